This design comes from an exercise in tuning for small area and few clock cycles per item on the open sky130 flow, not from production work. RTL that was checked went through simulation tests only; none was proved equivalent to the original. Runs are listed by start time; runs that overlapped did not see each other's results, and the first one shown may already differ from the original design. Not every run is shown, and edits may drop behaviour that the tests do not exercise. Only the layout flow was run in run 10; the RTL was not checked for function there. Power figures rest on the tool's default switching activity, not on a simulated workload.

--- flow/config.mk ---
export PLATFORM = sky130hd
export DESIGN_NAME = argb_unpremultiply_pixel_top
export DESIGN_NICKNAME = argb_unpremultiply_pixel_top
export VERILOG_FILES = /design/flow/design.v
export SDC_FILE = /design/flow/constraint.sdc
export NUM_CORES = 4
export LEC_CHECK = 0
export CAP_MARGIN = 20
export CORE_MARGIN = 2
export CORE_UTILIZATION = 40
export PLACE_DENSITY = 0.6
export SLEW_MARGIN = 20
--- flow/constraint.sdc ---
create_clock -name core_clock -period 9.5 [get_ports {i_clk}]
set_input_delay 1.9000 -clock core_clock [delete_from_list [all_inputs] [get_ports {i_clk}]]
set_output_delay 1.9000 -clock core_clock [all_outputs]
set_load 0.01 [all_outputs]
--- flow/design.v ---
module aup_div_stage (
    input  logic         i_clk,
    input  logic         i_rst_n,
    input  logic         i_valid,
    input  logic [107:0] i_data,
    input  logic         i_next_stall,
    output logic         o_valid,
    output logic [107:0] o_data,
    output logic         o_stall
);
    localparam int CH_W            = 8;
    localparam int NUM_CH          = 3;
    localparam int DIVIDEND_W      = 2 * CH_W;
    localparam int LANE_W          = CH_W + DIVIDEND_W;
    localparam int STEPS_PER_STAGE = 4;
    localparam int LANE_LSB        = 26;
    localparam int ALPHA_LSB       = 98;
    logic         r_valid;
    logic [107:0] r_data;
    logic [107:0] n_data;
    function automatic logic [LANE_W-1:0] div_steps(input logic [LANE_W-1:0] l,
                                                    input logic [CH_W-1:0]   d);
        logic [CH_W-1:0]       rem;
        logic [DIVIDEND_W-1:0] nq;
        logic [CH_W:0]         t;
        logic [CH_W:0]         diff;
        rem = l[LANE_W-1:DIVIDEND_W];
        nq  = l[DIVIDEND_W-1:0];
        for (int s = 0; s < STEPS_PER_STAGE; s++) begin
            t    = {rem, nq[DIVIDEND_W-1]};
            diff = t - {1'b0, d};
            if (t >= {1'b0, d}) begin
                rem = diff[CH_W-1:0];
                nq  = {nq[DIVIDEND_W-2:0], 1'b1};
            end else begin
                rem = t[CH_W-1:0];
                nq  = {nq[DIVIDEND_W-2:0], 1'b0};
            end
        end
        div_steps = {rem, nq};
    endfunction
    assign o_stall = r_valid && i_next_stall;
    assign o_valid = r_valid;
    assign o_data  = r_data;
    always_comb begin
        n_data = i_data;
        for (int c = 0; c < NUM_CH; c++) begin
            n_data[LANE_LSB + c*LANE_W +: LANE_W] =
                div_steps(i_data[LANE_LSB + c*LANE_W +: LANE_W], i_data[ALPHA_LSB +: CH_W]);
        end
    end
    always_ff @(posedge i_clk) begin
        if (!i_rst_n) begin
            r_valid <= 1'b0;
        end else if (!o_stall) begin
            r_valid <= i_valid;
        end
    end
    always_ff @(posedge i_clk) begin
        if (!o_stall && i_valid) begin
            r_data <= n_data;
        end
    end
endmodule
module argb_unpremultiply_pixel_top (
    input  logic       i_clk,
    input  logic       i_rst_n,
    input  logic       i_valid,
    output logic       o_stall,
    input  logic [7:0] i_alpha,
    input  logic [7:0] i_red_in,
    input  logic [7:0] i_green_in,
    input  logic [7:0] i_blue_in,
    input  logic       i_region_end_in,
    output logic       o_valid,
    input  logic       i_stall,
    output logic [7:0] o_red_out,
    output logic [7:0] o_green_out,
    output logic [7:0] o_blue_out,
    output logic       o_wrapped,
    output logic       o_region_end_out
);
    localparam int CH_W           = 8;
    localparam int NUM_CH         = 3;
    localparam int DIVIDEND_W     = 2 * CH_W;
    localparam int LANE_W         = CH_W + DIVIDEND_W;
    localparam int NUM_DIV_STAGES = 4;
    localparam int DIV_W          = 108;
    localparam int MODE_LSB  = 106;
    localparam int ALPHA_LSB = 98;
    localparam int LANE_LSB  = 26;
    localparam int PASS_LSB  = 2;
    localparam int WRAP_BIT  = 1;
    localparam int END_BIT   = 0;
    localparam logic [1:0] MODE_DIV   = 2'd0;
    localparam logic [1:0] MODE_PASS  = 2'd1;
    localparam logic [1:0] MODE_WHITE = 2'd2;
    localparam logic [CH_W-1:0] CH_MAX = {CH_W{1'b1}};
    localparam logic [CH_W-1:0] CH_MIN = '0;
    logic                        r_entry_valid;
    logic [DIV_W-1:0]            r_entry;
    logic [DIV_W-1:0]            n_entry;
    logic [NUM_CH-1:0][CH_W-1:0] w_ch;
    logic [NUM_CH-1:0]           w_above;
    logic [1:0]                  w_mode;
    logic [NUM_DIV_STAGES:0]             w_valid;
    logic [NUM_DIV_STAGES:0][DIV_W-1:0]  w_data;
    logic [NUM_DIV_STAGES:0]             w_stall;
    logic [DIV_W-1:0]                    w_last;
    logic [1:0]                          w_last_mode;
    logic                        r_out_valid;
    logic [NUM_CH-1:0][CH_W-1:0] r_rgb;
    logic [NUM_CH-1:0][CH_W-1:0] n_rgb;
    logic                        r_wrapped;
    logic                        r_region_end;
    logic                        w_out_stall;
    assign w_ch[0] = i_red_in;
    assign w_ch[1] = i_green_in;
    assign w_ch[2] = i_blue_in;
    always_comb begin
        if (i_alpha == CH_MAX) begin
            w_mode = MODE_PASS;
        end else if (i_alpha == CH_MIN) begin
            w_mode = MODE_WHITE;
        end else begin
            w_mode = MODE_DIV;
        end
        n_entry                             = '0;
        n_entry[MODE_LSB +: 2]              = w_mode;
        n_entry[ALPHA_LSB +: CH_W]          = i_alpha;
        n_entry[END_BIT]                    = i_region_end_in;
        for (int c = 0; c < NUM_CH; c++) begin
            w_above[c]                         = w_ch[c] > i_alpha;
            n_entry[PASS_LSB + c*CH_W +: CH_W] = w_ch[c];
            n_entry[LANE_LSB + c*LANE_W +: LANE_W] =
                {{CH_W{1'b0}}, {w_ch[c], {CH_W{1'b0}}} - {{CH_W{1'b0}}, w_ch[c]}};
        end
        n_entry[WRAP_BIT] = (w_mode == MODE_DIV) && (|w_above);
    end
    assign o_stall = r_entry_valid && w_stall[0];
    always_ff @(posedge i_clk) begin
        if (!i_rst_n) begin
            r_entry_valid <= 1'b0;
        end else if (!o_stall) begin
            r_entry_valid <= i_valid;
        end
    end
    always_ff @(posedge i_clk) begin
        if (!o_stall && i_valid) begin
            r_entry <= n_entry;
        end
    end
    assign w_valid[0] = r_entry_valid;
    assign w_data[0]  = r_entry;
    for (genvar k = 0; k < NUM_DIV_STAGES; k++) begin : g_div
        aup_div_stage u_stage (
            .i_clk       (i_clk),
            .i_rst_n     (i_rst_n),
            .i_valid     (w_valid[k]),
            .i_data      (w_data[k]),
            .i_next_stall(w_stall[k+1]),
            .o_valid     (w_valid[k+1]),
            .o_data      (w_data[k+1]),
            .o_stall     (w_stall[k])
        );
    end
    assign w_last      = w_data[NUM_DIV_STAGES];
    assign w_last_mode = w_last[MODE_LSB +: 2];
    assign w_out_stall             = r_out_valid && i_stall;
    assign w_stall[NUM_DIV_STAGES] = w_out_stall;
    always_comb begin
        for (int c = 0; c < NUM_CH; c++) begin
            case (w_last_mode)
                MODE_PASS:  n_rgb[c] = w_last[PASS_LSB + c*CH_W +: CH_W];
                MODE_WHITE: n_rgb[c] = CH_MAX;
                default:    n_rgb[c] = w_last[LANE_LSB + c*LANE_W +: CH_W];
            endcase
        end
    end
    always_ff @(posedge i_clk) begin
        if (!i_rst_n) begin
            r_out_valid <= 1'b0;
        end else if (!w_out_stall) begin
            r_out_valid <= w_valid[NUM_DIV_STAGES];
        end
    end
    always_ff @(posedge i_clk) begin
        if (!w_out_stall && w_valid[NUM_DIV_STAGES]) begin
            r_rgb        <= n_rgb;
            r_wrapped    <= w_last[WRAP_BIT];
            r_region_end <= w_last[END_BIT];
        end
    end
    assign o_valid          = r_out_valid;
    assign o_red_out        = r_rgb[0];
    assign o_green_out      = r_rgb[1];
    assign o_blue_out       = r_rgb[2];
    assign o_wrapped        = r_wrapped;
    assign o_region_end_out = r_region_end;
endmodule
--- flow/run.sh ---
#!/bin/bash
# synth_recipe.tcl (not shown) runs the flow's synth.tcl, then flattens the netlist and writes it again
# the make line also repeats each setting of config.mk as NAME=value (left out here)
make -C /OpenROAD-flow-scripts/flow DESIGN_CONFIG=/design/flow/config.mk WORK_HOME=/design/flow/orfs CLKGATE_MAP_FILE= SYNTH_SCRIPT=/design/flow/synth_recipe.tcl finish
==> results.sh, run 1 <==
export IMPL_avgSynthCellArea_um2=10.3
export IMPL_critPathSlowestCell="or3_1"
export IMPL_wl_per_cell_um=18.5
export IMPL_initial_core_util=0.405
export IMPL_ant_nets=0
export IMPL_final_cells=4415
export IMPL_max_freq_mhz=111
export IMPL_grt_max_degree=82
export IMPL_setup_viol=0
export IMPL_final_util=0.454
export IMPL_crit_fanout=12
export IMPL_slowest_delay_ps=410
export IMPL_core_um2=80500
export IMPL_final_cell_mix="edfxtp_1 (414), ha_1 (395), inv_1 (269), a21oi_1 (227), nor2_1 (222)"
export IMPL_clockBufferDepth=3
export IMPL_ios=65
export IMPL_period_needed_ps=8980
export IMPL_cpMostUsedCell="ha_1"
export IMPL_drt_iter0_drc=1633
export IMPL_die_height_um=289
export IMPL_numCtsBuffers=43
export IMPL_root_buffer="clkbuf_16"
export IMPL_synth_net_count=3649
export IMPL_fin_skew_ps=37.4
export IMPL_diodes=0
export IMPL_gp_congestion=0.879
export IMPL_grt_first_pass_wirelength_um=128000
export IMPL_antenna_found_initial=2
export IMPL_yosysUniqueCellTypes=83
export IMPL_layout_setup_ws_ps=524
export IMPL_cp_arrival_ps=9290
export IMPL_grt_pass1_vias=23000
export IMPL_relSlewSlack=0.299
export IMPL_drive_gt1_frac=0.0978
export IMPL_setup_tns_ps=0
export IMPL_die_width_um=289
export IMPL_overflow=0
export IMPL_syn_area_um2=32600
export IMPL_cts_sinks=420
export IMPL_worstPathRequired_ps=9820
export IMPL_worstSkewPairLatency_ps=600
export IMPL_synth_seq_cells=420
export IMPL_dp_hpwl_um=63600
export IMPL_grtUsageTotal=0.193
export IMPL_worst_pin_slew_ps=1050
export IMPL_synthTopCellsByArea="edfxtp_1 (38%), ha_1 (15%), mux2_2 (3.7%)"
export IMPL_clk_pin_slew_ps=70
export IMPL_syn_inst=3175
export IMPL_final_nets=3795
export IMPL_p_leak_nw=15.1
export IMPL_rows=104
export IMPL_drt_wl_total_um=81700
export IMPL_drc=0
export IMPL_io_buffers=64
export IMPL_hold_viol=0
export IMPL_area_growth_syn_to_layout_pct=12.2
export IMPL_crit_type="register to register"
export IMPL_use_met1=0.262
export IMPL_drv_slew=0
export IMPL_yosys_warnings=2
export IMPL_maxCapViolCount=0
export IMPL_ir_drop_mv=0.204
export IMPL_cts_tree="done"
export IMPL_met3_usage=0.0217
export IMPL_place_ws_ps=-117
export IMPL_synth_top_cell_by_area="edfxtp_1"
export IMPL_vias=24100
export IMPL_power_density_nw_per_um2=283
export IMPL_place_inst=4332
export IMPL_die_area_um2=83800
export IMPL_htreeDepth=2
export IMPL_ctsHoldBuffers=0
export IMPL_synth_edf_count=414
export IMPL_seq_area_frac_synth=0.385
export IMPL_worstSetupEndpointType="register"
export IMPL_period_share=0.945
export IMPL_synthArstFlopShare=0
export IMPL_vias_per_cell=5.47
export IMPL_cp_start_kind="register"
export IMPL_mostFrequentLayoutCell="edfxtp_1"
export IMPL_top_usage_layer="met2"
export IMPL_whs_ps=407
export IMPL_hp_class="register to register"
export IMPL_drt_first_pass_iters=5
export IMPL_ys_flop_type="edfxtp_1"
export IMPL_use_met2=0.331
export IMPL_yosysTopAreaCellShare=0.381
export IMPL_status="no timing/DRC/antenna violations"
## Yosys cell counts (14+ instances only)
master and n:
o21ai_0 215, inv_1 271, clkbuf_1 22, nand3_1 46, nor3_1 60, o21a_1 57, and3_1 19, nor2_1 223
o21bai_1 22, ha_1 395, mux2i_1 62, xor2_1 76, a21o_1 89, mux2_2 107, or3_1 18, nand2_1 172
edfxtp_1 414, a21oi_1 230, a211o_1 14, o221ai_1 17, nand2b_1 43, and2_1 14, xnor2_1 130, a21boi_0 19
o211ai_1 19, fa_1 42, a31oi_1 21, nor2b_1 81, o31a_1 18, nand4_1 39
## through the flow
stage | power [W] | area, µm²
6_report | 0.0104 | 36600
5_1_grt | 0.0112 | 36600
4_1_cts | 0.0103 | 36400
3_5_place_dp | 0.00859 | 35000
3_3_place_gp | 0.00854 | 35000
2_1_floorplan | 0.00724 | 32600
## logic make-up (layout without fill, tap and decap cells)
group | count (synthesis) | count (layout) | share of synthesized area
buffers and inverters | 311 | 491 | 0.0363
flip-flops | 420 | 420 | 0.385
AO/OA/AOI/OAI | 851 | 851 | 0.170
multiplexers | 171 | 171 | 0.0569
adder cells (fa/ha/maj) | 437 | 437 | 0.177
XOR/XNOR | 206 | 206 | 0.0554
AND/OR/NAND/NOR | 779 | 779 | 0.118
## worst max-delay path, delay by kind of cell, from the launching register on
family | cells | cell delay [ps]
fa+ha+maj | 4 | 1350
simple gates | 8 | 1840
flops | 1 | 380
buf+inv | 7 | 1240
compound gates | 13 | 2880
mux | 3 | 1000
## power by group
group	internal (W)	switching [W]	leakage, nW
sequential	0.00237	0.0000655	3.91
clock	0.000932	0.000742	0.677
combinational	0.00279	0.00347	10.5
total	0.00609	0.00427	15.1
## cell type report
type	instances	area, µm²
Clock inverter	30	302
Tap cell	1060	1330
Fill cell	7587	44000
Multi-Input combinational cell	2444	19100
Sequential cell	420	12600
Clock buffer	49	1100
Timing Repair Buffer	137	1190
Inverter	275	1040
## worst paths after layout
path	from	endpoint	slack (ps)	cells after the start
worst max-delay path	g_div[1].u_stage.r_data[100]	g_div[2].u_stage.r_data[96]	520	35
worst min-delay path	g_div[1].u_stage.r_data[102]	g_div[2].u_stage.r_data[102]	410	0
worst max register to register	g_div[1].u_stage.r_data[100]	g_div[2].u_stage.r_data[96]	520	35
worst min register to register	g_div[1].u_stage.r_data[102]	g_div[2].u_stage.r_data[102]	410	0
## flip-flops by register name, summed over array words and instances, names as in the netlist
signal,flops
r_entry,81
r_entry_valid,1
r_wrapped,1
g_div.u_stage.r_data,307
r_rgb,24
r_out_valid,1
r_region_end,1
g_div.u_stage.r_valid,4
## repair_timing
action / CTS / global route
setup endpoints to repair: 7 / 49
pin swaps: 0 / 2
setup buffers: 0 / 4
resized for setup: 3 / 41
## routing by layer
metal / share of wire / vias up
li1: - / 12100
met5: 0.00016 / -
met4: 0.016 / 2
met3: 0.034 / 79
met1: 0.47 / 11500
met2: 0.48 / 437
Testbench counts, summed over its fixed seeds: cycles 12,048, items 12,000.
==> run 2, diff against run 1 <==
==> flow/design.v (replaced) <==
module argb_unpremultiply_pixel_top (
    input  logic       i_clk,
    input  logic       i_rst_n,
    input  logic       i_valid,
    output logic       o_stall,
    input  logic [7:0] i_alpha,
    input  logic [7:0] i_red_in,
    input  logic [7:0] i_green_in,
    input  logic [7:0] i_blue_in,
    input  logic       i_region_end_in,
    output logic       o_valid,
    input  logic       i_stall,
    output logic [7:0] o_red_out,
    output logic [7:0] o_green_out,
    output logic [7:0] o_blue_out,
    output logic       o_wrapped,
    output logic       o_region_end_out
);
    wire adv = !i_stall;
    assign o_stall = i_stall;
    wire [7:0] r_h0 = i_red_in - {7'd0, |i_red_in};
    wire [7:0] r_l0 = 8'd0 - i_red_in;
    wire [0:0] r_t0 = r_h0[7];
    wire [1:0] r_d0 = {1'b0, r_t0} - {1'b0, i_alpha[0:0]};
    wire r_q0 = (i_alpha[7:1] == 0) && !r_d0[1];
    wire [0:0] r_r0 = r_q0 ? r_d0[0:0] : r_t0;
    wire [7:0] g_h0 = i_green_in - {7'd0, |i_green_in};
    wire [7:0] g_l0 = 8'd0 - i_green_in;
    wire [0:0] g_t0 = g_h0[7];
    wire [1:0] g_d0 = {1'b0, g_t0} - {1'b0, i_alpha[0:0]};
    wire g_q0 = (i_alpha[7:1] == 0) && !g_d0[1];
    wire [0:0] g_r0 = g_q0 ? g_d0[0:0] : g_t0;
    wire [7:0] b_h0 = i_blue_in - {7'd0, |i_blue_in};
    wire [7:0] b_l0 = 8'd0 - i_blue_in;
    wire [0:0] b_t0 = b_h0[7];
    wire [1:0] b_d0 = {1'b0, b_t0} - {1'b0, i_alpha[0:0]};
    wire b_q0 = (i_alpha[7:1] == 0) && !b_d0[1];
    wire [0:0] b_r0 = b_q0 ? b_d0[0:0] : b_t0;
    wire qor0 = r_q0 | g_q0 | b_q0;
    wire [1:0] r_t1 = {r_r0, r_h0[6]};
    wire [2:0] r_d1 = {1'b0, r_t1} - {1'b0, i_alpha[1:0]};
    wire r_q1 = (i_alpha[7:2] == 0) && !r_d1[2];
    wire [1:0] r_r1 = r_q1 ? r_d1[1:0] : r_t1;
    wire [1:0] g_t1 = {g_r0, g_h0[6]};
    wire [2:0] g_d1 = {1'b0, g_t1} - {1'b0, i_alpha[1:0]};
    wire g_q1 = (i_alpha[7:2] == 0) && !g_d1[2];
    wire [1:0] g_r1 = g_q1 ? g_d1[1:0] : g_t1;
    wire [1:0] b_t1 = {b_r0, b_h0[6]};
    wire [2:0] b_d1 = {1'b0, b_t1} - {1'b0, i_alpha[1:0]};
    wire b_q1 = (i_alpha[7:2] == 0) && !b_d1[2];
    wire [1:0] b_r1 = b_q1 ? b_d1[1:0] : b_t1;
    wire qor1 = qor0 | r_q1 | g_q1 | b_q1;
    wire [2:0] r_t2 = {r_r1, r_h0[5]};
    wire [3:0] r_d2 = {1'b0, r_t2} - {1'b0, i_alpha[2:0]};
    wire r_q2 = (i_alpha[7:3] == 0) && !r_d2[3];
    wire [2:0] r_r2 = r_q2 ? r_d2[2:0] : r_t2;
    wire [2:0] g_t2 = {g_r1, g_h0[5]};
    wire [3:0] g_d2 = {1'b0, g_t2} - {1'b0, i_alpha[2:0]};
    wire g_q2 = (i_alpha[7:3] == 0) && !g_d2[3];
    wire [2:0] g_r2 = g_q2 ? g_d2[2:0] : g_t2;
    wire [2:0] b_t2 = {b_r1, b_h0[5]};
    wire [3:0] b_d2 = {1'b0, b_t2} - {1'b0, i_alpha[2:0]};
    wire b_q2 = (i_alpha[7:3] == 0) && !b_d2[3];
    wire [2:0] b_r2 = b_q2 ? b_d2[2:0] : b_t2;
    wire qor2 = qor1 | r_q2 | g_q2 | b_q2;
    logic s1_valid;
    logic [7:0] s1_a;
    logic [0:0] s1_end;
    logic [0:0] s1_qor;
    logic [7:0] s1_r_c;
    logic [2:0] s1_r_rem;
    logic [7:0] s1_g_c;
    logic [2:0] s1_g_rem;
    logic [7:0] s1_b_c;
    logic [2:0] s1_b_rem;
    always_ff @(posedge i_clk) begin
        if (!i_rst_n) s1_valid <= 1'b0;
        else if (adv) s1_valid <= i_valid;
    end
    always_ff @(posedge i_clk) begin
        if (adv) begin
            s1_a <= i_alpha;
            s1_end <= i_region_end_in;
            s1_qor <= qor2;
            s1_r_c <= i_red_in;
            s1_r_rem <= r_r2;
            s1_g_c <= i_green_in;
            s1_g_rem <= g_r2;
            s1_b_c <= i_blue_in;
            s1_b_rem <= b_r2;
        end
    end
    wire [7:0] r_h1 = s1_r_c - {7'd0, |s1_r_c};
    wire [7:0] r_l1 = 8'd0 - s1_r_c;
    wire [3:0] r_t3 = {s1_r_rem, r_h1[4]};
    wire [4:0] r_d3 = {1'b0, r_t3} - {1'b0, s1_a[3:0]};
    wire r_q3 = (s1_a[7:4] == 0) && !r_d3[4];
    wire [3:0] r_r3 = r_q3 ? r_d3[3:0] : r_t3;
    wire [7:0] g_h1 = s1_g_c - {7'd0, |s1_g_c};
    wire [7:0] g_l1 = 8'd0 - s1_g_c;
    wire [3:0] g_t3 = {s1_g_rem, g_h1[4]};
    wire [4:0] g_d3 = {1'b0, g_t3} - {1'b0, s1_a[3:0]};
    wire g_q3 = (s1_a[7:4] == 0) && !g_d3[4];
    wire [3:0] g_r3 = g_q3 ? g_d3[3:0] : g_t3;
    wire [7:0] b_h1 = s1_b_c - {7'd0, |s1_b_c};
    wire [7:0] b_l1 = 8'd0 - s1_b_c;
    wire [3:0] b_t3 = {s1_b_rem, b_h1[4]};
    wire [4:0] b_d3 = {1'b0, b_t3} - {1'b0, s1_a[3:0]};
    wire b_q3 = (s1_a[7:4] == 0) && !b_d3[4];
    wire [3:0] b_r3 = b_q3 ? b_d3[3:0] : b_t3;
    wire qor3 = s1_qor | r_q3 | g_q3 | b_q3;
    wire [4:0] r_t4 = {r_r3, r_h1[3]};
    wire [5:0] r_d4 = {1'b0, r_t4} - {1'b0, s1_a[4:0]};
    wire r_q4 = (s1_a[7:5] == 0) && !r_d4[5];
    wire [4:0] r_r4 = r_q4 ? r_d4[4:0] : r_t4;
    wire [4:0] g_t4 = {g_r3, g_h1[3]};
    wire [5:0] g_d4 = {1'b0, g_t4} - {1'b0, s1_a[4:0]};
    wire g_q4 = (s1_a[7:5] == 0) && !g_d4[5];
    wire [4:0] g_r4 = g_q4 ? g_d4[4:0] : g_t4;
    wire [4:0] b_t4 = {b_r3, b_h1[3]};
    wire [5:0] b_d4 = {1'b0, b_t4} - {1'b0, s1_a[4:0]};
    wire b_q4 = (s1_a[7:5] == 0) && !b_d4[5];
    wire [4:0] b_r4 = b_q4 ? b_d4[4:0] : b_t4;
    wire qor4 = qor3 | r_q4 | g_q4 | b_q4;
    wire [5:0] r_t5 = {r_r4, r_h1[2]};
    wire [6:0] r_d5 = {1'b0, r_t5} - {1'b0, s1_a[5:0]};
    wire r_q5 = (s1_a[7:6] == 0) && !r_d5[6];
    wire [5:0] r_r5 = r_q5 ? r_d5[5:0] : r_t5;
    wire [5:0] g_t5 = {g_r4, g_h1[2]};
    wire [6:0] g_d5 = {1'b0, g_t5} - {1'b0, s1_a[5:0]};
    wire g_q5 = (s1_a[7:6] == 0) && !g_d5[6];
    wire [5:0] g_r5 = g_q5 ? g_d5[5:0] : g_t5;
    wire [5:0] b_t5 = {b_r4, b_h1[2]};
    wire [6:0] b_d5 = {1'b0, b_t5} - {1'b0, s1_a[5:0]};
    wire b_q5 = (s1_a[7:6] == 0) && !b_d5[6];
    wire [5:0] b_r5 = b_q5 ? b_d5[5:0] : b_t5;
    wire qor5 = qor4 | r_q5 | g_q5 | b_q5;
    wire [6:0] r_t6 = {r_r5, r_h1[1]};
    wire [7:0] r_d6 = {1'b0, r_t6} - {1'b0, s1_a[6:0]};
    wire r_q6 = (s1_a[7:7] == 0) && !r_d6[7];
    wire [6:0] r_r6 = r_q6 ? r_d6[6:0] : r_t6;
    wire [6:0] g_t6 = {g_r5, g_h1[1]};
    wire [7:0] g_d6 = {1'b0, g_t6} - {1'b0, s1_a[6:0]};
    wire g_q6 = (s1_a[7:7] == 0) && !g_d6[7];
    wire [6:0] g_r6 = g_q6 ? g_d6[6:0] : g_t6;
    wire [6:0] b_t6 = {b_r5, b_h1[1]};
    wire [7:0] b_d6 = {1'b0, b_t6} - {1'b0, s1_a[6:0]};
    wire b_q6 = (s1_a[7:7] == 0) && !b_d6[7];
    wire [6:0] b_r6 = b_q6 ? b_d6[6:0] : b_t6;
    wire qor6 = qor5 | r_q6 | g_q6 | b_q6;
    wire [7:0] r_t7 = {r_r6, r_h1[0]};
    wire [8:0] r_d7 = {1'b0, r_t7} - {1'b0, s1_a[7:0]};
    wire r_q7 = !r_d7[8];
    wire [7:0] r_r7 = r_q7 ? r_d7[7:0] : r_t7;
    wire [7:0] g_t7 = {g_r6, g_h1[0]};
    wire [8:0] g_d7 = {1'b0, g_t7} - {1'b0, s1_a[7:0]};
    wire g_q7 = !g_d7[8];
    wire [7:0] g_r7 = g_q7 ? g_d7[7:0] : g_t7;
    wire [7:0] b_t7 = {b_r6, b_h1[0]};
    wire [8:0] b_d7 = {1'b0, b_t7} - {1'b0, s1_a[7:0]};
    wire b_q7 = !b_d7[8];
    wire [7:0] b_r7 = b_q7 ? b_d7[7:0] : b_t7;
    wire qor7 = qor6 | r_q7 | g_q7 | b_q7;
    logic s2_valid;
    logic [7:0] s2_a;
    logic [0:0] s2_end;
    logic [0:0] s2_qor;
    logic [7:0] s2_r_c;
    logic [7:0] s2_r_rem;
    logic [7:0] s2_g_c;
    logic [7:0] s2_g_rem;
    logic [7:0] s2_b_c;
    logic [7:0] s2_b_rem;
    always_ff @(posedge i_clk) begin
        if (!i_rst_n) s2_valid <= 1'b0;
        else if (adv) s2_valid <= s1_valid;
    end
    always_ff @(posedge i_clk) begin
        if (adv) begin
            s2_a <= s1_a;
            s2_end <= s1_end;
            s2_qor <= qor7;
            s2_r_c <= s1_r_c;
            s2_r_rem <= r_r7;
            s2_g_c <= s1_g_c;
            s2_g_rem <= g_r7;
            s2_b_c <= s1_b_c;
            s2_b_rem <= b_r7;
        end
    end
    wire [7:0] r_l2 = 8'd0 - s2_r_c;
    wire [8:0] r_t8 = {s2_r_rem, r_l2[7]};
    wire [9:0] r_d8 = {1'b0, r_t8} - {2'b0, s2_a};
    wire r_q8 = !r_d8[9];
    wire [7:0] r_r8 = r_q8 ? r_d8[7:0] : r_t8[7:0];
    wire [6:0] r_lr8 = r_l2[6:0];
    wire [0:0] r_Q8 = r_q8;
    wire [7:0] g_l2 = 8'd0 - s2_g_c;
    wire [8:0] g_t8 = {s2_g_rem, g_l2[7]};
    wire [9:0] g_d8 = {1'b0, g_t8} - {2'b0, s2_a};
    wire g_q8 = !g_d8[9];
    wire [7:0] g_r8 = g_q8 ? g_d8[7:0] : g_t8[7:0];
    wire [6:0] g_lr8 = g_l2[6:0];
    wire [0:0] g_Q8 = g_q8;
    wire [7:0] b_l2 = 8'd0 - s2_b_c;
    wire [8:0] b_t8 = {s2_b_rem, b_l2[7]};
    wire [9:0] b_d8 = {1'b0, b_t8} - {2'b0, s2_a};
    wire b_q8 = !b_d8[9];
    wire [7:0] b_r8 = b_q8 ? b_d8[7:0] : b_t8[7:0];
    wire [6:0] b_lr8 = b_l2[6:0];
    wire [0:0] b_Q8 = b_q8;
    wire [8:0] r_t9 = {r_r8, r_lr8[6]};
    wire [9:0] r_d9 = {1'b0, r_t9} - {2'b0, s2_a};
    wire r_q9 = !r_d9[9];
    wire [7:0] r_r9 = r_q9 ? r_d9[7:0] : r_t9[7:0];
    wire [5:0] r_lr9 = r_lr8[5:0];
    wire [1:0] r_Q9 = {r_Q8, r_q9};
    wire [8:0] g_t9 = {g_r8, g_lr8[6]};
    wire [9:0] g_d9 = {1'b0, g_t9} - {2'b0, s2_a};
    wire g_q9 = !g_d9[9];
    wire [7:0] g_r9 = g_q9 ? g_d9[7:0] : g_t9[7:0];
    wire [5:0] g_lr9 = g_lr8[5:0];
    wire [1:0] g_Q9 = {g_Q8, g_q9};
    wire [8:0] b_t9 = {b_r8, b_lr8[6]};
    wire [9:0] b_d9 = {1'b0, b_t9} - {2'b0, s2_a};
    wire b_q9 = !b_d9[9];
    wire [7:0] b_r9 = b_q9 ? b_d9[7:0] : b_t9[7:0];
    wire [5:0] b_lr9 = b_lr8[5:0];
    wire [1:0] b_Q9 = {b_Q8, b_q9};
    wire [8:0] r_t10 = {r_r9, r_lr9[5]};
    wire [9:0] r_d10 = {1'b0, r_t10} - {2'b0, s2_a};
    wire r_q10 = !r_d10[9];
    wire [7:0] r_r10 = r_q10 ? r_d10[7:0] : r_t10[7:0];
    wire [4:0] r_lr10 = r_lr9[4:0];
    wire [2:0] r_Q10 = {r_Q9, r_q10};
    wire [8:0] g_t10 = {g_r9, g_lr9[5]};
    wire [9:0] g_d10 = {1'b0, g_t10} - {2'b0, s2_a};
    wire g_q10 = !g_d10[9];
    wire [7:0] g_r10 = g_q10 ? g_d10[7:0] : g_t10[7:0];
    wire [4:0] g_lr10 = g_lr9[4:0];
    wire [2:0] g_Q10 = {g_Q9, g_q10};
    wire [8:0] b_t10 = {b_r9, b_lr9[5]};
    wire [9:0] b_d10 = {1'b0, b_t10} - {2'b0, s2_a};
    wire b_q10 = !b_d10[9];
    wire [7:0] b_r10 = b_q10 ? b_d10[7:0] : b_t10[7:0];
    wire [4:0] b_lr10 = b_lr9[4:0];
    wire [2:0] b_Q10 = {b_Q9, b_q10};
    wire [8:0] r_t11 = {r_r10, r_lr10[4]};
    wire [9:0] r_d11 = {1'b0, r_t11} - {2'b0, s2_a};
    wire r_q11 = !r_d11[9];
    wire [7:0] r_r11 = r_q11 ? r_d11[7:0] : r_t11[7:0];
    wire [3:0] r_lr11 = r_lr10[3:0];
    wire [3:0] r_Q11 = {r_Q10, r_q11};
    wire [8:0] g_t11 = {g_r10, g_lr10[4]};
    wire [9:0] g_d11 = {1'b0, g_t11} - {2'b0, s2_a};
    wire g_q11 = !g_d11[9];
    wire [7:0] g_r11 = g_q11 ? g_d11[7:0] : g_t11[7:0];
    wire [3:0] g_lr11 = g_lr10[3:0];
    wire [3:0] g_Q11 = {g_Q10, g_q11};
    wire [8:0] b_t11 = {b_r10, b_lr10[4]};
    wire [9:0] b_d11 = {1'b0, b_t11} - {2'b0, s2_a};
    wire b_q11 = !b_d11[9];
    wire [7:0] b_r11 = b_q11 ? b_d11[7:0] : b_t11[7:0];
    wire [3:0] b_lr11 = b_lr10[3:0];
    wire [3:0] b_Q11 = {b_Q10, b_q11};
    logic s3_valid;
    logic [7:0] s3_a;
    logic [0:0] s3_end;
    logic [0:0] s3_qor;
    logic [7:0] s3_r_rem;
    logic [3:0] s3_r_l;
    logic [3:0] s3_r_Q;
    logic [7:0] s3_g_rem;
    logic [3:0] s3_g_l;
    logic [3:0] s3_g_Q;
    logic [7:0] s3_b_rem;
    logic [3:0] s3_b_l;
    logic [3:0] s3_b_Q;
    always_ff @(posedge i_clk) begin
        if (!i_rst_n) s3_valid <= 1'b0;
        else if (adv) s3_valid <= s2_valid;
    end
    always_ff @(posedge i_clk) begin
        if (adv) begin
            s3_a <= s2_a;
            s3_end <= s2_end;
            s3_qor <= s2_qor;
            s3_r_rem <= r_r11;
            s3_r_l <= r_lr11;
            s3_r_Q <= r_Q11;
            s3_g_rem <= g_r11;
            s3_g_l <= g_lr11;
            s3_g_Q <= g_Q11;
            s3_b_rem <= b_r11;
            s3_b_l <= b_lr11;
            s3_b_Q <= b_Q11;
        end
    end
    wire [8:0] r_t12 = {s3_r_rem, s3_r_l[3]};
    wire [9:0] r_d12 = {1'b0, r_t12} - {2'b0, s3_a};
    wire r_q12 = !r_d12[9];
    wire [7:0] r_r12 = r_q12 ? r_d12[7:0] : r_t12[7:0];
    wire [2:0] r_lr12 = s3_r_l[2:0];
    wire [4:0] r_Q12 = {s3_r_Q, r_q12};
    wire [8:0] g_t12 = {s3_g_rem, s3_g_l[3]};
    wire [9:0] g_d12 = {1'b0, g_t12} - {2'b0, s3_a};
    wire g_q12 = !g_d12[9];
    wire [7:0] g_r12 = g_q12 ? g_d12[7:0] : g_t12[7:0];
    wire [2:0] g_lr12 = s3_g_l[2:0];
    wire [4:0] g_Q12 = {s3_g_Q, g_q12};
    wire [8:0] b_t12 = {s3_b_rem, s3_b_l[3]};
    wire [9:0] b_d12 = {1'b0, b_t12} - {2'b0, s3_a};
    wire b_q12 = !b_d12[9];
    wire [7:0] b_r12 = b_q12 ? b_d12[7:0] : b_t12[7:0];
    wire [2:0] b_lr12 = s3_b_l[2:0];
    wire [4:0] b_Q12 = {s3_b_Q, b_q12};
    wire [8:0] r_t13 = {r_r12, r_lr12[2]};
    wire [9:0] r_d13 = {1'b0, r_t13} - {2'b0, s3_a};
    wire r_q13 = !r_d13[9];
    wire [7:0] r_r13 = r_q13 ? r_d13[7:0] : r_t13[7:0];
    wire [1:0] r_lr13 = r_lr12[1:0];
    wire [5:0] r_Q13 = {r_Q12, r_q13};
    wire [8:0] g_t13 = {g_r12, g_lr12[2]};
    wire [9:0] g_d13 = {1'b0, g_t13} - {2'b0, s3_a};
    wire g_q13 = !g_d13[9];
    wire [7:0] g_r13 = g_q13 ? g_d13[7:0] : g_t13[7:0];
    wire [1:0] g_lr13 = g_lr12[1:0];
    wire [5:0] g_Q13 = {g_Q12, g_q13};
    wire [8:0] b_t13 = {b_r12, b_lr12[2]};
    wire [9:0] b_d13 = {1'b0, b_t13} - {2'b0, s3_a};
    wire b_q13 = !b_d13[9];
    wire [7:0] b_r13 = b_q13 ? b_d13[7:0] : b_t13[7:0];
    wire [1:0] b_lr13 = b_lr12[1:0];
    wire [5:0] b_Q13 = {b_Q12, b_q13};
    wire [8:0] r_t14 = {r_r13, r_lr13[1]};
    wire [9:0] r_d14 = {1'b0, r_t14} - {2'b0, s3_a};
    wire r_q14 = !r_d14[9];
    wire [7:0] r_r14 = r_q14 ? r_d14[7:0] : r_t14[7:0];
    wire [0:0] r_lr14 = r_lr13[0:0];
    wire [6:0] r_Q14 = {r_Q13, r_q14};
    wire [8:0] g_t14 = {g_r13, g_lr13[1]};
    wire [9:0] g_d14 = {1'b0, g_t14} - {2'b0, s3_a};
    wire g_q14 = !g_d14[9];
    wire [7:0] g_r14 = g_q14 ? g_d14[7:0] : g_t14[7:0];
    wire [0:0] g_lr14 = g_lr13[0:0];
    wire [6:0] g_Q14 = {g_Q13, g_q14};
    wire [8:0] b_t14 = {b_r13, b_lr13[1]};
    wire [9:0] b_d14 = {1'b0, b_t14} - {2'b0, s3_a};
    wire b_q14 = !b_d14[9];
    wire [7:0] b_r14 = b_q14 ? b_d14[7:0] : b_t14[7:0];
    wire [0:0] b_lr14 = b_lr13[0:0];
    wire [6:0] b_Q14 = {b_Q13, b_q14};
    wire [8:0] r_t15 = {r_r14, r_lr14[0]};
    wire [9:0] r_d15 = {1'b0, r_t15} - {2'b0, s3_a};
    wire r_q15 = !r_d15[9];
    wire [7:0] r_Q15 = {r_Q14, r_q15};
    wire [8:0] g_t15 = {g_r14, g_lr14[0]};
    wire [9:0] g_d15 = {1'b0, g_t15} - {2'b0, s3_a};
    wire g_q15 = !g_d15[9];
    wire [7:0] g_Q15 = {g_Q14, g_q15};
    wire [8:0] b_t15 = {b_r14, b_lr14[0]};
    wire [9:0] b_d15 = {1'b0, b_t15} - {2'b0, s3_a};
    wire b_q15 = !b_d15[9];
    wire [7:0] b_Q15 = {b_Q14, b_q15};
    assign o_valid          = s3_valid;
    assign o_red_out        = r_Q15;
    assign o_green_out      = g_Q15;
    assign o_blue_out       = b_Q15;
    assign o_wrapped        = s3_qor && (s3_a != 8'd0);
    assign o_region_end_out = s3_end;
endmodule
--- a/flow/config.mk
+++ b/flow/config.mk
@@ -5,6 +5,7 @@
 export SDC_FILE = /design/flow/constraint.sdc
 export NUM_CORES = 4
 export LEC_CHECK = 0
+export ABC_AREA = 1
 export CAP_MARGIN = 20
 export CORE_MARGIN = 2
 export CORE_UTILIZATION = 40
==> results.sh, run 2 <==
export IMPL_htreeDepth=4
export IMPL_setup_tns_ps=0
export IMPL_die_area_um2=52100
export IMPL_dp_hpwl_um=39900
export IMPL_drv_slew=0
export IMPL_worstPathRequired_ps=7600
export IMPL_synth_xor_area_frac=0.0822
export IMPL_root_buffer="clkbuf_16"
export IMPL_fin_skew_ps=16.3
export IMPL_period_share=0.937
export IMPL_seq_area_frac_synth=0.240
export IMPL_hp_class="register to register"
export IMPL_diodes=0
export IMPL_avgSynthCellArea_um2=7.69
export IMPL_synth_seq_cells=162
export IMPL_yosysTopAreaCellShare=0.237
export IMPL_die_height_um=228
export IMPL_slowest_delay_ps=490
export IMPL_place_ws_ps=-190
export IMPL_vias_per_cell=5.04
export IMPL_register_area_um2=4830
export IMPL_synth_net_count=3001
export IMPL_crit_fanout=14
export IMPL_antenna_found_initial=0
export IMPL_yosys_area_share_simple=0.239
export IMPL_place_inst=3356
export IMPL_multi_input_area_um2=14000
export IMPL_gp_congestion=0.885
export IMPL_nFillCells=4922
export IMPL_clockBufferDepth=2
export IMPL_overflow=0
export IMPL_synth_comb_area_leader="simple AND/OR/NAND/NOR gates"
export IMPL_ys_flop_type="edfxtp_1"
export IMPL_drt_wl_total_um=49900
export IMPL_drive_gt1_frac=0.0924
export IMPL_ff2ff_path_depth=52
export IMPL_synth_area_mux_share=0.00758
export IMPL_wl_per_cell_um=14.6
export IMPL_rsz0062_at_grt="yes"
export IMPL_synth_top_cell_by_area="edfxtp_1"
export IMPL_synth_edf_count=159
export IMPL_grt_pass1_vias=16700
export IMPL_crit_type="register to output port"
export IMPL_syn_inst=2619
export IMPL_reg2reg_from="s1_g_c[4]"
export IMPL_ctsHoldBuffers=0
export IMPL_grt_max_degree=110
export IMPL_mostFrequentLayoutCell="nand2_1"
export IMPL_final_cells=3420
export IMPL_hold_viol=0
export IMPL_synthTopCellsByArea="edfxtp_1 (24%), ha_1 (19%), nand2_1 (12%)"
export IMPL_drt_iter0_drc=918
export IMPL_ios=65
export IMPL_worstHoldStart="s2_end"
export IMPL_drt_first_pass_iters=7
export IMPL_regToRegEndpoint="s2_g_rem[5]"
export IMPL_numCtsBuffers=17
export IMPL_worstSkewPairLatency_ps=470
export IMPL_cpMostUsedCell="nand2_1"
export IMPL_io_buffers=64
export IMPL_cts_tree="done"
export IMPL_grt_first_pass_wirelength_um=81200
export IMPL_area_growth_syn_to_layout_pct=12.9
export IMPL_hold_end="s3_end"
export IMPL_vias=17200
export IMPL_clk_pin_slew_ps=70
export IMPL_synthTopCellsByCount="nand2_1 (670), inv_1 (366), ha_1 (303)"
export IMPL_syn_area_um2=20100
export IMPL_yosysUniqueCellTypes=54
export IMPL_synth_compound_area_frac=0.120
export IMPL_period_needed_ps=8900
export IMPL_hold_depth=0
export IMPL_worstSetupEndpointType="output port"
export IMPL_ant_nets=0
export IMPL_cp_start_kind="register"
export IMPL_critPathSlowestCell="clkdlybuf4s50_1"
export IMPL_max_freq_mhz=112
export IMPL_cts_sinks=162
export IMPL_die_width_um=228
export IMPL_layout_setup_ws_ps=598
export IMPL_drc=0
export IMPL_grtUsageTotal=0.189
export IMPL_worst_pin_slew_ps=976
export IMPL_final_cell_mix="nand2_1 (658), inv_1 (357), ha_1 (302), a21oi_1 (162), edfxtp_1 (159)"
export IMPL_rows=82
export IMPL_maxCapViolCount=0
export IMPL_cp_arrival_ps=7000
export IMPL_rrSetupSlack_ps=750
export IMPL_synthArstFlopShare=0
export IMPL_setup_viol=0
export IMPL_core_um2=50000
export IMPL_final_nets=3117
export IMPL_yosysMostFrequentCell="nand2_1"
export IMPL_relSlewSlack=0.349
export IMPL_yosys_area_share_adder=0.230
export IMPL_yosys_warnings=1
export IMPL_status="no timing/DRC/antenna violations"
export IMPL_initial_core_util=0.403
-- run 2: critical path, delay by kind of cell, from the launching register on --
family                     cells  cell delay (ps)
AOI/OAI and AO/OA             12             1670
adders and majority gates      4             1240
buffers and inverters          7             1010
DFF                            1              380
and+or+nand+nor               22             2230
-- run 2: worst max-delay path by stage --
stage | start | endpoint | cells past startpoint
after floorplan | s1_g_c[4] | s2_qor | 54
after global placement | s1_g_c[4] | s2_qor | 52
after detailed placement | s1_g_c[4] | s2_qor | 52
after CTS | s3_a[1] | o_blue_out[0] | 41
after global routing | s1_b_c[5] | s2_qor | 54
final | s3_a[2] | o_red_out[0] | 45
-- run 2: kinds of logic after synthesis --
group / count (synthesis)
xor+xnor: 189
mux: 15
simple gates: 1073
compound gates: 428
buf+inv: 407
flops: 162
fa+ha+maj: 345
-- run 2: cell type report --
type                       instances  area share
sequential                       162       0.213
clock buffer                      22      0.0200
timing repair buffer             123      0.0478
clock inverter                    10     0.00451
timing repair inverter             1    0.000220
multi-input combinational       2053       0.614
inverter                         377      0.0633
tap                              672      0.0370
-- run 2: per-stage QoR --
step | utilization | cell area, µm² | hold slack [ps]
global placement | 0.433 | 21600 | 402
global route | 0.455 | 22700 | 440
finish | 0.455 | 22700 | 421
floorplan | - | 20100 | 400
detailed placement | 0.433 | 21600 | 407
CTS | 0.445 | 22200 | 424
-- run 2: metal layers --
| layer | GRT usage | vias to the layer above | routed length [µm] |
|---|---|---|---|
| met3 | 0.0191 | 59 | 1480 |
| met4 | 0.0582 | 0 | 1080 |
| met1 | 0.238 | 7918 | 22500 |
| li1 | - | 9013 | - |
| met5 | 0 | - | 0 |
| met2 | 0.341 | 242 | 24900 |
-- run 2: what timing repair did --
action	in CTS	in global routing
cloned	0	5
pin swaps	0	12
setup endpoints to repair	19	28
endpoints found under the hold margin	0	0
setup buffers	2	25
resized for setup	10	90
Testbench counts for the RTL of run 2, summed over its fixed seeds: cycles 12,024, items 12,000.
Power of run 2 is left out: the tool's default activity adds up to more than one toggle a clock period on the data nets, which glitch-free logic cannot reach.
==> run 3, diff against run 2 <==
--- a/flow/config.mk
+++ b/flow/config.mk
@@ -5,7 +5,6 @@
 export SDC_FILE = /design/flow/constraint.sdc
 export NUM_CORES = 4
 export LEC_CHECK = 0
-export ABC_AREA = 1
 export CAP_MARGIN = 20
 export CORE_MARGIN = 2
 export CORE_UTILIZATION = 40
==> results.sh, run 3 <==
export IMPL_drt_wl_total_um=49800
export IMPL_worstSetupEndpointType="output port"
export IMPL_synth_seq_cells=162
export IMPL_final_nets=2710
export IMPL_synth_net_count=2443
export IMPL_wl_per_cell_um=16.8
export IMPL_status="no timing/DRC/antenna violations"
export IMPL_cts_tree="done"
export IMPL_yosysMostFrequentCell="ha_1"
export IMPL_period_needed_ps=9150
export IMPL_syn_area_um2=19300
export IMPL_clockBufferDepth=2
export IMPL_ios=65
export IMPL_whs_ps=421
export IMPL_root_buffer="clkbuf_16"
export IMPL_vias_per_cell=5.43
export IMPL_die_width_um=224
export IMPL_avgSynthCellArea_um2=9.36
export IMPL_synthTopCellsByCount="ha_1 (303), inv_1 (193), edfxtp_1 (159), nor2_1 (159), a21oi_1 (153)"
export IMPL_drc=0
export IMPL_yosys_warnings=1
export IMPL_final_cell_mix="ha_1 (294), buf_4 (206), inv_1 (188), edfxtp_1 (159), nor2_1 (155)"
export IMPL_relSlewSlack=0.416
export IMPL_slowest_delay_ps=500
export IMPL_grtUsageTotal=0.197
export IMPL_setup_tns_ps=0
export IMPL_period_share=0.963
export IMPL_hp_class="register to register"
export IMPL_placed_cell_area_um2=21800
export IMPL_seq_area_frac_synth=0.251
export IMPL_gp_congestion=0.904
export IMPL_syn_inst=2061
export IMPL_numCtsBuffers=17
export IMPL_area_growth_syn_to_layout_pct=21.3
export IMPL_cts_sinks=162
export IMPL_die_height_um=224
export IMPL_diodes=0
export IMPL_die_area_um2=50000
export IMPL_ant_nets=0
export IMPL_ys_flop_type="edfxtp_1"
export IMPL_htreeDepth=4
export IMPL_grt_pass1_vias=15800
export IMPL_cp_start_kind="register"
export IMPL_final_util=0.491
export IMPL_drv_slew=0
export IMPL_drive_gt1_frac=0.212
export IMPL_setup_viol=0
export IMPL_worstPathRequired_ps=7600
export IMPL_cpLargestDelayFamily="compound AO/OA/AOI/OAI gates"
export IMPL_yosysUniqueCellTypes=76
export IMPL_path_buf_inv=4
export IMPL_io_buffers=64
export IMPL_hold_viol=0
export IMPL_antenna_found_initial=0
export IMPL_grt_first_pass_wirelength_um=79300
export IMPL_design_area_um2=23400
export IMPL_drt_first_pass_iters=5
export IMPL_drt_iter0_drc=862
export IMPL_max_freq_mhz=109
export IMPL_mostFrequentLayoutCell="ha_1"
export IMPL_rows=80
export IMPL_crit_type="register to output port"
export IMPL_overflow=0
export IMPL_crit_fanout=5
export IMPL_rsz0062_at_grt="yes"
export IMPL_synthArstFlopShare=0
export IMPL_critPathSlowestCell="a311o_2"
export IMPL_worst_pin_slew_ps=875
export IMPL_worstSkewPairLatency_ps=460
export IMPL_nFillCells=4399
export IMPL_yosysTopAreaCellShare=0.248
export IMPL_dp_hpwl_um=39200
export IMPL_synthTopCellsByArea="edfxtp_1 (25%), ha_1 (20%), mux2_2 (6.8%)"
export IMPL_clk_pin_slew_ps=70
export IMPL_ctsHoldBuffers=0
export IMPL_grt_max_degree=99
export IMPL_fin_skew_ps=12.0
export IMPL_synth_edf_count=159
export IMPL_initial_core_util=0.405
export IMPL_vias=16000
export IMPL_cp_arrival_ps=7250
export IMPL_maxCapViolCount=0
export IMPL_synth_top_cell_by_area="edfxtp_1"
export IMPL_core_um2=47600
## run 3: per-layer routing
metal | vias up | part of all wire | GRT usage
met5 | - | 0 | 0
met4 | 0 | 0.024 | 0.0544
met3 | 77 | 0.023 | 0.0220
met2 | 246 | 0.50 | 0.354
met1 | 7663 | 0.45 | 0.249
li1 | 8056 | - | -
## run 3: kinds of logic (layout without fill, tap and decap cells)
kind of cell             count (synthesis)  count (layout)  synth area share
XOR/XNOR                               152             152            0.0690
adder cells (fa/ha/maj)                345             345             0.240
AND/OR/NAND/NOR                        477             477             0.120
AO/OA/AOI/OAI                          524             526             0.173
buffers and inverters                  223             501            0.0472
multiplexers                           178             178             0.100
flip-flops                             162             162             0.251
## run 3: area by class of cell
type                    count  area [µm²]  area share
clock inverters            14         193     0.00824
flip-flops and latches    162        4830       0.207
well taps                 615         769      0.0329
inverters                 194         744      0.0318
clock buffers              18         439      0.0188
repair buffers            275        2240      0.0959
multi-input cells        1678       14200       0.606
## run 3: worst paths after layout
| path | depth (start not counted) | slack [ps] | end | from |
|---|---|---|---|---|
| worst max-delay path | 34 | 350 | o_red_out[0] | s3_a[1] |
| worst min-delay path | 0 | 420 | s2_end | s1_end |
| worst max register to register | 44 | 420 | s2_b_rem[0] | s1_b_c[7] |
| worst min register to register | 0 | 420 | s2_end | s1_end |
## run 3: timing repair
item | in CTS | in global routing
setup buffers | 11 | 44
setup endpoints to repair | 30 | 46
resized for setup | 28 | 150
pin swaps | 10 | 72
gates cloned | 0 | 2
## run 3: through the flow
step,setup slack [ps],instances
3_5_place_dp,-299,2867
2_1_floorplan,-115,2061
6_report,349,2956
4_1_cts,0.303,2910
3_3_place_gp,-102,2867
5_1_grt,-168,2956
Power of run 3 is left out for the same reason.
==> run 4, diff against run 3 <==
==> flow/design.v (replaced) <==
module argb_unpremultiply_pixel_top (
    input  logic       i_clk,
    input  logic       i_rst_n,
    input  logic       i_valid,
    output logic       o_stall,
    input  logic [7:0] i_alpha,
    input  logic [7:0] i_red_in,
    input  logic [7:0] i_green_in,
    input  logic [7:0] i_blue_in,
    input  logic       i_region_end_in,
    output logic       o_valid,
    input  logic       i_stall,
    output logic [7:0] o_red_out,
    output logic [7:0] o_green_out,
    output logic [7:0] o_blue_out,
    output logic       o_wrapped,
    output logic       o_region_end_out
);
    wire adv = !i_stall;
    assign o_stall = i_stall;
    wire [7:0] r_h0 = i_red_in - {7'd0, |i_red_in};
    wire [7:0] r_l0 = 8'd0 - i_red_in;
    wire [0:0] r_t0 = r_h0[7];
    wire [1:0] r_b0;
    assign r_b0[0] = 1'b0;
    assign r_b0[1] = (!r_t0[0] && i_alpha[0]) || ((!r_t0[0] || i_alpha[0]) && r_b0[0]);
    wire r_q0 = (i_alpha[7:1] == 0) && !r_b0[1];
    wire [0:0] r_r0;
    assign r_r0[0] = r_t0[0] ^ (r_q0 && (i_alpha[0] ^ r_b0[0]));
    wire [7:0] g_h0 = i_green_in - {7'd0, |i_green_in};
    wire [7:0] g_l0 = 8'd0 - i_green_in;
    wire [0:0] g_t0 = g_h0[7];
    wire [1:0] g_b0;
    assign g_b0[0] = 1'b0;
    assign g_b0[1] = (!g_t0[0] && i_alpha[0]) || ((!g_t0[0] || i_alpha[0]) && g_b0[0]);
    wire g_q0 = (i_alpha[7:1] == 0) && !g_b0[1];
    wire [0:0] g_r0;
    assign g_r0[0] = g_t0[0] ^ (g_q0 && (i_alpha[0] ^ g_b0[0]));
    wire [7:0] b_h0 = i_blue_in - {7'd0, |i_blue_in};
    wire [7:0] b_l0 = 8'd0 - i_blue_in;
    wire [0:0] b_t0 = b_h0[7];
    wire [1:0] b_b0;
    assign b_b0[0] = 1'b0;
    assign b_b0[1] = (!b_t0[0] && i_alpha[0]) || ((!b_t0[0] || i_alpha[0]) && b_b0[0]);
    wire b_q0 = (i_alpha[7:1] == 0) && !b_b0[1];
    wire [0:0] b_r0;
    assign b_r0[0] = b_t0[0] ^ (b_q0 && (i_alpha[0] ^ b_b0[0]));
    wire qor0 = r_q0 | g_q0 | b_q0;
    wire [1:0] r_t1 = {r_r0, r_h0[6]};
    wire [2:0] r_b1;
    assign r_b1[0] = 1'b0;
    assign r_b1[1] = (!r_t1[0] && i_alpha[0]) || ((!r_t1[0] || i_alpha[0]) && r_b1[0]);
    assign r_b1[2] = (!r_t1[1] && i_alpha[1]) || ((!r_t1[1] || i_alpha[1]) && r_b1[1]);
    wire r_q1 = (i_alpha[7:2] == 0) && !r_b1[2];
    wire [1:0] r_r1;
    assign r_r1[0] = r_t1[0] ^ (r_q1 && (i_alpha[0] ^ r_b1[0]));
    assign r_r1[1] = r_t1[1] ^ (r_q1 && (i_alpha[1] ^ r_b1[1]));
    wire [1:0] g_t1 = {g_r0, g_h0[6]};
    wire [2:0] g_b1;
    assign g_b1[0] = 1'b0;
    assign g_b1[1] = (!g_t1[0] && i_alpha[0]) || ((!g_t1[0] || i_alpha[0]) && g_b1[0]);
    assign g_b1[2] = (!g_t1[1] && i_alpha[1]) || ((!g_t1[1] || i_alpha[1]) && g_b1[1]);
    wire g_q1 = (i_alpha[7:2] == 0) && !g_b1[2];
    wire [1:0] g_r1;
    assign g_r1[0] = g_t1[0] ^ (g_q1 && (i_alpha[0] ^ g_b1[0]));
    assign g_r1[1] = g_t1[1] ^ (g_q1 && (i_alpha[1] ^ g_b1[1]));
    wire [1:0] b_t1 = {b_r0, b_h0[6]};
    wire [2:0] b_b1;
    assign b_b1[0] = 1'b0;
    assign b_b1[1] = (!b_t1[0] && i_alpha[0]) || ((!b_t1[0] || i_alpha[0]) && b_b1[0]);
    assign b_b1[2] = (!b_t1[1] && i_alpha[1]) || ((!b_t1[1] || i_alpha[1]) && b_b1[1]);
    wire b_q1 = (i_alpha[7:2] == 0) && !b_b1[2];
    wire [1:0] b_r1;
    assign b_r1[0] = b_t1[0] ^ (b_q1 && (i_alpha[0] ^ b_b1[0]));
    assign b_r1[1] = b_t1[1] ^ (b_q1 && (i_alpha[1] ^ b_b1[1]));
    wire qor1 = qor0 | r_q1 | g_q1 | b_q1;
    wire [2:0] r_t2 = {r_r1, r_h0[5]};
    wire [3:0] r_b2;
    assign r_b2[0] = 1'b0;
    assign r_b2[1] = (!r_t2[0] && i_alpha[0]) || ((!r_t2[0] || i_alpha[0]) && r_b2[0]);
    assign r_b2[2] = (!r_t2[1] && i_alpha[1]) || ((!r_t2[1] || i_alpha[1]) && r_b2[1]);
    assign r_b2[3] = (!r_t2[2] && i_alpha[2]) || ((!r_t2[2] || i_alpha[2]) && r_b2[2]);
    wire r_q2 = (i_alpha[7:3] == 0) && !r_b2[3];
    wire [2:0] r_r2;
    assign r_r2[0] = r_t2[0] ^ (r_q2 && (i_alpha[0] ^ r_b2[0]));
    assign r_r2[1] = r_t2[1] ^ (r_q2 && (i_alpha[1] ^ r_b2[1]));
    assign r_r2[2] = r_t2[2] ^ (r_q2 && (i_alpha[2] ^ r_b2[2]));
    wire [2:0] g_t2 = {g_r1, g_h0[5]};
    wire [3:0] g_b2;
    assign g_b2[0] = 1'b0;
    assign g_b2[1] = (!g_t2[0] && i_alpha[0]) || ((!g_t2[0] || i_alpha[0]) && g_b2[0]);
    assign g_b2[2] = (!g_t2[1] && i_alpha[1]) || ((!g_t2[1] || i_alpha[1]) && g_b2[1]);
    assign g_b2[3] = (!g_t2[2] && i_alpha[2]) || ((!g_t2[2] || i_alpha[2]) && g_b2[2]);
    wire g_q2 = (i_alpha[7:3] == 0) && !g_b2[3];
    wire [2:0] g_r2;
    assign g_r2[0] = g_t2[0] ^ (g_q2 && (i_alpha[0] ^ g_b2[0]));
    assign g_r2[1] = g_t2[1] ^ (g_q2 && (i_alpha[1] ^ g_b2[1]));
    assign g_r2[2] = g_t2[2] ^ (g_q2 && (i_alpha[2] ^ g_b2[2]));
    wire [2:0] b_t2 = {b_r1, b_h0[5]};
    wire [3:0] b_b2;
    assign b_b2[0] = 1'b0;
    assign b_b2[1] = (!b_t2[0] && i_alpha[0]) || ((!b_t2[0] || i_alpha[0]) && b_b2[0]);
    assign b_b2[2] = (!b_t2[1] && i_alpha[1]) || ((!b_t2[1] || i_alpha[1]) && b_b2[1]);
    assign b_b2[3] = (!b_t2[2] && i_alpha[2]) || ((!b_t2[2] || i_alpha[2]) && b_b2[2]);
    wire b_q2 = (i_alpha[7:3] == 0) && !b_b2[3];
    wire [2:0] b_r2;
    assign b_r2[0] = b_t2[0] ^ (b_q2 && (i_alpha[0] ^ b_b2[0]));
    assign b_r2[1] = b_t2[1] ^ (b_q2 && (i_alpha[1] ^ b_b2[1]));
    assign b_r2[2] = b_t2[2] ^ (b_q2 && (i_alpha[2] ^ b_b2[2]));
    wire qor2 = qor1 | r_q2 | g_q2 | b_q2;
    wire [3:0] r_t3 = {r_r2, r_h0[4]};
    wire [4:0] r_b3;
    assign r_b3[0] = 1'b0;
    assign r_b3[1] = (!r_t3[0] && i_alpha[0]) || ((!r_t3[0] || i_alpha[0]) && r_b3[0]);
    assign r_b3[2] = (!r_t3[1] && i_alpha[1]) || ((!r_t3[1] || i_alpha[1]) && r_b3[1]);
    assign r_b3[3] = (!r_t3[2] && i_alpha[2]) || ((!r_t3[2] || i_alpha[2]) && r_b3[2]);
    assign r_b3[4] = (!r_t3[3] && i_alpha[3]) || ((!r_t3[3] || i_alpha[3]) && r_b3[3]);
    wire r_q3 = (i_alpha[7:4] == 0) && !r_b3[4];
    wire [3:0] r_r3;
    assign r_r3[0] = r_t3[0] ^ (r_q3 && (i_alpha[0] ^ r_b3[0]));
    assign r_r3[1] = r_t3[1] ^ (r_q3 && (i_alpha[1] ^ r_b3[1]));
    assign r_r3[2] = r_t3[2] ^ (r_q3 && (i_alpha[2] ^ r_b3[2]));
    assign r_r3[3] = r_t3[3] ^ (r_q3 && (i_alpha[3] ^ r_b3[3]));
    wire [3:0] g_t3 = {g_r2, g_h0[4]};
    wire [4:0] g_b3;
    assign g_b3[0] = 1'b0;
    assign g_b3[1] = (!g_t3[0] && i_alpha[0]) || ((!g_t3[0] || i_alpha[0]) && g_b3[0]);
    assign g_b3[2] = (!g_t3[1] && i_alpha[1]) || ((!g_t3[1] || i_alpha[1]) && g_b3[1]);
    assign g_b3[3] = (!g_t3[2] && i_alpha[2]) || ((!g_t3[2] || i_alpha[2]) && g_b3[2]);
    assign g_b3[4] = (!g_t3[3] && i_alpha[3]) || ((!g_t3[3] || i_alpha[3]) && g_b3[3]);
    wire g_q3 = (i_alpha[7:4] == 0) && !g_b3[4];
    wire [3:0] g_r3;
    assign g_r3[0] = g_t3[0] ^ (g_q3 && (i_alpha[0] ^ g_b3[0]));
    assign g_r3[1] = g_t3[1] ^ (g_q3 && (i_alpha[1] ^ g_b3[1]));
    assign g_r3[2] = g_t3[2] ^ (g_q3 && (i_alpha[2] ^ g_b3[2]));
    assign g_r3[3] = g_t3[3] ^ (g_q3 && (i_alpha[3] ^ g_b3[3]));
    wire [3:0] b_t3 = {b_r2, b_h0[4]};
    wire [4:0] b_b3;
    assign b_b3[0] = 1'b0;
    assign b_b3[1] = (!b_t3[0] && i_alpha[0]) || ((!b_t3[0] || i_alpha[0]) && b_b3[0]);
    assign b_b3[2] = (!b_t3[1] && i_alpha[1]) || ((!b_t3[1] || i_alpha[1]) && b_b3[1]);
    assign b_b3[3] = (!b_t3[2] && i_alpha[2]) || ((!b_t3[2] || i_alpha[2]) && b_b3[2]);
    assign b_b3[4] = (!b_t3[3] && i_alpha[3]) || ((!b_t3[3] || i_alpha[3]) && b_b3[3]);
    wire b_q3 = (i_alpha[7:4] == 0) && !b_b3[4];
    wire [3:0] b_r3;
    assign b_r3[0] = b_t3[0] ^ (b_q3 && (i_alpha[0] ^ b_b3[0]));
    assign b_r3[1] = b_t3[1] ^ (b_q3 && (i_alpha[1] ^ b_b3[1]));
    assign b_r3[2] = b_t3[2] ^ (b_q3 && (i_alpha[2] ^ b_b3[2]));
    assign b_r3[3] = b_t3[3] ^ (b_q3 && (i_alpha[3] ^ b_b3[3]));
    wire qor3 = qor2 | r_q3 | g_q3 | b_q3;
    wire [4:0] r_t4 = {r_r3, r_h0[3]};
    wire [5:0] r_b4;
    assign r_b4[0] = 1'b0;
    assign r_b4[1] = (!r_t4[0] && i_alpha[0]) || ((!r_t4[0] || i_alpha[0]) && r_b4[0]);
    assign r_b4[2] = (!r_t4[1] && i_alpha[1]) || ((!r_t4[1] || i_alpha[1]) && r_b4[1]);
    assign r_b4[3] = (!r_t4[2] && i_alpha[2]) || ((!r_t4[2] || i_alpha[2]) && r_b4[2]);
    assign r_b4[4] = (!r_t4[3] && i_alpha[3]) || ((!r_t4[3] || i_alpha[3]) && r_b4[3]);
    assign r_b4[5] = (!r_t4[4] && i_alpha[4]) || ((!r_t4[4] || i_alpha[4]) && r_b4[4]);
    wire r_q4 = (i_alpha[7:5] == 0) && !r_b4[5];
    wire [4:0] r_r4;
    assign r_r4[0] = r_t4[0] ^ (r_q4 && (i_alpha[0] ^ r_b4[0]));
    assign r_r4[1] = r_t4[1] ^ (r_q4 && (i_alpha[1] ^ r_b4[1]));
    assign r_r4[2] = r_t4[2] ^ (r_q4 && (i_alpha[2] ^ r_b4[2]));
    assign r_r4[3] = r_t4[3] ^ (r_q4 && (i_alpha[3] ^ r_b4[3]));
    assign r_r4[4] = r_t4[4] ^ (r_q4 && (i_alpha[4] ^ r_b4[4]));
    wire [4:0] g_t4 = {g_r3, g_h0[3]};
    wire [5:0] g_b4;
    assign g_b4[0] = 1'b0;
    assign g_b4[1] = (!g_t4[0] && i_alpha[0]) || ((!g_t4[0] || i_alpha[0]) && g_b4[0]);
    assign g_b4[2] = (!g_t4[1] && i_alpha[1]) || ((!g_t4[1] || i_alpha[1]) && g_b4[1]);
    assign g_b4[3] = (!g_t4[2] && i_alpha[2]) || ((!g_t4[2] || i_alpha[2]) && g_b4[2]);
    assign g_b4[4] = (!g_t4[3] && i_alpha[3]) || ((!g_t4[3] || i_alpha[3]) && g_b4[3]);
    assign g_b4[5] = (!g_t4[4] && i_alpha[4]) || ((!g_t4[4] || i_alpha[4]) && g_b4[4]);
    wire g_q4 = (i_alpha[7:5] == 0) && !g_b4[5];
    wire [4:0] g_r4;
    assign g_r4[0] = g_t4[0] ^ (g_q4 && (i_alpha[0] ^ g_b4[0]));
    assign g_r4[1] = g_t4[1] ^ (g_q4 && (i_alpha[1] ^ g_b4[1]));
    assign g_r4[2] = g_t4[2] ^ (g_q4 && (i_alpha[2] ^ g_b4[2]));
    assign g_r4[3] = g_t4[3] ^ (g_q4 && (i_alpha[3] ^ g_b4[3]));
    assign g_r4[4] = g_t4[4] ^ (g_q4 && (i_alpha[4] ^ g_b4[4]));
    wire [4:0] b_t4 = {b_r3, b_h0[3]};
    wire [5:0] b_b4;
    assign b_b4[0] = 1'b0;
    assign b_b4[1] = (!b_t4[0] && i_alpha[0]) || ((!b_t4[0] || i_alpha[0]) && b_b4[0]);
    assign b_b4[2] = (!b_t4[1] && i_alpha[1]) || ((!b_t4[1] || i_alpha[1]) && b_b4[1]);
    assign b_b4[3] = (!b_t4[2] && i_alpha[2]) || ((!b_t4[2] || i_alpha[2]) && b_b4[2]);
    assign b_b4[4] = (!b_t4[3] && i_alpha[3]) || ((!b_t4[3] || i_alpha[3]) && b_b4[3]);
    assign b_b4[5] = (!b_t4[4] && i_alpha[4]) || ((!b_t4[4] || i_alpha[4]) && b_b4[4]);
    wire b_q4 = (i_alpha[7:5] == 0) && !b_b4[5];
    wire [4:0] b_r4;
    assign b_r4[0] = b_t4[0] ^ (b_q4 && (i_alpha[0] ^ b_b4[0]));
    assign b_r4[1] = b_t4[1] ^ (b_q4 && (i_alpha[1] ^ b_b4[1]));
    assign b_r4[2] = b_t4[2] ^ (b_q4 && (i_alpha[2] ^ b_b4[2]));
    assign b_r4[3] = b_t4[3] ^ (b_q4 && (i_alpha[3] ^ b_b4[3]));
    assign b_r4[4] = b_t4[4] ^ (b_q4 && (i_alpha[4] ^ b_b4[4]));
    wire qor4 = qor3 | r_q4 | g_q4 | b_q4;
    logic s1_valid;
    logic [7:0] s1_a;
    logic [0:0] s1_end;
    logic [0:0] s1_qor;
    logic [7:0] s1_r_c;
    logic [4:0] s1_r_rem;
    logic [7:0] s1_g_c;
    logic [4:0] s1_g_rem;
    logic [7:0] s1_b_c;
    logic [4:0] s1_b_rem;
    always_ff @(posedge i_clk) begin
        if (!i_rst_n) s1_valid <= 1'b0;
        else if (adv) s1_valid <= i_valid;
    end
    always_ff @(posedge i_clk) begin
        if (adv) begin
            s1_a <= i_alpha;
            s1_end <= i_region_end_in;
            s1_qor <= qor4;
            s1_r_c <= i_red_in;
            s1_r_rem <= r_r4;
            s1_g_c <= i_green_in;
            s1_g_rem <= g_r4;
            s1_b_c <= i_blue_in;
            s1_b_rem <= b_r4;
        end
    end
    wire [7:0] r_h1 = s1_r_c - {7'd0, |s1_r_c};
    wire [7:0] r_l1 = 8'd0 - s1_r_c;
    wire [5:0] r_t5 = {s1_r_rem, r_h1[2]};
    wire [6:0] r_b5;
    assign r_b5[0] = 1'b0;
    assign r_b5[1] = (!r_t5[0] && s1_a[0]) || ((!r_t5[0] || s1_a[0]) && r_b5[0]);
    assign r_b5[2] = (!r_t5[1] && s1_a[1]) || ((!r_t5[1] || s1_a[1]) && r_b5[1]);
    assign r_b5[3] = (!r_t5[2] && s1_a[2]) || ((!r_t5[2] || s1_a[2]) && r_b5[2]);
    assign r_b5[4] = (!r_t5[3] && s1_a[3]) || ((!r_t5[3] || s1_a[3]) && r_b5[3]);
    assign r_b5[5] = (!r_t5[4] && s1_a[4]) || ((!r_t5[4] || s1_a[4]) && r_b5[4]);
    assign r_b5[6] = (!r_t5[5] && s1_a[5]) || ((!r_t5[5] || s1_a[5]) && r_b5[5]);
    wire r_q5 = (s1_a[7:6] == 0) && !r_b5[6];
    wire [5:0] r_r5;
    assign r_r5[0] = r_t5[0] ^ (r_q5 && (s1_a[0] ^ r_b5[0]));
    assign r_r5[1] = r_t5[1] ^ (r_q5 && (s1_a[1] ^ r_b5[1]));
    assign r_r5[2] = r_t5[2] ^ (r_q5 && (s1_a[2] ^ r_b5[2]));
    assign r_r5[3] = r_t5[3] ^ (r_q5 && (s1_a[3] ^ r_b5[3]));
    assign r_r5[4] = r_t5[4] ^ (r_q5 && (s1_a[4] ^ r_b5[4]));
    assign r_r5[5] = r_t5[5] ^ (r_q5 && (s1_a[5] ^ r_b5[5]));
    wire [7:0] g_h1 = s1_g_c - {7'd0, |s1_g_c};
    wire [7:0] g_l1 = 8'd0 - s1_g_c;
    wire [5:0] g_t5 = {s1_g_rem, g_h1[2]};
    wire [6:0] g_b5;
    assign g_b5[0] = 1'b0;
    assign g_b5[1] = (!g_t5[0] && s1_a[0]) || ((!g_t5[0] || s1_a[0]) && g_b5[0]);
    assign g_b5[2] = (!g_t5[1] && s1_a[1]) || ((!g_t5[1] || s1_a[1]) && g_b5[1]);
    assign g_b5[3] = (!g_t5[2] && s1_a[2]) || ((!g_t5[2] || s1_a[2]) && g_b5[2]);
    assign g_b5[4] = (!g_t5[3] && s1_a[3]) || ((!g_t5[3] || s1_a[3]) && g_b5[3]);
    assign g_b5[5] = (!g_t5[4] && s1_a[4]) || ((!g_t5[4] || s1_a[4]) && g_b5[4]);
    assign g_b5[6] = (!g_t5[5] && s1_a[5]) || ((!g_t5[5] || s1_a[5]) && g_b5[5]);
    wire g_q5 = (s1_a[7:6] == 0) && !g_b5[6];
    wire [5:0] g_r5;
    assign g_r5[0] = g_t5[0] ^ (g_q5 && (s1_a[0] ^ g_b5[0]));
    assign g_r5[1] = g_t5[1] ^ (g_q5 && (s1_a[1] ^ g_b5[1]));
    assign g_r5[2] = g_t5[2] ^ (g_q5 && (s1_a[2] ^ g_b5[2]));
    assign g_r5[3] = g_t5[3] ^ (g_q5 && (s1_a[3] ^ g_b5[3]));
    assign g_r5[4] = g_t5[4] ^ (g_q5 && (s1_a[4] ^ g_b5[4]));
    assign g_r5[5] = g_t5[5] ^ (g_q5 && (s1_a[5] ^ g_b5[5]));
    wire [7:0] b_h1 = s1_b_c - {7'd0, |s1_b_c};
    wire [7:0] b_l1 = 8'd0 - s1_b_c;
    wire [5:0] b_t5 = {s1_b_rem, b_h1[2]};
    wire [6:0] b_b5;
    assign b_b5[0] = 1'b0;
    assign b_b5[1] = (!b_t5[0] && s1_a[0]) || ((!b_t5[0] || s1_a[0]) && b_b5[0]);
    assign b_b5[2] = (!b_t5[1] && s1_a[1]) || ((!b_t5[1] || s1_a[1]) && b_b5[1]);
    assign b_b5[3] = (!b_t5[2] && s1_a[2]) || ((!b_t5[2] || s1_a[2]) && b_b5[2]);
    assign b_b5[4] = (!b_t5[3] && s1_a[3]) || ((!b_t5[3] || s1_a[3]) && b_b5[3]);
    assign b_b5[5] = (!b_t5[4] && s1_a[4]) || ((!b_t5[4] || s1_a[4]) && b_b5[4]);
    assign b_b5[6] = (!b_t5[5] && s1_a[5]) || ((!b_t5[5] || s1_a[5]) && b_b5[5]);
    wire b_q5 = (s1_a[7:6] == 0) && !b_b5[6];
    wire [5:0] b_r5;
    assign b_r5[0] = b_t5[0] ^ (b_q5 && (s1_a[0] ^ b_b5[0]));
    assign b_r5[1] = b_t5[1] ^ (b_q5 && (s1_a[1] ^ b_b5[1]));
    assign b_r5[2] = b_t5[2] ^ (b_q5 && (s1_a[2] ^ b_b5[2]));
    assign b_r5[3] = b_t5[3] ^ (b_q5 && (s1_a[3] ^ b_b5[3]));
    assign b_r5[4] = b_t5[4] ^ (b_q5 && (s1_a[4] ^ b_b5[4]));
    assign b_r5[5] = b_t5[5] ^ (b_q5 && (s1_a[5] ^ b_b5[5]));
    wire qor5 = s1_qor | r_q5 | g_q5 | b_q5;
    wire [6:0] r_t6 = {r_r5, r_h1[1]};
    wire [7:0] r_b6;
    assign r_b6[0] = 1'b0;
    assign r_b6[1] = (!r_t6[0] && s1_a[0]) || ((!r_t6[0] || s1_a[0]) && r_b6[0]);
    assign r_b6[2] = (!r_t6[1] && s1_a[1]) || ((!r_t6[1] || s1_a[1]) && r_b6[1]);
    assign r_b6[3] = (!r_t6[2] && s1_a[2]) || ((!r_t6[2] || s1_a[2]) && r_b6[2]);
    assign r_b6[4] = (!r_t6[3] && s1_a[3]) || ((!r_t6[3] || s1_a[3]) && r_b6[3]);
    assign r_b6[5] = (!r_t6[4] && s1_a[4]) || ((!r_t6[4] || s1_a[4]) && r_b6[4]);
    assign r_b6[6] = (!r_t6[5] && s1_a[5]) || ((!r_t6[5] || s1_a[5]) && r_b6[5]);
    assign r_b6[7] = (!r_t6[6] && s1_a[6]) || ((!r_t6[6] || s1_a[6]) && r_b6[6]);
    wire r_q6 = (s1_a[7:7] == 0) && !r_b6[7];
    wire [6:0] r_r6;
    assign r_r6[0] = r_t6[0] ^ (r_q6 && (s1_a[0] ^ r_b6[0]));
    assign r_r6[1] = r_t6[1] ^ (r_q6 && (s1_a[1] ^ r_b6[1]));
    assign r_r6[2] = r_t6[2] ^ (r_q6 && (s1_a[2] ^ r_b6[2]));
    assign r_r6[3] = r_t6[3] ^ (r_q6 && (s1_a[3] ^ r_b6[3]));
    assign r_r6[4] = r_t6[4] ^ (r_q6 && (s1_a[4] ^ r_b6[4]));
    assign r_r6[5] = r_t6[5] ^ (r_q6 && (s1_a[5] ^ r_b6[5]));
    assign r_r6[6] = r_t6[6] ^ (r_q6 && (s1_a[6] ^ r_b6[6]));
    wire [6:0] g_t6 = {g_r5, g_h1[1]};
    wire [7:0] g_b6;
    assign g_b6[0] = 1'b0;
    assign g_b6[1] = (!g_t6[0] && s1_a[0]) || ((!g_t6[0] || s1_a[0]) && g_b6[0]);
    assign g_b6[2] = (!g_t6[1] && s1_a[1]) || ((!g_t6[1] || s1_a[1]) && g_b6[1]);
    assign g_b6[3] = (!g_t6[2] && s1_a[2]) || ((!g_t6[2] || s1_a[2]) && g_b6[2]);
    assign g_b6[4] = (!g_t6[3] && s1_a[3]) || ((!g_t6[3] || s1_a[3]) && g_b6[3]);
    assign g_b6[5] = (!g_t6[4] && s1_a[4]) || ((!g_t6[4] || s1_a[4]) && g_b6[4]);
    assign g_b6[6] = (!g_t6[5] && s1_a[5]) || ((!g_t6[5] || s1_a[5]) && g_b6[5]);
    assign g_b6[7] = (!g_t6[6] && s1_a[6]) || ((!g_t6[6] || s1_a[6]) && g_b6[6]);
    wire g_q6 = (s1_a[7:7] == 0) && !g_b6[7];
    wire [6:0] g_r6;
    assign g_r6[0] = g_t6[0] ^ (g_q6 && (s1_a[0] ^ g_b6[0]));
    assign g_r6[1] = g_t6[1] ^ (g_q6 && (s1_a[1] ^ g_b6[1]));
    assign g_r6[2] = g_t6[2] ^ (g_q6 && (s1_a[2] ^ g_b6[2]));
    assign g_r6[3] = g_t6[3] ^ (g_q6 && (s1_a[3] ^ g_b6[3]));
    assign g_r6[4] = g_t6[4] ^ (g_q6 && (s1_a[4] ^ g_b6[4]));
    assign g_r6[5] = g_t6[5] ^ (g_q6 && (s1_a[5] ^ g_b6[5]));
    assign g_r6[6] = g_t6[6] ^ (g_q6 && (s1_a[6] ^ g_b6[6]));
    wire [6:0] b_t6 = {b_r5, b_h1[1]};
    wire [7:0] b_b6;
    assign b_b6[0] = 1'b0;
    assign b_b6[1] = (!b_t6[0] && s1_a[0]) || ((!b_t6[0] || s1_a[0]) && b_b6[0]);
    assign b_b6[2] = (!b_t6[1] && s1_a[1]) || ((!b_t6[1] || s1_a[1]) && b_b6[1]);
    assign b_b6[3] = (!b_t6[2] && s1_a[2]) || ((!b_t6[2] || s1_a[2]) && b_b6[2]);
    assign b_b6[4] = (!b_t6[3] && s1_a[3]) || ((!b_t6[3] || s1_a[3]) && b_b6[3]);
    assign b_b6[5] = (!b_t6[4] && s1_a[4]) || ((!b_t6[4] || s1_a[4]) && b_b6[4]);
    assign b_b6[6] = (!b_t6[5] && s1_a[5]) || ((!b_t6[5] || s1_a[5]) && b_b6[5]);
    assign b_b6[7] = (!b_t6[6] && s1_a[6]) || ((!b_t6[6] || s1_a[6]) && b_b6[6]);
    wire b_q6 = (s1_a[7:7] == 0) && !b_b6[7];
    wire [6:0] b_r6;
    assign b_r6[0] = b_t6[0] ^ (b_q6 && (s1_a[0] ^ b_b6[0]));
    assign b_r6[1] = b_t6[1] ^ (b_q6 && (s1_a[1] ^ b_b6[1]));
    assign b_r6[2] = b_t6[2] ^ (b_q6 && (s1_a[2] ^ b_b6[2]));
    assign b_r6[3] = b_t6[3] ^ (b_q6 && (s1_a[3] ^ b_b6[3]));
    assign b_r6[4] = b_t6[4] ^ (b_q6 && (s1_a[4] ^ b_b6[4]));
    assign b_r6[5] = b_t6[5] ^ (b_q6 && (s1_a[5] ^ b_b6[5]));
    assign b_r6[6] = b_t6[6] ^ (b_q6 && (s1_a[6] ^ b_b6[6]));
    wire qor6 = qor5 | r_q6 | g_q6 | b_q6;
    wire [7:0] r_t7 = {r_r6, r_h1[0]};
    wire [8:0] r_b7;
    assign r_b7[0] = 1'b0;
    assign r_b7[1] = (!r_t7[0] && s1_a[0]) || ((!r_t7[0] || s1_a[0]) && r_b7[0]);
    assign r_b7[2] = (!r_t7[1] && s1_a[1]) || ((!r_t7[1] || s1_a[1]) && r_b7[1]);
    assign r_b7[3] = (!r_t7[2] && s1_a[2]) || ((!r_t7[2] || s1_a[2]) && r_b7[2]);
    assign r_b7[4] = (!r_t7[3] && s1_a[3]) || ((!r_t7[3] || s1_a[3]) && r_b7[3]);
    assign r_b7[5] = (!r_t7[4] && s1_a[4]) || ((!r_t7[4] || s1_a[4]) && r_b7[4]);
    assign r_b7[6] = (!r_t7[5] && s1_a[5]) || ((!r_t7[5] || s1_a[5]) && r_b7[5]);
    assign r_b7[7] = (!r_t7[6] && s1_a[6]) || ((!r_t7[6] || s1_a[6]) && r_b7[6]);
    assign r_b7[8] = (!r_t7[7] && s1_a[7]) || ((!r_t7[7] || s1_a[7]) && r_b7[7]);
    wire r_q7 = !r_b7[8];
    wire [7:0] r_r7;
    assign r_r7[0] = r_t7[0] ^ (r_q7 && (s1_a[0] ^ r_b7[0]));
    assign r_r7[1] = r_t7[1] ^ (r_q7 && (s1_a[1] ^ r_b7[1]));
    assign r_r7[2] = r_t7[2] ^ (r_q7 && (s1_a[2] ^ r_b7[2]));
    assign r_r7[3] = r_t7[3] ^ (r_q7 && (s1_a[3] ^ r_b7[3]));
    assign r_r7[4] = r_t7[4] ^ (r_q7 && (s1_a[4] ^ r_b7[4]));
    assign r_r7[5] = r_t7[5] ^ (r_q7 && (s1_a[5] ^ r_b7[5]));
    assign r_r7[6] = r_t7[6] ^ (r_q7 && (s1_a[6] ^ r_b7[6]));
    assign r_r7[7] = r_t7[7] ^ (r_q7 && (s1_a[7] ^ r_b7[7]));
    wire [7:0] g_t7 = {g_r6, g_h1[0]};
    wire [8:0] g_b7;
    assign g_b7[0] = 1'b0;
    assign g_b7[1] = (!g_t7[0] && s1_a[0]) || ((!g_t7[0] || s1_a[0]) && g_b7[0]);
    assign g_b7[2] = (!g_t7[1] && s1_a[1]) || ((!g_t7[1] || s1_a[1]) && g_b7[1]);
    assign g_b7[3] = (!g_t7[2] && s1_a[2]) || ((!g_t7[2] || s1_a[2]) && g_b7[2]);
    assign g_b7[4] = (!g_t7[3] && s1_a[3]) || ((!g_t7[3] || s1_a[3]) && g_b7[3]);
    assign g_b7[5] = (!g_t7[4] && s1_a[4]) || ((!g_t7[4] || s1_a[4]) && g_b7[4]);
    assign g_b7[6] = (!g_t7[5] && s1_a[5]) || ((!g_t7[5] || s1_a[5]) && g_b7[5]);
    assign g_b7[7] = (!g_t7[6] && s1_a[6]) || ((!g_t7[6] || s1_a[6]) && g_b7[6]);
    assign g_b7[8] = (!g_t7[7] && s1_a[7]) || ((!g_t7[7] || s1_a[7]) && g_b7[7]);
    wire g_q7 = !g_b7[8];
    wire [7:0] g_r7;
    assign g_r7[0] = g_t7[0] ^ (g_q7 && (s1_a[0] ^ g_b7[0]));
    assign g_r7[1] = g_t7[1] ^ (g_q7 && (s1_a[1] ^ g_b7[1]));
    assign g_r7[2] = g_t7[2] ^ (g_q7 && (s1_a[2] ^ g_b7[2]));
    assign g_r7[3] = g_t7[3] ^ (g_q7 && (s1_a[3] ^ g_b7[3]));
    assign g_r7[4] = g_t7[4] ^ (g_q7 && (s1_a[4] ^ g_b7[4]));
    assign g_r7[5] = g_t7[5] ^ (g_q7 && (s1_a[5] ^ g_b7[5]));
    assign g_r7[6] = g_t7[6] ^ (g_q7 && (s1_a[6] ^ g_b7[6]));
    assign g_r7[7] = g_t7[7] ^ (g_q7 && (s1_a[7] ^ g_b7[7]));
    wire [7:0] b_t7 = {b_r6, b_h1[0]};
    wire [8:0] b_b7;
    assign b_b7[0] = 1'b0;
    assign b_b7[1] = (!b_t7[0] && s1_a[0]) || ((!b_t7[0] || s1_a[0]) && b_b7[0]);
    assign b_b7[2] = (!b_t7[1] && s1_a[1]) || ((!b_t7[1] || s1_a[1]) && b_b7[1]);
    assign b_b7[3] = (!b_t7[2] && s1_a[2]) || ((!b_t7[2] || s1_a[2]) && b_b7[2]);
    assign b_b7[4] = (!b_t7[3] && s1_a[3]) || ((!b_t7[3] || s1_a[3]) && b_b7[3]);
    assign b_b7[5] = (!b_t7[4] && s1_a[4]) || ((!b_t7[4] || s1_a[4]) && b_b7[4]);
    assign b_b7[6] = (!b_t7[5] && s1_a[5]) || ((!b_t7[5] || s1_a[5]) && b_b7[5]);
    assign b_b7[7] = (!b_t7[6] && s1_a[6]) || ((!b_t7[6] || s1_a[6]) && b_b7[6]);
    assign b_b7[8] = (!b_t7[7] && s1_a[7]) || ((!b_t7[7] || s1_a[7]) && b_b7[7]);
    wire b_q7 = !b_b7[8];
    wire [7:0] b_r7;
    assign b_r7[0] = b_t7[0] ^ (b_q7 && (s1_a[0] ^ b_b7[0]));
    assign b_r7[1] = b_t7[1] ^ (b_q7 && (s1_a[1] ^ b_b7[1]));
    assign b_r7[2] = b_t7[2] ^ (b_q7 && (s1_a[2] ^ b_b7[2]));
    assign b_r7[3] = b_t7[3] ^ (b_q7 && (s1_a[3] ^ b_b7[3]));
    assign b_r7[4] = b_t7[4] ^ (b_q7 && (s1_a[4] ^ b_b7[4]));
    assign b_r7[5] = b_t7[5] ^ (b_q7 && (s1_a[5] ^ b_b7[5]));
    assign b_r7[6] = b_t7[6] ^ (b_q7 && (s1_a[6] ^ b_b7[6]));
    assign b_r7[7] = b_t7[7] ^ (b_q7 && (s1_a[7] ^ b_b7[7]));
    wire qor7 = qor6 | r_q7 | g_q7 | b_q7;
    wire [8:0] r_t8 = {r_r7, r_l1[7]};
    wire [9:0] r_b8;
    assign r_b8[0] = 1'b0;
    assign r_b8[1] = (!r_t8[0] && s1_a[0]) || ((!r_t8[0] || s1_a[0]) && r_b8[0]);
    assign r_b8[2] = (!r_t8[1] && s1_a[1]) || ((!r_t8[1] || s1_a[1]) && r_b8[1]);
    assign r_b8[3] = (!r_t8[2] && s1_a[2]) || ((!r_t8[2] || s1_a[2]) && r_b8[2]);
    assign r_b8[4] = (!r_t8[3] && s1_a[3]) || ((!r_t8[3] || s1_a[3]) && r_b8[3]);
    assign r_b8[5] = (!r_t8[4] && s1_a[4]) || ((!r_t8[4] || s1_a[4]) && r_b8[4]);
    assign r_b8[6] = (!r_t8[5] && s1_a[5]) || ((!r_t8[5] || s1_a[5]) && r_b8[5]);
    assign r_b8[7] = (!r_t8[6] && s1_a[6]) || ((!r_t8[6] || s1_a[6]) && r_b8[6]);
    assign r_b8[8] = (!r_t8[7] && s1_a[7]) || ((!r_t8[7] || s1_a[7]) && r_b8[7]);
    assign r_b8[9] = !r_t8[8] && r_b8[8];
    wire r_q8 = !r_b8[9];
    wire [7:0] r_r8;
    assign r_r8[0] = r_t8[0] ^ (r_q8 && (s1_a[0] ^ r_b8[0]));
    assign r_r8[1] = r_t8[1] ^ (r_q8 && (s1_a[1] ^ r_b8[1]));
    assign r_r8[2] = r_t8[2] ^ (r_q8 && (s1_a[2] ^ r_b8[2]));
    assign r_r8[3] = r_t8[3] ^ (r_q8 && (s1_a[3] ^ r_b8[3]));
    assign r_r8[4] = r_t8[4] ^ (r_q8 && (s1_a[4] ^ r_b8[4]));
    assign r_r8[5] = r_t8[5] ^ (r_q8 && (s1_a[5] ^ r_b8[5]));
    assign r_r8[6] = r_t8[6] ^ (r_q8 && (s1_a[6] ^ r_b8[6]));
    assign r_r8[7] = r_t8[7] ^ (r_q8 && (s1_a[7] ^ r_b8[7]));
    wire [6:0] r_lr8 = r_l1[6:0];
    wire [0:0] r_Q8 = r_q8;
    wire [8:0] g_t8 = {g_r7, g_l1[7]};
    wire [9:0] g_b8;
    assign g_b8[0] = 1'b0;
    assign g_b8[1] = (!g_t8[0] && s1_a[0]) || ((!g_t8[0] || s1_a[0]) && g_b8[0]);
    assign g_b8[2] = (!g_t8[1] && s1_a[1]) || ((!g_t8[1] || s1_a[1]) && g_b8[1]);
    assign g_b8[3] = (!g_t8[2] && s1_a[2]) || ((!g_t8[2] || s1_a[2]) && g_b8[2]);
    assign g_b8[4] = (!g_t8[3] && s1_a[3]) || ((!g_t8[3] || s1_a[3]) && g_b8[3]);
    assign g_b8[5] = (!g_t8[4] && s1_a[4]) || ((!g_t8[4] || s1_a[4]) && g_b8[4]);
    assign g_b8[6] = (!g_t8[5] && s1_a[5]) || ((!g_t8[5] || s1_a[5]) && g_b8[5]);
    assign g_b8[7] = (!g_t8[6] && s1_a[6]) || ((!g_t8[6] || s1_a[6]) && g_b8[6]);
    assign g_b8[8] = (!g_t8[7] && s1_a[7]) || ((!g_t8[7] || s1_a[7]) && g_b8[7]);
    assign g_b8[9] = !g_t8[8] && g_b8[8];
    wire g_q8 = !g_b8[9];
    wire [7:0] g_r8;
    assign g_r8[0] = g_t8[0] ^ (g_q8 && (s1_a[0] ^ g_b8[0]));
    assign g_r8[1] = g_t8[1] ^ (g_q8 && (s1_a[1] ^ g_b8[1]));
    assign g_r8[2] = g_t8[2] ^ (g_q8 && (s1_a[2] ^ g_b8[2]));
    assign g_r8[3] = g_t8[3] ^ (g_q8 && (s1_a[3] ^ g_b8[3]));
    assign g_r8[4] = g_t8[4] ^ (g_q8 && (s1_a[4] ^ g_b8[4]));
    assign g_r8[5] = g_t8[5] ^ (g_q8 && (s1_a[5] ^ g_b8[5]));
    assign g_r8[6] = g_t8[6] ^ (g_q8 && (s1_a[6] ^ g_b8[6]));
    assign g_r8[7] = g_t8[7] ^ (g_q8 && (s1_a[7] ^ g_b8[7]));
    wire [6:0] g_lr8 = g_l1[6:0];
    wire [0:0] g_Q8 = g_q8;
    wire [8:0] b_t8 = {b_r7, b_l1[7]};
    wire [9:0] b_b8;
    assign b_b8[0] = 1'b0;
    assign b_b8[1] = (!b_t8[0] && s1_a[0]) || ((!b_t8[0] || s1_a[0]) && b_b8[0]);
    assign b_b8[2] = (!b_t8[1] && s1_a[1]) || ((!b_t8[1] || s1_a[1]) && b_b8[1]);
    assign b_b8[3] = (!b_t8[2] && s1_a[2]) || ((!b_t8[2] || s1_a[2]) && b_b8[2]);
    assign b_b8[4] = (!b_t8[3] && s1_a[3]) || ((!b_t8[3] || s1_a[3]) && b_b8[3]);
    assign b_b8[5] = (!b_t8[4] && s1_a[4]) || ((!b_t8[4] || s1_a[4]) && b_b8[4]);
    assign b_b8[6] = (!b_t8[5] && s1_a[5]) || ((!b_t8[5] || s1_a[5]) && b_b8[5]);
    assign b_b8[7] = (!b_t8[6] && s1_a[6]) || ((!b_t8[6] || s1_a[6]) && b_b8[6]);
    assign b_b8[8] = (!b_t8[7] && s1_a[7]) || ((!b_t8[7] || s1_a[7]) && b_b8[7]);
    assign b_b8[9] = !b_t8[8] && b_b8[8];
    wire b_q8 = !b_b8[9];
    wire [7:0] b_r8;
    assign b_r8[0] = b_t8[0] ^ (b_q8 && (s1_a[0] ^ b_b8[0]));
    assign b_r8[1] = b_t8[1] ^ (b_q8 && (s1_a[1] ^ b_b8[1]));
    assign b_r8[2] = b_t8[2] ^ (b_q8 && (s1_a[2] ^ b_b8[2]));
    assign b_r8[3] = b_t8[3] ^ (b_q8 && (s1_a[3] ^ b_b8[3]));
    assign b_r8[4] = b_t8[4] ^ (b_q8 && (s1_a[4] ^ b_b8[4]));
    assign b_r8[5] = b_t8[5] ^ (b_q8 && (s1_a[5] ^ b_b8[5]));
    assign b_r8[6] = b_t8[6] ^ (b_q8 && (s1_a[6] ^ b_b8[6]));
    assign b_r8[7] = b_t8[7] ^ (b_q8 && (s1_a[7] ^ b_b8[7]));
    wire [6:0] b_lr8 = b_l1[6:0];
    wire [0:0] b_Q8 = b_q8;
    wire [8:0] r_t9 = {r_r8, r_lr8[6]};
    wire [9:0] r_b9;
    assign r_b9[0] = 1'b0;
    assign r_b9[1] = (!r_t9[0] && s1_a[0]) || ((!r_t9[0] || s1_a[0]) && r_b9[0]);
    assign r_b9[2] = (!r_t9[1] && s1_a[1]) || ((!r_t9[1] || s1_a[1]) && r_b9[1]);
    assign r_b9[3] = (!r_t9[2] && s1_a[2]) || ((!r_t9[2] || s1_a[2]) && r_b9[2]);
    assign r_b9[4] = (!r_t9[3] && s1_a[3]) || ((!r_t9[3] || s1_a[3]) && r_b9[3]);
    assign r_b9[5] = (!r_t9[4] && s1_a[4]) || ((!r_t9[4] || s1_a[4]) && r_b9[4]);
    assign r_b9[6] = (!r_t9[5] && s1_a[5]) || ((!r_t9[5] || s1_a[5]) && r_b9[5]);
    assign r_b9[7] = (!r_t9[6] && s1_a[6]) || ((!r_t9[6] || s1_a[6]) && r_b9[6]);
    assign r_b9[8] = (!r_t9[7] && s1_a[7]) || ((!r_t9[7] || s1_a[7]) && r_b9[7]);
    assign r_b9[9] = !r_t9[8] && r_b9[8];
    wire r_q9 = !r_b9[9];
    wire [7:0] r_r9;
    assign r_r9[0] = r_t9[0] ^ (r_q9 && (s1_a[0] ^ r_b9[0]));
    assign r_r9[1] = r_t9[1] ^ (r_q9 && (s1_a[1] ^ r_b9[1]));
    assign r_r9[2] = r_t9[2] ^ (r_q9 && (s1_a[2] ^ r_b9[2]));
    assign r_r9[3] = r_t9[3] ^ (r_q9 && (s1_a[3] ^ r_b9[3]));
    assign r_r9[4] = r_t9[4] ^ (r_q9 && (s1_a[4] ^ r_b9[4]));
    assign r_r9[5] = r_t9[5] ^ (r_q9 && (s1_a[5] ^ r_b9[5]));
    assign r_r9[6] = r_t9[6] ^ (r_q9 && (s1_a[6] ^ r_b9[6]));
    assign r_r9[7] = r_t9[7] ^ (r_q9 && (s1_a[7] ^ r_b9[7]));
    wire [5:0] r_lr9 = r_lr8[5:0];
    wire [1:0] r_Q9 = {r_Q8, r_q9};
    wire [8:0] g_t9 = {g_r8, g_lr8[6]};
    wire [9:0] g_b9;
    assign g_b9[0] = 1'b0;
    assign g_b9[1] = (!g_t9[0] && s1_a[0]) || ((!g_t9[0] || s1_a[0]) && g_b9[0]);
    assign g_b9[2] = (!g_t9[1] && s1_a[1]) || ((!g_t9[1] || s1_a[1]) && g_b9[1]);
    assign g_b9[3] = (!g_t9[2] && s1_a[2]) || ((!g_t9[2] || s1_a[2]) && g_b9[2]);
    assign g_b9[4] = (!g_t9[3] && s1_a[3]) || ((!g_t9[3] || s1_a[3]) && g_b9[3]);
    assign g_b9[5] = (!g_t9[4] && s1_a[4]) || ((!g_t9[4] || s1_a[4]) && g_b9[4]);
    assign g_b9[6] = (!g_t9[5] && s1_a[5]) || ((!g_t9[5] || s1_a[5]) && g_b9[5]);
    assign g_b9[7] = (!g_t9[6] && s1_a[6]) || ((!g_t9[6] || s1_a[6]) && g_b9[6]);
    assign g_b9[8] = (!g_t9[7] && s1_a[7]) || ((!g_t9[7] || s1_a[7]) && g_b9[7]);
    assign g_b9[9] = !g_t9[8] && g_b9[8];
    wire g_q9 = !g_b9[9];
    wire [7:0] g_r9;
    assign g_r9[0] = g_t9[0] ^ (g_q9 && (s1_a[0] ^ g_b9[0]));
    assign g_r9[1] = g_t9[1] ^ (g_q9 && (s1_a[1] ^ g_b9[1]));
    assign g_r9[2] = g_t9[2] ^ (g_q9 && (s1_a[2] ^ g_b9[2]));
    assign g_r9[3] = g_t9[3] ^ (g_q9 && (s1_a[3] ^ g_b9[3]));
    assign g_r9[4] = g_t9[4] ^ (g_q9 && (s1_a[4] ^ g_b9[4]));
    assign g_r9[5] = g_t9[5] ^ (g_q9 && (s1_a[5] ^ g_b9[5]));
    assign g_r9[6] = g_t9[6] ^ (g_q9 && (s1_a[6] ^ g_b9[6]));
    assign g_r9[7] = g_t9[7] ^ (g_q9 && (s1_a[7] ^ g_b9[7]));
    wire [5:0] g_lr9 = g_lr8[5:0];
    wire [1:0] g_Q9 = {g_Q8, g_q9};
    wire [8:0] b_t9 = {b_r8, b_lr8[6]};
    wire [9:0] b_b9;
    assign b_b9[0] = 1'b0;
    assign b_b9[1] = (!b_t9[0] && s1_a[0]) || ((!b_t9[0] || s1_a[0]) && b_b9[0]);
    assign b_b9[2] = (!b_t9[1] && s1_a[1]) || ((!b_t9[1] || s1_a[1]) && b_b9[1]);
    assign b_b9[3] = (!b_t9[2] && s1_a[2]) || ((!b_t9[2] || s1_a[2]) && b_b9[2]);
    assign b_b9[4] = (!b_t9[3] && s1_a[3]) || ((!b_t9[3] || s1_a[3]) && b_b9[3]);
    assign b_b9[5] = (!b_t9[4] && s1_a[4]) || ((!b_t9[4] || s1_a[4]) && b_b9[4]);
    assign b_b9[6] = (!b_t9[5] && s1_a[5]) || ((!b_t9[5] || s1_a[5]) && b_b9[5]);
    assign b_b9[7] = (!b_t9[6] && s1_a[6]) || ((!b_t9[6] || s1_a[6]) && b_b9[6]);
    assign b_b9[8] = (!b_t9[7] && s1_a[7]) || ((!b_t9[7] || s1_a[7]) && b_b9[7]);
    assign b_b9[9] = !b_t9[8] && b_b9[8];
    wire b_q9 = !b_b9[9];
    wire [7:0] b_r9;
    assign b_r9[0] = b_t9[0] ^ (b_q9 && (s1_a[0] ^ b_b9[0]));
    assign b_r9[1] = b_t9[1] ^ (b_q9 && (s1_a[1] ^ b_b9[1]));
    assign b_r9[2] = b_t9[2] ^ (b_q9 && (s1_a[2] ^ b_b9[2]));
    assign b_r9[3] = b_t9[3] ^ (b_q9 && (s1_a[3] ^ b_b9[3]));
    assign b_r9[4] = b_t9[4] ^ (b_q9 && (s1_a[4] ^ b_b9[4]));
    assign b_r9[5] = b_t9[5] ^ (b_q9 && (s1_a[5] ^ b_b9[5]));
    assign b_r9[6] = b_t9[6] ^ (b_q9 && (s1_a[6] ^ b_b9[6]));
    assign b_r9[7] = b_t9[7] ^ (b_q9 && (s1_a[7] ^ b_b9[7]));
    wire [5:0] b_lr9 = b_lr8[5:0];
    wire [1:0] b_Q9 = {b_Q8, b_q9};
    wire [8:0] r_t10 = {r_r9, r_lr9[5]};
    wire [9:0] r_b10;
    assign r_b10[0] = 1'b0;
    assign r_b10[1] = (!r_t10[0] && s1_a[0]) || ((!r_t10[0] || s1_a[0]) && r_b10[0]);
    assign r_b10[2] = (!r_t10[1] && s1_a[1]) || ((!r_t10[1] || s1_a[1]) && r_b10[1]);
    assign r_b10[3] = (!r_t10[2] && s1_a[2]) || ((!r_t10[2] || s1_a[2]) && r_b10[2]);
    assign r_b10[4] = (!r_t10[3] && s1_a[3]) || ((!r_t10[3] || s1_a[3]) && r_b10[3]);
    assign r_b10[5] = (!r_t10[4] && s1_a[4]) || ((!r_t10[4] || s1_a[4]) && r_b10[4]);
    assign r_b10[6] = (!r_t10[5] && s1_a[5]) || ((!r_t10[5] || s1_a[5]) && r_b10[5]);
    assign r_b10[7] = (!r_t10[6] && s1_a[6]) || ((!r_t10[6] || s1_a[6]) && r_b10[6]);
    assign r_b10[8] = (!r_t10[7] && s1_a[7]) || ((!r_t10[7] || s1_a[7]) && r_b10[7]);
    assign r_b10[9] = !r_t10[8] && r_b10[8];
    wire r_q10 = !r_b10[9];
    wire [7:0] r_r10;
    assign r_r10[0] = r_t10[0] ^ (r_q10 && (s1_a[0] ^ r_b10[0]));
    assign r_r10[1] = r_t10[1] ^ (r_q10 && (s1_a[1] ^ r_b10[1]));
    assign r_r10[2] = r_t10[2] ^ (r_q10 && (s1_a[2] ^ r_b10[2]));
    assign r_r10[3] = r_t10[3] ^ (r_q10 && (s1_a[3] ^ r_b10[3]));
    assign r_r10[4] = r_t10[4] ^ (r_q10 && (s1_a[4] ^ r_b10[4]));
    assign r_r10[5] = r_t10[5] ^ (r_q10 && (s1_a[5] ^ r_b10[5]));
    assign r_r10[6] = r_t10[6] ^ (r_q10 && (s1_a[6] ^ r_b10[6]));
    assign r_r10[7] = r_t10[7] ^ (r_q10 && (s1_a[7] ^ r_b10[7]));
    wire [4:0] r_lr10 = r_lr9[4:0];
    wire [2:0] r_Q10 = {r_Q9, r_q10};
    wire [8:0] g_t10 = {g_r9, g_lr9[5]};
    wire [9:0] g_b10;
    assign g_b10[0] = 1'b0;
    assign g_b10[1] = (!g_t10[0] && s1_a[0]) || ((!g_t10[0] || s1_a[0]) && g_b10[0]);
    assign g_b10[2] = (!g_t10[1] && s1_a[1]) || ((!g_t10[1] || s1_a[1]) && g_b10[1]);
    assign g_b10[3] = (!g_t10[2] && s1_a[2]) || ((!g_t10[2] || s1_a[2]) && g_b10[2]);
    assign g_b10[4] = (!g_t10[3] && s1_a[3]) || ((!g_t10[3] || s1_a[3]) && g_b10[3]);
    assign g_b10[5] = (!g_t10[4] && s1_a[4]) || ((!g_t10[4] || s1_a[4]) && g_b10[4]);
    assign g_b10[6] = (!g_t10[5] && s1_a[5]) || ((!g_t10[5] || s1_a[5]) && g_b10[5]);
    assign g_b10[7] = (!g_t10[6] && s1_a[6]) || ((!g_t10[6] || s1_a[6]) && g_b10[6]);
    assign g_b10[8] = (!g_t10[7] && s1_a[7]) || ((!g_t10[7] || s1_a[7]) && g_b10[7]);
    assign g_b10[9] = !g_t10[8] && g_b10[8];
    wire g_q10 = !g_b10[9];
    wire [7:0] g_r10;
    assign g_r10[0] = g_t10[0] ^ (g_q10 && (s1_a[0] ^ g_b10[0]));
    assign g_r10[1] = g_t10[1] ^ (g_q10 && (s1_a[1] ^ g_b10[1]));
    assign g_r10[2] = g_t10[2] ^ (g_q10 && (s1_a[2] ^ g_b10[2]));
    assign g_r10[3] = g_t10[3] ^ (g_q10 && (s1_a[3] ^ g_b10[3]));
    assign g_r10[4] = g_t10[4] ^ (g_q10 && (s1_a[4] ^ g_b10[4]));
    assign g_r10[5] = g_t10[5] ^ (g_q10 && (s1_a[5] ^ g_b10[5]));
    assign g_r10[6] = g_t10[6] ^ (g_q10 && (s1_a[6] ^ g_b10[6]));
    assign g_r10[7] = g_t10[7] ^ (g_q10 && (s1_a[7] ^ g_b10[7]));
    wire [4:0] g_lr10 = g_lr9[4:0];
    wire [2:0] g_Q10 = {g_Q9, g_q10};
    wire [8:0] b_t10 = {b_r9, b_lr9[5]};
    wire [9:0] b_b10;
    assign b_b10[0] = 1'b0;
    assign b_b10[1] = (!b_t10[0] && s1_a[0]) || ((!b_t10[0] || s1_a[0]) && b_b10[0]);
    assign b_b10[2] = (!b_t10[1] && s1_a[1]) || ((!b_t10[1] || s1_a[1]) && b_b10[1]);
    assign b_b10[3] = (!b_t10[2] && s1_a[2]) || ((!b_t10[2] || s1_a[2]) && b_b10[2]);
    assign b_b10[4] = (!b_t10[3] && s1_a[3]) || ((!b_t10[3] || s1_a[3]) && b_b10[3]);
    assign b_b10[5] = (!b_t10[4] && s1_a[4]) || ((!b_t10[4] || s1_a[4]) && b_b10[4]);
    assign b_b10[6] = (!b_t10[5] && s1_a[5]) || ((!b_t10[5] || s1_a[5]) && b_b10[5]);
    assign b_b10[7] = (!b_t10[6] && s1_a[6]) || ((!b_t10[6] || s1_a[6]) && b_b10[6]);
    assign b_b10[8] = (!b_t10[7] && s1_a[7]) || ((!b_t10[7] || s1_a[7]) && b_b10[7]);
    assign b_b10[9] = !b_t10[8] && b_b10[8];
    wire b_q10 = !b_b10[9];
    wire [7:0] b_r10;
    assign b_r10[0] = b_t10[0] ^ (b_q10 && (s1_a[0] ^ b_b10[0]));
    assign b_r10[1] = b_t10[1] ^ (b_q10 && (s1_a[1] ^ b_b10[1]));
    assign b_r10[2] = b_t10[2] ^ (b_q10 && (s1_a[2] ^ b_b10[2]));
    assign b_r10[3] = b_t10[3] ^ (b_q10 && (s1_a[3] ^ b_b10[3]));
    assign b_r10[4] = b_t10[4] ^ (b_q10 && (s1_a[4] ^ b_b10[4]));
    assign b_r10[5] = b_t10[5] ^ (b_q10 && (s1_a[5] ^ b_b10[5]));
    assign b_r10[6] = b_t10[6] ^ (b_q10 && (s1_a[6] ^ b_b10[6]));
    assign b_r10[7] = b_t10[7] ^ (b_q10 && (s1_a[7] ^ b_b10[7]));
    wire [4:0] b_lr10 = b_lr9[4:0];
    wire [2:0] b_Q10 = {b_Q9, b_q10};
    logic s2_valid;
    logic [7:0] s2_a;
    logic [0:0] s2_end;
    logic [0:0] s2_qor;
    logic [7:0] s2_r_rem;
    logic [4:0] s2_r_l;
    logic [2:0] s2_r_Q;
    logic [7:0] s2_g_rem;
    logic [4:0] s2_g_l;
    logic [2:0] s2_g_Q;
    logic [7:0] s2_b_rem;
    logic [4:0] s2_b_l;
    logic [2:0] s2_b_Q;
    always_ff @(posedge i_clk) begin
        if (!i_rst_n) s2_valid <= 1'b0;
        else if (adv) s2_valid <= s1_valid;
    end
    always_ff @(posedge i_clk) begin
        if (adv) begin
            s2_a <= s1_a;
            s2_end <= s1_end;
            s2_qor <= qor7;
            s2_r_rem <= r_r10;
            s2_r_l <= r_lr10;
            s2_r_Q <= r_Q10;
            s2_g_rem <= g_r10;
            s2_g_l <= g_lr10;
            s2_g_Q <= g_Q10;
            s2_b_rem <= b_r10;
            s2_b_l <= b_lr10;
            s2_b_Q <= b_Q10;
        end
    end
    wire [8:0] r_t11 = {s2_r_rem, s2_r_l[4]};
    wire [9:0] r_b11;
    assign r_b11[0] = 1'b0;
    assign r_b11[1] = (!r_t11[0] && s2_a[0]) || ((!r_t11[0] || s2_a[0]) && r_b11[0]);
    assign r_b11[2] = (!r_t11[1] && s2_a[1]) || ((!r_t11[1] || s2_a[1]) && r_b11[1]);
    assign r_b11[3] = (!r_t11[2] && s2_a[2]) || ((!r_t11[2] || s2_a[2]) && r_b11[2]);
    assign r_b11[4] = (!r_t11[3] && s2_a[3]) || ((!r_t11[3] || s2_a[3]) && r_b11[3]);
    assign r_b11[5] = (!r_t11[4] && s2_a[4]) || ((!r_t11[4] || s2_a[4]) && r_b11[4]);
    assign r_b11[6] = (!r_t11[5] && s2_a[5]) || ((!r_t11[5] || s2_a[5]) && r_b11[5]);
    assign r_b11[7] = (!r_t11[6] && s2_a[6]) || ((!r_t11[6] || s2_a[6]) && r_b11[6]);
    assign r_b11[8] = (!r_t11[7] && s2_a[7]) || ((!r_t11[7] || s2_a[7]) && r_b11[7]);
    assign r_b11[9] = !r_t11[8] && r_b11[8];
    wire r_q11 = !r_b11[9];
    wire [7:0] r_r11;
    assign r_r11[0] = r_t11[0] ^ (r_q11 && (s2_a[0] ^ r_b11[0]));
    assign r_r11[1] = r_t11[1] ^ (r_q11 && (s2_a[1] ^ r_b11[1]));
    assign r_r11[2] = r_t11[2] ^ (r_q11 && (s2_a[2] ^ r_b11[2]));
    assign r_r11[3] = r_t11[3] ^ (r_q11 && (s2_a[3] ^ r_b11[3]));
    assign r_r11[4] = r_t11[4] ^ (r_q11 && (s2_a[4] ^ r_b11[4]));
    assign r_r11[5] = r_t11[5] ^ (r_q11 && (s2_a[5] ^ r_b11[5]));
    assign r_r11[6] = r_t11[6] ^ (r_q11 && (s2_a[6] ^ r_b11[6]));
    assign r_r11[7] = r_t11[7] ^ (r_q11 && (s2_a[7] ^ r_b11[7]));
    wire [3:0] r_lr11 = s2_r_l[3:0];
    wire [3:0] r_Q11 = {s2_r_Q, r_q11};
    wire [8:0] g_t11 = {s2_g_rem, s2_g_l[4]};
    wire [9:0] g_b11;
    assign g_b11[0] = 1'b0;
    assign g_b11[1] = (!g_t11[0] && s2_a[0]) || ((!g_t11[0] || s2_a[0]) && g_b11[0]);
    assign g_b11[2] = (!g_t11[1] && s2_a[1]) || ((!g_t11[1] || s2_a[1]) && g_b11[1]);
    assign g_b11[3] = (!g_t11[2] && s2_a[2]) || ((!g_t11[2] || s2_a[2]) && g_b11[2]);
    assign g_b11[4] = (!g_t11[3] && s2_a[3]) || ((!g_t11[3] || s2_a[3]) && g_b11[3]);
    assign g_b11[5] = (!g_t11[4] && s2_a[4]) || ((!g_t11[4] || s2_a[4]) && g_b11[4]);
    assign g_b11[6] = (!g_t11[5] && s2_a[5]) || ((!g_t11[5] || s2_a[5]) && g_b11[5]);
    assign g_b11[7] = (!g_t11[6] && s2_a[6]) || ((!g_t11[6] || s2_a[6]) && g_b11[6]);
    assign g_b11[8] = (!g_t11[7] && s2_a[7]) || ((!g_t11[7] || s2_a[7]) && g_b11[7]);
    assign g_b11[9] = !g_t11[8] && g_b11[8];
    wire g_q11 = !g_b11[9];
    wire [7:0] g_r11;
    assign g_r11[0] = g_t11[0] ^ (g_q11 && (s2_a[0] ^ g_b11[0]));
    assign g_r11[1] = g_t11[1] ^ (g_q11 && (s2_a[1] ^ g_b11[1]));
    assign g_r11[2] = g_t11[2] ^ (g_q11 && (s2_a[2] ^ g_b11[2]));
    assign g_r11[3] = g_t11[3] ^ (g_q11 && (s2_a[3] ^ g_b11[3]));
    assign g_r11[4] = g_t11[4] ^ (g_q11 && (s2_a[4] ^ g_b11[4]));
    assign g_r11[5] = g_t11[5] ^ (g_q11 && (s2_a[5] ^ g_b11[5]));
    assign g_r11[6] = g_t11[6] ^ (g_q11 && (s2_a[6] ^ g_b11[6]));
    assign g_r11[7] = g_t11[7] ^ (g_q11 && (s2_a[7] ^ g_b11[7]));
    wire [3:0] g_lr11 = s2_g_l[3:0];
    wire [3:0] g_Q11 = {s2_g_Q, g_q11};
    wire [8:0] b_t11 = {s2_b_rem, s2_b_l[4]};
    wire [9:0] b_b11;
    assign b_b11[0] = 1'b0;
    assign b_b11[1] = (!b_t11[0] && s2_a[0]) || ((!b_t11[0] || s2_a[0]) && b_b11[0]);
    assign b_b11[2] = (!b_t11[1] && s2_a[1]) || ((!b_t11[1] || s2_a[1]) && b_b11[1]);
    assign b_b11[3] = (!b_t11[2] && s2_a[2]) || ((!b_t11[2] || s2_a[2]) && b_b11[2]);
    assign b_b11[4] = (!b_t11[3] && s2_a[3]) || ((!b_t11[3] || s2_a[3]) && b_b11[3]);
    assign b_b11[5] = (!b_t11[4] && s2_a[4]) || ((!b_t11[4] || s2_a[4]) && b_b11[4]);
    assign b_b11[6] = (!b_t11[5] && s2_a[5]) || ((!b_t11[5] || s2_a[5]) && b_b11[5]);
    assign b_b11[7] = (!b_t11[6] && s2_a[6]) || ((!b_t11[6] || s2_a[6]) && b_b11[6]);
    assign b_b11[8] = (!b_t11[7] && s2_a[7]) || ((!b_t11[7] || s2_a[7]) && b_b11[7]);
    assign b_b11[9] = !b_t11[8] && b_b11[8];
    wire b_q11 = !b_b11[9];
    wire [7:0] b_r11;
    assign b_r11[0] = b_t11[0] ^ (b_q11 && (s2_a[0] ^ b_b11[0]));
    assign b_r11[1] = b_t11[1] ^ (b_q11 && (s2_a[1] ^ b_b11[1]));
    assign b_r11[2] = b_t11[2] ^ (b_q11 && (s2_a[2] ^ b_b11[2]));
    assign b_r11[3] = b_t11[3] ^ (b_q11 && (s2_a[3] ^ b_b11[3]));
    assign b_r11[4] = b_t11[4] ^ (b_q11 && (s2_a[4] ^ b_b11[4]));
    assign b_r11[5] = b_t11[5] ^ (b_q11 && (s2_a[5] ^ b_b11[5]));
    assign b_r11[6] = b_t11[6] ^ (b_q11 && (s2_a[6] ^ b_b11[6]));
    assign b_r11[7] = b_t11[7] ^ (b_q11 && (s2_a[7] ^ b_b11[7]));
    wire [3:0] b_lr11 = s2_b_l[3:0];
    wire [3:0] b_Q11 = {s2_b_Q, b_q11};
    wire [8:0] r_t12 = {r_r11, r_lr11[3]};
    wire [9:0] r_b12;
    assign r_b12[0] = 1'b0;
    assign r_b12[1] = (!r_t12[0] && s2_a[0]) || ((!r_t12[0] || s2_a[0]) && r_b12[0]);
    assign r_b12[2] = (!r_t12[1] && s2_a[1]) || ((!r_t12[1] || s2_a[1]) && r_b12[1]);
    assign r_b12[3] = (!r_t12[2] && s2_a[2]) || ((!r_t12[2] || s2_a[2]) && r_b12[2]);
    assign r_b12[4] = (!r_t12[3] && s2_a[3]) || ((!r_t12[3] || s2_a[3]) && r_b12[3]);
    assign r_b12[5] = (!r_t12[4] && s2_a[4]) || ((!r_t12[4] || s2_a[4]) && r_b12[4]);
    assign r_b12[6] = (!r_t12[5] && s2_a[5]) || ((!r_t12[5] || s2_a[5]) && r_b12[5]);
    assign r_b12[7] = (!r_t12[6] && s2_a[6]) || ((!r_t12[6] || s2_a[6]) && r_b12[6]);
    assign r_b12[8] = (!r_t12[7] && s2_a[7]) || ((!r_t12[7] || s2_a[7]) && r_b12[7]);
    assign r_b12[9] = !r_t12[8] && r_b12[8];
    wire r_q12 = !r_b12[9];
    wire [7:0] r_r12;
    assign r_r12[0] = r_t12[0] ^ (r_q12 && (s2_a[0] ^ r_b12[0]));
    assign r_r12[1] = r_t12[1] ^ (r_q12 && (s2_a[1] ^ r_b12[1]));
    assign r_r12[2] = r_t12[2] ^ (r_q12 && (s2_a[2] ^ r_b12[2]));
    assign r_r12[3] = r_t12[3] ^ (r_q12 && (s2_a[3] ^ r_b12[3]));
    assign r_r12[4] = r_t12[4] ^ (r_q12 && (s2_a[4] ^ r_b12[4]));
    assign r_r12[5] = r_t12[5] ^ (r_q12 && (s2_a[5] ^ r_b12[5]));
    assign r_r12[6] = r_t12[6] ^ (r_q12 && (s2_a[6] ^ r_b12[6]));
    assign r_r12[7] = r_t12[7] ^ (r_q12 && (s2_a[7] ^ r_b12[7]));
    wire [2:0] r_lr12 = r_lr11[2:0];
    wire [4:0] r_Q12 = {r_Q11, r_q12};
    wire [8:0] g_t12 = {g_r11, g_lr11[3]};
    wire [9:0] g_b12;
    assign g_b12[0] = 1'b0;
    assign g_b12[1] = (!g_t12[0] && s2_a[0]) || ((!g_t12[0] || s2_a[0]) && g_b12[0]);
    assign g_b12[2] = (!g_t12[1] && s2_a[1]) || ((!g_t12[1] || s2_a[1]) && g_b12[1]);
    assign g_b12[3] = (!g_t12[2] && s2_a[2]) || ((!g_t12[2] || s2_a[2]) && g_b12[2]);
    assign g_b12[4] = (!g_t12[3] && s2_a[3]) || ((!g_t12[3] || s2_a[3]) && g_b12[3]);
    assign g_b12[5] = (!g_t12[4] && s2_a[4]) || ((!g_t12[4] || s2_a[4]) && g_b12[4]);
    assign g_b12[6] = (!g_t12[5] && s2_a[5]) || ((!g_t12[5] || s2_a[5]) && g_b12[5]);
    assign g_b12[7] = (!g_t12[6] && s2_a[6]) || ((!g_t12[6] || s2_a[6]) && g_b12[6]);
    assign g_b12[8] = (!g_t12[7] && s2_a[7]) || ((!g_t12[7] || s2_a[7]) && g_b12[7]);
    assign g_b12[9] = !g_t12[8] && g_b12[8];
    wire g_q12 = !g_b12[9];
    wire [7:0] g_r12;
    assign g_r12[0] = g_t12[0] ^ (g_q12 && (s2_a[0] ^ g_b12[0]));
    assign g_r12[1] = g_t12[1] ^ (g_q12 && (s2_a[1] ^ g_b12[1]));
    assign g_r12[2] = g_t12[2] ^ (g_q12 && (s2_a[2] ^ g_b12[2]));
    assign g_r12[3] = g_t12[3] ^ (g_q12 && (s2_a[3] ^ g_b12[3]));
    assign g_r12[4] = g_t12[4] ^ (g_q12 && (s2_a[4] ^ g_b12[4]));
    assign g_r12[5] = g_t12[5] ^ (g_q12 && (s2_a[5] ^ g_b12[5]));
    assign g_r12[6] = g_t12[6] ^ (g_q12 && (s2_a[6] ^ g_b12[6]));
    assign g_r12[7] = g_t12[7] ^ (g_q12 && (s2_a[7] ^ g_b12[7]));
    wire [2:0] g_lr12 = g_lr11[2:0];
    wire [4:0] g_Q12 = {g_Q11, g_q12};
    wire [8:0] b_t12 = {b_r11, b_lr11[3]};
    wire [9:0] b_b12;
    assign b_b12[0] = 1'b0;
    assign b_b12[1] = (!b_t12[0] && s2_a[0]) || ((!b_t12[0] || s2_a[0]) && b_b12[0]);
    assign b_b12[2] = (!b_t12[1] && s2_a[1]) || ((!b_t12[1] || s2_a[1]) && b_b12[1]);
    assign b_b12[3] = (!b_t12[2] && s2_a[2]) || ((!b_t12[2] || s2_a[2]) && b_b12[2]);
    assign b_b12[4] = (!b_t12[3] && s2_a[3]) || ((!b_t12[3] || s2_a[3]) && b_b12[3]);
    assign b_b12[5] = (!b_t12[4] && s2_a[4]) || ((!b_t12[4] || s2_a[4]) && b_b12[4]);
    assign b_b12[6] = (!b_t12[5] && s2_a[5]) || ((!b_t12[5] || s2_a[5]) && b_b12[5]);
    assign b_b12[7] = (!b_t12[6] && s2_a[6]) || ((!b_t12[6] || s2_a[6]) && b_b12[6]);
    assign b_b12[8] = (!b_t12[7] && s2_a[7]) || ((!b_t12[7] || s2_a[7]) && b_b12[7]);
    assign b_b12[9] = !b_t12[8] && b_b12[8];
    wire b_q12 = !b_b12[9];
    wire [7:0] b_r12;
    assign b_r12[0] = b_t12[0] ^ (b_q12 && (s2_a[0] ^ b_b12[0]));
    assign b_r12[1] = b_t12[1] ^ (b_q12 && (s2_a[1] ^ b_b12[1]));
    assign b_r12[2] = b_t12[2] ^ (b_q12 && (s2_a[2] ^ b_b12[2]));
    assign b_r12[3] = b_t12[3] ^ (b_q12 && (s2_a[3] ^ b_b12[3]));
    assign b_r12[4] = b_t12[4] ^ (b_q12 && (s2_a[4] ^ b_b12[4]));
    assign b_r12[5] = b_t12[5] ^ (b_q12 && (s2_a[5] ^ b_b12[5]));
    assign b_r12[6] = b_t12[6] ^ (b_q12 && (s2_a[6] ^ b_b12[6]));
    assign b_r12[7] = b_t12[7] ^ (b_q12 && (s2_a[7] ^ b_b12[7]));
    wire [2:0] b_lr12 = b_lr11[2:0];
    wire [4:0] b_Q12 = {b_Q11, b_q12};
    wire [8:0] r_t13 = {r_r12, r_lr12[2]};
    wire [9:0] r_b13;
    assign r_b13[0] = 1'b0;
    assign r_b13[1] = (!r_t13[0] && s2_a[0]) || ((!r_t13[0] || s2_a[0]) && r_b13[0]);
    assign r_b13[2] = (!r_t13[1] && s2_a[1]) || ((!r_t13[1] || s2_a[1]) && r_b13[1]);
    assign r_b13[3] = (!r_t13[2] && s2_a[2]) || ((!r_t13[2] || s2_a[2]) && r_b13[2]);
    assign r_b13[4] = (!r_t13[3] && s2_a[3]) || ((!r_t13[3] || s2_a[3]) && r_b13[3]);
    assign r_b13[5] = (!r_t13[4] && s2_a[4]) || ((!r_t13[4] || s2_a[4]) && r_b13[4]);
    assign r_b13[6] = (!r_t13[5] && s2_a[5]) || ((!r_t13[5] || s2_a[5]) && r_b13[5]);
    assign r_b13[7] = (!r_t13[6] && s2_a[6]) || ((!r_t13[6] || s2_a[6]) && r_b13[6]);
    assign r_b13[8] = (!r_t13[7] && s2_a[7]) || ((!r_t13[7] || s2_a[7]) && r_b13[7]);
    assign r_b13[9] = !r_t13[8] && r_b13[8];
    wire r_q13 = !r_b13[9];
    wire [7:0] r_r13;
    assign r_r13[0] = r_t13[0] ^ (r_q13 && (s2_a[0] ^ r_b13[0]));
    assign r_r13[1] = r_t13[1] ^ (r_q13 && (s2_a[1] ^ r_b13[1]));
    assign r_r13[2] = r_t13[2] ^ (r_q13 && (s2_a[2] ^ r_b13[2]));
    assign r_r13[3] = r_t13[3] ^ (r_q13 && (s2_a[3] ^ r_b13[3]));
    assign r_r13[4] = r_t13[4] ^ (r_q13 && (s2_a[4] ^ r_b13[4]));
    assign r_r13[5] = r_t13[5] ^ (r_q13 && (s2_a[5] ^ r_b13[5]));
    assign r_r13[6] = r_t13[6] ^ (r_q13 && (s2_a[6] ^ r_b13[6]));
    assign r_r13[7] = r_t13[7] ^ (r_q13 && (s2_a[7] ^ r_b13[7]));
    wire [1:0] r_lr13 = r_lr12[1:0];
    wire [5:0] r_Q13 = {r_Q12, r_q13};
    wire [8:0] g_t13 = {g_r12, g_lr12[2]};
    wire [9:0] g_b13;
    assign g_b13[0] = 1'b0;
    assign g_b13[1] = (!g_t13[0] && s2_a[0]) || ((!g_t13[0] || s2_a[0]) && g_b13[0]);
    assign g_b13[2] = (!g_t13[1] && s2_a[1]) || ((!g_t13[1] || s2_a[1]) && g_b13[1]);
    assign g_b13[3] = (!g_t13[2] && s2_a[2]) || ((!g_t13[2] || s2_a[2]) && g_b13[2]);
    assign g_b13[4] = (!g_t13[3] && s2_a[3]) || ((!g_t13[3] || s2_a[3]) && g_b13[3]);
    assign g_b13[5] = (!g_t13[4] && s2_a[4]) || ((!g_t13[4] || s2_a[4]) && g_b13[4]);
    assign g_b13[6] = (!g_t13[5] && s2_a[5]) || ((!g_t13[5] || s2_a[5]) && g_b13[5]);
    assign g_b13[7] = (!g_t13[6] && s2_a[6]) || ((!g_t13[6] || s2_a[6]) && g_b13[6]);
    assign g_b13[8] = (!g_t13[7] && s2_a[7]) || ((!g_t13[7] || s2_a[7]) && g_b13[7]);
    assign g_b13[9] = !g_t13[8] && g_b13[8];
    wire g_q13 = !g_b13[9];
    wire [7:0] g_r13;
    assign g_r13[0] = g_t13[0] ^ (g_q13 && (s2_a[0] ^ g_b13[0]));
    assign g_r13[1] = g_t13[1] ^ (g_q13 && (s2_a[1] ^ g_b13[1]));
    assign g_r13[2] = g_t13[2] ^ (g_q13 && (s2_a[2] ^ g_b13[2]));
    assign g_r13[3] = g_t13[3] ^ (g_q13 && (s2_a[3] ^ g_b13[3]));
    assign g_r13[4] = g_t13[4] ^ (g_q13 && (s2_a[4] ^ g_b13[4]));
    assign g_r13[5] = g_t13[5] ^ (g_q13 && (s2_a[5] ^ g_b13[5]));
    assign g_r13[6] = g_t13[6] ^ (g_q13 && (s2_a[6] ^ g_b13[6]));
    assign g_r13[7] = g_t13[7] ^ (g_q13 && (s2_a[7] ^ g_b13[7]));
    wire [1:0] g_lr13 = g_lr12[1:0];
    wire [5:0] g_Q13 = {g_Q12, g_q13};
    wire [8:0] b_t13 = {b_r12, b_lr12[2]};
    wire [9:0] b_b13;
    assign b_b13[0] = 1'b0;
    assign b_b13[1] = (!b_t13[0] && s2_a[0]) || ((!b_t13[0] || s2_a[0]) && b_b13[0]);
    assign b_b13[2] = (!b_t13[1] && s2_a[1]) || ((!b_t13[1] || s2_a[1]) && b_b13[1]);
    assign b_b13[3] = (!b_t13[2] && s2_a[2]) || ((!b_t13[2] || s2_a[2]) && b_b13[2]);
    assign b_b13[4] = (!b_t13[3] && s2_a[3]) || ((!b_t13[3] || s2_a[3]) && b_b13[3]);
    assign b_b13[5] = (!b_t13[4] && s2_a[4]) || ((!b_t13[4] || s2_a[4]) && b_b13[4]);
    assign b_b13[6] = (!b_t13[5] && s2_a[5]) || ((!b_t13[5] || s2_a[5]) && b_b13[5]);
    assign b_b13[7] = (!b_t13[6] && s2_a[6]) || ((!b_t13[6] || s2_a[6]) && b_b13[6]);
    assign b_b13[8] = (!b_t13[7] && s2_a[7]) || ((!b_t13[7] || s2_a[7]) && b_b13[7]);
    assign b_b13[9] = !b_t13[8] && b_b13[8];
    wire b_q13 = !b_b13[9];
    wire [7:0] b_r13;
    assign b_r13[0] = b_t13[0] ^ (b_q13 && (s2_a[0] ^ b_b13[0]));
    assign b_r13[1] = b_t13[1] ^ (b_q13 && (s2_a[1] ^ b_b13[1]));
    assign b_r13[2] = b_t13[2] ^ (b_q13 && (s2_a[2] ^ b_b13[2]));
    assign b_r13[3] = b_t13[3] ^ (b_q13 && (s2_a[3] ^ b_b13[3]));
    assign b_r13[4] = b_t13[4] ^ (b_q13 && (s2_a[4] ^ b_b13[4]));
    assign b_r13[5] = b_t13[5] ^ (b_q13 && (s2_a[5] ^ b_b13[5]));
    assign b_r13[6] = b_t13[6] ^ (b_q13 && (s2_a[6] ^ b_b13[6]));
    assign b_r13[7] = b_t13[7] ^ (b_q13 && (s2_a[7] ^ b_b13[7]));
    wire [1:0] b_lr13 = b_lr12[1:0];
    wire [5:0] b_Q13 = {b_Q12, b_q13};
    wire [8:0] r_t14 = {r_r13, r_lr13[1]};
    wire [9:0] r_b14;
    assign r_b14[0] = 1'b0;
    assign r_b14[1] = (!r_t14[0] && s2_a[0]) || ((!r_t14[0] || s2_a[0]) && r_b14[0]);
    assign r_b14[2] = (!r_t14[1] && s2_a[1]) || ((!r_t14[1] || s2_a[1]) && r_b14[1]);
    assign r_b14[3] = (!r_t14[2] && s2_a[2]) || ((!r_t14[2] || s2_a[2]) && r_b14[2]);
    assign r_b14[4] = (!r_t14[3] && s2_a[3]) || ((!r_t14[3] || s2_a[3]) && r_b14[3]);
    assign r_b14[5] = (!r_t14[4] && s2_a[4]) || ((!r_t14[4] || s2_a[4]) && r_b14[4]);
    assign r_b14[6] = (!r_t14[5] && s2_a[5]) || ((!r_t14[5] || s2_a[5]) && r_b14[5]);
    assign r_b14[7] = (!r_t14[6] && s2_a[6]) || ((!r_t14[6] || s2_a[6]) && r_b14[6]);
    assign r_b14[8] = (!r_t14[7] && s2_a[7]) || ((!r_t14[7] || s2_a[7]) && r_b14[7]);
    assign r_b14[9] = !r_t14[8] && r_b14[8];
    wire r_q14 = !r_b14[9];
    wire [7:0] r_r14;
    assign r_r14[0] = r_t14[0] ^ (r_q14 && (s2_a[0] ^ r_b14[0]));
    assign r_r14[1] = r_t14[1] ^ (r_q14 && (s2_a[1] ^ r_b14[1]));
    assign r_r14[2] = r_t14[2] ^ (r_q14 && (s2_a[2] ^ r_b14[2]));
    assign r_r14[3] = r_t14[3] ^ (r_q14 && (s2_a[3] ^ r_b14[3]));
    assign r_r14[4] = r_t14[4] ^ (r_q14 && (s2_a[4] ^ r_b14[4]));
    assign r_r14[5] = r_t14[5] ^ (r_q14 && (s2_a[5] ^ r_b14[5]));
    assign r_r14[6] = r_t14[6] ^ (r_q14 && (s2_a[6] ^ r_b14[6]));
    assign r_r14[7] = r_t14[7] ^ (r_q14 && (s2_a[7] ^ r_b14[7]));
    wire [0:0] r_lr14 = r_lr13[0:0];
    wire [6:0] r_Q14 = {r_Q13, r_q14};
    wire [8:0] g_t14 = {g_r13, g_lr13[1]};
    wire [9:0] g_b14;
    assign g_b14[0] = 1'b0;
    assign g_b14[1] = (!g_t14[0] && s2_a[0]) || ((!g_t14[0] || s2_a[0]) && g_b14[0]);
    assign g_b14[2] = (!g_t14[1] && s2_a[1]) || ((!g_t14[1] || s2_a[1]) && g_b14[1]);
    assign g_b14[3] = (!g_t14[2] && s2_a[2]) || ((!g_t14[2] || s2_a[2]) && g_b14[2]);
    assign g_b14[4] = (!g_t14[3] && s2_a[3]) || ((!g_t14[3] || s2_a[3]) && g_b14[3]);
    assign g_b14[5] = (!g_t14[4] && s2_a[4]) || ((!g_t14[4] || s2_a[4]) && g_b14[4]);
    assign g_b14[6] = (!g_t14[5] && s2_a[5]) || ((!g_t14[5] || s2_a[5]) && g_b14[5]);
    assign g_b14[7] = (!g_t14[6] && s2_a[6]) || ((!g_t14[6] || s2_a[6]) && g_b14[6]);
    assign g_b14[8] = (!g_t14[7] && s2_a[7]) || ((!g_t14[7] || s2_a[7]) && g_b14[7]);
    assign g_b14[9] = !g_t14[8] && g_b14[8];
    wire g_q14 = !g_b14[9];
    wire [7:0] g_r14;
    assign g_r14[0] = g_t14[0] ^ (g_q14 && (s2_a[0] ^ g_b14[0]));
    assign g_r14[1] = g_t14[1] ^ (g_q14 && (s2_a[1] ^ g_b14[1]));
    assign g_r14[2] = g_t14[2] ^ (g_q14 && (s2_a[2] ^ g_b14[2]));
    assign g_r14[3] = g_t14[3] ^ (g_q14 && (s2_a[3] ^ g_b14[3]));
    assign g_r14[4] = g_t14[4] ^ (g_q14 && (s2_a[4] ^ g_b14[4]));
    assign g_r14[5] = g_t14[5] ^ (g_q14 && (s2_a[5] ^ g_b14[5]));
    assign g_r14[6] = g_t14[6] ^ (g_q14 && (s2_a[6] ^ g_b14[6]));
    assign g_r14[7] = g_t14[7] ^ (g_q14 && (s2_a[7] ^ g_b14[7]));
    wire [0:0] g_lr14 = g_lr13[0:0];
    wire [6:0] g_Q14 = {g_Q13, g_q14};
    wire [8:0] b_t14 = {b_r13, b_lr13[1]};
    wire [9:0] b_b14;
    assign b_b14[0] = 1'b0;
    assign b_b14[1] = (!b_t14[0] && s2_a[0]) || ((!b_t14[0] || s2_a[0]) && b_b14[0]);
    assign b_b14[2] = (!b_t14[1] && s2_a[1]) || ((!b_t14[1] || s2_a[1]) && b_b14[1]);
    assign b_b14[3] = (!b_t14[2] && s2_a[2]) || ((!b_t14[2] || s2_a[2]) && b_b14[2]);
    assign b_b14[4] = (!b_t14[3] && s2_a[3]) || ((!b_t14[3] || s2_a[3]) && b_b14[3]);
    assign b_b14[5] = (!b_t14[4] && s2_a[4]) || ((!b_t14[4] || s2_a[4]) && b_b14[4]);
    assign b_b14[6] = (!b_t14[5] && s2_a[5]) || ((!b_t14[5] || s2_a[5]) && b_b14[5]);
    assign b_b14[7] = (!b_t14[6] && s2_a[6]) || ((!b_t14[6] || s2_a[6]) && b_b14[6]);
    assign b_b14[8] = (!b_t14[7] && s2_a[7]) || ((!b_t14[7] || s2_a[7]) && b_b14[7]);
    assign b_b14[9] = !b_t14[8] && b_b14[8];
    wire b_q14 = !b_b14[9];
    wire [7:0] b_r14;
    assign b_r14[0] = b_t14[0] ^ (b_q14 && (s2_a[0] ^ b_b14[0]));
    assign b_r14[1] = b_t14[1] ^ (b_q14 && (s2_a[1] ^ b_b14[1]));
    assign b_r14[2] = b_t14[2] ^ (b_q14 && (s2_a[2] ^ b_b14[2]));
    assign b_r14[3] = b_t14[3] ^ (b_q14 && (s2_a[3] ^ b_b14[3]));
    assign b_r14[4] = b_t14[4] ^ (b_q14 && (s2_a[4] ^ b_b14[4]));
    assign b_r14[5] = b_t14[5] ^ (b_q14 && (s2_a[5] ^ b_b14[5]));
    assign b_r14[6] = b_t14[6] ^ (b_q14 && (s2_a[6] ^ b_b14[6]));
    assign b_r14[7] = b_t14[7] ^ (b_q14 && (s2_a[7] ^ b_b14[7]));
    wire [0:0] b_lr14 = b_lr13[0:0];
    wire [6:0] b_Q14 = {b_Q13, b_q14};
    wire [8:0] r_t15 = {r_r14, r_lr14[0]};
    wire [9:0] r_b15;
    assign r_b15[0] = 1'b0;
    assign r_b15[1] = (!r_t15[0] && s2_a[0]) || ((!r_t15[0] || s2_a[0]) && r_b15[0]);
    assign r_b15[2] = (!r_t15[1] && s2_a[1]) || ((!r_t15[1] || s2_a[1]) && r_b15[1]);
    assign r_b15[3] = (!r_t15[2] && s2_a[2]) || ((!r_t15[2] || s2_a[2]) && r_b15[2]);
    assign r_b15[4] = (!r_t15[3] && s2_a[3]) || ((!r_t15[3] || s2_a[3]) && r_b15[3]);
    assign r_b15[5] = (!r_t15[4] && s2_a[4]) || ((!r_t15[4] || s2_a[4]) && r_b15[4]);
    assign r_b15[6] = (!r_t15[5] && s2_a[5]) || ((!r_t15[5] || s2_a[5]) && r_b15[5]);
    assign r_b15[7] = (!r_t15[6] && s2_a[6]) || ((!r_t15[6] || s2_a[6]) && r_b15[6]);
    assign r_b15[8] = (!r_t15[7] && s2_a[7]) || ((!r_t15[7] || s2_a[7]) && r_b15[7]);
    assign r_b15[9] = !r_t15[8] && r_b15[8];
    wire r_q15 = !r_b15[9];
    wire [7:0] r_Q15 = {r_Q14, r_q15};
    wire [8:0] g_t15 = {g_r14, g_lr14[0]};
    wire [9:0] g_b15;
    assign g_b15[0] = 1'b0;
    assign g_b15[1] = (!g_t15[0] && s2_a[0]) || ((!g_t15[0] || s2_a[0]) && g_b15[0]);
    assign g_b15[2] = (!g_t15[1] && s2_a[1]) || ((!g_t15[1] || s2_a[1]) && g_b15[1]);
    assign g_b15[3] = (!g_t15[2] && s2_a[2]) || ((!g_t15[2] || s2_a[2]) && g_b15[2]);
    assign g_b15[4] = (!g_t15[3] && s2_a[3]) || ((!g_t15[3] || s2_a[3]) && g_b15[3]);
    assign g_b15[5] = (!g_t15[4] && s2_a[4]) || ((!g_t15[4] || s2_a[4]) && g_b15[4]);
    assign g_b15[6] = (!g_t15[5] && s2_a[5]) || ((!g_t15[5] || s2_a[5]) && g_b15[5]);
    assign g_b15[7] = (!g_t15[6] && s2_a[6]) || ((!g_t15[6] || s2_a[6]) && g_b15[6]);
    assign g_b15[8] = (!g_t15[7] && s2_a[7]) || ((!g_t15[7] || s2_a[7]) && g_b15[7]);
    assign g_b15[9] = !g_t15[8] && g_b15[8];
    wire g_q15 = !g_b15[9];
    wire [7:0] g_Q15 = {g_Q14, g_q15};
    wire [8:0] b_t15 = {b_r14, b_lr14[0]};
    wire [9:0] b_b15;
    assign b_b15[0] = 1'b0;
    assign b_b15[1] = (!b_t15[0] && s2_a[0]) || ((!b_t15[0] || s2_a[0]) && b_b15[0]);
    assign b_b15[2] = (!b_t15[1] && s2_a[1]) || ((!b_t15[1] || s2_a[1]) && b_b15[1]);
    assign b_b15[3] = (!b_t15[2] && s2_a[2]) || ((!b_t15[2] || s2_a[2]) && b_b15[2]);
    assign b_b15[4] = (!b_t15[3] && s2_a[3]) || ((!b_t15[3] || s2_a[3]) && b_b15[3]);
    assign b_b15[5] = (!b_t15[4] && s2_a[4]) || ((!b_t15[4] || s2_a[4]) && b_b15[4]);
    assign b_b15[6] = (!b_t15[5] && s2_a[5]) || ((!b_t15[5] || s2_a[5]) && b_b15[5]);
    assign b_b15[7] = (!b_t15[6] && s2_a[6]) || ((!b_t15[6] || s2_a[6]) && b_b15[6]);
    assign b_b15[8] = (!b_t15[7] && s2_a[7]) || ((!b_t15[7] || s2_a[7]) && b_b15[7]);
    assign b_b15[9] = !b_t15[8] && b_b15[8];
    wire b_q15 = !b_b15[9];
    wire [7:0] b_Q15 = {b_Q14, b_q15};
    assign o_valid          = s2_valid;
    assign o_red_out        = r_Q15;
    assign o_green_out      = g_Q15;
    assign o_blue_out       = b_Q15;
    assign o_wrapped        = s2_qor && (s2_a != 8'd0);
    assign o_region_end_out = s2_end;
endmodule
--- a/flow/config.mk
+++ b/flow/config.mk
@@ -5,6 +5,7 @@
 export SDC_FILE = /design/flow/constraint.sdc
 export NUM_CORES = 4
 export LEC_CHECK = 0
+export ABC_AREA = 1
 export CAP_MARGIN = 20
 export CORE_MARGIN = 2
 export CORE_UTILIZATION = 40
==> results.sh, run 4 <==
export IMPL_status="no timing/DRC/antenna violations"
export IMPL_rows=74
export IMPL_synthTopCellsByArea="nand2_1 (21%), edfxtp_1 (19%), nand3_1 (11%)"
export IMPL_cts_tree="done"
export IMPL_synth_edf_count=107
export IMPL_cts_sinks=109
export IMPL_dp_hpwl_um=35000
export IMPL_gp_congestion=0.843
export IMPL_cp_start_kind="register"
export IMPL_syn_area_um2=16700
export IMPL_worstPathRequired_ps=7600
export IMPL_area_growth_syn_to_layout_pct=12.8
export IMPL_ios=65
export IMPL_htreeDepth=3
export IMPL_hold_viol=0
export IMPL_grtUsageTotal=0.206
export IMPL_drive_gt1_frac=0.184
export IMPL_hold_end="s2_end"
export IMPL_grt_max_degree=62
export IMPL_diodes=0
export IMPL_cp_arrival_ps=7170
export IMPL_numCtsBuffers=9
export IMPL_hp_class="register to register"
export IMPL_cpMostUsedCell="nand2_2"
export IMPL_worstSetupEndpointType="output port"
export IMPL_maxCapViolCount=0
export IMPL_crit_fanout=23
export IMPL_final_cell_mix="nand2_1 (892), nand3_1 (334), inv_1 (305), xor2_1 (187), nand2_2 (139)"
export IMPL_avgSynthCellArea_um2=6.19
export IMPL_mostFrequentLayoutCell="nand2_1"
export IMPL_yosysUniqueCellTypes=49
export IMPL_final_nets=2785
export IMPL_synth_seq_cells=109
export IMPL_worst_pin_slew_ps=857
export IMPL_synth_net_count=2750
export IMPL_drc=0
export IMPL_vias=16500
export IMPL_critPathSlowestCell="edfxtp_1"
export IMPL_regToRegEndpoint="s2_g_rem[0]"
export IMPL_ff2ff_path_depth=70
export IMPL_fin_skew_ps=22.8
export IMPL_synth_top_cell_by_area="nand2_1"
export IMPL_ys_flop_type="edfxtp_1"
export IMPL_rrSetupSlack_ps=1080
export IMPL_setup_tns_ps=0
export IMPL_initial_core_util=0.408
export IMPL_seq_area_frac_synth=0.194
export IMPL_relSlewSlack=0.429
export IMPL_grt_pass1_vias=15100
export IMPL_wl_per_cell_um=14.0
export IMPL_drt_iter0_drc=838
export IMPL_setup_viol=0
export IMPL_clockBufferDepth=2
export IMPL_root_buffer="clkbuf_16"
export IMPL_hold_depth=0
export IMPL_ctsHoldBuffers=0
export IMPL_die_width_um=209
export IMPL_period_needed_ps=9070
export IMPL_worstSkewPairLatency_ps=390
export IMPL_grt_first_pass_wirelength_um=74200
export IMPL_yosysTopAreaCellShare=0.212
export IMPL_clk_pin_slew_ps=80
export IMPL_reg2reg_from="s1_g_c[0]"
export IMPL_final_util=0.460
export IMPL_max_freq_mhz=110
export IMPL_yosysMostFrequentCell="nand2_1"
export IMPL_overflow=0
export IMPL_vias_per_cell=5.05
export IMPL_syn_inst=2704
export IMPL_ant_nets=0
export IMPL_io_buffers=64
export IMPL_worstHoldStart="s1_end"
export IMPL_synthTopCellsByCount="nand2_1 (946), nand3_1 (352), inv_1 (309)"
export IMPL_synthArstFlopShare=0
export IMPL_rsz0062_at_grt="yes"
export IMPL_period_share=0.954
export IMPL_core_um2=41000
export IMPL_crit_type="register to output port"
export IMPL_drt_wl_total_um=46000
export IMPL_antenna_found_initial=0
export IMPL_die_area_um2=43500
export IMPL_drt_first_pass_iters=5
export IMPL_slowest_delay_ps=390
export IMPL_yosys_warnings=1
export IMPL_drv_slew=0
export IMPL_die_height_um=209
-- run 4: cell types whose count changed in the layout (fill, tap and decap cells not counted), moves of 109 or more --
cell and delta:
xor2_1 +136, nand3_2 +111, buf_4 -137, nand2_2 +135, mux2_2 -109, nand2_1 +790
nand3_1 +314, inv_1 +117, ha_1 -285
-- run 4: routing by layer --
metal  up-vias  global-route usage  part of all wire
met3        33              0.0157             0.030
met5         -                   0                 0
met1      7632               0.257              0.45
met2       265               0.389              0.51
li1       8605                   -                 -
met4         0              0.0419             0.011
-- run 4: worst max path at each step --
| stage | end | startpoint | slack (ps) |
|---|---|---|---|
| final | o_green_out[0] | s2_a[1] | 430 |
| after CTS | o_blue_out[0] | s2_a[1] | 10 |
| after global routing | o_red_out[0] | s2_a[0] | -180 |
| after detailed placement | o_red_out[0] | s2_a[1] | 140 |
| after floorplan | o_blue_out[0] | s2_a[0] | 1790 |
| after global placement | o_red_out[0] | s2_a[1] | 260 |
-- run 4: timing repair --
item / in CTS / in global routing
endpoints found under the hold margin: 0 / 0
setup buffers: 3 / 37
gates resized for setup: 5 / 144
pin swaps: 2 / 77
gates cloned: 0 / 6
setup endpoints to repair: 2 / 11
-- run 4: stage by stage --
stage	cells	worst slack, ps	cell area (µm²)	hold slack [ps]
final	3276	435	18900	447
after global routing	3276	-179	18900	457
after CTS	3233	11.7	17900	444
after detailed placement	3214	143	17600	406
after global placement	3214	263	17600	417
after floorplan	2704	1790	16700	400
-- run 4: logic make-up (layout without fill, tap and decap cells) --
logic type,after synthesis,in the layout,share of synthesized area
simple gates,1747,1752,0.499
buf+inv,457,492,0.120
xor+xnor,241,241,0.130
compound gates,140,140,0.0497
flops,109,109,0.194
fa+ha+maj,10,10,0.00733
-- run 4: final cells by class --
class | instances | area [µm²]
Inverter | 336 | 1270
Tap cell | 532 | 666
Sequential cell | 109 | 3250
Multi-Input combinational cell | 2143 | 12100
Clock inverter | 7 | 101
Clock buffer | 9 | 225
Timing Repair Buffer | 140 | 1260
Fill cell | 4200 | 22100
-- run 4: worst max-delay path: cells and delay by family (launching register included) --
kind | cells | cell delay (ps)
AO/OA/AOI/OAI | 9 | 750
flip-flops | 1 | 390
AND/OR/NAND/NOR | 55 | 4640
XOR/XNOR | 2 | 310
buffers and inverters | 7 | 680
Testbench counts for the RTL of run 4, summed over its fixed seeds: cycles 12,016, items 12,000.
Power of run 4 is left out for the same reason.
==> run 5, diff against run 4 <==
--- a/flow/design.v
+++ b/flow/design.v
@@ -194,16 +194,68 @@
     assign b_r4[3] = b_t4[3] ^ (b_q4 && (i_alpha[3] ^ b_b4[3]));
     assign b_r4[4] = b_t4[4] ^ (b_q4 && (i_alpha[4] ^ b_b4[4]));
     wire qor4 = qor3 | r_q4 | g_q4 | b_q4;
+    wire [5:0] r_t5 = {r_r4, r_h0[2]};
+    wire [6:0] r_b5;
+    assign r_b5[0] = 1'b0;
+    assign r_b5[1] = (!r_t5[0] && i_alpha[0]) || ((!r_t5[0] || i_alpha[0]) && r_b5[0]);
+    assign r_b5[2] = (!r_t5[1] && i_alpha[1]) || ((!r_t5[1] || i_alpha[1]) && r_b5[1]);
+    assign r_b5[3] = (!r_t5[2] && i_alpha[2]) || ((!r_t5[2] || i_alpha[2]) && r_b5[2]);
+    assign r_b5[4] = (!r_t5[3] && i_alpha[3]) || ((!r_t5[3] || i_alpha[3]) && r_b5[3]);
+    assign r_b5[5] = (!r_t5[4] && i_alpha[4]) || ((!r_t5[4] || i_alpha[4]) && r_b5[4]);
+    assign r_b5[6] = (!r_t5[5] && i_alpha[5]) || ((!r_t5[5] || i_alpha[5]) && r_b5[5]);
+    wire r_q5 = (i_alpha[7:6] == 0) && !r_b5[6];
+    wire [5:0] r_r5;
+    assign r_r5[0] = r_t5[0] ^ (r_q5 && (i_alpha[0] ^ r_b5[0]));
+    assign r_r5[1] = r_t5[1] ^ (r_q5 && (i_alpha[1] ^ r_b5[1]));
+    assign r_r5[2] = r_t5[2] ^ (r_q5 && (i_alpha[2] ^ r_b5[2]));
+    assign r_r5[3] = r_t5[3] ^ (r_q5 && (i_alpha[3] ^ r_b5[3]));
+    assign r_r5[4] = r_t5[4] ^ (r_q5 && (i_alpha[4] ^ r_b5[4]));
+    assign r_r5[5] = r_t5[5] ^ (r_q5 && (i_alpha[5] ^ r_b5[5]));
+    wire [5:0] g_t5 = {g_r4, g_h0[2]};
+    wire [6:0] g_b5;
+    assign g_b5[0] = 1'b0;
+    assign g_b5[1] = (!g_t5[0] && i_alpha[0]) || ((!g_t5[0] || i_alpha[0]) && g_b5[0]);
+    assign g_b5[2] = (!g_t5[1] && i_alpha[1]) || ((!g_t5[1] || i_alpha[1]) && g_b5[1]);
+    assign g_b5[3] = (!g_t5[2] && i_alpha[2]) || ((!g_t5[2] || i_alpha[2]) && g_b5[2]);
+    assign g_b5[4] = (!g_t5[3] && i_alpha[3]) || ((!g_t5[3] || i_alpha[3]) && g_b5[3]);
+    assign g_b5[5] = (!g_t5[4] && i_alpha[4]) || ((!g_t5[4] || i_alpha[4]) && g_b5[4]);
+    assign g_b5[6] = (!g_t5[5] && i_alpha[5]) || ((!g_t5[5] || i_alpha[5]) && g_b5[5]);
+    wire g_q5 = (i_alpha[7:6] == 0) && !g_b5[6];
+    wire [5:0] g_r5;
+    assign g_r5[0] = g_t5[0] ^ (g_q5 && (i_alpha[0] ^ g_b5[0]));
+    assign g_r5[1] = g_t5[1] ^ (g_q5 && (i_alpha[1] ^ g_b5[1]));
+    assign g_r5[2] = g_t5[2] ^ (g_q5 && (i_alpha[2] ^ g_b5[2]));
+    assign g_r5[3] = g_t5[3] ^ (g_q5 && (i_alpha[3] ^ g_b5[3]));
+    assign g_r5[4] = g_t5[4] ^ (g_q5 && (i_alpha[4] ^ g_b5[4]));
+    assign g_r5[5] = g_t5[5] ^ (g_q5 && (i_alpha[5] ^ g_b5[5]));
+    wire [5:0] b_t5 = {b_r4, b_h0[2]};
+    wire [6:0] b_b5;
+    assign b_b5[0] = 1'b0;
+    assign b_b5[1] = (!b_t5[0] && i_alpha[0]) || ((!b_t5[0] || i_alpha[0]) && b_b5[0]);
+    assign b_b5[2] = (!b_t5[1] && i_alpha[1]) || ((!b_t5[1] || i_alpha[1]) && b_b5[1]);
+    assign b_b5[3] = (!b_t5[2] && i_alpha[2]) || ((!b_t5[2] || i_alpha[2]) && b_b5[2]);
+    assign b_b5[4] = (!b_t5[3] && i_alpha[3]) || ((!b_t5[3] || i_alpha[3]) && b_b5[3]);
+    assign b_b5[5] = (!b_t5[4] && i_alpha[4]) || ((!b_t5[4] || i_alpha[4]) && b_b5[4]);
+    assign b_b5[6] = (!b_t5[5] && i_alpha[5]) || ((!b_t5[5] || i_alpha[5]) && b_b5[5]);
+    wire b_q5 = (i_alpha[7:6] == 0) && !b_b5[6];
+    wire [5:0] b_r5;
+    assign b_r5[0] = b_t5[0] ^ (b_q5 && (i_alpha[0] ^ b_b5[0]));
+    assign b_r5[1] = b_t5[1] ^ (b_q5 && (i_alpha[1] ^ b_b5[1]));
+    assign b_r5[2] = b_t5[2] ^ (b_q5 && (i_alpha[2] ^ b_b5[2]));
+    assign b_r5[3] = b_t5[3] ^ (b_q5 && (i_alpha[3] ^ b_b5[3]));
+    assign b_r5[4] = b_t5[4] ^ (b_q5 && (i_alpha[4] ^ b_b5[4]));
+    assign b_r5[5] = b_t5[5] ^ (b_q5 && (i_alpha[5] ^ b_b5[5]));
+    wire qor5 = qor4 | r_q5 | g_q5 | b_q5;
     logic s1_valid;
     logic [7:0] s1_a;
     logic [0:0] s1_end;
     logic [0:0] s1_qor;
     logic [7:0] s1_r_c;
-    logic [4:0] s1_r_rem;
+    logic [5:0] s1_r_rem;
     logic [7:0] s1_g_c;
-    logic [4:0] s1_g_rem;
+    logic [5:0] s1_g_rem;
     logic [7:0] s1_b_c;
-    logic [4:0] s1_b_rem;
+    logic [5:0] s1_b_rem;
     always_ff @(posedge i_clk) begin
         if (!i_rst_n) s1_valid <= 1'b0;
         else if (adv) s1_valid <= i_valid;
@@ -212,74 +264,18 @@
         if (adv) begin
             s1_a <= i_alpha;
             s1_end <= i_region_end_in;
-            s1_qor <= qor4;
+            s1_qor <= qor5;
             s1_r_c <= i_red_in;
-            s1_r_rem <= r_r4;
+            s1_r_rem <= r_r5;
             s1_g_c <= i_green_in;
-            s1_g_rem <= g_r4;
+            s1_g_rem <= g_r5;
             s1_b_c <= i_blue_in;
-            s1_b_rem <= b_r4;
+            s1_b_rem <= b_r5;
         end
     end
     wire [7:0] r_h1 = s1_r_c - {7'd0, |s1_r_c};
     wire [7:0] r_l1 = 8'd0 - s1_r_c;
-    wire [5:0] r_t5 = {s1_r_rem, r_h1[2]};
-    wire [6:0] r_b5;
-    assign r_b5[0] = 1'b0;
-    assign r_b5[1] = (!r_t5[0] && s1_a[0]) || ((!r_t5[0] || s1_a[0]) && r_b5[0]);
-    assign r_b5[2] = (!r_t5[1] && s1_a[1]) || ((!r_t5[1] || s1_a[1]) && r_b5[1]);
-    assign r_b5[3] = (!r_t5[2] && s1_a[2]) || ((!r_t5[2] || s1_a[2]) && r_b5[2]);
-    assign r_b5[4] = (!r_t5[3] && s1_a[3]) || ((!r_t5[3] || s1_a[3]) && r_b5[3]);
-    assign r_b5[5] = (!r_t5[4] && s1_a[4]) || ((!r_t5[4] || s1_a[4]) && r_b5[4]);
-    assign r_b5[6] = (!r_t5[5] && s1_a[5]) || ((!r_t5[5] || s1_a[5]) && r_b5[5]);
-    wire r_q5 = (s1_a[7:6] == 0) && !r_b5[6];
-    wire [5:0] r_r5;
-    assign r_r5[0] = r_t5[0] ^ (r_q5 && (s1_a[0] ^ r_b5[0]));
-    assign r_r5[1] = r_t5[1] ^ (r_q5 && (s1_a[1] ^ r_b5[1]));
-    assign r_r5[2] = r_t5[2] ^ (r_q5 && (s1_a[2] ^ r_b5[2]));
-    assign r_r5[3] = r_t5[3] ^ (r_q5 && (s1_a[3] ^ r_b5[3]));
-    assign r_r5[4] = r_t5[4] ^ (r_q5 && (s1_a[4] ^ r_b5[4]));
-    assign r_r5[5] = r_t5[5] ^ (r_q5 && (s1_a[5] ^ r_b5[5]));
-    wire [7:0] g_h1 = s1_g_c - {7'd0, |s1_g_c};
-    wire [7:0] g_l1 = 8'd0 - s1_g_c;
-    wire [5:0] g_t5 = {s1_g_rem, g_h1[2]};
-    wire [6:0] g_b5;
-    assign g_b5[0] = 1'b0;
-    assign g_b5[1] = (!g_t5[0] && s1_a[0]) || ((!g_t5[0] || s1_a[0]) && g_b5[0]);
-    assign g_b5[2] = (!g_t5[1] && s1_a[1]) || ((!g_t5[1] || s1_a[1]) && g_b5[1]);
-    assign g_b5[3] = (!g_t5[2] && s1_a[2]) || ((!g_t5[2] || s1_a[2]) && g_b5[2]);
-    assign g_b5[4] = (!g_t5[3] && s1_a[3]) || ((!g_t5[3] || s1_a[3]) && g_b5[3]);
-    assign g_b5[5] = (!g_t5[4] && s1_a[4]) || ((!g_t5[4] || s1_a[4]) && g_b5[4]);
-    assign g_b5[6] = (!g_t5[5] && s1_a[5]) || ((!g_t5[5] || s1_a[5]) && g_b5[5]);
-    wire g_q5 = (s1_a[7:6] == 0) && !g_b5[6];
-    wire [5:0] g_r5;
-    assign g_r5[0] = g_t5[0] ^ (g_q5 && (s1_a[0] ^ g_b5[0]));
-    assign g_r5[1] = g_t5[1] ^ (g_q5 && (s1_a[1] ^ g_b5[1]));
-    assign g_r5[2] = g_t5[2] ^ (g_q5 && (s1_a[2] ^ g_b5[2]));
-    assign g_r5[3] = g_t5[3] ^ (g_q5 && (s1_a[3] ^ g_b5[3]));
-    assign g_r5[4] = g_t5[4] ^ (g_q5 && (s1_a[4] ^ g_b5[4]));
-    assign g_r5[5] = g_t5[5] ^ (g_q5 && (s1_a[5] ^ g_b5[5]));
-    wire [7:0] b_h1 = s1_b_c - {7'd0, |s1_b_c};
-    wire [7:0] b_l1 = 8'd0 - s1_b_c;
-    wire [5:0] b_t5 = {s1_b_rem, b_h1[2]};
-    wire [6:0] b_b5;
-    assign b_b5[0] = 1'b0;
-    assign b_b5[1] = (!b_t5[0] && s1_a[0]) || ((!b_t5[0] || s1_a[0]) && b_b5[0]);
-    assign b_b5[2] = (!b_t5[1] && s1_a[1]) || ((!b_t5[1] || s1_a[1]) && b_b5[1]);
-    assign b_b5[3] = (!b_t5[2] && s1_a[2]) || ((!b_t5[2] || s1_a[2]) && b_b5[2]);
-    assign b_b5[4] = (!b_t5[3] && s1_a[3]) || ((!b_t5[3] || s1_a[3]) && b_b5[3]);
-    assign b_b5[5] = (!b_t5[4] && s1_a[4]) || ((!b_t5[4] || s1_a[4]) && b_b5[4]);
-    assign b_b5[6] = (!b_t5[5] && s1_a[5]) || ((!b_t5[5] || s1_a[5]) && b_b5[5]);
-    wire b_q5 = (s1_a[7:6] == 0) && !b_b5[6];
-    wire [5:0] b_r5;
-    assign b_r5[0] = b_t5[0] ^ (b_q5 && (s1_a[0] ^ b_b5[0]));
-    assign b_r5[1] = b_t5[1] ^ (b_q5 && (s1_a[1] ^ b_b5[1]));
-    assign b_r5[2] = b_t5[2] ^ (b_q5 && (s1_a[2] ^ b_b5[2]));
-    assign b_r5[3] = b_t5[3] ^ (b_q5 && (s1_a[3] ^ b_b5[3]));
-    assign b_r5[4] = b_t5[4] ^ (b_q5 && (s1_a[4] ^ b_b5[4]));
-    assign b_r5[5] = b_t5[5] ^ (b_q5 && (s1_a[5] ^ b_b5[5]));
-    wire qor5 = s1_qor | r_q5 | g_q5 | b_q5;
-    wire [6:0] r_t6 = {r_r5, r_h1[1]};
+    wire [6:0] r_t6 = {s1_r_rem, r_h1[1]};
     wire [7:0] r_b6;
     assign r_b6[0] = 1'b0;
     assign r_b6[1] = (!r_t6[0] && s1_a[0]) || ((!r_t6[0] || s1_a[0]) && r_b6[0]);
@@ -298,7 +294,9 @@
     assign r_r6[4] = r_t6[4] ^ (r_q6 && (s1_a[4] ^ r_b6[4]));
     assign r_r6[5] = r_t6[5] ^ (r_q6 && (s1_a[5] ^ r_b6[5]));
     assign r_r6[6] = r_t6[6] ^ (r_q6 && (s1_a[6] ^ r_b6[6]));
-    wire [6:0] g_t6 = {g_r5, g_h1[1]};
+    wire [7:0] g_h1 = s1_g_c - {7'd0, |s1_g_c};
+    wire [7:0] g_l1 = 8'd0 - s1_g_c;
+    wire [6:0] g_t6 = {s1_g_rem, g_h1[1]};
     wire [7:0] g_b6;
     assign g_b6[0] = 1'b0;
     assign g_b6[1] = (!g_t6[0] && s1_a[0]) || ((!g_t6[0] || s1_a[0]) && g_b6[0]);
@@ -317,7 +315,9 @@
     assign g_r6[4] = g_t6[4] ^ (g_q6 && (s1_a[4] ^ g_b6[4]));
     assign g_r6[5] = g_t6[5] ^ (g_q6 && (s1_a[5] ^ g_b6[5]));
     assign g_r6[6] = g_t6[6] ^ (g_q6 && (s1_a[6] ^ g_b6[6]));
-    wire [6:0] b_t6 = {b_r5, b_h1[1]};
+    wire [7:0] b_h1 = s1_b_c - {7'd0, |s1_b_c};
+    wire [7:0] b_l1 = 8'd0 - s1_b_c;
+    wire [6:0] b_t6 = {s1_b_rem, b_h1[1]};
     wire [7:0] b_b6;
     assign b_b6[0] = 1'b0;
     assign b_b6[1] = (!b_t6[0] && s1_a[0]) || ((!b_t6[0] || s1_a[0]) && b_b6[0]);
@@ -336,7 +336,7 @@
     assign b_r6[4] = b_t6[4] ^ (b_q6 && (s1_a[4] ^ b_b6[4]));
     assign b_r6[5] = b_t6[5] ^ (b_q6 && (s1_a[5] ^ b_b6[5]));
     assign b_r6[6] = b_t6[6] ^ (b_q6 && (s1_a[6] ^ b_b6[6]));
-    wire qor6 = qor5 | r_q6 | g_q6 | b_q6;
+    wire qor6 = s1_qor | r_q6 | g_q6 | b_q6;
     wire [7:0] r_t7 = {r_r6, r_h1[0]};
     wire [8:0] r_b7;
     assign r_b7[0] = 1'b0;
@@ -617,19 +617,91 @@
     assign b_r10[7] = b_t10[7] ^ (b_q10 && (s1_a[7] ^ b_b10[7]));
     wire [4:0] b_lr10 = b_lr9[4:0];
     wire [2:0] b_Q10 = {b_Q9, b_q10};
+    wire [8:0] r_t11 = {r_r10, r_lr10[4]};
+    wire [9:0] r_b11;
+    assign r_b11[0] = 1'b0;
+    assign r_b11[1] = (!r_t11[0] && s1_a[0]) || ((!r_t11[0] || s1_a[0]) && r_b11[0]);
+    assign r_b11[2] = (!r_t11[1] && s1_a[1]) || ((!r_t11[1] || s1_a[1]) && r_b11[1]);
+    assign r_b11[3] = (!r_t11[2] && s1_a[2]) || ((!r_t11[2] || s1_a[2]) && r_b11[2]);
+    assign r_b11[4] = (!r_t11[3] && s1_a[3]) || ((!r_t11[3] || s1_a[3]) && r_b11[3]);
+    assign r_b11[5] = (!r_t11[4] && s1_a[4]) || ((!r_t11[4] || s1_a[4]) && r_b11[4]);
+    assign r_b11[6] = (!r_t11[5] && s1_a[5]) || ((!r_t11[5] || s1_a[5]) && r_b11[5]);
+    assign r_b11[7] = (!r_t11[6] && s1_a[6]) || ((!r_t11[6] || s1_a[6]) && r_b11[6]);
+    assign r_b11[8] = (!r_t11[7] && s1_a[7]) || ((!r_t11[7] || s1_a[7]) && r_b11[7]);
+    assign r_b11[9] = !r_t11[8] && r_b11[8];
+    wire r_q11 = !r_b11[9];
+    wire [7:0] r_r11;
+    assign r_r11[0] = r_t11[0] ^ (r_q11 && (s1_a[0] ^ r_b11[0]));
+    assign r_r11[1] = r_t11[1] ^ (r_q11 && (s1_a[1] ^ r_b11[1]));
+    assign r_r11[2] = r_t11[2] ^ (r_q11 && (s1_a[2] ^ r_b11[2]));
+    assign r_r11[3] = r_t11[3] ^ (r_q11 && (s1_a[3] ^ r_b11[3]));
+    assign r_r11[4] = r_t11[4] ^ (r_q11 && (s1_a[4] ^ r_b11[4]));
+    assign r_r11[5] = r_t11[5] ^ (r_q11 && (s1_a[5] ^ r_b11[5]));
+    assign r_r11[6] = r_t11[6] ^ (r_q11 && (s1_a[6] ^ r_b11[6]));
+    assign r_r11[7] = r_t11[7] ^ (r_q11 && (s1_a[7] ^ r_b11[7]));
+    wire [3:0] r_lr11 = r_lr10[3:0];
+    wire [3:0] r_Q11 = {r_Q10, r_q11};
+    wire [8:0] g_t11 = {g_r10, g_lr10[4]};
+    wire [9:0] g_b11;
+    assign g_b11[0] = 1'b0;
+    assign g_b11[1] = (!g_t11[0] && s1_a[0]) || ((!g_t11[0] || s1_a[0]) && g_b11[0]);
+    assign g_b11[2] = (!g_t11[1] && s1_a[1]) || ((!g_t11[1] || s1_a[1]) && g_b11[1]);
+    assign g_b11[3] = (!g_t11[2] && s1_a[2]) || ((!g_t11[2] || s1_a[2]) && g_b11[2]);
+    assign g_b11[4] = (!g_t11[3] && s1_a[3]) || ((!g_t11[3] || s1_a[3]) && g_b11[3]);
+    assign g_b11[5] = (!g_t11[4] && s1_a[4]) || ((!g_t11[4] || s1_a[4]) && g_b11[4]);
+    assign g_b11[6] = (!g_t11[5] && s1_a[5]) || ((!g_t11[5] || s1_a[5]) && g_b11[5]);
+    assign g_b11[7] = (!g_t11[6] && s1_a[6]) || ((!g_t11[6] || s1_a[6]) && g_b11[6]);
+    assign g_b11[8] = (!g_t11[7] && s1_a[7]) || ((!g_t11[7] || s1_a[7]) && g_b11[7]);
+    assign g_b11[9] = !g_t11[8] && g_b11[8];
+    wire g_q11 = !g_b11[9];
+    wire [7:0] g_r11;
+    assign g_r11[0] = g_t11[0] ^ (g_q11 && (s1_a[0] ^ g_b11[0]));
+    assign g_r11[1] = g_t11[1] ^ (g_q11 && (s1_a[1] ^ g_b11[1]));
+    assign g_r11[2] = g_t11[2] ^ (g_q11 && (s1_a[2] ^ g_b11[2]));
+    assign g_r11[3] = g_t11[3] ^ (g_q11 && (s1_a[3] ^ g_b11[3]));
+    assign g_r11[4] = g_t11[4] ^ (g_q11 && (s1_a[4] ^ g_b11[4]));
+    assign g_r11[5] = g_t11[5] ^ (g_q11 && (s1_a[5] ^ g_b11[5]));
+    assign g_r11[6] = g_t11[6] ^ (g_q11 && (s1_a[6] ^ g_b11[6]));
+    assign g_r11[7] = g_t11[7] ^ (g_q11 && (s1_a[7] ^ g_b11[7]));
+    wire [3:0] g_lr11 = g_lr10[3:0];
+    wire [3:0] g_Q11 = {g_Q10, g_q11};
+    wire [8:0] b_t11 = {b_r10, b_lr10[4]};
+    wire [9:0] b_b11;
+    assign b_b11[0] = 1'b0;
+    assign b_b11[1] = (!b_t11[0] && s1_a[0]) || ((!b_t11[0] || s1_a[0]) && b_b11[0]);
+    assign b_b11[2] = (!b_t11[1] && s1_a[1]) || ((!b_t11[1] || s1_a[1]) && b_b11[1]);
+    assign b_b11[3] = (!b_t11[2] && s1_a[2]) || ((!b_t11[2] || s1_a[2]) && b_b11[2]);
+    assign b_b11[4] = (!b_t11[3] && s1_a[3]) || ((!b_t11[3] || s1_a[3]) && b_b11[3]);
+    assign b_b11[5] = (!b_t11[4] && s1_a[4]) || ((!b_t11[4] || s1_a[4]) && b_b11[4]);
+    assign b_b11[6] = (!b_t11[5] && s1_a[5]) || ((!b_t11[5] || s1_a[5]) && b_b11[5]);
+    assign b_b11[7] = (!b_t11[6] && s1_a[6]) || ((!b_t11[6] || s1_a[6]) && b_b11[6]);
+    assign b_b11[8] = (!b_t11[7] && s1_a[7]) || ((!b_t11[7] || s1_a[7]) && b_b11[7]);
+    assign b_b11[9] = !b_t11[8] && b_b11[8];
+    wire b_q11 = !b_b11[9];
+    wire [7:0] b_r11;
+    assign b_r11[0] = b_t11[0] ^ (b_q11 && (s1_a[0] ^ b_b11[0]));
+    assign b_r11[1] = b_t11[1] ^ (b_q11 && (s1_a[1] ^ b_b11[1]));
+    assign b_r11[2] = b_t11[2] ^ (b_q11 && (s1_a[2] ^ b_b11[2]));
+    assign b_r11[3] = b_t11[3] ^ (b_q11 && (s1_a[3] ^ b_b11[3]));
+    assign b_r11[4] = b_t11[4] ^ (b_q11 && (s1_a[4] ^ b_b11[4]));
+    assign b_r11[5] = b_t11[5] ^ (b_q11 && (s1_a[5] ^ b_b11[5]));
+    assign b_r11[6] = b_t11[6] ^ (b_q11 && (s1_a[6] ^ b_b11[6]));
+    assign b_r11[7] = b_t11[7] ^ (b_q11 && (s1_a[7] ^ b_b11[7]));
+    wire [3:0] b_lr11 = b_lr10[3:0];
+    wire [3:0] b_Q11 = {b_Q10, b_q11};
     logic s2_valid;
     logic [7:0] s2_a;
     logic [0:0] s2_end;
     logic [0:0] s2_qor;
     logic [7:0] s2_r_rem;
-    logic [4:0] s2_r_l;
-    logic [2:0] s2_r_Q;
+    logic [3:0] s2_r_l;
+    logic [3:0] s2_r_Q;
     logic [7:0] s2_g_rem;
-    logic [4:0] s2_g_l;
-    logic [2:0] s2_g_Q;
+    logic [3:0] s2_g_l;
+    logic [3:0] s2_g_Q;
     logic [7:0] s2_b_rem;
-    logic [4:0] s2_b_l;
-    logic [2:0] s2_b_Q;
+    logic [3:0] s2_b_l;
+    logic [3:0] s2_b_Q;
     always_ff @(posedge i_clk) begin
         if (!i_rst_n) s2_valid <= 1'b0;
         else if (adv) s2_valid <= s1_valid;
@@ -639,90 +711,18 @@
             s2_a <= s1_a;
             s2_end <= s1_end;
             s2_qor <= qor7;
-            s2_r_rem <= r_r10;
-            s2_r_l <= r_lr10;
-            s2_r_Q <= r_Q10;
-            s2_g_rem <= g_r10;
-            s2_g_l <= g_lr10;
-            s2_g_Q <= g_Q10;
-            s2_b_rem <= b_r10;
-            s2_b_l <= b_lr10;
-            s2_b_Q <= b_Q10;
+            s2_r_rem <= r_r11;
+            s2_r_l <= r_lr11;
+            s2_r_Q <= r_Q11;
+            s2_g_rem <= g_r11;
+            s2_g_l <= g_lr11;
+            s2_g_Q <= g_Q11;
+            s2_b_rem <= b_r11;
+            s2_b_l <= b_lr11;
+            s2_b_Q <= b_Q11;
         end
     end
-    wire [8:0] r_t11 = {s2_r_rem, s2_r_l[4]};
-    wire [9:0] r_b11;
-    assign r_b11[0] = 1'b0;
-    assign r_b11[1] = (!r_t11[0] && s2_a[0]) || ((!r_t11[0] || s2_a[0]) && r_b11[0]);
-    assign r_b11[2] = (!r_t11[1] && s2_a[1]) || ((!r_t11[1] || s2_a[1]) && r_b11[1]);
-    assign r_b11[3] = (!r_t11[2] && s2_a[2]) || ((!r_t11[2] || s2_a[2]) && r_b11[2]);
-    assign r_b11[4] = (!r_t11[3] && s2_a[3]) || ((!r_t11[3] || s2_a[3]) && r_b11[3]);
-    assign r_b11[5] = (!r_t11[4] && s2_a[4]) || ((!r_t11[4] || s2_a[4]) && r_b11[4]);
-    assign r_b11[6] = (!r_t11[5] && s2_a[5]) || ((!r_t11[5] || s2_a[5]) && r_b11[5]);
-    assign r_b11[7] = (!r_t11[6] && s2_a[6]) || ((!r_t11[6] || s2_a[6]) && r_b11[6]);
-    assign r_b11[8] = (!r_t11[7] && s2_a[7]) || ((!r_t11[7] || s2_a[7]) && r_b11[7]);
-    assign r_b11[9] = !r_t11[8] && r_b11[8];
-    wire r_q11 = !r_b11[9];
-    wire [7:0] r_r11;
-    assign r_r11[0] = r_t11[0] ^ (r_q11 && (s2_a[0] ^ r_b11[0]));
-    assign r_r11[1] = r_t11[1] ^ (r_q11 && (s2_a[1] ^ r_b11[1]));
-    assign r_r11[2] = r_t11[2] ^ (r_q11 && (s2_a[2] ^ r_b11[2]));
-    assign r_r11[3] = r_t11[3] ^ (r_q11 && (s2_a[3] ^ r_b11[3]));
-    assign r_r11[4] = r_t11[4] ^ (r_q11 && (s2_a[4] ^ r_b11[4]));
-    assign r_r11[5] = r_t11[5] ^ (r_q11 && (s2_a[5] ^ r_b11[5]));
-    assign r_r11[6] = r_t11[6] ^ (r_q11 && (s2_a[6] ^ r_b11[6]));
-    assign r_r11[7] = r_t11[7] ^ (r_q11 && (s2_a[7] ^ r_b11[7]));
-    wire [3:0] r_lr11 = s2_r_l[3:0];
-    wire [3:0] r_Q11 = {s2_r_Q, r_q11};
-    wire [8:0] g_t11 = {s2_g_rem, s2_g_l[4]};
-    wire [9:0] g_b11;
-    assign g_b11[0] = 1'b0;
-    assign g_b11[1] = (!g_t11[0] && s2_a[0]) || ((!g_t11[0] || s2_a[0]) && g_b11[0]);
-    assign g_b11[2] = (!g_t11[1] && s2_a[1]) || ((!g_t11[1] || s2_a[1]) && g_b11[1]);
-    assign g_b11[3] = (!g_t11[2] && s2_a[2]) || ((!g_t11[2] || s2_a[2]) && g_b11[2]);
-    assign g_b11[4] = (!g_t11[3] && s2_a[3]) || ((!g_t11[3] || s2_a[3]) && g_b11[3]);
-    assign g_b11[5] = (!g_t11[4] && s2_a[4]) || ((!g_t11[4] || s2_a[4]) && g_b11[4]);
-    assign g_b11[6] = (!g_t11[5] && s2_a[5]) || ((!g_t11[5] || s2_a[5]) && g_b11[5]);
-    assign g_b11[7] = (!g_t11[6] && s2_a[6]) || ((!g_t11[6] || s2_a[6]) && g_b11[6]);
-    assign g_b11[8] = (!g_t11[7] && s2_a[7]) || ((!g_t11[7] || s2_a[7]) && g_b11[7]);
-    assign g_b11[9] = !g_t11[8] && g_b11[8];
-    wire g_q11 = !g_b11[9];
-    wire [7:0] g_r11;
-    assign g_r11[0] = g_t11[0] ^ (g_q11 && (s2_a[0] ^ g_b11[0]));
-    assign g_r11[1] = g_t11[1] ^ (g_q11 && (s2_a[1] ^ g_b11[1]));
-    assign g_r11[2] = g_t11[2] ^ (g_q11 && (s2_a[2] ^ g_b11[2]));
-    assign g_r11[3] = g_t11[3] ^ (g_q11 && (s2_a[3] ^ g_b11[3]));
-    assign g_r11[4] = g_t11[4] ^ (g_q11 && (s2_a[4] ^ g_b11[4]));
-    assign g_r11[5] = g_t11[5] ^ (g_q11 && (s2_a[5] ^ g_b11[5]));
-    assign g_r11[6] = g_t11[6] ^ (g_q11 && (s2_a[6] ^ g_b11[6]));
-    assign g_r11[7] = g_t11[7] ^ (g_q11 && (s2_a[7] ^ g_b11[7]));
-    wire [3:0] g_lr11 = s2_g_l[3:0];
-    wire [3:0] g_Q11 = {s2_g_Q, g_q11};
-    wire [8:0] b_t11 = {s2_b_rem, s2_b_l[4]};
-    wire [9:0] b_b11;
-    assign b_b11[0] = 1'b0;
-    assign b_b11[1] = (!b_t11[0] && s2_a[0]) || ((!b_t11[0] || s2_a[0]) && b_b11[0]);
-    assign b_b11[2] = (!b_t11[1] && s2_a[1]) || ((!b_t11[1] || s2_a[1]) && b_b11[1]);
-    assign b_b11[3] = (!b_t11[2] && s2_a[2]) || ((!b_t11[2] || s2_a[2]) && b_b11[2]);
-    assign b_b11[4] = (!b_t11[3] && s2_a[3]) || ((!b_t11[3] || s2_a[3]) && b_b11[3]);
-    assign b_b11[5] = (!b_t11[4] && s2_a[4]) || ((!b_t11[4] || s2_a[4]) && b_b11[4]);
-    assign b_b11[6] = (!b_t11[5] && s2_a[5]) || ((!b_t11[5] || s2_a[5]) && b_b11[5]);
-    assign b_b11[7] = (!b_t11[6] && s2_a[6]) || ((!b_t11[6] || s2_a[6]) && b_b11[6]);
-    assign b_b11[8] = (!b_t11[7] && s2_a[7]) || ((!b_t11[7] || s2_a[7]) && b_b11[7]);
-    assign b_b11[9] = !b_t11[8] && b_b11[8];
-    wire b_q11 = !b_b11[9];
-    wire [7:0] b_r11;
-    assign b_r11[0] = b_t11[0] ^ (b_q11 && (s2_a[0] ^ b_b11[0]));
-    assign b_r11[1] = b_t11[1] ^ (b_q11 && (s2_a[1] ^ b_b11[1]));
-    assign b_r11[2] = b_t11[2] ^ (b_q11 && (s2_a[2] ^ b_b11[2]));
-    assign b_r11[3] = b_t11[3] ^ (b_q11 && (s2_a[3] ^ b_b11[3]));
-    assign b_r11[4] = b_t11[4] ^ (b_q11 && (s2_a[4] ^ b_b11[4]));
-    assign b_r11[5] = b_t11[5] ^ (b_q11 && (s2_a[5] ^ b_b11[5]));
-    assign b_r11[6] = b_t11[6] ^ (b_q11 && (s2_a[6] ^ b_b11[6]));
-    assign b_r11[7] = b_t11[7] ^ (b_q11 && (s2_a[7] ^ b_b11[7]));
-    wire [3:0] b_lr11 = s2_b_l[3:0];
-    wire [3:0] b_Q11 = {s2_b_Q, b_q11};
-    wire [8:0] r_t12 = {r_r11, r_lr11[3]};
+    wire [8:0] r_t12 = {s2_r_rem, s2_r_l[3]};
     wire [9:0] r_b12;
     assign r_b12[0] = 1'b0;
     assign r_b12[1] = (!r_t12[0] && s2_a[0]) || ((!r_t12[0] || s2_a[0]) && r_b12[0]);
@@ -744,9 +744,9 @@
     assign r_r12[5] = r_t12[5] ^ (r_q12 && (s2_a[5] ^ r_b12[5]));
     assign r_r12[6] = r_t12[6] ^ (r_q12 && (s2_a[6] ^ r_b12[6]));
     assign r_r12[7] = r_t12[7] ^ (r_q12 && (s2_a[7] ^ r_b12[7]));
-    wire [2:0] r_lr12 = r_lr11[2:0];
-    wire [4:0] r_Q12 = {r_Q11, r_q12};
-    wire [8:0] g_t12 = {g_r11, g_lr11[3]};
+    wire [2:0] r_lr12 = s2_r_l[2:0];
+    wire [4:0] r_Q12 = {s2_r_Q, r_q12};
+    wire [8:0] g_t12 = {s2_g_rem, s2_g_l[3]};
     wire [9:0] g_b12;
     assign g_b12[0] = 1'b0;
     assign g_b12[1] = (!g_t12[0] && s2_a[0]) || ((!g_t12[0] || s2_a[0]) && g_b12[0]);
@@ -768,9 +768,9 @@
     assign g_r12[5] = g_t12[5] ^ (g_q12 && (s2_a[5] ^ g_b12[5]));
     assign g_r12[6] = g_t12[6] ^ (g_q12 && (s2_a[6] ^ g_b12[6]));
     assign g_r12[7] = g_t12[7] ^ (g_q12 && (s2_a[7] ^ g_b12[7]));
-    wire [2:0] g_lr12 = g_lr11[2:0];
-    wire [4:0] g_Q12 = {g_Q11, g_q12};
-    wire [8:0] b_t12 = {b_r11, b_lr11[3]};
+    wire [2:0] g_lr12 = s2_g_l[2:0];
+    wire [4:0] g_Q12 = {s2_g_Q, g_q12};
+    wire [8:0] b_t12 = {s2_b_rem, s2_b_l[3]};
     wire [9:0] b_b12;
     assign b_b12[0] = 1'b0;
     assign b_b12[1] = (!b_t12[0] && s2_a[0]) || ((!b_t12[0] || s2_a[0]) && b_b12[0]);
@@ -792,8 +792,8 @@
     assign b_r12[5] = b_t12[5] ^ (b_q12 && (s2_a[5] ^ b_b12[5]));
     assign b_r12[6] = b_t12[6] ^ (b_q12 && (s2_a[6] ^ b_b12[6]));
     assign b_r12[7] = b_t12[7] ^ (b_q12 && (s2_a[7] ^ b_b12[7]));
-    wire [2:0] b_lr12 = b_lr11[2:0];
-    wire [4:0] b_Q12 = {b_Q11, b_q12};
+    wire [2:0] b_lr12 = s2_b_l[2:0];
+    wire [4:0] b_Q12 = {s2_b_Q, b_q12};
     wire [8:0] r_t13 = {r_r12, r_lr12[2]};
     wire [9:0] r_b13;
     assign r_b13[0] = 1'b0;
==> results.sh, run 5 <==
export IMPL_worstSetupEndpointType="output port"
export IMPL_register_area_um2=3340
export IMPL_regToRegEndpoint="s2_g_rem[2]"
export IMPL_initial_core_util=0.406
export IMPL_setup_viol=0
export IMPL_avgSynthCellArea_um2=6.43
export IMPL_drc=0
export IMPL_drt_iter0_drc=951
export IMPL_htreeDepth=3
export IMPL_rows=73
export IMPL_synth_net_count=2556
export IMPL_final_cell_mix="nand2_1 (814), nand3_1 (349), inv_1 (286), xor2_1 (185), edfxtp_1 (110)"
export IMPL_reg2reg_from="s1_g_c[0]"
export IMPL_ant_nets=0
export IMPL_rrSetupSlack_ps=830
export IMPL_multi_input_area_um2=11400
export IMPL_final_util=0.460
export IMPL_cp_endpoint="o_green_out[0]"
export IMPL_cts_sinks=112
export IMPL_drt_wl_total_um=45700
export IMPL_grtUsageTotal=0.217
export IMPL_core_um2=39800
export IMPL_yosysUniqueCellTypes=57
export IMPL_clockBufferDepth=2
export IMPL_worst_pin_slew_ps=983
export IMPL_diodes=0
export IMPL_synthTopCellsByCount="nand2_1 (867), nand3_1 (360), inv_1 (290)"
export IMPL_drt_first_pass_iters=5
export IMPL_fin_skew_ps=16.5
export IMPL_drive_gt1_frac=0.184
export IMPL_numCtsBuffers=9
export IMPL_cts_tree="done"
export IMPL_final_nets=2631
export IMPL_synthArstFlopShare=0
export IMPL_die_width_um=205
export IMPL_cp_arrival_ps=7260
export IMPL_crit_fanout=7
export IMPL_worstHoldStart="s1_end"
export IMPL_io_buffers=64
export IMPL_seq_area_frac_synth=0.207
export IMPL_grt_max_degree=62
export IMPL_syn_area_um2=16100
export IMPL_nFillCells=4118
export IMPL_place_ws_ps=-9.09
export IMPL_die_area_um2=42000
export IMPL_synth_seq_cells=112
export IMPL_period_share=0.964
export IMPL_hold_viol=0
export IMPL_slowest_delay_ps=410
export IMPL_ios=65
export IMPL_area_growth_syn_to_layout_pct=13.4
export IMPL_ys_flop_type="edfxtp_1"
export IMPL_max_freq_mhz=109
export IMPL_cp_start_kind="register"
export IMPL_die_height_um=205
export IMPL_yosysTopAreaCellShare=0.205
export IMPL_syn_inst=2513
export IMPL_vias=15800
export IMPL_overflow=0
export IMPL_grt_first_pass_wirelength_um=73600
export IMPL_synth_edf_count=110
export IMPL_worstSkewPairLatency_ps=380
export IMPL_drv_slew=0
export IMPL_worstPathRequired_ps=7600
export IMPL_crit_start="s2_a[0]"
export IMPL_antenna_found_initial=0
export IMPL_gp_congestion=0.884
export IMPL_clk_pin_slew_ps=80
export IMPL_yosysMostFrequentCell="nand2_1"
export IMPL_wl_per_cell_um=14.7
export IMPL_root_buffer="clkbuf_16"
export IMPL_period_needed_ps=9160
export IMPL_rsz0062_at_grt="yes"
export IMPL_critPathSlowestCell="edfxtp_1"
export IMPL_mostFrequentLayoutCell="nand2_1"
export IMPL_relSlewSlack=0.345
export IMPL_status="no timing/DRC/antenna violations"
export IMPL_yosys_warnings=1
export IMPL_ff2ff_path_depth=76
export IMPL_vias_per_cell=5.07
export IMPL_synthTopCellsByArea="edfxtp_1 (20%), nand2_1 (20%), nand3_1 (11%)"
export IMPL_dp_hpwl_um=34400
export IMPL_maxCapViolCount=0
export IMPL_grt_pass1_vias=14800
export IMPL_hp_class="register to register"
export IMPL_synth_top_cell_by_area="edfxtp_1"
export IMPL_layout_setup_ws_ps=338
export IMPL_crit_type="register to output port"
run 5: changes by cell type after synthesis, sizes merged, moves of 10 or more:
cell,delta
a21boi,+10
a21oi,+13
buf,-29
clkbuf,+10
inv,-25
nand2,-136
nand3,-12
nor2,-29
run 5: layout make-up:
cell class,count,share of cell area
multi-input combinational,1989,0.623
tap,525,0.0359
inverter,312,0.0642
clock inverter,6,0.00424
sequential,112,0.183
timing repair buffer,164,0.0775
clock buffer,10,0.0125
run 5: kinds of logic (layout without fill, tap and decap cells):
group                      count (synthesis)  count (layout)  synth area share
AOI/OAI and AO/OA                        163             163            0.0611
xor gates and xnor gates                 246             246             0.136
adders and majority gates                  8               8           0.00597
and+or+nand+nor                         1571            1572             0.459
buffers and inverters                    413             492             0.131
DFF                                      112             112             0.207
run 5: how the worst min path moves through the flow:
stage,to,slack (ps),cells after the start
after global placement,s2_end,410,0
final,s2_end,420,0
after CTS,s2_end,420,0
after detailed placement,s2_end,410,0
after floorplan,s2_end,400,0
after global routing,s2_end,450,0
run 5: critical path, delay by kind of cell, from the launching register on:
kind	cells	cell delay [ps]
AND/OR/NAND/NOR	40	3670
AO/OA/AOI/OAI	15	1910
XOR/XNOR	3	440
buffers and inverters	4	430
flip-flops	1	410
run 5: metal layers:
| metal | track usage | vias to the layer above | wire, µm |
|---|---|---|---|
| met5 | 0 | - | 0 |
| met4 | 0.0552 | 0 | 1070 |
| met3 | 0.0199 | 75 | 1210 |
| met2 | 0.408 | 242 | 23400 |
| met1 | 0.262 | 7325 | 20000 |
| li1 | - | 8156 | - |
run 5: timing repair:
item                                   in CTS  in global routing
setup endpoints to repair                   2                 49
resized for setup                           7                179
pin swaps                                   0                 73
endpoints found under the hold margin       0                  0
gates cloned                                0                  1
hold buffers                                0                  0
setup buffers                               1                 60
run 5: through the flow:
step                      setup TNS, ps  cells  area (µm²)  hold slack [ps]
after CTS                             0   3057       17100              424
final                                 0   3118       18300              422
after detailed placement          -15.4   3040       16800              406
after global placement                0   3040       16800              407
after global routing               -995   3118       18300              449
after floorplan                       0   2513       16100              400
Testbench counts for the RTL of run 5, summed over its fixed seeds: cycles 12,016, items 12,000.
Power of run 5 is left out for the same reason.
==> run 6, diff against run 5 <==
--- a/flow/design.v
+++ b/flow/design.v
@@ -246,162 +246,157 @@
     assign b_r5[4] = b_t5[4] ^ (b_q5 && (i_alpha[4] ^ b_b5[4]));
     assign b_r5[5] = b_t5[5] ^ (b_q5 && (i_alpha[5] ^ b_b5[5]));
     wire qor5 = qor4 | r_q5 | g_q5 | b_q5;
-    logic s1_valid;
-    logic [7:0] s1_a;
-    logic [0:0] s1_end;
-    logic [0:0] s1_qor;
-    logic [7:0] s1_r_c;
-    logic [5:0] s1_r_rem;
-    logic [7:0] s1_g_c;
-    logic [5:0] s1_g_rem;
-    logic [7:0] s1_b_c;
-    logic [5:0] s1_b_rem;
-    always_ff @(posedge i_clk) begin
-        if (!i_rst_n) s1_valid <= 1'b0;
-        else if (adv) s1_valid <= i_valid;
-    end
-    always_ff @(posedge i_clk) begin
-        if (adv) begin
-            s1_a <= i_alpha;
-            s1_end <= i_region_end_in;
-            s1_qor <= qor5;
-            s1_r_c <= i_red_in;
-            s1_r_rem <= r_r5;
-            s1_g_c <= i_green_in;
-            s1_g_rem <= g_r5;
-            s1_b_c <= i_blue_in;
-            s1_b_rem <= b_r5;
-        end
-    end
-    wire [7:0] r_h1 = s1_r_c - {7'd0, |s1_r_c};
-    wire [7:0] r_l1 = 8'd0 - s1_r_c;
-    wire [6:0] r_t6 = {s1_r_rem, r_h1[1]};
+    wire [6:0] r_t6 = {r_r5, r_h0[1]};
     wire [7:0] r_b6;
     assign r_b6[0] = 1'b0;
-    assign r_b6[1] = (!r_t6[0] && s1_a[0]) || ((!r_t6[0] || s1_a[0]) && r_b6[0]);
-    assign r_b6[2] = (!r_t6[1] && s1_a[1]) || ((!r_t6[1] || s1_a[1]) && r_b6[1]);
-    assign r_b6[3] = (!r_t6[2] && s1_a[2]) || ((!r_t6[2] || s1_a[2]) && r_b6[2]);
-    assign r_b6[4] = (!r_t6[3] && s1_a[3]) || ((!r_t6[3] || s1_a[3]) && r_b6[3]);
-    assign r_b6[5] = (!r_t6[4] && s1_a[4]) || ((!r_t6[4] || s1_a[4]) && r_b6[4]);
-    assign r_b6[6] = (!r_t6[5] && s1_a[5]) || ((!r_t6[5] || s1_a[5]) && r_b6[5]);
-    assign r_b6[7] = (!r_t6[6] && s1_a[6]) || ((!r_t6[6] || s1_a[6]) && r_b6[6]);
-    wire r_q6 = (s1_a[7:7] == 0) && !r_b6[7];
+    assign r_b6[1] = (!r_t6[0] && i_alpha[0]) || ((!r_t6[0] || i_alpha[0]) && r_b6[0]);
+    assign r_b6[2] = (!r_t6[1] && i_alpha[1]) || ((!r_t6[1] || i_alpha[1]) && r_b6[1]);
+    assign r_b6[3] = (!r_t6[2] && i_alpha[2]) || ((!r_t6[2] || i_alpha[2]) && r_b6[2]);
+    assign r_b6[4] = (!r_t6[3] && i_alpha[3]) || ((!r_t6[3] || i_alpha[3]) && r_b6[3]);
+    assign r_b6[5] = (!r_t6[4] && i_alpha[4]) || ((!r_t6[4] || i_alpha[4]) && r_b6[4]);
+    assign r_b6[6] = (!r_t6[5] && i_alpha[5]) || ((!r_t6[5] || i_alpha[5]) && r_b6[5]);
+    assign r_b6[7] = (!r_t6[6] && i_alpha[6]) || ((!r_t6[6] || i_alpha[6]) && r_b6[6]);
+    wire r_q6 = (i_alpha[7:7] == 0) && !r_b6[7];
     wire [6:0] r_r6;
-    assign r_r6[0] = r_t6[0] ^ (r_q6 && (s1_a[0] ^ r_b6[0]));
-    assign r_r6[1] = r_t6[1] ^ (r_q6 && (s1_a[1] ^ r_b6[1]));
-    assign r_r6[2] = r_t6[2] ^ (r_q6 && (s1_a[2] ^ r_b6[2]));
-    assign r_r6[3] = r_t6[3] ^ (r_q6 && (s1_a[3] ^ r_b6[3]));
-    assign r_r6[4] = r_t6[4] ^ (r_q6 && (s1_a[4] ^ r_b6[4]));
-    assign r_r6[5] = r_t6[5] ^ (r_q6 && (s1_a[5] ^ r_b6[5]));
-    assign r_r6[6] = r_t6[6] ^ (r_q6 && (s1_a[6] ^ r_b6[6]));
-    wire [7:0] g_h1 = s1_g_c - {7'd0, |s1_g_c};
-    wire [7:0] g_l1 = 8'd0 - s1_g_c;
-    wire [6:0] g_t6 = {s1_g_rem, g_h1[1]};
+    assign r_r6[0] = r_t6[0] ^ (r_q6 && (i_alpha[0] ^ r_b6[0]));
+    assign r_r6[1] = r_t6[1] ^ (r_q6 && (i_alpha[1] ^ r_b6[1]));
+    assign r_r6[2] = r_t6[2] ^ (r_q6 && (i_alpha[2] ^ r_b6[2]));
+    assign r_r6[3] = r_t6[3] ^ (r_q6 && (i_alpha[3] ^ r_b6[3]));
+    assign r_r6[4] = r_t6[4] ^ (r_q6 && (i_alpha[4] ^ r_b6[4]));
+    assign r_r6[5] = r_t6[5] ^ (r_q6 && (i_alpha[5] ^ r_b6[5]));
+    assign r_r6[6] = r_t6[6] ^ (r_q6 && (i_alpha[6] ^ r_b6[6]));
+    wire [6:0] g_t6 = {g_r5, g_h0[1]};
     wire [7:0] g_b6;
     assign g_b6[0] = 1'b0;
-    assign g_b6[1] = (!g_t6[0] && s1_a[0]) || ((!g_t6[0] || s1_a[0]) && g_b6[0]);
-    assign g_b6[2] = (!g_t6[1] && s1_a[1]) || ((!g_t6[1] || s1_a[1]) && g_b6[1]);
-    assign g_b6[3] = (!g_t6[2] && s1_a[2]) || ((!g_t6[2] || s1_a[2]) && g_b6[2]);
-    assign g_b6[4] = (!g_t6[3] && s1_a[3]) || ((!g_t6[3] || s1_a[3]) && g_b6[3]);
-    assign g_b6[5] = (!g_t6[4] && s1_a[4]) || ((!g_t6[4] || s1_a[4]) && g_b6[4]);
-    assign g_b6[6] = (!g_t6[5] && s1_a[5]) || ((!g_t6[5] || s1_a[5]) && g_b6[5]);
-    assign g_b6[7] = (!g_t6[6] && s1_a[6]) || ((!g_t6[6] || s1_a[6]) && g_b6[6]);
-    wire g_q6 = (s1_a[7:7] == 0) && !g_b6[7];
+    assign g_b6[1] = (!g_t6[0] && i_alpha[0]) || ((!g_t6[0] || i_alpha[0]) && g_b6[0]);
+    assign g_b6[2] = (!g_t6[1] && i_alpha[1]) || ((!g_t6[1] || i_alpha[1]) && g_b6[1]);
+    assign g_b6[3] = (!g_t6[2] && i_alpha[2]) || ((!g_t6[2] || i_alpha[2]) && g_b6[2]);
+    assign g_b6[4] = (!g_t6[3] && i_alpha[3]) || ((!g_t6[3] || i_alpha[3]) && g_b6[3]);
+    assign g_b6[5] = (!g_t6[4] && i_alpha[4]) || ((!g_t6[4] || i_alpha[4]) && g_b6[4]);
+    assign g_b6[6] = (!g_t6[5] && i_alpha[5]) || ((!g_t6[5] || i_alpha[5]) && g_b6[5]);
+    assign g_b6[7] = (!g_t6[6] && i_alpha[6]) || ((!g_t6[6] || i_alpha[6]) && g_b6[6]);
+    wire g_q6 = (i_alpha[7:7] == 0) && !g_b6[7];
     wire [6:0] g_r6;
-    assign g_r6[0] = g_t6[0] ^ (g_q6 && (s1_a[0] ^ g_b6[0]));
-    assign g_r6[1] = g_t6[1] ^ (g_q6 && (s1_a[1] ^ g_b6[1]));
-    assign g_r6[2] = g_t6[2] ^ (g_q6 && (s1_a[2] ^ g_b6[2]));
-    assign g_r6[3] = g_t6[3] ^ (g_q6 && (s1_a[3] ^ g_b6[3]));
-    assign g_r6[4] = g_t6[4] ^ (g_q6 && (s1_a[4] ^ g_b6[4]));
-    assign g_r6[5] = g_t6[5] ^ (g_q6 && (s1_a[5] ^ g_b6[5]));
-    assign g_r6[6] = g_t6[6] ^ (g_q6 && (s1_a[6] ^ g_b6[6]));
-    wire [7:0] b_h1 = s1_b_c - {7'd0, |s1_b_c};
-    wire [7:0] b_l1 = 8'd0 - s1_b_c;
-    wire [6:0] b_t6 = {s1_b_rem, b_h1[1]};
+    assign g_r6[0] = g_t6[0] ^ (g_q6 && (i_alpha[0] ^ g_b6[0]));
+    assign g_r6[1] = g_t6[1] ^ (g_q6 && (i_alpha[1] ^ g_b6[1]));
+    assign g_r6[2] = g_t6[2] ^ (g_q6 && (i_alpha[2] ^ g_b6[2]));
+    assign g_r6[3] = g_t6[3] ^ (g_q6 && (i_alpha[3] ^ g_b6[3]));
+    assign g_r6[4] = g_t6[4] ^ (g_q6 && (i_alpha[4] ^ g_b6[4]));
+    assign g_r6[5] = g_t6[5] ^ (g_q6 && (i_alpha[5] ^ g_b6[5]));
+    assign g_r6[6] = g_t6[6] ^ (g_q6 && (i_alpha[6] ^ g_b6[6]));
+    wire [6:0] b_t6 = {b_r5, b_h0[1]};
     wire [7:0] b_b6;
     assign b_b6[0] = 1'b0;
-    assign b_b6[1] = (!b_t6[0] && s1_a[0]) || ((!b_t6[0] || s1_a[0]) && b_b6[0]);
-    assign b_b6[2] = (!b_t6[1] && s1_a[1]) || ((!b_t6[1] || s1_a[1]) && b_b6[1]);
-    assign b_b6[3] = (!b_t6[2] && s1_a[2]) || ((!b_t6[2] || s1_a[2]) && b_b6[2]);
-    assign b_b6[4] = (!b_t6[3] && s1_a[3]) || ((!b_t6[3] || s1_a[3]) && b_b6[3]);
-    assign b_b6[5] = (!b_t6[4] && s1_a[4]) || ((!b_t6[4] || s1_a[4]) && b_b6[4]);
-    assign b_b6[6] = (!b_t6[5] && s1_a[5]) || ((!b_t6[5] || s1_a[5]) && b_b6[5]);
-    assign b_b6[7] = (!b_t6[6] && s1_a[6]) || ((!b_t6[6] || s1_a[6]) && b_b6[6]);
-    wire b_q6 = (s1_a[7:7] == 0) && !b_b6[7];
+    assign b_b6[1] = (!b_t6[0] && i_alpha[0]) || ((!b_t6[0] || i_alpha[0]) && b_b6[0]);
+    assign b_b6[2] = (!b_t6[1] && i_alpha[1]) || ((!b_t6[1] || i_alpha[1]) && b_b6[1]);
+    assign b_b6[3] = (!b_t6[2] && i_alpha[2]) || ((!b_t6[2] || i_alpha[2]) && b_b6[2]);
+    assign b_b6[4] = (!b_t6[3] && i_alpha[3]) || ((!b_t6[3] || i_alpha[3]) && b_b6[3]);
+    assign b_b6[5] = (!b_t6[4] && i_alpha[4]) || ((!b_t6[4] || i_alpha[4]) && b_b6[4]);
+    assign b_b6[6] = (!b_t6[5] && i_alpha[5]) || ((!b_t6[5] || i_alpha[5]) && b_b6[5]);
+    assign b_b6[7] = (!b_t6[6] && i_alpha[6]) || ((!b_t6[6] || i_alpha[6]) && b_b6[6]);
+    wire b_q6 = (i_alpha[7:7] == 0) && !b_b6[7];
     wire [6:0] b_r6;
-    assign b_r6[0] = b_t6[0] ^ (b_q6 && (s1_a[0] ^ b_b6[0]));
-    assign b_r6[1] = b_t6[1] ^ (b_q6 && (s1_a[1] ^ b_b6[1]));
-    assign b_r6[2] = b_t6[2] ^ (b_q6 && (s1_a[2] ^ b_b6[2]));
-    assign b_r6[3] = b_t6[3] ^ (b_q6 && (s1_a[3] ^ b_b6[3]));
-    assign b_r6[4] = b_t6[4] ^ (b_q6 && (s1_a[4] ^ b_b6[4]));
-    assign b_r6[5] = b_t6[5] ^ (b_q6 && (s1_a[5] ^ b_b6[5]));
-    assign b_r6[6] = b_t6[6] ^ (b_q6 && (s1_a[6] ^ b_b6[6]));
-    wire qor6 = s1_qor | r_q6 | g_q6 | b_q6;
-    wire [7:0] r_t7 = {r_r6, r_h1[0]};
+    assign b_r6[0] = b_t6[0] ^ (b_q6 && (i_alpha[0] ^ b_b6[0]));
+    assign b_r6[1] = b_t6[1] ^ (b_q6 && (i_alpha[1] ^ b_b6[1]));
+    assign b_r6[2] = b_t6[2] ^ (b_q6 && (i_alpha[2] ^ b_b6[2]));
+    assign b_r6[3] = b_t6[3] ^ (b_q6 && (i_alpha[3] ^ b_b6[3]));
+    assign b_r6[4] = b_t6[4] ^ (b_q6 && (i_alpha[4] ^ b_b6[4]));
+    assign b_r6[5] = b_t6[5] ^ (b_q6 && (i_alpha[5] ^ b_b6[5]));
+    assign b_r6[6] = b_t6[6] ^ (b_q6 && (i_alpha[6] ^ b_b6[6]));
+    wire qor6 = qor5 | r_q6 | g_q6 | b_q6;
+    wire [7:0] r_t7 = {r_r6, r_h0[0]};
     wire [8:0] r_b7;
     assign r_b7[0] = 1'b0;
-    assign r_b7[1] = (!r_t7[0] && s1_a[0]) || ((!r_t7[0] || s1_a[0]) && r_b7[0]);
-    assign r_b7[2] = (!r_t7[1] && s1_a[1]) || ((!r_t7[1] || s1_a[1]) && r_b7[1]);
-    assign r_b7[3] = (!r_t7[2] && s1_a[2]) || ((!r_t7[2] || s1_a[2]) && r_b7[2]);
-    assign r_b7[4] = (!r_t7[3] && s1_a[3]) || ((!r_t7[3] || s1_a[3]) && r_b7[3]);
-    assign r_b7[5] = (!r_t7[4] && s1_a[4]) || ((!r_t7[4] || s1_a[4]) && r_b7[4]);
-    assign r_b7[6] = (!r_t7[5] && s1_a[5]) || ((!r_t7[5] || s1_a[5]) && r_b7[5]);
-    assign r_b7[7] = (!r_t7[6] && s1_a[6]) || ((!r_t7[6] || s1_a[6]) && r_b7[6]);
-    assign r_b7[8] = (!r_t7[7] && s1_a[7]) || ((!r_t7[7] || s1_a[7]) && r_b7[7]);
+    assign r_b7[1] = (!r_t7[0] && i_alpha[0]) || ((!r_t7[0] || i_alpha[0]) && r_b7[0]);
+    assign r_b7[2] = (!r_t7[1] && i_alpha[1]) || ((!r_t7[1] || i_alpha[1]) && r_b7[1]);
+    assign r_b7[3] = (!r_t7[2] && i_alpha[2]) || ((!r_t7[2] || i_alpha[2]) && r_b7[2]);
+    assign r_b7[4] = (!r_t7[3] && i_alpha[3]) || ((!r_t7[3] || i_alpha[3]) && r_b7[3]);
+    assign r_b7[5] = (!r_t7[4] && i_alpha[4]) || ((!r_t7[4] || i_alpha[4]) && r_b7[4]);
+    assign r_b7[6] = (!r_t7[5] && i_alpha[5]) || ((!r_t7[5] || i_alpha[5]) && r_b7[5]);
+    assign r_b7[7] = (!r_t7[6] && i_alpha[6]) || ((!r_t7[6] || i_alpha[6]) && r_b7[6]);
+    assign r_b7[8] = (!r_t7[7] && i_alpha[7]) || ((!r_t7[7] || i_alpha[7]) && r_b7[7]);
     wire r_q7 = !r_b7[8];
     wire [7:0] r_r7;
-    assign r_r7[0] = r_t7[0] ^ (r_q7 && (s1_a[0] ^ r_b7[0]));
-    assign r_r7[1] = r_t7[1] ^ (r_q7 && (s1_a[1] ^ r_b7[1]));
-    assign r_r7[2] = r_t7[2] ^ (r_q7 && (s1_a[2] ^ r_b7[2]));
-    assign r_r7[3] = r_t7[3] ^ (r_q7 && (s1_a[3] ^ r_b7[3]));
-    assign r_r7[4] = r_t7[4] ^ (r_q7 && (s1_a[4] ^ r_b7[4]));
-    assign r_r7[5] = r_t7[5] ^ (r_q7 && (s1_a[5] ^ r_b7[5]));
-    assign r_r7[6] = r_t7[6] ^ (r_q7 && (s1_a[6] ^ r_b7[6]));
-    assign r_r7[7] = r_t7[7] ^ (r_q7 && (s1_a[7] ^ r_b7[7]));
-    wire [7:0] g_t7 = {g_r6, g_h1[0]};
+    assign r_r7[0] = r_t7[0] ^ (r_q7 && (i_alpha[0] ^ r_b7[0]));
+    assign r_r7[1] = r_t7[1] ^ (r_q7 && (i_alpha[1] ^ r_b7[1]));
+    assign r_r7[2] = r_t7[2] ^ (r_q7 && (i_alpha[2] ^ r_b7[2]));
+    assign r_r7[3] = r_t7[3] ^ (r_q7 && (i_alpha[3] ^ r_b7[3]));
+    assign r_r7[4] = r_t7[4] ^ (r_q7 && (i_alpha[4] ^ r_b7[4]));
+    assign r_r7[5] = r_t7[5] ^ (r_q7 && (i_alpha[5] ^ r_b7[5]));
+    assign r_r7[6] = r_t7[6] ^ (r_q7 && (i_alpha[6] ^ r_b7[6]));
+    assign r_r7[7] = r_t7[7] ^ (r_q7 && (i_alpha[7] ^ r_b7[7]));
+    wire [7:0] g_t7 = {g_r6, g_h0[0]};
     wire [8:0] g_b7;
     assign g_b7[0] = 1'b0;
-    assign g_b7[1] = (!g_t7[0] && s1_a[0]) || ((!g_t7[0] || s1_a[0]) && g_b7[0]);
-    assign g_b7[2] = (!g_t7[1] && s1_a[1]) || ((!g_t7[1] || s1_a[1]) && g_b7[1]);
-    assign g_b7[3] = (!g_t7[2] && s1_a[2]) || ((!g_t7[2] || s1_a[2]) && g_b7[2]);
-    assign g_b7[4] = (!g_t7[3] && s1_a[3]) || ((!g_t7[3] || s1_a[3]) && g_b7[3]);
-    assign g_b7[5] = (!g_t7[4] && s1_a[4]) || ((!g_t7[4] || s1_a[4]) && g_b7[4]);
-    assign g_b7[6] = (!g_t7[5] && s1_a[5]) || ((!g_t7[5] || s1_a[5]) && g_b7[5]);
-    assign g_b7[7] = (!g_t7[6] && s1_a[6]) || ((!g_t7[6] || s1_a[6]) && g_b7[6]);
-    assign g_b7[8] = (!g_t7[7] && s1_a[7]) || ((!g_t7[7] || s1_a[7]) && g_b7[7]);
+    assign g_b7[1] = (!g_t7[0] && i_alpha[0]) || ((!g_t7[0] || i_alpha[0]) && g_b7[0]);
+    assign g_b7[2] = (!g_t7[1] && i_alpha[1]) || ((!g_t7[1] || i_alpha[1]) && g_b7[1]);
+    assign g_b7[3] = (!g_t7[2] && i_alpha[2]) || ((!g_t7[2] || i_alpha[2]) && g_b7[2]);
+    assign g_b7[4] = (!g_t7[3] && i_alpha[3]) || ((!g_t7[3] || i_alpha[3]) && g_b7[3]);
+    assign g_b7[5] = (!g_t7[4] && i_alpha[4]) || ((!g_t7[4] || i_alpha[4]) && g_b7[4]);
+    assign g_b7[6] = (!g_t7[5] && i_alpha[5]) || ((!g_t7[5] || i_alpha[5]) && g_b7[5]);
+    assign g_b7[7] = (!g_t7[6] && i_alpha[6]) || ((!g_t7[6] || i_alpha[6]) && g_b7[6]);
+    assign g_b7[8] = (!g_t7[7] && i_alpha[7]) || ((!g_t7[7] || i_alpha[7]) && g_b7[7]);
     wire g_q7 = !g_b7[8];
     wire [7:0] g_r7;
-    assign g_r7[0] = g_t7[0] ^ (g_q7 && (s1_a[0] ^ g_b7[0]));
-    assign g_r7[1] = g_t7[1] ^ (g_q7 && (s1_a[1] ^ g_b7[1]));
-    assign g_r7[2] = g_t7[2] ^ (g_q7 && (s1_a[2] ^ g_b7[2]));
-    assign g_r7[3] = g_t7[3] ^ (g_q7 && (s1_a[3] ^ g_b7[3]));
-    assign g_r7[4] = g_t7[4] ^ (g_q7 && (s1_a[4] ^ g_b7[4]));
-    assign g_r7[5] = g_t7[5] ^ (g_q7 && (s1_a[5] ^ g_b7[5]));
-    assign g_r7[6] = g_t7[6] ^ (g_q7 && (s1_a[6] ^ g_b7[6]));
-    assign g_r7[7] = g_t7[7] ^ (g_q7 && (s1_a[7] ^ g_b7[7]));
-    wire [7:0] b_t7 = {b_r6, b_h1[0]};
+    assign g_r7[0] = g_t7[0] ^ (g_q7 && (i_alpha[0] ^ g_b7[0]));
+    assign g_r7[1] = g_t7[1] ^ (g_q7 && (i_alpha[1] ^ g_b7[1]));
+    assign g_r7[2] = g_t7[2] ^ (g_q7 && (i_alpha[2] ^ g_b7[2]));
+    assign g_r7[3] = g_t7[3] ^ (g_q7 && (i_alpha[3] ^ g_b7[3]));
+    assign g_r7[4] = g_t7[4] ^ (g_q7 && (i_alpha[4] ^ g_b7[4]));
+    assign g_r7[5] = g_t7[5] ^ (g_q7 && (i_alpha[5] ^ g_b7[5]));
+    assign g_r7[6] = g_t7[6] ^ (g_q7 && (i_alpha[6] ^ g_b7[6]));
+    assign g_r7[7] = g_t7[7] ^ (g_q7 && (i_alpha[7] ^ g_b7[7]));
+    wire [7:0] b_t7 = {b_r6, b_h0[0]};
     wire [8:0] b_b7;
     assign b_b7[0] = 1'b0;
-    assign b_b7[1] = (!b_t7[0] && s1_a[0]) || ((!b_t7[0] || s1_a[0]) && b_b7[0]);
-    assign b_b7[2] = (!b_t7[1] && s1_a[1]) || ((!b_t7[1] || s1_a[1]) && b_b7[1]);
-    assign b_b7[3] = (!b_t7[2] && s1_a[2]) || ((!b_t7[2] || s1_a[2]) && b_b7[2]);
-    assign b_b7[4] = (!b_t7[3] && s1_a[3]) || ((!b_t7[3] || s1_a[3]) && b_b7[3]);
-    assign b_b7[5] = (!b_t7[4] && s1_a[4]) || ((!b_t7[4] || s1_a[4]) && b_b7[4]);
-    assign b_b7[6] = (!b_t7[5] && s1_a[5]) || ((!b_t7[5] || s1_a[5]) && b_b7[5]);
-    assign b_b7[7] = (!b_t7[6] && s1_a[6]) || ((!b_t7[6] || s1_a[6]) && b_b7[6]);
-    assign b_b7[8] = (!b_t7[7] && s1_a[7]) || ((!b_t7[7] || s1_a[7]) && b_b7[7]);
+    assign b_b7[1] = (!b_t7[0] && i_alpha[0]) || ((!b_t7[0] || i_alpha[0]) && b_b7[0]);
+    assign b_b7[2] = (!b_t7[1] && i_alpha[1]) || ((!b_t7[1] || i_alpha[1]) && b_b7[1]);
+    assign b_b7[3] = (!b_t7[2] && i_alpha[2]) || ((!b_t7[2] || i_alpha[2]) && b_b7[2]);
+    assign b_b7[4] = (!b_t7[3] && i_alpha[3]) || ((!b_t7[3] || i_alpha[3]) && b_b7[3]);
+    assign b_b7[5] = (!b_t7[4] && i_alpha[4]) || ((!b_t7[4] || i_alpha[4]) && b_b7[4]);
+    assign b_b7[6] = (!b_t7[5] && i_alpha[5]) || ((!b_t7[5] || i_alpha[5]) && b_b7[5]);
+    assign b_b7[7] = (!b_t7[6] && i_alpha[6]) || ((!b_t7[6] || i_alpha[6]) && b_b7[6]);
+    assign b_b7[8] = (!b_t7[7] && i_alpha[7]) || ((!b_t7[7] || i_alpha[7]) && b_b7[7]);
     wire b_q7 = !b_b7[8];
     wire [7:0] b_r7;
-    assign b_r7[0] = b_t7[0] ^ (b_q7 && (s1_a[0] ^ b_b7[0]));
-    assign b_r7[1] = b_t7[1] ^ (b_q7 && (s1_a[1] ^ b_b7[1]));
-    assign b_r7[2] = b_t7[2] ^ (b_q7 && (s1_a[2] ^ b_b7[2]));
-    assign b_r7[3] = b_t7[3] ^ (b_q7 && (s1_a[3] ^ b_b7[3]));
-    assign b_r7[4] = b_t7[4] ^ (b_q7 && (s1_a[4] ^ b_b7[4]));
-    assign b_r7[5] = b_t7[5] ^ (b_q7 && (s1_a[5] ^ b_b7[5]));
-    assign b_r7[6] = b_t7[6] ^ (b_q7 && (s1_a[6] ^ b_b7[6]));
-    assign b_r7[7] = b_t7[7] ^ (b_q7 && (s1_a[7] ^ b_b7[7]));
+    assign b_r7[0] = b_t7[0] ^ (b_q7 && (i_alpha[0] ^ b_b7[0]));
+    assign b_r7[1] = b_t7[1] ^ (b_q7 && (i_alpha[1] ^ b_b7[1]));
+    assign b_r7[2] = b_t7[2] ^ (b_q7 && (i_alpha[2] ^ b_b7[2]));
+    assign b_r7[3] = b_t7[3] ^ (b_q7 && (i_alpha[3] ^ b_b7[3]));
+    assign b_r7[4] = b_t7[4] ^ (b_q7 && (i_alpha[4] ^ b_b7[4]));
+    assign b_r7[5] = b_t7[5] ^ (b_q7 && (i_alpha[5] ^ b_b7[5]));
+    assign b_r7[6] = b_t7[6] ^ (b_q7 && (i_alpha[6] ^ b_b7[6]));
+    assign b_r7[7] = b_t7[7] ^ (b_q7 && (i_alpha[7] ^ b_b7[7]));
     wire qor7 = qor6 | r_q7 | g_q7 | b_q7;
-    wire [8:0] r_t8 = {r_r7, r_l1[7]};
+    logic s1_valid;
+    logic [7:0] s1_a;
+    logic [0:0] s1_end;
+    logic [0:0] s1_qor;
+    logic [7:0] s1_r_c;
+    logic [7:0] s1_r_rem;
+    logic [7:0] s1_g_c;
+    logic [7:0] s1_g_rem;
+    logic [7:0] s1_b_c;
+    logic [7:0] s1_b_rem;
+    always_ff @(posedge i_clk) begin
+        if (!i_rst_n) s1_valid <= 1'b0;
+        else if (adv) s1_valid <= i_valid;
+    end
+    always_ff @(posedge i_clk) begin
+        if (adv) begin
+            s1_a <= i_alpha;
+            s1_end <= i_region_end_in;
+            s1_qor <= qor7;
+            s1_r_c <= i_red_in;
+            s1_r_rem <= r_r7;
+            s1_g_c <= i_green_in;
+            s1_g_rem <= g_r7;
+            s1_b_c <= i_blue_in;
+            s1_b_rem <= b_r7;
+        end
+    end
+    wire [7:0] r_l1 = 8'd0 - s1_r_c;
+    wire [8:0] r_t8 = {s1_r_rem, r_l1[7]};
     wire [9:0] r_b8;
     assign r_b8[0] = 1'b0;
     assign r_b8[1] = (!r_t8[0] && s1_a[0]) || ((!r_t8[0] || s1_a[0]) && r_b8[0]);
@@ -425,7 +420,8 @@
     assign r_r8[7] = r_t8[7] ^ (r_q8 && (s1_a[7] ^ r_b8[7]));
     wire [6:0] r_lr8 = r_l1[6:0];
     wire [0:0] r_Q8 = r_q8;
-    wire [8:0] g_t8 = {g_r7, g_l1[7]};
+    wire [7:0] g_l1 = 8'd0 - s1_g_c;
+    wire [8:0] g_t8 = {s1_g_rem, g_l1[7]};
     wire [9:0] g_b8;
     assign g_b8[0] = 1'b0;
     assign g_b8[1] = (!g_t8[0] && s1_a[0]) || ((!g_t8[0] || s1_a[0]) && g_b8[0]);
@@ -449,7 +445,8 @@
     assign g_r8[7] = g_t8[7] ^ (g_q8 && (s1_a[7] ^ g_b8[7]));
     wire [6:0] g_lr8 = g_l1[6:0];
     wire [0:0] g_Q8 = g_q8;
-    wire [8:0] b_t8 = {b_r7, b_l1[7]};
+    wire [7:0] b_l1 = 8'd0 - s1_b_c;
+    wire [8:0] b_t8 = {s1_b_rem, b_l1[7]};
     wire [9:0] b_b8;
     assign b_b8[0] = 1'b0;
     assign b_b8[1] = (!b_t8[0] && s1_a[0]) || ((!b_t8[0] || s1_a[0]) && b_b8[0]);
@@ -689,301 +686,285 @@
     assign b_r11[7] = b_t11[7] ^ (b_q11 && (s1_a[7] ^ b_b11[7]));
     wire [3:0] b_lr11 = b_lr10[3:0];
     wire [3:0] b_Q11 = {b_Q10, b_q11};
-    logic s2_valid;
-    logic [7:0] s2_a;
-    logic [0:0] s2_end;
-    logic [0:0] s2_qor;
-    logic [7:0] s2_r_rem;
-    logic [3:0] s2_r_l;
-    logic [3:0] s2_r_Q;
-    logic [7:0] s2_g_rem;
-    logic [3:0] s2_g_l;
-    logic [3:0] s2_g_Q;
-    logic [7:0] s2_b_rem;
-    logic [3:0] s2_b_l;
-    logic [3:0] s2_b_Q;
-    always_ff @(posedge i_clk) begin
-        if (!i_rst_n) s2_valid <= 1'b0;
-        else if (adv) s2_valid <= s1_valid;
-    end
-    always_ff @(posedge i_clk) begin
-        if (adv) begin
-            s2_a <= s1_a;
-            s2_end <= s1_end;
-            s2_qor <= qor7;
-            s2_r_rem <= r_r11;
-            s2_r_l <= r_lr11;
-            s2_r_Q <= r_Q11;
-            s2_g_rem <= g_r11;
-            s2_g_l <= g_lr11;
-            s2_g_Q <= g_Q11;
-            s2_b_rem <= b_r11;
-            s2_b_l <= b_lr11;
-            s2_b_Q <= b_Q11;
-        end
-    end
-    wire [8:0] r_t12 = {s2_r_rem, s2_r_l[3]};
+    wire [8:0] r_t12 = {r_r11, r_lr11[3]};
     wire [9:0] r_b12;
     assign r_b12[0] = 1'b0;
-    assign r_b12[1] = (!r_t12[0] && s2_a[0]) || ((!r_t12[0] || s2_a[0]) && r_b12[0]);
-    assign r_b12[2] = (!r_t12[1] && s2_a[1]) || ((!r_t12[1] || s2_a[1]) && r_b12[1]);
-    assign r_b12[3] = (!r_t12[2] && s2_a[2]) || ((!r_t12[2] || s2_a[2]) && r_b12[2]);
-    assign r_b12[4] = (!r_t12[3] && s2_a[3]) || ((!r_t12[3] || s2_a[3]) && r_b12[3]);
-    assign r_b12[5] = (!r_t12[4] && s2_a[4]) || ((!r_t12[4] || s2_a[4]) && r_b12[4]);
-    assign r_b12[6] = (!r_t12[5] && s2_a[5]) || ((!r_t12[5] || s2_a[5]) && r_b12[5]);
-    assign r_b12[7] = (!r_t12[6] && s2_a[6]) || ((!r_t12[6] || s2_a[6]) && r_b12[6]);
-    assign r_b12[8] = (!r_t12[7] && s2_a[7]) || ((!r_t12[7] || s2_a[7]) && r_b12[7]);
+    assign r_b12[1] = (!r_t12[0] && s1_a[0]) || ((!r_t12[0] || s1_a[0]) && r_b12[0]);
+    assign r_b12[2] = (!r_t12[1] && s1_a[1]) || ((!r_t12[1] || s1_a[1]) && r_b12[1]);
+    assign r_b12[3] = (!r_t12[2] && s1_a[2]) || ((!r_t12[2] || s1_a[2]) && r_b12[2]);
+    assign r_b12[4] = (!r_t12[3] && s1_a[3]) || ((!r_t12[3] || s1_a[3]) && r_b12[3]);
+    assign r_b12[5] = (!r_t12[4] && s1_a[4]) || ((!r_t12[4] || s1_a[4]) && r_b12[4]);
+    assign r_b12[6] = (!r_t12[5] && s1_a[5]) || ((!r_t12[5] || s1_a[5]) && r_b12[5]);
+    assign r_b12[7] = (!r_t12[6] && s1_a[6]) || ((!r_t12[6] || s1_a[6]) && r_b12[6]);
+    assign r_b12[8] = (!r_t12[7] && s1_a[7]) || ((!r_t12[7] || s1_a[7]) && r_b12[7]);
     assign r_b12[9] = !r_t12[8] && r_b12[8];
     wire r_q12 = !r_b12[9];
     wire [7:0] r_r12;
-    assign r_r12[0] = r_t12[0] ^ (r_q12 && (s2_a[0] ^ r_b12[0]));
-    assign r_r12[1] = r_t12[1] ^ (r_q12 && (s2_a[1] ^ r_b12[1]));
-    assign r_r12[2] = r_t12[2] ^ (r_q12 && (s2_a[2] ^ r_b12[2]));
-    assign r_r12[3] = r_t12[3] ^ (r_q12 && (s2_a[3] ^ r_b12[3]));
-    assign r_r12[4] = r_t12[4] ^ (r_q12 && (s2_a[4] ^ r_b12[4]));
-    assign r_r12[5] = r_t12[5] ^ (r_q12 && (s2_a[5] ^ r_b12[5]));
-    assign r_r12[6] = r_t12[6] ^ (r_q12 && (s2_a[6] ^ r_b12[6]));
-    assign r_r12[7] = r_t12[7] ^ (r_q12 && (s2_a[7] ^ r_b12[7]));
-    wire [2:0] r_lr12 = s2_r_l[2:0];
-    wire [4:0] r_Q12 = {s2_r_Q, r_q12};
-    wire [8:0] g_t12 = {s2_g_rem, s2_g_l[3]};
+    assign r_r12[0] = r_t12[0] ^ (r_q12 && (s1_a[0] ^ r_b12[0]));
+    assign r_r12[1] = r_t12[1] ^ (r_q12 && (s1_a[1] ^ r_b12[1]));
+    assign r_r12[2] = r_t12[2] ^ (r_q12 && (s1_a[2] ^ r_b12[2]));
+    assign r_r12[3] = r_t12[3] ^ (r_q12 && (s1_a[3] ^ r_b12[3]));
+    assign r_r12[4] = r_t12[4] ^ (r_q12 && (s1_a[4] ^ r_b12[4]));
+    assign r_r12[5] = r_t12[5] ^ (r_q12 && (s1_a[5] ^ r_b12[5]));
+    assign r_r12[6] = r_t12[6] ^ (r_q12 && (s1_a[6] ^ r_b12[6]));
+    assign r_r12[7] = r_t12[7] ^ (r_q12 && (s1_a[7] ^ r_b12[7]));
+    wire [2:0] r_lr12 = r_lr11[2:0];
+    wire [4:0] r_Q12 = {r_Q11, r_q12};
+    wire [8:0] g_t12 = {g_r11, g_lr11[3]};
     wire [9:0] g_b12;
     assign g_b12[0] = 1'b0;
-    assign g_b12[1] = (!g_t12[0] && s2_a[0]) || ((!g_t12[0] || s2_a[0]) && g_b12[0]);
-    assign g_b12[2] = (!g_t12[1] && s2_a[1]) || ((!g_t12[1] || s2_a[1]) && g_b12[1]);
-    assign g_b12[3] = (!g_t12[2] && s2_a[2]) || ((!g_t12[2] || s2_a[2]) && g_b12[2]);
-    assign g_b12[4] = (!g_t12[3] && s2_a[3]) || ((!g_t12[3] || s2_a[3]) && g_b12[3]);
-    assign g_b12[5] = (!g_t12[4] && s2_a[4]) || ((!g_t12[4] || s2_a[4]) && g_b12[4]);
-    assign g_b12[6] = (!g_t12[5] && s2_a[5]) || ((!g_t12[5] || s2_a[5]) && g_b12[5]);
-    assign g_b12[7] = (!g_t12[6] && s2_a[6]) || ((!g_t12[6] || s2_a[6]) && g_b12[6]);
-    assign g_b12[8] = (!g_t12[7] && s2_a[7]) || ((!g_t12[7] || s2_a[7]) && g_b12[7]);
+    assign g_b12[1] = (!g_t12[0] && s1_a[0]) || ((!g_t12[0] || s1_a[0]) && g_b12[0]);
+    assign g_b12[2] = (!g_t12[1] && s1_a[1]) || ((!g_t12[1] || s1_a[1]) && g_b12[1]);
+    assign g_b12[3] = (!g_t12[2] && s1_a[2]) || ((!g_t12[2] || s1_a[2]) && g_b12[2]);
+    assign g_b12[4] = (!g_t12[3] && s1_a[3]) || ((!g_t12[3] || s1_a[3]) && g_b12[3]);
+    assign g_b12[5] = (!g_t12[4] && s1_a[4]) || ((!g_t12[4] || s1_a[4]) && g_b12[4]);
+    assign g_b12[6] = (!g_t12[5] && s1_a[5]) || ((!g_t12[5] || s1_a[5]) && g_b12[5]);
+    assign g_b12[7] = (!g_t12[6] && s1_a[6]) || ((!g_t12[6] || s1_a[6]) && g_b12[6]);
+    assign g_b12[8] = (!g_t12[7] && s1_a[7]) || ((!g_t12[7] || s1_a[7]) && g_b12[7]);
     assign g_b12[9] = !g_t12[8] && g_b12[8];
     wire g_q12 = !g_b12[9];
     wire [7:0] g_r12;
-    assign g_r12[0] = g_t12[0] ^ (g_q12 && (s2_a[0] ^ g_b12[0]));
-    assign g_r12[1] = g_t12[1] ^ (g_q12 && (s2_a[1] ^ g_b12[1]));
-    assign g_r12[2] = g_t12[2] ^ (g_q12 && (s2_a[2] ^ g_b12[2]));
-    assign g_r12[3] = g_t12[3] ^ (g_q12 && (s2_a[3] ^ g_b12[3]));
-    assign g_r12[4] = g_t12[4] ^ (g_q12 && (s2_a[4] ^ g_b12[4]));
-    assign g_r12[5] = g_t12[5] ^ (g_q12 && (s2_a[5] ^ g_b12[5]));
-    assign g_r12[6] = g_t12[6] ^ (g_q12 && (s2_a[6] ^ g_b12[6]));
-    assign g_r12[7] = g_t12[7] ^ (g_q12 && (s2_a[7] ^ g_b12[7]));
-    wire [2:0] g_lr12 = s2_g_l[2:0];
-    wire [4:0] g_Q12 = {s2_g_Q, g_q12};
-    wire [8:0] b_t12 = {s2_b_rem, s2_b_l[3]};
+    assign g_r12[0] = g_t12[0] ^ (g_q12 && (s1_a[0] ^ g_b12[0]));
+    assign g_r12[1] = g_t12[1] ^ (g_q12 && (s1_a[1] ^ g_b12[1]));
+    assign g_r12[2] = g_t12[2] ^ (g_q12 && (s1_a[2] ^ g_b12[2]));
+    assign g_r12[3] = g_t12[3] ^ (g_q12 && (s1_a[3] ^ g_b12[3]));
+    assign g_r12[4] = g_t12[4] ^ (g_q12 && (s1_a[4] ^ g_b12[4]));
+    assign g_r12[5] = g_t12[5] ^ (g_q12 && (s1_a[5] ^ g_b12[5]));
+    assign g_r12[6] = g_t12[6] ^ (g_q12 && (s1_a[6] ^ g_b12[6]));
+    assign g_r12[7] = g_t12[7] ^ (g_q12 && (s1_a[7] ^ g_b12[7]));
+    wire [2:0] g_lr12 = g_lr11[2:0];
+    wire [4:0] g_Q12 = {g_Q11, g_q12};
+    wire [8:0] b_t12 = {b_r11, b_lr11[3]};
     wire [9:0] b_b12;
     assign b_b12[0] = 1'b0;
-    assign b_b12[1] = (!b_t12[0] && s2_a[0]) || ((!b_t12[0] || s2_a[0]) && b_b12[0]);
-    assign b_b12[2] = (!b_t12[1] && s2_a[1]) || ((!b_t12[1] || s2_a[1]) && b_b12[1]);
-    assign b_b12[3] = (!b_t12[2] && s2_a[2]) || ((!b_t12[2] || s2_a[2]) && b_b12[2]);
-    assign b_b12[4] = (!b_t12[3] && s2_a[3]) || ((!b_t12[3] || s2_a[3]) && b_b12[3]);
-    assign b_b12[5] = (!b_t12[4] && s2_a[4]) || ((!b_t12[4] || s2_a[4]) && b_b12[4]);
-    assign b_b12[6] = (!b_t12[5] && s2_a[5]) || ((!b_t12[5] || s2_a[5]) && b_b12[5]);
-    assign b_b12[7] = (!b_t12[6] && s2_a[6]) || ((!b_t12[6] || s2_a[6]) && b_b12[6]);
-    assign b_b12[8] = (!b_t12[7] && s2_a[7]) || ((!b_t12[7] || s2_a[7]) && b_b12[7]);
+    assign b_b12[1] = (!b_t12[0] && s1_a[0]) || ((!b_t12[0] || s1_a[0]) && b_b12[0]);
+    assign b_b12[2] = (!b_t12[1] && s1_a[1]) || ((!b_t12[1] || s1_a[1]) && b_b12[1]);
+    assign b_b12[3] = (!b_t12[2] && s1_a[2]) || ((!b_t12[2] || s1_a[2]) && b_b12[2]);
+    assign b_b12[4] = (!b_t12[3] && s1_a[3]) || ((!b_t12[3] || s1_a[3]) && b_b12[3]);
+    assign b_b12[5] = (!b_t12[4] && s1_a[4]) || ((!b_t12[4] || s1_a[4]) && b_b12[4]);
+    assign b_b12[6] = (!b_t12[5] && s1_a[5]) || ((!b_t12[5] || s1_a[5]) && b_b12[5]);
+    assign b_b12[7] = (!b_t12[6] && s1_a[6]) || ((!b_t12[6] || s1_a[6]) && b_b12[6]);
+    assign b_b12[8] = (!b_t12[7] && s1_a[7]) || ((!b_t12[7] || s1_a[7]) && b_b12[7]);
     assign b_b12[9] = !b_t12[8] && b_b12[8];
     wire b_q12 = !b_b12[9];
     wire [7:0] b_r12;
-    assign b_r12[0] = b_t12[0] ^ (b_q12 && (s2_a[0] ^ b_b12[0]));
-    assign b_r12[1] = b_t12[1] ^ (b_q12 && (s2_a[1] ^ b_b12[1]));
-    assign b_r12[2] = b_t12[2] ^ (b_q12 && (s2_a[2] ^ b_b12[2]));
-    assign b_r12[3] = b_t12[3] ^ (b_q12 && (s2_a[3] ^ b_b12[3]));
-    assign b_r12[4] = b_t12[4] ^ (b_q12 && (s2_a[4] ^ b_b12[4]));
-    assign b_r12[5] = b_t12[5] ^ (b_q12 && (s2_a[5] ^ b_b12[5]));
-    assign b_r12[6] = b_t12[6] ^ (b_q12 && (s2_a[6] ^ b_b12[6]));
-    assign b_r12[7] = b_t12[7] ^ (b_q12 && (s2_a[7] ^ b_b12[7]));
-    wire [2:0] b_lr12 = s2_b_l[2:0];
-    wire [4:0] b_Q12 = {s2_b_Q, b_q12};
+    assign b_r12[0] = b_t12[0] ^ (b_q12 && (s1_a[0] ^ b_b12[0]));
+    assign b_r12[1] = b_t12[1] ^ (b_q12 && (s1_a[1] ^ b_b12[1]));
+    assign b_r12[2] = b_t12[2] ^ (b_q12 && (s1_a[2] ^ b_b12[2]));
+    assign b_r12[3] = b_t12[3] ^ (b_q12 && (s1_a[3] ^ b_b12[3]));
+    assign b_r12[4] = b_t12[4] ^ (b_q12 && (s1_a[4] ^ b_b12[4]));
+    assign b_r12[5] = b_t12[5] ^ (b_q12 && (s1_a[5] ^ b_b12[5]));
+    assign b_r12[6] = b_t12[6] ^ (b_q12 && (s1_a[6] ^ b_b12[6]));
+    assign b_r12[7] = b_t12[7] ^ (b_q12 && (s1_a[7] ^ b_b12[7]));
+    wire [2:0] b_lr12 = b_lr11[2:0];
+    wire [4:0] b_Q12 = {b_Q11, b_q12};
     wire [8:0] r_t13 = {r_r12, r_lr12[2]};
     wire [9:0] r_b13;
     assign r_b13[0] = 1'b0;
-    assign r_b13[1] = (!r_t13[0] && s2_a[0]) || ((!r_t13[0] || s2_a[0]) && r_b13[0]);
-    assign r_b13[2] = (!r_t13[1] && s2_a[1]) || ((!r_t13[1] || s2_a[1]) && r_b13[1]);
-    assign r_b13[3] = (!r_t13[2] && s2_a[2]) || ((!r_t13[2] || s2_a[2]) && r_b13[2]);
-    assign r_b13[4] = (!r_t13[3] && s2_a[3]) || ((!r_t13[3] || s2_a[3]) && r_b13[3]);
-    assign r_b13[5] = (!r_t13[4] && s2_a[4]) || ((!r_t13[4] || s2_a[4]) && r_b13[4]);
-    assign r_b13[6] = (!r_t13[5] && s2_a[5]) || ((!r_t13[5] || s2_a[5]) && r_b13[5]);
-    assign r_b13[7] = (!r_t13[6] && s2_a[6]) || ((!r_t13[6] || s2_a[6]) && r_b13[6]);
-    assign r_b13[8] = (!r_t13[7] && s2_a[7]) || ((!r_t13[7] || s2_a[7]) && r_b13[7]);
+    assign r_b13[1] = (!r_t13[0] && s1_a[0]) || ((!r_t13[0] || s1_a[0]) && r_b13[0]);
+    assign r_b13[2] = (!r_t13[1] && s1_a[1]) || ((!r_t13[1] || s1_a[1]) && r_b13[1]);
+    assign r_b13[3] = (!r_t13[2] && s1_a[2]) || ((!r_t13[2] || s1_a[2]) && r_b13[2]);
+    assign r_b13[4] = (!r_t13[3] && s1_a[3]) || ((!r_t13[3] || s1_a[3]) && r_b13[3]);
+    assign r_b13[5] = (!r_t13[4] && s1_a[4]) || ((!r_t13[4] || s1_a[4]) && r_b13[4]);
+    assign r_b13[6] = (!r_t13[5] && s1_a[5]) || ((!r_t13[5] || s1_a[5]) && r_b13[5]);
+    assign r_b13[7] = (!r_t13[6] && s1_a[6]) || ((!r_t13[6] || s1_a[6]) && r_b13[6]);
+    assign r_b13[8] = (!r_t13[7] && s1_a[7]) || ((!r_t13[7] || s1_a[7]) && r_b13[7]);
     assign r_b13[9] = !r_t13[8] && r_b13[8];
     wire r_q13 = !r_b13[9];
     wire [7:0] r_r13;
-    assign r_r13[0] = r_t13[0] ^ (r_q13 && (s2_a[0] ^ r_b13[0]));
-    assign r_r13[1] = r_t13[1] ^ (r_q13 && (s2_a[1] ^ r_b13[1]));
-    assign r_r13[2] = r_t13[2] ^ (r_q13 && (s2_a[2] ^ r_b13[2]));
-    assign r_r13[3] = r_t13[3] ^ (r_q13 && (s2_a[3] ^ r_b13[3]));
-    assign r_r13[4] = r_t13[4] ^ (r_q13 && (s2_a[4] ^ r_b13[4]));
-    assign r_r13[5] = r_t13[5] ^ (r_q13 && (s2_a[5] ^ r_b13[5]));
-    assign r_r13[6] = r_t13[6] ^ (r_q13 && (s2_a[6] ^ r_b13[6]));
-    assign r_r13[7] = r_t13[7] ^ (r_q13 && (s2_a[7] ^ r_b13[7]));
+    assign r_r13[0] = r_t13[0] ^ (r_q13 && (s1_a[0] ^ r_b13[0]));
+    assign r_r13[1] = r_t13[1] ^ (r_q13 && (s1_a[1] ^ r_b13[1]));
+    assign r_r13[2] = r_t13[2] ^ (r_q13 && (s1_a[2] ^ r_b13[2]));
+    assign r_r13[3] = r_t13[3] ^ (r_q13 && (s1_a[3] ^ r_b13[3]));
+    assign r_r13[4] = r_t13[4] ^ (r_q13 && (s1_a[4] ^ r_b13[4]));
+    assign r_r13[5] = r_t13[5] ^ (r_q13 && (s1_a[5] ^ r_b13[5]));
+    assign r_r13[6] = r_t13[6] ^ (r_q13 && (s1_a[6] ^ r_b13[6]));
+    assign r_r13[7] = r_t13[7] ^ (r_q13 && (s1_a[7] ^ r_b13[7]));
     wire [1:0] r_lr13 = r_lr12[1:0];
     wire [5:0] r_Q13 = {r_Q12, r_q13};
     wire [8:0] g_t13 = {g_r12, g_lr12[2]};
     wire [9:0] g_b13;
     assign g_b13[0] = 1'b0;
-    assign g_b13[1] = (!g_t13[0] && s2_a[0]) || ((!g_t13[0] || s2_a[0]) && g_b13[0]);
-    assign g_b13[2] = (!g_t13[1] && s2_a[1]) || ((!g_t13[1] || s2_a[1]) && g_b13[1]);
-    assign g_b13[3] = (!g_t13[2] && s2_a[2]) || ((!g_t13[2] || s2_a[2]) && g_b13[2]);
-    assign g_b13[4] = (!g_t13[3] && s2_a[3]) || ((!g_t13[3] || s2_a[3]) && g_b13[3]);
-    assign g_b13[5] = (!g_t13[4] && s2_a[4]) || ((!g_t13[4] || s2_a[4]) && g_b13[4]);
-    assign g_b13[6] = (!g_t13[5] && s2_a[5]) || ((!g_t13[5] || s2_a[5]) && g_b13[5]);
-    assign g_b13[7] = (!g_t13[6] && s2_a[6]) || ((!g_t13[6] || s2_a[6]) && g_b13[6]);
-    assign g_b13[8] = (!g_t13[7] && s2_a[7]) || ((!g_t13[7] || s2_a[7]) && g_b13[7]);
+    assign g_b13[1] = (!g_t13[0] && s1_a[0]) || ((!g_t13[0] || s1_a[0]) && g_b13[0]);
+    assign g_b13[2] = (!g_t13[1] && s1_a[1]) || ((!g_t13[1] || s1_a[1]) && g_b13[1]);
+    assign g_b13[3] = (!g_t13[2] && s1_a[2]) || ((!g_t13[2] || s1_a[2]) && g_b13[2]);
+    assign g_b13[4] = (!g_t13[3] && s1_a[3]) || ((!g_t13[3] || s1_a[3]) && g_b13[3]);
+    assign g_b13[5] = (!g_t13[4] && s1_a[4]) || ((!g_t13[4] || s1_a[4]) && g_b13[4]);
+    assign g_b13[6] = (!g_t13[5] && s1_a[5]) || ((!g_t13[5] || s1_a[5]) && g_b13[5]);
+    assign g_b13[7] = (!g_t13[6] && s1_a[6]) || ((!g_t13[6] || s1_a[6]) && g_b13[6]);
+    assign g_b13[8] = (!g_t13[7] && s1_a[7]) || ((!g_t13[7] || s1_a[7]) && g_b13[7]);
     assign g_b13[9] = !g_t13[8] && g_b13[8];
     wire g_q13 = !g_b13[9];
     wire [7:0] g_r13;
-    assign g_r13[0] = g_t13[0] ^ (g_q13 && (s2_a[0] ^ g_b13[0]));
-    assign g_r13[1] = g_t13[1] ^ (g_q13 && (s2_a[1] ^ g_b13[1]));
-    assign g_r13[2] = g_t13[2] ^ (g_q13 && (s2_a[2] ^ g_b13[2]));
-    assign g_r13[3] = g_t13[3] ^ (g_q13 && (s2_a[3] ^ g_b13[3]));
-    assign g_r13[4] = g_t13[4] ^ (g_q13 && (s2_a[4] ^ g_b13[4]));
-    assign g_r13[5] = g_t13[5] ^ (g_q13 && (s2_a[5] ^ g_b13[5]));
-    assign g_r13[6] = g_t13[6] ^ (g_q13 && (s2_a[6] ^ g_b13[6]));
-    assign g_r13[7] = g_t13[7] ^ (g_q13 && (s2_a[7] ^ g_b13[7]));
+    assign g_r13[0] = g_t13[0] ^ (g_q13 && (s1_a[0] ^ g_b13[0]));
+    assign g_r13[1] = g_t13[1] ^ (g_q13 && (s1_a[1] ^ g_b13[1]));
+    assign g_r13[2] = g_t13[2] ^ (g_q13 && (s1_a[2] ^ g_b13[2]));
+    assign g_r13[3] = g_t13[3] ^ (g_q13 && (s1_a[3] ^ g_b13[3]));
+    assign g_r13[4] = g_t13[4] ^ (g_q13 && (s1_a[4] ^ g_b13[4]));
+    assign g_r13[5] = g_t13[5] ^ (g_q13 && (s1_a[5] ^ g_b13[5]));
+    assign g_r13[6] = g_t13[6] ^ (g_q13 && (s1_a[6] ^ g_b13[6]));
+    assign g_r13[7] = g_t13[7] ^ (g_q13 && (s1_a[7] ^ g_b13[7]));
     wire [1:0] g_lr13 = g_lr12[1:0];
     wire [5:0] g_Q13 = {g_Q12, g_q13};
     wire [8:0] b_t13 = {b_r12, b_lr12[2]};
     wire [9:0] b_b13;
     assign b_b13[0] = 1'b0;
-    assign b_b13[1] = (!b_t13[0] && s2_a[0]) || ((!b_t13[0] || s2_a[0]) && b_b13[0]);
-    assign b_b13[2] = (!b_t13[1] && s2_a[1]) || ((!b_t13[1] || s2_a[1]) && b_b13[1]);
-    assign b_b13[3] = (!b_t13[2] && s2_a[2]) || ((!b_t13[2] || s2_a[2]) && b_b13[2]);
-    assign b_b13[4] = (!b_t13[3] && s2_a[3]) || ((!b_t13[3] || s2_a[3]) && b_b13[3]);
-    assign b_b13[5] = (!b_t13[4] && s2_a[4]) || ((!b_t13[4] || s2_a[4]) && b_b13[4]);
-    assign b_b13[6] = (!b_t13[5] && s2_a[5]) || ((!b_t13[5] || s2_a[5]) && b_b13[5]);
-    assign b_b13[7] = (!b_t13[6] && s2_a[6]) || ((!b_t13[6] || s2_a[6]) && b_b13[6]);
-    assign b_b13[8] = (!b_t13[7] && s2_a[7]) || ((!b_t13[7] || s2_a[7]) && b_b13[7]);
+    assign b_b13[1] = (!b_t13[0] && s1_a[0]) || ((!b_t13[0] || s1_a[0]) && b_b13[0]);
+    assign b_b13[2] = (!b_t13[1] && s1_a[1]) || ((!b_t13[1] || s1_a[1]) && b_b13[1]);
+    assign b_b13[3] = (!b_t13[2] && s1_a[2]) || ((!b_t13[2] || s1_a[2]) && b_b13[2]);
+    assign b_b13[4] = (!b_t13[3] && s1_a[3]) || ((!b_t13[3] || s1_a[3]) && b_b13[3]);
+    assign b_b13[5] = (!b_t13[4] && s1_a[4]) || ((!b_t13[4] || s1_a[4]) && b_b13[4]);
+    assign b_b13[6] = (!b_t13[5] && s1_a[5]) || ((!b_t13[5] || s1_a[5]) && b_b13[5]);
+    assign b_b13[7] = (!b_t13[6] && s1_a[6]) || ((!b_t13[6] || s1_a[6]) && b_b13[6]);
+    assign b_b13[8] = (!b_t13[7] && s1_a[7]) || ((!b_t13[7] || s1_a[7]) && b_b13[7]);
     assign b_b13[9] = !b_t13[8] && b_b13[8];
     wire b_q13 = !b_b13[9];
     wire [7:0] b_r13;
-    assign b_r13[0] = b_t13[0] ^ (b_q13 && (s2_a[0] ^ b_b13[0]));
-    assign b_r13[1] = b_t13[1] ^ (b_q13 && (s2_a[1] ^ b_b13[1]));
-    assign b_r13[2] = b_t13[2] ^ (b_q13 && (s2_a[2] ^ b_b13[2]));
-    assign b_r13[3] = b_t13[3] ^ (b_q13 && (s2_a[3] ^ b_b13[3]));
-    assign b_r13[4] = b_t13[4] ^ (b_q13 && (s2_a[4] ^ b_b13[4]));
-    assign b_r13[5] = b_t13[5] ^ (b_q13 && (s2_a[5] ^ b_b13[5]));
-    assign b_r13[6] = b_t13[6] ^ (b_q13 && (s2_a[6] ^ b_b13[6]));
-    assign b_r13[7] = b_t13[7] ^ (b_q13 && (s2_a[7] ^ b_b13[7]));
+    assign b_r13[0] = b_t13[0] ^ (b_q13 && (s1_a[0] ^ b_b13[0]));
+    assign b_r13[1] = b_t13[1] ^ (b_q13 && (s1_a[1] ^ b_b13[1]));
+    assign b_r13[2] = b_t13[2] ^ (b_q13 && (s1_a[2] ^ b_b13[2]));
+    assign b_r13[3] = b_t13[3] ^ (b_q13 && (s1_a[3] ^ b_b13[3]));
+    assign b_r13[4] = b_t13[4] ^ (b_q13 && (s1_a[4] ^ b_b13[4]));
+    assign b_r13[5] = b_t13[5] ^ (b_q13 && (s1_a[5] ^ b_b13[5]));
+    assign b_r13[6] = b_t13[6] ^ (b_q13 && (s1_a[6] ^ b_b13[6]));
+    assign b_r13[7] = b_t13[7] ^ (b_q13 && (s1_a[7] ^ b_b13[7]));
     wire [1:0] b_lr13 = b_lr12[1:0];
     wire [5:0] b_Q13 = {b_Q12, b_q13};
     wire [8:0] r_t14 = {r_r13, r_lr13[1]};
     wire [9:0] r_b14;
     assign r_b14[0] = 1'b0;
-    assign r_b14[1] = (!r_t14[0] && s2_a[0]) || ((!r_t14[0] || s2_a[0]) && r_b14[0]);
-    assign r_b14[2] = (!r_t14[1] && s2_a[1]) || ((!r_t14[1] || s2_a[1]) && r_b14[1]);
-    assign r_b14[3] = (!r_t14[2] && s2_a[2]) || ((!r_t14[2] || s2_a[2]) && r_b14[2]);
-    assign r_b14[4] = (!r_t14[3] && s2_a[3]) || ((!r_t14[3] || s2_a[3]) && r_b14[3]);
-    assign r_b14[5] = (!r_t14[4] && s2_a[4]) || ((!r_t14[4] || s2_a[4]) && r_b14[4]);
-    assign r_b14[6] = (!r_t14[5] && s2_a[5]) || ((!r_t14[5] || s2_a[5]) && r_b14[5]);
-    assign r_b14[7] = (!r_t14[6] && s2_a[6]) || ((!r_t14[6] || s2_a[6]) && r_b14[6]);
-    assign r_b14[8] = (!r_t14[7] && s2_a[7]) || ((!r_t14[7] || s2_a[7]) && r_b14[7]);
+    assign r_b14[1] = (!r_t14[0] && s1_a[0]) || ((!r_t14[0] || s1_a[0]) && r_b14[0]);
+    assign r_b14[2] = (!r_t14[1] && s1_a[1]) || ((!r_t14[1] || s1_a[1]) && r_b14[1]);
+    assign r_b14[3] = (!r_t14[2] && s1_a[2]) || ((!r_t14[2] || s1_a[2]) && r_b14[2]);
+    assign r_b14[4] = (!r_t14[3] && s1_a[3]) || ((!r_t14[3] || s1_a[3]) && r_b14[3]);
+    assign r_b14[5] = (!r_t14[4] && s1_a[4]) || ((!r_t14[4] || s1_a[4]) && r_b14[4]);
+    assign r_b14[6] = (!r_t14[5] && s1_a[5]) || ((!r_t14[5] || s1_a[5]) && r_b14[5]);
+    assign r_b14[7] = (!r_t14[6] && s1_a[6]) || ((!r_t14[6] || s1_a[6]) && r_b14[6]);
+    assign r_b14[8] = (!r_t14[7] && s1_a[7]) || ((!r_t14[7] || s1_a[7]) && r_b14[7]);
     assign r_b14[9] = !r_t14[8] && r_b14[8];
     wire r_q14 = !r_b14[9];
     wire [7:0] r_r14;
-    assign r_r14[0] = r_t14[0] ^ (r_q14 && (s2_a[0] ^ r_b14[0]));
-    assign r_r14[1] = r_t14[1] ^ (r_q14 && (s2_a[1] ^ r_b14[1]));
-    assign r_r14[2] = r_t14[2] ^ (r_q14 && (s2_a[2] ^ r_b14[2]));
-    assign r_r14[3] = r_t14[3] ^ (r_q14 && (s2_a[3] ^ r_b14[3]));
-    assign r_r14[4] = r_t14[4] ^ (r_q14 && (s2_a[4] ^ r_b14[4]));
-    assign r_r14[5] = r_t14[5] ^ (r_q14 && (s2_a[5] ^ r_b14[5]));
-    assign r_r14[6] = r_t14[6] ^ (r_q14 && (s2_a[6] ^ r_b14[6]));
-    assign r_r14[7] = r_t14[7] ^ (r_q14 && (s2_a[7] ^ r_b14[7]));
+    assign r_r14[0] = r_t14[0] ^ (r_q14 && (s1_a[0] ^ r_b14[0]));
+    assign r_r14[1] = r_t14[1] ^ (r_q14 && (s1_a[1] ^ r_b14[1]));
+    assign r_r14[2] = r_t14[2] ^ (r_q14 && (s1_a[2] ^ r_b14[2]));
+    assign r_r14[3] = r_t14[3] ^ (r_q14 && (s1_a[3] ^ r_b14[3]));
+    assign r_r14[4] = r_t14[4] ^ (r_q14 && (s1_a[4] ^ r_b14[4]));
+    assign r_r14[5] = r_t14[5] ^ (r_q14 && (s1_a[5] ^ r_b14[5]));
+    assign r_r14[6] = r_t14[6] ^ (r_q14 && (s1_a[6] ^ r_b14[6]));
+    assign r_r14[7] = r_t14[7] ^ (r_q14 && (s1_a[7] ^ r_b14[7]));
     wire [0:0] r_lr14 = r_lr13[0:0];
     wire [6:0] r_Q14 = {r_Q13, r_q14};
     wire [8:0] g_t14 = {g_r13, g_lr13[1]};
     wire [9:0] g_b14;
     assign g_b14[0] = 1'b0;
-    assign g_b14[1] = (!g_t14[0] && s2_a[0]) || ((!g_t14[0] || s2_a[0]) && g_b14[0]);
-    assign g_b14[2] = (!g_t14[1] && s2_a[1]) || ((!g_t14[1] || s2_a[1]) && g_b14[1]);
-    assign g_b14[3] = (!g_t14[2] && s2_a[2]) || ((!g_t14[2] || s2_a[2]) && g_b14[2]);
-    assign g_b14[4] = (!g_t14[3] && s2_a[3]) || ((!g_t14[3] || s2_a[3]) && g_b14[3]);
-    assign g_b14[5] = (!g_t14[4] && s2_a[4]) || ((!g_t14[4] || s2_a[4]) && g_b14[4]);
-    assign g_b14[6] = (!g_t14[5] && s2_a[5]) || ((!g_t14[5] || s2_a[5]) && g_b14[5]);
-    assign g_b14[7] = (!g_t14[6] && s2_a[6]) || ((!g_t14[6] || s2_a[6]) && g_b14[6]);
-    assign g_b14[8] = (!g_t14[7] && s2_a[7]) || ((!g_t14[7] || s2_a[7]) && g_b14[7]);
+    assign g_b14[1] = (!g_t14[0] && s1_a[0]) || ((!g_t14[0] || s1_a[0]) && g_b14[0]);
+    assign g_b14[2] = (!g_t14[1] && s1_a[1]) || ((!g_t14[1] || s1_a[1]) && g_b14[1]);
+    assign g_b14[3] = (!g_t14[2] && s1_a[2]) || ((!g_t14[2] || s1_a[2]) && g_b14[2]);
+    assign g_b14[4] = (!g_t14[3] && s1_a[3]) || ((!g_t14[3] || s1_a[3]) && g_b14[3]);
+    assign g_b14[5] = (!g_t14[4] && s1_a[4]) || ((!g_t14[4] || s1_a[4]) && g_b14[4]);
+    assign g_b14[6] = (!g_t14[5] && s1_a[5]) || ((!g_t14[5] || s1_a[5]) && g_b14[5]);
+    assign g_b14[7] = (!g_t14[6] && s1_a[6]) || ((!g_t14[6] || s1_a[6]) && g_b14[6]);
+    assign g_b14[8] = (!g_t14[7] && s1_a[7]) || ((!g_t14[7] || s1_a[7]) && g_b14[7]);
     assign g_b14[9] = !g_t14[8] && g_b14[8];
     wire g_q14 = !g_b14[9];
     wire [7:0] g_r14;
-    assign g_r14[0] = g_t14[0] ^ (g_q14 && (s2_a[0] ^ g_b14[0]));
-    assign g_r14[1] = g_t14[1] ^ (g_q14 && (s2_a[1] ^ g_b14[1]));
-    assign g_r14[2] = g_t14[2] ^ (g_q14 && (s2_a[2] ^ g_b14[2]));
-    assign g_r14[3] = g_t14[3] ^ (g_q14 && (s2_a[3] ^ g_b14[3]));
-    assign g_r14[4] = g_t14[4] ^ (g_q14 && (s2_a[4] ^ g_b14[4]));
-    assign g_r14[5] = g_t14[5] ^ (g_q14 && (s2_a[5] ^ g_b14[5]));
-    assign g_r14[6] = g_t14[6] ^ (g_q14 && (s2_a[6] ^ g_b14[6]));
-    assign g_r14[7] = g_t14[7] ^ (g_q14 && (s2_a[7] ^ g_b14[7]));
+    assign g_r14[0] = g_t14[0] ^ (g_q14 && (s1_a[0] ^ g_b14[0]));
+    assign g_r14[1] = g_t14[1] ^ (g_q14 && (s1_a[1] ^ g_b14[1]));
+    assign g_r14[2] = g_t14[2] ^ (g_q14 && (s1_a[2] ^ g_b14[2]));
+    assign g_r14[3] = g_t14[3] ^ (g_q14 && (s1_a[3] ^ g_b14[3]));
+    assign g_r14[4] = g_t14[4] ^ (g_q14 && (s1_a[4] ^ g_b14[4]));
+    assign g_r14[5] = g_t14[5] ^ (g_q14 && (s1_a[5] ^ g_b14[5]));
+    assign g_r14[6] = g_t14[6] ^ (g_q14 && (s1_a[6] ^ g_b14[6]));
+    assign g_r14[7] = g_t14[7] ^ (g_q14 && (s1_a[7] ^ g_b14[7]));
     wire [0:0] g_lr14 = g_lr13[0:0];
     wire [6:0] g_Q14 = {g_Q13, g_q14};
     wire [8:0] b_t14 = {b_r13, b_lr13[1]};
     wire [9:0] b_b14;
     assign b_b14[0] = 1'b0;
-    assign b_b14[1] = (!b_t14[0] && s2_a[0]) || ((!b_t14[0] || s2_a[0]) && b_b14[0]);
-    assign b_b14[2] = (!b_t14[1] && s2_a[1]) || ((!b_t14[1] || s2_a[1]) && b_b14[1]);
-    assign b_b14[3] = (!b_t14[2] && s2_a[2]) || ((!b_t14[2] || s2_a[2]) && b_b14[2]);
-    assign b_b14[4] = (!b_t14[3] && s2_a[3]) || ((!b_t14[3] || s2_a[3]) && b_b14[3]);
-    assign b_b14[5] = (!b_t14[4] && s2_a[4]) || ((!b_t14[4] || s2_a[4]) && b_b14[4]);
-    assign b_b14[6] = (!b_t14[5] && s2_a[5]) || ((!b_t14[5] || s2_a[5]) && b_b14[5]);
-    assign b_b14[7] = (!b_t14[6] && s2_a[6]) || ((!b_t14[6] || s2_a[6]) && b_b14[6]);
-    assign b_b14[8] = (!b_t14[7] && s2_a[7]) || ((!b_t14[7] || s2_a[7]) && b_b14[7]);
+    assign b_b14[1] = (!b_t14[0] && s1_a[0]) || ((!b_t14[0] || s1_a[0]) && b_b14[0]);
+    assign b_b14[2] = (!b_t14[1] && s1_a[1]) || ((!b_t14[1] || s1_a[1]) && b_b14[1]);
+    assign b_b14[3] = (!b_t14[2] && s1_a[2]) || ((!b_t14[2] || s1_a[2]) && b_b14[2]);
+    assign b_b14[4] = (!b_t14[3] && s1_a[3]) || ((!b_t14[3] || s1_a[3]) && b_b14[3]);
+    assign b_b14[5] = (!b_t14[4] && s1_a[4]) || ((!b_t14[4] || s1_a[4]) && b_b14[4]);
+    assign b_b14[6] = (!b_t14[5] && s1_a[5]) || ((!b_t14[5] || s1_a[5]) && b_b14[5]);
+    assign b_b14[7] = (!b_t14[6] && s1_a[6]) || ((!b_t14[6] || s1_a[6]) && b_b14[6]);
+    assign b_b14[8] = (!b_t14[7] && s1_a[7]) || ((!b_t14[7] || s1_a[7]) && b_b14[7]);
     assign b_b14[9] = !b_t14[8] && b_b14[8];
     wire b_q14 = !b_b14[9];
     wire [7:0] b_r14;
-    assign b_r14[0] = b_t14[0] ^ (b_q14 && (s2_a[0] ^ b_b14[0]));
-    assign b_r14[1] = b_t14[1] ^ (b_q14 && (s2_a[1] ^ b_b14[1]));
-    assign b_r14[2] = b_t14[2] ^ (b_q14 && (s2_a[2] ^ b_b14[2]));
-    assign b_r14[3] = b_t14[3] ^ (b_q14 && (s2_a[3] ^ b_b14[3]));
-    assign b_r14[4] = b_t14[4] ^ (b_q14 && (s2_a[4] ^ b_b14[4]));
-    assign b_r14[5] = b_t14[5] ^ (b_q14 && (s2_a[5] ^ b_b14[5]));
-    assign b_r14[6] = b_t14[6] ^ (b_q14 && (s2_a[6] ^ b_b14[6]));
-    assign b_r14[7] = b_t14[7] ^ (b_q14 && (s2_a[7] ^ b_b14[7]));
+    assign b_r14[0] = b_t14[0] ^ (b_q14 && (s1_a[0] ^ b_b14[0]));
+    assign b_r14[1] = b_t14[1] ^ (b_q14 && (s1_a[1] ^ b_b14[1]));
+    assign b_r14[2] = b_t14[2] ^ (b_q14 && (s1_a[2] ^ b_b14[2]));
+    assign b_r14[3] = b_t14[3] ^ (b_q14 && (s1_a[3] ^ b_b14[3]));
+    assign b_r14[4] = b_t14[4] ^ (b_q14 && (s1_a[4] ^ b_b14[4]));
+    assign b_r14[5] = b_t14[5] ^ (b_q14 && (s1_a[5] ^ b_b14[5]));
+    assign b_r14[6] = b_t14[6] ^ (b_q14 && (s1_a[6] ^ b_b14[6]));
+    assign b_r14[7] = b_t14[7] ^ (b_q14 && (s1_a[7] ^ b_b14[7]));
     wire [0:0] b_lr14 = b_lr13[0:0];
     wire [6:0] b_Q14 = {b_Q13, b_q14};
     wire [8:0] r_t15 = {r_r14, r_lr14[0]};
     wire [9:0] r_b15;
     assign r_b15[0] = 1'b0;
-    assign r_b15[1] = (!r_t15[0] && s2_a[0]) || ((!r_t15[0] || s2_a[0]) && r_b15[0]);
-    assign r_b15[2] = (!r_t15[1] && s2_a[1]) || ((!r_t15[1] || s2_a[1]) && r_b15[1]);
-    assign r_b15[3] = (!r_t15[2] && s2_a[2]) || ((!r_t15[2] || s2_a[2]) && r_b15[2]);
-    assign r_b15[4] = (!r_t15[3] && s2_a[3]) || ((!r_t15[3] || s2_a[3]) && r_b15[3]);
-    assign r_b15[5] = (!r_t15[4] && s2_a[4]) || ((!r_t15[4] || s2_a[4]) && r_b15[4]);
-    assign r_b15[6] = (!r_t15[5] && s2_a[5]) || ((!r_t15[5] || s2_a[5]) && r_b15[5]);
-    assign r_b15[7] = (!r_t15[6] && s2_a[6]) || ((!r_t15[6] || s2_a[6]) && r_b15[6]);
-    assign r_b15[8] = (!r_t15[7] && s2_a[7]) || ((!r_t15[7] || s2_a[7]) && r_b15[7]);
+    assign r_b15[1] = (!r_t15[0] && s1_a[0]) || ((!r_t15[0] || s1_a[0]) && r_b15[0]);
+    assign r_b15[2] = (!r_t15[1] && s1_a[1]) || ((!r_t15[1] || s1_a[1]) && r_b15[1]);
+    assign r_b15[3] = (!r_t15[2] && s1_a[2]) || ((!r_t15[2] || s1_a[2]) && r_b15[2]);
+    assign r_b15[4] = (!r_t15[3] && s1_a[3]) || ((!r_t15[3] || s1_a[3]) && r_b15[3]);
+    assign r_b15[5] = (!r_t15[4] && s1_a[4]) || ((!r_t15[4] || s1_a[4]) && r_b15[4]);
+    assign r_b15[6] = (!r_t15[5] && s1_a[5]) || ((!r_t15[5] || s1_a[5]) && r_b15[5]);
+    assign r_b15[7] = (!r_t15[6] && s1_a[6]) || ((!r_t15[6] || s1_a[6]) && r_b15[6]);
+    assign r_b15[8] = (!r_t15[7] && s1_a[7]) || ((!r_t15[7] || s1_a[7]) && r_b15[7]);
     assign r_b15[9] = !r_t15[8] && r_b15[8];
     wire r_q15 = !r_b15[9];
     wire [7:0] r_Q15 = {r_Q14, r_q15};
     wire [8:0] g_t15 = {g_r14, g_lr14[0]};
     wire [9:0] g_b15;
     assign g_b15[0] = 1'b0;
-    assign g_b15[1] = (!g_t15[0] && s2_a[0]) || ((!g_t15[0] || s2_a[0]) && g_b15[0]);
-    assign g_b15[2] = (!g_t15[1] && s2_a[1]) || ((!g_t15[1] || s2_a[1]) && g_b15[1]);
-    assign g_b15[3] = (!g_t15[2] && s2_a[2]) || ((!g_t15[2] || s2_a[2]) && g_b15[2]);
-    assign g_b15[4] = (!g_t15[3] && s2_a[3]) || ((!g_t15[3] || s2_a[3]) && g_b15[3]);
-    assign g_b15[5] = (!g_t15[4] && s2_a[4]) || ((!g_t15[4] || s2_a[4]) && g_b15[4]);
-    assign g_b15[6] = (!g_t15[5] && s2_a[5]) || ((!g_t15[5] || s2_a[5]) && g_b15[5]);
-    assign g_b15[7] = (!g_t15[6] && s2_a[6]) || ((!g_t15[6] || s2_a[6]) && g_b15[6]);
-    assign g_b15[8] = (!g_t15[7] && s2_a[7]) || ((!g_t15[7] || s2_a[7]) && g_b15[7]);
+    assign g_b15[1] = (!g_t15[0] && s1_a[0]) || ((!g_t15[0] || s1_a[0]) && g_b15[0]);
+    assign g_b15[2] = (!g_t15[1] && s1_a[1]) || ((!g_t15[1] || s1_a[1]) && g_b15[1]);
+    assign g_b15[3] = (!g_t15[2] && s1_a[2]) || ((!g_t15[2] || s1_a[2]) && g_b15[2]);
+    assign g_b15[4] = (!g_t15[3] && s1_a[3]) || ((!g_t15[3] || s1_a[3]) && g_b15[3]);
+    assign g_b15[5] = (!g_t15[4] && s1_a[4]) || ((!g_t15[4] || s1_a[4]) && g_b15[4]);
+    assign g_b15[6] = (!g_t15[5] && s1_a[5]) || ((!g_t15[5] || s1_a[5]) && g_b15[5]);
+    assign g_b15[7] = (!g_t15[6] && s1_a[6]) || ((!g_t15[6] || s1_a[6]) && g_b15[6]);
+    assign g_b15[8] = (!g_t15[7] && s1_a[7]) || ((!g_t15[7] || s1_a[7]) && g_b15[7]);
     assign g_b15[9] = !g_t15[8] && g_b15[8];
     wire g_q15 = !g_b15[9];
     wire [7:0] g_Q15 = {g_Q14, g_q15};
     wire [8:0] b_t15 = {b_r14, b_lr14[0]};
     wire [9:0] b_b15;
     assign b_b15[0] = 1'b0;
-    assign b_b15[1] = (!b_t15[0] && s2_a[0]) || ((!b_t15[0] || s2_a[0]) && b_b15[0]);
-    assign b_b15[2] = (!b_t15[1] && s2_a[1]) || ((!b_t15[1] || s2_a[1]) && b_b15[1]);
-    assign b_b15[3] = (!b_t15[2] && s2_a[2]) || ((!b_t15[2] || s2_a[2]) && b_b15[2]);
-    assign b_b15[4] = (!b_t15[3] && s2_a[3]) || ((!b_t15[3] || s2_a[3]) && b_b15[3]);
-    assign b_b15[5] = (!b_t15[4] && s2_a[4]) || ((!b_t15[4] || s2_a[4]) && b_b15[4]);
-    assign b_b15[6] = (!b_t15[5] && s2_a[5]) || ((!b_t15[5] || s2_a[5]) && b_b15[5]);
-    assign b_b15[7] = (!b_t15[6] && s2_a[6]) || ((!b_t15[6] || s2_a[6]) && b_b15[6]);
-    assign b_b15[8] = (!b_t15[7] && s2_a[7]) || ((!b_t15[7] || s2_a[7]) && b_b15[7]);
+    assign b_b15[1] = (!b_t15[0] && s1_a[0]) || ((!b_t15[0] || s1_a[0]) && b_b15[0]);
+    assign b_b15[2] = (!b_t15[1] && s1_a[1]) || ((!b_t15[1] || s1_a[1]) && b_b15[1]);
+    assign b_b15[3] = (!b_t15[2] && s1_a[2]) || ((!b_t15[2] || s1_a[2]) && b_b15[2]);
+    assign b_b15[4] = (!b_t15[3] && s1_a[3]) || ((!b_t15[3] || s1_a[3]) && b_b15[3]);
+    assign b_b15[5] = (!b_t15[4] && s1_a[4]) || ((!b_t15[4] || s1_a[4]) && b_b15[4]);
+    assign b_b15[6] = (!b_t15[5] && s1_a[5]) || ((!b_t15[5] || s1_a[5]) && b_b15[5]);
+    assign b_b15[7] = (!b_t15[6] && s1_a[6]) || ((!b_t15[6] || s1_a[6]) && b_b15[6]);
+    assign b_b15[8] = (!b_t15[7] && s1_a[7]) || ((!b_t15[7] || s1_a[7]) && b_b15[7]);
     assign b_b15[9] = !b_t15[8] && b_b15[8];
     wire b_q15 = !b_b15[9];
     wire [7:0] b_Q15 = {b_Q14, b_q15};
-    assign o_valid          = s2_valid;
-    assign o_red_out        = r_Q15;
-    assign o_green_out      = g_Q15;
-    assign o_blue_out       = b_Q15;
-    assign o_wrapped        = s2_qor && (s2_a != 8'd0);
-    assign o_region_end_out = s2_end;
+    logic o_v_q, o_w_q, o_e_q;
+    logic [7:0] o_r_q;
+    logic [7:0] o_g_q;
+    logic [7:0] o_b_q;
+    always_ff @(posedge i_clk) begin
+        if (!i_rst_n) o_v_q <= 1'b0;
+        else if (adv) o_v_q <= s1_valid;
+    end
+    always_ff @(posedge i_clk) begin
+        if (adv) begin
+            o_w_q <= s1_qor && (s1_a != 8'd0);
+            o_e_q <= s1_end;
+            o_r_q <= r_Q15;
+            o_g_q <= g_Q15;
+            o_b_q <= b_Q15;
+        end
+    end
+    assign o_valid          = o_v_q;
+    assign o_red_out        = o_r_q;
+    assign o_green_out      = o_g_q;
+    assign o_blue_out       = o_b_q;
+    assign o_wrapped        = o_w_q;
+    assign o_region_end_out = o_e_q;
 endmodule
==> results.sh, run 6 <==
export IMPL_period_share=1.22
export IMPL_nFillCells=3356
export IMPL_clockBufferDepth=2
export IMPL_core_um2=38600
export IMPL_grt_pass1_vias=18600
export IMPL_route_met2_wl_um=30900
export IMPL_hp_class="register to register"
export IMPL_m1WireLength_um=23600
export IMPL_cp_start_kind="primary input"
export IMPL_cp_arrival_ps=11750
export IMPL_final_cell_mix="buf_4 (774), nand2_1 (712), inv_1 (335), nand3_1 (308), nand2_2 (215)"
export IMPL_crit_type="primary input to register"
export IMPL_max_freq_mhz=86.2
export IMPL_root_buffer="clkbuf_16"
export IMPL_drv_slew=0
export IMPL_setup_tns_ps=-45360
export IMPL_cpMostUsedCell="nand2_1"
export IMPL_relSlewSlack=0.363
export IMPL_worstSkewPairLatency_ps=390
export IMPL_final_cells=3914
export IMPL_synthArstFlopShare=0
export IMPL_final_nets=3437
export IMPL_rows=72
export IMPL_critPathSlowestCell="dlygate4sd2_1"
export IMPL_overflow=0
export IMPL_yosysMostFrequentCell="nand2_1"
export IMPL_wl_per_cell_um=15.5
export IMPL_drt_first_pass_iters=6
export IMPL_initial_core_util=0.404
export IMPL_ctsHoldBuffers=0
export IMPL_synth_net_count=2669
export IMPL_synthTopCellsByArea="nand2_1 (22%), edfxtp_1 (16%), nand3_1 (14%)"
export IMPL_ys_flop_type="edfxtp_1"
export IMPL_synth_seq_cells=86
export IMPL_cts_tree="done"
export IMPL_fin_skew_ps=9.20
export IMPL_grt_max_degree=69
export IMPL_so_faults="setup timing"
export IMPL_mostFrequentLayoutCell="buf_4"
export IMPL_numCtsBuffers=9
export IMPL_clk_pin_slew_ps=70
export IMPL_place_inst=3615
export IMPL_maxUsedRoutingLayer="met4"
export IMPL_drt_iter0_drc=1312
export IMPL_crit_fanout=7
export IMPL_yosysTopAreaCellShare=0.220
export IMPL_diodes=0
export IMPL_drt_wl_total_um=60700
export IMPL_period_needed_ps=11600
export IMPL_grtUsageTotal=0.269
export IMPL_register_area_um2=2560
export IMPL_met3_length_um=2750
export IMPL_area_growth_syn_to_layout_pct=59.3
export IMPL_cts_sinks=86
export IMPL_synth_top_cell_by_area="nand2_1"
export IMPL_setup_viol=25
export IMPL_grt_first_pass_wirelength_um=89000
export IMPL_syn_inst=2623
export IMPL_maxCapViolCount=0
export IMPL_multi_input_area_um2=13200
export IMPL_htreeDepth=3
export IMPL_rsz0062_at_grt="yes"
export IMPL_dp_hpwl_um=39000
export IMPL_synth_edf_count=84
export IMPL_placed_cell_area_um2=20100
export IMPL_cpLargestDelayFamily="simple AND/OR/NAND/NOR gates"
export IMPL_die_height_um=201
export IMPL_io_buffers=64
export IMPL_die_area_um2=40600
export IMPL_drc=0
export IMPL_vias=20000
export IMPL_hold_viol=0
export IMPL_status="failed layout checks"
export IMPL_syn_area_um2=15600
export IMPL_path_buf_inv=17
export IMPL_vias_per_cell=5.12
export IMPL_whs_ps=449
export IMPL_avgSynthCellArea_um2=5.94
export IMPL_drive_gt1_frac=0.430
export IMPL_die_width_um=201
export IMPL_worstSetupEndpointType="register"
export IMPL_worstPathRequired_ps=9640
export IMPL_design_area_um2=24800
export IMPL_yosys_warnings=1
export IMPL_worst_pin_slew_ps=955
export IMPL_layout_setup_ws_ps=-2100
export IMPL_yosysUniqueCellTypes=51
export IMPL_antenna_found_initial=0
export IMPL_gp_congestion=0.930
export IMPL_slowest_delay_ps=260
export IMPL_seq_area_frac_synth=0.164
export IMPL_ios=65
export IMPL_synthTopCellsByCount="nand2_1 (915), nand3_1 (422), inv_1 (353)"
export IMPL_ant_nets=0
==> run 6: cell types whose count changed after synthesis, moves of 12 or more <==
cell,previous run,this run
buf_6,19,51
clkbuf_1,17,5
clkbuf_8,33,2
edfxtp_1,110,84
inv_1,290,353
nand2_1,867,915
nand3_1,360,422
nand3_2,89,47
or2_2,35,6
==> run 6: per-stage QoR <==
step | util | worst slack [ps]
finish | 0.644 | -2100
global route | 0.644 | -2640
CTS | 0.571 | -1490
detailed placement | 0.520 | -2200
global placement | 0.520 | -1920
floorplan | - | -701
==> run 6: what timing repair did <==
item / in CTS / in global routing
pin swaps: 40 / 278
setup endpoints to repair: 28 / 31
cloned: 2 / 6
setup buffers: 162 / 114
resized for setup: 107 / 534
==> run 6: cell type report <==
cell class | instances | area share
multi-input combinational | 2064 | 0.530
timing repair buffer | 852 | 0.267
sequential | 86 | 0.103
inverter | 378 | 0.0591
tap | 518 | 0.0261
clock buffer | 9 | 0.00907
clock inverter | 7 | 0.00484
==> run 6: layer usage <==
| layer | GRT usage | vias up |
|---|---|---|
| met1 | 0.295 | 9320 |
| li1 | - | 9767 |
| met4 | 0.150 | 0 |
| met3 | 0.0382 | 274 |
| met5 | 0 | - |
| met2 | 0.495 | 666 |
==> run 6: path summary, 6_finish.rpt <==
path | start | endpoint | slack (ps) | depth (start not counted)
worst min register to register | s1_end | o_e_q | 450 | 0
worst max register to register | s1_r_c[4] | o_r_q[0] | 210 | 91
worst max-delay path | i_green_in[2] | s1_g_rem[0] | -2100 | 89
worst min-delay path | s1_end | o_e_q | 450 | 0
==> run 6: cells by family after synthesis <==
group	count (synthesis)	synth area share
adders and majority gates	9	0.00723
AOI/OAI and AO/OA	188	0.0721
and+or+nand+nor	1613	0.466
DFF	86	0.164
xor gates and xnor gates	247	0.141
buffers and inverters	480	0.150
Testbench counts for the RTL of run 6, summed over its fixed seeds: cycles 12,016, items 12,000.
Power of run 6 is left out for the same reason.
==> run 7, diff against run 6 <==
==> flow/design.v: back to that of run 5 <==
==> flow/flow/run.sh (new file) <==
#!/bin/bash
# Own layout flow: the standard flow (standard.sh, all ORFS steps) with two changes:
#  1. synthesis: ABC maps the logic with flow/abc_map.script instead of ORFS's script
#     (every other synthesis step, the flip-flop mapping included, is synth_recipe.tcl's);
#  2. the port buffers that global placement inserts are sky130_fd_sc_hd__buf_1.
# make's full output goes to own_flow.log; ORFS keeps each step's log under orfs/logs/.
set -euo pipefail
W=$PWD
F=$W/flow
{
  printf 'proc abc {args} {\n'
  printf '  set i [lsearch -exact $args -script]\n'
  printf '  if {$i >= 0} { lset args [expr {$i + 1}] %s }\n' "$F/abc_map.script"
  printf '  yosys abc {*}$args\n'
  printf '}\n'
  cat "$W/synth_recipe.tcl"
} > "$W/own_synth.tcl"
python3 - "$W" <<'PY'
import sys, re, shlex
w = sys.argv[1]
s = open(w + "/standard.sh").read()
s, n = re.subn(r"SYNTH_SCRIPT=\S+", "SYNTH_SCRIPT=" + shlex.quote(w + "/own_synth.tcl")
               + " " + shlex.quote("BUFFER_PORTS_ARGS=-buffer_cell sky130_fd_sc_hd__buf_1"), s)
assert n == 1, "SYNTH_SCRIPT not found in standard.sh"
open(w + "/own_standard.sh", "w").write(s)
PY
bash "$W/own_standard.sh" > "$W/own_flow.log" 2>&1
==> flow/flow/abc_map.script (new file) <==
strash; dch; map; topo; dnsize -c; stime -c
==> flow/standard.sh (new file) <==
#!/bin/bash
# synth_recipe.tcl (not shown) runs the flow's synth.tcl, then flattens the netlist and writes it again
# the make line also repeats each setting of config.mk as NAME=value (left out here)
make -C /OpenROAD-flow-scripts/flow DESIGN_CONFIG=/design/flow/config.mk WORK_HOME=/design/flow/orfs CLKGATE_MAP_FILE= SYNTH_SCRIPT=/design/flow/synth_recipe.tcl "${@:-finish}"
--- a/flow/config.mk
+++ b/flow/config.mk
@@ -5,7 +5,6 @@
 export SDC_FILE = /design/flow/constraint.sdc
 export NUM_CORES = 4
 export LEC_CHECK = 0
-export ABC_AREA = 1
 export CAP_MARGIN = 20
 export CORE_MARGIN = 2
 export CORE_UTILIZATION = 40
removed: flow/run.sh
==> results.sh, run 7 <==
export IMPL_status="no timing/DRC/antenna violations"
export IMPL_syn_inst=2457
export IMPL_drc=0
export IMPL_layout_setup_ws_ps=599
export IMPL_synth_edf_count=110
export IMPL_ctsHoldBuffers=0
export IMPL_drt_wl_total_um=45700
export IMPL_worst_pin_slew_ps=1100
export IMPL_yosysTopAreaCellShare=0.218
export IMPL_final_nets=2682
export IMPL_htreeDepth=3
export IMPL_final_cell_mix="nand2_1 (734), clkinv_1 (275), nand3_1 (266), xor2_1 (214), nor2_1 (191)"
export IMPL_cp_start_kind="register"
export IMPL_rows=71
export IMPL_yosysUniqueCellTypes=43
export IMPL_slowest_delay_ps=420
export IMPL_period_needed_ps=8900
export IMPL_dp_hpwl_um=34700
export IMPL_cts_tree="done"
export IMPL_met3_length_um=1700
export IMPL_grt_pass1_vias=14900
export IMPL_worstSkewPairLatency_ps=370
export IMPL_grt_first_pass_wirelength_um=73500
export IMPL_place_ws_ps=-129
export IMPL_setup_viol=0
export IMPL_mostFrequentLayoutCell="nand2_1"
export IMPL_drive_gt1_frac=0.134
export IMPL_max_freq_mhz=112
export IMPL_gp_congestion=0.925
export IMPL_worstPathRequired_ps=7600
export IMPL_crit_type="register to output port"
export IMPL_antenna_found_initial=0
export IMPL_diodes=0
export IMPL_vias=16500
export IMPL_numCtsBuffers=9
export IMPL_io_buffers=64
export IMPL_die_height_um=199
export IMPL_initial_core_util=0.405
export IMPL_ys_flop_type="edfxtp_1"
export IMPL_yosys_warnings=1
export IMPL_overflow=0
export IMPL_die_area_um2=39500
export IMPL_core_um2=37500
export IMPL_die_width_um=199
export IMPL_grtUsageTotal=0.229
export IMPL_worstSetupEndpointType="output port"
export IMPL_multi_input_area_um2=11700
export IMPL_syn_area_um2=15200
export IMPL_critPathSlowestCell="edfxtp_1"
export IMPL_synth_net_count=2500
export IMPL_drv_slew=0
export IMPL_nFillCells=3863
export IMPL_clockBufferDepth=2
export IMPL_wl_per_cell_um=14.5
export IMPL_route_met2_wl_um=21900
export IMPL_cpMostUsedCell="nand2_1"
export IMPL_root_buffer="clkbuf_16"
export IMPL_ant_nets=0
export IMPL_period_share=0.937
export IMPL_vias_per_cell=5.24
export IMPL_drt_iter0_drc=828
export IMPL_clk_pin_slew_ps=70
export IMPL_area_growth_syn_to_layout_pct=19.6
export IMPL_synthTopCellsByCount="nand2_1 (762), nand3_1 (282), clkinv_1 (279)"
export IMPL_maxCapViolCount=0
export IMPL_ios=65
export IMPL_relSlewSlack=0.245
export IMPL_crit_fanout=7
export IMPL_synth_top_cell_by_area="edfxtp_1"
export IMPL_avgSynthCellArea_um2=6.18
export IMPL_hp_class="register to register"
export IMPL_whs_ps=446
export IMPL_grt_max_degree=58
export IMPL_cts_sinks=112
export IMPL_yosysMostFrequentCell="nand2_1"
export IMPL_rsz0062_at_grt="yes"
export IMPL_synthTopCellsByArea="edfxtp_1 (22%), nand2_1 (19%), xor2_1 (13%)"
export IMPL_cp_arrival_ps=7000
export IMPL_fin_skew_ps=11.0
export IMPL_m1WireLength_um=20900
export IMPL_register_area_um2=3340
export IMPL_drt_first_pass_iters=5
export IMPL_maxUsedRoutingLayer="met4"
export IMPL_final_util=0.484
export IMPL_synthArstFlopShare=0
export IMPL_seq_area_frac_synth=0.220
export IMPL_synth_seq_cells=112
export IMPL_hold_viol=0
==> run 7: cell count changes in the layout (fill, tap and decap cells not counted), moves of 31 or more <==
cell             change
nand3_2            -123
inv_1              -335
clkdlybuf4s50_1     -36
nor2_1             +118
clkinv_1           +271
nand2_4             -48
buf_1               +60
nand3_1             -42
nand4_1             +46
xor2_2              -35
nand2_2            -190
xor2_1              +57
buf_4              -662
a21oi_1             +31
==> run 7: critical path, delay by kind of cell, from the launching register on <==
| family | cells | cell delay, ps |
|---|---|---|
| buffers and inverters | 5 | 820 |
| xor gates and xnor gates | 3 | 480 |
| adders and majority gates | 2 | 570 |
| and+or+nand+nor | 17 | 1680 |
| DFF | 1 | 420 |
| AOI/OAI and AO/OA | 25 | 2650 |
==> run 7: routing by layer <==
layer	up-vias	GRT usage
li1	8638	-
met1	7516	0.300
met2	305	0.397
met3	67	0.0193
met4	0	0.0763
met5	-	0
==> run 7: area by class of cell <==
type,count,share of cell area
inverters,279,0.0581
clock inverters,6,0.00241
clock buffers,10,0.0126
multi-input cells,2055,0.644
well taps,511,0.0352
repair buffers,182,0.0638
flip-flops and latches,112,0.184
==> run 7: final timing paths <==
check | from | endpoint | slack [ps] | depth (start not counted)
worst min register to register | s1_end | s2_end | 450 | 0
worst min-delay path | s1_end | s2_end | 450 | 0
worst max-delay path | s2_a[0] | o_blue_out[0] | 600 | 52
worst max register to register | s1_g_c[1] | s2_g_rem[0] | 730 | 60
==> run 7: kinds of logic (layout without fill, tap and decap cells) <==
| group | Yosys count | count (layout) | share of synthesized area |
|---|---|---|---|
| adders and majority gates | 13 | 13 | 0.00957 |
| buffers and inverters | 292 | 477 | 0.0755 |
| and+or+nand+nor | 1404 | 1404 | 0.395 |
| xor gates and xnor gates | 263 | 263 | 0.152 |
| DFF | 112 | 112 | 0.220 |
| AOI/OAI and AO/OA | 373 | 375 | 0.148 |
==> run 7: per-stage QoR <==
stage | std cells | setup TNS, ps | cell area [µm²]
after global routing | 3155 | -3590 | 18100
final | 3155 | 0 | 18100
after floorplan | 2457 | 0 | 15200
after global placement | 3094 | -2.08 | 16500
after detailed placement | 3095 | -180 | 16500
after CTS | 3111 | 0 | 16800
==> run 7: repair_timing <==
action,4_1_cts,5_1_grt
setup buffers,0,41
pin swaps,1,68
gates resized for setup,12,250
setup endpoints to repair,3,52
gates cloned,0,3
Testbench counts for the RTL of run 7, summed over its fixed seeds: cycles 12,016, items 12,000.
Power of run 7 is not shown: the default activity estimate is doubtful for this run.
==> run 8, diff against run 7 <==
==> flow/run.sh (new file) <==
#!/bin/bash
# synth_recipe.tcl (not shown) runs the flow's synth.tcl, then flattens the netlist and writes it again
# the make line also repeats each setting of config.mk as NAME=value (left out here)
make -C /OpenROAD-flow-scripts/flow DESIGN_CONFIG=/design/flow/config.mk WORK_HOME=/design/flow/orfs CLKGATE_MAP_FILE= SYNTH_SCRIPT=/design/flow/synth_recipe.tcl finish
--- a/flow/config.mk
+++ b/flow/config.mk
@@ -5,8 +5,9 @@
 export SDC_FILE = /design/flow/constraint.sdc
 export NUM_CORES = 4
 export LEC_CHECK = 0
+export ABC_AREA = 1
 export CAP_MARGIN = 20
 export CORE_MARGIN = 2
-export CORE_UTILIZATION = 40
-export PLACE_DENSITY = 0.6
+export CORE_UTILIZATION = 60
+export PLACE_DENSITY = 0.75
 export SLEW_MARGIN = 20
removed: flow/flow/run.sh
removed: flow/flow/abc_map.script
removed: flow/standard.sh
==> results.sh, run 8 <==
export IMPL_wl_per_cell_um=14.8
export IMPL_grt_max_degree=67
export IMPL_worstHoldStart="s1_end"
export IMPL_vias_per_cell=5.46
export IMPL_layout_setup_ws_ps=337
export IMPL_dp_hpwl_um=32000
export IMPL_hold_viol=0
export IMPL_grtUsageTotal=0.292
export IMPL_period_share=0.964
export IMPL_synthTopCellsByArea="edfxtp_1 (20%), nand2_1 (20%), nand3_1 (11%)"
export IMPL_yosysMostFrequentCell="nand2_1"
export IMPL_worstSetupEndpointType="output port"
export IMPL_fin_skew_ps=17.5
export IMPL_cp_start_kind="register"
export IMPL_setup_viol=0
export IMPL_cts_tree="done"
export IMPL_ant_nets=0
export IMPL_max_freq_mhz=109
export IMPL_syn_inst=2513
export IMPL_htreeDepth=3
export IMPL_area_growth_syn_to_layout_pct=10.2
export IMPL_seq_area_frac_synth=0.207
export IMPL_multi_input_area_um2=11400
export IMPL_worstSkewPairLatency_ps=360
export IMPL_die_height_um=168
export IMPL_synth_top_cell_by_area="edfxtp_1"
export IMPL_regToRegEndpoint="s2_g_rem[5]"
export IMPL_die_width_um=168
export IMPL_ctsHoldBuffers=0
export IMPL_drt_first_pass_iters=6
export IMPL_gp_congestion=0.915
export IMPL_critPathSlowestCell="edfxtp_1"
export IMPL_ios=65
export IMPL_drt_wl_total_um=42800
export IMPL_slowest_delay_ps=460
export IMPL_hold_depth=0
export IMPL_crit_type="register to output port"
export IMPL_vias=15800
export IMPL_ys_flop_type="edfxtp_1"
export IMPL_synth_seq_cells=112
export IMPL_clk_pin_slew_ps=80
export IMPL_place_inst=2842
export IMPL_antenna_found_initial=0
export IMPL_cpMostUsedCell="nand2_2"
export IMPL_drc=0
export IMPL_yosysUniqueCellTypes=57
export IMPL_yosysTopAreaCellShare=0.205
export IMPL_worst_pin_slew_ps=1010
export IMPL_grt_pass1_vias=14400
export IMPL_ff2ff_path_depth=74
export IMPL_drt_iter0_drc=1155
export IMPL_final_cells=2902
export IMPL_drive_gt1_frac=0.174
export IMPL_worstPathRequired_ps=7600
export IMPL_place_ws_ps=-56.7
export IMPL_period_needed_ps=9160
export IMPL_cts_sinks=112
export IMPL_yosys_warnings=1
export IMPL_hp_class="register to register"
export IMPL_diodes=0
export IMPL_die_area_um2=28200
export IMPL_register_area_um2=3340
export IMPL_maxCapViolCount=0
export IMPL_hold_end="s2_end"
export IMPL_synthArstFlopShare=0
export IMPL_nFillCells=2406
export IMPL_io_buffers=64
export IMPL_rows=60
export IMPL_avgSynthCellArea_um2=6.43
export IMPL_drv_slew=0
export IMPL_rsz0062_at_grt="yes"
export IMPL_cp_arrival_ps=7260
export IMPL_synth_net_count=2556
export IMPL_root_buffer="clkbuf_16"
export IMPL_grt_first_pass_wirelength_um=68000
export IMPL_final_cell_mix="nand2_1 (813), nand3_1 (349), inv_1 (287), xor2_1 (184), edfxtp_1 (110)"
export IMPL_status="no timing/DRC/antenna violations"
export IMPL_rrSetupSlack_ps=930
export IMPL_relSlewSlack=0.328
export IMPL_crit_fanout=8
export IMPL_synth_edf_count=110
export IMPL_initial_core_util=0.604
export IMPL_synthTopCellsByCount="nand2_1 (867), nand3_1 (360), inv_1 (290)"
export IMPL_numCtsBuffers=9
export IMPL_final_nets=2599
export IMPL_core_um2=26700
export IMPL_mostFrequentLayoutCell="nand2_1"
export IMPL_clockBufferDepth=2
export IMPL_syn_area_um2=16100
export IMPL_overflow=0
export IMPL_reg2reg_from="s1_g_c[0]"
[run 8: cells by family after synthesis]
group / after synthesis / synth area share
simple gates: 1571 / 0.459
buf+inv: 413 / 0.131
flops: 112 / 0.207
fa+ha+maj: 8 / 0.00597
xor+xnor: 246 / 0.136
compound gates: 163 / 0.0611
[run 8: per-layer routing]
metal  track usage  up-vias  wire length [µm]
li1              -     8112                 -
met1         0.358     7257             18200
met2         0.531      397             21300
met3        0.0268       81              1960
met4         0.113        0              1340
met5             0        -                 0
[run 8: what timing repair did]
action / 4_1_cts / 5_1_grt
hold endpoints to repair: 0 / 0
pin swaps: 0 / 77
setup buffers: 4 / 36
setup endpoints to repair: 3 / 45
gates cloned: 0 / 4
resized for setup: 8 / 177
[run 8: critical path: cells and delay by family, from the launching register on]
| family | cells | cell delay [ps] |
|---|---|---|
| simple gates | 40 | 3700 |
| compound gates | 18 | 1950 |
| buf+inv | 4 | 480 |
| flops | 1 | 460 |
| xor+xnor | 2 | 320 |
[run 8: how the worst max path moves through the flow]
stage	start	to	slack (ps)	cells past startpoint
2_1_floorplan	i_blue_in[5]	s1_b_rem[2]	1460	51
3_3_place_gp	i_alpha[6]	s1_b_rem[1]	60	55
3_5_place_dp	i_blue_in[5]	s1_b_rem[1]	-60	52
4_1_cts	s2_a[1]	o_red_out[0]	10	60
5_1_grt	s2_a[0]	o_green_out[0]	-230	60
6_report	s2_a[0]	o_blue_out[0]	340	64
[run 8: cell type report]
cell class / instances / area share
repair buffers: 129 / 0.0638
repair inverters: 1 / 0.000422
inverters: 312 / 0.0665
flip-flops and latches: 112 / 0.188
multi-input cells: 1991 / 0.641
clock inverters: 6 / 0.00373
well taps: 341 / 0.0240
clock buffers: 10 / 0.0129
[run 8: metrics by stage]
step / TNS (ps) / hold WS (ps) / instance area, µm² / utilization
6_report: 0 / 426 / 17800 / 0.666
5_1_grt: -654 / 447 / 17800 / 0.666
4_1_cts: 0 / 423 / 16800 / 0.629
3_5_place_dp: -227 / 405 / 16500 / 0.616
3_3_place_gp: 0 / 402 / 16500 / 0.616
2_1_floorplan: 0 / 400 / 16100 / -
Power of run 8 is left out: the tool's default activity adds up to more than one toggle a clock period on the data nets, which glitch-free logic cannot reach.
==> run 9, diff against run 8 <==
==> flow/flow/run.sh (new file) <==
#!/bin/bash
# Own layout flow: the standard flow (standard.sh, all ORFS steps) with two changes:
#  1. synthesis: ABC maps the logic with flow/abc_map.script instead of ORFS's script
#     (every other synthesis step, the flip-flop mapping included, is synth_recipe.tcl's);
#  2. the port buffers that global placement inserts are sky130_fd_sc_hd__buf_1.
# make's full output goes to own_flow.log; ORFS keeps each step's log under orfs/logs/.
set -euo pipefail
W=$PWD
F=$W/flow
{
  printf 'proc abc {args} {\n'
  printf '  set i [lsearch -exact $args -script]\n'
  printf '  if {$i >= 0} { lset args [expr {$i + 1}] %s }\n' "$F/abc_map.script"
  printf '  yosys abc {*}$args\n'
  printf '}\n'
  cat "$W/synth_recipe.tcl"
} > "$W/own_synth.tcl"
python3 - "$W" <<'PY'
import sys, re, shlex
w = sys.argv[1]
s = open(w + "/standard.sh").read()
s, n = re.subn(r"SYNTH_SCRIPT=\S+", "SYNTH_SCRIPT=" + shlex.quote(w + "/own_synth.tcl")
               + " " + shlex.quote("BUFFER_PORTS_ARGS=-buffer_cell sky130_fd_sc_hd__buf_1"), s)
assert n == 1, "SYNTH_SCRIPT not found in standard.sh"
open(w + "/own_standard.sh", "w").write(s)
PY
bash "$W/own_standard.sh" > "$W/own_flow.log" 2>&1
==> flow/flow/abc_map.script (new file) <==
strash; dch; map; topo; dnsize -c; stime -c
==> flow/standard.sh (new file) <==
#!/bin/bash
# synth_recipe.tcl (not shown) runs the flow's synth.tcl, then flattens the netlist and writes it again
# the make line also repeats each setting of config.mk as NAME=value (left out here)
make -C /OpenROAD-flow-scripts/flow DESIGN_CONFIG=/design/flow/config.mk WORK_HOME=/design/flow/orfs CLKGATE_MAP_FILE= SYNTH_SCRIPT=/design/flow/synth_recipe.tcl "${@:-finish}"
--- a/flow/config.mk
+++ b/flow/config.mk
@@ -5,7 +5,6 @@
 export SDC_FILE = /design/flow/constraint.sdc
 export NUM_CORES = 4
 export LEC_CHECK = 0
-export ABC_AREA = 1
 export CAP_MARGIN = 20
 export CORE_MARGIN = 2
 export CORE_UTILIZATION = 60
removed: flow/run.sh
==> results.sh, run 9 <==
export IMPL_syn_area_um2=15200
export IMPL_hold_viol=0
export IMPL_core_um2=25000
export IMPL_relSlewSlack=0.385
export IMPL_drt_iter0_drc=1234
export IMPL_die_width_um=163
export IMPL_synth_top_cell_by_area="edfxtp_1"
export IMPL_whs_ps=427
export IMPL_area_growth_syn_to_layout_pct=17.5
export IMPL_final_cells=2960
export IMPL_grtUsageTotal=0.320
export IMPL_reg2reg_from="s1_r_c[1]"
export IMPL_worst_pin_slew_ps=923
export IMPL_diodes=0
export IMPL_cts_tree="done"
export IMPL_rows=58
export IMPL_drive_gt1_frac=0.127
export IMPL_period_share=0.948
export IMPL_crit_type="register to output port"
export IMPL_numCtsBuffers=9
export IMPL_yosysMostFrequentCell="nand2_1"
export IMPL_htreeDepth=3
export IMPL_fin_skew_ps=11.4
export IMPL_dp_hpwl_um=32500
export IMPL_setup_tns_ps=0
export IMPL_yosysUniqueCellTypes=43
export IMPL_final_cell_mix="nand2_1 (742), clkinv_1 (272), nand3_1 (266), xor2_1 (215), nor2_1 (188)"
export IMPL_vias=17000
export IMPL_final_nets=2668
export IMPL_grt_first_pass_wirelength_um=69500
export IMPL_mostFrequentLayoutCell="nand2_1"
export IMPL_setup_viol=0
export IMPL_synthTopCellsByCount="nand2_1 (762), nand3_1 (282), clkinv_1 (279)"
export IMPL_placed_cell_area_um2=16200
export IMPL_synthTopCellsByArea="edfxtp_1 (22%), nand2_1 (19%), xor2_1 (13%)"
export IMPL_synth_net_count=2500
export IMPL_cpMostUsedCell="nand2_1"
export IMPL_critPathSlowestCell="edfxtp_1"
export IMPL_worstHoldStart="s1_end"
export IMPL_vias_per_cell=5.73
export IMPL_synth_edf_count=110
export IMPL_cp_start_kind="register"
export IMPL_period_needed_ps=9010
export IMPL_place_inst=2894
export IMPL_antenna_found_initial=0
export IMPL_clockBufferDepth=2
export IMPL_synth_seq_cells=112
export IMPL_die_height_um=163
export IMPL_ctsHoldBuffers=0
export IMPL_initial_core_util=0.606
export IMPL_yosys_warnings=1
export IMPL_die_area_um2=26600
export IMPL_drc=0
export IMPL_design_area_um2=17800
export IMPL_crit_fanout=8
export IMPL_cp_arrival_ps=7110
export IMPL_io_buffers=64
export IMPL_drt_wl_total_um=44600
export IMPL_wl_per_cell_um=15.1
export IMPL_worstPathRequired_ps=7600
export IMPL_ys_flop_type="edfxtp_1"
export IMPL_ff2ff_path_depth=59
export IMPL_drv_slew=0
export IMPL_ant_nets=0
export IMPL_avgSynthCellArea_um2=6.18
export IMPL_gp_congestion=0.925
export IMPL_seq_area_frac_synth=0.220
export IMPL_hold_depth=0
export IMPL_worstSetupEndpointType="output port"
export IMPL_grt_max_degree=58
export IMPL_overflow=0
export IMPL_root_buffer="clkbuf_16"
export IMPL_crit_start="s2_a[0]"
export IMPL_synthArstFlopShare=0
export IMPL_cts_sinks=112
export IMPL_yosysTopAreaCellShare=0.218
export IMPL_worstSkewPairLatency_ps=370
export IMPL_slowest_delay_ps=380
export IMPL_rsz0062_at_grt="yes"
export IMPL_hp_class="register to register"
export IMPL_max_freq_mhz=111
export IMPL_maxCapViolCount=0
export IMPL_clk_pin_slew_ps=80
export IMPL_grt_pass1_vias=14900
export IMPL_status="no timing/DRC/antenna violations"
export IMPL_syn_inst=2457
export IMPL_ios=65
export IMPL_drt_first_pass_iters=7
run 9: kinds of logic after synthesis:
group | Yosys count | share of synthesized area
xor gates and xnor gates | 263 | 0.152
and+or+nand+nor | 1404 | 0.395
buffers and inverters | 292 | 0.0755
AOI/OAI and AO/OA | 373 | 0.148
DFF | 112 | 0.220
adders and majority gates | 13 | 0.00957
run 9: path summary, 6_finish.rpt:
kind              slack [ps]      endpoint
setup reg to reg         680   s2_r_rem[0]
hold / removal           430        s2_end
hold reg to reg          430        s2_end
setup / recovery         490  o_red_out[0]
run 9: per-layer routing:
layer  routed length [µm]  up-vias  GRT usage
li1                     -     8620          -
met1                19000     7733      0.406
met2                21900      516      0.574
met3                 2370       81     0.0216
met4                 1340        0      0.114
met5                    0        -          0
run 9: critical path, delay by kind of cell (launching register included):
kind                       cells  cell delay, ps
and+or+nand+nor               21            1880
DFF                            1             380
xor gates and xnor gates       2             340
AOI/OAI and AO/OA             28            3300
adders and majority gates      1             250
buffers and inverters          5             610
run 9: area by class of cell:
class	instances	area (µm²)
multi-input combinational	2055	11700
timing repair buffer	168	1030
inverter	279	1060
fill	2192	7200
tap	330	413
clock inverter	7	95.1
clock buffer	9	225
sequential	112	3340
run 9: through the flow:
stage | util | setup slack, ps
finish | 0.712 | 492
floorplan | - | 205
global route | 0.712 | -186
global placement | 0.645 | -65.8
CTS | 0.660 | -34.5
detailed placement | 0.645 | -202
run 9: repair_timing:
item / in CTS / in global routing
setup buffers: 0 / 47
gates cloned: 0 / 3
hold endpoints to repair: 0 / 0
gates resized for setup: 17 / 240
pin swaps: 0 / 47
setup endpoints to repair: 17 / 52
Power of run 9 is not shown: the default activity estimate is doubtful for this run.
==> run 10, diff against run 9 <==
--- a/flow/design.v
+++ b/flow/design.v
@@ -1,23 +1,13 @@
-module argb_unpremultiply_pixel_top (
-    input  logic       i_clk,
-    input  logic       i_rst_n,
-    input  logic       i_valid,
-    output logic       o_stall,
+module aup_seg0 (
     input  logic [7:0] i_alpha,
-    input  logic [7:0] i_red_in,
-    input  logic [7:0] i_green_in,
     input  logic [7:0] i_blue_in,
-    input  logic       i_region_end_in,
-    output logic       o_valid,
-    input  logic       i_stall,
-    output logic [7:0] o_red_out,
-    output logic [7:0] o_green_out,
-    output logic [7:0] o_blue_out,
-    output logic       o_wrapped,
-    output logic       o_region_end_out
+    input  logic [7:0] i_green_in,
+    input  logic [7:0] i_red_in,
+    output logic [5:0] o_r_r5,
+    output logic [5:0] o_g_r5,
+    output logic [5:0] o_b_r5,
+    output logic [0:0] o_qor5
 );
-    wire adv = !i_stall;
-    assign o_stall = i_stall;
     wire [7:0] r_h0 = i_red_in - {7'd0, |i_red_in};
     wire [7:0] r_l0 = 8'd0 - i_red_in;
     wire [0:0] r_t0 = r_h0[7];
@@ -246,33 +236,31 @@
     assign b_r5[4] = b_t5[4] ^ (b_q5 && (i_alpha[4] ^ b_b5[4]));
     assign b_r5[5] = b_t5[5] ^ (b_q5 && (i_alpha[5] ^ b_b5[5]));
     wire qor5 = qor4 | r_q5 | g_q5 | b_q5;
-    logic s1_valid;
-    logic [7:0] s1_a;
-    logic [0:0] s1_end;
-    logic [0:0] s1_qor;
-    logic [7:0] s1_r_c;
-    logic [5:0] s1_r_rem;
-    logic [7:0] s1_g_c;
-    logic [5:0] s1_g_rem;
-    logic [7:0] s1_b_c;
-    logic [5:0] s1_b_rem;
-    always_ff @(posedge i_clk) begin
-        if (!i_rst_n) s1_valid <= 1'b0;
-        else if (adv) s1_valid <= i_valid;
-    end
-    always_ff @(posedge i_clk) begin
-        if (adv) begin
-            s1_a <= i_alpha;
-            s1_end <= i_region_end_in;
-            s1_qor <= qor5;
-            s1_r_c <= i_red_in;
-            s1_r_rem <= r_r5;
-            s1_g_c <= i_green_in;
-            s1_g_rem <= g_r5;
-            s1_b_c <= i_blue_in;
-            s1_b_rem <= b_r5;
-        end
-    end
+    assign o_r_r5 = r_r5;
+    assign o_g_r5 = g_r5;
+    assign o_b_r5 = b_r5;
+    assign o_qor5 = qor5;
+endmodule
+module aup_seg1 (
+    input  logic [7:0] s1_a,
+    input  logic [7:0] s1_b_c,
+    input  logic [5:0] s1_b_rem,
+    input  logic [7:0] s1_g_c,
+    input  logic [5:0] s1_g_rem,
+    input  logic [0:0] s1_qor,
+    input  logic [7:0] s1_r_c,
+    input  logic [5:0] s1_r_rem,
+    output logic [0:0] o_qor7,
+    output logic [7:0] o_r_r11,
+    output logic [3:0] o_r_lr11,
+    output logic [3:0] o_r_Q11,
+    output logic [7:0] o_g_r11,
+    output logic [3:0] o_g_lr11,
+    output logic [3:0] o_g_Q11,
+    output logic [7:0] o_b_r11,
+    output logic [3:0] o_b_lr11,
+    output logic [3:0] o_b_Q11
+);
     wire [7:0] r_h1 = s1_r_c - {7'd0, |s1_r_c};
     wire [7:0] r_l1 = 8'd0 - s1_r_c;
     wire [6:0] r_t6 = {s1_r_rem, r_h1[1]};
@@ -689,39 +677,32 @@
     assign b_r11[7] = b_t11[7] ^ (b_q11 && (s1_a[7] ^ b_b11[7]));
     wire [3:0] b_lr11 = b_lr10[3:0];
     wire [3:0] b_Q11 = {b_Q10, b_q11};
-    logic s2_valid;
-    logic [7:0] s2_a;
-    logic [0:0] s2_end;
-    logic [0:0] s2_qor;
-    logic [7:0] s2_r_rem;
-    logic [3:0] s2_r_l;
-    logic [3:0] s2_r_Q;
-    logic [7:0] s2_g_rem;
-    logic [3:0] s2_g_l;
-    logic [3:0] s2_g_Q;
-    logic [7:0] s2_b_rem;
-    logic [3:0] s2_b_l;
-    logic [3:0] s2_b_Q;
-    always_ff @(posedge i_clk) begin
-        if (!i_rst_n) s2_valid <= 1'b0;
-        else if (adv) s2_valid <= s1_valid;
-    end
-    always_ff @(posedge i_clk) begin
-        if (adv) begin
-            s2_a <= s1_a;
-            s2_end <= s1_end;
-            s2_qor <= qor7;
-            s2_r_rem <= r_r11;
-            s2_r_l <= r_lr11;
-            s2_r_Q <= r_Q11;
-            s2_g_rem <= g_r11;
-            s2_g_l <= g_lr11;
-            s2_g_Q <= g_Q11;
-            s2_b_rem <= b_r11;
-            s2_b_l <= b_lr11;
-            s2_b_Q <= b_Q11;
-        end
-    end
+    assign o_qor7 = qor7;
+    assign o_r_r11 = r_r11;
+    assign o_r_lr11 = r_lr11;
+    assign o_r_Q11 = r_Q11;
+    assign o_g_r11 = g_r11;
+    assign o_g_lr11 = g_lr11;
+    assign o_g_Q11 = g_Q11;
+    assign o_b_r11 = b_r11;
+    assign o_b_lr11 = b_lr11;
+    assign o_b_Q11 = b_Q11;
+endmodule
+module aup_seg2 (
+    input  logic [7:0] s2_a,
+    input  logic [3:0] s2_b_Q,
+    input  logic [3:0] s2_b_l,
+    input  logic [7:0] s2_b_rem,
+    input  logic [3:0] s2_g_Q,
+    input  logic [3:0] s2_g_l,
+    input  logic [7:0] s2_g_rem,
+    input  logic [3:0] s2_r_Q,
+    input  logic [3:0] s2_r_l,
+    input  logic [7:0] s2_r_rem,
+    output logic [7:0] o_r_Q15,
+    output logic [7:0] o_g_Q15,
+    output logic [7:0] o_b_Q15
+);
     wire [8:0] r_t12 = {s2_r_rem, s2_r_l[3]};
     wire [9:0] r_b12;
     assign r_b12[0] = 1'b0;
@@ -980,6 +961,152 @@
     assign b_b15[9] = !b_t15[8] && b_b15[8];
     wire b_q15 = !b_b15[9];
     wire [7:0] b_Q15 = {b_Q14, b_q15};
+    assign o_r_Q15 = r_Q15;
+    assign o_g_Q15 = g_Q15;
+    assign o_b_Q15 = b_Q15;
+endmodule
+module argb_unpremultiply_pixel_top (
+    input  logic       i_clk,
+    input  logic       i_rst_n,
+    input  logic       i_valid,
+    output logic       o_stall,
+    input  logic [7:0] i_alpha,
+    input  logic [7:0] i_red_in,
+    input  logic [7:0] i_green_in,
+    input  logic [7:0] i_blue_in,
+    input  logic       i_region_end_in,
+    output logic       o_valid,
+    input  logic       i_stall,
+    output logic [7:0] o_red_out,
+    output logic [7:0] o_green_out,
+    output logic [7:0] o_blue_out,
+    output logic       o_wrapped,
+    output logic       o_region_end_out
+);
+    wire adv = !i_stall;
+    assign o_stall = i_stall;
+    wire [5:0] r_r5;
+    wire [5:0] g_r5;
+    wire [5:0] b_r5;
+    wire [0:0] qor5;
+    aup_seg0 u_aup_seg0 (
+        .i_alpha(i_alpha),
+        .i_blue_in(i_blue_in),
+        .i_green_in(i_green_in),
+        .i_red_in(i_red_in),
+        .o_r_r5(r_r5),
+        .o_g_r5(g_r5),
+        .o_b_r5(b_r5),
+        .o_qor5(qor5)
+    );
+    logic s1_valid;
+    logic [7:0] s1_a;
+    logic [0:0] s1_end;
+    logic [0:0] s1_qor;
+    logic [7:0] s1_r_c;
+    logic [5:0] s1_r_rem;
+    logic [7:0] s1_g_c;
+    logic [5:0] s1_g_rem;
+    logic [7:0] s1_b_c;
+    logic [5:0] s1_b_rem;
+    always_ff @(posedge i_clk) begin
+        if (!i_rst_n) s1_valid <= 1'b0;
+        else if (adv) s1_valid <= i_valid;
+    end
+    always_ff @(posedge i_clk) begin
+        if (adv) begin
+            s1_a <= i_alpha;
+            s1_end <= i_region_end_in;
+            s1_qor <= qor5;
+            s1_r_c <= i_red_in;
+            s1_r_rem <= r_r5;
+            s1_g_c <= i_green_in;
+            s1_g_rem <= g_r5;
+            s1_b_c <= i_blue_in;
+            s1_b_rem <= b_r5;
+        end
+    end
+    wire [0:0] qor7;
+    wire [7:0] r_r11;
+    wire [3:0] r_lr11;
+    wire [3:0] r_Q11;
+    wire [7:0] g_r11;
+    wire [3:0] g_lr11;
+    wire [3:0] g_Q11;
+    wire [7:0] b_r11;
+    wire [3:0] b_lr11;
+    wire [3:0] b_Q11;
+    aup_seg1 u_aup_seg1 (
+        .s1_a(s1_a),
+        .s1_b_c(s1_b_c),
+        .s1_b_rem(s1_b_rem),
+        .s1_g_c(s1_g_c),
+        .s1_g_rem(s1_g_rem),
+        .s1_qor(s1_qor),
+        .s1_r_c(s1_r_c),
+        .s1_r_rem(s1_r_rem),
+        .o_qor7(qor7),
+        .o_r_r11(r_r11),
+        .o_r_lr11(r_lr11),
+        .o_r_Q11(r_Q11),
+        .o_g_r11(g_r11),
+        .o_g_lr11(g_lr11),
+        .o_g_Q11(g_Q11),
+        .o_b_r11(b_r11),
+        .o_b_lr11(b_lr11),
+        .o_b_Q11(b_Q11)
+    );
+    logic s2_valid;
+    logic [7:0] s2_a;
+    logic [0:0] s2_end;
+    logic [0:0] s2_qor;
+    logic [7:0] s2_r_rem;
+    logic [3:0] s2_r_l;
+    logic [3:0] s2_r_Q;
+    logic [7:0] s2_g_rem;
+    logic [3:0] s2_g_l;
+    logic [3:0] s2_g_Q;
+    logic [7:0] s2_b_rem;
+    logic [3:0] s2_b_l;
+    logic [3:0] s2_b_Q;
+    always_ff @(posedge i_clk) begin
+        if (!i_rst_n) s2_valid <= 1'b0;
+        else if (adv) s2_valid <= s1_valid;
+    end
+    always_ff @(posedge i_clk) begin
+        if (adv) begin
+            s2_a <= s1_a;
+            s2_end <= s1_end;
+            s2_qor <= qor7;
+            s2_r_rem <= r_r11;
+            s2_r_l <= r_lr11;
+            s2_r_Q <= r_Q11;
+            s2_g_rem <= g_r11;
+            s2_g_l <= g_lr11;
+            s2_g_Q <= g_Q11;
+            s2_b_rem <= b_r11;
+            s2_b_l <= b_lr11;
+            s2_b_Q <= b_Q11;
+        end
+    end
+    wire [7:0] r_Q15;
+    wire [7:0] g_Q15;
+    wire [7:0] b_Q15;
+    aup_seg2 u_aup_seg2 (
+        .s2_a(s2_a),
+        .s2_b_Q(s2_b_Q),
+        .s2_b_l(s2_b_l),
+        .s2_b_rem(s2_b_rem),
+        .s2_g_Q(s2_g_Q),
+        .s2_g_l(s2_g_l),
+        .s2_g_rem(s2_g_rem),
+        .s2_r_Q(s2_r_Q),
+        .s2_r_l(s2_r_l),
+        .s2_r_rem(s2_r_rem),
+        .o_r_Q15(r_Q15),
+        .o_g_Q15(g_Q15),
+        .o_b_Q15(b_Q15)
+    );
     assign o_valid          = s2_valid;
     assign o_red_out        = r_Q15;
     assign o_green_out      = g_Q15;
==> flow/flow/run.sh (replaced) <==
#!/bin/bash
# Own layout flow: the standard flow (standard.sh, all ORFS steps) with these changes:
#  1. synthesis keeps the combinational segment modules (aup_seg*) apart until after ABC
#     (SYNTH_HIERARCHICAL=1 for this run only) and ABC maps each module on its own with
#     flow/abc_map.script and the delay target flow/targets.txt gives it; synth_recipe.tcl
#     then flattens the design as usual, so the registers (all in the top module) keep the
#     standard synthesis's names and cells;
#  2. the port buffers that global placement inserts are sky130_fd_sc_hd__buf_1.
# make's full output goes to own_flow.log; ORFS keeps each step's log under orfs/logs/.
set -euo pipefail
W=$PWD
F=$W/flow
{
  cp "$F/abc_map.script" "$W/own_abc.script"
  printf 'set own_script %s\n' "$W/own_abc.script"
  printf 'set own_targets {%s}\n' "$(tr '\n' ' ' < "$F/targets.txt")"
  cat <<'TCL'
proc abc {args} {
  global own_script own_targets
  set i [lsearch -exact $args -script]
  if {$i >= 0} { lset args [expr {$i + 1}] $own_script }
  set j [lsearch -exact $args -D]
  if {$j >= 0} { set args [lreplace $args $j [expr {$j + 1}]] }
  set f [open $own_script r]; set body [read $f]; close $f
  foreach {mod d} $own_targets {
    set path [file rootname $own_script]_$mod.script
    set f [open $path w]; puts -nonewline $f [string map [list "{D}" $d] $body]; close $f
    lset args [expr {$i + 1}] $path
    yosys abc {*}$args -D $d $mod
  }
}
TCL
  cat "$W/synth_recipe.tcl"
} > "$W/own_synth.tcl"
python3 - "$W" <<'PY'
import sys, re, shlex
w = sys.argv[1]
s = open(w + "/standard.sh").read()
s, n = re.subn(r"SYNTH_SCRIPT=\S+", "SYNTH_SCRIPT=" + shlex.quote(w + "/own_synth.tcl")
               + " SYNTH_HIERARCHICAL=1 "
               + shlex.quote("BUFFER_PORTS_ARGS=-buffer_cell sky130_fd_sc_hd__buf_1"), s)
assert n == 1, "SYNTH_SCRIPT not found in standard.sh"
open(w + "/own_standard.sh", "w").write(s)
PY
bash "$W/own_standard.sh" > "$W/own_flow.log" 2>&1
==> flow/flow/abc_map.script (replaced) <==
strash
dch
map -D {D}
topo
stime -c
==> flow/flow/targets.txt (new file) <==
argb_unpremultiply_pixel_top 5000
aup_seg0 7000
aup_seg1 9000
aup_seg2 6500
==> results.sh, run 10 <==
export IMPL_yosysUniqueCellTypes=34
export IMPL_avgSynthCellArea_um2=6.99
export IMPL_grt_pass1_vias=22000
export IMPL_initial_core_util=0.611
export IMPL_grtUsageTotal=0.671
export IMPL_synth_seq_cells=112
export IMPL_syn_inst=1902
export IMPL_cts_sinks=112
export IMPL_root_buffer="clkbuf_16"
export IMPL_overflow=15
export IMPL_dp_hpwl_um=31000
export IMPL_gp_congestion=0.950
export IMPL_status="did not finish"
export IMPL_syn_area_um2=13300
export IMPL_grt_first_pass_wirelength_um=123000
export IMPL_yosysMostFrequentCell="nand2_1"
export IMPL_synth_net_count=1945
export IMPL_synth_top_cell_by_area="edfxtp_1"
export IMPL_seq_area_frac_synth=0.252
export IMPL_numCtsBuffers=9
export IMPL_die_width_um=153
export IMPL_yosys_warnings=7
export IMPL_clockBufferDepth=2
export IMPL_htreeDepth=3
export IMPL_error="[ERROR GRT-0116] Global routing finished with congestion. Check the congestion regions in the DRC Viewer."
export IMPL_stop_stage="global routing"
export IMPL_yosysTopAreaCellShare=0.249
export IMPL_ios=65
export IMPL_io_buffers=64
export IMPL_synth_edf_count=110
export IMPL_synthArstFlopShare=0
export IMPL_die_height_um=153
export IMPL_ys_flop_type="edfxtp_1"
export IMPL_synthTopCellsByCount="nand2_1 (448), xor2_1 (336), nor2_1 (235)"
export IMPL_grt_max_degree=67
export IMPL_rows=54
export IMPL_synthTopCellsByArea="edfxtp_1 (25%), xor2_1 (22%), nand2_1 (13%)"
## run 10: worst max-delay path by stage
stage / end / slack, ps / depth (start not counted)
after floorplan: s2_r_rem[1] / -2620 / 90
after global placement: s2_b_rem[0] / -2550 / 83
after detailed placement: s2_b_rem[0] / -2850 / 85
after CTS: s2_b_rem[1] / -1790 / 86
## run 10: cell families after synthesis
logic type	synth area share
AO/OA/AOI/OAI	0.127
XOR/XNOR	0.268
adder cells (fa/ha/maj)	0.0298
buffers and inverters	0.0726
flip-flops	0.252
AND/OR/NAND/NOR	0.251
## run 10: modules after synthesis, one instance, submodules excluded
module,cells inside,times used
argb_unpremultiply_pixel_top,123,1
aup_seg2,463,1
aup_seg0,426,1
aup_seg1,890,1
## run 10: layer usage
metal  GRT usage  GRT overflow
met5       0.112             0
met1       0.679             0
met2       0.918             7
met4       0.679             8
met3       0.404             0
## run 10: per-stage QoR
stage	util	TNS, ps	std cells	cell area, µm²	setup slack, ps
after floorplan	-	-71980	1902	13700	-2620
after global placement	0.789	-54990	2619	17200	-2550
after detailed placement	0.789	-72430	2619	17200	-2850
after CTS	0.924	-47790	2934	20100	-1790
## run 10: what timing repair did
item | CTS
pin swaps | 148
gates resized for setup | 120
setup buffers | 302
endpoints found under the setup margin | 33
hold buffers | 0
gates cloned | 1
==> run 11, diff against run 10 <==
==> flow/design.v: back to that of run 5 <==
==> flow/flow/run.sh (replaced) <==
#!/bin/bash
# Own layout flow: the standard flow (standard.sh, all ORFS steps) with two changes:
#  1. synthesis: ABC maps the logic with flow/abc_map.script instead of ORFS's script
#     (every other synthesis step, the flip-flop mapping included, is synth_recipe.tcl's);
#  2. the port buffers that global placement inserts are sky130_fd_sc_hd__buf_1.
# make's full output goes to own_flow.log; ORFS keeps each step's log under orfs/logs/.
set -euo pipefail
W=$PWD
F=$W/flow
{
  printf 'proc abc {args} {\n'
  printf '  set i [lsearch -exact $args -script]\n'
  printf '  if {$i >= 0} { lset args [expr {$i + 1}] %s }\n' "$F/abc_map.script"
  printf '  yosys abc {*}$args\n'
  printf '}\n'
  cat "$W/synth_recipe.tcl"
} > "$W/own_synth.tcl"
python3 - "$W" <<'PY'
import sys, re, shlex
w = sys.argv[1]
s = open(w + "/standard.sh").read()
s, n = re.subn(r"SYNTH_SCRIPT=\S+", "SYNTH_SCRIPT=" + shlex.quote(w + "/own_synth.tcl")
               + " " + shlex.quote("BUFFER_PORTS_ARGS=-buffer_cell sky130_fd_sc_hd__buf_1"), s)
assert n == 1, "SYNTH_SCRIPT not found in standard.sh"
open(w + "/own_standard.sh", "w").write(s)
PY
bash "$W/own_standard.sh" > "$W/own_flow.log" 2>&1
==> flow/flow/abc_map.script (replaced) <==
strash
dch
map -D 5000
topo
buffer -c
topo
dnsize -c -D 5000
stime -c
removed: flow/flow/targets.txt
==> results.sh, run 11 <==
export IMPL_area_growth_syn_to_layout_pct=17.6
export IMPL_yosys_warnings=1
export IMPL_drv_slew=0
export IMPL_synth_compound_area_frac=0.144
export IMPL_synth_net_count=2603
export IMPL_worst_pin_slew_ps=1050
export IMPL_period_needed_ps=9110
export IMPL_yosysUniqueCellTypes=52
export IMPL_crit_type="register to output port"
export IMPL_synthTopCellsByCount="nand2_1 (762), nand3_1 (282), inv_1 (274)"
export IMPL_layout_setup_ws_ps=393
export IMPL_critPathSlowestCell="edfxtp_1"
export IMPL_die_width_um=165
export IMPL_synth_area_mux_share=0
export IMPL_root_buffer="clkbuf_16"
export IMPL_ff2ff_path_depth=63
export IMPL_ios=65
export IMPL_synth_xor_area_frac=0.148
export IMPL_gp_congestion=0.970
export IMPL_final_cells=3019
export IMPL_numCtsBuffers=9
export IMPL_use_met1=0.434
export IMPL_met3_usage=0.0350
export IMPL_status="no timing/DRC/antenna violations"
export IMPL_grt_max_degree=58
export IMPL_grt_pass1_vias=14900
export IMPL_drt_first_pass_iters=6
export IMPL_placed_cell_area_um2=16500
export IMPL_slowest_delay_ps=480
export IMPL_rsz0062_at_grt="yes"
export IMPL_yosysTopAreaCellShare=0.212
export IMPL_cp_start_kind="register"
export IMPL_final_cell_mix="nand2_1 (733), inv_1 (270), nand3_1 (259), xor2_1 (214), nor2_1 (189)"
export IMPL_dp_hpwl_um=35700
export IMPL_cpMostUsedCell="nand2_1"
export IMPL_nFillCells=2170
export IMPL_fin_skew_ps=16.4
export IMPL_clk_pin_slew_ps=80
export IMPL_clockBufferDepth=2
export IMPL_use_met2=0.582
export IMPL_worstPathRequired_ps=7600
export IMPL_setup_viol=0
export IMPL_grt_first_pass_wirelength_um=73700
export IMPL_synthTopCellsByArea="edfxtp_1 (21%), nand2_1 (18%), xor2_1 (13%)"
export IMPL_overflow=0
export IMPL_vias=17500
export IMPL_ant_nets=0
export IMPL_grtUsageTotal=0.339
export IMPL_final_util=0.724
export IMPL_worstSkewPairLatency_ps=380
export IMPL_place_ws_ps=-174
export IMPL_relSlewSlack=0.297
export IMPL_drt_iter0_drc=1640
export IMPL_yosysMostFrequentCell="nand2_1"
export IMPL_syn_inst=2560
export IMPL_synth_edf_count=110
export IMPL_initial_core_util=0.615
export IMPL_drc=0
export IMPL_cts_tree="done"
export IMPL_yosys_area_share_adder=0.00931
export IMPL_ys_flop_type="edfxtp_1"
export IMPL_die_height_um=165
export IMPL_mostFrequentLayoutCell="nand2_1"
export IMPL_hold_depth=0
export IMPL_period_share=0.959
export IMPL_register_area_um2=3340
export IMPL_drt_wl_total_um=49200
export IMPL_hp_class="register to register"
export IMPL_cts_sinks=112
export IMPL_design_area_um2=18300
export IMPL_cp_arrival_ps=7210
export IMPL_diodes=0
export IMPL_final_nets=2727
export IMPL_synth_comb_area_leader="simple AND/OR/NAND/NOR gates"
export IMPL_io_buffers=64
export IMPL_worstSetupEndpointType="output port"
export IMPL_htreeDepth=3
export IMPL_core_um2=25300
export IMPL_seq_area_frac_synth=0.215
export IMPL_wl_per_cell_um=16.3
export IMPL_multi_input_area_um2=11700
export IMPL_crit_fanout=7
export IMPL_die_area_um2=27300
export IMPL_hold_viol=0
export IMPL_drive_gt1_frac=0.152
export IMPL_synthArstFlopShare=0
export IMPL_synth_top_cell_by_area="edfxtp_1"
export IMPL_top_usage_layer="met2"
export IMPL_vias_per_cell=5.80
export IMPL_avgSynthCellArea_um2=6.09
export IMPL_synth_seq_cells=112
export IMPL_maxCapViolCount=0
export IMPL_place_inst=2939
export IMPL_antenna_found_initial=0
export IMPL_yosys_area_share_simple=0.385
export IMPL_max_freq_mhz=110
export IMPL_syn_area_um2=15600
export IMPL_rows=58
[run 11: cell types whose count changed after synthesis, sizes merged, moves of 33 or more]
cell    change
nand2     +314
inv       +276
nand3     +227
clkinv    -174
xor2      -112
clkbuf     +74
nand4      +54
o21ai      -48
a31oi      +36
o21bai     +34
nor2       -33
[run 11: what timing repair did]
item,CTS,global route
pin swaps,5,88
hold buffers,0,0
gates resized for setup,28,250
setup buffers,6,56
gates cloned,0,2
endpoints found under the setup margin,10,52
[run 11: stage by stage]
stage          hold slack (ps)  setup TNS, ps
3_5_place_dp               407           -293
4_1_cts                    425          -52.7
2_1_floorplan              400              0
3_3_place_gp               401              0
6_report                   424              0
5_1_grt                    441          -4000
[run 11: kinds of logic (layout without fill, tap and decap cells)]
group                      after synthesis  after routing
AOI/OAI and AO/OA                      373            373
xor gates and xnor gates               263            263
and+or+nand+nor                       1404           1404
adders and majority gates               13             13
DFF                                    112            112
buffers and inverters                  395            524
[run 11: per-layer routing]
metal | vias to the layer above | wire [µm]
li1 | 8700 | -
met1 | 7973 | 19900
met2 | 706 | 23400
met3 | 146 | 3680
met4 | 0 | 2150
met5 | - | 0
[run 11: path summary, 6_finish.rpt]
kind                  start             end  slack [ps]
hold reg to reg      s1_end          s2_end         420
setup reg to reg  s1_r_c[1]     s2_r_rem[0]         480
hold / removal       s1_end          s2_end         420
setup / recovery    s2_a[1]  o_green_out[0]         390
[run 11: final cells by class]
type                            count  share of cell area
Multi-Input combinational cell   2053               0.639
Clock inverter                      7             0.00525
Inverter                          279              0.0574
Timing Repair inverter              1            0.000409
Timing Repair Buffer              228              0.0812
Sequential cell                   112               0.182
Clock buffer                        9              0.0123
Tap cell                          330              0.0225
[run 11: critical path: cells and delay by family, from the launching register on]
kind | cells | cell delay (ps)
and+or+nand+nor | 21 | 2050
AOI/OAI and AO/OA | 24 | 2770
xor gates and xnor gates | 2 | 300
buffers and inverters | 4 | 660
adders and majority gates | 2 | 570
DFF | 1 | 480
Testbench counts for the RTL of run 11, summed over its fixed seeds: cycles 12,016, items 12,000.
Power of run 11 is not shown: the default activity estimate is doubtful for this run.
==> run 12, diff against run 11 <==
--- a/flow/design.v
+++ b/flow/design.v
@@ -19,7 +19,7 @@
     wire adv = !i_stall;
     assign o_stall = i_stall;
     wire [7:0] r_h0 = i_red_in - {7'd0, |i_red_in};
-    wire [7:0] r_l0 = 8'd0 - i_red_in;
+    wire r_z0 = i_red_in == 8'd0;
     wire [0:0] r_t0 = r_h0[7];
     wire [1:0] r_b0;
     assign r_b0[0] = 1'b0;
@@ -28,7 +28,7 @@
     wire [0:0] r_r0;
     assign r_r0[0] = r_t0[0] ^ (r_q0 && (i_alpha[0] ^ r_b0[0]));
     wire [7:0] g_h0 = i_green_in - {7'd0, |i_green_in};
-    wire [7:0] g_l0 = 8'd0 - i_green_in;
+    wire g_z0 = i_green_in == 8'd0;
     wire [0:0] g_t0 = g_h0[7];
     wire [1:0] g_b0;
     assign g_b0[0] = 1'b0;
@@ -37,7 +37,7 @@
     wire [0:0] g_r0;
     assign g_r0[0] = g_t0[0] ^ (g_q0 && (i_alpha[0] ^ g_b0[0]));
     wire [7:0] b_h0 = i_blue_in - {7'd0, |i_blue_in};
-    wire [7:0] b_l0 = 8'd0 - i_blue_in;
+    wire b_z0 = i_blue_in == 8'd0;
     wire [0:0] b_t0 = b_h0[7];
     wire [1:0] b_b0;
     assign b_b0[0] = 1'b0;
@@ -250,11 +250,14 @@
     logic [7:0] s1_a;
     logic [0:0] s1_end;
     logic [0:0] s1_qor;
-    logic [7:0] s1_r_c;
+    logic [7:0] s1_r_h;
+    logic [0:0] s1_r_z;
     logic [5:0] s1_r_rem;
-    logic [7:0] s1_g_c;
+    logic [7:0] s1_g_h;
+    logic [0:0] s1_g_z;
     logic [5:0] s1_g_rem;
-    logic [7:0] s1_b_c;
+    logic [7:0] s1_b_h;
+    logic [0:0] s1_b_z;
     logic [5:0] s1_b_rem;
     always_ff @(posedge i_clk) begin
         if (!i_rst_n) s1_valid <= 1'b0;
@@ -265,17 +268,18 @@
             s1_a <= i_alpha;
             s1_end <= i_region_end_in;
             s1_qor <= qor5;
-            s1_r_c <= i_red_in;
+            s1_r_h <= r_h0;
+            s1_r_z <= r_z0;
             s1_r_rem <= r_r5;
-            s1_g_c <= i_green_in;
+            s1_g_h <= g_h0;
+            s1_g_z <= g_z0;
             s1_g_rem <= g_r5;
-            s1_b_c <= i_blue_in;
+            s1_b_h <= b_h0;
+            s1_b_z <= b_z0;
             s1_b_rem <= b_r5;
         end
     end
-    wire [7:0] r_h1 = s1_r_c - {7'd0, |s1_r_c};
-    wire [7:0] r_l1 = 8'd0 - s1_r_c;
-    wire [6:0] r_t6 = {s1_r_rem, r_h1[1]};
+    wire [6:0] r_t6 = {s1_r_rem, s1_r_h[1]};
     wire [7:0] r_b6;
     assign r_b6[0] = 1'b0;
     assign r_b6[1] = (!r_t6[0] && s1_a[0]) || ((!r_t6[0] || s1_a[0]) && r_b6[0]);
@@ -294,9 +298,7 @@
     assign r_r6[4] = r_t6[4] ^ (r_q6 && (s1_a[4] ^ r_b6[4]));
     assign r_r6[5] = r_t6[5] ^ (r_q6 && (s1_a[5] ^ r_b6[5]));
     assign r_r6[6] = r_t6[6] ^ (r_q6 && (s1_a[6] ^ r_b6[6]));
-    wire [7:0] g_h1 = s1_g_c - {7'd0, |s1_g_c};
-    wire [7:0] g_l1 = 8'd0 - s1_g_c;
-    wire [6:0] g_t6 = {s1_g_rem, g_h1[1]};
+    wire [6:0] g_t6 = {s1_g_rem, s1_g_h[1]};
     wire [7:0] g_b6;
     assign g_b6[0] = 1'b0;
     assign g_b6[1] = (!g_t6[0] && s1_a[0]) || ((!g_t6[0] || s1_a[0]) && g_b6[0]);
@@ -315,9 +317,7 @@
     assign g_r6[4] = g_t6[4] ^ (g_q6 && (s1_a[4] ^ g_b6[4]));
     assign g_r6[5] = g_t6[5] ^ (g_q6 && (s1_a[5] ^ g_b6[5]));
     assign g_r6[6] = g_t6[6] ^ (g_q6 && (s1_a[6] ^ g_b6[6]));
-    wire [7:0] b_h1 = s1_b_c - {7'd0, |s1_b_c};
-    wire [7:0] b_l1 = 8'd0 - s1_b_c;
-    wire [6:0] b_t6 = {s1_b_rem, b_h1[1]};
+    wire [6:0] b_t6 = {s1_b_rem, s1_b_h[1]};
     wire [7:0] b_b6;
     assign b_b6[0] = 1'b0;
     assign b_b6[1] = (!b_t6[0] && s1_a[0]) || ((!b_t6[0] || s1_a[0]) && b_b6[0]);
@@ -337,7 +337,7 @@
     assign b_r6[5] = b_t6[5] ^ (b_q6 && (s1_a[5] ^ b_b6[5]));
     assign b_r6[6] = b_t6[6] ^ (b_q6 && (s1_a[6] ^ b_b6[6]));
     wire qor6 = s1_qor | r_q6 | g_q6 | b_q6;
-    wire [7:0] r_t7 = {r_r6, r_h1[0]};
+    wire [7:0] r_t7 = {r_r6, s1_r_h[0]};
     wire [8:0] r_b7;
     assign r_b7[0] = 1'b0;
     assign r_b7[1] = (!r_t7[0] && s1_a[0]) || ((!r_t7[0] || s1_a[0]) && r_b7[0]);
@@ -358,7 +358,7 @@
     assign r_r7[5] = r_t7[5] ^ (r_q7 && (s1_a[5] ^ r_b7[5]));
     assign r_r7[6] = r_t7[6] ^ (r_q7 && (s1_a[6] ^ r_b7[6]));
     assign r_r7[7] = r_t7[7] ^ (r_q7 && (s1_a[7] ^ r_b7[7]));
-    wire [7:0] g_t7 = {g_r6, g_h1[0]};
+    wire [7:0] g_t7 = {g_r6, s1_g_h[0]};
     wire [8:0] g_b7;
     assign g_b7[0] = 1'b0;
     assign g_b7[1] = (!g_t7[0] && s1_a[0]) || ((!g_t7[0] || s1_a[0]) && g_b7[0]);
@@ -379,7 +379,7 @@
     assign g_r7[5] = g_t7[5] ^ (g_q7 && (s1_a[5] ^ g_b7[5]));
     assign g_r7[6] = g_t7[6] ^ (g_q7 && (s1_a[6] ^ g_b7[6]));
     assign g_r7[7] = g_t7[7] ^ (g_q7 && (s1_a[7] ^ g_b7[7]));
-    wire [7:0] b_t7 = {b_r6, b_h1[0]};
+    wire [7:0] b_t7 = {b_r6, s1_b_h[0]};
     wire [8:0] b_b7;
     assign b_b7[0] = 1'b0;
     assign b_b7[1] = (!b_t7[0] && s1_a[0]) || ((!b_t7[0] || s1_a[0]) && b_b7[0]);
@@ -401,6 +401,7 @@
     assign b_r7[6] = b_t7[6] ^ (b_q7 && (s1_a[6] ^ b_b7[6]));
     assign b_r7[7] = b_t7[7] ^ (b_q7 && (s1_a[7] ^ b_b7[7]));
     wire qor7 = qor6 | r_q7 | g_q7 | b_q7;
+    wire [7:0] r_l1 = ~s1_r_h & {8{!s1_r_z}};
     wire [8:0] r_t8 = {r_r7, r_l1[7]};
     wire [9:0] r_b8;
     assign r_b8[0] = 1'b0;
@@ -425,6 +426,7 @@
     assign r_r8[7] = r_t8[7] ^ (r_q8 && (s1_a[7] ^ r_b8[7]));
     wire [6:0] r_lr8 = r_l1[6:0];
     wire [0:0] r_Q8 = r_q8;
+    wire [7:0] g_l1 = ~s1_g_h & {8{!s1_g_z}};
     wire [8:0] g_t8 = {g_r7, g_l1[7]};
     wire [9:0] g_b8;
     assign g_b8[0] = 1'b0;
@@ -449,6 +451,7 @@
     assign g_r8[7] = g_t8[7] ^ (g_q8 && (s1_a[7] ^ g_b8[7]));
     wire [6:0] g_lr8 = g_l1[6:0];
     wire [0:0] g_Q8 = g_q8;
+    wire [7:0] b_l1 = ~s1_b_h & {8{!s1_b_z}};
     wire [8:0] b_t8 = {b_r7, b_l1[7]};
     wire [9:0] b_b8;
     assign b_b8[0] = 1'b0;
==> flow/run.sh (new file) <==
#!/bin/bash
# synth_recipe.tcl (not shown) runs the flow's synth.tcl, then flattens the netlist and writes it again
# the make line also repeats each setting of config.mk as NAME=value (left out here)
make -C /OpenROAD-flow-scripts/flow DESIGN_CONFIG=/design/flow/config.mk WORK_HOME=/design/flow/orfs CLKGATE_MAP_FILE= SYNTH_SCRIPT=/design/flow/synth_recipe.tcl finish
--- a/flow/config.mk
+++ b/flow/config.mk
@@ -5,6 +5,7 @@
 export SDC_FILE = /design/flow/constraint.sdc
 export NUM_CORES = 4
 export LEC_CHECK = 0
+export ABC_AREA = 1
 export CAP_MARGIN = 20
 export CORE_MARGIN = 2
 export CORE_UTILIZATION = 60
removed: flow/flow/run.sh
removed: flow/flow/abc_map.script
removed: flow/standard.sh
==> results.sh, run 12 <==
export IMPL_cpMostUsedCell="nand2_2"
export IMPL_overflow=0
export IMPL_htreeDepth=4
export IMPL_dp_hpwl_um=32100
export IMPL_initial_core_util=0.611
export IMPL_area_growth_syn_to_layout_pct=10.8
export IMPL_clk_pin_slew_ps=60
export IMPL_syn_area_um2=16500
export IMPL_grt_max_degree=71
export IMPL_maxCapViolCount=0
export IMPL_final_cell_mix="nand2_1 (725), nand3_1 (313), inv_1 (291), xor2_1 (197), nand2_2 (141)"
export IMPL_yosys_warnings=1
export IMPL_whs_ps=423
export IMPL_period_needed_ps=9260
export IMPL_yosysMostFrequentCell="nand2_1"
export IMPL_die_width_um=170
export IMPL_worstPathRequired_ps=7600
export IMPL_avgSynthCellArea_um2=6.62
export IMPL_crit_fanout=6
export IMPL_ant_nets=0
export IMPL_worstSetupEndpointType="output port"
export IMPL_core_um2=27000
export IMPL_ctsHoldBuffers=0
export IMPL_rsz0062_at_grt="yes"
export IMPL_fin_skew_ps=12.9
export IMPL_gp_congestion=0.899
export IMPL_layout_setup_ws_ps=242
export IMPL_seq_area_frac_synth=0.209
export IMPL_hold_viol=0
export IMPL_grt_first_pass_wirelength_um=69400
export IMPL_ios=65
export IMPL_cp_arrival_ps=7360
export IMPL_numCtsBuffers=17
export IMPL_synth_edf_count=113
export IMPL_cp_start_kind="register"
export IMPL_synth_top_cell_by_area="edfxtp_1"
export IMPL_period_share=0.975
export IMPL_drc=0
export IMPL_synthTopCellsByCount="nand2_1 (754), nand3_1 (335), inv_1 (294)"
export IMPL_mostFrequentLayoutCell="nand2_1"
export IMPL_placed_cell_area_um2=16700
export IMPL_worstSkewPairLatency_ps=440
export IMPL_yosysTopAreaCellShare=0.206
export IMPL_setup_viol=0
export IMPL_syn_inst=2487
export IMPL_vias=16100
export IMPL_drt_first_pass_iters=6
export IMPL_max_freq_mhz=108
export IMPL_crit_type="register to output port"
export IMPL_yosysUniqueCellTypes=59
export IMPL_critPathSlowestCell="edfxtp_1"
export IMPL_io_buffers=64
export IMPL_grtUsageTotal=0.297
export IMPL_vias_per_cell=5.52
export IMPL_diodes=0
export IMPL_wl_per_cell_um=15.0
export IMPL_cts_tree="done"
export IMPL_antenna_found_initial=0
export IMPL_relSlewSlack=0.431
export IMPL_rrSetupSlack_ps=1230
export IMPL_drt_iter0_drc=1135
export IMPL_drt_wl_total_um=43800
export IMPL_final_util=0.676
export IMPL_ys_flop_type="edfxtp_1"
export IMPL_rows=60
export IMPL_drive_gt1_frac=0.207
export IMPL_slowest_delay_ps=440
export IMPL_design_area_um2=18200
export IMPL_clockBufferDepth=2
export IMPL_place_ws_ps=-57.1
export IMPL_grt_pass1_vias=14600
export IMPL_final_nets=2600
export IMPL_synthTopCellsByArea="edfxtp_1 (21%), nand2_1 (17%), xor2_1 (11%)"
export IMPL_die_height_um=170
export IMPL_root_buffer="clkbuf_16"
export IMPL_synth_seq_cells=115
export IMPL_die_area_um2=28800
export IMPL_hp_class="register to register"
export IMPL_drv_slew=0
export IMPL_status="no timing/DRC/antenna violations"
export IMPL_worst_pin_slew_ps=853
export IMPL_synthArstFlopShare=0
export IMPL_synth_net_count=2530
export IMPL_cts_sinks=115
==> run 12: path summary, 6_finish.rpt <==
kind | from | endpoint | cells past startpoint
hold / removal | s1_end | s2_end | 0
hold reg to reg | s1_end | s2_end | 0
setup reg to reg | s1_a[2] | s2_g_rem[0] | 60
setup / recovery | s2_a[0] | o_green_out[0] | 61
==> run 12: logic make-up (layout without fill, tap and decap cells) <==
group / count (synthesis) / in the layout / share of synthesized area
and+or+nand+nor: 1528 / 1530 / 0.451
DFF: 115 / 115 / 0.209
AOI/OAI and AO/OA: 161 / 161 / 0.0573
adders and majority gates: 9 / 9 / 0.00646
buffers and inverters: 430 / 511 / 0.144
xor gates and xnor gates: 244 / 244 / 0.133
==> run 12: layout make-up <==
| cell class | count | area (µm²) |
|---|---|---|
| Clock buffer | 17 | 425 |
| Clock inverter | 15 | 171 |
| Fill cell | 2318 | 8720 |
| Inverter | 328 | 1250 |
| Multi-Input combinational cell | 1944 | 11200 |
| Sequential cell | 115 | 3430 |
| Tap cell | 341 | 427 |
| Timing Repair Buffer | 149 | 1270 |
| Timing Repair inverter | 2 | 15.0 |
==> run 12: critical path, delay by kind of cell, from the launching register on <==
family	cells	cell delay, ps
compound gates	16	1930
xor+xnor	3	510
flops	1	440
buf+inv	7	730
simple gates	35	3290
==> run 12: per-layer routing <==
layer / global-route usage / routed length [µm]
met1: 0.364 / 18500
met2: 0.534 / 21600
met3: 0.0331 / 2190
met4: 0.110 / 1430
met5: 0 / 0
==> run 12: timing repair <==
action	4_1_cts	5_1_grt
resized for setup	10	128
setup buffers	3	43
gates cloned	1	3
setup endpoints to repair	3	20
pin swaps	2	65
==> run 12: per-stage QoR <==
step,std cells,setup TNS [ps]
final,2911,0
after global placement,2829,0
after global routing,2911,-1690
after detailed placement,2829,-180
after CTS,2865,-24.1
after floorplan,2487,0
Testbench counts for the RTL of run 12, summed over its fixed seeds: cycles 12,016, items 12,000.
Power of run 12 is not shown: default switching activity piles up to over one toggle a cycle in this logic, so the estimate is an artifact.
==> run 13, diff against run 12 <==
==> flow/design.v: back to that of run 5 <==
==> flow/flow/run.sh (new file) <==
#!/bin/bash
# Own layout flow: the standard flow (standard.sh, all ORFS steps, standard synthesis)
# with one change: the port buffers that global placement inserts are
# sky130_fd_sc_hd__buf_1 cells (buffer_ports -buffer_cell) instead of ORFS's pick.
# make's full output goes to own_flow.log; ORFS keeps each step's log under orfs/logs/.
set -euo pipefail
W=$PWD
python3 - "$W" <<'PY'
import sys, re, shlex
w = sys.argv[1]
s = open(w + "/standard.sh").read()
s, n = re.subn(r"(SYNTH_SCRIPT=\S+)", lambda m: m.group(1) + " "
               + shlex.quote("BUFFER_PORTS_ARGS=-buffer_cell sky130_fd_sc_hd__buf_1"), s)
assert n == 1, "SYNTH_SCRIPT not found in standard.sh"
open(w + "/own_standard.sh", "w").write(s)
PY
bash "$W/own_standard.sh" > "$W/own_flow.log" 2>&1
==> flow/standard.sh (new file) <==
#!/bin/bash
# synth_recipe.tcl (not shown) runs the flow's synth.tcl, then flattens the netlist and writes it again
# the make line also repeats each setting of config.mk as NAME=value (left out here)
make -C /OpenROAD-flow-scripts/flow DESIGN_CONFIG=/design/flow/config.mk WORK_HOME=/design/flow/orfs CLKGATE_MAP_FILE= SYNTH_SCRIPT=/design/flow/synth_recipe.tcl "${@:-finish}"
--- a/flow/config.mk
+++ b/flow/config.mk
@@ -10,4 +10,5 @@
 export CORE_MARGIN = 2
 export CORE_UTILIZATION = 60
 export PLACE_DENSITY = 0.75
+export SETUP_SLACK_MARGIN = -0.2
 export SLEW_MARGIN = 20
removed: flow/run.sh
==> results.sh, run 13 <==
export IMPL_use_met1=0.358
export IMPL_rsz0062_at_grt="yes"
export IMPL_yosysMostFrequentCell="nand2_1"
export IMPL_synthTopCellsByArea="edfxtp_1 (20%), nand2_1 (20%), nand3_1 (11%)"
export IMPL_dp_hpwl_um=31800
export IMPL_yosys_warnings=1
export IMPL_die_area_um2=28200
export IMPL_maxCapViolCount=0
export IMPL_drt_wl_total_um=41800
export IMPL_cts_sinks=112
export IMPL_crit_fanout=5
export IMPL_crit_type="register to output port"
export IMPL_top_usage_layer="met2"
export IMPL_core_um2=26700
export IMPL_yosys_area_share_simple=0.459
export IMPL_rows=60
export IMPL_met3_usage=0.0310
export IMPL_initial_core_util=0.604
export IMPL_period_needed_ps=9190
export IMPL_clockBufferDepth=2
export IMPL_relSlewSlack=0.401
export IMPL_numCtsBuffers=9
export IMPL_synth_net_count=2556
export IMPL_ys_flop_type="edfxtp_1"
export IMPL_worst_pin_slew_ps=898
export IMPL_cpLargestDelayFamily="simple AND/OR/NAND/NOR gates"
export IMPL_cpMostUsedCell="nand2_1"
export IMPL_design_area_um2=17000
export IMPL_syn_area_um2=16100
export IMPL_synth_xor_area_frac=0.136
export IMPL_grtUsageTotal=0.289
export IMPL_htreeDepth=3
export IMPL_hold_viol=0
export IMPL_io_buffers=64
export IMPL_path_buf_inv=3
export IMPL_cts_tree="done"
export IMPL_use_met2=0.527
export IMPL_period_share=0.967
export IMPL_ios=65
export IMPL_grt_first_pass_wirelength_um=67500
export IMPL_worstSkewPairLatency_ps=380
export IMPL_vias_per_cell=5.47
export IMPL_synth_edf_count=110
export IMPL_synth_area_mux_share=0
export IMPL_grt_pass1_vias=14100
export IMPL_final_nets=2592
export IMPL_avgSynthCellArea_um2=6.43
export IMPL_synthTopCellsByCount="nand2_1 (867), nand3_1 (360), inv_1 (290)"
export IMPL_syn_inst=2513
export IMPL_ant_nets=0
export IMPL_worstSetupEndpointType="output port"
export IMPL_worstPathRequired_ps=7600
export IMPL_gp_congestion=0.896
export IMPL_clk_pin_slew_ps=90
export IMPL_synth_top_cell_by_area="edfxtp_1"
export IMPL_seq_area_frac_synth=0.207
export IMPL_ctsHoldBuffers=0
export IMPL_final_cell_mix="nand2_1 (837), nand3_1 (352), inv_1 (287), xor2_1 (192), edfxtp_1 (110)"
export IMPL_drive_gt1_frac=0.151
export IMPL_status="no timing/DRC/antenna violations"
export IMPL_yosysTopAreaCellShare=0.205
export IMPL_cp_arrival_ps=7290
export IMPL_antenna_found_initial=0
export IMPL_yosysUniqueCellTypes=57
export IMPL_vias=15800
export IMPL_setup_viol=0
export IMPL_mostFrequentLayoutCell="nand2_1"
export IMPL_drt_first_pass_iters=6
export IMPL_max_freq_mhz=109
export IMPL_placed_cell_area_um2=16100
export IMPL_die_height_um=168
export IMPL_synth_comb_area_leader="simple AND/OR/NAND/NOR gates"
export IMPL_critPathSlowestCell="edfxtp_1"
export IMPL_hp_class="register to register"
export IMPL_diodes=0
export IMPL_drv_slew=0
export IMPL_cp_start_kind="register"
export IMPL_synth_seq_cells=112
export IMPL_drc=0
export IMPL_drt_iter0_drc=1105
export IMPL_wl_per_cell_um=14.5
export IMPL_root_buffer="clkbuf_16"
export IMPL_yosys_area_share_adder=0.00597
export IMPL_slowest_delay_ps=440
export IMPL_synthArstFlopShare=0
export IMPL_overflow=0
export IMPL_fin_skew_ps=20.7
export IMPL_area_growth_syn_to_layout_pct=5.22
export IMPL_die_width_um=168
export IMPL_grt_max_degree=61
export IMPL_synth_compound_area_frac=0.0611
==> run 13: cell count changes in the layout (fill, tap and decap cells not counted), moves of 29 or more <==
cell,previous run,this run
buf_4,84,55
clkdlybuf4s50_1,61,0
nand2_1,725,837
nand3_1,313,352
nand2_2,141,70
buf_1,0,63
==> run 13: worst paths after layout <==
| path | from | end | slack, ps | cells after the start |
|---|---|---|---|---|
| worst max-delay path | s2_a[1] | o_green_out[0] | 310 | 62 |
| worst max register to register | s1_r_c[1] | s2_r_rem[0] | 750 | 71 |
| worst min register to register | s1_end | s2_end | 430 | 0 |
| worst min-delay path | s1_end | s2_end | 430 | 0 |
==> run 13: worst register-to-register path: cells and delay by family, from the launching register on <==
| family | cells | cell delay [ps] |
|---|---|---|
| flops | 1 | 440 |
| xor+xnor | 3 | 910 |
| simple gates | 63 | 6460 |
| fa+ha+maj | 2 | 380 |
| buf+inv | 3 | 310 |
==> run 13: area by class of cell <==
cell class              count  area, µm²
clock buffers               9        225
clock inverters             7       72.6
fillers                  2498       9730
inverters                 312       1180
multi-input cells        1993      11100
flip-flops and latches    112       3340
well taps                 341        427
repair buffers            120        666
repair inverters            1       5.00
==> run 13: stage by stage <==
step           std cells   util  worst slack [ps]  TNS (ps)  hold WS (ps)
3_3_place_gp        2850  0.603               597         0           407
6_report            2895  0.636               312         0           430
4_1_cts             2866  0.614           -0.0844   -0.0844           428
3_5_place_dp        2850  0.603               382         0           407
2_1_floorplan       2513      -              1460         0           400
5_1_grt             2895  0.636              -401     -3990           440
==> run 13: cell families (layout without fill, tap and decap cells) <==
group | after synthesis | count (layout)
compound gates | 163 | 163
buf+inv | 413 | 449
xor+xnor | 246 | 246
fa+ha+maj | 8 | 8
flops | 112 | 112
simple gates | 1571 | 1576
==> run 13: timing repair <==
item | in CTS | in global routing
resized for setup | 0 | 93
setup buffers | 0 | 23
setup endpoints to repair | 0 | 29
==> run 13: layer usage <==
| metal | vias up | part of all wire |
|---|---|---|
| li1 | 8097 | - |
| met1 | 7259 | 0.44 |
| met2 | 418 | 0.49 |
| met3 | 65 | 0.043 |
| met4 | 0 | 0.024 |
| met5 | - | 0 |
Testbench counts for the RTL of run 13, summed over its fixed seeds: cycles 12,016, items 12,000.
Power of run 13 is left out for the same reason.
==> run 14, diff against run 13 <==
==> flow/design.v: back to that of run 12 <==
==> results.sh, run 14 <==
export IMPL_clk_pin_slew_ps=50
export IMPL_die_area_um2=28800
export IMPL_rrSetupSlack_ps=1130
export IMPL_clockBufferDepth=2
export IMPL_die_width_um=170
export IMPL_cts_sinks=115
export IMPL_yosysMostFrequentCell="nand2_1"
export IMPL_cts_tree="done"
export IMPL_setup_viol=0
export IMPL_cpMostUsedCell="nand2_2"
export IMPL_synth_seq_cells=115
export IMPL_io_buffers=64
export IMPL_dp_hpwl_um=31800
export IMPL_use_met1=0.358
export IMPL_relSlewSlack=0.331
export IMPL_syn_inst=2487
export IMPL_drive_gt1_frac=0.181
export IMPL_root_buffer="clkbuf_16"
export IMPL_numCtsBuffers=17
export IMPL_period_share=0.978
export IMPL_cp_start_kind="register"
export IMPL_top_usage_layer="met2"
export IMPL_yosysUniqueCellTypes=59
export IMPL_max_freq_mhz=108
export IMPL_final_nets=2572
export IMPL_drc=0
export IMPL_status="no timing/DRC/antenna violations"
export IMPL_multi_input_area_um2=11000
export IMPL_worstSkewPairLatency_ps=430
export IMPL_period_needed_ps=9290
export IMPL_worst_pin_slew_ps=1000
export IMPL_maxCapViolCount=0
export IMPL_drt_wl_total_um=43300
export IMPL_critPathSlowestCell="edfxtp_1"
export IMPL_synth_top_cell_by_area="edfxtp_1"
export IMPL_rows=60
export IMPL_slowest_delay_ps=480
export IMPL_ios=65
export IMPL_setup_tns_ps=0
export IMPL_vias_per_cell=5.53
export IMPL_worstPathRequired_ps=7600
export IMPL_yosys_area_share_adder=0.00646
export IMPL_grt_max_degree=80
export IMPL_drt_iter0_drc=970
export IMPL_core_um2=27000
export IMPL_die_height_um=170
export IMPL_yosys_area_share_simple=0.451
export IMPL_synth_comb_area_leader="simple AND/OR/NAND/NOR gates"
export IMPL_area_growth_syn_to_layout_pct=5.45
export IMPL_ctsHoldBuffers=0
export IMPL_synth_edf_count=113
export IMPL_final_cell_mix="nand2_1 (731), nand3_1 (323), inv_1 (292), xor2_1 (198), nand2_2 (136)"
export IMPL_ant_nets=0
export IMPL_grt_first_pass_wirelength_um=70200
export IMPL_synth_area_mux_share=0
export IMPL_hold_viol=0
export IMPL_syn_area_um2=16500
export IMPL_worstSetupEndpointType="output port"
export IMPL_synth_net_count=2530
export IMPL_diodes=0
export IMPL_synth_xor_area_frac=0.133
export IMPL_synth_compound_area_frac=0.0573
export IMPL_grtUsageTotal=0.300
export IMPL_mostFrequentLayoutCell="nand2_1"
export IMPL_synthTopCellsByArea="edfxtp_1 (21%), nand2_1 (17%), xor2_1 (11%)"
export IMPL_vias=16000
export IMPL_drv_slew=0
export IMPL_met3_usage=0.0373
export IMPL_drt_first_pass_iters=10
export IMPL_cp_arrival_ps=7390
export IMPL_ys_flop_type="edfxtp_1"
export IMPL_synthArstFlopShare=0
export IMPL_crit_type="register to output port"
export IMPL_hp_class="register to register"
export IMPL_antenna_found_initial=0
export IMPL_htreeDepth=4
export IMPL_fin_skew_ps=12.9
export IMPL_yosysTopAreaCellShare=0.206
export IMPL_use_met2=0.542
export IMPL_nFillCells=2454
export IMPL_register_area_um2=3430
export IMPL_crit_fanout=8
export IMPL_seq_area_frac_synth=0.209
export IMPL_grt_pass1_vias=14900
export IMPL_wl_per_cell_um=15.0
export IMPL_avgSynthCellArea_um2=6.62
export IMPL_gp_congestion=0.913
export IMPL_initial_core_util=0.611
export IMPL_synthTopCellsByCount="nand2_1 (754), nand3_1 (335), inv_1 (294)"
export IMPL_yosys_warnings=1
export IMPL_overflow=0
[run 14: cell types whose count changed after synthesis, moves of 13 or more]
cell      before  now
nand2_1      867  754
nand2_2       44  117
nor2_1        89  118
nand3_1      360  335
or2_2         35   17
clkbuf_8      33   47
clkbuf_1      17    4
[run 14: metrics by stage]
step	cell area (µm²)	hold slack, ps	cells	util	worst slack [ps]
2_1_floorplan	16500	400	2487	-	1180
3_3_place_gp	16200	401	2820	0.602	436
3_5_place_dp	16200	405	2820	0.602	203
4_1_cts	16800	418	2851	0.623	-95.2
5_1_grt	17400	449	2882	0.644	-395
6_report	17400	418	2882	0.644	206
[run 14: worst paths after layout]
path / from / to / depth (start not counted)
worst max-delay path: s2_a[0] / o_green_out[0] / 62
worst min-delay path: s1_end / s2_end / 0
worst max register to register: s1_a[0] / s2_g_rem[1] / 63
worst min register to register: s1_end / s2_end / 0
[run 14: cells by family after synthesis]
family          after synthesis
simple gates               1528
buf+inv                     430
fa+ha+maj                     9
xor+xnor                    244
flops                       115
compound gates              161
[run 14: worst max-delay path, delay by kind of cell, from the launching register on]
family	cells	cell delay [ps]
compound gates	17	2390
xor+xnor	2	270
buf+inv	4	460
flops	1	480
simple gates	39	3360
[run 14: layout make-up]
class,count,area share
clock inverters,13,0.00779
repair buffers,123,0.0399
multi-input cells,1942,0.632
flip-flops and latches,115,0.198
clock buffers,18,0.0247
well taps,341,0.0246
inverters,328,0.0721
repair inverters,2,0.000577
[run 14: what timing repair did]
action / CTS / global route
endpoints found under the setup margin: 1 / 10
setup buffers: 0 / 29
resized for setup: 1 / 84
gates cloned: 0 / 2
pin swaps: 0 / 29
[run 14: layer usage]
layer  vias to the layer above  share of wire
li1                       7971              -
met1                      7353           0.41
met2                       521           0.49
met3                       105          0.058
met4                         0          0.039
met5                         -              0
Testbench counts for the RTL of run 14, summed over its fixed seeds: cycles 12,016, items 12,000.
Power of run 14 is left out for the same reason.
==> run 15, diff against run 14 <==
==> flow/design.v: back to that of run 5 <==
--- a/flow/config.mk
+++ b/flow/config.mk
@@ -10,5 +10,5 @@
 export CORE_MARGIN = 2
 export CORE_UTILIZATION = 60
 export PLACE_DENSITY = 0.75
-export SETUP_SLACK_MARGIN = -0.2
+export SETUP_SLACK_MARGIN = -0.3
 export SLEW_MARGIN = 20
==> results.sh, run 15 <==
export IMPL_status="no timing/DRC/antenna violations"
export IMPL_seq_area_frac_synth=0.207
export IMPL_drv_slew=0
export IMPL_setup_viol=0
export IMPL_overflow=0
export IMPL_cp_start_kind="register"
export IMPL_mostFrequentLayoutCell="nand2_1"
export IMPL_vias=15700
export IMPL_yosys_warnings=1
export IMPL_cpMostUsedCell="nand2_1"
export IMPL_final_cell_mix="nand2_1 (848), nand3_1 (356), inv_1 (288), xor2_1 (194), edfxtp_1 (110)"
export IMPL_root_buffer="clkbuf_16"
export IMPL_diodes=0
export IMPL_nFillCells=2509
export IMPL_yosysTopAreaCellShare=0.205
export IMPL_worst_pin_slew_ps=893
export IMPL_worstSkewPairLatency_ps=380
export IMPL_synth_edf_count=110
export IMPL_critPathSlowestCell="edfxtp_1"
export IMPL_antenna_found_initial=0
export IMPL_setup_tns_ps=0
export IMPL_drive_gt1_frac=0.142
export IMPL_synth_net_count=2556
export IMPL_synthTopCellsByArea="edfxtp_1 (20%), nand2_1 (20%), nand3_1 (11%)"
export IMPL_synthArstFlopShare=0
export IMPL_maxCapViolCount=0
export IMPL_multi_input_area_um2=11000
export IMPL_htreeDepth=3
export IMPL_drt_wl_total_um=41600
export IMPL_synth_top_cell_by_area="edfxtp_1"
export IMPL_drt_first_pass_iters=7
export IMPL_period_share=0.958
export IMPL_clockBufferDepth=2
export IMPL_crit_fanout=5
export IMPL_dp_hpwl_um=31800
export IMPL_die_width_um=168
export IMPL_max_freq_mhz=110
export IMPL_cts_tree="done"
export IMPL_cts_sinks=112
export IMPL_avgSynthCellArea_um2=6.43
export IMPL_gp_congestion=0.896
export IMPL_slowest_delay_ps=440
export IMPL_drt_iter0_drc=1092
export IMPL_synthTopCellsByCount="nand2_1 (867), nand3_1 (360), inv_1 (290)"
export IMPL_crit_type="register to output port"
export IMPL_fin_skew_ps=22.0
export IMPL_die_height_um=168
export IMPL_drc=0
export IMPL_grt_first_pass_wirelength_um=67500
export IMPL_vias_per_cell=5.42
export IMPL_grtUsageTotal=0.289
export IMPL_rsz0062_at_grt="yes"
export IMPL_period_needed_ps=9100
export IMPL_syn_inst=2513
export IMPL_register_area_um2=3340
export IMPL_die_area_um2=28200
export IMPL_wl_per_cell_um=14.4
export IMPL_core_um2=26700
export IMPL_ys_flop_type="edfxtp_1"
export IMPL_clk_pin_slew_ps=90
export IMPL_numCtsBuffers=9
export IMPL_rows=60
export IMPL_area_growth_syn_to_layout_pct=4.61
export IMPL_synth_seq_cells=112
export IMPL_grt_pass1_vias=14100
export IMPL_ant_nets=0
export IMPL_cp_arrival_ps=7200
export IMPL_io_buffers=64
export IMPL_hp_class="register to register"
export IMPL_yosysMostFrequentCell="nand2_1"
export IMPL_ios=65
export IMPL_worstPathRequired_ps=7600
export IMPL_relSlewSlack=0.404
export IMPL_hold_viol=0
export IMPL_yosysUniqueCellTypes=57
export IMPL_worstSetupEndpointType="output port"
export IMPL_initial_core_util=0.604
export IMPL_grt_max_degree=61
export IMPL_syn_area_um2=16100
export IMPL_final_nets=2590
run 15: cell count changes in the layout (fill, tap and decap cells not counted), sizes merged, moves of 11 or more:
cell,change
nor3,+12
inv,-19
nor2,-29
xnor2,+11
nand2,+34
nand3,+32
run 15: area by class of cell:
type,instances,area share
Clock buffer,9,0.0133
Clock inverter,7,0.00430
Multi-Input combinational cell,1993,0.650
Timing Repair inverter,1,0.000296
Inverter,312,0.0701
Tap cell,341,0.0253
Sequential cell,112,0.198
Timing Repair Buffer,118,0.0385
run 15: stage by stage:
step	setup slack [ps]	hold slack, ps	utilization	std cells	instance area (µm²)
after floorplan	1460	400	-	2513	16100
after global placement	597	407	0.603	2850	16100
after detailed placement	382	407	0.603	2850	16100
after CTS	-0.0844	428	0.614	2866	16400
after global routing	-405	440	0.632	2893	16900
final	399	430	0.632	2893	16900
run 15: cell families after synthesis:
kind of cell | synth area share
compound gates | 0.0611
xor+xnor | 0.136
fa+ha+maj | 0.00597
buf+inv | 0.131
flops | 0.207
simple gates | 0.459
run 15: final timing paths:
kind,startpoint,to,slack (ps),cells after the start
worst min-delay path,s1_end,s2_end,430,0
worst min register to register,s1_end,s2_end,430,0
worst max-delay path,s2_a[1],o_green_out[0],400,61
worst max register to register,s1_r_c[1],s2_r_rem[0],600,71
run 15: worst max-delay path: cells and delay by family (launching register included):
| family | cells | cell delay (ps) |
|---|---|---|
| XOR/XNOR | 2 | 230 |
| AO/OA/AOI/OAI | 16 | 2220 |
| buffers and inverters | 3 | 420 |
| AND/OR/NAND/NOR | 40 | 3480 |
| flip-flops | 1 | 440 |
run 15: what timing repair did:
action	4_1_cts	5_1_grt
gates resized for setup	0	71
hold buffers	0	0
setup buffers	0	21
endpoints found under the hold margin	0	0
setup endpoints to repair	0	17
run 15: layer usage:
layer / track usage / up-vias / wire, µm
met5: 0 / - / 0
met4: 0.0930 / 0 / 1040
met3: 0.0310 / 64 / 1790
met2: 0.527 / 386 / 20400
met1: 0.358 / 7132 / 18400
li1: - / 8095 / -
Testbench counts for the RTL of run 15, summed over its fixed seeds: cycles 12,016, items 12,000.
Power of run 15 is left out for the same reason.
==> run 16, diff against run 15 <==
--- a/flow/config.mk
+++ b/flow/config.mk
@@ -8,7 +8,7 @@
 export ABC_AREA = 1
 export CAP_MARGIN = 20
 export CORE_MARGIN = 2
-export CORE_UTILIZATION = 60
-export PLACE_DENSITY = 0.75
-export SETUP_SLACK_MARGIN = -0.3
+export CORE_UTILIZATION = 70
+export PLACE_DENSITY = 0.85
+export SETUP_SLACK_MARGIN = -0.2
 export SLEW_MARGIN = 20
==> results.sh, run 16 <==
export IMPL_status="failed layout checks"
export IMPL_io_buffers=64
export IMPL_hp_class="register to register"
export IMPL_grt_max_degree=59
export IMPL_gp_congestion=0.950
export IMPL_root_buffer="clkbuf_16"
export IMPL_die_width_um=156
export IMPL_grtUsageTotal=0.336
export IMPL_diodes=0
export IMPL_clk_pin_slew_ps=80
export IMPL_hold_viol=0
export IMPL_overflow=0
export IMPL_layout_setup_ws_ps=-81.6
export IMPL_worst_pin_slew_ps=856
export IMPL_yosysTopAreaCellShare=0.205
export IMPL_crit_type="register to output port"
export IMPL_max_freq_mhz=104
export IMPL_setup_viol=1
export IMPL_worstSkewPairLatency_ps=370
export IMPL_synthTopCellsByArea="edfxtp_1 (20%), nand2_1 (20%), nand3_1 (11%)"
export IMPL_antenna_found_initial=1
export IMPL_cp_start_kind="register"
export IMPL_synth_edf_count=110
export IMPL_synth_seq_cells=112
export IMPL_synthTopCellsByCount="nand2_1 (867), nand3_1 (360), inv_1 (290)"
export IMPL_drt_iter0_drc=1551
export IMPL_synth_top_cell_by_area="edfxtp_1"
export IMPL_die_height_um=156
export IMPL_placed_cell_area_um2=16000
export IMPL_cpMostUsedCell="nand2_1"
export IMPL_initial_core_util=0.713
export IMPL_design_area_um2=17200
export IMPL_drive_gt1_frac=0.162
export IMPL_maxCapViolCount=0
export IMPL_drt_wl_total_um=43300
export IMPL_final_nets=2596
export IMPL_yosysMostFrequentCell="nand2_1"
export IMPL_slowest_delay_ps=440
export IMPL_clockBufferDepth=2
export IMPL_core_um2=22600
export IMPL_crit_fanout=6
export IMPL_drc=0
export IMPL_die_area_um2=24300
export IMPL_mostFrequentLayoutCell="nand2_1"
export IMPL_cp_arrival_ps=7680
export IMPL_synthArstFlopShare=0
export IMPL_critPathSlowestCell="edfxtp_1"
export IMPL_numCtsBuffers=9
export IMPL_ant_nets=0
export IMPL_final_cell_mix="nand2_1 (828), nand3_1 (347), inv_1 (288), xor2_1 (191), edfxtp_1 (110)"
export IMPL_nFillCells=1765
export IMPL_drt_first_pass_iters=10
export IMPL_fin_skew_ps=19.4
export IMPL_so_faults="setup timing"
export IMPL_cts_tree="done"
export IMPL_area_growth_syn_to_layout_pct=6.28
export IMPL_synth_net_count=2556
export IMPL_yosysUniqueCellTypes=57
export IMPL_ys_flop_type="edfxtp_1"
export IMPL_grt_pass1_vias=14700
export IMPL_cts_sinks=112
export IMPL_ios=65
export IMPL_syn_area_um2=16100
export IMPL_worstSetupEndpointType="output port"
export IMPL_htreeDepth=3
export IMPL_worstPathRequired_ps=7600
export IMPL_dp_hpwl_um=31500
export IMPL_seq_area_frac_synth=0.207
export IMPL_syn_inst=2513
export IMPL_wl_per_cell_um=15.2
export IMPL_avgSynthCellArea_um2=6.43
export IMPL_relSlewSlack=0.429
export IMPL_rows=55
export IMPL_yosys_warnings=1
export IMPL_period_needed_ps=9580
export IMPL_drv_slew=0
export IMPL_vias_per_cell=5.76
export IMPL_ctsHoldBuffers=0
export IMPL_period_share=1.01
export IMPL_grt_first_pass_wirelength_um=67000
export IMPL_vias=16400
run 16: changes by cell type in the layout (fill, tap and decap cells not counted), moves of 5 or more:
cell and delta:
nand2_2 +15, nand3_1 -9, nand3_2 +9, buf_4 +7
nand2_1 -20, nand2_4 +5
run 16: metal layers:
metal	vias up	GRT usage	part of all wire
met4	2	0.148	0.044
met3	170	0.0411	0.068
met2	676	0.621	0.49
met1	7442	0.388	0.40
li1	8096	-	-
met5	-	0	0.00030
run 16: layout make-up:
type	count	area [µm²]	area share
timing repair inverter	1	5.00	0.000292
clock inverter	6	104	0.00605
sequential	112	3340	0.195
inverter	312	1180	0.0690
timing repair buffer	125	713	0.0416
clock buffer	10	229	0.0133
multi-input combinational	1992	11200	0.654
tap	285	357	0.0208
run 16: path summary, 6_finish.rpt:
kind                            cells after the start      endpoint  slack [ps]       from
worst max-delay path                               63  o_red_out[0]         -80    s2_a[0]
worst min-delay path                                0        s2_end         430     s1_end
worst max register to register                     74   s2_g_rem[0]         630  s1_g_c[0]
worst min register to register                      0        s2_end         430     s1_end
run 16: through the flow:
| stage | hold WS, ps | setup TNS (ps) | worst slack, ps | instances | util |
|---|---|---|---|---|---|
| 6_report | 425 | -81.6 | -81.6 | 2843 | 0.758 |
| 5_1_grt | 444 | -4350 | -629 | 2843 | 0.758 |
| 4_1_cts | 427 | -182 | -182 | 2807 | 0.723 |
| 3_5_place_dp | 408 | 0 | 114 | 2791 | 0.708 |
| 3_3_place_gp | 402 | 0 | 471 | 2791 | 0.708 |
| 2_1_floorplan | 400 | 0 | 1460 | 2513 | - |
run 16: what timing repair did:
action,4_1_cts,5_1_grt
gates cloned,0,5
setup buffers,0,31
endpoints found under the setup margin,1,35
pin swaps,0,45
resized for setup,2,126
run 16: cells by family after synthesis:
group | synth area share
adders and majority gates | 0.00597
and+or+nand+nor | 0.459
xor gates and xnor gates | 0.136
buffers and inverters | 0.131
AOI/OAI and AO/OA | 0.0611
DFF | 0.207
run 16: critical path, delay by kind of cell, from the launching register on:
kind / cells / cell delay [ps]
simple gates: 39 / 3710
buf+inv: 3 / 400
compound gates: 19 / 2580
xor+xnor: 2 / 170
flops: 1 / 440
Power of run 16 is left out for the same reason.
==> run 17, diff against run 16 <==
--- a/flow/config.mk
+++ b/flow/config.mk
@@ -8,7 +8,7 @@
 export ABC_AREA = 1
 export CAP_MARGIN = 20
 export CORE_MARGIN = 2
-export CORE_UTILIZATION = 70
-export PLACE_DENSITY = 0.85
-export SETUP_SLACK_MARGIN = -0.2
+export CORE_UTILIZATION = 60
+export PLACE_DENSITY = 0.75
+export SETUP_SLACK_MARGIN = -0.45
 export SLEW_MARGIN = 20
==> results.sh, run 17 <==
export IMPL_period_needed_ps=9250
export IMPL_die_width_um=168
export IMPL_ys_flop_type="edfxtp_1"
export IMPL_core_um2=26700
export IMPL_drt_wl_total_um=41400
export IMPL_syn_area_um2=16100
export IMPL_cts_sinks=112
export IMPL_avgSynthCellArea_um2=6.43
export IMPL_vias=15700
export IMPL_root_buffer="clkbuf_16"
export IMPL_dp_hpwl_um=31800
export IMPL_register_area_um2=3340
export IMPL_synthArstFlopShare=0
export IMPL_area_growth_syn_to_layout_pct=3.72
export IMPL_whs_ps=430
export IMPL_io_buffers=64
export IMPL_worstPathRequired_ps=7600
export IMPL_gp_congestion=0.896
export IMPL_setup_viol=0
export IMPL_maxCapViolCount=0
export IMPL_rows=60
export IMPL_synth_top_cell_by_area="edfxtp_1"
export IMPL_cp_start_kind="register"
export IMPL_yosysUniqueCellTypes=57
export IMPL_critPathSlowestCell="edfxtp_1"
export IMPL_layout_setup_ws_ps=248
export IMPL_slowest_delay_ps=440
export IMPL_clk_pin_slew_ps=90
export IMPL_relSlewSlack=0.393
export IMPL_numCtsBuffers=9
export IMPL_synthTopCellsByCount="nand2_1 (867), nand3_1 (360), inv_1 (290)"
export IMPL_cp_arrival_ps=7350
export IMPL_drc=0
export IMPL_final_cell_mix="nand2_1 (859), nand3_1 (358), inv_1 (288), xor2_1 (194), edfxtp_1 (110)"
export IMPL_seq_area_frac_synth=0.207
export IMPL_place_ws_ps=382
export IMPL_diodes=0
export IMPL_clockBufferDepth=2
export IMPL_wl_per_cell_um=14.3
export IMPL_fin_skew_ps=20.6
export IMPL_antenna_found_initial=0
export IMPL_mostFrequentLayoutCell="nand2_1"
export IMPL_hold_viol=0
export IMPL_drv_slew=0
export IMPL_grt_max_degree=61
export IMPL_multi_input_area_um2=10900
export IMPL_max_freq_mhz=108
export IMPL_hp_class="register to register"
export IMPL_htreeDepth=3
export IMPL_die_area_um2=28200
export IMPL_final_nets=2583
export IMPL_ios=65
export IMPL_die_height_um=168
export IMPL_synth_edf_count=110
export IMPL_crit_fanout=5
export IMPL_grt_pass1_vias=14100
export IMPL_grtUsageTotal=0.289
export IMPL_syn_inst=2513
export IMPL_yosys_warnings=1
export IMPL_crit_type="register to output port"
export IMPL_worst_pin_slew_ps=909
export IMPL_overflow=0
export IMPL_drt_iter0_drc=1129
export IMPL_cpMostUsedCell="nand2_1"
export IMPL_synthTopCellsByArea="edfxtp_1 (20%), nand2_1 (20%), nand3_1 (11%)"
export IMPL_worstSetupEndpointType="output port"
export IMPL_drive_gt1_frac=0.133
export IMPL_vias_per_cell=5.44
export IMPL_yosysTopAreaCellShare=0.205
export IMPL_drt_first_pass_iters=7
export IMPL_design_area_um2=16700
export IMPL_setup_tns_ps=0
export IMPL_initial_core_util=0.604
export IMPL_period_share=0.974
export IMPL_cts_tree="done"
export IMPL_rsz0062_at_grt="yes"
export IMPL_placed_cell_area_um2=16100
export IMPL_nFillCells=2526
export IMPL_synth_seq_cells=112
export IMPL_yosysMostFrequentCell="nand2_1"
export IMPL_status="no timing/DRC/antenna violations"
export IMPL_ant_nets=0
export IMPL_grt_first_pass_wirelength_um=67500
export IMPL_worstSkewPairLatency_ps=380
export IMPL_synth_net_count=2556
[run 17: worst paths after layout]
kind | startpoint | endpoint | slack (ps) | cells after the start
setup / recovery | s2_a[1] | o_green_out[0] | 250 | 61
hold / removal | s1_end | s2_end | 430 | 0
setup reg to reg | s1_b_c[1] | s2_b_rem[5] | 580 | 74
hold reg to reg | s1_end | s2_end | 430 | 0
[run 17: critical path: cells and delay by family (launching register included)]
kind | cells | cell delay, ps
simple gates | 40 | 3600
compound gates | 16 | 2270
flops | 1 | 440
buf+inv | 3 | 420
xor+xnor | 2 | 240
[run 17: metal layers]
metal / wire length [µm] / vias to the layer above / track usage
met5: 0 / - / 0
met1: 18000 / 7119 / 0.358
met4: 1070 / 0 / 0.0930
met2: 20200 / 438 / 0.527
li1: - / 8077 / -
met3: 2090 / 70 / 0.0310
[run 17: area by class of cell]
| cell class | count | share of cell area |
|---|---|---|
| Timing Repair Buffer | 112 | 0.0362 |
| Clock inverter | 7 | 0.00433 |
| Tap cell | 341 | 0.0255 |
| Timing Repair inverter | 1 | 0.000299 |
| Multi-Input combinational cell | 1992 | 0.650 |
| Clock buffer | 9 | 0.0134 |
| Inverter | 312 | 0.0707 |
| Sequential cell | 112 | 0.200 |
[run 17: per-stage QoR]
step | cells | util
CTS | 2866 | 0.614
floorplan | 2513 | -
finish | 2886 | 0.627
detailed placement | 2850 | 0.603
global placement | 2850 | 0.603
global route | 2886 | 0.627
[run 17: repair_timing]
item | 4_1_cts | 5_1_grt
hold buffers | 0 | 0
setup buffers | 0 | 15
setup endpoints to repair | 0 | 10
hold endpoints to repair | 0 | 0
gates resized for setup | 0 | 46
[run 17: logic make-up (layout without fill, tap and decap cells)]
kind of cell,Yosys count,after routing,share of synthesized area
simple gates,1571,1575,0.459
xor+xnor,246,246,0.136
fa+ha+maj,8,8,0.00597
flops,112,112,0.207
buf+inv,413,441,0.131
compound gates,163,163,0.0611
Power of run 17 is left out for the same reason.
==> run 18, diff against run 17 <==
--- a/flow/config.mk
+++ b/flow/config.mk
@@ -8,7 +8,7 @@
 export ABC_AREA = 1
 export CAP_MARGIN = 20
 export CORE_MARGIN = 2
-export CORE_UTILIZATION = 60
-export PLACE_DENSITY = 0.75
+export CORE_UTILIZATION = 50
+export PLACE_DENSITY = 0.7
 export SETUP_SLACK_MARGIN = -0.45
 export SLEW_MARGIN = 20
==> results.sh, run 18 <==
export IMPL_status="no timing/DRC/antenna violations"
export IMPL_syn_inst=2513
export IMPL_vias_per_cell=5.31
export IMPL_cpLargestDelayFamily="simple AND/OR/NAND/NOR gates"
export IMPL_cpMostUsedCell="nand2_1"
export IMPL_grtUsageTotal=0.251
export IMPL_drt_first_pass_iters=6
export IMPL_synthTopCellsByArea="edfxtp_1 (20%), nand2_1 (20%), nand3_1 (11%)"
export IMPL_maxCapViolCount=0
export IMPL_synth_net_count=2556
export IMPL_seq_area_frac_synth=0.207
export IMPL_rsz0062_at_grt="yes"
export IMPL_avgSynthCellArea_um2=6.43
export IMPL_ant_nets=0
export IMPL_synthArstFlopShare=0
export IMPL_cp_start_kind="register"
export IMPL_synth_top_cell_by_area="edfxtp_1"
export IMPL_place_inst=2908
export IMPL_initial_core_util=0.509
export IMPL_cts_sinks=112
export IMPL_crit_fanout=13
export IMPL_ys_flop_type="edfxtp_1"
export IMPL_ios=65
export IMPL_final_cell_mix="nand2_1 (857), nand3_1 (358), inv_1 (288), xor2_1 (193), edfxtp_1 (110)"
export IMPL_antenna_found_initial=0
export IMPL_crit_type="register to output port"
export IMPL_period_share=0.978
export IMPL_dp_hpwl_um=32300
export IMPL_drt_iter0_drc=1102
export IMPL_slowest_delay_ps=450
export IMPL_grt_max_degree=61
export IMPL_synth_edf_count=110
export IMPL_cts_tree="done"
export IMPL_clockBufferDepth=2
export IMPL_rows=65
export IMPL_hold_viol=0
export IMPL_yosysTopAreaCellShare=0.205
export IMPL_area_growth_syn_to_layout_pct=4.00
export IMPL_cp_arrival_ps=7390
export IMPL_core_um2=31700
export IMPL_setup_viol=0
export IMPL_overflow=0
export IMPL_drc=0
export IMPL_path_buf_inv=4
export IMPL_period_needed_ps=9290
export IMPL_drive_gt1_frac=0.129
export IMPL_io_buffers=64
export IMPL_final_cells=2938
export IMPL_grt_pass1_vias=14400
export IMPL_final_util=0.530
export IMPL_worstPathRequired_ps=7600
export IMPL_mostFrequentLayoutCell="nand2_1"
export IMPL_fin_skew_ps=17.9
export IMPL_die_area_um2=33800
export IMPL_synthTopCellsByCount="nand2_1 (867), nand3_1 (360), inv_1 (290)"
export IMPL_worstSetupEndpointType="output port"
export IMPL_hp_class="register to register"
export IMPL_grt_first_pass_wirelength_um=69200
export IMPL_htreeDepth=3
export IMPL_numCtsBuffers=9
export IMPL_design_area_um2=16800
export IMPL_die_width_um=184
export IMPL_die_height_um=184
export IMPL_critPathSlowestCell="edfxtp_1"
export IMPL_ctsHoldBuffers=0
export IMPL_setup_tns_ps=0
export IMPL_drv_slew=0
export IMPL_yosysMostFrequentCell="nand2_1"
export IMPL_clk_pin_slew_ps=100
export IMPL_yosysUniqueCellTypes=57
export IMPL_gp_congestion=0.925
export IMPL_max_freq_mhz=108
export IMPL_relSlewSlack=0.363
export IMPL_diodes=0
export IMPL_vias=15600
export IMPL_syn_area_um2=16100
export IMPL_final_nets=2574
export IMPL_drt_wl_total_um=41700
export IMPL_wl_per_cell_um=14.2
export IMPL_worstSkewPairLatency_ps=380
export IMPL_placed_cell_area_um2=16200
export IMPL_synth_seq_cells=112
export IMPL_yosys_warnings=1
export IMPL_root_buffer="clkbuf_16"
export IMPL_worst_pin_slew_ps=955
==> run 18: cell counts after synthesis <==
Identical to the previous run, type by type.
==> run 18: final cells by class <==
cell class,count,area [µm²]
clock buffer,9,225
clock inverter,7,93.8
fill,3180,14900
inverter,312,1180
multi-input combinational,1988,10900
sequential,112,3340
tap,402,503
timing repair buffer,108,588
==> run 18: worst reg2reg max path: cells and delay by family (launching register included) <==
family,cells,cell delay [ps]
and+or+nand+nor,59,6320
adders and majority gates,2,400
buffers and inverters,4,410
DFF,1,440
xor gates and xnor gates,4,1200
==> run 18: logic make-up (layout without fill, tap and decap cells) <==
family / count (synthesis) / count (layout) / synth area share
adder cells (fa/ha/maj): 8 / 8 / 0.00597
flip-flops: 112 / 112 / 0.207
buffers and inverters: 413 / 436 / 0.131
AND/OR/NAND/NOR: 1571 / 1571 / 0.459
XOR/XNOR: 246 / 246 / 0.136
AO/OA/AOI/OAI: 163 / 163 / 0.0611
==> run 18: metal layers <==
layer  up-vias  routed length (µm)  GRT usage  part of all wire
li1       8069                   -          -                 -
met1      7117               18400      0.315              0.44
met2       337               20500      0.452              0.49
met3        75                1560     0.0192             0.037
met4         0                1240     0.0899             0.030
met5         -                   0          0                 0
==> run 18: metrics by stage <==
stage / hold WS (ps) / setup WS [ps]
final: 431 / 211
after global routing: 441 / -556
after CTS: 433 / -57.9
after detailed placement: 409 / 308
after global placement: 407 / 429
after floorplan: 400 / 1460
==> run 18: worst paths after layout <==
check | from | cells past startpoint | slack, ps | endpoint
worst min-delay path | s1_end | 0 | 430 | s2_end
worst min register to register | s1_end | 0 | 430 | s2_end
worst max register to register | s1_r_c[1] | 69 | 500 | s2_r_rem[3]
worst max-delay path | s2_a[1] | 59 | 210 | o_green_out[0]
==> run 18: what timing repair did <==
| item | CTS | global route |
|---|---|---|
| resized for setup | 0 | 46 |
| endpoints found under the setup margin | 0 | 13 |
| setup buffers | 0 | 14 |
Power of run 18 is left out for the same reason.
==> run 19, diff against run 18 <==
==> flow/flow/run.sh (replaced) <==
#!/bin/bash
# Own layout flow: the standard flow (standard.sh, all ORFS steps, standard synthesis)
# with two changes:
#  1. the port buffers that global placement inserts are sky130_fd_sc_hd__buf_1 cells
#     (buffer_ports -buffer_cell) instead of ORFS's pick;
#  2. after global route's timing repair, ORFS's power recovery step runs
#     (RECOVER_POWER, repair_timing -recover_power): it downsizes gates on paths with
#     positive slack.
# make's full output goes to own_flow.log; ORFS keeps each step's log under orfs/logs/.
set -euo pipefail
W=$PWD
RP=$(cat "$W/flow/recover_power.txt" 2>/dev/null || echo 100)
python3 - "$W" "$RP" <<'PY'
import sys, re, shlex
w, rp = sys.argv[1], sys.argv[2]
s = open(w + "/standard.sh").read()
s, n = re.subn(r"(SYNTH_SCRIPT=\S+)", lambda m: m.group(1) + " "
               + shlex.quote("BUFFER_PORTS_ARGS=-buffer_cell sky130_fd_sc_hd__buf_1")
               + " RECOVER_POWER=" + rp, s)
assert n == 1, "SYNTH_SCRIPT not found in standard.sh"
open(w + "/own_standard.sh", "w").write(s)
PY
bash "$W/own_standard.sh" > "$W/own_flow.log" 2>&1
==> flow/flow/recover_power.txt (new file) <==
100
--- a/flow/config.mk
+++ b/flow/config.mk
@@ -8,7 +8,7 @@
 export ABC_AREA = 1
 export CAP_MARGIN = 20
 export CORE_MARGIN = 2
-export CORE_UTILIZATION = 50
-export PLACE_DENSITY = 0.7
+export CORE_UTILIZATION = 60
+export PLACE_DENSITY = 0.75
 export SETUP_SLACK_MARGIN = -0.45
 export SLEW_MARGIN = 20
==> results.sh, run 19 <==
export IMPL_drive_gt1_frac=0.129
export IMPL_clk_pin_slew_ps=90
export IMPL_rrSetupSlack_ps=520
export IMPL_synth_edf_count=110
export IMPL_htreeDepth=3
export IMPL_slowest_delay_ps=440
export IMPL_hold_depth=0
export IMPL_yosysMostFrequentCell="nand2_1"
export IMPL_setup_viol=0
export IMPL_ios=65
export IMPL_so_faults="capacitance limit, slew limit"
export IMPL_synth_seq_cells=112
export IMPL_whs_ps=429
export IMPL_ctsHoldBuffers=0
export IMPL_regToRegEndpoint="s2_g_rem[1]"
export IMPL_ff2ff_path_depth=65
export IMPL_synth_net_count=2556
export IMPL_vias_per_cell=5.43
export IMPL_synth_xor_area_frac=0.136
export IMPL_hp_class="register to register"
export IMPL_dp_hpwl_um=31800
export IMPL_synth_compound_area_frac=0.0611
export IMPL_grt_first_pass_wirelength_um=67500
export IMPL_gp_congestion=0.896
export IMPL_drt_iter0_drc=1097
export IMPL_reg2reg_from="s1_a[2]"
export IMPL_ys_flop_type="edfxtp_1"
export IMPL_synth_area_mux_share=0
export IMPL_diodes=0
export IMPL_synthTopCellsByCount="nand2_1 (867), nand3_1 (360), inv_1 (290)"
export IMPL_yosysUniqueCellTypes=57
export IMPL_syn_area_um2=16100
export IMPL_yosys_area_share_simple=0.459
export IMPL_ant_nets=0
export IMPL_cts_sinks=112
export IMPL_drv_slew=147
export IMPL_relSlewSlack=-0.947
export IMPL_drc=0
export IMPL_avgSynthCellArea_um2=6.43
export IMPL_antenna_found_initial=0
export IMPL_crit_start="s2_a[1]"
export IMPL_period_share=0.973
export IMPL_synth_comb_area_leader="simple AND/OR/NAND/NOR gates"
export IMPL_placed_cell_area_um2=16100
export IMPL_synth_top_cell_by_area="edfxtp_1"
export IMPL_cts_tree="done"
export IMPL_final_nets=2583
export IMPL_synthArstFlopShare=0
export IMPL_nFillCells=2533
export IMPL_rsz0062_at_grt="yes"
export IMPL_root_buffer="clkbuf_16"
export IMPL_seq_area_frac_synth=0.207
export IMPL_yosys_area_share_adder=0.00597
export IMPL_initial_core_util=0.604
export IMPL_maxCapViolCount=3
export IMPL_syn_inst=2513
export IMPL_die_height_um=168
export IMPL_cp_arrival_ps=7340
export IMPL_wl_per_cell_um=14.3
export IMPL_clockBufferDepth=2
export IMPL_worstSkewPairLatency_ps=380
export IMPL_hold_viol=0
export IMPL_die_width_um=168
export IMPL_grt_pass1_vias=14100
export IMPL_mostFrequentLayoutCell="nand2_1"
export IMPL_grt_max_degree=61
export IMPL_worstPathRequired_ps=7600
export IMPL_worst_pin_slew_ps=2920
export IMPL_drt_first_pass_iters=7
export IMPL_die_area_um2=28200
export IMPL_yosysTopAreaCellShare=0.205
export IMPL_critPathSlowestCell="edfxtp_1"
export IMPL_setup_tns_ps=0
export IMPL_numCtsBuffers=9
export IMPL_cp_start_kind="register"
export IMPL_period_needed_ps=9240
export IMPL_design_area_um2=16700
export IMPL_fin_skew_ps=20.2
export IMPL_status="failed layout checks"
export IMPL_cp_endpoint="o_green_out[0]"
export IMPL_vias=15700
export IMPL_io_buffers=64
export IMPL_synthTopCellsByArea="edfxtp_1 (20%), nand2_1 (20%), nand3_1 (11%)"
export IMPL_drt_wl_total_um=41400
export IMPL_final_cell_mix="nand2_1 (859), nand3_1 (358), inv_1 (289), xor2_1 (194), edfxtp_1 (110)"
export IMPL_grtUsageTotal=0.289
export IMPL_max_freq_mhz=108
export IMPL_yosys_warnings=1
export IMPL_cpMostUsedCell="nand2_1"
export IMPL_crit_type="register to output port"
export IMPL_area_growth_syn_to_layout_pct=3.53
export IMPL_core_um2=26700
export IMPL_crit_fanout=5
export IMPL_overflow=0
export IMPL_rows=60
export IMPL_worstSetupEndpointType="output port"
==> run 19: logic make-up (layout without fill, tap and decap cells) <==
logic type                 Yosys count  in the layout
DFF                                112            112
buffers and inverters              413            441
xor gates and xnor gates           246            246
AOI/OAI and AO/OA                  163            163
adders and majority gates            8              8
and+or+nand+nor                   1571           1575
==> run 19: per-stage QoR <==
| step | setup slack [ps] | instances | util |
|---|---|---|---|
| 6_report | 255 | 2886 | 0.626 |
| 3_5_place_dp | 382 | 2850 | 0.603 |
| 5_1_grt | -636 | 2886 | 0.626 |
| 2_1_floorplan | 1460 | 2513 | - |
| 4_1_cts | -0.0844 | 2866 | 0.614 |
| 3_3_place_gp | 597 | 2850 | 0.603 |
==> run 19: final cells by class <==
cell class / instances / area (µm²) / area share
Sequential cell: 112 / 3340 / 0.200
Clock inverter: 7 / 72.6 / 0.00434
Multi-Input combinational cell: 1992 / 10900 / 0.651
Inverter: 312 / 1180 / 0.0708
Timing Repair Buffer: 112 / 576 / 0.0344
Tap cell: 341 / 427 / 0.0255
Clock buffer: 9 / 225 / 0.0135
Timing Repair inverter: 1 / 5.00 / 0.000299
==> run 19: critical path: cells and delay by family, from the launching register on <==
kind                      cells  cell delay [ps]
and+or+nand+nor              40             3620
AOI/OAI and AO/OA            16             2270
DFF                           1              440
buffers and inverters         3              420
xor gates and xnor gates      2              240
==> run 19: repair_timing <==
action | in CTS | in global routing
setup buffers | 0 | 15
setup endpoints to repair | 0 | 10
gates resized for setup | 0 | 46
==> run 19: metal layers <==
layer | GRT usage | vias to the layer above | wire length, µm
li1 | - | 8081 | -
met1 | 0.358 | 7096 | 18000
met2 | 0.527 | 424 | 20400
met3 | 0.0310 | 70 | 1890
met4 | 0.0930 | 0 | 1080
met5 | 0 | - | 0
==> run 19: worst min path at each step <==
stage             end  startpoint  slack (ps)
3_3_place_gp   s2_end      s1_end         410
6_report       s2_end      s1_end         430
5_1_grt        s2_end      s1_end         440
4_1_cts        s2_end      s1_end         430
2_1_floorplan  s2_end      s1_end         400
3_5_place_dp   s2_end      s1_end         410
Power of run 19 is left out for the same reason.
==> run 20, diff against run 19 <==
==> flow/design.v: back to that of run 12 <==
==> flow/flow/run.sh (replaced) <==
#!/bin/bash
# Own layout flow: the standard flow (standard.sh, all ORFS steps, standard synthesis)
# with one change: the port buffers that global placement inserts are
# sky130_fd_sc_hd__buf_1 cells (buffer_ports -buffer_cell) instead of ORFS's pick.
# make's full output goes to own_flow.log; ORFS keeps each step's log under orfs/logs/.
set -euo pipefail
W=$PWD
python3 - "$W" <<'PY'
import sys, re, shlex
w = sys.argv[1]
s = open(w + "/standard.sh").read()
s, n = re.subn(r"(SYNTH_SCRIPT=\S+)", lambda m: m.group(1) + " "
               + shlex.quote("BUFFER_PORTS_ARGS=-buffer_cell sky130_fd_sc_hd__buf_1"), s)
assert n == 1, "SYNTH_SCRIPT not found in standard.sh"
open(w + "/own_standard.sh", "w").write(s)
PY
bash "$W/own_standard.sh" > "$W/own_flow.log" 2>&1
removed: flow/flow/recover_power.txt
==> results.sh, run 20 <==
export IMPL_worstSkewPairLatency_ps=440
export IMPL_yosys_area_share_adder=0.00646
export IMPL_slowest_delay_ps=420
export IMPL_overflow=0
export IMPL_avgSynthCellArea_um2=6.62
export IMPL_ff2ff_path_depth=60
export IMPL_status="no timing/DRC/antenna violations"
export IMPL_grtUsageTotal=0.300
export IMPL_final_nets=2547
export IMPL_yosysUniqueCellTypes=59
export IMPL_register_area_um2=3430
export IMPL_crit_fanout=12
export IMPL_final_cell_mix="nand2_1 (751), nand3_1 (334), inv_1 (292), xor2_1 (200)"
export IMPL_grt_pass1_vias=14900
export IMPL_gp_congestion=0.913
export IMPL_die_height_um=170
export IMPL_vias=15800
export IMPL_worst_pin_slew_ps=994
export IMPL_yosysTopAreaCellShare=0.206
export IMPL_htreeDepth=4
export IMPL_synth_xor_area_frac=0.133
export IMPL_setup_viol=0
export IMPL_synth_seq_cells=115
export IMPL_vias_per_cell=5.52
export IMPL_clockBufferDepth=2
export IMPL_maxCapViolCount=0
export IMPL_synth_area_mux_share=0
export IMPL_diodes=0
export IMPL_path_depth=60
export IMPL_cts_sinks=115
export IMPL_fin_skew_ps=12.9
export IMPL_die_width_um=170
export IMPL_antenna_found_initial=0
export IMPL_drive_gt1_frac=0.155
export IMPL_syn_area_um2=16500
export IMPL_drv_slew=0
export IMPL_root_buffer="clkbuf_16"
export IMPL_drt_first_pass_iters=6
export IMPL_ctsHoldBuffers=0
export IMPL_mostFrequentLayoutCell="nand2_1"
export IMPL_clk_pin_slew_ps=50
export IMPL_max_freq_mhz=109
export IMPL_drt_iter0_drc=1031
export IMPL_cts_tree="done"
export IMPL_design_area_um2=17000
export IMPL_path_buf_inv=2
export IMPL_dp_hpwl_um=31800
export IMPL_wl_per_cell_um=14.9
export IMPL_multi_input_area_um2=10800
export IMPL_drt_wl_total_um=42400
export IMPL_critPathSlowestCell="edfxtp_1"
export IMPL_worstPathRequired_ps=7600
export IMPL_cp_start_kind="register"
export IMPL_initial_core_util=0.611
export IMPL_period_share=0.964
export IMPL_numCtsBuffers=17
export IMPL_ant_nets=0
export IMPL_area_growth_syn_to_layout_pct=3.10
export IMPL_syn_inst=2487
export IMPL_placed_cell_area_um2=16200
export IMPL_cpLargestDelayFamily="simple AND/OR/NAND/NOR gates"
export IMPL_synth_edf_count=113
export IMPL_relSlewSlack=0.338
export IMPL_die_area_um2=28800
export IMPL_synth_comb_area_leader="simple AND/OR/NAND/NOR gates"
export IMPL_synth_compound_area_frac=0.0573
export IMPL_grt_max_degree=80
export IMPL_period_needed_ps=9160
export IMPL_crit_type="register to output port"
export IMPL_ios=65
export IMPL_cpMostUsedCell="nand2_1"
export IMPL_synthTopCellsByArea="edfxtp_1 (21%), nand2_1 (17%), xor2_1 (11%)"
export IMPL_io_buffers=64
export IMPL_hold_depth=0
export IMPL_hold_viol=0
export IMPL_yosysMostFrequentCell="nand2_1"
export IMPL_hp_class="register to register"
export IMPL_drc=0
export IMPL_rows=60
export IMPL_ys_flop_type="edfxtp_1"
export IMPL_synth_net_count=2530
export IMPL_synthTopCellsByCount="nand2_1 (754), nand3_1 (335), inv_1 (294)"
export IMPL_grt_first_pass_wirelength_um=70200
export IMPL_yosys_warnings=1
export IMPL_yosys_area_share_simple=0.451
export IMPL_seq_area_frac_synth=0.209
export IMPL_nFillCells=2494
export IMPL_worstSetupEndpointType="output port"
export IMPL_synth_top_cell_by_area="edfxtp_1"
export IMPL_synthArstFlopShare=0
export IMPL_core_um2=27000
export IMPL_cp_arrival_ps=7260
run 20: cell count changes after synthesis, moves of 9 or more:
cell and delta:
clkbuf_1 -13, a21oi_1 +11, inv_2 +12, clkbuf_8 +14
or2_2 -18, nand2_1 -113, nand3_1 -25, nand2_2 +73
nor2_1 +29, a21oi_2 -10, nor3_1 -12, or2_1 +9
run 20: worst paths after layout:
kind,startpoint,endpoint,slack [ps]
worst min-delay path,s1_end,s2_end,420
worst max register to register,s1_a[0],s2_g_rem[1],1130
worst max-delay path,s2_a[1],o_blue_out[0],340
worst min register to register,s1_end,s2_end,420
run 20: metrics by stage:
stage | std cells | hold WS, ps | utilization | worst slack, ps | TNS (ps)
floorplan | 2487 | 400 | - | 1180 | 0
global placement | 2820 | 401 | 0.602 | 436 | 0
detailed placement | 2820 | 405 | 0.602 | 203 | 0
CTS | 2851 | 418 | 0.623 | -220 | -353
global route | 2857 | 449 | 0.629 | -510 | -3780
finish | 2857 | 416 | 0.629 | 342 | 0
run 20: kinds of logic (layout without fill, tap and decap cells):
logic type | count (synthesis) | in the layout
flops | 115 | 115
xor+xnor | 244 | 244
buf+inv | 430 | 459
simple gates | 1528 | 1528
compound gates | 161 | 161
fa+ha+maj | 9 | 9
run 20: layout make-up:
class,count,share of cell area
multi-input combinational,1942,0.635
sequential,115,0.202
clock buffer,18,0.0253
inverter,328,0.0738
clock inverter,13,0.00797
timing repair buffer,99,0.0297
tap,341,0.0252
timing repair inverter,1,0.000295
run 20: what timing repair did:
item	4_1_cts	5_1_grt
setup buffers	0	5
endpoints found under the setup margin	0	5
gates resized for setup	0	29
run 20: metal layers:
layer | wire length [µm] | vias up | share of wire | global-route usage
met3 | 2330 | 100 | 0.055 | 0.0373
met1 | 17700 | 7271 | 0.42 | 0.358
li1 | - | 7924 | - | -
met4 | 1550 | 0 | 0.037 | 0.129
met2 | 20900 | 484 | 0.49 | 0.542
met5 | 0 | - | 0 | 0
Testbench counts for the RTL of run 20, summed over its fixed seeds: cycles 12,016, items 12,000.
Power of run 20 is left out for the same reason.
==> run 21, diff against run 20 <==
--- a/flow/design.v
+++ b/flow/design.v
@@ -19,7 +19,7 @@
     wire adv = !i_stall;
     assign o_stall = i_stall;
     wire [7:0] r_h0 = i_red_in - {7'd0, |i_red_in};
-    wire r_z0 = i_red_in == 8'd0;
+    wire [7:0] r_l0 = 8'd0 - i_red_in;
     wire [0:0] r_t0 = r_h0[7];
     wire [1:0] r_b0;
     assign r_b0[0] = 1'b0;
@@ -28,7 +28,7 @@
     wire [0:0] r_r0;
     assign r_r0[0] = r_t0[0] ^ (r_q0 && (i_alpha[0] ^ r_b0[0]));
     wire [7:0] g_h0 = i_green_in - {7'd0, |i_green_in};
-    wire g_z0 = i_green_in == 8'd0;
+    wire [7:0] g_l0 = 8'd0 - i_green_in;
     wire [0:0] g_t0 = g_h0[7];
     wire [1:0] g_b0;
     assign g_b0[0] = 1'b0;
@@ -37,7 +37,7 @@
     wire [0:0] g_r0;
     assign g_r0[0] = g_t0[0] ^ (g_q0 && (i_alpha[0] ^ g_b0[0]));
     wire [7:0] b_h0 = i_blue_in - {7'd0, |i_blue_in};
-    wire b_z0 = i_blue_in == 8'd0;
+    wire [7:0] b_l0 = 8'd0 - i_blue_in;
     wire [0:0] b_t0 = b_h0[7];
     wire [1:0] b_b0;
     assign b_b0[0] = 1'b0;
@@ -250,14 +250,11 @@
     logic [7:0] s1_a;
     logic [0:0] s1_end;
     logic [0:0] s1_qor;
-    logic [7:0] s1_r_h;
-    logic [0:0] s1_r_z;
+    logic [7:0] s1_r_c;
     logic [5:0] s1_r_rem;
-    logic [7:0] s1_g_h;
-    logic [0:0] s1_g_z;
+    logic [7:0] s1_g_c;
     logic [5:0] s1_g_rem;
-    logic [7:0] s1_b_h;
-    logic [0:0] s1_b_z;
+    logic [7:0] s1_b_c;
     logic [5:0] s1_b_rem;
     always_ff @(posedge i_clk) begin
         if (!i_rst_n) s1_valid <= 1'b0;
@@ -268,18 +265,17 @@
             s1_a <= i_alpha;
             s1_end <= i_region_end_in;
             s1_qor <= qor5;
-            s1_r_h <= r_h0;
-            s1_r_z <= r_z0;
+            s1_r_c <= i_red_in;
             s1_r_rem <= r_r5;
-            s1_g_h <= g_h0;
-            s1_g_z <= g_z0;
+            s1_g_c <= i_green_in;
             s1_g_rem <= g_r5;
-            s1_b_h <= b_h0;
-            s1_b_z <= b_z0;
+            s1_b_c <= i_blue_in;
             s1_b_rem <= b_r5;
         end
     end
-    wire [6:0] r_t6 = {s1_r_rem, s1_r_h[1]};
+    wire [7:0] r_h1 = s1_r_c - {7'd0, |s1_r_c};
+    wire [7:0] r_l1 = 8'd0 - s1_r_c;
+    wire [6:0] r_t6 = {s1_r_rem, r_h1[1]};
     wire [7:0] r_b6;
     assign r_b6[0] = 1'b0;
     assign r_b6[1] = (!r_t6[0] && s1_a[0]) || ((!r_t6[0] || s1_a[0]) && r_b6[0]);
@@ -298,7 +294,9 @@
     assign r_r6[4] = r_t6[4] ^ (r_q6 && (s1_a[4] ^ r_b6[4]));
     assign r_r6[5] = r_t6[5] ^ (r_q6 && (s1_a[5] ^ r_b6[5]));
     assign r_r6[6] = r_t6[6] ^ (r_q6 && (s1_a[6] ^ r_b6[6]));
-    wire [6:0] g_t6 = {s1_g_rem, s1_g_h[1]};
+    wire [7:0] g_h1 = s1_g_c - {7'd0, |s1_g_c};
+    wire [7:0] g_l1 = 8'd0 - s1_g_c;
+    wire [6:0] g_t6 = {s1_g_rem, g_h1[1]};
     wire [7:0] g_b6;
     assign g_b6[0] = 1'b0;
     assign g_b6[1] = (!g_t6[0] && s1_a[0]) || ((!g_t6[0] || s1_a[0]) && g_b6[0]);
@@ -317,7 +315,9 @@
     assign g_r6[4] = g_t6[4] ^ (g_q6 && (s1_a[4] ^ g_b6[4]));
     assign g_r6[5] = g_t6[5] ^ (g_q6 && (s1_a[5] ^ g_b6[5]));
     assign g_r6[6] = g_t6[6] ^ (g_q6 && (s1_a[6] ^ g_b6[6]));
-    wire [6:0] b_t6 = {s1_b_rem, s1_b_h[1]};
+    wire [7:0] b_h1 = s1_b_c - {7'd0, |s1_b_c};
+    wire [7:0] b_l1 = 8'd0 - s1_b_c;
+    wire [6:0] b_t6 = {s1_b_rem, b_h1[1]};
     wire [7:0] b_b6;
     assign b_b6[0] = 1'b0;
     assign b_b6[1] = (!b_t6[0] && s1_a[0]) || ((!b_t6[0] || s1_a[0]) && b_b6[0]);
@@ -337,7 +337,7 @@
     assign b_r6[5] = b_t6[5] ^ (b_q6 && (s1_a[5] ^ b_b6[5]));
     assign b_r6[6] = b_t6[6] ^ (b_q6 && (s1_a[6] ^ b_b6[6]));
     wire qor6 = s1_qor | r_q6 | g_q6 | b_q6;
-    wire [7:0] r_t7 = {r_r6, s1_r_h[0]};
+    wire [7:0] r_t7 = {r_r6, r_h1[0]};
     wire [8:0] r_b7;
     assign r_b7[0] = 1'b0;
     assign r_b7[1] = (!r_t7[0] && s1_a[0]) || ((!r_t7[0] || s1_a[0]) && r_b7[0]);
@@ -358,7 +358,7 @@
     assign r_r7[5] = r_t7[5] ^ (r_q7 && (s1_a[5] ^ r_b7[5]));
     assign r_r7[6] = r_t7[6] ^ (r_q7 && (s1_a[6] ^ r_b7[6]));
     assign r_r7[7] = r_t7[7] ^ (r_q7 && (s1_a[7] ^ r_b7[7]));
-    wire [7:0] g_t7 = {g_r6, s1_g_h[0]};
+    wire [7:0] g_t7 = {g_r6, g_h1[0]};
     wire [8:0] g_b7;
     assign g_b7[0] = 1'b0;
     assign g_b7[1] = (!g_t7[0] && s1_a[0]) || ((!g_t7[0] || s1_a[0]) && g_b7[0]);
@@ -379,7 +379,7 @@
     assign g_r7[5] = g_t7[5] ^ (g_q7 && (s1_a[5] ^ g_b7[5]));
     assign g_r7[6] = g_t7[6] ^ (g_q7 && (s1_a[6] ^ g_b7[6]));
     assign g_r7[7] = g_t7[7] ^ (g_q7 && (s1_a[7] ^ g_b7[7]));
-    wire [7:0] b_t7 = {b_r6, s1_b_h[0]};
+    wire [7:0] b_t7 = {b_r6, b_h1[0]};
     wire [8:0] b_b7;
     assign b_b7[0] = 1'b0;
     assign b_b7[1] = (!b_t7[0] && s1_a[0]) || ((!b_t7[0] || s1_a[0]) && b_b7[0]);
@@ -401,7 +401,6 @@
     assign b_r7[6] = b_t7[6] ^ (b_q7 && (s1_a[6] ^ b_b7[6]));
     assign b_r7[7] = b_t7[7] ^ (b_q7 && (s1_a[7] ^ b_b7[7]));
     wire qor7 = qor6 | r_q7 | g_q7 | b_q7;
-    wire [7:0] r_l1 = ~s1_r_h & {8{!s1_r_z}};
     wire [8:0] r_t8 = {r_r7, r_l1[7]};
     wire [9:0] r_b8;
     assign r_b8[0] = 1'b0;
@@ -426,7 +425,6 @@
     assign r_r8[7] = r_t8[7] ^ (r_q8 && (s1_a[7] ^ r_b8[7]));
     wire [6:0] r_lr8 = r_l1[6:0];
     wire [0:0] r_Q8 = r_q8;
-    wire [7:0] g_l1 = ~s1_g_h & {8{!s1_g_z}};
     wire [8:0] g_t8 = {g_r7, g_l1[7]};
     wire [9:0] g_b8;
     assign g_b8[0] = 1'b0;
@@ -451,7 +449,6 @@
     assign g_r8[7] = g_t8[7] ^ (g_q8 && (s1_a[7] ^ g_b8[7]));
     wire [6:0] g_lr8 = g_l1[6:0];
     wire [0:0] g_Q8 = g_q8;
-    wire [7:0] b_l1 = ~s1_b_h & {8{!s1_b_z}};
     wire [8:0] b_t8 = {b_r7, b_l1[7]};
     wire [9:0] b_b8;
     assign b_b8[0] = 1'b0;
@@ -942,46 +939,85 @@
     wire [0:0] b_lr14 = b_lr13[0:0];
     wire [6:0] b_Q14 = {b_Q13, b_q14};
     wire [8:0] r_t15 = {r_r14, r_lr14[0]};
-    wire [9:0] r_b15;
-    assign r_b15[0] = 1'b0;
-    assign r_b15[1] = (!r_t15[0] && s2_a[0]) || ((!r_t15[0] || s2_a[0]) && r_b15[0]);
-    assign r_b15[2] = (!r_t15[1] && s2_a[1]) || ((!r_t15[1] || s2_a[1]) && r_b15[1]);
-    assign r_b15[3] = (!r_t15[2] && s2_a[2]) || ((!r_t15[2] || s2_a[2]) && r_b15[2]);
-    assign r_b15[4] = (!r_t15[3] && s2_a[3]) || ((!r_t15[3] || s2_a[3]) && r_b15[3]);
-    assign r_b15[5] = (!r_t15[4] && s2_a[4]) || ((!r_t15[4] || s2_a[4]) && r_b15[4]);
-    assign r_b15[6] = (!r_t15[5] && s2_a[5]) || ((!r_t15[5] || s2_a[5]) && r_b15[5]);
-    assign r_b15[7] = (!r_t15[6] && s2_a[6]) || ((!r_t15[6] || s2_a[6]) && r_b15[6]);
-    assign r_b15[8] = (!r_t15[7] && s2_a[7]) || ((!r_t15[7] || s2_a[7]) && r_b15[7]);
-    assign r_b15[9] = !r_t15[8] && r_b15[8];
-    wire r_q15 = !r_b15[9];
+    wire r_c15_g0 = !r_t15[0] && s2_a[0];
+    wire r_c15_p0 = !r_t15[0] || s2_a[0];
+    wire r_c15_g1 = !r_t15[1] && s2_a[1];
+    wire r_c15_p1 = !r_t15[1] || s2_a[1];
+    wire r_c15_g2 = !r_t15[2] && s2_a[2];
+    wire r_c15_p2 = !r_t15[2] || s2_a[2];
+    wire r_c15_g3 = !r_t15[3] && s2_a[3];
+    wire r_c15_p3 = !r_t15[3] || s2_a[3];
+    wire r_c15_g4 = !r_t15[4] && s2_a[4];
+    wire r_c15_p4 = !r_t15[4] || s2_a[4];
+    wire r_c15_g5 = !r_t15[5] && s2_a[5];
+    wire r_c15_p5 = !r_t15[5] || s2_a[5];
+    wire r_c15_g6 = !r_t15[6] && s2_a[6];
+    wire r_c15_p6 = !r_t15[6] || s2_a[6];
+    wire r_c15_g7 = !r_t15[7] && s2_a[7];
+    wire r_c15_p7 = !r_t15[7] || s2_a[7];
+    wire r_c15_g8 = !r_t15[8] && 1'b0;
+    wire r_c15_p8 = !r_t15[8] || 1'b0;
+    wire r_c15_G0 = r_c15_g2 || (r_c15_p2 && r_c15_g1) || (r_c15_p2 && r_c15_p1 && r_c15_g0);
+    wire r_c15_P0 = r_c15_p2 && r_c15_p1 && r_c15_p0;
+    wire r_c15_G1 = r_c15_g5 || (r_c15_p5 && r_c15_g4) || (r_c15_p5 && r_c15_p4 && r_c15_g3);
+    wire r_c15_P1 = r_c15_p5 && r_c15_p4 && r_c15_p3;
+    wire r_c15_G2 = r_c15_g8 || (r_c15_p8 && r_c15_g7) || (r_c15_p8 && r_c15_p7 && r_c15_g6);
+    wire r_c15_P2 = r_c15_p8 && r_c15_p7 && r_c15_p6;
+    wire r_q15 = !(r_c15_G2 || (r_c15_P2 && r_c15_G1) || (r_c15_P2 && r_c15_P1 && r_c15_G0));
     wire [7:0] r_Q15 = {r_Q14, r_q15};
     wire [8:0] g_t15 = {g_r14, g_lr14[0]};
-    wire [9:0] g_b15;
-    assign g_b15[0] = 1'b0;
-    assign g_b15[1] = (!g_t15[0] && s2_a[0]) || ((!g_t15[0] || s2_a[0]) && g_b15[0]);
-    assign g_b15[2] = (!g_t15[1] && s2_a[1]) || ((!g_t15[1] || s2_a[1]) && g_b15[1]);
-    assign g_b15[3] = (!g_t15[2] && s2_a[2]) || ((!g_t15[2] || s2_a[2]) && g_b15[2]);
-    assign g_b15[4] = (!g_t15[3] && s2_a[3]) || ((!g_t15[3] || s2_a[3]) && g_b15[3]);
-    assign g_b15[5] = (!g_t15[4] && s2_a[4]) || ((!g_t15[4] || s2_a[4]) && g_b15[4]);
-    assign g_b15[6] = (!g_t15[5] && s2_a[5]) || ((!g_t15[5] || s2_a[5]) && g_b15[5]);
-    assign g_b15[7] = (!g_t15[6] && s2_a[6]) || ((!g_t15[6] || s2_a[6]) && g_b15[6]);
-    assign g_b15[8] = (!g_t15[7] && s2_a[7]) || ((!g_t15[7] || s2_a[7]) && g_b15[7]);
-    assign g_b15[9] = !g_t15[8] && g_b15[8];
-    wire g_q15 = !g_b15[9];
+    wire g_c15_g0 = !g_t15[0] && s2_a[0];
+    wire g_c15_p0 = !g_t15[0] || s2_a[0];
+    wire g_c15_g1 = !g_t15[1] && s2_a[1];
+    wire g_c15_p1 = !g_t15[1] || s2_a[1];
+    wire g_c15_g2 = !g_t15[2] && s2_a[2];
+    wire g_c15_p2 = !g_t15[2] || s2_a[2];
+    wire g_c15_g3 = !g_t15[3] && s2_a[3];
+    wire g_c15_p3 = !g_t15[3] || s2_a[3];
+    wire g_c15_g4 = !g_t15[4] && s2_a[4];
+    wire g_c15_p4 = !g_t15[4] || s2_a[4];
+    wire g_c15_g5 = !g_t15[5] && s2_a[5];
+    wire g_c15_p5 = !g_t15[5] || s2_a[5];
+    wire g_c15_g6 = !g_t15[6] && s2_a[6];
+    wire g_c15_p6 = !g_t15[6] || s2_a[6];
+    wire g_c15_g7 = !g_t15[7] && s2_a[7];
+    wire g_c15_p7 = !g_t15[7] || s2_a[7];
+    wire g_c15_g8 = !g_t15[8] && 1'b0;
+    wire g_c15_p8 = !g_t15[8] || 1'b0;
+    wire g_c15_G0 = g_c15_g2 || (g_c15_p2 && g_c15_g1) || (g_c15_p2 && g_c15_p1 && g_c15_g0);
+    wire g_c15_P0 = g_c15_p2 && g_c15_p1 && g_c15_p0;
+    wire g_c15_G1 = g_c15_g5 || (g_c15_p5 && g_c15_g4) || (g_c15_p5 && g_c15_p4 && g_c15_g3);
+    wire g_c15_P1 = g_c15_p5 && g_c15_p4 && g_c15_p3;
+    wire g_c15_G2 = g_c15_g8 || (g_c15_p8 && g_c15_g7) || (g_c15_p8 && g_c15_p7 && g_c15_g6);
+    wire g_c15_P2 = g_c15_p8 && g_c15_p7 && g_c15_p6;
+    wire g_q15 = !(g_c15_G2 || (g_c15_P2 && g_c15_G1) || (g_c15_P2 && g_c15_P1 && g_c15_G0));
     wire [7:0] g_Q15 = {g_Q14, g_q15};
     wire [8:0] b_t15 = {b_r14, b_lr14[0]};
-    wire [9:0] b_b15;
-    assign b_b15[0] = 1'b0;
-    assign b_b15[1] = (!b_t15[0] && s2_a[0]) || ((!b_t15[0] || s2_a[0]) && b_b15[0]);
-    assign b_b15[2] = (!b_t15[1] && s2_a[1]) || ((!b_t15[1] || s2_a[1]) && b_b15[1]);
-    assign b_b15[3] = (!b_t15[2] && s2_a[2]) || ((!b_t15[2] || s2_a[2]) && b_b15[2]);
-    assign b_b15[4] = (!b_t15[3] && s2_a[3]) || ((!b_t15[3] || s2_a[3]) && b_b15[3]);
-    assign b_b15[5] = (!b_t15[4] && s2_a[4]) || ((!b_t15[4] || s2_a[4]) && b_b15[4]);
-    assign b_b15[6] = (!b_t15[5] && s2_a[5]) || ((!b_t15[5] || s2_a[5]) && b_b15[5]);
-    assign b_b15[7] = (!b_t15[6] && s2_a[6]) || ((!b_t15[6] || s2_a[6]) && b_b15[6]);
-    assign b_b15[8] = (!b_t15[7] && s2_a[7]) || ((!b_t15[7] || s2_a[7]) && b_b15[7]);
-    assign b_b15[9] = !b_t15[8] && b_b15[8];
-    wire b_q15 = !b_b15[9];
+    wire b_c15_g0 = !b_t15[0] && s2_a[0];
+    wire b_c15_p0 = !b_t15[0] || s2_a[0];
+    wire b_c15_g1 = !b_t15[1] && s2_a[1];
+    wire b_c15_p1 = !b_t15[1] || s2_a[1];
+    wire b_c15_g2 = !b_t15[2] && s2_a[2];
+    wire b_c15_p2 = !b_t15[2] || s2_a[2];
+    wire b_c15_g3 = !b_t15[3] && s2_a[3];
+    wire b_c15_p3 = !b_t15[3] || s2_a[3];
+    wire b_c15_g4 = !b_t15[4] && s2_a[4];
+    wire b_c15_p4 = !b_t15[4] || s2_a[4];
+    wire b_c15_g5 = !b_t15[5] && s2_a[5];
+    wire b_c15_p5 = !b_t15[5] || s2_a[5];
+    wire b_c15_g6 = !b_t15[6] && s2_a[6];
+    wire b_c15_p6 = !b_t15[6] || s2_a[6];
+    wire b_c15_g7 = !b_t15[7] && s2_a[7];
+    wire b_c15_p7 = !b_t15[7] || s2_a[7];
+    wire b_c15_g8 = !b_t15[8] && 1'b0;
+    wire b_c15_p8 = !b_t15[8] || 1'b0;
+    wire b_c15_G0 = b_c15_g2 || (b_c15_p2 && b_c15_g1) || (b_c15_p2 && b_c15_p1 && b_c15_g0);
+    wire b_c15_P0 = b_c15_p2 && b_c15_p1 && b_c15_p0;
+    wire b_c15_G1 = b_c15_g5 || (b_c15_p5 && b_c15_g4) || (b_c15_p5 && b_c15_p4 && b_c15_g3);
+    wire b_c15_P1 = b_c15_p5 && b_c15_p4 && b_c15_p3;
+    wire b_c15_G2 = b_c15_g8 || (b_c15_p8 && b_c15_g7) || (b_c15_p8 && b_c15_p7 && b_c15_g6);
+    wire b_c15_P2 = b_c15_p8 && b_c15_p7 && b_c15_p6;
+    wire b_q15 = !(b_c15_G2 || (b_c15_P2 && b_c15_G1) || (b_c15_P2 && b_c15_P1 && b_c15_G0));
     wire [7:0] b_Q15 = {b_Q14, b_q15};
     assign o_valid          = s2_valid;
     assign o_red_out        = r_Q15;
==> results.sh, run 21 <==
export IMPL_clockBufferDepth=2
export IMPL_period_needed_ps=9260
export IMPL_antenna_found_initial=0
export IMPL_design_area_um2=16700
export IMPL_drive_gt1_frac=0.125
export IMPL_synthTopCellsByArea="edfxtp_1 (20%), nand2_1 (19%), xor2_1 (11%)"
export IMPL_cpMostUsedCell="nand2_1"
export IMPL_place_ws_ps=422
export IMPL_die_area_um2=28400
export IMPL_final_util=0.625
export IMPL_status="no timing/DRC/antenna violations"
export IMPL_ctsHoldBuffers=0
export IMPL_grt_max_degree=65
export IMPL_final_nets=2585
export IMPL_io_buffers=64
export IMPL_setup_viol=0
export IMPL_synthArstFlopShare=0
export IMPL_area_growth_syn_to_layout_pct=2.94
export IMPL_synth_net_count=2561
export IMPL_hp_class="register to register"
export IMPL_synthTopCellsByCount="nand2_1 (813), nand3_1 (347), inv_1 (308)"
export IMPL_worstSkewPairLatency_ps=370
export IMPL_max_freq_mhz=108
export IMPL_dp_hpwl_um=32700
export IMPL_die_width_um=169
export IMPL_worstPathRequired_ps=7600
export IMPL_cts_tree="done"
export IMPL_worstSetupEndpointType="output port"
export IMPL_cts_sinks=112
export IMPL_rows=60
export IMPL_wl_per_cell_um=14.7
export IMPL_root_buffer="clkbuf_16"
export IMPL_ys_flop_type="edfxtp_1"
export IMPL_vias_per_cell=5.52
export IMPL_yosysMostFrequentCell="nand2_1"
export IMPL_die_height_um=169
export IMPL_placed_cell_area_um2=16300
export IMPL_drt_iter0_drc=1117
export IMPL_cp_start_kind="register"
export IMPL_nFillCells=2510
export IMPL_period_share=0.974
export IMPL_final_cell_mix="nand2_1 (812), nand3_1 (346), inv_1 (306), xor2_1 (203), nor2_1 (111)"
export IMPL_gp_congestion=0.930
export IMPL_grt_first_pass_wirelength_um=69700
export IMPL_overflow=0
export IMPL_cp_arrival_ps=7360
export IMPL_yosysTopAreaCellShare=0.203
export IMPL_yosysUniqueCellTypes=59
export IMPL_drc=0
export IMPL_yosys_warnings=1
export IMPL_synth_top_cell_by_area="edfxtp_1"
export IMPL_syn_area_um2=16300
export IMPL_slowest_delay_ps=480
export IMPL_mostFrequentLayoutCell="nand2_1"
export IMPL_vias=15900
export IMPL_worst_pin_slew_ps=926
export IMPL_rrSetupSlack_ps=530
export IMPL_seq_area_frac_synth=0.206
export IMPL_grt_pass1_vias=14800
export IMPL_ios=65
export IMPL_critPathSlowestCell="edfxtp_1"
export IMPL_crit_type="register to output port"
export IMPL_clk_pin_slew_ps=80
export IMPL_drt_first_pass_iters=7
export IMPL_initial_core_util=0.607
export IMPL_ant_nets=0
export IMPL_diodes=0
export IMPL_drt_wl_total_um=42500
export IMPL_htreeDepth=3
export IMPL_grtUsageTotal=0.301
export IMPL_fin_skew_ps=18.6
export IMPL_hold_viol=0
export IMPL_maxCapViolCount=0
export IMPL_drv_slew=0
export IMPL_syn_inst=2518
export IMPL_layout_setup_ws_ps=245
export IMPL_numCtsBuffers=9
export IMPL_relSlewSlack=0.383
export IMPL_avgSynthCellArea_um2=6.46
export IMPL_crit_fanout=13
export IMPL_core_um2=26800
export IMPL_synth_edf_count=110
export IMPL_synth_seq_cells=112
run 21: path summary, 6_finish.rpt:
check | startpoint | to | cells past startpoint
worst max-delay path | s2_a[1] | o_blue_out[0] | 57
worst min-delay path | s1_end | s2_end | 0
worst max register to register | s1_b_c[1] | s2_b_rem[1] | 73
worst min register to register | s1_end | s2_end | 0
run 21: layout make-up:
| cell class | instances | area [µm²] | share of cell area |
|---|---|---|---|
| clock buffer | 10 | 229 | 0.0137 |
| clock inverter | 5 | 46.3 | 0.00277 |
| inverter | 333 | 1250 | 0.0750 |
| multi-input combinational | 1975 | 10800 | 0.648 |
| sequential | 112 | 3340 | 0.200 |
| tap | 341 | 427 | 0.0255 |
| timing repair buffer | 111 | 598 | 0.0357 |
run 21: per-layer routing:
metal | up-vias | GRT usage | part of all wire
met5 | - | 0 | 0
met4 | 0 | 0.136 | 0.039
met3 | 105 | 0.0304 | 0.045
met2 | 440 | 0.542 | 0.49
met1 | 7306 | 0.362 | 0.43
li1 | 8098 | - | -
run 21: kinds of logic (layout without fill, tap and decap cells):
kind of cell | Yosys count | after routing | share of synthesized area
adders and majority gates | 11 | 11 | 0.00808
AOI/OAI and AO/OA | 188 | 188 | 0.0720
and+or+nand+nor | 1530 | 1530 | 0.445
DFF | 112 | 112 | 0.206
buffers and inverters | 431 | 459 | 0.134
xor gates and xnor gates | 246 | 246 | 0.135
run 21: critical path: cells and delay by family, from the launching register on:
family | cells | cell delay [ps]
xor gates and xnor gates | 3 | 560
adders and majority gates | 1 | 320
and+or+nand+nor | 33 | 3320
buffers and inverters | 4 | 560
DFF | 1 | 480
AOI/OAI and AO/OA | 16 | 1730
run 21: metrics by stage:
stage / hold slack (ps) / instances / TNS, ps
final: 423 / 2887 / 0
after global routing: 426 / 2887 / -6570
after CTS: 423 / 2874 / -18.1
after detailed placement: 405 / 2859 / 0
after global placement: 400 / 2859 / 0
after floorplan: 400 / 2518 / 0
run 21: timing repair:
item | 4_1_cts | 5_1_grt
setup buffers | 0 | 13
setup endpoints to repair | 0 | 3
gates resized for setup | 0 | 27
Testbench counts for the RTL of run 21, summed over its fixed seeds: cycles 12,016, items 12,000.
Power of run 21 is left out for the same reason.
==> run 22, diff against run 21 <==
--- a/flow/design.v
+++ b/flow/design.v
@@ -19,7 +19,7 @@
     wire adv = !i_stall;
     assign o_stall = i_stall;
     wire [7:0] r_h0 = i_red_in - {7'd0, |i_red_in};
-    wire [7:0] r_l0 = 8'd0 - i_red_in;
+    wire [7:0] r_l0 = ~r_h0 & {8{|i_red_in}};
     wire [0:0] r_t0 = r_h0[7];
     wire [1:0] r_b0;
     assign r_b0[0] = 1'b0;
@@ -28,7 +28,7 @@
     wire [0:0] r_r0;
     assign r_r0[0] = r_t0[0] ^ (r_q0 && (i_alpha[0] ^ r_b0[0]));
     wire [7:0] g_h0 = i_green_in - {7'd0, |i_green_in};
-    wire [7:0] g_l0 = 8'd0 - i_green_in;
+    wire [7:0] g_l0 = ~g_h0 & {8{|i_green_in}};
     wire [0:0] g_t0 = g_h0[7];
     wire [1:0] g_b0;
     assign g_b0[0] = 1'b0;
@@ -37,7 +37,7 @@
     wire [0:0] g_r0;
     assign g_r0[0] = g_t0[0] ^ (g_q0 && (i_alpha[0] ^ g_b0[0]));
     wire [7:0] b_h0 = i_blue_in - {7'd0, |i_blue_in};
-    wire [7:0] b_l0 = 8'd0 - i_blue_in;
+    wire [7:0] b_l0 = ~b_h0 & {8{|i_blue_in}};
     wire [0:0] b_t0 = b_h0[7];
     wire [1:0] b_b0;
     assign b_b0[0] = 1'b0;
@@ -250,11 +250,11 @@
     logic [7:0] s1_a;
     logic [0:0] s1_end;
     logic [0:0] s1_qor;
-    logic [7:0] s1_r_c;
+    logic [7:0] s1_r_l;
     logic [5:0] s1_r_rem;
-    logic [7:0] s1_g_c;
+    logic [7:0] s1_g_l;
     logic [5:0] s1_g_rem;
-    logic [7:0] s1_b_c;
+    logic [7:0] s1_b_l;
     logic [5:0] s1_b_rem;
     always_ff @(posedge i_clk) begin
         if (!i_rst_n) s1_valid <= 1'b0;
@@ -265,16 +265,15 @@
             s1_a <= i_alpha;
             s1_end <= i_region_end_in;
             s1_qor <= qor5;
-            s1_r_c <= i_red_in;
+            s1_r_l <= r_l0;
             s1_r_rem <= r_r5;
-            s1_g_c <= i_green_in;
+            s1_g_l <= g_l0;
             s1_g_rem <= g_r5;
-            s1_b_c <= i_blue_in;
+            s1_b_l <= b_l0;
             s1_b_rem <= b_r5;
         end
     end
-    wire [7:0] r_h1 = s1_r_c - {7'd0, |s1_r_c};
-    wire [7:0] r_l1 = 8'd0 - s1_r_c;
+    wire [7:0] r_h1 = ~s1_r_l & {8{|s1_r_l}};
     wire [6:0] r_t6 = {s1_r_rem, r_h1[1]};
     wire [7:0] r_b6;
     assign r_b6[0] = 1'b0;
@@ -294,8 +293,7 @@
     assign r_r6[4] = r_t6[4] ^ (r_q6 && (s1_a[4] ^ r_b6[4]));
     assign r_r6[5] = r_t6[5] ^ (r_q6 && (s1_a[5] ^ r_b6[5]));
     assign r_r6[6] = r_t6[6] ^ (r_q6 && (s1_a[6] ^ r_b6[6]));
-    wire [7:0] g_h1 = s1_g_c - {7'd0, |s1_g_c};
-    wire [7:0] g_l1 = 8'd0 - s1_g_c;
+    wire [7:0] g_h1 = ~s1_g_l & {8{|s1_g_l}};
     wire [6:0] g_t6 = {s1_g_rem, g_h1[1]};
     wire [7:0] g_b6;
     assign g_b6[0] = 1'b0;
@@ -315,8 +313,7 @@
     assign g_r6[4] = g_t6[4] ^ (g_q6 && (s1_a[4] ^ g_b6[4]));
     assign g_r6[5] = g_t6[5] ^ (g_q6 && (s1_a[5] ^ g_b6[5]));
     assign g_r6[6] = g_t6[6] ^ (g_q6 && (s1_a[6] ^ g_b6[6]));
-    wire [7:0] b_h1 = s1_b_c - {7'd0, |s1_b_c};
-    wire [7:0] b_l1 = 8'd0 - s1_b_c;
+    wire [7:0] b_h1 = ~s1_b_l & {8{|s1_b_l}};
     wire [6:0] b_t6 = {s1_b_rem, b_h1[1]};
     wire [7:0] b_b6;
     assign b_b6[0] = 1'b0;
@@ -401,7 +398,7 @@
     assign b_r7[6] = b_t7[6] ^ (b_q7 && (s1_a[6] ^ b_b7[6]));
     assign b_r7[7] = b_t7[7] ^ (b_q7 && (s1_a[7] ^ b_b7[7]));
     wire qor7 = qor6 | r_q7 | g_q7 | b_q7;
-    wire [8:0] r_t8 = {r_r7, r_l1[7]};
+    wire [8:0] r_t8 = {r_r7, s1_r_l[7]};
     wire [9:0] r_b8;
     assign r_b8[0] = 1'b0;
     assign r_b8[1] = (!r_t8[0] && s1_a[0]) || ((!r_t8[0] || s1_a[0]) && r_b8[0]);
@@ -423,9 +420,9 @@
     assign r_r8[5] = r_t8[5] ^ (r_q8 && (s1_a[5] ^ r_b8[5]));
     assign r_r8[6] = r_t8[6] ^ (r_q8 && (s1_a[6] ^ r_b8[6]));
     assign r_r8[7] = r_t8[7] ^ (r_q8 && (s1_a[7] ^ r_b8[7]));
-    wire [6:0] r_lr8 = r_l1[6:0];
+    wire [6:0] r_lr8 = s1_r_l[6:0];
     wire [0:0] r_Q8 = r_q8;
-    wire [8:0] g_t8 = {g_r7, g_l1[7]};
+    wire [8:0] g_t8 = {g_r7, s1_g_l[7]};
     wire [9:0] g_b8;
     assign g_b8[0] = 1'b0;
     assign g_b8[1] = (!g_t8[0] && s1_a[0]) || ((!g_t8[0] || s1_a[0]) && g_b8[0]);
@@ -447,9 +444,9 @@
     assign g_r8[5] = g_t8[5] ^ (g_q8 && (s1_a[5] ^ g_b8[5]));
     assign g_r8[6] = g_t8[6] ^ (g_q8 && (s1_a[6] ^ g_b8[6]));
     assign g_r8[7] = g_t8[7] ^ (g_q8 && (s1_a[7] ^ g_b8[7]));
-    wire [6:0] g_lr8 = g_l1[6:0];
+    wire [6:0] g_lr8 = s1_g_l[6:0];
     wire [0:0] g_Q8 = g_q8;
-    wire [8:0] b_t8 = {b_r7, b_l1[7]};
+    wire [8:0] b_t8 = {b_r7, s1_b_l[7]};
     wire [9:0] b_b8;
     assign b_b8[0] = 1'b0;
     assign b_b8[1] = (!b_t8[0] && s1_a[0]) || ((!b_t8[0] || s1_a[0]) && b_b8[0]);
@@ -471,7 +468,7 @@
     assign b_r8[5] = b_t8[5] ^ (b_q8 && (s1_a[5] ^ b_b8[5]));
     assign b_r8[6] = b_t8[6] ^ (b_q8 && (s1_a[6] ^ b_b8[6]));
     assign b_r8[7] = b_t8[7] ^ (b_q8 && (s1_a[7] ^ b_b8[7]));
-    wire [6:0] b_lr8 = b_l1[6:0];
+    wire [6:0] b_lr8 = s1_b_l[6:0];
     wire [0:0] b_Q8 = b_q8;
     wire [8:0] r_t9 = {r_r8, r_lr8[6]};
     wire [9:0] r_b9;
@@ -939,85 +936,46 @@
     wire [0:0] b_lr14 = b_lr13[0:0];
     wire [6:0] b_Q14 = {b_Q13, b_q14};
     wire [8:0] r_t15 = {r_r14, r_lr14[0]};
-    wire r_c15_g0 = !r_t15[0] && s2_a[0];
-    wire r_c15_p0 = !r_t15[0] || s2_a[0];
-    wire r_c15_g1 = !r_t15[1] && s2_a[1];
-    wire r_c15_p1 = !r_t15[1] || s2_a[1];
-    wire r_c15_g2 = !r_t15[2] && s2_a[2];
-    wire r_c15_p2 = !r_t15[2] || s2_a[2];
-    wire r_c15_g3 = !r_t15[3] && s2_a[3];
-    wire r_c15_p3 = !r_t15[3] || s2_a[3];
-    wire r_c15_g4 = !r_t15[4] && s2_a[4];
-    wire r_c15_p4 = !r_t15[4] || s2_a[4];
-    wire r_c15_g5 = !r_t15[5] && s2_a[5];
-    wire r_c15_p5 = !r_t15[5] || s2_a[5];
-    wire r_c15_g6 = !r_t15[6] && s2_a[6];
-    wire r_c15_p6 = !r_t15[6] || s2_a[6];
-    wire r_c15_g7 = !r_t15[7] && s2_a[7];
-    wire r_c15_p7 = !r_t15[7] || s2_a[7];
-    wire r_c15_g8 = !r_t15[8] && 1'b0;
-    wire r_c15_p8 = !r_t15[8] || 1'b0;
-    wire r_c15_G0 = r_c15_g2 || (r_c15_p2 && r_c15_g1) || (r_c15_p2 && r_c15_p1 && r_c15_g0);
-    wire r_c15_P0 = r_c15_p2 && r_c15_p1 && r_c15_p0;
-    wire r_c15_G1 = r_c15_g5 || (r_c15_p5 && r_c15_g4) || (r_c15_p5 && r_c15_p4 && r_c15_g3);
-    wire r_c15_P1 = r_c15_p5 && r_c15_p4 && r_c15_p3;
-    wire r_c15_G2 = r_c15_g8 || (r_c15_p8 && r_c15_g7) || (r_c15_p8 && r_c15_p7 && r_c15_g6);
-    wire r_c15_P2 = r_c15_p8 && r_c15_p7 && r_c15_p6;
-    wire r_q15 = !(r_c15_G2 || (r_c15_P2 && r_c15_G1) || (r_c15_P2 && r_c15_P1 && r_c15_G0));
+    wire [9:0] r_b15;
+    assign r_b15[0] = 1'b0;
+    assign r_b15[1] = (!r_t15[0] && s2_a[0]) || ((!r_t15[0] || s2_a[0]) && r_b15[0]);
+    assign r_b15[2] = (!r_t15[1] && s2_a[1]) || ((!r_t15[1] || s2_a[1]) && r_b15[1]);
+    assign r_b15[3] = (!r_t15[2] && s2_a[2]) || ((!r_t15[2] || s2_a[2]) && r_b15[2]);
+    assign r_b15[4] = (!r_t15[3] && s2_a[3]) || ((!r_t15[3] || s2_a[3]) && r_b15[3]);
+    assign r_b15[5] = (!r_t15[4] && s2_a[4]) || ((!r_t15[4] || s2_a[4]) && r_b15[4]);
+    assign r_b15[6] = (!r_t15[5] && s2_a[5]) || ((!r_t15[5] || s2_a[5]) && r_b15[5]);
+    assign r_b15[7] = (!r_t15[6] && s2_a[6]) || ((!r_t15[6] || s2_a[6]) && r_b15[6]);
+    assign r_b15[8] = (!r_t15[7] && s2_a[7]) || ((!r_t15[7] || s2_a[7]) && r_b15[7]);
+    assign r_b15[9] = !r_t15[8] && r_b15[8];
+    wire r_q15 = !r_b15[9];
     wire [7:0] r_Q15 = {r_Q14, r_q15};
     wire [8:0] g_t15 = {g_r14, g_lr14[0]};
-    wire g_c15_g0 = !g_t15[0] && s2_a[0];
-    wire g_c15_p0 = !g_t15[0] || s2_a[0];
-    wire g_c15_g1 = !g_t15[1] && s2_a[1];
-    wire g_c15_p1 = !g_t15[1] || s2_a[1];
-    wire g_c15_g2 = !g_t15[2] && s2_a[2];
-    wire g_c15_p2 = !g_t15[2] || s2_a[2];
-    wire g_c15_g3 = !g_t15[3] && s2_a[3];
-    wire g_c15_p3 = !g_t15[3] || s2_a[3];
-    wire g_c15_g4 = !g_t15[4] && s2_a[4];
-    wire g_c15_p4 = !g_t15[4] || s2_a[4];
-    wire g_c15_g5 = !g_t15[5] && s2_a[5];
-    wire g_c15_p5 = !g_t15[5] || s2_a[5];
-    wire g_c15_g6 = !g_t15[6] && s2_a[6];
-    wire g_c15_p6 = !g_t15[6] || s2_a[6];
-    wire g_c15_g7 = !g_t15[7] && s2_a[7];
-    wire g_c15_p7 = !g_t15[7] || s2_a[7];
-    wire g_c15_g8 = !g_t15[8] && 1'b0;
-    wire g_c15_p8 = !g_t15[8] || 1'b0;
-    wire g_c15_G0 = g_c15_g2 || (g_c15_p2 && g_c15_g1) || (g_c15_p2 && g_c15_p1 && g_c15_g0);
-    wire g_c15_P0 = g_c15_p2 && g_c15_p1 && g_c15_p0;
-    wire g_c15_G1 = g_c15_g5 || (g_c15_p5 && g_c15_g4) || (g_c15_p5 && g_c15_p4 && g_c15_g3);
-    wire g_c15_P1 = g_c15_p5 && g_c15_p4 && g_c15_p3;
-    wire g_c15_G2 = g_c15_g8 || (g_c15_p8 && g_c15_g7) || (g_c15_p8 && g_c15_p7 && g_c15_g6);
-    wire g_c15_P2 = g_c15_p8 && g_c15_p7 && g_c15_p6;
-    wire g_q15 = !(g_c15_G2 || (g_c15_P2 && g_c15_G1) || (g_c15_P2 && g_c15_P1 && g_c15_G0));
+    wire [9:0] g_b15;
+    assign g_b15[0] = 1'b0;
+    assign g_b15[1] = (!g_t15[0] && s2_a[0]) || ((!g_t15[0] || s2_a[0]) && g_b15[0]);
+    assign g_b15[2] = (!g_t15[1] && s2_a[1]) || ((!g_t15[1] || s2_a[1]) && g_b15[1]);
+    assign g_b15[3] = (!g_t15[2] && s2_a[2]) || ((!g_t15[2] || s2_a[2]) && g_b15[2]);
+    assign g_b15[4] = (!g_t15[3] && s2_a[3]) || ((!g_t15[3] || s2_a[3]) && g_b15[3]);
+    assign g_b15[5] = (!g_t15[4] && s2_a[4]) || ((!g_t15[4] || s2_a[4]) && g_b15[4]);
+    assign g_b15[6] = (!g_t15[5] && s2_a[5]) || ((!g_t15[5] || s2_a[5]) && g_b15[5]);
+    assign g_b15[7] = (!g_t15[6] && s2_a[6]) || ((!g_t15[6] || s2_a[6]) && g_b15[6]);
+    assign g_b15[8] = (!g_t15[7] && s2_a[7]) || ((!g_t15[7] || s2_a[7]) && g_b15[7]);
+    assign g_b15[9] = !g_t15[8] && g_b15[8];
+    wire g_q15 = !g_b15[9];
     wire [7:0] g_Q15 = {g_Q14, g_q15};
     wire [8:0] b_t15 = {b_r14, b_lr14[0]};
-    wire b_c15_g0 = !b_t15[0] && s2_a[0];
-    wire b_c15_p0 = !b_t15[0] || s2_a[0];
-    wire b_c15_g1 = !b_t15[1] && s2_a[1];
-    wire b_c15_p1 = !b_t15[1] || s2_a[1];
-    wire b_c15_g2 = !b_t15[2] && s2_a[2];
-    wire b_c15_p2 = !b_t15[2] || s2_a[2];
-    wire b_c15_g3 = !b_t15[3] && s2_a[3];
-    wire b_c15_p3 = !b_t15[3] || s2_a[3];
-    wire b_c15_g4 = !b_t15[4] && s2_a[4];
-    wire b_c15_p4 = !b_t15[4] || s2_a[4];
-    wire b_c15_g5 = !b_t15[5] && s2_a[5];
-    wire b_c15_p5 = !b_t15[5] || s2_a[5];
-    wire b_c15_g6 = !b_t15[6] && s2_a[6];
-    wire b_c15_p6 = !b_t15[6] || s2_a[6];
-    wire b_c15_g7 = !b_t15[7] && s2_a[7];
-    wire b_c15_p7 = !b_t15[7] || s2_a[7];
-    wire b_c15_g8 = !b_t15[8] && 1'b0;
-    wire b_c15_p8 = !b_t15[8] || 1'b0;
-    wire b_c15_G0 = b_c15_g2 || (b_c15_p2 && b_c15_g1) || (b_c15_p2 && b_c15_p1 && b_c15_g0);
-    wire b_c15_P0 = b_c15_p2 && b_c15_p1 && b_c15_p0;
-    wire b_c15_G1 = b_c15_g5 || (b_c15_p5 && b_c15_g4) || (b_c15_p5 && b_c15_p4 && b_c15_g3);
-    wire b_c15_P1 = b_c15_p5 && b_c15_p4 && b_c15_p3;
-    wire b_c15_G2 = b_c15_g8 || (b_c15_p8 && b_c15_g7) || (b_c15_p8 && b_c15_p7 && b_c15_g6);
-    wire b_c15_P2 = b_c15_p8 && b_c15_p7 && b_c15_p6;
-    wire b_q15 = !(b_c15_G2 || (b_c15_P2 && b_c15_G1) || (b_c15_P2 && b_c15_P1 && b_c15_G0));
+    wire [9:0] b_b15;
+    assign b_b15[0] = 1'b0;
+    assign b_b15[1] = (!b_t15[0] && s2_a[0]) || ((!b_t15[0] || s2_a[0]) && b_b15[0]);
+    assign b_b15[2] = (!b_t15[1] && s2_a[1]) || ((!b_t15[1] || s2_a[1]) && b_b15[1]);
+    assign b_b15[3] = (!b_t15[2] && s2_a[2]) || ((!b_t15[2] || s2_a[2]) && b_b15[2]);
+    assign b_b15[4] = (!b_t15[3] && s2_a[3]) || ((!b_t15[3] || s2_a[3]) && b_b15[3]);
+    assign b_b15[5] = (!b_t15[4] && s2_a[4]) || ((!b_t15[4] || s2_a[4]) && b_b15[4]);
+    assign b_b15[6] = (!b_t15[5] && s2_a[5]) || ((!b_t15[5] || s2_a[5]) && b_b15[5]);
+    assign b_b15[7] = (!b_t15[6] && s2_a[6]) || ((!b_t15[6] || s2_a[6]) && b_b15[6]);
+    assign b_b15[8] = (!b_t15[7] && s2_a[7]) || ((!b_t15[7] || s2_a[7]) && b_b15[7]);
+    assign b_b15[9] = !b_t15[8] && b_b15[8];
+    wire b_q15 = !b_b15[9];
     wire [7:0] b_Q15 = {b_Q14, b_q15};
     assign o_valid          = s2_valid;
     assign o_red_out        = r_Q15;
==> results.sh, run 22 <==
export IMPL_synthArstFlopShare=0
export IMPL_crit_type="register to output port"
export IMPL_relSlewSlack=0.418
export IMPL_drt_iter0_drc=1136
export IMPL_rows=60
export IMPL_synth_seq_cells=112
export IMPL_worstSkewPairLatency_ps=370
export IMPL_ios=65
export IMPL_whs_ps=426
export IMPL_io_buffers=64
export IMPL_grtUsageTotal=0.288
export IMPL_clockBufferDepth=2
export IMPL_antenna_found_initial=0
export IMPL_drc=0
export IMPL_die_height_um=168
export IMPL_hp_class="register to register"
export IMPL_avgSynthCellArea_um2=6.53
export IMPL_critPathSlowestCell="edfxtp_1"
export IMPL_yosysMostFrequentCell="nand2_1"
export IMPL_worstPathRequired_ps=7600
export IMPL_mostFrequentLayoutCell="nand2_1"
export IMPL_grt_pass1_vias=14400
export IMPL_area_growth_syn_to_layout_pct=1.94
export IMPL_hold_viol=0
export IMPL_overflow=0
export IMPL_layout_setup_ws_ps=262
export IMPL_setup_viol=0
export IMPL_syn_inst=2476
export IMPL_seq_area_frac_synth=0.207
export IMPL_register_area_um2=3340
export IMPL_grt_first_pass_wirelength_um=67600
export IMPL_yosys_warnings=1
export IMPL_clk_pin_slew_ps=70
export IMPL_period_share=0.972
export IMPL_cts_sinks=112
export IMPL_worstSetupEndpointType="output port"
export IMPL_slowest_delay_ps=430
export IMPL_dp_hpwl_um=31400
export IMPL_numCtsBuffers=9
export IMPL_cts_tree="done"
export IMPL_ctsHoldBuffers=0
export IMPL_rrSetupSlack_ps=1060
export IMPL_synth_top_cell_by_area="edfxtp_1"
export IMPL_final_nets=2532
export IMPL_ys_flop_type="edfxtp_1"
export IMPL_die_width_um=168
export IMPL_nFillCells=2497
export IMPL_syn_area_um2=16200
export IMPL_worst_pin_slew_ps=872
export IMPL_gp_congestion=0.901
export IMPL_synth_net_count=2516
export IMPL_final_cell_mix="nand2_1 (808), nand3_1 (318), inv_1 (289), xor2_1 (194), nor2_1 (152)"
export IMPL_vias=15500
export IMPL_die_area_um2=28300
export IMPL_place_ws_ps=337
export IMPL_drt_first_pass_iters=5
export IMPL_cp_arrival_ps=7340
export IMPL_synthTopCellsByArea="edfxtp_1 (20%), nand2_1 (19%), xor2_1 (11%)"
export IMPL_root_buffer="clkbuf_16"
export IMPL_yosysUniqueCellTypes=60
export IMPL_diodes=0
export IMPL_wl_per_cell_um=14.3
export IMPL_status="no timing/DRC/antenna violations"
export IMPL_drive_gt1_frac=0.130
export IMPL_multi_input_area_um2=10700
export IMPL_final_util=0.617
export IMPL_max_freq_mhz=108
export IMPL_cp_start_kind="register"
export IMPL_cpLargestDelayFamily="simple AND/OR/NAND/NOR gates"
export IMPL_path_buf_inv=3
export IMPL_drt_wl_total_um=40600
export IMPL_period_needed_ps=9240
export IMPL_vias_per_cell=5.47
export IMPL_yosysTopAreaCellShare=0.204
export IMPL_initial_core_util=0.605
export IMPL_crit_fanout=9
export IMPL_drv_slew=0
export IMPL_synthTopCellsByCount="nand2_1 (809), nand3_1 (318), inv_1 (291)"
export IMPL_fin_skew_ps=17.6
export IMPL_synth_edf_count=110
export IMPL_ant_nets=0
export IMPL_grt_max_degree=71
export IMPL_maxCapViolCount=0
export IMPL_htreeDepth=3
export IMPL_core_um2=26700
export IMPL_cpMostUsedCell="nand2_1"
[run 22: worst paths after layout]
path / start / endpoint / cells past startpoint
max: s2_a[1] / o_blue_out[0] / 59
min: s1_end / s2_end / 0
max reg2reg: s1_a[2] / s2_r_rem[0] / 67
min reg2reg: s1_end / s2_end / 0
[run 22: metrics by stage]
stage                     setup TNS (ps)  area [µm²]  cells
after floorplan                        0       16200   2476
after global placement                 0       16000   2815
after CTS                          -74.3       16300   2831
final                                  0       16500   2838
after global routing               -4540       16500   2838
after detailed placement               0       16000   2815
[run 22: kinds of logic after synthesis]
group / share of synthesized area
buf+inv: 0.137
fa+ha+maj: 0.00232
simple gates: 0.452
compound gates: 0.0690
xor+xnor: 0.133
flops: 0.207
[run 22: layout make-up]
class	count	area share
multi-input cells	1958	0.650
flip-flops and latches	112	0.203
inverters	306	0.0703
repair buffers	104	0.0329
well taps	341	0.0259
clock buffers	10	0.0139
clock inverters	6	0.00402
repair inverters	1	0.000303
[run 22: repair_timing]
action,4_1_cts,5_1_grt
setup endpoints to repair,0,3
setup buffers,0,4
gates resized for setup,0,29
[run 22: per-layer routing]
layer | routed length [µm] | up-vias | GRT usage
met3 | 2210 | 85 | 0.0277
met1 | 17000 | 7076 | 0.349
li1 | - | 7917 | -
met4 | 1440 | 0 | 0.111
met2 | 19900 | 444 | 0.524
met5 | 0 | - | 0
Testbench counts for the RTL of run 22, summed over its fixed seeds: cycles 12,016, items 12,000.
Power of run 22 is left out for the same reason.
==> run 23, diff against run 22 <==
--- a/flow/config.mk
+++ b/flow/config.mk
@@ -10,5 +10,5 @@
 export CORE_MARGIN = 2
 export CORE_UTILIZATION = 60
 export PLACE_DENSITY = 0.75
-export SETUP_SLACK_MARGIN = -0.45
+export SETUP_SLACK_MARGIN = -0.35
 export SLEW_MARGIN = 20
==> results.sh, run 23 <==
export IMPL_status="no timing/DRC/antenna violations"
export IMPL_place_inst=2815
export IMPL_drt_wl_total_um=40700
export IMPL_clockBufferDepth=2
export IMPL_slowest_delay_ps=430
export IMPL_root_buffer="clkbuf_16"
export IMPL_syn_area_um2=16200
export IMPL_initial_core_util=0.605
export IMPL_relSlewSlack=0.425
export IMPL_ant_nets=0
export IMPL_rrSetupSlack_ps=1040
export IMPL_diodes=0
export IMPL_die_height_um=168
export IMPL_ios=65
export IMPL_ff2ff_path_depth=67
export IMPL_yosysTopAreaCellShare=0.204
export IMPL_worstPathRequired_ps=7600
export IMPL_hp_class="register to register"
export IMPL_nFillCells=2493
export IMPL_io_buffers=64
export IMPL_max_freq_mhz=108
export IMPL_maxCapViolCount=0
export IMPL_die_area_um2=28300
export IMPL_die_width_um=168
export IMPL_cts_tree="done"
export IMPL_fin_skew_ps=16.8
export IMPL_ys_flop_type="edfxtp_1"
export IMPL_synthTopCellsByArea="edfxtp_1 (20%), nand2_1 (19%), xor2_1 (11%)"
export IMPL_worstSkewPairLatency_ps=370
export IMPL_grtUsageTotal=0.288
export IMPL_drc=0
export IMPL_drt_first_pass_iters=5
export IMPL_crit_start="s2_a[1]"
export IMPL_grt_first_pass_wirelength_um=67600
export IMPL_cts_sinks=112
export IMPL_gp_congestion=0.901
export IMPL_core_um2=26700
export IMPL_synth_seq_cells=112
export IMPL_yosysMostFrequentCell="nand2_1"
export IMPL_setup_viol=0
export IMPL_cp_arrival_ps=7350
export IMPL_synthArstFlopShare=0
export IMPL_overflow=0
export IMPL_wl_per_cell_um=14.3
export IMPL_regToRegEndpoint="s2_r_rem[0]"
export IMPL_worst_pin_slew_ps=863
export IMPL_worstHoldStart="s1_end"
export IMPL_avgSynthCellArea_um2=6.53
export IMPL_cpMostUsedCell="nand2_1"
export IMPL_crit_type="register to output port"
export IMPL_reg2reg_from="s1_a[2]"
export IMPL_grt_max_degree=71
export IMPL_yosysUniqueCellTypes=60
export IMPL_clk_pin_slew_ps=70
export IMPL_synthTopCellsByCount="nand2_1 (809), nand3_1 (318), inv_1 (291)"
export IMPL_drt_iter0_drc=1241
export IMPL_worstSetupEndpointType="output port"
export IMPL_synth_net_count=2516
export IMPL_drv_slew=0
export IMPL_period_needed_ps=9250
export IMPL_final_nets=2532
export IMPL_ctsHoldBuffers=0
export IMPL_crit_fanout=9
export IMPL_syn_inst=2476
export IMPL_final_cells=2838
export IMPL_antenna_found_initial=0
export IMPL_htreeDepth=3
export IMPL_vias_per_cell=5.48
export IMPL_dp_hpwl_um=31400
export IMPL_rows=60
export IMPL_hold_viol=0
export IMPL_grt_pass1_vias=14400
export IMPL_numCtsBuffers=9
export IMPL_cp_start_kind="register"
export IMPL_vias=15600
export IMPL_yosys_warnings=1
export IMPL_period_share=0.973
export IMPL_critPathSlowestCell="edfxtp_1"
export IMPL_rsz0062_at_grt="yes"
export IMPL_cp_endpoint="o_blue_out[0]"
export IMPL_synth_top_cell_by_area="edfxtp_1"
export IMPL_drive_gt1_frac=0.132
export IMPL_mostFrequentLayoutCell="nand2_1"
export IMPL_area_growth_syn_to_layout_pct=2.05
export IMPL_synth_edf_count=110
export IMPL_final_cell_mix="nand2_1 (807), nand3_1 (318), inv_1 (289), xor2_1 (193), nor2_1 (152)"
export IMPL_seq_area_frac_synth=0.207
[run 23: cells by family after synthesis]
group / Yosys count / share of synthesized area
and+or+nand+nor: 1537 / 0.452
buffers and inverters: 408 / 0.137
xor gates and xnor gates: 239 / 0.133
AOI/OAI and AO/OA: 177 / 0.0690
DFF: 112 / 0.207
adders and majority gates: 3 / 0.00232
[run 23: routing by layer]
layer,global-route usage,up-vias,share of wire
met1,0.349,7095,0.42
met2,0.524,463,0.49
met5,0,-,0
met4,0.111,0,0.037
met3,0.0277,88,0.055
li1,-,7910,-
[run 23: repair_timing]
item / CTS / global route
endpoints found under the setup margin: 0 / 3
setup buffers: 0 / 4
gates resized for setup: 0 / 33
[run 23: layout make-up]
type	instances	area (µm²)	share of cell area
Timing Repair Buffer	104	543	0.0329
Tap cell	341	427	0.0258
Sequential cell	112	3340	0.203
Inverter	306	1160	0.0703
Clock buffer	10	229	0.0139
Multi-Input combinational cell	1958	10700	0.650
Clock inverter	6	66.3	0.00402
Timing Repair inverter	1	5.00	0.000303
[run 23: critical path: cells and delay by family (launching register included)]
kind                   cells  cell delay (ps)
XOR/XNOR                   3              480
AO/OA/AOI/OAI             18             2090
flip-flops                 1              430
AND/OR/NAND/NOR           35             3530
buffers and inverters      3              430
[run 23: worst min-delay path by stage]
stage / cells after the start / slack [ps] / end
after floorplan: 0 / 400 / s2_end
after global placement: 0 / 400 / s2_end
after detailed placement: 0 / 410 / s2_end
after CTS: 0 / 430 / s2_end
after global routing: 0 / 440 / s2_end
final: 0 / 430 / s2_end
[run 23: through the flow]
stage	TNS, ps	util	instance area (µm²)	worst slack [ps]	hold slack (ps)
2_1_floorplan	0	-	16200	1410	400
3_3_place_gp	0	0.601	16000	410	401
3_5_place_dp	0	0.601	16000	337	414
4_1_cts	-74.3	0.612	16300	-74.3	430
5_1_grt	-4420	0.618	16500	-527	435
6_report	0	0.618	16500	253	426
Power of run 23 is left out for the same reason.
==> run 24, diff against run 23 <==
--- a/flow/design.v
+++ b/flow/design.v
@@ -936,46 +936,85 @@
     wire [0:0] b_lr14 = b_lr13[0:0];
     wire [6:0] b_Q14 = {b_Q13, b_q14};
     wire [8:0] r_t15 = {r_r14, r_lr14[0]};
-    wire [9:0] r_b15;
-    assign r_b15[0] = 1'b0;
-    assign r_b15[1] = (!r_t15[0] && s2_a[0]) || ((!r_t15[0] || s2_a[0]) && r_b15[0]);
-    assign r_b15[2] = (!r_t15[1] && s2_a[1]) || ((!r_t15[1] || s2_a[1]) && r_b15[1]);
-    assign r_b15[3] = (!r_t15[2] && s2_a[2]) || ((!r_t15[2] || s2_a[2]) && r_b15[2]);
-    assign r_b15[4] = (!r_t15[3] && s2_a[3]) || ((!r_t15[3] || s2_a[3]) && r_b15[3]);
-    assign r_b15[5] = (!r_t15[4] && s2_a[4]) || ((!r_t15[4] || s2_a[4]) && r_b15[4]);
-    assign r_b15[6] = (!r_t15[5] && s2_a[5]) || ((!r_t15[5] || s2_a[5]) && r_b15[5]);
-    assign r_b15[7] = (!r_t15[6] && s2_a[6]) || ((!r_t15[6] || s2_a[6]) && r_b15[6]);
-    assign r_b15[8] = (!r_t15[7] && s2_a[7]) || ((!r_t15[7] || s2_a[7]) && r_b15[7]);
-    assign r_b15[9] = !r_t15[8] && r_b15[8];
-    wire r_q15 = !r_b15[9];
+    wire r_c15_g0 = !r_t15[0] && s2_a[0];
+    wire r_c15_p0 = !r_t15[0] || s2_a[0];
+    wire r_c15_g1 = !r_t15[1] && s2_a[1];
+    wire r_c15_p1 = !r_t15[1] || s2_a[1];
+    wire r_c15_g2 = !r_t15[2] && s2_a[2];
+    wire r_c15_p2 = !r_t15[2] || s2_a[2];
+    wire r_c15_g3 = !r_t15[3] && s2_a[3];
+    wire r_c15_p3 = !r_t15[3] || s2_a[3];
+    wire r_c15_g4 = !r_t15[4] && s2_a[4];
+    wire r_c15_p4 = !r_t15[4] || s2_a[4];
+    wire r_c15_g5 = !r_t15[5] && s2_a[5];
+    wire r_c15_p5 = !r_t15[5] || s2_a[5];
+    wire r_c15_g6 = !r_t15[6] && s2_a[6];
+    wire r_c15_p6 = !r_t15[6] || s2_a[6];
+    wire r_c15_g7 = !r_t15[7] && s2_a[7];
+    wire r_c15_p7 = !r_t15[7] || s2_a[7];
+    wire r_c15_g8 = !r_t15[8] && 1'b0;
+    wire r_c15_p8 = !r_t15[8] || 1'b0;
+    wire r_c15_G0 = r_c15_g2 || (r_c15_p2 && r_c15_g1) || (r_c15_p2 && r_c15_p1 && r_c15_g0);
+    wire r_c15_P0 = r_c15_p2 && r_c15_p1 && r_c15_p0;
+    wire r_c15_G1 = r_c15_g5 || (r_c15_p5 && r_c15_g4) || (r_c15_p5 && r_c15_p4 && r_c15_g3);
+    wire r_c15_P1 = r_c15_p5 && r_c15_p4 && r_c15_p3;
+    wire r_c15_G2 = r_c15_g8 || (r_c15_p8 && r_c15_g7) || (r_c15_p8 && r_c15_p7 && r_c15_g6);
+    wire r_c15_P2 = r_c15_p8 && r_c15_p7 && r_c15_p6;
+    wire r_q15 = !(r_c15_G2 || (r_c15_P2 && r_c15_G1) || (r_c15_P2 && r_c15_P1 && r_c15_G0));
     wire [7:0] r_Q15 = {r_Q14, r_q15};
     wire [8:0] g_t15 = {g_r14, g_lr14[0]};
-    wire [9:0] g_b15;
-    assign g_b15[0] = 1'b0;
-    assign g_b15[1] = (!g_t15[0] && s2_a[0]) || ((!g_t15[0] || s2_a[0]) && g_b15[0]);
-    assign g_b15[2] = (!g_t15[1] && s2_a[1]) || ((!g_t15[1] || s2_a[1]) && g_b15[1]);
-    assign g_b15[3] = (!g_t15[2] && s2_a[2]) || ((!g_t15[2] || s2_a[2]) && g_b15[2]);
-    assign g_b15[4] = (!g_t15[3] && s2_a[3]) || ((!g_t15[3] || s2_a[3]) && g_b15[3]);
-    assign g_b15[5] = (!g_t15[4] && s2_a[4]) || ((!g_t15[4] || s2_a[4]) && g_b15[4]);
-    assign g_b15[6] = (!g_t15[5] && s2_a[5]) || ((!g_t15[5] || s2_a[5]) && g_b15[5]);
-    assign g_b15[7] = (!g_t15[6] && s2_a[6]) || ((!g_t15[6] || s2_a[6]) && g_b15[6]);
-    assign g_b15[8] = (!g_t15[7] && s2_a[7]) || ((!g_t15[7] || s2_a[7]) && g_b15[7]);
-    assign g_b15[9] = !g_t15[8] && g_b15[8];
-    wire g_q15 = !g_b15[9];
+    wire g_c15_g0 = !g_t15[0] && s2_a[0];
+    wire g_c15_p0 = !g_t15[0] || s2_a[0];
+    wire g_c15_g1 = !g_t15[1] && s2_a[1];
+    wire g_c15_p1 = !g_t15[1] || s2_a[1];
+    wire g_c15_g2 = !g_t15[2] && s2_a[2];
+    wire g_c15_p2 = !g_t15[2] || s2_a[2];
+    wire g_c15_g3 = !g_t15[3] && s2_a[3];
+    wire g_c15_p3 = !g_t15[3] || s2_a[3];
+    wire g_c15_g4 = !g_t15[4] && s2_a[4];
+    wire g_c15_p4 = !g_t15[4] || s2_a[4];
+    wire g_c15_g5 = !g_t15[5] && s2_a[5];
+    wire g_c15_p5 = !g_t15[5] || s2_a[5];
+    wire g_c15_g6 = !g_t15[6] && s2_a[6];
+    wire g_c15_p6 = !g_t15[6] || s2_a[6];
+    wire g_c15_g7 = !g_t15[7] && s2_a[7];
+    wire g_c15_p7 = !g_t15[7] || s2_a[7];
+    wire g_c15_g8 = !g_t15[8] && 1'b0;
+    wire g_c15_p8 = !g_t15[8] || 1'b0;
+    wire g_c15_G0 = g_c15_g2 || (g_c15_p2 && g_c15_g1) || (g_c15_p2 && g_c15_p1 && g_c15_g0);
+    wire g_c15_P0 = g_c15_p2 && g_c15_p1 && g_c15_p0;
+    wire g_c15_G1 = g_c15_g5 || (g_c15_p5 && g_c15_g4) || (g_c15_p5 && g_c15_p4 && g_c15_g3);
+    wire g_c15_P1 = g_c15_p5 && g_c15_p4 && g_c15_p3;
+    wire g_c15_G2 = g_c15_g8 || (g_c15_p8 && g_c15_g7) || (g_c15_p8 && g_c15_p7 && g_c15_g6);
+    wire g_c15_P2 = g_c15_p8 && g_c15_p7 && g_c15_p6;
+    wire g_q15 = !(g_c15_G2 || (g_c15_P2 && g_c15_G1) || (g_c15_P2 && g_c15_P1 && g_c15_G0));
     wire [7:0] g_Q15 = {g_Q14, g_q15};
     wire [8:0] b_t15 = {b_r14, b_lr14[0]};
-    wire [9:0] b_b15;
-    assign b_b15[0] = 1'b0;
-    assign b_b15[1] = (!b_t15[0] && s2_a[0]) || ((!b_t15[0] || s2_a[0]) && b_b15[0]);
-    assign b_b15[2] = (!b_t15[1] && s2_a[1]) || ((!b_t15[1] || s2_a[1]) && b_b15[1]);
-    assign b_b15[3] = (!b_t15[2] && s2_a[2]) || ((!b_t15[2] || s2_a[2]) && b_b15[2]);
-    assign b_b15[4] = (!b_t15[3] && s2_a[3]) || ((!b_t15[3] || s2_a[3]) && b_b15[3]);
-    assign b_b15[5] = (!b_t15[4] && s2_a[4]) || ((!b_t15[4] || s2_a[4]) && b_b15[4]);
-    assign b_b15[6] = (!b_t15[5] && s2_a[5]) || ((!b_t15[5] || s2_a[5]) && b_b15[5]);
-    assign b_b15[7] = (!b_t15[6] && s2_a[6]) || ((!b_t15[6] || s2_a[6]) && b_b15[6]);
-    assign b_b15[8] = (!b_t15[7] && s2_a[7]) || ((!b_t15[7] || s2_a[7]) && b_b15[7]);
-    assign b_b15[9] = !b_t15[8] && b_b15[8];
-    wire b_q15 = !b_b15[9];
+    wire b_c15_g0 = !b_t15[0] && s2_a[0];
+    wire b_c15_p0 = !b_t15[0] || s2_a[0];
+    wire b_c15_g1 = !b_t15[1] && s2_a[1];
+    wire b_c15_p1 = !b_t15[1] || s2_a[1];
+    wire b_c15_g2 = !b_t15[2] && s2_a[2];
+    wire b_c15_p2 = !b_t15[2] || s2_a[2];
+    wire b_c15_g3 = !b_t15[3] && s2_a[3];
+    wire b_c15_p3 = !b_t15[3] || s2_a[3];
+    wire b_c15_g4 = !b_t15[4] && s2_a[4];
+    wire b_c15_p4 = !b_t15[4] || s2_a[4];
+    wire b_c15_g5 = !b_t15[5] && s2_a[5];
+    wire b_c15_p5 = !b_t15[5] || s2_a[5];
+    wire b_c15_g6 = !b_t15[6] && s2_a[6];
+    wire b_c15_p6 = !b_t15[6] || s2_a[6];
+    wire b_c15_g7 = !b_t15[7] && s2_a[7];
+    wire b_c15_p7 = !b_t15[7] || s2_a[7];
+    wire b_c15_g8 = !b_t15[8] && 1'b0;
+    wire b_c15_p8 = !b_t15[8] || 1'b0;
+    wire b_c15_G0 = b_c15_g2 || (b_c15_p2 && b_c15_g1) || (b_c15_p2 && b_c15_p1 && b_c15_g0);
+    wire b_c15_P0 = b_c15_p2 && b_c15_p1 && b_c15_p0;
+    wire b_c15_G1 = b_c15_g5 || (b_c15_p5 && b_c15_g4) || (b_c15_p5 && b_c15_p4 && b_c15_g3);
+    wire b_c15_P1 = b_c15_p5 && b_c15_p4 && b_c15_p3;
+    wire b_c15_G2 = b_c15_g8 || (b_c15_p8 && b_c15_g7) || (b_c15_p8 && b_c15_p7 && b_c15_g6);
+    wire b_c15_P2 = b_c15_p8 && b_c15_p7 && b_c15_p6;
+    wire b_q15 = !(b_c15_G2 || (b_c15_P2 && b_c15_G1) || (b_c15_P2 && b_c15_P1 && b_c15_G0));
     wire [7:0] b_Q15 = {b_Q14, b_q15};
     assign o_valid          = s2_valid;
     assign o_red_out        = r_Q15;
--- a/flow/config.mk
+++ b/flow/config.mk
@@ -10,5 +10,5 @@
 export CORE_MARGIN = 2
 export CORE_UTILIZATION = 60
 export PLACE_DENSITY = 0.75
-export SETUP_SLACK_MARGIN = -0.35
+export SETUP_SLACK_MARGIN = -0.45
 export SLEW_MARGIN = 20
==> results.sh, run 24 <==
export IMPL_hold_viol=0
export IMPL_cpLargestDelayFamily="simple AND/OR/NAND/NOR gates"
export IMPL_relSlewSlack=0.372
export IMPL_crit_fanout=10
export IMPL_io_buffers=64
export IMPL_clockBufferDepth=2
export IMPL_drc=0
export IMPL_grt_max_degree=76
export IMPL_reg2reg_from="s1_a[0]"
export IMPL_vias_per_cell=5.50
export IMPL_layout_setup_ws_ps=-66.0
export IMPL_worstSetupEndpointType="output port"
export IMPL_path_buf_inv=3
export IMPL_vias=15800
export IMPL_final_nets=2560
export IMPL_ios=65
export IMPL_grt_first_pass_wirelength_um=67500
export IMPL_drv_slew=0
export IMPL_cp_arrival_ps=7670
export IMPL_ff2ff_path_depth=61
export IMPL_slowest_delay_ps=480
export IMPL_worstHoldStart="s1_end"
export IMPL_core_um2=27000
export IMPL_rrSetupSlack_ps=1230
export IMPL_die_width_um=170
export IMPL_synthArstFlopShare=0
export IMPL_clk_pin_slew_ps=80
export IMPL_synth_top_cell_by_area="edfxtp_1"
export IMPL_cts_tree="done"
export IMPL_maxCapViolCount=0
export IMPL_dp_hpwl_um=32200
export IMPL_so_faults="setup timing"
export IMPL_final_util=0.629
export IMPL_antenna_found_initial=0
export IMPL_multi_input_area_um2=11000
export IMPL_period_share=1.01
export IMPL_critPathSlowestCell="edfxtp_1"
export IMPL_numCtsBuffers=9
export IMPL_synth_edf_count=110
export IMPL_drive_gt1_frac=0.157
export IMPL_crit_type="register to output port"
export IMPL_fin_skew_ps=16.1
export IMPL_worstSkewPairLatency_ps=380
export IMPL_diodes=0
export IMPL_seq_area_frac_synth=0.203
export IMPL_whs_ps=433
export IMPL_root_buffer="clkbuf_16"
export IMPL_ys_flop_type="edfxtp_1"
export IMPL_nFillCells=2493
export IMPL_avgSynthCellArea_um2=6.61
export IMPL_htreeDepth=3
export IMPL_regToRegEndpoint="s2_b_rem[0]"
export IMPL_die_height_um=170
export IMPL_cts_sinks=112
export IMPL_status="failed layout checks"
export IMPL_yosys_warnings=1
export IMPL_initial_core_util=0.611
export IMPL_drt_iter0_drc=1123
export IMPL_setup_tns_ps=-66.0
export IMPL_ant_nets=0
export IMPL_ctsHoldBuffers=0
export IMPL_register_area_um2=3340
export IMPL_period_needed_ps=9570
export IMPL_synth_seq_cells=112
export IMPL_wl_per_cell_um=14.7
export IMPL_cp_start_kind="register"
export IMPL_final_cell_mix="nand2_1 (767), inv_1 (285), nand3_1 (281), xor2_1 (194), nor2_1 (161)"
export IMPL_syn_area_um2=16500
export IMPL_grt_pass1_vias=14300
export IMPL_rsz0062_at_grt="yes"
export IMPL_rows=60
export IMPL_drt_first_pass_iters=8
export IMPL_yosysMostFrequentCell="nand2_1"
export IMPL_yosysUniqueCellTypes=67
export IMPL_overflow=0
export IMPL_syn_inst=2489
export IMPL_hp_class="register to register"
export IMPL_synthTopCellsByCount="nand2_1 (779), inv_1 (288), nand3_1 (285)"
export IMPL_synth_net_count=2529
export IMPL_mostFrequentLayoutCell="nand2_1"
export IMPL_max_freq_mhz=105
export IMPL_worstPathRequired_ps=7600
export IMPL_worst_pin_slew_ps=941
export IMPL_hold_end="s2_end"
export IMPL_area_growth_syn_to_layout_pct=2.94
export IMPL_setup_viol=1
export IMPL_die_area_um2=28800
export IMPL_yosysTopAreaCellShare=0.201
export IMPL_synthTopCellsByArea="edfxtp_1 (20%), nand2_1 (18%), xor2_1 (11%)"
export IMPL_grtUsageTotal=0.289
export IMPL_drt_wl_total_um=42000
export IMPL_hold_depth=0
export IMPL_gp_congestion=0.909
export IMPL_cpMostUsedCell="nand2_1"
run 24: worst register-to-register path, delay by kind of cell, from the launching register on:
family / cells / cell delay, ps
DFF: 1 / 940
xor gates and xnor gates: 3 / 680
buffers and inverters: 3 / 710
and+or+nand+nor: 55 / 5730
run 24: what timing repair did:
item / in CTS / in global routing
setup buffers: 0 / 22
setup endpoints to repair: 0 / 3
gates resized for setup: 0 / 60
run 24: cell type report:
type                       instances  area share
clock buffer                       9      0.0133
timing repair inverter             1    0.000295
timing repair buffer             121      0.0396
inverter                         313      0.0698
clock inverter                     7     0.00450
tap                              341      0.0252
multi-input combinational       1962       0.650
sequential                       112       0.197
run 24: kinds of logic (layout without fill, tap and decap cells):
group | Yosys count | count (layout) | share of synthesized area
buffers and inverters | 417 | 451 | 0.143
DFF | 112 | 112 | 0.203
and+or+nand+nor | 1518 | 1520 | 0.443
adders and majority gates | 6 | 6 | 0.00426
AOI/OAI and AO/OA | 194 | 194 | 0.0727
xor gates and xnor gates | 242 | 242 | 0.133
run 24: worst max path at each step:
stage          startpoint              to  slack (ps)  cells after the start
2_1_floorplan     s2_a[0]  o_green_out[0]        1300                     59
3_3_place_gp      s2_a[2]  o_green_out[0]         220                     54
3_5_place_dp      s2_a[2]  o_green_out[0]           8                     55
4_1_cts           s2_a[2]  o_green_out[0]        -410                     56
5_1_grt           s2_a[0]  o_green_out[0]        -630                     57
6_report          s2_a[2]  o_green_out[0]         -70                     56
run 24: metrics by stage:
step | setup WS (ps) | cells | area (µm²)
after global placement | 222 | 2825 | 16200
after floorplan | 1300 | 2489 | 16500
after detailed placement | 7.50 | 2825 | 16200
after CTS | -412 | 2841 | 16500
final | -66.0 | 2866 | 16900
after global routing | -629 | 2866 | 16900
run 24: metal layers:
metal / track usage / wire length [µm] / vias up
li1: - / - / 7986
met1: 0.351 / 17900 / 7232
met2: 0.521 / 20600 / 458
met3: 0.0282 / 2000 / 88
met4: 0.123 / 1550 / 0
met5: 0 / 0 / -
Testbench counts for the RTL of run 24, summed over its fixed seeds: cycles 12,016, items 12,000.
Power of run 24 is left out for the same reason.

[port drivers added, routing unchanged]
The results above use ideal ports. As a check the final layouts listed here were re-extracted and re-timed, cells and wires unchanged.
Step 1 (the two cells are an assumption about what drives the block):
set clk [get_ports {i_clk}]
set_driving_cell -lib_cell sky130_fd_sc_hd__clkbuf_16 $clk
set_driving_cell -lib_cell sky130_fd_sc_hd__buf_2 [delete_from_list [all_inputs] $clk]
Step 2 times the ports against the registers' clock, not the clock port: input delays grow and output delays shrink by t, the midpoint of the rising clock arrivals with the driver on.
Three values: ideal, step 1, step 2; two values: the first two.
| run | shift t [ns] | slack for setup (ns) | worst data-port slew with drivers (ns) | cell pins on the clock port's net |
|---|---|---|---|---|
| run 1 | 0.635 | 0.524 / 0.524 / 0.524 | 0.12 | 1 |
| run 2 | 0.511 | 0.598 / 0.546 / 0.747 | 0.05 | 1 |
| run 3 | 0.508 | 0.349 / 0.295 / 0.417 | 0.04 | 1 |
| run 4 | 0.430 | 0.435 / 0.381 / 0.811 | 0.05 | 1 |
| run 5 | 0.423 | 0.338 / 0.288 / 0.379 | 0.05 | 1 |
| run 6 | 0.436 | -2.102 / -2.073 / -2.510 | 0.09 | 1 |
| run 7 | 0.409 | 0.599 / 0.554 / 0.452 | 0.04 | 1 |
| run 8 | 0.409 | 0.337 / 0.283 / 0.237 | 0.04 | 1 |
| run 9 | 0.409 | 0.492 / 0.445 / 0.344 | 0.03 | 1 |
| run 11 | 0.422 | 0.393 / 0.341 / 0.348 | 0.06 | 1 |
| run 12 | 0.479 | 0.242 / 0.192 / 0.050 | 0.04 | 1 |
| run 13 | 0.418 | 0.312 / 0.261 / 0.477 | 0.05 | 1 |
| run 14 | 0.476 | 0.206 / 0.155 / 0.090 | 0.03 | 1 |
| run 15 | 0.421 | 0.399 / 0.349 / 0.353 | 0.05 | 1 |
| run 16 | 0.412 | -0.082 / -0.134 / 0.279 | 0.04 | 1 |
| run 17 | 0.419 | 0.248 / 0.198 / 0.363 | 0.05 | 1 |
| run 18 | 0.424 | 0.211 / 0.160 / 0.238 | 0.04 | 1 |
| run 19 | 0.420 | 0.255 / 0.206 / 0.336 | 0.05 | 1 |
| run 20 | 0.479 | 0.342 / 0.291 / 0.088 | 0.03 | 1 |
| run 21 | 0.411 | 0.245 / 0.193 / 0.503 | 0.03 | 1 |
| run 22 | 0.409 | 0.262 / 0.212 / 0.196 | 0.03 | 1 |
| run 23 | 0.408 | 0.253 / 0.203 / 0.242 | 0.03 | 1 |
| run 24 | 0.426 | -0.066 / -0.118 / 0.309 | 0.04 | 1 |
The setup slack of run 6, which loses most, moves by +0.029 ns with the drivers and by -0.408 ns with both steps.
